Context: an optimization exercise on an open-source flow, tuned for small area, a short achievable clock period and few clock cycles per item. The choices shown serve that exercise and are no tape-out recipe. RTL that was checked went through simulation tests only; none was proved equivalent to the original. The runs stand in the order in which they began. Some may have run side by side, so a run need not build on the results above it, and the first need not be the original design. Not every run is shown, and edits may drop behaviour that the tests do not exercise. The RTL of runs 2, 3, 5, 12, 19, 20, 22 and 24 was laid out without a check of its function.

$ cat run.sh
#!/bin/bash
# synth_recipe.tcl (not shown) runs the flow's synth.tcl, then flattens the netlist and writes it again
# the make line also repeats each setting of config.mk as NAME=value (left out here)
make -C /OpenROAD-flow-scripts/flow DESIGN_CONFIG=/design/flow/config.mk WORK_HOME=/design/flow/orfs CLKGATE_MAP_FILE= SYNTH_SCRIPT=/design/flow/synth_recipe.tcl finish
$ cat config.mk
export PLATFORM = sky130hd
export DESIGN_NAME = classifierTop
export DESIGN_NICKNAME = classifierTop
export VERILOG_FILES = /design/flow/design.v
export SDC_FILE = /design/flow/constraint.sdc
export NUM_CORES = 4
export LEC_CHECK = 0
export CAP_MARGIN = 20
export CORE_MARGIN = 2
export CORE_UTILIZATION = 40
export SLEW_MARGIN = 20
$ cat constraint.sdc
create_clock -name core_clock -period 10.0 [get_ports {i_clk100}]
set_input_delay 2.0000 -clock core_clock [delete_from_list [all_inputs] [get_ports {i_clk100}]]
set_output_delay 2.0000 -clock core_clock [all_outputs]
set_load 0.01 [all_outputs]
$ cat design.v
`default_nettype none
package cnnPkg;
    typedef logic [7:0]        pixel_t;             
    typedef logic signed [7:0] coeff_t;
    typedef coeff_t [9-1:0] kernel_t;    
    typedef logic [15:0] convOut_t;                 
    typedef logic [15:0] feature_t;
    typedef feature_t [4-1:0] featureVec_t;   
    typedef struct packed {
        coeff_t [4-1:0] weight;
        logic signed [15:0]         bias;
    } fcCfg_t;
    typedef logic signed [31:0] score_t;
    typedef struct packed {
        logic       vsync;
        logic       href;
        logic [7:0] data;
    } camBus_t;
    typedef struct packed {
        logic                    wr;
        logic [6-1:0] addr;
        pixel_t                  data;
    } pixWr_t;
endpackage
`default_nettype wire
`timescale 1ns/10ps
`default_nettype none
module camCapture (
    input  wire          i_clk100,
    input  wire          i_rstN,
    input  wire cnnPkg::camBus_t i_cam,
    input  wire          i_arm,
    output cnnPkg::pixWr_t       o_pixWr,
    output logic         o_frameDone
);
    logic                    armed;
    logic                    inFrame;       
    logic                    phase;         
    logic [6-1:0] wrAddr;
    cnnPkg::pixel_t                  firstByte;
    logic                    takeByte;
    assign takeByte = armed && inFrame && i_cam.href;
    always_ff @(posedge i_clk100 or negedge i_rstN) begin
        if (!i_rstN) begin
            armed       <= 1'b0;
            inFrame     <= 1'b0;
            phase       <= 1'b0;
            wrAddr      <= '0;
            o_pixWr     <= '0;
            o_frameDone <= 1'b0;
        end else begin
            o_pixWr.wr  <= 1'b0;
            o_frameDone <= 1'b0;
            if (i_arm) begin
                armed   <= 1'b1;
                inFrame <= 1'b0;
                phase   <= 1'b0;
                wrAddr  <= '0;
            end else if (armed && !inFrame) begin
                inFrame <= i_cam.vsync;                   
            end else if (takeByte) begin
                phase <= ~phase;
                if (phase) begin                          
                    o_pixWr.wr   <= 1'b1;
                    o_pixWr.addr <= wrAddr;
                    o_pixWr.data <= firstByte;
                    wrAddr       <= wrAddr + 1'b1;
                    if (wrAddr == ((8 * 8) - 1)) begin
                        armed       <= 1'b0;              
                        o_frameDone <= 1'b1;
                    end
                end
            end
        end
    end
    always_ff @(posedge i_clk100) begin
        if (takeByte && !phase)
            firstByte <= i_cam.data;                      
    end
endmodule
`default_nettype wire
`timescale 1ns/10ps
`default_nettype none
module tileRam (
    input  wire                    i_clk100,
    input  wire cnnPkg::pixWr_t            i_pixWr,
    input  wire [6-1:0] i_rdAddr,
    output cnnPkg::pixel_t                 o_rdData
);
    cnnPkg::pixel_t mem [(8 * 8)];
    always_ff @(posedge i_clk100) begin
        if (i_pixWr.wr)
            mem[i_pixWr.addr] <= i_pixWr.data;
        o_rdData <= mem[i_rdAddr];                        
    end
endmodule
`default_nettype wire
`timescale 1ns/10ps
`default_nettype none
module convEngine (
    input  wire                      i_clk100,
    input  wire                      i_rstN,
    input  wire                      i_start,
    input  wire cnnPkg::kernel_t             i_kernel,
    input  wire cnnPkg::pixel_t              i_rdData,
    output logic [6-1:0]  o_rdAddr,
    output logic                     o_resValid,
    output logic [6-1:0]  o_resPos,
    output cnnPkg::convOut_t                 o_res,
    output logic                     o_done
);
    localparam logic [3:0] LAST_PHASE = 4'd9;             
    logic                    running;
    logic [6-1:0] pos;
    logic [3:0]              phase;
    logic                    active;
    logic                    lastPhase;
    logic [1:0]              tapRow;
    logic [1:0]              tapCol;
    logic [4:0]              nRow;
    logic [4:0]              nCol;
    logic                    padded;
    logic                    accEn;
    logic                    tapPad;
    cnnPkg::coeff_t                  tapW;
    logic signed [16:0]      product;
    logic signed [19:0]      acc;
    logic signed [19:0]      sum;
    cnnPkg::convOut_t                clipped;
    logic [8*9-1:0] kernelBits;             
    assign kernelBits = i_kernel;
    assign active    = running || i_start;                
    assign lastPhase = running && (phase == LAST_PHASE);
    always_comb begin
        tapRow = 2'(phase / 4'd3);
        tapCol = 2'(phase % 4'd3);
        nRow   = {2'b00, pos[5:3]} + {3'b000, tapRow} - 5'd1;    
        nCol   = {2'b00, pos[2:0]} + {3'b000, tapCol} - 5'd1;
    end
    assign padded   = nRow[4] | nRow[3] | nCol[4] | nCol[3];    
    assign o_rdAddr = {nRow[2:0], nCol[2:0]};
    assign product = $signed({1'b0, i_rdData}) * tapW;
    assign sum     = acc + ((accEn && !tapPad) ? 20'(product) : 20'sd0);
    always_comb begin
        if (sum[19])
            clipped = '0;                                 
        else if (|sum[18:16])
            clipped = 16'hFFFF;                           
        else
            clipped = sum[15:0];
    end
    always_ff @(posedge i_clk100 or negedge i_rstN) begin
        if (!i_rstN) begin
            running    <= 1'b0;
            pos        <= '0;
            phase      <= '0;
            accEn      <= 1'b0;
            acc        <= '0;
            o_resValid <= 1'b0;
            o_done     <= 1'b0;
        end else begin
            accEn      <= active && (phase != LAST_PHASE);
            o_resValid <= lastPhase;
            o_done     <= lastPhase && (pos == ((8 * 8) - 1));
            if (i_start)
                running <= 1'b1;
            if (active) begin
                if (phase == LAST_PHASE) begin
                    phase <= '0;
                    pos   <= pos + 1'b1;
                    acc   <= '0;                          
                    if (pos == ((8 * 8) - 1))
                        running <= 1'b0;
                end else begin
                    phase <= phase + 1'b1;
                    acc   <= sum;
                end
            end
        end
    end
    always_ff @(posedge i_clk100) begin
        if (active && (phase != LAST_PHASE)) begin
            tapPad <= padded;                             
            tapW   <= kernelBits[8*phase +: 8];
        end
        if (lastPhase) begin
            o_res    <= clipped;
            o_resPos <= pos;
        end
    end
endmodule
`default_nettype wire
`timescale 1ns/10ps
`default_nettype none
module poolAverage (
    input  wire                    i_clk100,
    input  wire                    i_rstN,
    input  wire                    i_clear,
    input  wire                    i_resValid,
    input  wire [6-1:0] i_resPos,
    input  wire cnnPkg::convOut_t          i_res,
    output cnnPkg::featureVec_t            o_features
);
    logic [19:0] sums [4];
    logic [1:0]  quad;
    assign quad = {i_resPos[5], i_resPos[2]};             
    always_ff @(posedge i_clk100 or negedge i_rstN) begin
        if (!i_rstN) begin
            for (int q = 0; q < 4; q++)
                sums[q] <= '0;
        end else if (i_clear) begin
            for (int q = 0; q < 4; q++)
                sums[q] <= '0;                            
        end else if (i_resValid) begin
            sums[quad] <= sums[quad] + 20'(i_res);
        end
    end
    assign o_features = {16'(sums[3] >> 4), 16'(sums[2] >> 4),
                         16'(sums[1] >> 4), 16'(sums[0] >> 4)};
endmodule
`default_nettype wire
`timescale 1ns/10ps
`default_nettype none
module fullyConnected (
    input  wire              i_clk100,
    input  wire              i_rstN,
    input  wire              i_start,
    input  wire cnnPkg::featureVec_t i_features,
    input  wire cnnPkg::fcCfg_t      i_fc,
    output cnnPkg::score_t           o_score,
    output logic             o_led,
    output logic             o_done
);
    logic               running;
    logic [1:0]         idx;                              
    cnnPkg::score_t             acc;
    cnnPkg::score_t             sum;
    logic signed [24:0] product;
    logic [31:0]        weightBits;                   
    logic [63:0]        featureBits;                  
    assign weightBits  = i_fc.weight;
    assign featureBits = i_features;
    assign product = $signed(weightBits[8*idx +: 8]) * $signed({1'b0, featureBits[16*idx +: 16]});
    assign sum     = acc + product;
    always_ff @(posedge i_clk100 or negedge i_rstN) begin
        if (!i_rstN) begin
            running <= 1'b0;
            idx     <= '0;
            acc     <= '0;
            o_score <= '0;
            o_led   <= 1'b0;
            o_done  <= 1'b0;
        end else begin
            o_done <= 1'b0;
            if (i_start) begin
                running <= 1'b1;
                idx     <= '0;
                acc     <= 32'($signed(i_fc.bias));           
            end else if (running) begin
                idx <= idx + 1'b1;
                acc <= sum;
                if (idx == 2'd3) begin
                    running <= 1'b0;
                    o_score <= sum;
                    o_led   <= sum[31];                   
                    o_done  <= 1'b1;
                end
            end
        end
    end
endmodule
`default_nettype wire
`timescale 1ns/10ps
`default_nettype none
module weightRegs (
    input  wire                   i_clk100,
    input  wire                   i_rstN,
    input  wire                   i_cfgWr,
    input  wire [4-1:0] i_cfgAddr,
    input  wire [15:0]            i_cfgData,
    output cnnPkg::kernel_t               o_kernel,
    output cnnPkg::fcCfg_t                o_fc
);
    logic [1:0]                 fcIdx;
    logic [8*9-1:0]  kernelBits;          
    logic [31:0]                weightBits;          
    logic [15:0]                biasBits;
    assign fcIdx    = 2'(i_cfgAddr - 9);      
    assign o_kernel = kernelBits;
    assign o_fc     = {weightBits, biasBits};
    always_ff @(posedge i_clk100 or negedge i_rstN) begin
        if (!i_rstN) begin
            kernelBits <= '0;
            weightBits <= '0;
            biasBits   <= '0;
        end else if (i_cfgWr) begin
            if (i_cfgAddr < 9) begin
                for (int t = 0; t < 9; t++)
                    if (i_cfgAddr == t)
                        kernelBits[8*t +: 8] <= i_cfgData[7:0];
            end else if (i_cfgAddr < 13) begin
                for (int w = 0; w < 4; w++)
                    if (fcIdx == w)
                        weightBits[8*w +: 8] <= i_cfgData[7:0];
            end else if (i_cfgAddr == 13)
                biasBits <= i_cfgData;
        end
    end
endmodule
`default_nettype wire
`timescale 1ns/10ps
`default_nettype none
module masterControl (
    input  wire  i_clk100,
    input  wire  i_rstN,
    input  wire  i_start,
    input  wire  i_frameDone,
    input  wire  i_convDone,
    input  wire  i_fcDone,
    output logic o_arm,
    output logic o_convStart,
    output logic o_fcStart,
    output logic o_busy,
    output logic o_done
);
    typedef enum logic [2:0] {IDLE, CAPTURE, CONV, SETTLE, SCORE} state_t;
    state_t state;
    always_ff @(posedge i_clk100 or negedge i_rstN) begin
        if (!i_rstN) begin
            state       <= IDLE;
            o_arm       <= 1'b0;
            o_convStart <= 1'b0;
            o_fcStart   <= 1'b0;
        end else begin
            o_arm       <= 1'b0;
            o_convStart <= 1'b0;
            o_fcStart   <= 1'b0;
            case (state)
                IDLE: if (i_start) begin                  
                    state <= CAPTURE;
                    o_arm <= 1'b1;
                end
                CAPTURE: if (i_frameDone) begin
                    state       <= CONV;
                    o_convStart <= 1'b1;
                end
                CONV: if (i_convDone)
                    state <= SETTLE;
                SETTLE: begin                             
                    state     <= SCORE;
                    o_fcStart <= 1'b1;
                end
                SCORE: if (i_fcDone)
                    state <= IDLE;
                default: state <= IDLE;
            endcase
        end
    end
    assign o_busy = (state != IDLE);
    assign o_done = (state == SCORE) && i_fcDone;         
endmodule
`default_nettype wire
`timescale 1ns/10ps
`default_nettype none
module classifierTop (
    input  wire                   i_clk100,
    input  wire                   i_rstN,
    input  wire cnnPkg::camBus_t          i_cam,
    input  wire                   i_start,
    input  wire                   i_cfgWr,
    input  wire [4-1:0] i_cfgAddr,
    input  wire [15:0]            i_cfgData,
    output logic                  o_busy,
    output logic                  o_done,
    output cnnPkg::score_t                o_score,
    output logic                  o_led
);
    cnnPkg::pixWr_t                  pixWr;
    cnnPkg::pixel_t                  rdData;
    logic [6-1:0] rdAddr;
    logic [6-1:0] resPos;
    logic                    resValid;
    cnnPkg::convOut_t                res;
    cnnPkg::featureVec_t             features;
    cnnPkg::kernel_t                 kernel;
    cnnPkg::fcCfg_t                  fcCfg;
    logic                    arm, frameDone;
    logic                    convStart, convDone;
    logic                    fcStart, fcDone;
    camCapture camCaptureBlock (
        .i_clk100(i_clk100),
        .i_rstN(i_rstN),
        .i_cam(i_cam),
        .i_arm(arm),
        .o_pixWr(pixWr),
        .o_frameDone(frameDone)
    );
    tileRam tileRamBlock (
        .i_clk100(i_clk100),
        .i_pixWr(pixWr),
        .i_rdAddr(rdAddr),
        .o_rdData(rdData)
    );
    convEngine convEngineBlock (
        .i_clk100(i_clk100),
        .i_rstN(i_rstN),
        .i_start(convStart),
        .i_kernel(kernel),
        .i_rdData(rdData),
        .o_rdAddr(rdAddr),
        .o_resValid(resValid),
        .o_resPos(resPos),
        .o_res(res),
        .o_done(convDone)
    );
    poolAverage poolAverageBlock (
        .i_clk100(i_clk100),
        .i_rstN(i_rstN),
        .i_clear(convStart),                              
        .i_resValid(resValid),
        .i_resPos(resPos),
        .i_res(res),
        .o_features(features)
    );
    fullyConnected fullyConnectedBlock (
        .i_clk100(i_clk100),
        .i_rstN(i_rstN),
        .i_start(fcStart),
        .i_features(features),
        .i_fc(fcCfg),
        .o_score(o_score),
        .o_led(o_led),
        .o_done(fcDone)
    );
    weightRegs weightRegsBlock (
        .i_clk100(i_clk100),
        .i_rstN(i_rstN),
        .i_cfgWr(i_cfgWr),
        .i_cfgAddr(i_cfgAddr),
        .i_cfgData(i_cfgData),
        .o_kernel(kernel),
        .o_fc(fcCfg)
    );
    masterControl masterControlBlock (
        .i_clk100(i_clk100),
        .i_rstN(i_rstN),
        .i_start(i_start),
        .i_frameDone(frameDone),
        .i_convDone(convDone),
        .i_fcDone(fcDone),
        .o_arm(arm),
        .o_convStart(convStart),
        .o_fcStart(fcStart),
        .o_busy(o_busy),
        .o_done(o_done)
    );
endmodule
`default_nettype wire
==> results of run 1 <==
-- metrics by stage --
step                      setup WS, ns  std cells  utilization [%]  hold slack [ns]
after floorplan                  3.507       3868                -           0.4196
after global placement           2.876       5273            42.38           0.4579
after detailed placement         2.793       5273            42.38           0.4641
after CTS                        2.759       5440            45.06           0.4755
after global routing             2.304       5441            45.09           0.4864
final                            2.796       5442            45.09           0.4734
-- sequential cells by signal (all words and copies together), names as in the netlist, 20 cells and up --
name	flops
convEngineBlock.acc	20
fullyConnectedBlock.acc	32
fullyConnectedBlock.o_score	31
poolAverageBlock.sums	80
tileRamBlock.mem	512
weightRegsBlock.kernelBits	72
weightRegsBlock.weightBits	32
-- synthesized netlist by cell type (29+ instances only) --
library cell                 n
sky130_fd_sc_hd__mux2i_1    44
sky130_fd_sc_hd__nand3_1   186
sky130_fd_sc_hd__nand2b_1   39
sky130_fd_sc_hd__clkbuf_1  149
sky130_fd_sc_hd__nor2_1    189
sky130_fd_sc_hd__o31ai_1    38
sky130_fd_sc_hd__xor2_1     37
sky130_fd_sc_hd__nand2_1   722
sky130_fd_sc_hd__mux4_2     60
sky130_fd_sc_hd__fa_1      148
sky130_fd_sc_hd__o21ai_0   119
sky130_fd_sc_hd__ha_1      182
sky130_fd_sc_hd__buf_2      29
sky130_fd_sc_hd__a31oi_1    80
sky130_fd_sc_hd__xnor2_1    48
sky130_fd_sc_hd__dfrtp_1   333
sky130_fd_sc_hd__edfxtp_1  547
sky130_fd_sc_hd__nand4_1    68
sky130_fd_sc_hd__mux2_2    156
sky130_fd_sc_hd__and2_1    100
sky130_fd_sc_hd__a21oi_1    82
sky130_fd_sc_hd__inv_1     208
-- area by class of cell --
| cell class | count | area (um^2) | share of cell area, % |
|---|---|---|---|
| inverter | 208 | 780.7 | 1.535 |
| timing repair buffer | 105 | 1033 | 2.032 |
| clock inverter | 29 | 416.7 | 0.8191 |
| sequential | 888 | 24930 | 49.02 |
| tap | 1500 | 1877 | 3.690 |
| multi-input combinational | 2573 | 19210 | 37.78 |
| antenna | 1 | 2.502 | 0.004920 |
| clock buffer | 138 | 2606 | 5.124 |
-- cells by family (layout without fill, tap and decap cells) --
family / Yosys count / count (layout) / synth area share [%]
AND/OR/NAND/NOR: 1407 / 1407 / 13.93
adder cells (fa/ha/maj): 330 / 330 / 11.48
multiplexers: 260 / 260 / 7.774
XOR/XNOR: 89 / 89 / 1.774
AO/OA/AOI/OAI: 487 / 487 / 6.976
buffers and inverters: 407 / 480 / 3.476
flip-flops: 888 / 888 / 54.59
other: 0 / 1 / 0
-- worst max-delay path: stages, from the launching register on --
cell and delay [ns]:
sky130_fd_sc_hd__edfxtp_1 0.44, sky130_fd_sc_hd__inv_1 0.22, sky130_fd_sc_hd__nor2_1 0.09, sky130_fd_sc_hd__fa_1 0.51
sky130_fd_sc_hd__fa_1 0.52, sky130_fd_sc_hd__fa_1 0.54, sky130_fd_sc_hd__inv_1 0.05, sky130_fd_sc_hd__fa_1 0.53
sky130_fd_sc_hd__inv_1 0.04, sky130_fd_sc_hd__ha_1 0.21, sky130_fd_sc_hd__or3_1 0.39, sky130_fd_sc_hd__o211ai_1 0.21
sky130_fd_sc_hd__nand2b_1 0.11, sky130_fd_sc_hd__a21o_1 0.19, sky130_fd_sc_hd__a21oi_1 0.18, sky130_fd_sc_hd__xor2_1 0.16
sky130_fd_sc_hd__nor2_1 0.07, sky130_fd_sc_hd__ha_1 0.41, sky130_fd_sc_hd__o211a_1 0.21, sky130_fd_sc_hd__nor3b_1 0.18
sky130_fd_sc_hd__nand3_1 0.12, sky130_fd_sc_hd__a31oi_1 0.26, sky130_fd_sc_hd__o22ai_1 0.14, sky130_fd_sc_hd__xor2_2 0.19
sky130_fd_sc_hd__xnor2_2 0.72, sky130_fd_sc_hd__o21ba_1 0.24
-- final timing paths --
check / from / cells after the start / slack [ns] / to
min in group asynchronous: i_rstN / 1 / 1.27 / poolAverageBlock.sums[0][0]
hold / removal: weightRegsBlock.biasBits[6] / 2 / 0.47 / fullyConnectedBlock.acc[6]
max in group asynchronous: i_rstN / 3 / 7.00 / fullyConnectedBlock.o_score[13]
setup / recovery: convEngineBlock.tapW[7] / 25 / 2.80 / convEngineBlock.o_res[9]
setup reg to reg: convEngineBlock.tapW[7] / 25 / 2.80 / convEngineBlock.o_res[9]
hold reg to reg: weightRegsBlock.biasBits[6] / 2 / 0.47 / fullyConnectedBlock.acc[6]
-- per-layer routing --
metal / track usage (%) / part of all wire (%) / vias up
met5: 0 / 0.019 / -
met4: 5.846 / 2.8 / 4
met3: 2.389 / 4.1 / 180
met2: 31.68 / 49 / 610
met1: 25.50 / 44 / 14339
li1: - / - / 13633
==> run notes, run 1 <==
----------------------------------------------------
[Timing]
  Final sum of negative setup slack ... 0 ns
  Headroom to the max-slew limit ... 31.85%
  Count of final setup violators ... 0
  Unrepaired setup endpoints after global routing ... no
  Max frequency ... 138.8 MHz
  Final-report hold violation count ... 0
  Transition at the pin with the smallest max-transition slack ... 1.018 ns
  Final critical delay including setup and external delays ... 7.204 ns
  Share of the cycle needed by the critical path after routing ... 72.04%
  Final number of max-transition violations ... 0
  Clock Skew ... 0.05327 ns

[Global routing]
  Overall track demand over capacity in global routing ... 18.86%
  Global-route wire length before repair ... 173500 um
  Largest net degree at the start of global routing ... 198
  Overflow left after global routing ... 0
  Number of antenna violations at the first check in global routing ... 3
  Via count of the first global-routing pass ... 29367

[Synthesis]
  Area share of the leading cell type in the synthesized netlist ... 35.99%
  Ys flop type ... sky130_fd_sc_hd__edfxtp_1
  Number of enable flip-flop cells after synthesis ... 547
  Fraction of the yosys area taken by sequential cells ... 54.59%
  Avg Inst Size Synth ... 11.80 um^2
  Ranking of synthesized cells by area ... sky130_fd_sc_hd__edfxtp_1 (36%), sky130_fd_sc_hd__dfrtp_1 (18%), sky130_fd_sc_hd__fa_1 (6.5%), sky130_fd_sc_hd__nand2_1 (5.9%), sky130_fd_sc_hd__ha_1 (5.0%)
  Library cell occupying the most area in the post-synthesis netlist ... sky130_fd_sc_hd__edfxtp_1
  Mapped Nets ... 4232
  Count of distinct cell types in the synthesized netlist ... 83
  Number of synthesized register bits ... 888
  Summed instance area of the synthesized netlist ... 0.04565 mm^2
  Synth Instances ... 3868
  Ys Warns ... 8
  Proportion of synthesized flip-flops having asynchronous set or reset ... 37.50%

[Clock tree]
  Post-CTS setup buffer count ... 0
  CTS buffer count ... 92
  Clock tree from TritonCTS ... built
  Hold-fix buffer count after cts ... 0
  Buffer levels on the longest clock path ... 3
  Clock Pin Slew Worst Setup and Hold Paths ... 0.06 ns
  Clock sink count ... 888
  Number of cells upsized or downsized after cts ... 0
  Clock network latency to the later pin of the worst-skew pair ... 0.68 ns
  H-tree levels ... 3
  Clock tree root buffer cell ... sky130_fd_sc_hd__clkbuf_16

[Floorplanning]
  Floorplan die area ... 0.1168 mm^2
  Core region area ... 0.1128 mm^2
  Num ports ... 69
  Initial Utilization ... 40.46%
  Site Rows ... 123
  Vertical die dimension ... 341.8 um
  Chip Width ... 341.8 um

[Setup path]
  Required time of the critical path ... 10.38 ns
  Data arrival at the endpoint of the critical path ... 7.59 ns
  Start-to-end type of the worst setup path ... register to register
  Worst-path maximum fanout ... 16
  Endpoint class of the critical path ... register
  Kind of launch point of the worst setup path ... register

[Run status]
  Status ... finished clean

[Route]
  Routed via count divided by cell count ... 5.286
  Drc violations ... 0
  Antenna violation net count after detailed routing ... 0
  Final Routed Wirelength ... 109000 um
  Detailed-route via count ... 28766
  Starting DRC count in detailed routing ... 2202
  Total iterations of the first detailed-routing run ... 5
  Routed wire per std cell ... 20.03 um

[Finish]
  Area growth from synthesis to final layout ... 11.44%
  Non-Filler Cell Area, Final ... 0.05087 mm^2
  Most common cell after layout, fill and taps aside ... sky130_fd_sc_hd__nand2_1
  Filler instances ... 10223
  Most frequent cells in the layout ... sky130_fd_sc_hd__nand2_1 (721), sky130_fd_sc_hd__edfxtp_1 (547), sky130_fd_sc_hd__dfrtp_1 (323), sky130_fd_sc_hd__inv_1 (208), sky130_fd_sc_hd__nand3_1 (186)
  Number of nets in the finished design ... 4232
  Share of post-route cells with drive strength above 1 ... 11.37%

[Placement]
  Count of input and output buffers ... 68
  HPWL after DPL ... 70330 um
  Total cell area at the placement stage ... 0.04781 mm^2
  Routability Congestion ... 0.8262

[Hold path]
  Hold crit path type ... register to register

[Run]
  Number of max-cap violations ... 0

----------------------------------------------------
Testbench counts, summed over its fixed seeds: cycles 158,351, tiles 192.
Power of run 1 is not shown: the default activity estimate is doubtful for this run.
==> run 2: too many edits to list; what changed since run 1 <==
design.v: 458 -> 1891 lines; modules unchanged: 0
  classifierTop: edited, 93 -> 1863 lines, shown in part
  removed: camCapture, tileRam, convEngine, poolAverage, fullyConnected, weightRegs, masterControl
  code outside the modules changed too, not shown
==> module classifierTop as of run 2, first 51 of 1863 lines <==
module classifierTop (
    input  wire                   i_clk100,
    input  wire                   i_rstN,
    input  wire cnnPkg::camBus_t  i_cam,
    input  wire                   i_start,
    input  wire                   i_cfgWr,
    input  wire [4-1:0] i_cfgAddr,
    input  wire [15:0]            i_cfgData,
    output logic                  o_busy,
    output logic                  o_done,
    output cnnPkg::score_t        o_score,
    output logic                  o_led
);
    logic [7:0]  kern [9];
    logic [7:0]  fcW  [4];
    logic [15:0] bias;
    logic        cfgWrQ;
    logic [3:0]  cfgAddrQ;
    logic [15:0] cfgDataQ;
    always_ff @(posedge i_clk100 or negedge i_rstN) begin
        if (!i_rstN) cfgWrQ <= 1'b0;
        else         cfgWrQ <= i_cfgWr;
    end
    always_ff @(posedge i_clk100) begin
        cfgAddrQ <= i_cfgAddr;
        cfgDataQ <= i_cfgData;
    end
    always_ff @(posedge i_clk100 or negedge i_rstN) begin
        if (!i_rstN) begin
            for (int t = 0; t < 9; t++) kern[t] <= '0;
            for (int w = 0; w < 4; w++) fcW[w] <= '0;
            bias <= '0;
        end else if (cfgWrQ) begin
            for (int t = 0; t < 9; t++)
                if (cfgAddrQ == 4'(t)) kern[t] <= cfgDataQ[7:0];
            for (int w = 0; w < 4; w++)
                if (cfgAddrQ == 4'(9 + w)) fcW[w] <= cfgDataQ[7:0];
            if (cfgAddrQ == 4'd13) bias <= cfgDataQ;
        end
    end
    logic [9:0] camQ;
    always_ff @(posedge i_clk100) camQ <= i_cam;
    wire camVs   = camQ[9];
    wire camHref = camQ[8];
    logic       busy;           
    logic       waitVs;         
    logic       inFrame;        
    logic       phase;          
    logic [6:0] sIdx;           
    logic       pA, pB;         
    logic       doneR;
removed: run.sh
==> flow/run.sh (new file) <==
#!/bin/bash
set -euo pipefail
bash standard.sh SETUP_SLACK_MARGIN=6.7 finish > standard.log 2>&1
==> standard.sh (new file) <==
#!/bin/bash
# synth_recipe.tcl (not shown) runs the flow's synth.tcl, then flattens the netlist and writes it again
# the make line also repeats each setting of config.mk as NAME=value (left out here)
make -C /OpenROAD-flow-scripts/flow DESIGN_CONFIG=/design/flow/config.mk WORK_HOME=/design/flow/orfs CLKGATE_MAP_FILE= SYNTH_SCRIPT=/design/flow/synth_recipe.tcl "${@:-finish}"
==> run 2 against run 1 <==
Effect of this change:
- wire length down 23%
- critical path depth down 15
- cell area down 24%
- sequential share of layout area down 10 points
- area after synthesis down 29%
- die area down 29%
- setup slack better by 3.5 ns
- synthesized cell count down 32%
==> run notes, run 2 <==
----------------------------------------------------
[Global routing]
  Overall track demand over capacity in global routing ... 20.33%
  Via count of the first global-routing pass ... 21432
  Overflow left after global routing ... 0
  Number of antenna violations at the first check in global routing ... 4
  Largest net degree at the start of global routing ... 89
  Global-route wire length before repair ... 127000 um

[Run status]
  Status ... finished clean

[Synthesis]
  Proportion of synthesized flip-flops having asynchronous set or reset ... 24.19%
  Number of synthesized register bits ... 587
  Fraction of the yosys area taken by sequential cells ... 46.62%
  Number of enable flip-flop cells after synthesis ... 260
  Count of distinct cell types in the synthesized netlist ... 69
  Ranking of synthesized cells by area ... sky130_fd_sc_hd__edfxtp_1 (24%), sky130_fd_sc_hd__fa_1 (19%), sky130_fd_sc_hd__dfxtp_1 (11%), sky130_fd_sc_hd__dfrtp_1 (11%), sky130_fd_sc_hd__mux2_2 (6.9%)
  Avg Inst Size Synth ... 12.35 um^2
  Area share of the leading cell type in the synthesized netlist ... 24.16%
  Ys Warns ... 4
  Cell with the most instances after synthesis ... sky130_fd_sc_hd__inv_1
  Most common library cells after synthesis ... sky130_fd_sc_hd__inv_1 (367), sky130_fd_sc_hd__fa_1 (311), sky130_fd_sc_hd__edfxtp_1 (260)
  Library cell occupying the most area in the post-synthesis netlist ... sky130_fd_sc_hd__edfxtp_1
  Summed instance area of the synthesized netlist ... 0.03231 mm^2
  Mapped Nets ... 3081
  Ys flop type ... sky130_fd_sc_hd__edfxtp_1
  Synth Instances ... 2616

[Clock tree]
  Buffer levels on the longest clock path ... 3
  Clock Pin Slew Worst Setup and Hold Paths ... 0.06 ns
  Clock network latency to the later pin of the worst-skew pair ... 0.61 ns
  Clock sink count ... 587
  Clock tree from TritonCTS ... built
  Clock tree root buffer cell ... sky130_fd_sc_hd__clkbuf_16
  H-tree levels ... 3
  CTS buffer count ... 67

[Route]
  Final Routed Wirelength ... 83880 um
  Routed wire per std cell ... 21.34 um
  Total iterations of the first detailed-routing run ... 6
  Drc violations ... 0
  Antenna violation net count after detailed routing ... 0
  Detailed-route via count ... 20246
  Routed via count divided by cell count ... 5.150
  Starting DRC count in detailed routing ... 1437

[Timing]
  Final sum of negative setup slack ... 0 ns
  Final number of max-transition violations ... 0
  Headroom to the max-slew limit ... 21.33%
  Max frequency ... 267.6 MHz
  Unrepaired setup endpoints after global routing ... yes
  Worst-case hold slack ... 0.3253 ns
  Final-report hold violation count ... 0
  Share of the cycle needed by the critical path after routing ... 37.37%
  Clock Skew ... 0.02536 ns
  Transition at the pin with the smallest max-transition slack ... 1.178 ns
  Final critical delay including setup and external delays ... 3.737 ns
  Count of final setup violators ... 0

[Finish]
  Most common cell after layout, fill and taps aside ... sky130_fd_sc_hd__inv_1
  Most frequent cells in the layout ... sky130_fd_sc_hd__inv_1 (334), sky130_fd_sc_hd__edfxtp_1 (260), sky130_fd_sc_hd__fa_1 (249), sky130_fd_sc_hd__mux2_2 (198), sky130_fd_sc_hd__nand2_1 (195)
  Non-Filler Cell Area, Final ... 0.03861 mm^2
  Number of nets in the finished design ... 3281
  Largest registers ... lb (152), aR (75), kern (72)
  Area growth from synthesis to final layout ... 19.49%
  Diodes inserted ... 0
  Largest register FFs ... 152
  Share of post-route cells with drive strength above 1 ... 26.51%
  Largest reg by FF count ... lb

[Setup path]
  Data arrival at the endpoint of the critical path ... 4.28 ns
  Kind of launch point of the worst setup path ... register
  Start-to-end type of the worst setup path ... register to register
  Required time of the critical path ... 10.54 ns
  Worst-path maximum fanout ... 6
  Endpoint class of the critical path ... register

[Floorplanning]
  Floorplan die area ... 0.08308 mm^2
  Num ports ... 69
  Initial Utilization ... 40.25%
  Chip Width ... 288.2 um
  Core region area ... 0.08029 mm^2
  Site Rows ... 104
  Vertical die dimension ... 288.2 um

[Placement]
  Total cell area at the placement stage ... 0.03426 mm^2
  HPWL after DPL ... 61010 um
  Routability Congestion ... 0.9458
  Count of input and output buffers ... 68

[Run]
  Number of max-cap violations ... 0

[Hold path]
  Hold crit path type ... register to register

----------------------------------------------------
## run 2: cell types whose count changed after synthesis, sizes merged, moves of 112 or more
cell / change
edfxtp: -287
dfrtp: -191
inv: +159
dfxtp: +177
nand3: -134
nand2: -503
and3: +112
nor2: -119
fa: +163
## run 2: timing repair
action	4_1_cts	5_1_grt
setup endpoints to repair	211	181
resized for setup	278	118
hold buffers	0	0
setup buffers	109	33
cloned	6	1
pin swaps	94	99
## run 2: per-layer routing
metal / up-vias / share of wire (%) / wire length (um) / global-route usage, %
met2: 601 / 47 / 39790 / 33.19
met5: - / 0.014 / 12 / 0
met3: 198 / 5.3 / 4431 / 2.654
met4: 2 / 4.4 / 3699 / 8.018
met1: 10396 / 43 / 35950 / 27.64
li1: 9049 / - / - / -
## run 2: cell type report
class,count,area [um^2]
fillers,7117,41680
clock buffers,97,1892
multi-input cells,1564,16580
inverters,368,1385
repair buffers,228,2073
well taps,1060,1326
clock inverters,27,276.5
flip-flops and latches,587,15080
## run 2: cell families after synthesis
| group | synth area share, % |
|---|---|
| flops | 46.62 |
| mux | 7.643 |
| other cells | 0.01160 |
| fa+ha+maj | 23.91 |
| xor+xnor | 2.327 |
| buf+inv | 5.556 |
| compound gates | 4.522 |
| simple gates | 9.409 |
## run 2: worst paths after layout
path | start | to | slack (ns) | depth (start not counted)
max | mUse[2] | aR[7] | 6.26 | 10
min | tACol[0] | tBCol[0] | 0.33 | 0
max reg2reg | mUse[2] | aR[7] | 6.26 | 10
min reg2reg | tACol[0] | tBCol[0] | 0.33 | 0
max in group asynchronous | i_rstN | bias[1] | 7.38 | 2
min in group asynchronous | i_rstN | kern[8][1] | 1.41 | 1
## run 2: through the flow
stage	instances	worst slack [ns]	util, %
floorplan	2616	6.348	-
global placement	3658	6.013	42.67
detailed placement	3658	5.926	42.67
CTS	3897	6.288	47.19
global route	3931	6.192	48.09
finish	3931	6.263	48.09
## run 2: worst max-delay path, stage by stage (launching register included)
cell and delay [ns]:
sky130_fd_sc_hd__edfxtp_1 0.54, sky130_fd_sc_hd__buf_6 0.19, sky130_fd_sc_hd__and3_1 0.17, sky130_fd_sc_hd__fa_1 0.50
sky130_fd_sc_hd__fa_2 0.62, sky130_fd_sc_hd__inv_2 0.04, sky130_fd_sc_hd__fa_1 0.48, sky130_fd_sc_hd__inv_1 0.05
sky130_fd_sc_hd__fa_2 0.52, sky130_fd_sc_hd__inv_2 0.04, sky130_fd_sc_hd__fa_2 0.50
Power of run 2 is not shown: the default activity estimate is doubtful for this run.
==> inputs of run 3 (changes only) <==
==> run.sh (new file) <==
#!/bin/bash
# synth_recipe.tcl (not shown) runs the flow's synth.tcl, then flattens the netlist and writes it again
# the make line also repeats each setting of config.mk as NAME=value (left out here)
make -C /OpenROAD-flow-scripts/flow DESIGN_CONFIG=/design/flow/config.mk WORK_HOME=/design/flow/orfs CLKGATE_MAP_FILE= SYNTH_SCRIPT=/design/flow/synth_recipe.tcl finish
--- a/config.mk
+++ b/config.mk
@@ -10,2 +10,3 @@
 export CORE_UTILIZATION = 40
+export SETUP_SLACK_MARGIN = 5
 export SLEW_MARGIN = 20
removed: flow/run.sh
removed: standard.sh
==> run 3 against run 2 <==
Effect of this change:
- cell area is 6.2% lower
- core utilization is 3.0 points lower
- still clean on timing, DRC and antenna
- clock skew is 0.0099 ns higher
- cell count is 3.9% lower
- first-iteration DRC count is 5.7% lower
- synthesized cell count stayed put
- count of clock-buffer cells in the layout is 5 lower
- die area stayed put
- setup slack worse by 0.53 ns
- area after synthesis stayed put
==> run notes, run 3 <==
----------------------------------------------------
[Global routing]
  Overflow left after global routing ... 0
  Via count of the first global-routing pass ... 20406
  Largest net degree at the start of global routing ... 177
  Overall track demand over capacity in global routing ... 19.04%
  Global-route wire length before repair ... 120500 um
  Number of antenna violations at the first check in global routing ... 3

[Setup path]
  Endpoint class of the critical path ... register
  Worst-path maximum fanout ... 29
  Critical R2R Capture ... score[26]
  Kind of launch point of the worst setup path ... register
  Worst r2r src ... featQ[1]
  R2R depth ... 14
  Reg2Reg Setup Slack ... 5.73 ns
  Required time of the critical path ... 10.36 ns
  Start-to-end type of the worst setup path ... register to register
  Data arrival at the endpoint of the critical path ... 4.62 ns

[Timing]
  Final-report hold violation count ... 0
  Final number of max-transition violations ... 0
  Share of the cycle needed by the critical path after routing ... 42.65%
  Clock Skew ... 0.03522 ns
  Final critical delay including setup and external delays ... 4.265 ns
  Final sum of negative setup slack ... 0 ns
  Headroom to the max-slew limit ... 29.99%
  Max frequency ... 234.4 MHz
  Unrepaired setup endpoints after global routing ... no
  Final setup margin ... 5.735 ns
  Worst-case hold slack ... 0.3246 ns
  Transition at the pin with the smallest max-transition slack ... 1.049 ns
  Count of final setup violators ... 0

[Finish]
  Largest registers ... lb (152), aR (75), kern (72)
  Share of post-route cells with drive strength above 1 ... 12.67%
  Utilization after layout ... 45.12%
  Largest reg by FF count ... lb
  Diodes inserted ... 0
  Largest register FFs ... 152
  Most frequent cells in the layout ... sky130_fd_sc_hd__inv_1 (367), sky130_fd_sc_hd__fa_1 (311), sky130_fd_sc_hd__edfxtp_1 (260), sky130_fd_sc_hd__nand2_1 (219), sky130_fd_sc_hd__mux2_2 (198)
  Most common cell after layout, fill and taps aside ... sky130_fd_sc_hd__inv_1
  Number of nets in the finished design ... 3129
  Area growth from synthesis to final layout ... 12.11%

[Clock tree]
  CTS buffer count ... 66
  Buffer levels on the longest clock path ... 3
  Clock tree root buffer cell ... sky130_fd_sc_hd__clkbuf_16
  Number of cells upsized or downsized after cts ... 0
  Clock sink count ... 587
  Hold-fix buffer count after cts ... 0
  Clock network latency to the later pin of the worst-skew pair ... 0.63 ns
  Post-CTS setup buffer count ... 0
  H-tree levels ... 3
  Clock Pin Slew Worst Setup and Hold Paths ... 0.06 ns
  Clock tree from TritonCTS ... built

[Route]
  Total iterations of the first detailed-routing run ... 7
  Routed via count divided by cell count ... 5.028
  Drc violations ... 0
  Antenna violation net count after detailed routing ... 0
  Final Routed Wirelength ... 76630 um
  Detailed-route via count ... 18986
  Routed wire per std cell ... 20.29 um
  Starting DRC count in detailed routing ... 1355

[Synthesis]
  Avg Inst Size Synth ... 12.35 um^2
  Ys Warns ... 4
  Cell with the most instances after synthesis ... sky130_fd_sc_hd__inv_1
  Fraction of the yosys area taken by sequential cells ... 46.62%
  Number of enable flip-flop cells after synthesis ... 260
  Library cell occupying the most area in the post-synthesis netlist ... sky130_fd_sc_hd__edfxtp_1
  Mapped Nets ... 3081
  Count of distinct cell types in the synthesized netlist ... 69
  Summed instance area of the synthesized netlist ... 0.03231 mm^2
  Synth Instances ... 2616
  Most common library cells after synthesis ... sky130_fd_sc_hd__inv_1 (367), sky130_fd_sc_hd__fa_1 (311), sky130_fd_sc_hd__edfxtp_1 (260)
  Area share of the leading cell type in the synthesized netlist ... 24.16%
  Proportion of synthesized flip-flops having asynchronous set or reset ... 24.19%
  Ranking of synthesized cells by area ... sky130_fd_sc_hd__edfxtp_1 (24%), sky130_fd_sc_hd__fa_1 (19%), sky130_fd_sc_hd__dfxtp_1 (11%), sky130_fd_sc_hd__dfrtp_1 (11%), sky130_fd_sc_hd__mux2_2 (6.9%)
  Number of synthesized register bits ... 587
  Ys flop type ... sky130_fd_sc_hd__edfxtp_1

[Hold path]
  Hold Crit Start ... tBRow[2]
  Hold crit path type ... register to register
  Worst hold stages ... 0
  Endpoint of the worst hold path ... tCRow[2]

[Floorplanning]
  Core region area ... 0.08029 mm^2
  Vertical die dimension ... 288.2 um
  Site Rows ... 104
  Floorplan die area ... 0.08308 mm^2
  Num ports ... 69
  Initial Utilization ... 40.25%
  Chip Width ... 288.2 um

[Placement]
  Routability Congestion ... 0.9476
  Count of input and output buffers ... 68
  HPWL after DPL ... 59820 um
  Post-placement setup slack ... 5.748 ns

[Run status]
  Status ... finished clean

[Run]
  Number of max-cap violations ... 0

----------------------------------------------------
==> run 3: cell counts after synthesis <==
Identical to the previous run, type by type.
==> run 3: critical path, cell delays in order (launching register included) <==
cell	delay (ns)
sky130_fd_sc_hd__edfxtp_1	0.58
sky130_fd_sc_hd__or2_2	0.61
sky130_fd_sc_hd__nand2_1	0.15
sky130_fd_sc_hd__nand2_1	0.06
sky130_fd_sc_hd__ha_1	0.19
sky130_fd_sc_hd__fa_1	0.43
sky130_fd_sc_hd__a211oi_1	0.35
sky130_fd_sc_hd__o21ai_1	0.19
sky130_fd_sc_hd__a32o_1	0.37
sky130_fd_sc_hd__a221oi_2	0.28
sky130_fd_sc_hd__a21oi_1	0.14
sky130_fd_sc_hd__a21oi_1	0.24
sky130_fd_sc_hd__o21bai_1	0.12
sky130_fd_sc_hd__a21oi_1	0.20
sky130_fd_sc_hd__xnor2_1	0.08
==> run 3: cell families after synthesis <==
family	Yosys count	share of synthesized area (%)
buffers and inverters	467	5.556
DFF	587	46.62
other	1	0.01160
and+or+nand+nor	611	9.409
AOI/OAI and AO/OA	212	4.522
xor gates and xnor gates	85	2.327
muxes	222	7.643
adders and majority gates	431	23.91
==> run 3: per-layer routing <==
metal / GRT usage, % / vias to the layer above / part of all wire (%)
met1: 25.46 / 9707 / 44
met2: 31.87 / 412 / 49
met5: 0 / - / 0
li1: - / 8747 / -
met4: 6.865 / 0 / 3.4
met3: 2.504 / 120 / 3.9
==> run 3: per-stage QoR <==
| step | std cells | instance area, um^2 |
|---|---|---|
| after floorplan | 2616 | 32310 |
| after global placement | 3656 | 34060 |
| after detailed placement | 3656 | 34060 |
| after CTS | 3776 | 36220 |
| after global routing | 3776 | 36230 |
| final | 3776 | 36230 |
==> run 3: area by class of cell <==
| type | instances | area, um^2 |
|---|---|---|
| Fill cell | 7288 | 44060 |
| Multi-Input combinational cell | 1562 | 15510 |
| Sequential cell | 587 | 15070 |
| Clock buffer | 92 | 1866 |
| Inverter | 368 | 1381 |
| Tap cell | 1060 | 1326 |
| Timing Repair Buffer | 79 | 780.7 |
| Clock inverter | 28 | 295.3 |
==> run 3: how the worst max path moves through the flow <==
stage / from / to / depth (start not counted)
final: featQ[1] / score[26] / 14
after global routing: dL[1] / P[23] / 14
after CTS: featQ[1] / score[26] / 14
after detailed placement: featQ[0] / score[26] / 14
after global placement: featQ[0] / score[26] / 14
after floorplan: sIdx[0] / lb[0][0] / 9
Power of run 3 is not shown: the default activity estimate is doubtful for this run.
==> inputs of run 4 (changes only) <==
--- a/design.v
+++ b/design.v
@@ -67,6 +67,5 @@
     end
-    logic [9:0] camQ;
-    always_ff @(posedge i_clk100) camQ <= i_cam;
-    wire camVs   = camQ[9];
-    wire camHref = camQ[8];
+    wire [7:0] camData = i_cam[7:0];
+    wire       camVs   = i_cam[9];
+    wire       camHref = i_cam[8];
     logic       busy;           
@@ -117,3 +116,3 @@
         if (shiftEv) begin
-            lb[0] <= {camQ[3:0], camQ[7:4]};
+            lb[0] <= {camData[3:0], camData[7:4]};
             lb[1] <= {lb[0][3:0], lb[0][7:4]};
@@ -188,3 +187,3 @@
     wire [3:0] nib8 = lb[0][3:0];
-    wire [75-1:0] aD;
+    wire [107-1:0] aD;
     wire pa_1, pa_2, pa_3, pa_4, pa_5, pa_6, pa_7, pa_8;
@@ -236,11 +235,3 @@
     wire pa_369, pa_370, pa_371, pa_372, pa_373, pa_374, pa_375, pa_376;
-    wire pa_377, pa_378, pa_379, pa_380, pa_381, pa_382, pa_383, pa_384;
-    wire pa_385, pa_386, pa_387, pa_388, pa_389, pa_390, pa_391, pa_392;
-    wire pa_393, pa_394, pa_395, pa_396, pa_397, pa_398, pa_399, pa_400;
-    wire pa_401, pa_402, pa_403, pa_404, pa_405, pa_406, pa_407, pa_408;
-    wire pa_409, pa_410, pa_411, pa_412, pa_413, pa_414, pa_415, pa_416;
-    wire pa_417, pa_418, pa_419, pa_420, pa_421, pa_422, pa_423, pa_424;
-    wire pa_425, pa_426, pa_427, pa_428, pa_429, pa_430, pa_431, pa_432;
-    wire pa_433, pa_434, pa_435, pa_436, pa_437, pa_438, pa_439, pa_440;
-    wire pa_441, pa_442, pa_443, pa_444, pa_445, pa_446, pa_447, pa_448;
+    wire pa_377, pa_378;
     assign pa_1 = (nib0[0] & kern[0][3] & mUse[0]) ^ (nib0[1] & kern[0][2] & mUse[0]) ^ (nib0[2] & kern[0][1] & mUse[0]);
@@ -623,148 +614,110 @@
     assign pa_378 = (pa_290 & pa_292) | (pa_290 & pa_294) | (pa_292 & pa_294);
-    assign pa_379 = (nib0[0] & kern[0][0] & mUse[0]) ^ (nib1[0] & kern[1][0] & mUse[1]) ^ (nib2[0] & kern[2][0] & mUse[2]);
-    assign pa_380 = ((nib0[0] & kern[0][0] & mUse[0]) & (nib1[0] & kern[1][0] & mUse[1])) | ((nib0[0] & kern[0][0] & mUse[0]) & (nib2[0] & kern[2][0] & mUse[2])) | ((nib1[0] & kern[1][0] & mUse[1]) & (nib2[0] & kern[2][0] & mUse[2]));
-    assign pa_381 = (nib3[0] & kern[3][0] & mUse[3]) ^ (nib4[0] & kern[4][0] & mUse[4]);
-    assign pa_382 = (nib3[0] & kern[3][0] & mUse[3]) & (nib4[0] & kern[4][0] & mUse[4]);
-    assign pa_383 = pa_305 ^ pa_307 ^ (nib5[1] & kern[5][0] & mUse[5]);
-    assign pa_384 = (pa_305 & pa_307) | (pa_305 & (nib5[1] & kern[5][0] & mUse[5])) | (pa_307 & (nib5[1] & kern[5][0] & mUse[5]));
-    assign pa_385 = (nib6[0] & kern[6][1] & mUse[6]) ^ (nib6[1] & kern[6][0] & mUse[6]) ^ (nib7[0] & kern[7][1] & mUse[7]);
-    assign pa_386 = ((nib6[0] & kern[6][1] & mUse[6]) & (nib6[1] & kern[6][0] & mUse[6])) | ((nib6[0] & kern[6][1] & mUse[6]) & (nib7[0] & kern[7][1] & mUse[7])) | ((nib6[1] & kern[6][0] & mUse[6]) & (nib7[0] & kern[7][1] & mUse[7]));
-    assign pa_387 = (nib7[1] & kern[7][0] & mUse[7]) ^ (nib8[0] & kern[8][1] & mUse[8]);
-    assign pa_388 = (nib7[1] & kern[7][0] & mUse[7]) & (nib8[0] & kern[8][1] & mUse[8]);
-    assign pa_389 = pa_309 ^ pa_311 ^ pa_313;
-    assign pa_390 = (pa_309 & pa_311) | (pa_309 & pa_313) | (pa_311 & pa_313);
-    assign pa_391 = (nib8[2] & kern[8][0] & mUse[8]) ^ pa_198 ^ pa_200;
-    assign pa_392 = ((nib8[2] & kern[8][0] & mUse[8]) & pa_198) | ((nib8[2] & kern[8][0] & mUse[8]) & pa_200) | (pa_198 & pa_200);
-    assign pa_393 = pa_202 ^ pa_306 ^ pa_308;
-    assign pa_394 = (pa_202 & pa_306) | (pa_202 & pa_308) | (pa_306 & pa_308);
-    assign pa_395 = pa_315 ^ pa_317 ^ pa_319;
-    assign pa_396 = (pa_315 & pa_317) | (pa_315 & pa_319) | (pa_317 & pa_319);
-    assign pa_397 = pa_321 ^ pa_210 ^ pa_212;
-    assign pa_398 = (pa_321 & pa_210) | (pa_321 & pa_212) | (pa_210 & pa_212);
-    assign pa_399 = pa_310 ^ pa_312 ^ pa_314;
-    assign pa_400 = (pa_310 & pa_312) | (pa_310 & pa_314) | (pa_312 & pa_314);
-    assign pa_401 = pa_323 ^ pa_325 ^ pa_327;
-    assign pa_402 = (pa_323 & pa_325) | (pa_323 & pa_327) | (pa_325 & pa_327);
-    assign pa_403 = pa_329 ^ pa_224 ^ pa_316;
-    assign pa_404 = (pa_329 & pa_224) | (pa_329 & pa_316) | (pa_224 & pa_316);
-    assign pa_405 = pa_318 ^ pa_320 ^ pa_322;
-    assign pa_406 = (pa_318 & pa_320) | (pa_318 & pa_322) | (pa_320 & pa_322);
-    assign pa_407 = pa_331 ^ pa_333 ^ pa_335;
-    assign pa_408 = (pa_331 & pa_333) | (pa_331 & pa_335) | (pa_333 & pa_335);
-    assign pa_409 = pa_337 ^ pa_236 ^ pa_324;
-    assign pa_410 = (pa_337 & pa_236) | (pa_337 & pa_324) | (pa_236 & pa_324);
-    assign pa_411 = pa_326 ^ pa_328 ^ pa_330;
-    assign pa_412 = (pa_326 & pa_328) | (pa_326 & pa_330) | (pa_328 & pa_330);
-    assign pa_413 = pa_339 ^ pa_341 ^ pa_343;
-    assign pa_414 = (pa_339 & pa_341) | (pa_339 & pa_343) | (pa_341 & pa_343);
-    assign pa_415 = pa_345 ^ pa_248 ^ pa_332;
-    assign pa_416 = (pa_345 & pa_248) | (pa_345 & pa_332) | (pa_248 & pa_332);
-    assign pa_417 = pa_334 ^ pa_336 ^ pa_338;
-    assign pa_418 = (pa_334 & pa_336) | (pa_334 & pa_338) | (pa_336 & pa_338);
-    assign pa_419 = pa_347 ^ pa_349 ^ pa_351;
-    assign pa_420 = (pa_347 & pa_349) | (pa_347 & pa_351) | (pa_349 & pa_351);
-    assign pa_421 = pa_353 ^ pa_260 ^ pa_340;
-    assign pa_422 = (pa_353 & pa_260) | (pa_353 & pa_340) | (pa_260 & pa_340);
-    assign pa_423 = pa_342 ^ pa_344 ^ pa_346;
-    assign pa_424 = (pa_342 & pa_344) | (pa_342 & pa_346) | (pa_344 & pa_346);
-    assign pa_425 = pa_355 ^ pa_357 ^ pa_359;
-    assign pa_426 = (pa_355 & pa_357) | (pa_355 & pa_359) | (pa_357 & pa_359);
-    assign pa_427 = pa_361 ^ pa_272 ^ pa_348;
-    assign pa_428 = (pa_361 & pa_272) | (pa_361 & pa_348) | (pa_272 & pa_348);
-    assign pa_429 = pa_350 ^ pa_352 ^ pa_354;
-    assign pa_430 = (pa_350 & pa_352) | (pa_350 & pa_354) | (pa_352 & pa_354);
-    assign pa_431 = pa_363 ^ pa_365 ^ pa_367;
-    assign pa_432 = (pa_363 & pa_365) | (pa_363 & pa_367) | (pa_365 & pa_367);
-    assign pa_433 = pa_369 ^ pa_284 ^ pa_356;
-    assign pa_434 = (pa_369 & pa_284) | (pa_369 & pa_356) | (pa_284 & pa_356);
-    assign pa_435 = pa_358 ^ pa_360 ^ pa_362;
-    assign pa_436 = (pa_358 & pa_360) | (pa_358 & pa_362) | (pa_360 & pa_362);
-    assign pa_437 = pa_371 ^ pa_373 ^ pa_375;
-    assign pa_438 = (pa_371 & pa_373) | (pa_371 & pa_375) | (pa_373 & pa_375);
-    assign pa_439 = pa_377 ^ pa_296 ^ pa_364;
-    assign pa_440 = (pa_377 & pa_296) | (pa_377 & pa_364) | (pa_296 & pa_364);
-    assign pa_441 = pa_366 ^ pa_368 ^ pa_370;
-    assign pa_442 = (pa_366 & pa_368) | (pa_366 & pa_370) | (pa_368 & pa_370);
-    assign pa_443 = pa_298 ^ pa_300 ^ pa_302;
-    assign pa_444 = (pa_298 & pa_300) | (pa_298 & pa_302) | (pa_300 & pa_302);
-    assign pa_445 = pa_304 ^ pa_372 ^ pa_374;
-    assign pa_446 = (pa_304 & pa_372) | (pa_304 & pa_374) | (pa_372 & pa_374);
-    assign pa_447 = pa_376 ^ pa_378;
-    assign pa_448 = pa_376 & pa_378;
-    assign aD[0] = pa_379;
-    assign aD[1] = pa_383;
-    assign aD[2] = pa_389;
-    assign aD[3] = pa_395;
-    assign aD[4] = pa_401;
-    assign aD[5] = pa_407;
-    assign aD[6] = pa_413;
-    assign aD[7] = pa_419;
-    assign aD[8] = pa_425;
-    assign aD[9] = pa_431;
-    assign aD[10] = pa_437;
-    assign aD[11] = pa_443;
-    assign aD[12] = pa_444;
-    assign aD[13] = pa_381;
-    assign aD[14] = pa_385;
-    assign aD[15] = pa_391;
-    assign aD[16] = pa_397;
-    assign aD[17] = pa_403;
-    assign aD[18] = pa_409;
-    assign aD[19] = pa_415;
-    assign aD[20] = pa_421;
-    assign aD[21] = pa_427;
-    assign aD[22] = pa_433;
-    assign aD[23] = pa_439;
-    assign aD[24] = pa_445;
-    assign aD[25] = pa_446;
-    assign aD[26] = (nib5[0] & kern[5][0] & mUse[5]);
-    assign aD[27] = pa_387;
-    assign aD[28] = pa_393;
-    assign aD[29] = pa_399;
-    assign aD[30] = pa_405;
-    assign aD[31] = pa_411;
-    assign aD[32] = pa_417;
-    assign aD[33] = pa_423;
-    assign aD[34] = pa_429;
-    assign aD[35] = pa_435;
-    assign aD[36] = pa_441;
-    assign aD[37] = pa_447;
-    assign aD[38] = pa_448;
-    assign aD[39] = (nib6[0] & kern[6][0] & mUse[6]);
-    assign aD[40] = (nib8[1] & kern[8][0] & mUse[8]);
-    assign aD[41] = pa_384;
-    assign aD[42] = pa_390;
-    assign aD[43] = pa_396;
-    assign aD[44] = pa_402;
-    assign aD[45] = pa_408;
-    assign aD[46] = pa_414;
-    assign aD[47] = pa_420;
-    assign aD[48] = pa_426;
-    assign aD[49] = pa_432;
-    assign aD[50] = pa_438;
-    assign aD[51] = (nib7[0] & kern[7][0] & mUse[7]);
-    assign aD[52] = pa_380;
-    assign aD[53] = pa_386;
-    assign aD[54] = pa_392;
-    assign aD[55] = pa_398;
-    assign aD[56] = pa_404;
-    assign aD[57] = pa_410;
-    assign aD[58] = pa_416;
-    assign aD[59] = pa_422;
-    assign aD[60] = pa_428;
-    assign aD[61] = pa_434;
-    assign aD[62] = pa_440;
-    assign aD[63] = (nib8[0] & kern[8][0] & mUse[8]);
-    assign aD[64] = pa_382;
-    assign aD[65] = pa_388;
-    assign aD[66] = pa_394;
-    assign aD[67] = pa_400;
-    assign aD[68] = pa_406;
-    assign aD[69] = pa_412;
-    assign aD[70] = pa_418;
-    assign aD[71] = pa_424;
-    assign aD[72] = pa_430;
-    assign aD[73] = pa_436;
-    assign aD[74] = pa_442;
-    logic [75-1:0] aR;
+    assign aD[0] = (nib0[0] & kern[0][0] & mUse[0]);
+    assign aD[1] = pa_305;
+    assign aD[2] = pa_309;
+    assign aD[3] = pa_315;
+    assign aD[4] = pa_323;
+    assign aD[5] = pa_331;
+    assign aD[6] = pa_339;
+    assign aD[7] = pa_347;
+    assign aD[8] = pa_355;
+    assign aD[9] = pa_363;
+    assign aD[10] = pa_371;
+    assign aD[11] = pa_298;
+    assign aD[12] = (nib1[0] & kern[1][0] & mUse[1]);
+    assign aD[13] = pa_307;
+    assign aD[14] = pa_311;
+    assign aD[15] = pa_317;
+    assign aD[16] = pa_325;
+    assign aD[17] = pa_333;
+    assign aD[18] = pa_341;
+    assign aD[19] = pa_349;
+    assign aD[20] = pa_357;
+    assign aD[21] = pa_365;
+    assign aD[22] = pa_373;
+    assign aD[23] = pa_300;
+    assign aD[24] = (nib2[0] & kern[2][0] & mUse[2]);
+    assign aD[25] = (nib5[1] & kern[5][0] & mUse[5]);
+    assign aD[26] = pa_313;
+    assign aD[27] = pa_319;
+    assign aD[28] = pa_327;
+    assign aD[29] = pa_335;
+    assign aD[30] = pa_343;
+    assign aD[31] = pa_351;
+    assign aD[32] = pa_359;
+    assign aD[33] = pa_367;
+    assign aD[34] = pa_375;
+    assign aD[35] = pa_302;
+    assign aD[36] = (nib3[0] & kern[3][0] & mUse[3]);
+    assign aD[37] = (nib6[0] & kern[6][1] & mUse[6]);
+    assign aD[38] = (nib8[2] & kern[8][0] & mUse[8]);
+    assign aD[39] = pa_321;
+    assign aD[40] = pa_329;
+    assign aD[41] = pa_337;
+    assign aD[42] = pa_345;
+    assign aD[43] = pa_353;
+    assign aD[44] = pa_361;
+    assign aD[45] = pa_369;
+    assign aD[46] = pa_377;
+    assign aD[47] = pa_304;
+    assign aD[48] = (nib4[0] & kern[4][0] & mUse[4]);
+    assign aD[49] = (nib6[1] & kern[6][0] & mUse[6]);
+    assign aD[50] = pa_198;
+    assign aD[51] = pa_210;
+    assign aD[52] = pa_224;
+    assign aD[53] = pa_236;
+    assign aD[54] = pa_248;
+    assign aD[55] = pa_260;
+    assign aD[56] = pa_272;
+    assign aD[57] = pa_284;
+    assign aD[58] = pa_296;
+    assign aD[59] = pa_372;
+    assign aD[60] = (nib5[0] & kern[5][0] & mUse[5]);
+    assign aD[61] = (nib7[0] & kern[7][1] & mUse[7]);
+    assign aD[62] = pa_200;
+    assign aD[63] = pa_212;
+    assign aD[64] = pa_316;
+    assign aD[65] = pa_324;
+    assign aD[66] = pa_332;
+    assign aD[67] = pa_340;
+    assign aD[68] = pa_348;
+    assign aD[69] = pa_356;
+    assign aD[70] = pa_364;
+    assign aD[71] = pa_374;
+    assign aD[72] = (nib6[0] & kern[6][0] & mUse[6]);
+    assign aD[73] = (nib7[1] & kern[7][0] & mUse[7]);
+    assign aD[74] = pa_202;
+    assign aD[75] = pa_310;
+    assign aD[76] = pa_318;
+    assign aD[77] = pa_326;
+    assign aD[78] = pa_334;
+    assign aD[79] = pa_342;
+    assign aD[80] = pa_350;
+    assign aD[81] = pa_358;
+    assign aD[82] = pa_366;
+    assign aD[83] = pa_376;
+    assign aD[84] = (nib7[0] & kern[7][0] & mUse[7]);
+    assign aD[85] = (nib8[0] & kern[8][1] & mUse[8]);
+    assign aD[86] = pa_306;
+    assign aD[87] = pa_312;
+    assign aD[88] = pa_320;
+    assign aD[89] = pa_328;
+    assign aD[90] = pa_336;
+    assign aD[91] = pa_344;
+    assign aD[92] = pa_352;
+    assign aD[93] = pa_360;
+    assign aD[94] = pa_368;
+    assign aD[95] = pa_378;
+    assign aD[96] = (nib8[0] & kern[8][0] & mUse[8]);
+    assign aD[97] = (nib8[1] & kern[8][0] & mUse[8]);
+    assign aD[98] = pa_308;
+    assign aD[99] = pa_314;
+    assign aD[100] = pa_322;
+    assign aD[101] = pa_330;
+    assign aD[102] = pa_338;
+    assign aD[103] = pa_346;
+    assign aD[104] = pa_354;
+    assign aD[105] = pa_362;
+    assign aD[106] = pa_370;
+    logic [107-1:0] aR;
     logic            tAV, tALo;
@@ -806,183 +759,261 @@
     wire pb_169, pb_170, pb_171, pb_172, pb_173, pb_174, pb_175, pb_176;
-    wire pb_177, pb_178;
-    assign pb_1 = aR[4] ^ aR[17] ^ aR[30];
-    assign pb_2 = (aR[4] & aR[17]) | (aR[4] & aR[30]) | (aR[17] & aR[30]);
-    assign pb_3 = aR[5] ^ aR[18] ^ aR[31];
-    assign pb_4 = (aR[5] & aR[18]) | (aR[5] & aR[31]) | (aR[18] & aR[31]);
-    assign pb_5 = aR[44] ^ aR[56];
-    assign pb_6 = aR[44] & aR[56];
-    assign pb_7 = aR[6] ^ aR[19] ^ aR[32];
-    assign pb_8 = (aR[6] & aR[19]) | (aR[6] & aR[32]) | (aR[19] & aR[32]);
-    assign pb_9 = aR[45] ^ aR[57] ^ aR[69];
-    assign pb_10 = (aR[45] & aR[57]) | (aR[45] & aR[69]) | (aR[57] & aR[69]);
-    assign pb_11 = aR[7] ^ aR[20] ^ aR[33];
-    assign pb_12 = (aR[7] & aR[20]) | (aR[7] & aR[33]) | (aR[20] & aR[33]);
-    assign pb_13 = aR[46] ^ aR[58] ^ aR[70];
-    assign pb_14 = (aR[46] & aR[58]) | (aR[46] & aR[70]) | (aR[58] & aR[70]);
-    assign pb_15 = (fbEn & cs0[3]) ^ (fbEn & cs1[3]);
-    assign pb_16 = (fbEn & cs0[3]) & (fbEn & cs1[3]);
-    assign pb_17 = aR[8] ^ aR[21] ^ aR[34];
-    assign pb_18 = (aR[8] & aR[21]) | (aR[8] & aR[34]) | (aR[21] & aR[34]);
-    assign pb_19 = aR[47] ^ aR[59] ^ aR[71];
-    assign pb_20 = (aR[47] & aR[59]) | (aR[47] & aR[71]) | (aR[59] & aR[71]);
-    assign pb_21 = (fbEn & cs0[4]) ^ (fbEn & cs1[4]);
-    assign pb_22 = (fbEn & cs0[4]) & (fbEn & cs1[4]);
-    assign pb_23 = aR[9] ^ aR[22] ^ aR[35];
-    assign pb_24 = (aR[9] & aR[22]) | (aR[9] & aR[35]) | (aR[22] & aR[35]);
-    assign pb_25 = aR[48] ^ aR[60] ^ aR[72];
-    assign pb_26 = (aR[48] & aR[60]) | (aR[48] & aR[72]) | (aR[60] & aR[72]);
-    assign pb_27 = (fbEn & cs0[5]) ^ (fbEn & cs1[5]);
-    assign pb_28 = (fbEn & cs0[5]) & (fbEn & cs1[5]);
-    assign pb_29 = aR[10] ^ aR[23] ^ aR[36];
-    assign pb_30 = (aR[10] & aR[23]) | (aR[10] & aR[36]) | (aR[23] & aR[36]);
-    assign pb_31 = aR[49] ^ aR[61] ^ aR[73];
-    assign pb_32 = (aR[49] & aR[61]) | (aR[49] & aR[73]) | (aR[61] & aR[73]);
-    assign pb_33 = (fbEn & cs0[6]) ^ (fbEn & cs1[6]) ^ 1'b1;
-    assign pb_34 = ((fbEn & cs0[6]) & (fbEn & cs1[6])) | ((fbEn & cs0[6]) & 1'b1) | ((fbEn & cs1[6]) & 1'b1);
-    assign pb_35 = aR[11] ^ aR[24] ^ aR[37];
-    assign pb_36 = (aR[11] & aR[24]) | (aR[11] & aR[37]) | (aR[24] & aR[37]);
-    assign pb_37 = aR[50] ^ aR[62] ^ aR[74];
-    assign pb_38 = (aR[50] & aR[62]) | (aR[50] & aR[74]) | (aR[62] & aR[74]);
-    assign pb_39 = (fbEn & cs0[7]) ^ (fbEn & cs1[7]) ^ 1'b1;
-    assign pb_40 = ((fbEn & cs0[7]) & (fbEn & cs1[7])) | ((fbEn & cs0[7]) & 1'b1) | ((fbEn & cs1[7]) & 1'b1);
-    assign pb_41 = aR[12] ^ aR[25] ^ aR[38];
-    assign pb_42 = (aR[12] & aR[25]) | (aR[12] & aR[38]) | (aR[25] & aR[38]);
-    assign pb_43 = (fbEn & cs0[8]) ^ (fbEn & cs1[8]);
-    assign pb_44 = (fbEn & cs0[8]) & (fbEn & cs1[8]);
-    assign pb_45 = aR[0] ^ aR[13] ^ aR[26];
-    assign pb_46 = (aR[0] & aR[13]) | (aR[0] & aR[26]) | (aR[13] & aR[26]);
-    assign pb_47 = aR[1] ^ aR[14] ^ aR[27];
-    assign pb_48 = (aR[1] & aR[14]) | (aR[1] & aR[27]) | (aR[14] & aR[27]);
-    assign pb_49 = aR[40] ^ aR[52];
-    assign pb_50 = aR[40] & aR[52];
-    assign pb_51 = aR[2] ^ aR[15] ^ aR[28];
-    assign pb_52 = (aR[2] & aR[15]) | (aR[2] & aR[28]) | (aR[15] & aR[28]);
-    assign pb_53 = aR[41] ^ aR[53] ^ aR[65];
-    assign pb_54 = (aR[41] & aR[53]) | (aR[41] & aR[65]) | (aR[53] & aR[65]);
-    assign pb_55 = aR[3] ^ aR[16] ^ aR[29];
-    assign pb_56 = (aR[3] & aR[16]) | (aR[3] & aR[29]) | (aR[16] & aR[29]);
-    assign pb_57 = aR[42] ^ aR[54] ^ aR[66];
-    assign pb_58 = (aR[42] & aR[54]) | (aR[42] & aR[66]) | (aR[54] & aR[66]);
-    assign pb_59 = pb_1 ^ aR[43] ^ aR[55];
-    assign pb_60 = (pb_1 & aR[43]) | (pb_1 & aR[55]) | (aR[43] & aR[55]);
-    assign pb_61 = aR[67] ^ (fbEn & cs0[0]) ^ (fbEn & cs1[0]);
-    assign pb_62 = (aR[67] & (fbEn & cs0[0])) | (aR[67] & (fbEn & cs1[0])) | ((fbEn & cs0[0]) & (fbEn & cs1[0]));
-    assign pb_63 = pb_3 ^ pb_5 ^ aR[68];
-    assign pb_64 = (pb_3 & pb_5) | (pb_3 & aR[68]) | (pb_5 & aR[68]);
-    assign pb_65 = (fbEn & cs0[1]) ^ (fbEn & cs1[1]) ^ pb_2;
-    assign pb_66 = ((fbEn & cs0[1]) & (fbEn & cs1[1])) | ((fbEn & cs0[1]) & pb_2) | ((fbEn & cs1[1]) & pb_2);
-    assign pb_67 = pb_7 ^ pb_9 ^ (fbEn & cs0[2]);
-    assign pb_68 = (pb_7 & pb_9) | (pb_7 & (fbEn & cs0[2])) | (pb_9 & (fbEn & cs0[2]));
-    assign pb_69 = (fbEn & cs1[2]) ^ pb_4 ^ pb_6;
-    assign pb_70 = ((fbEn & cs1[2]) & pb_4) | ((fbEn & cs1[2]) & pb_6) | (pb_4 & pb_6);
-    assign pb_71 = pb_11 ^ pb_13 ^ pb_15;
-    assign pb_72 = (pb_11 & pb_13) | (pb_11 & pb_15) | (pb_13 & pb_15);
-    assign pb_73 = pb_8 ^ pb_10 ^ 1'b1;
-    assign pb_74 = (pb_8 & pb_10) | (pb_8 & 1'b1) | (pb_10 & 1'b1);
-    assign pb_75 = pb_17 ^ pb_19 ^ pb_21;
-    assign pb_76 = (pb_17 & pb_19) | (pb_17 & pb_21) | (pb_19 & pb_21);
-    assign pb_77 = pb_12 ^ pb_14 ^ pb_16;
-    assign pb_78 = (pb_12 & pb_14) | (pb_12 & pb_16) | (pb_14 & pb_16);
-    assign pb_79 = pb_23 ^ pb_25 ^ pb_27;
-    assign pb_80 = (pb_23 & pb_25) | (pb_23 & pb_27) | (pb_25 & pb_27);
-    assign pb_81 = pb_18 ^ pb_20 ^ pb_22;
-    assign pb_82 = (pb_18 & pb_20) | (pb_18 & pb_22) | (pb_20 & pb_22);
-    assign pb_83 = pb_29 ^ pb_31 ^ pb_33;
-    assign pb_84 = (pb_29 & pb_31) | (pb_29 & pb_33) | (pb_31 & pb_33);
-    assign pb_85 = pb_24 ^ pb_26 ^ pb_28;
-    assign pb_86 = (pb_24 & pb_26) | (pb_24 & pb_28) | (pb_26 & pb_28);
-    assign pb_87 = pb_35 ^ pb_37 ^ pb_39;
-    assign pb_88 = (pb_35 & pb_37) | (pb_35 & pb_39) | (pb_37 & pb_39);
-    assign pb_89 = pb_30 ^ pb_32 ^ pb_34;
-    assign pb_90 = (pb_30 & pb_32) | (pb_30 & pb_34) | (pb_32 & pb_34);
-    assign pb_91 = pb_41 ^ pb_43 ^ pb_36;
-    assign pb_92 = (pb_41 & pb_43) | (pb_41 & pb_36) | (pb_43 & pb_36);
-    assign pb_93 = pb_38 ^ pb_40 ^ 1'b1;
-    assign pb_94 = (pb_38 & pb_40) | (pb_38 & 1'b1) | (pb_40 & 1'b1);
-    assign pb_95 = (fbEn & cs0[9]) ^ (fbEn & cs1[9]) ^ pb_42;
-    assign pb_96 = ((fbEn & cs0[9]) & (fbEn & cs1[9])) | ((fbEn & cs0[9]) & pb_42) | ((fbEn & cs1[9]) & pb_42);
-    assign pb_97 = pb_44 ^ 1'b1;
-    assign pb_98 = pb_44 & 1'b1;
-    assign pb_99 = pb_45 ^ aR[39];
-    assign pb_100 = pb_45 & aR[39];
-    assign pb_101 = pb_47 ^ pb_49 ^ aR[64];
-    assign pb_102 = (pb_47 & pb_49) | (pb_47 & aR[64]) | (pb_49 & aR[64]);
-    assign pb_103 = pb_51 ^ pb_53 ^ pb_48;
-    assign pb_104 = (pb_51 & pb_53) | (pb_51 & pb_48) | (pb_53 & pb_48);
-    assign pb_105 = pb_55 ^ pb_57 ^ pb_52;
-    assign pb_106 = (pb_55 & pb_57) | (pb_55 & pb_52) | (pb_57 & pb_52);
-    assign pb_107 = pb_59 ^ pb_61 ^ pb_56;
-    assign pb_108 = (pb_59 & pb_61) | (pb_59 & pb_56) | (pb_61 & pb_56);
-    assign pb_109 = pb_63 ^ pb_65 ^ pb_60;
-    assign pb_110 = (pb_63 & pb_65) | (pb_63 & pb_60) | (pb_65 & pb_60);
-    assign pb_111 = pb_67 ^ pb_69 ^ pb_64;
-    assign pb_112 = (pb_67 & pb_69) | (pb_67 & pb_64) | (pb_69 & pb_64);
-    assign pb_113 = pb_71 ^ pb_73 ^ pb_68;
-    assign pb_114 = (pb_71 & pb_73) | (pb_71 & pb_68) | (pb_73 & pb_68);
-    assign pb_115 = pb_75 ^ pb_77 ^ pb_72;
-    assign pb_116 = (pb_75 & pb_77) | (pb_75 & pb_72) | (pb_77 & pb_72);
-    assign pb_117 = pb_79 ^ pb_81 ^ pb_76;
-    assign pb_118 = (pb_79 & pb_81) | (pb_79 & pb_76) | (pb_81 & pb_76);
-    assign pb_119 = pb_83 ^ pb_85 ^ pb_80;
-    assign pb_120 = (pb_83 & pb_85) | (pb_83 & pb_80) | (pb_85 & pb_80);
-    assign pb_121 = pb_87 ^ pb_89 ^ pb_84;
-    assign pb_122 = (pb_87 & pb_89) | (pb_87 & pb_84) | (pb_89 & pb_84);
-    assign pb_123 = pb_91 ^ pb_93 ^ pb_88;
-    assign pb_124 = (pb_91 & pb_93) | (pb_91 & pb_88) | (pb_93 & pb_88);
-    assign pb_125 = pb_95 ^ pb_97 ^ pb_92;
-    assign pb_126 = (pb_95 & pb_97) | (pb_95 & pb_92) | (pb_97 & pb_92);
-    assign pb_127 = (fbEn & cs0[10]) ^ (fbEn & cs1[10]) ^ pb_96;
-    assign pb_128 = ((fbEn & cs0[10]) & (fbEn & cs1[10])) | ((fbEn & cs0[10]) & pb_96) | ((fbEn & cs1[10]) & pb_96);
-    assign pb_129 = (fbEn & cs0[11]) ^ (fbEn & cs1[11]);
-    assign pb_130 = (fbEn & cs0[11]) & (fbEn & cs1[11]);
-    assign pb_131 = (fbEn & cs0[12]) ^ (fbEn & cs1[12]);
-    assign pb_132 = (fbEn & cs0[12]) & (fbEn & cs1[12]);
-    assign pb_133 = (fbEn & cs0[13]) ^ (fbEn & cs1[13]);
-    assign pb_134 = (fbEn & cs0[13]) & (fbEn & cs1[13]);
-    assign pb_135 = (fbEn & cs0[14]) ^ (fbEn & cs1[14]);
-    assign pb_136 = (fbEn & cs0[14]) & (fbEn & cs1[14]);
-    assign pb_137 = (fbEn & cs0[15]) ^ (fbEn & cs1[15]);
-    assign pb_138 = (fbEn & cs0[15]) & (fbEn & cs1[15]);
-    assign pb_139 = pb_99 ^ aR[51];
-    assign pb_140 = pb_99 & aR[51];
-    assign pb_141 = pb_101 ^ pb_46 ^ pb_100;
-    assign pb_142 = (pb_101 & pb_46) | (pb_101 & pb_100) | (pb_46 & pb_100);
-    assign pb_143 = pb_103 ^ pb_50 ^ pb_102;
-    assign pb_144 = (pb_103 & pb_50) | (pb_103 & pb_102) | (pb_50 & pb_102);
-    assign pb_145 = pb_105 ^ pb_54 ^ pb_104;
-    assign pb_146 = (pb_105 & pb_54) | (pb_105 & pb_104) | (pb_54 & pb_104);
-    assign pb_147 = pb_107 ^ pb_58 ^ pb_106;
-    assign pb_148 = (pb_107 & pb_58) | (pb_107 & pb_106) | (pb_58 & pb_106);
-    assign pb_149 = pb_109 ^ pb_62 ^ pb_108;
-    assign pb_150 = (pb_109 & pb_62) | (pb_109 & pb_108) | (pb_62 & pb_108);
-    assign pb_151 = pb_111 ^ pb_66 ^ pb_110;
-    assign pb_152 = (pb_111 & pb_66) | (pb_111 & pb_110) | (pb_66 & pb_110);
-    assign pb_153 = pb_113 ^ pb_70 ^ pb_112;
-    assign pb_154 = (pb_113 & pb_70) | (pb_113 & pb_112) | (pb_70 & pb_112);
-    assign pb_155 = pb_115 ^ pb_74 ^ pb_114;
-    assign pb_156 = (pb_115 & pb_74) | (pb_115 & pb_114) | (pb_74 & pb_114);
-    assign pb_157 = pb_117 ^ pb_78 ^ pb_116;
-    assign pb_158 = (pb_117 & pb_78) | (pb_117 & pb_116) | (pb_78 & pb_116);
-    assign pb_159 = pb_119 ^ pb_82 ^ pb_118;
-    assign pb_160 = (pb_119 & pb_82) | (pb_119 & pb_118) | (pb_82 & pb_118);
-    assign pb_161 = pb_121 ^ pb_86 ^ pb_120;
-    assign pb_162 = (pb_121 & pb_86) | (pb_121 & pb_120) | (pb_86 & pb_120);
-    assign pb_163 = pb_123 ^ pb_90 ^ pb_122;
-    assign pb_164 = (pb_123 & pb_90) | (pb_123 & pb_122) | (pb_90 & pb_122);
-    assign pb_165 = pb_125 ^ pb_94 ^ pb_124;
-    assign pb_166 = (pb_125 & pb_94) | (pb_125 & pb_124) | (pb_94 & pb_124);
-    assign pb_167 = pb_127 ^ pb_98 ^ pb_126;
-    assign pb_168 = (pb_127 & pb_98) | (pb_127 & pb_126) | (pb_98 & pb_126);
-    assign pb_169 = pb_129 ^ pb_128 ^ 1'b1;
-    assign pb_170 = (pb_129 & pb_128) | (pb_129 & 1'b1) | (pb_128 & 1'b1);
-    assign pb_171 = pb_131 ^ pb_130 ^ 1'b1;
-    assign pb_172 = (pb_131 & pb_130) | (pb_131 & 1'b1) | (pb_130 & 1'b1);
-    assign pb_173 = pb_133 ^ pb_132 ^ 1'b1;
-    assign pb_174 = (pb_133 & pb_132) | (pb_133 & 1'b1) | (pb_132 & 1'b1);
-    assign pb_175 = pb_135 ^ pb_134 ^ 1'b1;
-    assign pb_176 = (pb_135 & pb_134) | (pb_135 & 1'b1) | (pb_134 & 1'b1);
-    assign pb_177 = pb_137 ^ pb_136 ^ 1'b1;
-    assign pb_178 = (pb_137 & pb_136) | (pb_137 & 1'b1) | (pb_136 & 1'b1);
-    assign csD0 = {pb_177, pb_175, pb_173, pb_171, pb_169, pb_167, pb_165, pb_163, pb_161, pb_159, pb_157, pb_155, pb_153, pb_151, pb_149, pb_147, pb_145, pb_143, pb_141, pb_139};
-    assign csD1 = {pb_176, pb_174, pb_172, pb_170, pb_168, pb_166, pb_164, pb_162, pb_160, pb_158, pb_156, pb_154, pb_152, pb_150, pb_148, pb_146, pb_144, pb_142, pb_140, aR[63]};
+    wire pb_177, pb_178, pb_179, pb_180, pb_181, pb_182, pb_183, pb_184;
+    wire pb_185, pb_186, pb_187, pb_188, pb_189, pb_190, pb_191, pb_192;
+    wire pb_193, pb_194, pb_195, pb_196, pb_197, pb_198, pb_199, pb_200;
+    wire pb_201, pb_202, pb_203, pb_204, pb_205, pb_206, pb_207, pb_208;
+    wire pb_209, pb_210, pb_211, pb_212, pb_213, pb_214, pb_215, pb_216;
+    wire pb_217, pb_218, pb_219, pb_220, pb_221, pb_222, pb_223, pb_224;
+    wire pb_225, pb_226, pb_227, pb_228, pb_229, pb_230, pb_231, pb_232;
+    wire pb_233, pb_234, pb_235, pb_236, pb_237, pb_238, pb_239, pb_240;
+    wire pb_241, pb_242, pb_243, pb_244, pb_245, pb_246, pb_247, pb_248;
+    assign pb_1 = aR[4] ^ aR[16] ^ aR[28];
+    assign pb_2 = (aR[4] & aR[16]) | (aR[4] & aR[28]) | (aR[16] & aR[28]);
+    assign pb_3 = aR[5] ^ aR[17] ^ aR[29];
+    assign pb_4 = (aR[5] & aR[17]) | (aR[5] & aR[29]) | (aR[17] & aR[29]);
+    assign pb_5 = aR[41] ^ aR[53];
+    assign pb_6 = aR[41] & aR[53];
+    assign pb_7 = aR[6] ^ aR[18] ^ aR[30];
+    assign pb_8 = (aR[6] & aR[18]) | (aR[6] & aR[30]) | (aR[18] & aR[30]);
+    assign pb_9 = aR[42] ^ aR[54] ^ aR[66];
+    assign pb_10 = (aR[42] & aR[54]) | (aR[42] & aR[66]) | (aR[54] & aR[66]);
+    assign pb_11 = aR[7] ^ aR[19] ^ aR[31];
+    assign pb_12 = (aR[7] & aR[19]) | (aR[7] & aR[31]) | (aR[19] & aR[31]);
+    assign pb_13 = aR[43] ^ aR[55] ^ aR[67];
+    assign pb_14 = (aR[43] & aR[55]) | (aR[43] & aR[67]) | (aR[55] & aR[67]);
+    assign pb_15 = aR[79] ^ aR[91];
+    assign pb_16 = aR[79] & aR[91];
+    assign pb_17 = aR[8] ^ aR[20] ^ aR[32];
+    assign pb_18 = (aR[8] & aR[20]) | (aR[8] & aR[32]) | (aR[20] & aR[32]);
+    assign pb_19 = aR[44] ^ aR[56] ^ aR[68];
+    assign pb_20 = (aR[44] & aR[56]) | (aR[44] & aR[68]) | (aR[56] & aR[68]);
+    assign pb_21 = aR[80] ^ aR[92];
+    assign pb_22 = aR[80] & aR[92];
+    assign pb_23 = aR[9] ^ aR[21] ^ aR[33];
+    assign pb_24 = (aR[9] & aR[21]) | (aR[9] & aR[33]) | (aR[21] & aR[33]);
+    assign pb_25 = aR[45] ^ aR[57] ^ aR[69];
+    assign pb_26 = (aR[45] & aR[57]) | (aR[45] & aR[69]) | (aR[57] & aR[69]);
+    assign pb_27 = aR[81] ^ aR[93];
+    assign pb_28 = aR[81] & aR[93];
+    assign pb_29 = aR[10] ^ aR[22] ^ aR[34];
+    assign pb_30 = (aR[10] & aR[22]) | (aR[10] & aR[34]) | (aR[22] & aR[34]);
+    assign pb_31 = aR[46] ^ aR[58] ^ aR[70];
+    assign pb_32 = (aR[46] & aR[58]) | (aR[46] & aR[70]) | (aR[58] & aR[70]);
+    assign pb_33 = aR[82] ^ aR[94] ^ aR[106];
+    assign pb_34 = (aR[82] & aR[94]) | (aR[82] & aR[106]) | (aR[94] & aR[106]);
+    assign pb_35 = aR[11] ^ aR[23] ^ aR[35];
+    assign pb_36 = (aR[11] & aR[23]) | (aR[11] & aR[35]) | (aR[23] & aR[35]);
+    assign pb_37 = aR[47] ^ aR[59] ^ aR[71];
+    assign pb_38 = (aR[47] & aR[59]) | (aR[47] & aR[71]) | (aR[59] & aR[71]);
+    assign pb_39 = aR[83] ^ aR[95];
+    assign pb_40 = aR[83] & aR[95];
+    assign pb_41 = aR[0] ^ aR[12] ^ aR[24];
+    assign pb_42 = (aR[0] & aR[12]) | (aR[0] & aR[24]) | (aR[12] & aR[24]);
+    assign pb_43 = aR[36] ^ aR[48];
+    assign pb_44 = aR[36] & aR[48];
+    assign pb_45 = aR[1] ^ aR[13] ^ aR[25];
+    assign pb_46 = (aR[1] & aR[13]) | (aR[1] & aR[25]) | (aR[13] & aR[25]);
+    assign pb_47 = aR[37] ^ aR[49] ^ aR[61];
+    assign pb_48 = (aR[37] & aR[49]) | (aR[37] & aR[61]) | (aR[49] & aR[61]);
+    assign pb_49 = aR[73] ^ aR[85];
+    assign pb_50 = aR[73] & aR[85];
+    assign pb_51 = aR[2] ^ aR[14] ^ aR[26];
+    assign pb_52 = (aR[2] & aR[14]) | (aR[2] & aR[26]) | (aR[14] & aR[26]);
+    assign pb_53 = aR[38] ^ aR[50] ^ aR[62];
+    assign pb_54 = (aR[38] & aR[50]) | (aR[38] & aR[62]) | (aR[50] & aR[62]);
+    assign pb_55 = aR[74] ^ aR[86] ^ aR[98];
+    assign pb_56 = (aR[74] & aR[86]) | (aR[74] & aR[98]) | (aR[86] & aR[98]);
+    assign pb_57 = aR[3] ^ aR[15] ^ aR[27];
+    assign pb_58 = (aR[3] & aR[15]) | (aR[3] & aR[27]) | (aR[15] & aR[27]);
+    assign pb_59 = aR[39] ^ aR[51] ^ aR[63];
+    assign pb_60 = (aR[39] & aR[51]) | (aR[39] & aR[63]) | (aR[51] & aR[63]);
+    assign pb_61 = aR[75] ^ aR[87] ^ aR[99];
+    assign pb_62 = (aR[75] & aR[87]) | (aR[75] & aR[99]) | (aR[87] & aR[99]);
+    assign pb_63 = pb_1 ^ aR[40] ^ aR[52];
+    assign pb_64 = (pb_1 & aR[40]) | (pb_1 & aR[52]) | (aR[40] & aR[52]);
+    assign pb_65 = aR[64] ^ aR[76] ^ aR[88];
+    assign pb_66 = (aR[64] & aR[76]) | (aR[64] & aR[88]) | (aR[76] & aR[88]);
+    assign pb_67 = aR[100] ^ (fbEn & cs0[0]) ^ (fbEn & cs1[0]);
+    assign pb_68 = (aR[100] & (fbEn & cs0[0])) | (aR[100] & (fbEn & cs1[0])) | ((fbEn & cs0[0]) & (fbEn & cs1[0]));
+    assign pb_69 = pb_3 ^ pb_5 ^ aR[65];
+    assign pb_70 = (pb_3 & pb_5) | (pb_3 & aR[65]) | (pb_5 & aR[65]);
+    assign pb_71 = aR[77] ^ aR[89] ^ aR[101];
+    assign pb_72 = (aR[77] & aR[89]) | (aR[77] & aR[101]) | (aR[89] & aR[101]);
+    assign pb_73 = (fbEn & cs0[1]) ^ (fbEn & cs1[1]) ^ pb_2;
+    assign pb_74 = ((fbEn & cs0[1]) & (fbEn & cs1[1])) | ((fbEn & cs0[1]) & pb_2) | ((fbEn & cs1[1]) & pb_2);
+    assign pb_75 = pb_7 ^ pb_9 ^ aR[78];
+    assign pb_76 = (pb_7 & pb_9) | (pb_7 & aR[78]) | (pb_9 & aR[78]);
+    assign pb_77 = aR[90] ^ aR[102] ^ (fbEn & cs0[2]);
+    assign pb_78 = (aR[90] & aR[102]) | (aR[90] & (fbEn & cs0[2])) | (aR[102] & (fbEn & cs0[2]));
+    assign pb_79 = (fbEn & cs1[2]) ^ pb_4 ^ pb_6;
+    assign pb_80 = ((fbEn & cs1[2]) & pb_4) | ((fbEn & cs1[2]) & pb_6) | (pb_4 & pb_6);
+    assign pb_81 = pb_11 ^ pb_13 ^ pb_15;
+    assign pb_82 = (pb_11 & pb_13) | (pb_11 & pb_15) | (pb_13 & pb_15);
+    assign pb_83 = aR[103] ^ (fbEn & cs0[3]) ^ (fbEn & cs1[3]);
+    assign pb_84 = (aR[103] & (fbEn & cs0[3])) | (aR[103] & (fbEn & cs1[3])) | ((fbEn & cs0[3]) & (fbEn & cs1[3]));
+    assign pb_85 = pb_8 ^ pb_10 ^ 1'b1;
+    assign pb_86 = (pb_8 & pb_10) | (pb_8 & 1'b1) | (pb_10 & 1'b1);
+    assign pb_87 = pb_17 ^ pb_19 ^ pb_21;
+    assign pb_88 = (pb_17 & pb_19) | (pb_17 & pb_21) | (pb_19 & pb_21);
+    assign pb_89 = aR[104] ^ (fbEn & cs0[4]) ^ (fbEn & cs1[4]);
+    assign pb_90 = (aR[104] & (fbEn & cs0[4])) | (aR[104] & (fbEn & cs1[4])) | ((fbEn & cs0[4]) & (fbEn & cs1[4]));
+    assign pb_91 = pb_12 ^ pb_14 ^ pb_16;
+    assign pb_92 = (pb_12 & pb_14) | (pb_12 & pb_16) | (pb_14 & pb_16);
+    assign pb_93 = pb_23 ^ pb_25 ^ pb_27;
+    assign pb_94 = (pb_23 & pb_25) | (pb_23 & pb_27) | (pb_25 & pb_27);
+    assign pb_95 = aR[105] ^ (fbEn & cs0[5]) ^ (fbEn & cs1[5]);
+    assign pb_96 = (aR[105] & (fbEn & cs0[5])) | (aR[105] & (fbEn & cs1[5])) | ((fbEn & cs0[5]) & (fbEn & cs1[5]));
+    assign pb_97 = pb_18 ^ pb_20 ^ pb_22;
+    assign pb_98 = (pb_18 & pb_20) | (pb_18 & pb_22) | (pb_20 & pb_22);
+    assign pb_99 = pb_29 ^ pb_31 ^ pb_33;
+    assign pb_100 = (pb_29 & pb_31) | (pb_29 & pb_33) | (pb_31 & pb_33);
+    assign pb_101 = (fbEn & cs0[6]) ^ (fbEn & cs1[6]) ^ pb_24;
+    assign pb_102 = ((fbEn & cs0[6]) & (fbEn & cs1[6])) | ((fbEn & cs0[6]) & pb_24) | ((fbEn & cs1[6]) & pb_24);
+    assign pb_103 = pb_26 ^ pb_28 ^ 1'b1;
+    assign pb_104 = (pb_26 & pb_28) | (pb_26 & 1'b1) | (pb_28 & 1'b1);
+    assign pb_105 = pb_35 ^ pb_37 ^ pb_39;
+    assign pb_106 = (pb_35 & pb_37) | (pb_35 & pb_39) | (pb_37 & pb_39);
+    assign pb_107 = (fbEn & cs0[7]) ^ (fbEn & cs1[7]) ^ pb_30;
+    assign pb_108 = ((fbEn & cs0[7]) & (fbEn & cs1[7])) | ((fbEn & cs0[7]) & pb_30) | ((fbEn & cs1[7]) & pb_30);
+    assign pb_109 = pb_32 ^ pb_34 ^ 1'b1;
+    assign pb_110 = (pb_32 & pb_34) | (pb_32 & 1'b1) | (pb_34 & 1'b1);
+    assign pb_111 = (fbEn & cs0[8]) ^ (fbEn & cs1[8]) ^ pb_36;
+    assign pb_112 = ((fbEn & cs0[8]) & (fbEn & cs1[8])) | ((fbEn & cs0[8]) & pb_36) | ((fbEn & cs1[8]) & pb_36);
+    assign pb_113 = pb_38 ^ pb_40;
+    assign pb_114 = pb_38 & pb_40;
+    assign pb_115 = pb_41 ^ pb_43 ^ aR[60];
+    assign pb_116 = (pb_41 & pb_43) | (pb_41 & aR[60]) | (pb_43 & aR[60]);
+    assign pb_117 = pb_45 ^ pb_47 ^ pb_49;
+    assign pb_118 = (pb_45 & pb_47) | (pb_45 & pb_49) | (pb_47 & pb_49);
+    assign pb_119 = aR[97] ^ pb_42;
+    assign pb_120 = aR[97] & pb_42;
+    assign pb_121 = pb_51 ^ pb_53 ^ pb_55;
+    assign pb_122 = (pb_51 & pb_53) | (pb_51 & pb_55) | (pb_53 & pb_55);
+    assign pb_123 = pb_46 ^ pb_48 ^ pb_50;
+    assign pb_124 = (pb_46 & pb_48) | (pb_46 & pb_50) | (pb_48 & pb_50);
+    assign pb_125 = pb_57 ^ pb_59 ^ pb_61;
+    assign pb_126 = (pb_57 & pb_59) | (pb_57 & pb_61) | (pb_59 & pb_61);
+    assign pb_127 = pb_52 ^ pb_54 ^ pb_56;
+    assign pb_128 = (pb_52 & pb_54) | (pb_52 & pb_56) | (pb_54 & pb_56);
+    assign pb_129 = pb_63 ^ pb_65 ^ pb_67;
+    assign pb_130 = (pb_63 & pb_65) | (pb_63 & pb_67) | (pb_65 & pb_67);
+    assign pb_131 = pb_58 ^ pb_60 ^ pb_62;
+    assign pb_132 = (pb_58 & pb_60) | (pb_58 & pb_62) | (pb_60 & pb_62);
+    assign pb_133 = pb_69 ^ pb_71 ^ pb_73;
+    assign pb_134 = (pb_69 & pb_71) | (pb_69 & pb_73) | (pb_71 & pb_73);
+    assign pb_135 = pb_64 ^ pb_66 ^ pb_68;
+    assign pb_136 = (pb_64 & pb_66) | (pb_64 & pb_68) | (pb_66 & pb_68);
+    assign pb_137 = pb_75 ^ pb_77 ^ pb_79;
+    assign pb_138 = (pb_75 & pb_77) | (pb_75 & pb_79) | (pb_77 & pb_79);
+    assign pb_139 = pb_70 ^ pb_72 ^ pb_74;
+    assign pb_140 = (pb_70 & pb_72) | (pb_70 & pb_74) | (pb_72 & pb_74);
+    assign pb_141 = pb_81 ^ pb_83 ^ pb_85;
+    assign pb_142 = (pb_81 & pb_83) | (pb_81 & pb_85) | (pb_83 & pb_85);
+    assign pb_143 = pb_76 ^ pb_78 ^ pb_80;
+    assign pb_144 = (pb_76 & pb_78) | (pb_76 & pb_80) | (pb_78 & pb_80);
+    assign pb_145 = pb_87 ^ pb_89 ^ pb_91;
+    assign pb_146 = (pb_87 & pb_89) | (pb_87 & pb_91) | (pb_89 & pb_91);
+    assign pb_147 = pb_82 ^ pb_84 ^ pb_86;
+    assign pb_148 = (pb_82 & pb_84) | (pb_82 & pb_86) | (pb_84 & pb_86);
+    assign pb_149 = pb_93 ^ pb_95 ^ pb_97;
+    assign pb_150 = (pb_93 & pb_95) | (pb_93 & pb_97) | (pb_95 & pb_97);
+    assign pb_151 = pb_88 ^ pb_90 ^ pb_92;
+    assign pb_152 = (pb_88 & pb_90) | (pb_88 & pb_92) | (pb_90 & pb_92);
+    assign pb_153 = pb_99 ^ pb_101 ^ pb_103;
+    assign pb_154 = (pb_99 & pb_101) | (pb_99 & pb_103) | (pb_101 & pb_103);
+    assign pb_155 = pb_94 ^ pb_96 ^ pb_98;
+    assign pb_156 = (pb_94 & pb_96) | (pb_94 & pb_98) | (pb_96 & pb_98);
+    assign pb_157 = pb_105 ^ pb_107 ^ pb_109;
+    assign pb_158 = (pb_105 & pb_107) | (pb_105 & pb_109) | (pb_107 & pb_109);
+    assign pb_159 = pb_100 ^ pb_102 ^ pb_104;
+    assign pb_160 = (pb_100 & pb_102) | (pb_100 & pb_104) | (pb_102 & pb_104);
+    assign pb_161 = pb_111 ^ pb_113 ^ pb_106;
+    assign pb_162 = (pb_111 & pb_113) | (pb_111 & pb_106) | (pb_113 & pb_106);
+    assign pb_163 = pb_108 ^ pb_110 ^ 1'b1;
+    assign pb_164 = (pb_108 & pb_110) | (pb_108 & 1'b1) | (pb_110 & 1'b1);
+    assign pb_165 = (fbEn & cs0[9]) ^ (fbEn & cs1[9]) ^ pb_112;
+    assign pb_166 = ((fbEn & cs0[9]) & (fbEn & cs1[9])) | ((fbEn & cs0[9]) & pb_112) | ((fbEn & cs1[9]) & pb_112);
+    assign pb_167 = pb_114 ^ 1'b1;
+    assign pb_168 = pb_114 & 1'b1;
+    assign pb_169 = pb_115 ^ aR[72];
+    assign pb_170 = pb_115 & aR[72];
+    assign pb_171 = pb_117 ^ pb_119 ^ pb_44;
+    assign pb_172 = (pb_117 & pb_119) | (pb_117 & pb_44) | (pb_119 & pb_44);
+    assign pb_173 = pb_121 ^ pb_123 ^ pb_118;
+    assign pb_174 = (pb_121 & pb_123) | (pb_121 & pb_118) | (pb_123 & pb_118);
+    assign pb_175 = pb_125 ^ pb_127 ^ pb_122;
+    assign pb_176 = (pb_125 & pb_127) | (pb_125 & pb_122) | (pb_127 & pb_122);
+    assign pb_177 = pb_129 ^ pb_131 ^ pb_126;
+    assign pb_178 = (pb_129 & pb_131) | (pb_129 & pb_126) | (pb_131 & pb_126);
+    assign pb_179 = pb_133 ^ pb_135 ^ pb_130;
+    assign pb_180 = (pb_133 & pb_135) | (pb_133 & pb_130) | (pb_135 & pb_130);
+    assign pb_181 = pb_137 ^ pb_139 ^ pb_134;
+    assign pb_182 = (pb_137 & pb_139) | (pb_137 & pb_134) | (pb_139 & pb_134);
+    assign pb_183 = pb_141 ^ pb_143 ^ pb_138;
+    assign pb_184 = (pb_141 & pb_143) | (pb_141 & pb_138) | (pb_143 & pb_138);
+    assign pb_185 = pb_145 ^ pb_147 ^ pb_142;
+    assign pb_186 = (pb_145 & pb_147) | (pb_145 & pb_142) | (pb_147 & pb_142);
+    assign pb_187 = pb_149 ^ pb_151 ^ pb_146;
+    assign pb_188 = (pb_149 & pb_151) | (pb_149 & pb_146) | (pb_151 & pb_146);
+    assign pb_189 = pb_153 ^ pb_155 ^ pb_150;
+    assign pb_190 = (pb_153 & pb_155) | (pb_153 & pb_150) | (pb_155 & pb_150);
+    assign pb_191 = pb_157 ^ pb_159 ^ pb_154;
+    assign pb_192 = (pb_157 & pb_159) | (pb_157 & pb_154) | (pb_159 & pb_154);
+    assign pb_193 = pb_161 ^ pb_163 ^ pb_158;
+    assign pb_194 = (pb_161 & pb_163) | (pb_161 & pb_158) | (pb_163 & pb_158);
+    assign pb_195 = pb_165 ^ pb_167 ^ pb_162;
+    assign pb_196 = (pb_165 & pb_167) | (pb_165 & pb_162) | (pb_167 & pb_162);
+    assign pb_197 = (fbEn & cs0[10]) ^ (fbEn & cs1[10]) ^ pb_166;
+    assign pb_198 = ((fbEn & cs0[10]) & (fbEn & cs1[10])) | ((fbEn & cs0[10]) & pb_166) | ((fbEn & cs1[10]) & pb_166);
+    assign pb_199 = (fbEn & cs0[11]) ^ (fbEn & cs1[11]);
+    assign pb_200 = (fbEn & cs0[11]) & (fbEn & cs1[11]);
+    assign pb_201 = (fbEn & cs0[12]) ^ (fbEn & cs1[12]);
+    assign pb_202 = (fbEn & cs0[12]) & (fbEn & cs1[12]);
+    assign pb_203 = (fbEn & cs0[13]) ^ (fbEn & cs1[13]);
+    assign pb_204 = (fbEn & cs0[13]) & (fbEn & cs1[13]);
+    assign pb_205 = (fbEn & cs0[14]) ^ (fbEn & cs1[14]);
+    assign pb_206 = (fbEn & cs0[14]) & (fbEn & cs1[14]);
+    assign pb_207 = (fbEn & cs0[15]) ^ (fbEn & cs1[15]);
+    assign pb_208 = (fbEn & cs0[15]) & (fbEn & cs1[15]);
+    assign pb_209 = pb_169 ^ aR[84];
+    assign pb_210 = pb_169 & aR[84];
+    assign pb_211 = pb_171 ^ pb_116 ^ pb_170;
+    assign pb_212 = (pb_171 & pb_116) | (pb_171 & pb_170) | (pb_116 & pb_170);
+    assign pb_213 = pb_173 ^ pb_120 ^ pb_172;
+    assign pb_214 = (pb_173 & pb_120) | (pb_173 & pb_172) | (pb_120 & pb_172);
+    assign pb_215 = pb_175 ^ pb_124 ^ pb_174;
+    assign pb_216 = (pb_175 & pb_124) | (pb_175 & pb_174) | (pb_124 & pb_174);
+    assign pb_217 = pb_177 ^ pb_128 ^ pb_176;
+    assign pb_218 = (pb_177 & pb_128) | (pb_177 & pb_176) | (pb_128 & pb_176);
+    assign pb_219 = pb_179 ^ pb_132 ^ pb_178;
+    assign pb_220 = (pb_179 & pb_132) | (pb_179 & pb_178) | (pb_132 & pb_178);
+    assign pb_221 = pb_181 ^ pb_136 ^ pb_180;
+    assign pb_222 = (pb_181 & pb_136) | (pb_181 & pb_180) | (pb_136 & pb_180);
+    assign pb_223 = pb_183 ^ pb_140 ^ pb_182;
+    assign pb_224 = (pb_183 & pb_140) | (pb_183 & pb_182) | (pb_140 & pb_182);
+    assign pb_225 = pb_185 ^ pb_144 ^ pb_184;
+    assign pb_226 = (pb_185 & pb_144) | (pb_185 & pb_184) | (pb_144 & pb_184);
+    assign pb_227 = pb_187 ^ pb_148 ^ pb_186;
+    assign pb_228 = (pb_187 & pb_148) | (pb_187 & pb_186) | (pb_148 & pb_186);
+    assign pb_229 = pb_189 ^ pb_152 ^ pb_188;
+    assign pb_230 = (pb_189 & pb_152) | (pb_189 & pb_188) | (pb_152 & pb_188);
+    assign pb_231 = pb_191 ^ pb_156 ^ pb_190;
+    assign pb_232 = (pb_191 & pb_156) | (pb_191 & pb_190) | (pb_156 & pb_190);
+    assign pb_233 = pb_193 ^ pb_160 ^ pb_192;
+    assign pb_234 = (pb_193 & pb_160) | (pb_193 & pb_192) | (pb_160 & pb_192);
+    assign pb_235 = pb_195 ^ pb_164 ^ pb_194;
+    assign pb_236 = (pb_195 & pb_164) | (pb_195 & pb_194) | (pb_164 & pb_194);
+    assign pb_237 = pb_197 ^ pb_168 ^ pb_196;
+    assign pb_238 = (pb_197 & pb_168) | (pb_197 & pb_196) | (pb_168 & pb_196);
+    assign pb_239 = pb_199 ^ pb_198 ^ 1'b1;
+    assign pb_240 = (pb_199 & pb_198) | (pb_199 & 1'b1) | (pb_198 & 1'b1);
+    assign pb_241 = pb_201 ^ pb_200 ^ 1'b1;
+    assign pb_242 = (pb_201 & pb_200) | (pb_201 & 1'b1) | (pb_200 & 1'b1);
+    assign pb_243 = pb_203 ^ pb_202 ^ 1'b1;
+    assign pb_244 = (pb_203 & pb_202) | (pb_203 & 1'b1) | (pb_202 & 1'b1);
+    assign pb_245 = pb_205 ^ pb_204 ^ 1'b1;
+    assign pb_246 = (pb_205 & pb_204) | (pb_205 & 1'b1) | (pb_204 & 1'b1);
+    assign pb_247 = pb_207 ^ pb_206 ^ 1'b1;
+    assign pb_248 = (pb_207 & pb_206) | (pb_207 & 1'b1) | (pb_206 & 1'b1);
+    assign csD0 = {pb_247, pb_245, pb_243, pb_241, pb_239, pb_237, pb_235, pb_233, pb_231, pb_229, pb_227, pb_225, pb_223, pb_221, pb_219, pb_217, pb_215, pb_213, pb_211, pb_209};
+    assign csD1 = {pb_246, pb_244, pb_242, pb_240, pb_238, pb_236, pb_234, pb_232, pb_230, pb_228, pb_226, pb_224, pb_222, pb_220, pb_218, pb_216, pb_214, pb_212, pb_210, aR[96]};
     logic        tBV;
@@ -1173,2 +1204,3 @@
     logic [2:0]  tCRow, tCCol;
+    logic        tCFirst, tCLast;
     always_ff @(posedge i_clk100 or negedge i_rstN) begin
@@ -1181,2 +1213,4 @@
         tCCol <= tBCol;
+        tCFirst <= (tBRow[1:0] == 2'd0) && (tBCol[1:0] == 2'd0);
+        tCLast  <= (tBRow[1:0] == 2'd3) && (tBCol[1:0] == 2'd3);
     end
@@ -1184,4 +1218,4 @@
     logic [19:0] accNext;
-    wire firstQ = (tCRow[1:0] == 2'd0) && (tCCol[1:0] == 2'd0);
-    wire lastQ  = (tCRow[1:0] == 2'd3) && (tCCol[1:0] == 2'd3);
+    wire firstQ = tCFirst;
+    wire lastQ  = tCLast;
     wire  [19:0] accIn = firstQ ? 20'd0 : acc[tCCol[2]];
@@ -1354,3 +1388,3 @@
     logic [1:0]  featQ;
-    logic        fcLast;
+    logic        fcLast, scInit;
     logic [1:0]  dL, dR;        
@@ -1636,2 +1670,3 @@
             fcLast <= qD == 2'd3;
+            scInit <= qD == 2'd0;
             dL     <= tCCol[2] ? 2'd0 : wD[7:6];
@@ -1651,3 +1686,3 @@
     end
-    wire [26:0] scBase = (featQ == 2'd0) ? 27'($signed(bias)) : score;
+    wire [26:0] scBase = scInit ? 27'($signed(bias)) : score;
     wire [26:0] scP    = {{3{P[23]}}, P};
==> flow/run.sh (new file) <==
#!/bin/bash
set -euo pipefail
bash standard.sh SETUP_SLACK_MARGIN=6.9 MATCH_CELL_FOOTPRINT=0 finish > standard.log 2>&1
==> standard.sh (new file) <==
#!/bin/bash
# synth_recipe.tcl (not shown) runs the flow's synth.tcl, then flattens the netlist and writes it again
# the make line also repeats each setting of config.mk as NAME=value (left out here)
make -C /OpenROAD-flow-scripts/flow DESIGN_CONFIG=/design/flow/config.mk WORK_HOME=/design/flow/orfs CLKGATE_MAP_FILE= SYNTH_SCRIPT=/design/flow/synth_recipe.tcl "${@:-finish}"
--- a/config.mk
+++ b/config.mk
@@ -10,3 +10,2 @@
 export CORE_UTILIZATION = 40
-export SETUP_SLACK_MARGIN = 5
 export SLEW_MARGIN = 20
removed: run.sh
==> run 4 against run 3 <==
Effect of this change:
- core utilization up 3.4 points
- area after synthesis up 1.4%
- cell area rose by 8.2%
- critical endpoint is now P[22]
- non-clock buffer count up 184
- sequential cell count increased by 21
- highest routed layer unchanged
- count of clock-buffer cells in the layout fell by 2
- hold slack gained 0.0020 ns
- critical path type unchanged
- sequential share of layout area fell by 2.0 points
- cell count is 4.7% higher
- wire length increased by 8.2%
==> run notes, run 4 <==
----------------------------------------------------
[Timing]
  Share of the cycle needed by the critical path after routing ... 35.57%
  Headroom to the max-slew limit ... 25.21%
  Final critical delay including setup and external delays ... 3.557 ns
  Unrepaired setup endpoints after global routing ... yes
  Final-report hold violation count ... 0
  Count of final setup violators ... 0
  Clock Skew ... 0.03197 ns
  Final sum of negative setup slack ... 0 ns
  Final number of max-transition violations ... 0
  Max frequency ... 281.1 MHz
  Transition at the pin with the smallest max-transition slack ... 1.117 ns

[Global routing]
  Overall track demand over capacity in global routing ... 19.95%
  Largest net degree at the start of global routing ... 90
  Via count of the first global-routing pass ... 21974
  Number of antenna violations at the first check in global routing ... 5
  Global-route wire length before repair ... 129100 um
  Overflow left after global routing ... 0

[Placement]
  Count of input and output buffers ... 68
  HPWL after DPL ... 58090 um
  Routability Congestion ... 0.9109

[Synthesis]
  Library cell occupying the most area in the post-synthesis netlist ... sky130_fd_sc_hd__edfxtp_1
  Number of enable flip-flop cells after synthesis ... 261
  Most common library cells after synthesis ... sky130_fd_sc_hd__inv_1 (356), sky130_fd_sc_hd__fa_1 (311), sky130_fd_sc_hd__edfxtp_1 (261)
  Avg Inst Size Synth ... 12.55 um^2
  Count of distinct cell types in the synthesized netlist ... 66
  Number of synthesized register bits ... 608
  Summed instance area of the synthesized netlist ... 0.03275 mm^2
  Cell with the most instances after synthesis ... sky130_fd_sc_hd__inv_1
  Proportion of synthesized flip-flops having asynchronous set or reset ... 23.36%
  Ys flop type ... sky130_fd_sc_hd__edfxtp_1
  Mapped Nets ... 3074
  Synth Instances ... 2610
  Area share of the leading cell type in the synthesized netlist ... 23.93%
  Ranking of synthesized cells by area ... sky130_fd_sc_hd__edfxtp_1 (24%), sky130_fd_sc_hd__fa_1 (19%), sky130_fd_sc_hd__dfxtp_1 (13%), sky130_fd_sc_hd__dfrtp_1 (11%), sky130_fd_sc_hd__mux2_2 (7.1%)
  Ys Warns ... 4
  Fraction of the yosys area taken by sequential cells ... 47.31%

[Finish]
  Area growth from synthesis to final layout ... 19.64%
  Most frequent cells in the layout ... sky130_fd_sc_hd__inv_1 (346), sky130_fd_sc_hd__fa_1 (295), sky130_fd_sc_hd__edfxtp_1 (261), sky130_fd_sc_hd__mux2_2 (205), sky130_fd_sc_hd__dfxtp_1 (196)
  Filler instances ... 6992
  Share of post-route cells with drive strength above 1 ... 24.06%
  Largest reg by FF count ... lb
  Largest registers ... lb (152), aR (107), kern (72)
  Number of nets in the finished design ... 3303
  Sequential cell area ... 0.01552 mm^2
  Multi-input gate area in the final layout ... 0.01618 mm^2
  Largest register FFs ... 152
  Diodes inserted ... 0
  Most common cell after layout, fill and taps aside ... sky130_fd_sc_hd__inv_1

[Hold path]
  Hold crit path type ... register to register
  Endpoint of the worst hold path ... tBCol[1]
  Worst hold stages ... 0
  Hold Crit Start ... tACol[1]

[Route]
  Final Routed Wirelength ... 82890 um
  Starting DRC count in detailed routing ... 1347
  Detailed-route via count ... 20224
  Routed via count divided by cell count ... 5.116
  Total iterations of the first detailed-routing run ... 5
  Routed wire per std cell ... 20.97 um
  Drc violations ... 0
  Antenna violation net count after detailed routing ... 0

[Clock tree]
  H-tree levels ... 3
  Hold-fix buffer count after cts ... 0
  Clock Pin Slew Worst Setup and Hold Paths ... 0.06 ns
  CTS buffer count ... 68
  Clock tree root buffer cell ... sky130_fd_sc_hd__clkbuf_16
  Clock sink count ... 608
  Buffer levels on the longest clock path ... 3
  Clock network latency to the later pin of the worst-skew pair ... 0.63 ns
  Clock tree from TritonCTS ... built

[Setup path]
  Required time of the critical path ... 10.45 ns
  Start-to-end type of the worst setup path ... register to register
  Endpoint class of the critical path ... register
  Worst-path maximum fanout ... 8
  Kind of launch point of the worst setup path ... register
  Critical R2R Capture ... P[22]
  Worst r2r src ... dL[1]
  Data arrival at the endpoint of the critical path ... 4.01 ns
  Reg2Reg Setup Slack ... 6.44 ns
  R2R depth ... 14

[Floorplanning]
  Floorplan die area ... 0.08419 mm^2
  Chip Width ... 290.2 um
  Initial Utilization ... 40.53%
  Core region area ... 0.08081 mm^2
  Vertical die dimension ... 290.2 um
  Site Rows ... 104
  Num ports ... 69

[Run]
  Number of max-cap violations ... 0

[Run status]
  Status ... finished clean

----------------------------------------------------
## run 4: cell types whose count changed in the layout (fill, tap and decap cells not counted), sizes merged, moves of 9 or more
cell	previous run	this run
clkdlybuf4s50	67	31
and3	129	138
nand2	219	149
a21o	31	16
o21ai	30	49
xor2	43	33
clkbuf	92	125
inv	374	361
buf	12	197
nand3	52	72
dfxtp	185	205
## run 4: cell type report
cell class / instances / area share (%)
Timing Repair Buffer: 263 / 6.258
Multi-Input combinational cell: 1542 / 41.30
Clock inverter: 34 / 1.181
Sequential cell: 608 / 39.60
Tap cell: 1060 / 3.385
Clock buffer: 90 / 4.866
Inverter: 356 / 3.410
## run 4: timing repair
action | in CTS | in global routing
cloned | 9 | 2
endpoints found under the setup margin | 410 | 287
resized for setup | 212 | 78
pin swaps | 78 | 77
setup buffers | 110 | 59
## run 4: how the worst max path moves through the flow
| stage | startpoint | to | slack [ns] | cells after the start |
|---|---|---|---|---|
| final | dL[1] | P[22] | 6.44 | 14 |
| after global routing | acc[0][5] | P[16] | 6.30 | 15 |
| after CTS | dL[1] | P[22] | 6.51 | 14 |
| after detailed placement | i_cam[8] | lb[1][3] | 4.94 | 6 |
| after global placement | i_cam[8] | lb[0][5] | 4.98 | 6 |
| after floorplan | i_cam[8] | lb[0][0] | 6.08 | 5 |
## run 4: through the flow
step	std cells	worst slack, ns	utilization, %	cell area [um^2]	hold WS (ns)
5_1_grt	3953	6.305	48.49	39190	0.3344
4_1_cts	3891	6.515	47.51	38390	0.3266
2_1_floorplan	2610	6.084	-	33000	0.3095
3_3_place_gp	3648	4.981	42.82	34600	0.3135
6_report	3953	6.443	48.49	39190	0.3266
3_5_place_dp	3648	4.938	42.82	34600	0.3121
## run 4: kinds of logic (layout without fill, tap and decap cells)
logic type                 after synthesis  in the layout  synth area share [%]
muxes                                  238            238                 8.061
xor gates and xnor gates                82             82                 2.193
buffers and inverters                  460            743                 5.421
adders and majority gates              430            430                 23.56
DFF                                    608            608                 47.31
AOI/OAI and AO/OA                      208            208                 4.217
and+or+nand+nor                        584            584                 9.245
## run 4: critical path: stages (launching register included)
cell,delay [ns]
sky130_fd_sc_hd__dfxtp_4,0.38
sky130_fd_sc_hd__a22oi_2,0.23
sky130_fd_sc_hd__xor2_2,0.10
sky130_fd_sc_hd__fa_1,0.57
sky130_fd_sc_hd__inv_2,0.06
sky130_fd_sc_hd__ha_4,0.27
sky130_fd_sc_hd__a211oi_2,0.07
sky130_fd_sc_hd__o21a_1,0.21
sky130_fd_sc_hd__o21ai_2,0.20
sky130_fd_sc_hd__a31oi_4,0.13
sky130_fd_sc_hd__o21ai_4,0.21
sky130_fd_sc_hd__nand4_1,0.15
sky130_fd_sc_hd__a41o_4,0.28
sky130_fd_sc_hd__or4_1,0.41
sky130_fd_sc_hd__o211ai_1,0.12
## run 4: per-layer routing
| metal | up-vias | share of wire, % | global-route usage (%) |
|---|---|---|---|
| met5 | - | 0 | 0 |
| met4 | 0 | 4.1 | 7.444 |
| met3 | 175 | 4.5 | 3.217 |
| met2 | 498 | 49 | 33.96 |
| met1 | 10385 | 42 | 25.62 |
| li1 | 9166 | - | - |
Testbench counts for the RTL of run 4, summed over its fixed seeds: cycles 39,099, tiles 192.
Power of run 4 is not shown: the default activity estimate is doubtful for this run.
==> inputs of run 5 (changes only) <==
--- a/design.v
+++ b/design.v
@@ -1389,4 +1389,5 @@
     logic        fcLast, scInit;
-    logic [1:0]  dL, dR;        
-    logic        neg, first;
+    logic [1:0]  dg;            
+    logic        neg;
+    logic [15:0] fv;            
     logic [23:0] P;
@@ -1394,4 +1395,2 @@
     logic signed [26:0] score;
-    wire  [19:0] accL = acc[0];
-    wire  [19:0] accR = acc[1];
     wire  [7:0]  wQ   = fcW[featQ];
@@ -1405,49 +1404,49 @@
     wire pp_41, pp_42, pp_43, pp_44, pp_45, pp_46;
-    assign pp_1 = (((dL[1] & accL[4]) | (dR[1] & accR[4])) ^ neg) ^ ((dL[0] & accL[5]) | (dR[0] & accR[5]));
-    assign pp_2 = (((dL[1] & accL[4]) | (dR[1] & accR[4])) ^ neg) & ((dL[0] & accL[5]) | (dR[0] & accR[5]));
-    assign pp_3 = (P[0] & ~first) ^ (((dL[1] & accL[5]) | (dR[1] & accR[5])) ^ neg) ^ ((dL[0] & accL[6]) | (dR[0] & accR[6]));
-    assign pp_4 = ((P[0] & ~first) & (((dL[1] & accL[5]) | (dR[1] & accR[5])) ^ neg)) | ((P[0] & ~first) & ((dL[0] & accL[6]) | (dR[0] & accR[6]))) | ((((dL[1] & accL[5]) | (dR[1] & accR[5])) ^ neg) & ((dL[0] & accL[6]) | (dR[0] & accR[6])));
-    assign pp_5 = (P[1] & ~first) ^ (((dL[1] & accL[6]) | (dR[1] & accR[6])) ^ neg) ^ ((dL[0] & accL[7]) | (dR[0] & accR[7]));
-    assign pp_6 = ((P[1] & ~first) & (((dL[1] & accL[6]) | (dR[1] & accR[6])) ^ neg)) | ((P[1] & ~first) & ((dL[0] & accL[7]) | (dR[0] & accR[7]))) | ((((dL[1] & accL[6]) | (dR[1] & accR[6])) ^ neg) & ((dL[0] & accL[7]) | (dR[0] & accR[7])));
-    assign pp_7 = (P[2] & ~first) ^ (((dL[1] & accL[7]) | (dR[1] & accR[7])) ^ neg) ^ ((dL[0] & accL[8]) | (dR[0] & accR[8]));
-    assign pp_8 = ((P[2] & ~first) & (((dL[1] & accL[7]) | (dR[1] & accR[7])) ^ neg)) | ((P[2] & ~first) & ((dL[0] & accL[8]) | (dR[0] & accR[8]))) | ((((dL[1] & accL[7]) | (dR[1] & accR[7])) ^ neg) & ((dL[0] & accL[8]) | (dR[0] & accR[8])));
-    assign pp_9 = (P[3] & ~first) ^ (((dL[1] & accL[8]) | (dR[1] & accR[8])) ^ neg) ^ ((dL[0] & accL[9]) | (dR[0] & accR[9]));
-    assign pp_10 = ((P[3] & ~first) & (((dL[1] & accL[8]) | (dR[1] & accR[8])) ^ neg)) | ((P[3] & ~first) & ((dL[0] & accL[9]) | (dR[0] & accR[9]))) | ((((dL[1] & accL[8]) | (dR[1] & accR[8])) ^ neg) & ((dL[0] & accL[9]) | (dR[0] & accR[9])));
-    assign pp_11 = (P[4] & ~first) ^ (((dL[1] & accL[9]) | (dR[1] & accR[9])) ^ neg) ^ ((dL[0] & accL[10]) | (dR[0] & accR[10]));
-    assign pp_12 = ((P[4] & ~first) & (((dL[1] & accL[9]) | (dR[1] & accR[9])) ^ neg)) | ((P[4] & ~first) & ((dL[0] & accL[10]) | (dR[0] & accR[10]))) | ((((dL[1] & accL[9]) | (dR[1] & accR[9])) ^ neg) & ((dL[0] & accL[10]) | (dR[0] & accR[10])));
-    assign pp_13 = (P[5] & ~first) ^ (((dL[1] & accL[10]) | (dR[1] & accR[10])) ^ neg) ^ ((dL[0] & accL[11]) | (dR[0] & accR[11]));
-    assign pp_14 = ((P[5] & ~first) & (((dL[1] & accL[10]) | (dR[1] & accR[10])) ^ neg)) | ((P[5] & ~first) & ((dL[0] & accL[11]) | (dR[0] & accR[11]))) | ((((dL[1] & accL[10]) | (dR[1] & accR[10])) ^ neg) & ((dL[0] & accL[11]) | (dR[0] & accR[11])));
-    assign pp_15 = (P[6] & ~first) ^ (((dL[1] & accL[11]) | (dR[1] & accR[11])) ^ neg) ^ ((dL[0] & accL[12]) | (dR[0] & accR[12]));
-    assign pp_16 = ((P[6] & ~first) & (((dL[1] & accL[11]) | (dR[1] & accR[11])) ^ neg)) | ((P[6] & ~first) & ((dL[0] & accL[12]) | (dR[0] & accR[12]))) | ((((dL[1] & accL[11]) | (dR[1] & accR[11])) ^ neg) & ((dL[0] & accL[12]) | (dR[0] & accR[12])));
-    assign pp_17 = (P[7] & ~first) ^ (((dL[1] & accL[12]) | (dR[1] & accR[12])) ^ neg) ^ ((dL[0] & accL[13]) | (dR[0] & accR[13]));
-    assign pp_18 = ((P[7] & ~first) & (((dL[1] & accL[12]) | (dR[1] & accR[12])) ^ neg)) | ((P[7] & ~first) & ((dL[0] & accL[13]) | (dR[0] & accR[13]))) | ((((dL[1] & accL[12]) | (dR[1] & accR[12])) ^ neg) & ((dL[0] & accL[13]) | (dR[0] & accR[13])));
-    assign pp_19 = (P[8] & ~first) ^ (((dL[1] & accL[13]) | (dR[1] & accR[13])) ^ neg) ^ ((dL[0] & accL[14]) | (dR[0] & accR[14]));
-    assign pp_20 = ((P[8] & ~first) & (((dL[1] & accL[13]) | (dR[1] & accR[13])) ^ neg)) | ((P[8] & ~first) & ((dL[0] & accL[14]) | (dR[0] & accR[14]))) | ((((dL[1] & accL[13]) | (dR[1] & accR[13])) ^ neg) & ((dL[0] & accL[14]) | (dR[0] & accR[14])));
-    assign pp_21 = (P[9] & ~first) ^ (((dL[1] & accL[14]) | (dR[1] & accR[14])) ^ neg) ^ ((dL[0] & accL[15]) | (dR[0] & accR[15]));
-    assign pp_22 = ((P[9] & ~first) & (((dL[1] & accL[14]) | (dR[1] & accR[14])) ^ neg)) | ((P[9] & ~first) & ((dL[0] & accL[15]) | (dR[0] & accR[15]))) | ((((dL[1] & accL[14]) | (dR[1] & accR[14])) ^ neg) & ((dL[0] & accL[15]) | (dR[0] & accR[15])));
-    assign pp_23 = (P[10] & ~first) ^ (((dL[1] & accL[15]) | (dR[1] & accR[15])) ^ neg) ^ ((dL[0] & accL[16]) | (dR[0] & accR[16]));
-    assign pp_24 = ((P[10] & ~first) & (((dL[1] & accL[15]) | (dR[1] & accR[15])) ^ neg)) | ((P[10] & ~first) & ((dL[0] & accL[16]) | (dR[0] & accR[16]))) | ((((dL[1] & accL[15]) | (dR[1] & accR[15])) ^ neg) & ((dL[0] & accL[16]) | (dR[0] & accR[16])));
-    assign pp_25 = (P[11] & ~first) ^ (((dL[1] & accL[16]) | (dR[1] & accR[16])) ^ neg) ^ ((dL[0] & accL[17]) | (dR[0] & accR[17]));
-    assign pp_26 = ((P[11] & ~first) & (((dL[1] & accL[16]) | (dR[1] & accR[16])) ^ neg)) | ((P[11] & ~first) & ((dL[0] & accL[17]) | (dR[0] & accR[17]))) | ((((dL[1] & accL[16]) | (dR[1] & accR[16])) ^ neg) & ((dL[0] & accL[17]) | (dR[0] & accR[17])));
-    assign pp_27 = (P[12] & ~first) ^ (((dL[1] & accL[17]) | (dR[1] & accR[17])) ^ neg) ^ ((dL[0] & accL[18]) | (dR[0] & accR[18]));
-    assign pp_28 = ((P[12] & ~first) & (((dL[1] & accL[17]) | (dR[1] & accR[17])) ^ neg)) | ((P[12] & ~first) & ((dL[0] & accL[18]) | (dR[0] & accR[18]))) | ((((dL[1] & accL[17]) | (dR[1] & accR[17])) ^ neg) & ((dL[0] & accL[18]) | (dR[0] & accR[18])));
-    assign pp_29 = (P[13] & ~first) ^ (((dL[1] & accL[18]) | (dR[1] & accR[18])) ^ neg) ^ ((dL[0] & accL[19]) | (dR[0] & accR[19]));
-    assign pp_30 = ((P[13] & ~first) & (((dL[1] & accL[18]) | (dR[1] & accR[18])) ^ neg)) | ((P[13] & ~first) & ((dL[0] & accL[19]) | (dR[0] & accR[19]))) | ((((dL[1] & accL[18]) | (dR[1] & accR[18])) ^ neg) & ((dL[0] & accL[19]) | (dR[0] & accR[19])));
-    assign pp_31 = (P[14] & ~first) ^ (((dL[1] & accL[19]) | (dR[1] & accR[19])) ^ neg);
-    assign pp_32 = (P[14] & ~first) & (((dL[1] & accL[19]) | (dR[1] & accR[19])) ^ neg);
-    assign pp_33 = (P[15] & ~first) ^ neg;
-    assign pp_34 = (P[15] & ~first) & neg;
-    assign pp_35 = (P[16] & ~first) ^ neg;
-    assign pp_36 = (P[16] & ~first) & neg;
-    assign pp_37 = (P[17] & ~first) ^ neg;
-    assign pp_38 = (P[17] & ~first) & neg;
-    assign pp_39 = (P[18] & ~first) ^ neg;
-    assign pp_40 = (P[18] & ~first) & neg;
-    assign pp_41 = (P[19] & ~first) ^ neg;
-    assign pp_42 = (P[19] & ~first) & neg;
-    assign pp_43 = (P[20] & ~first) ^ neg;
-    assign pp_44 = (P[20] & ~first) & neg;
-    assign pp_45 = (P[21] & ~first) ^ neg;
-    assign pp_46 = (P[21] & ~first) & neg;
-    assign pSum0 = {pp_45, pp_43, pp_41, pp_39, pp_37, pp_35, pp_33, pp_31, pp_29, pp_27, pp_25, pp_23, pp_21, pp_19, pp_17, pp_15, pp_13, pp_11, pp_9, pp_7, pp_5, pp_3, pp_1, ((dL[0] & accL[4]) | (dR[0] & accR[4]))};
+    assign pp_1 = ((dg[1] & fv[0]) ^ neg) ^ (dg[0] & fv[1]);
+    assign pp_2 = ((dg[1] & fv[0]) ^ neg) & (dg[0] & fv[1]);
+    assign pp_3 = P[0] ^ ((dg[1] & fv[1]) ^ neg) ^ (dg[0] & fv[2]);
+    assign pp_4 = (P[0] & ((dg[1] & fv[1]) ^ neg)) | (P[0] & (dg[0] & fv[2])) | (((dg[1] & fv[1]) ^ neg) & (dg[0] & fv[2]));
+    assign pp_5 = P[1] ^ ((dg[1] & fv[2]) ^ neg) ^ (dg[0] & fv[3]);
+    assign pp_6 = (P[1] & ((dg[1] & fv[2]) ^ neg)) | (P[1] & (dg[0] & fv[3])) | (((dg[1] & fv[2]) ^ neg) & (dg[0] & fv[3]));
+    assign pp_7 = P[2] ^ ((dg[1] & fv[3]) ^ neg) ^ (dg[0] & fv[4]);
+    assign pp_8 = (P[2] & ((dg[1] & fv[3]) ^ neg)) | (P[2] & (dg[0] & fv[4])) | (((dg[1] & fv[3]) ^ neg) & (dg[0] & fv[4]));
+    assign pp_9 = P[3] ^ ((dg[1] & fv[4]) ^ neg) ^ (dg[0] & fv[5]);
+    assign pp_10 = (P[3] & ((dg[1] & fv[4]) ^ neg)) | (P[3] & (dg[0] & fv[5])) | (((dg[1] & fv[4]) ^ neg) & (dg[0] & fv[5]));
+    assign pp_11 = P[4] ^ ((dg[1] & fv[5]) ^ neg) ^ (dg[0] & fv[6]);
+    assign pp_12 = (P[4] & ((dg[1] & fv[5]) ^ neg)) | (P[4] & (dg[0] & fv[6])) | (((dg[1] & fv[5]) ^ neg) & (dg[0] & fv[6]));
+    assign pp_13 = P[5] ^ ((dg[1] & fv[6]) ^ neg) ^ (dg[0] & fv[7]);
+    assign pp_14 = (P[5] & ((dg[1] & fv[6]) ^ neg)) | (P[5] & (dg[0] & fv[7])) | (((dg[1] & fv[6]) ^ neg) & (dg[0] & fv[7]));
+    assign pp_15 = P[6] ^ ((dg[1] & fv[7]) ^ neg) ^ (dg[0] & fv[8]);
+    assign pp_16 = (P[6] & ((dg[1] & fv[7]) ^ neg)) | (P[6] & (dg[0] & fv[8])) | (((dg[1] & fv[7]) ^ neg) & (dg[0] & fv[8]));
+    assign pp_17 = P[7] ^ ((dg[1] & fv[8]) ^ neg) ^ (dg[0] & fv[9]);
+    assign pp_18 = (P[7] & ((dg[1] & fv[8]) ^ neg)) | (P[7] & (dg[0] & fv[9])) | (((dg[1] & fv[8]) ^ neg) & (dg[0] & fv[9]));
+    assign pp_19 = P[8] ^ ((dg[1] & fv[9]) ^ neg) ^ (dg[0] & fv[10]);
+    assign pp_20 = (P[8] & ((dg[1] & fv[9]) ^ neg)) | (P[8] & (dg[0] & fv[10])) | (((dg[1] & fv[9]) ^ neg) & (dg[0] & fv[10]));
+    assign pp_21 = P[9] ^ ((dg[1] & fv[10]) ^ neg) ^ (dg[0] & fv[11]);
+    assign pp_22 = (P[9] & ((dg[1] & fv[10]) ^ neg)) | (P[9] & (dg[0] & fv[11])) | (((dg[1] & fv[10]) ^ neg) & (dg[0] & fv[11]));
+    assign pp_23 = P[10] ^ ((dg[1] & fv[11]) ^ neg) ^ (dg[0] & fv[12]);
+    assign pp_24 = (P[10] & ((dg[1] & fv[11]) ^ neg)) | (P[10] & (dg[0] & fv[12])) | (((dg[1] & fv[11]) ^ neg) & (dg[0] & fv[12]));
+    assign pp_25 = P[11] ^ ((dg[1] & fv[12]) ^ neg) ^ (dg[0] & fv[13]);
+    assign pp_26 = (P[11] & ((dg[1] & fv[12]) ^ neg)) | (P[11] & (dg[0] & fv[13])) | (((dg[1] & fv[12]) ^ neg) & (dg[0] & fv[13]));
+    assign pp_27 = P[12] ^ ((dg[1] & fv[13]) ^ neg) ^ (dg[0] & fv[14]);
+    assign pp_28 = (P[12] & ((dg[1] & fv[13]) ^ neg)) | (P[12] & (dg[0] & fv[14])) | (((dg[1] & fv[13]) ^ neg) & (dg[0] & fv[14]));
+    assign pp_29 = P[13] ^ ((dg[1] & fv[14]) ^ neg) ^ (dg[0] & fv[15]);
+    assign pp_30 = (P[13] & ((dg[1] & fv[14]) ^ neg)) | (P[13] & (dg[0] & fv[15])) | (((dg[1] & fv[14]) ^ neg) & (dg[0] & fv[15]));
+    assign pp_31 = P[14] ^ ((dg[1] & fv[15]) ^ neg);
+    assign pp_32 = P[14] & ((dg[1] & fv[15]) ^ neg);
+    assign pp_33 = P[15] ^ neg;
+    assign pp_34 = P[15] & neg;
+    assign pp_35 = P[16] ^ neg;
+    assign pp_36 = P[16] & neg;
+    assign pp_37 = P[17] ^ neg;
+    assign pp_38 = P[17] & neg;
+    assign pp_39 = P[18] ^ neg;
+    assign pp_40 = P[18] & neg;
+    assign pp_41 = P[19] ^ neg;
+    assign pp_42 = P[19] & neg;
+    assign pp_43 = P[20] ^ neg;
+    assign pp_44 = P[20] & neg;
+    assign pp_45 = P[21] ^ neg;
+    assign pp_46 = P[21] & neg;
+    assign pSum0 = {pp_45, pp_43, pp_41, pp_39, pp_37, pp_35, pp_33, pp_31, pp_29, pp_27, pp_25, pp_23, pp_21, pp_19, pp_17, pp_15, pp_13, pp_11, pp_9, pp_7, pp_5, pp_3, pp_1, (dg[0] & fv[0])};
     assign pSum1 = {pp_44, pp_42, pp_40, pp_38, pp_36, pp_34, pp_32, pp_30, pp_28, pp_26, pp_24, pp_22, pp_20, pp_18, pp_16, pp_14, pp_12, pp_10, pp_8, pp_6, pp_4, pp_2, neg, 1'b0};
@@ -1671,19 +1670,19 @@
             scInit <= qD == 2'd0;
-            dL     <= tCCol[2] ? 2'd0 : wD[7:6];
-            dR     <= tCCol[2] ? wD[7:6] : 2'd0;
+            dg     <= wD[7:6];
             neg    <= 1'b1;
-            first  <= 1'b1;
+            fv     <= accNext[19:4];
+            P      <= '0;
         end else begin
-            neg   <= 1'b0;
-            first <= 1'b0;
+            neg <= 1'b0;
             case (fcSt)
-                3'd1: begin dL <= featQ[0] ? 2'd0 : wQ[5:4]; dR <= featQ[0] ? wQ[5:4] : 2'd0; end
-                3'd2: begin dL <= featQ[0] ? 2'd0 : wQ[3:2]; dR <= featQ[0] ? wQ[3:2] : 2'd0; end
-                default: begin dL <= featQ[0] ? 2'd0 : wQ[1:0]; dR <= featQ[0] ? wQ[1:0] : 2'd0; end
+                3'd1:    dg <= wQ[5:4];
+                3'd2:    dg <= wQ[3:2];
+                default: dg <= wQ[1:0];
             endcase
+            if (fcSt >= 3'd1 && fcSt <= 3'd4) P <= pNext;
         end
-        if (fcSt >= 3'd1 && fcSt <= 3'd4) P <= pNext;
     end
-    wire [26:0] scBase = scInit ? 27'($signed(bias)) : score;
-    wire [26:0] scP    = {{3{P[23]}}, P};
+    wire        scAdd  = fcSt == 3'd5;
+    wire [26:0] scBase = (scAdd && scInit) ? 27'($signed(bias)) : score;
+    wire [26:0] scP    = scAdd ? {{3{P[23]}}, P} : 27'd0;
     wire [26:0] scSum;
@@ -1918,3 +1917,3 @@
     always_ff @(posedge i_clk100) begin
-        if (fcSt == 3'd5) score <= scSum;
+        score <= scSum;
     end
==> flow/run.sh (replaced) <==
#!/bin/bash
set -euo pipefail
bash standard.sh SETUP_SLACK_MARGIN=6.7 finish > standard.log 2>&1
==> run 5 against run 4 <==
Effect of this change:
- count of clock-buffer cells in the layout is 3 higher
- non-clock buffer count is 95 lower
- clock skew is 0.0039 ns higher
- cell area is 1.1% lower
- sequential cell count is 14 higher
- area after synthesis is 1.0% higher
- wire length hardly changed
==> run notes, run 5 <==
----------------------------------------------------
[Synthesis]
  Ys flop type ... sky130_fd_sc_hd__dfxtp_1
  Number of enable flip-flop cells after synthesis ... 226
  Summed instance area of the synthesized netlist ... 0.03310 mm^2
  Library cell occupying the most area in the post-synthesis netlist ... sky130_fd_sc_hd__edfxtp_1
  Number of synthesized register bits ... 622
  Synth Instances ... 2708
  Avg Inst Size Synth ... 12.22 um^2
  Ranking of synthesized cells by area ... sky130_fd_sc_hd__edfxtp_1 (21%), sky130_fd_sc_hd__fa_1 (19%), sky130_fd_sc_hd__dfxtp_1 (15%), sky130_fd_sc_hd__dfrtp_1 (11%), sky130_fd_sc_hd__mux2_2 (7.1%)
  Mapped Nets ... 3183
  Count of distinct cell types in the synthesized netlist ... 64
  Cell with the most instances after synthesis ... sky130_fd_sc_hd__inv_1
  Fraction of the yosys area taken by sequential cells ... 46.61%
  Proportion of synthesized flip-flops having asynchronous set or reset ... 22.83%
  Most common library cells after synthesis ... sky130_fd_sc_hd__inv_1 (370), sky130_fd_sc_hd__fa_1 (311), sky130_fd_sc_hd__dfxtp_1 (254)
  Ys Warns ... 4
  Area share of the leading cell type in the synthesized netlist ... 20.51%

[Run]
  Number of max-cap violations ... 0

[Finish]
  Filler instances ... 7395
  Most common cell after layout, fill and taps aside ... sky130_fd_sc_hd__inv_1
  Number of nets in the finished design ... 3321
  Most frequent cells in the layout ... sky130_fd_sc_hd__inv_1 (362), sky130_fd_sc_hd__fa_1 (303), sky130_fd_sc_hd__dfxtp_1 (246), sky130_fd_sc_hd__edfxtp_1 (226), sky130_fd_sc_hd__mux2_2 (207)
  Multi-input gate area in the final layout ... 0.01656 mm^2
  Largest reg by FF count ... lb
  Sequential cell area ... 0.01545 mm^2
  Diodes inserted ... 0
  Largest registers ... lb (152), aR (107), kern (72)
  Share of post-route cells with drive strength above 1 ... 19.25%
  Largest register FFs ... 152
  Area growth from synthesis to final layout ... 17.09%

[Setup path]
  Required time of the critical path ... 10.56 ns
  Start-to-end type of the worst setup path ... register to register
  Kind of launch point of the worst setup path ... register
  Max stage delay on crit path ... 0.49 ns
  Worst-path maximum fanout ... 5
  Slowest library cell on the worst path ... sky130_fd_sc_hd__fa_2
  Cell with the most instances on the worst path ... sky130_fd_sc_hd__o211ai_1
  Endpoint class of the critical path ... register
  Data arrival at the endpoint of the critical path ... 3.99 ns
  Sequence of cells on the critical path ... buf_12, xnor2_4, fa_2, ha_4, o211ai_1, o211ai_1, nand4_1, a31oi_2, a41o_1, o21ai_2, or4_1, nand3_1

[Global routing]
  Via count of the first global-routing pass ... 21668
  Global-route wire length before repair ... 127500 um
  Largest net degree at the start of global routing ... 81
  Overflow left after global routing ... 0
  Overall track demand over capacity in global routing ... 19.64%
  Number of antenna violations at the first check in global routing ... 2

[Timing]
  Headroom to the max-slew limit ... 23.72%
  Clock Skew ... 0.03587 ns
  Unrepaired setup endpoints after global routing ... yes
  Final sum of negative setup slack ... 0 ns
  Count of final setup violators ... 0
  Max frequency ... 291.5 MHz
  Share of the cycle needed by the critical path after routing ... 34.31%
  Transition at the pin with the smallest max-transition slack ... 1.143 ns
  Final critical delay including setup and external delays ... 3.431 ns
  Final-report hold violation count ... 0
  Final number of max-transition violations ... 0

[Placement]
  Routability Congestion ... 0.8982
  Count of input and output buffers ... 68
  HPWL after DPL ... 59370 um

[Clock tree]
  Clock tree from TritonCTS ... built
  Clock sink count ... 622
  Hold-fix buffer count after cts ... 0
  Clock tree root buffer cell ... sky130_fd_sc_hd__clkbuf_16
  H-tree levels ... 3
  Buffer levels on the longest clock path ... 3
  Clock network latency to the later pin of the worst-skew pair ... 0.62 ns
  CTS buffer count ... 71
  Clock Pin Slew Worst Setup and Hold Paths ... 0.06 ns

[Route]
  Routed via count divided by cell count ... 5.086
  Starting DRC count in detailed routing ... 1346
  Final Routed Wirelength ... 82850 um
  Drc violations ... 0
  Routed wire per std cell ... 20.85 um
  Total iterations of the first detailed-routing run ... 5
  Detailed-route via count ... 20212
  Antenna violation net count after detailed routing ... 0

[Floorplanning]
  Chip Width ... 291.6 um
  Vertical die dimension ... 291.6 um
  Initial Utilization ... 40.37%
  Floorplan die area ... 0.08506 mm^2
  Core region area ... 0.08198 mm^2
  Num ports ... 69
  Site Rows ... 105

[Hold path]
  Hold crit path type ... register to register

[Run status]
  Status ... finished clean

----------------------------------------------------
run 5: cell types whose count changed in the layout (fill, tap and decap cells not counted), sizes merged, moves of 28 or more:
cell / delta
edfxtp: -35
o21ai: -28
dfxtp: +49
a22oi: -28
clkbuf: -31
buf: -98
nand2: +47
run 5: per-stage QoR:
stage / setup WS [ns] / hold slack, ns / area [um^2] / util [%] / std cells
6_report: 6.569 / 0.3242 / 38750 / 47.27 / 3974
5_1_grt: 6.462 / 0.3282 / 38750 / 47.27 / 3974
4_1_cts: 6.572 / 0.3249 / 38060 / 46.43 / 3937
3_5_place_dp: 5.092 / 0.3121 / 34940 / 42.62 / 3751
3_3_place_gp: 5.161 / 0.3124 / 34930 / 42.60 / 3751
2_1_floorplan: 6.051 / 0.3095 / 33320 / - / 2708
run 5: per-layer routing:
metal	global-route usage [%]	up-vias	part of all wire, %
li1	-	9223	-
met1	24.19	10318	41
met3	2.550	157	4.1
met2	34.87	514	51
met5	0	-	0
met4	7.845	0	4.0
run 5: cells by family after synthesis:
kind of cell | share of synthesized area, %
compound gates | 3.452
xor+xnor | 2.435
fa+ha+maj | 23.73
buf+inv | 5.486
flops | 46.61
mux | 8.106
simple gates | 10.19
run 5: final cells by class:
cell class,count,area share [%]
multi-input cells,1611,42.72
flip-flops and latches,622,39.87
clock buffers,93,5.201
repair buffers,168,4.288
inverters,372,3.616
well taps,1070,3.455
clock inverters,38,0.8427
run 5: path summary, 6_finish.rpt:
kind | start | end | slack [ns] | depth (start not counted)
min in group asynchronous | i_rstN | kern[1][2] | 1.31 | 1
worst min-delay path | aR[96] | cs1[0] | 0.32 | 0
max in group asynchronous | i_rstN | fcSt[2] | 7.50 | 2
worst max register to register | neg | P[22] | 6.57 | 12
worst max-delay path | neg | P[22] | 6.57 | 12
worst min register to register | aR[96] | cs1[0] | 0.32 | 0
run 5: repair_timing:
item                       4_1_cts  5_1_grt
hold endpoints to repair         0        0
cloned                           4        3
setup buffers                   51       34
pin swaps                       27       54
setup endpoints to repair      406      129
gates resized for setup        101       88
run 5: critical path, delay by kind of cell, from the launching register on:
kind,cells,cell delay [ns]
buffers and inverters,1,0.16
AOI/OAI and AO/OA,5,1.18
xor gates and xnor gates,1,0.16
DFF,1,0.39
and+or+nand+nor,3,0.72
adders and majority gates,2,0.76
Power of run 5 is not shown: the default activity estimate is doubtful for this run.
==> inputs of run 6 (changes only) <==
==> design.v: back to that of run 4 <==
==> run 6 against run 5 <==
Effect of this change:
- cell count shrank 2.6%
- area after synthesis decreased by 1.0%
- hold slack got worse by 0.011 ns
- sequential cell count fell by 14
- largest cell class unchanged
- highest routed layer unchanged
==> run notes, run 6 <==
----------------------------------------------------
[Route]
  Antenna violation net count after detailed routing ... 0
  Detailed-route via count ... 20061
  Final Routed Wirelength ... 80200 um
  Routed wire per std cell ... 20.73 um
  Total iterations of the first detailed-routing run ... 5
  Drc violations ... 0
  Routed via count divided by cell count ... 5.185
  Starting DRC count in detailed routing ... 1308

[Synthesis]
  Summed instance area of the synthesized netlist ... 0.03275 mm^2
  Cell with the most instances after synthesis ... sky130_fd_sc_hd__inv_1
  Ranking of synthesized cells by area ... sky130_fd_sc_hd__edfxtp_1 (24%), sky130_fd_sc_hd__fa_1 (19%), sky130_fd_sc_hd__dfxtp_1 (13%), sky130_fd_sc_hd__dfrtp_1 (11%), sky130_fd_sc_hd__mux2_2 (7.1%)
  Area share of the leading cell type in the synthesized netlist ... 23.93%
  Fraction of the yosys area taken by sequential cells ... 47.31%
  Number of synthesized register bits ... 608
  Ys Warns ... 4
  Ys flop type ... sky130_fd_sc_hd__edfxtp_1
  Count of distinct cell types in the synthesized netlist ... 66
  Most common library cells after synthesis ... sky130_fd_sc_hd__inv_1 (356), sky130_fd_sc_hd__fa_1 (311), sky130_fd_sc_hd__edfxtp_1 (261)
  Number of enable flip-flop cells after synthesis ... 261
  Proportion of synthesized flip-flops having asynchronous set or reset ... 23.36%
  Library cell occupying the most area in the post-synthesis netlist ... sky130_fd_sc_hd__edfxtp_1
  Synth Instances ... 2610
  Avg Inst Size Synth ... 12.55 um^2
  Mapped Nets ... 3074

[Placement]
  Routability Congestion ... 0.8738
  Post-placement setup slack ... 4.946 ns
  HPWL after DPL ... 57950 um
  Count of input and output buffers ... 68

[Finish]
  Largest registers ... lb (152), aR (107), kern (72)
  Largest reg by FF count ... lb
  Number of nets in the finished design ... 3218
  Most common cell after layout, fill and taps aside ... sky130_fd_sc_hd__inv_1
  Most frequent cells in the layout ... sky130_fd_sc_hd__inv_1 (355), sky130_fd_sc_hd__fa_1 (302), sky130_fd_sc_hd__edfxtp_1 (261), sky130_fd_sc_hd__mux2_2 (206), sky130_fd_sc_hd__dfxtp_1 (196)
  Utilization after layout ... 47.38%
  Largest register FFs ... 152
  Area growth from synthesis to final layout ... 16.91%
  Share of post-route cells with drive strength above 1 ... 20.16%

[Run status]
  Status ... finished clean

[Hold path]
  Hold Crit Start ... tBRow[2]
  Hold crit path type ... register to register
  Worst hold stages ... 0
  Endpoint of the worst hold path ... tCRow[2]

[Setup path]
  Critical path buffers and inverters ... 2
  Kind of launch point of the worst setup path ... register
  Worst r2r src ... neg
  Required time of the critical path ... 10.44 ns
  Max stage delay on crit path ... 0.55 ns
  Critical R2R Capture ... P[22]
  Sequence of cells on the critical path ... buf_12, nand2b_1, fa_1, inv_1, ha_1, o21a_1, o21ai_2, o21ai_2, a31oi_4, o21ai_4, nand4_1, a41o_4, or4_1, o211ai_1
  Endpoint class of the critical path ... register
  Worst-path maximum fanout ... 24
  R2R depth ... 14
  Data arrival at the endpoint of the critical path ... 4.04 ns
  Start-to-end type of the worst setup path ... register to register
  Cell with the most instances on the worst path ... sky130_fd_sc_hd__o21ai_2
  Reg2Reg Setup Slack ... 6.40 ns
  Slowest library cell on the worst path ... sky130_fd_sc_hd__fa_1
  Dominant delay contributor by cell family on the critical path ... compound AO/OA/AOI/OAI gates

[Global routing]
  Largest net degree at the start of global routing ... 90
  Global-route wire length before repair ... 125200 um
  Overflow left after global routing ... 0
  Number of antenna violations at the first check in global routing ... 0
  Overall track demand over capacity in global routing ... 19.21%
  Via count of the first global-routing pass ... 21559

[Timing]
  Share of the cycle needed by the critical path after routing ... 35.97%
  Worst-case hold slack ... 0.3135 ns
  Count of final setup violators ... 0
  Transition at the pin with the smallest max-transition slack ... 1.099 ns
  Final number of max-transition violations ... 0
  Headroom to the max-slew limit ... 26.49%
  Unrepaired setup endpoints after global routing ... yes
  Final sum of negative setup slack ... 0 ns
  Final critical delay including setup and external delays ... 3.597 ns
  Clock Skew ... 0.03709 ns
  Max frequency ... 278.0 MHz
  Final-report hold violation count ... 0
  Final setup margin ... 6.403 ns

[Floorplanning]
  Num ports ... 69
  Vertical die dimension ... 290.2 um
  Site Rows ... 104
  Core region area ... 0.08081 mm^2
  Chip Width ... 290.2 um
  Floorplan die area ... 0.08419 mm^2
  Initial Utilization ... 40.53%

[Clock tree]
  Hold-fix buffer count after cts ... 0
  CTS buffer count ... 69
  Clock tree from TritonCTS ... built
  Clock network latency to the later pin of the worst-skew pair ... 0.62 ns
  Clock sink count ... 608
  H-tree levels ... 3
  Buffer levels on the longest clock path ... 3
  Clock Pin Slew Worst Setup and Hold Paths ... 0.06 ns
  Clock tree root buffer cell ... sky130_fd_sc_hd__clkbuf_16

[Run]
  Number of max-cap violations ... 0

----------------------------------------------------
## run 6: cell count changes after synthesis, moves of 14 or more
cell | previous run | this run
sky130_fd_sc_hd__nand2_1 | 195 | 149
sky130_fd_sc_hd__a22oi_1 | 0 | 28
sky130_fd_sc_hd__edfxtp_1 | 226 | 261
sky130_fd_sc_hd__and2_1 | 71 | 57
sky130_fd_sc_hd__dfxtp_1 | 254 | 205
sky130_fd_sc_hd__and3_1 | 155 | 138
sky130_fd_sc_hd__o21ai_0 | 19 | 44
sky130_fd_sc_hd__inv_1 | 370 | 356
sky130_fd_sc_hd__nand3_1 | 86 | 72
sky130_fd_sc_hd__a21oi_1 | 72 | 53
## run 6: per-layer routing
layer / GRT usage (%) / up-vias / share of wire, %
li1: - / 9007 / -
met1: 24.74 / 10362 / 42
met2: 32.84 / 523 / 50
met3: 2.727 / 169 / 4.7
met4: 7.368 / 0 / 3.9
met5: 0 / - / 0
## run 6: logic make-up (layout without fill, tap and decap cells)
kind of cell             count (synthesis)  after routing  synth area share, %
AND/OR/NAND/NOR                        584            587                9.245
flip-flops                             608            608                47.31
other                                    0              1                    0
multiplexers                           238            238                8.061
AO/OA/AOI/OAI                          208            209                4.217
buffers and inverters                  460            654                5.421
XOR/XNOR                                82             82                2.193
adder cells (fa/ha/maj)                430            430                23.56
## run 6: worst max-delay path by stage
| stage | startpoint | to | slack, ns | depth (start not counted) |
|---|---|---|---|---|
| floorplan | i_cam[8] | lb[0][0] | 6.06 | 5 |
| global placement | i_cam[8] | lb[0][5] | 5.00 | 5 |
| detailed placement | i_cam[8] | lb[2][6] | 4.95 | 5 |
| CTS | acc[0][5] | P[22] | 6.41 | 14 |
| global route | acc[0][5] | P[22] | 6.18 | 14 |
| finish | neg | P[22] | 6.40 | 14 |
## run 6: layout make-up
cell class,instances,area (um^2)
antenna,1,2.502
clock buffer,89,1996
clock inverter,36,314.1
fill,7097,42520
inverter,356,1336
multi-input combinational,1546,16070
sequential,608,15510
tap,1060,1326
timing repair buffer,173,1733
## run 6: per-stage QoR
step,instance area [um^2],cells
6_report,38290,3869
5_1_grt,38290,3868
3_5_place_dp,34540,3645
4_1_cts,37830,3839
3_3_place_gp,34530,3645
2_1_floorplan,32950,2610
## run 6: what timing repair did
action	CTS	global route
setup buffers	60	27
cloned	9	1
setup endpoints to repair	376	71
pin swaps	33	25
gates resized for setup	193	56
Testbench counts for the RTL of run 6, summed over its fixed seeds: cycles 39,099, tiles 192.
Power of run 6 is not shown: the default activity estimate is doubtful for this run.
==> inputs of run 7 (changes only) <==
--- a/design.v
+++ b/design.v
@@ -1388,10 +1388,9 @@
     logic [1:0]  featQ;
-    logic        fcLast, scInit;
-    logic [1:0]  dL, dR;        
-    logic        neg, first;
+    logic        fcLast, scInit, scAdd, scFirst;
+    logic        s1, s2, neg;   
+    logic [15:0] fv;            
     logic [23:0] P;
-    wire  [23:0] pSum0, pSum1, pNext;
+    wire  [23:0] pFour = {P[21:0], 1'b0, neg};    
+    wire  [23:0] pRow, pNext;
     logic signed [26:0] score;
-    wire  [19:0] accL = acc[0];
-    wire  [19:0] accR = acc[1];
     wire  [7:0]  wQ   = fcW[featQ];
@@ -1399,56 +1398,40 @@
     wire  [7:0]  wD   = fcW[qD];
-    wire pp_1, pp_2, pp_3, pp_4, pp_5, pp_6, pp_7, pp_8;
-    wire pp_9, pp_10, pp_11, pp_12, pp_13, pp_14, pp_15, pp_16;
-    wire pp_17, pp_18, pp_19, pp_20, pp_21, pp_22, pp_23, pp_24;
-    wire pp_25, pp_26, pp_27, pp_28, pp_29, pp_30, pp_31, pp_32;
-    wire pp_33, pp_34, pp_35, pp_36, pp_37, pp_38, pp_39, pp_40;
-    wire pp_41, pp_42, pp_43, pp_44, pp_45, pp_46;
-    assign pp_1 = (((dL[1] & accL[4]) | (dR[1] & accR[4])) ^ neg) ^ ((dL[0] & accL[5]) | (dR[0] & accR[5]));
-    assign pp_2 = (((dL[1] & accL[4]) | (dR[1] & accR[4])) ^ neg) & ((dL[0] & accL[5]) | (dR[0] & accR[5]));
-    assign pp_3 = (P[0] & ~first) ^ (((dL[1] & accL[5]) | (dR[1] & accR[5])) ^ neg) ^ ((dL[0] & accL[6]) | (dR[0] & accR[6]));
-    assign pp_4 = ((P[0] & ~first) & (((dL[1] & accL[5]) | (dR[1] & accR[5])) ^ neg)) | ((P[0] & ~first) & ((dL[0] & accL[6]) | (dR[0] & accR[6]))) | ((((dL[1] & accL[5]) | (dR[1] & accR[5])) ^ neg) & ((dL[0] & accL[6]) | (dR[0] & accR[6])));
-    assign pp_5 = (P[1] & ~first) ^ (((dL[1] & accL[6]) | (dR[1] & accR[6])) ^ neg) ^ ((dL[0] & accL[7]) | (dR[0] & accR[7]));
-    assign pp_6 = ((P[1] & ~first) & (((dL[1] & accL[6]) | (dR[1] & accR[6])) ^ neg)) | ((P[1] & ~first) & ((dL[0] & accL[7]) | (dR[0] & accR[7]))) | ((((dL[1] & accL[6]) | (dR[1] & accR[6])) ^ neg) & ((dL[0] & accL[7]) | (dR[0] & accR[7])));
-    assign pp_7 = (P[2] & ~first) ^ (((dL[1] & accL[7]) | (dR[1] & accR[7])) ^ neg) ^ ((dL[0] & accL[8]) | (dR[0] & accR[8]));
-    assign pp_8 = ((P[2] & ~first) & (((dL[1] & accL[7]) | (dR[1] & accR[7])) ^ neg)) | ((P[2] & ~first) & ((dL[0] & accL[8]) | (dR[0] & accR[8]))) | ((((dL[1] & accL[7]) | (dR[1] & accR[7])) ^ neg) & ((dL[0] & accL[8]) | (dR[0] & accR[8])));
-    assign pp_9 = (P[3] & ~first) ^ (((dL[1] & accL[8]) | (dR[1] & accR[8])) ^ neg) ^ ((dL[0] & accL[9]) | (dR[0] & accR[9]));
-    assign pp_10 = ((P[3] & ~first) & (((dL[1] & accL[8]) | (dR[1] & accR[8])) ^ neg)) | ((P[3] & ~first) & ((dL[0] & accL[9]) | (dR[0] & accR[9]))) | ((((dL[1] & accL[8]) | (dR[1] & accR[8])) ^ neg) & ((dL[0] & accL[9]) | (dR[0] & accR[9])));
-    assign pp_11 = (P[4] & ~first) ^ (((dL[1] & accL[9]) | (dR[1] & accR[9])) ^ neg) ^ ((dL[0] & accL[10]) | (dR[0] & accR[10]));
-    assign pp_12 = ((P[4] & ~first) & (((dL[1] & accL[9]) | (dR[1] & accR[9])) ^ neg)) | ((P[4] & ~first) & ((dL[0] & accL[10]) | (dR[0] & accR[10]))) | ((((dL[1] & accL[9]) | (dR[1] & accR[9])) ^ neg) & ((dL[0] & accL[10]) | (dR[0] & accR[10])));
-    assign pp_13 = (P[5] & ~first) ^ (((dL[1] & accL[10]) | (dR[1] & accR[10])) ^ neg) ^ ((dL[0] & accL[11]) | (dR[0] & accR[11]));
-    assign pp_14 = ((P[5] & ~first) & (((dL[1] & accL[10]) | (dR[1] & accR[10])) ^ neg)) | ((P[5] & ~first) & ((dL[0] & accL[11]) | (dR[0] & accR[11]))) | ((((dL[1] & accL[10]) | (dR[1] & accR[10])) ^ neg) & ((dL[0] & accL[11]) | (dR[0] & accR[11])));
-    assign pp_15 = (P[6] & ~first) ^ (((dL[1] & accL[11]) | (dR[1] & accR[11])) ^ neg) ^ ((dL[0] & accL[12]) | (dR[0] & accR[12]));
-    assign pp_16 = ((P[6] & ~first) & (((dL[1] & accL[11]) | (dR[1] & accR[11])) ^ neg)) | ((P[6] & ~first) & ((dL[0] & accL[12]) | (dR[0] & accR[12]))) | ((((dL[1] & accL[11]) | (dR[1] & accR[11])) ^ neg) & ((dL[0] & accL[12]) | (dR[0] & accR[12])));
-    assign pp_17 = (P[7] & ~first) ^ (((dL[1] & accL[12]) | (dR[1] & accR[12])) ^ neg) ^ ((dL[0] & accL[13]) | (dR[0] & accR[13]));
-    assign pp_18 = ((P[7] & ~first) & (((dL[1] & accL[12]) | (dR[1] & accR[12])) ^ neg)) | ((P[7] & ~first) & ((dL[0] & accL[13]) | (dR[0] & accR[13]))) | ((((dL[1] & accL[12]) | (dR[1] & accR[12])) ^ neg) & ((dL[0] & accL[13]) | (dR[0] & accR[13])));
-    assign pp_19 = (P[8] & ~first) ^ (((dL[1] & accL[13]) | (dR[1] & accR[13])) ^ neg) ^ ((dL[0] & accL[14]) | (dR[0] & accR[14]));
-    assign pp_20 = ((P[8] & ~first) & (((dL[1] & accL[13]) | (dR[1] & accR[13])) ^ neg)) | ((P[8] & ~first) & ((dL[0] & accL[14]) | (dR[0] & accR[14]))) | ((((dL[1] & accL[13]) | (dR[1] & accR[13])) ^ neg) & ((dL[0] & accL[14]) | (dR[0] & accR[14])));
-    assign pp_21 = (P[9] & ~first) ^ (((dL[1] & accL[14]) | (dR[1] & accR[14])) ^ neg) ^ ((dL[0] & accL[15]) | (dR[0] & accR[15]));
-    assign pp_22 = ((P[9] & ~first) & (((dL[1] & accL[14]) | (dR[1] & accR[14])) ^ neg)) | ((P[9] & ~first) & ((dL[0] & accL[15]) | (dR[0] & accR[15]))) | ((((dL[1] & accL[14]) | (dR[1] & accR[14])) ^ neg) & ((dL[0] & accL[15]) | (dR[0] & accR[15])));
-    assign pp_23 = (P[10] & ~first) ^ (((dL[1] & accL[15]) | (dR[1] & accR[15])) ^ neg) ^ ((dL[0] & accL[16]) | (dR[0] & accR[16]));
-    assign pp_24 = ((P[10] & ~first) & (((dL[1] & accL[15]) | (dR[1] & accR[15])) ^ neg)) | ((P[10] & ~first) & ((dL[0] & accL[16]) | (dR[0] & accR[16]))) | ((((dL[1] & accL[15]) | (dR[1] & accR[15])) ^ neg) & ((dL[0] & accL[16]) | (dR[0] & accR[16])));
-    assign pp_25 = (P[11] & ~first) ^ (((dL[1] & accL[16]) | (dR[1] & accR[16])) ^ neg) ^ ((dL[0] & accL[17]) | (dR[0] & accR[17]));
-    assign pp_26 = ((P[11] & ~first) & (((dL[1] & accL[16]) | (dR[1] & accR[16])) ^ neg)) | ((P[11] & ~first) & ((dL[0] & accL[17]) | (dR[0] & accR[17]))) | ((((dL[1] & accL[16]) | (dR[1] & accR[16])) ^ neg) & ((dL[0] & accL[17]) | (dR[0] & accR[17])));
-    assign pp_27 = (P[12] & ~first) ^ (((dL[1] & accL[17]) | (dR[1] & accR[17])) ^ neg) ^ ((dL[0] & accL[18]) | (dR[0] & accR[18]));
-    assign pp_28 = ((P[12] & ~first) & (((dL[1] & accL[17]) | (dR[1] & accR[17])) ^ neg)) | ((P[12] & ~first) & ((dL[0] & accL[18]) | (dR[0] & accR[18]))) | ((((dL[1] & accL[17]) | (dR[1] & accR[17])) ^ neg) & ((dL[0] & accL[18]) | (dR[0] & accR[18])));
-    assign pp_29 = (P[13] & ~first) ^ (((dL[1] & accL[18]) | (dR[1] & accR[18])) ^ neg) ^ ((dL[0] & accL[19]) | (dR[0] & accR[19]));
-    assign pp_30 = ((P[13] & ~first) & (((dL[1] & accL[18]) | (dR[1] & accR[18])) ^ neg)) | ((P[13] & ~first) & ((dL[0] & accL[19]) | (dR[0] & accR[19]))) | ((((dL[1] & accL[18]) | (dR[1] & accR[18])) ^ neg) & ((dL[0] & accL[19]) | (dR[0] & accR[19])));
-    assign pp_31 = (P[14] & ~first) ^ (((dL[1] & accL[19]) | (dR[1] & accR[19])) ^ neg);
-    assign pp_32 = (P[14] & ~first) & (((dL[1] & accL[19]) | (dR[1] & accR[19])) ^ neg);
-    assign pp_33 = (P[15] & ~first) ^ neg;
-    assign pp_34 = (P[15] & ~first) & neg;
-    assign pp_35 = (P[16] & ~first) ^ neg;
-    assign pp_36 = (P[16] & ~first) & neg;
-    assign pp_37 = (P[17] & ~first) ^ neg;
-    assign pp_38 = (P[17] & ~first) & neg;
-    assign pp_39 = (P[18] & ~first) ^ neg;
-    assign pp_40 = (P[18] & ~first) & neg;
-    assign pp_41 = (P[19] & ~first) ^ neg;
-    assign pp_42 = (P[19] & ~first) & neg;
-    assign pp_43 = (P[20] & ~first) ^ neg;
-    assign pp_44 = (P[20] & ~first) & neg;
-    assign pp_45 = (P[21] & ~first) ^ neg;
-    assign pp_46 = (P[21] & ~first) & neg;
-    assign pSum0 = {pp_45, pp_43, pp_41, pp_39, pp_37, pp_35, pp_33, pp_31, pp_29, pp_27, pp_25, pp_23, pp_21, pp_19, pp_17, pp_15, pp_13, pp_11, pp_9, pp_7, pp_5, pp_3, pp_1, ((dL[0] & accL[4]) | (dR[0] & accR[4]))};
-    assign pSum1 = {pp_44, pp_42, pp_40, pp_38, pp_36, pp_34, pp_32, pp_30, pp_28, pp_26, pp_24, pp_22, pp_20, pp_18, pp_16, pp_14, pp_12, pp_10, pp_8, pp_6, pp_4, pp_2, neg, 1'b0};
+    function automatic logic [2:0] booth(input logic [2:0] b);
+        booth[0] = b[1] ^ b[0];                                         
+        booth[1] = (b[2] & !b[1] & !b[0]) | (!b[2] & b[1] & b[0]);      
+        booth[2] = b[2] & !(b[1] & b[0]);                               
+    endfunction
+    logic [2:0] bD, bNext;
+    assign bD = booth(wD[7:5]);
+    always_comb begin
+        case (fcSt)
+            3'd1:    bNext = booth(wQ[5:3]);
+            3'd2:    bNext = booth(wQ[3:1]);
+            default: bNext = booth({wQ[1:0], 1'b0});
+        endcase
+    end
+    assign pRow[0] = ((s1 & fv[0]) | 1'b0) ^ neg;
+    assign pRow[1] = ((s1 & fv[1]) | (s2 & fv[0])) ^ neg;
+    assign pRow[2] = ((s1 & fv[2]) | (s2 & fv[1])) ^ neg;
+    assign pRow[3] = ((s1 & fv[3]) | (s2 & fv[2])) ^ neg;
+    assign pRow[4] = ((s1 & fv[4]) | (s2 & fv[3])) ^ neg;
+    assign pRow[5] = ((s1 & fv[5]) | (s2 & fv[4])) ^ neg;
+    assign pRow[6] = ((s1 & fv[6]) | (s2 & fv[5])) ^ neg;
+    assign pRow[7] = ((s1 & fv[7]) | (s2 & fv[6])) ^ neg;
+    assign pRow[8] = ((s1 & fv[8]) | (s2 & fv[7])) ^ neg;
+    assign pRow[9] = ((s1 & fv[9]) | (s2 & fv[8])) ^ neg;
+    assign pRow[10] = ((s1 & fv[10]) | (s2 & fv[9])) ^ neg;
+    assign pRow[11] = ((s1 & fv[11]) | (s2 & fv[10])) ^ neg;
+    assign pRow[12] = ((s1 & fv[12]) | (s2 & fv[11])) ^ neg;
+    assign pRow[13] = ((s1 & fv[13]) | (s2 & fv[12])) ^ neg;
+    assign pRow[14] = ((s1 & fv[14]) | (s2 & fv[13])) ^ neg;
+    assign pRow[15] = ((s1 & fv[15]) | (s2 & fv[14])) ^ neg;
+    assign pRow[16] = (1'b0 | (s2 & fv[15])) ^ neg;
+    assign pRow[17] = neg;
+    assign pRow[18] = neg;
+    assign pRow[19] = neg;
+    assign pRow[20] = neg;
+    assign pRow[21] = neg;
+    assign pRow[22] = neg;
+    assign pRow[23] = neg;
     wire ap_g0_0, ap_p0_0, ap_g0_1, ap_p0_1, ap_g0_2, ap_p0_2, ap_g0_3, ap_p0_3;
@@ -1475,50 +1458,50 @@
     wire ap_s_16, ap_s_17, ap_s_18, ap_s_19, ap_s_20, ap_s_21, ap_s_22, ap_s_23;
-    assign ap_g0_0 = pSum0[0] & pSum1[0];
-    assign ap_p0_0 = pSum0[0] ^ pSum1[0];
-    assign ap_g0_1 = pSum0[1] & pSum1[1];
-    assign ap_p0_1 = pSum0[1] ^ pSum1[1];
-    assign ap_g0_2 = pSum0[2] & pSum1[2];
-    assign ap_p0_2 = pSum0[2] ^ pSum1[2];
-    assign ap_g0_3 = pSum0[3] & pSum1[3];
-    assign ap_p0_3 = pSum0[3] ^ pSum1[3];
-    assign ap_g0_4 = pSum0[4] & pSum1[4];
-    assign ap_p0_4 = pSum0[4] ^ pSum1[4];
-    assign ap_g0_5 = pSum0[5] & pSum1[5];
-    assign ap_p0_5 = pSum0[5] ^ pSum1[5];
-    assign ap_g0_6 = pSum0[6] & pSum1[6];
-    assign ap_p0_6 = pSum0[6] ^ pSum1[6];
-    assign ap_g0_7 = pSum0[7] & pSum1[7];
-    assign ap_p0_7 = pSum0[7] ^ pSum1[7];
-    assign ap_g0_8 = pSum0[8] & pSum1[8];
-    assign ap_p0_8 = pSum0[8] ^ pSum1[8];
-    assign ap_g0_9 = pSum0[9] & pSum1[9];
-    assign ap_p0_9 = pSum0[9] ^ pSum1[9];
-    assign ap_g0_10 = pSum0[10] & pSum1[10];
-    assign ap_p0_10 = pSum0[10] ^ pSum1[10];
-    assign ap_g0_11 = pSum0[11] & pSum1[11];
-    assign ap_p0_11 = pSum0[11] ^ pSum1[11];
-    assign ap_g0_12 = pSum0[12] & pSum1[12];
-    assign ap_p0_12 = pSum0[12] ^ pSum1[12];
-    assign ap_g0_13 = pSum0[13] & pSum1[13];
-    assign ap_p0_13 = pSum0[13] ^ pSum1[13];
-    assign ap_g0_14 = pSum0[14] & pSum1[14];
-    assign ap_p0_14 = pSum0[14] ^ pSum1[14];
-    assign ap_g0_15 = pSum0[15] & pSum1[15];
-    assign ap_p0_15 = pSum0[15] ^ pSum1[15];
-    assign ap_g0_16 = pSum0[16] & pSum1[16];
-    assign ap_p0_16 = pSum0[16] ^ pSum1[16];
-    assign ap_g0_17 = pSum0[17] & pSum1[17];
-    assign ap_p0_17 = pSum0[17] ^ pSum1[17];
-    assign ap_g0_18 = pSum0[18] & pSum1[18];
-    assign ap_p0_18 = pSum0[18] ^ pSum1[18];
-    assign ap_g0_19 = pSum0[19] & pSum1[19];
-    assign ap_p0_19 = pSum0[19] ^ pSum1[19];
-    assign ap_g0_20 = pSum0[20] & pSum1[20];
-    assign ap_p0_20 = pSum0[20] ^ pSum1[20];
-    assign ap_g0_21 = pSum0[21] & pSum1[21];
-    assign ap_p0_21 = pSum0[21] ^ pSum1[21];
-    assign ap_g0_22 = pSum0[22] & pSum1[22];
-    assign ap_p0_22 = pSum0[22] ^ pSum1[22];
-    assign ap_g0_23 = pSum0[23] & pSum1[23];
-    assign ap_p0_23 = pSum0[23] ^ pSum1[23];
+    assign ap_g0_0 = pFour[0] & pRow[0];
+    assign ap_p0_0 = pFour[0] ^ pRow[0];
+    assign ap_g0_1 = pFour[1] & pRow[1];
+    assign ap_p0_1 = pFour[1] ^ pRow[1];
+    assign ap_g0_2 = pFour[2] & pRow[2];
+    assign ap_p0_2 = pFour[2] ^ pRow[2];
+    assign ap_g0_3 = pFour[3] & pRow[3];
+    assign ap_p0_3 = pFour[3] ^ pRow[3];
+    assign ap_g0_4 = pFour[4] & pRow[4];
+    assign ap_p0_4 = pFour[4] ^ pRow[4];
+    assign ap_g0_5 = pFour[5] & pRow[5];
+    assign ap_p0_5 = pFour[5] ^ pRow[5];
+    assign ap_g0_6 = pFour[6] & pRow[6];
+    assign ap_p0_6 = pFour[6] ^ pRow[6];
+    assign ap_g0_7 = pFour[7] & pRow[7];
+    assign ap_p0_7 = pFour[7] ^ pRow[7];
+    assign ap_g0_8 = pFour[8] & pRow[8];
+    assign ap_p0_8 = pFour[8] ^ pRow[8];
+    assign ap_g0_9 = pFour[9] & pRow[9];
+    assign ap_p0_9 = pFour[9] ^ pRow[9];
+    assign ap_g0_10 = pFour[10] & pRow[10];
+    assign ap_p0_10 = pFour[10] ^ pRow[10];
+    assign ap_g0_11 = pFour[11] & pRow[11];
+    assign ap_p0_11 = pFour[11] ^ pRow[11];
+    assign ap_g0_12 = pFour[12] & pRow[12];
+    assign ap_p0_12 = pFour[12] ^ pRow[12];
+    assign ap_g0_13 = pFour[13] & pRow[13];
+    assign ap_p0_13 = pFour[13] ^ pRow[13];
+    assign ap_g0_14 = pFour[14] & pRow[14];
+    assign ap_p0_14 = pFour[14] ^ pRow[14];
+    assign ap_g0_15 = pFour[15] & pRow[15];
+    assign ap_p0_15 = pFour[15] ^ pRow[15];
+    assign ap_g0_16 = pFour[16] & pRow[16];
+    assign ap_p0_16 = pFour[16] ^ pRow[16];
+    assign ap_g0_17 = pFour[17] & pRow[17];
+    assign ap_p0_17 = pFour[17] ^ pRow[17];
+    assign ap_g0_18 = pFour[18] & pRow[18];
+    assign ap_p0_18 = pFour[18] ^ pRow[18];
+    assign ap_g0_19 = pFour[19] & pRow[19];
+    assign ap_p0_19 = pFour[19] ^ pRow[19];
+    assign ap_g0_20 = pFour[20] & pRow[20];
+    assign ap_p0_20 = pFour[20] ^ pRow[20];
+    assign ap_g0_21 = pFour[21] & pRow[21];
+    assign ap_p0_21 = pFour[21] ^ pRow[21];
+    assign ap_g0_22 = pFour[22] & pRow[22];
+    assign ap_p0_22 = pFour[22] ^ pRow[22];
+    assign ap_g0_23 = pFour[23] & pRow[23];
+    assign ap_p0_23 = pFour[23] ^ pRow[23];
     assign ap_g1_1 = ap_g0_1 | (ap_p0_1 & ap_g0_0);
@@ -1655,2 +1638,3 @@
             fcSt  <= '0;
+            scAdd <= 1'b0;
             doneR <= 1'b0;
@@ -1658,2 +1642,3 @@
             doneR <= (fcSt == 3'd5) && fcLast;
+            scAdd <= fcSt == 3'd4;
             if (tCV && lastQ)
@@ -1667,2 +1652,3 @@
     always_ff @(posedge i_clk100) begin
+        scFirst <= (fcSt == 3'd4) && scInit;
         if (tCV && lastQ) begin
@@ -1671,19 +1657,12 @@
             scInit <= qD == 2'd0;
-            dL     <= tCCol[2] ? 2'd0 : wD[7:6];
-            dR     <= tCCol[2] ? wD[7:6] : 2'd0;
-            neg    <= 1'b1;
-            first  <= 1'b1;
+            {neg, s2, s1} <= bD;
+            fv     <= accNext[19:4];
+            P      <= '0;
         end else begin
-            neg   <= 1'b0;
-            first <= 1'b0;
-            case (fcSt)
-                3'd1: begin dL <= featQ[0] ? 2'd0 : wQ[5:4]; dR <= featQ[0] ? wQ[5:4] : 2'd0; end
-                3'd2: begin dL <= featQ[0] ? 2'd0 : wQ[3:2]; dR <= featQ[0] ? wQ[3:2] : 2'd0; end
-                default: begin dL <= featQ[0] ? 2'd0 : wQ[1:0]; dR <= featQ[0] ? wQ[1:0] : 2'd0; end
-            endcase
+            {neg, s2, s1} <= bNext;
+            if (fcSt >= 3'd1 && fcSt <= 3'd4) P <= pNext;
         end
-        if (fcSt >= 3'd1 && fcSt <= 3'd4) P <= pNext;
     end
-    wire [26:0] scBase = scInit ? 27'($signed(bias)) : score;
-    wire [26:0] scP    = {{3{P[23]}}, P};
+    wire [26:0] scBase = scFirst ? 27'($signed(bias)) : score;
+    wire [26:0] scP    = scAdd ? {{3{P[23]}}, P} : 27'd0;
     wire [26:0] scSum;
@@ -1918,3 +1897,3 @@
     always_ff @(posedge i_clk100) begin
-        if (fcSt == 3'd5) score <= scSum;
+        score <= scSum;
     end
--- a/config.mk
+++ b/config.mk
@@ -10,2 +10,4 @@
 export CORE_UTILIZATION = 40
+export CTS_BUF_LIST = sky130_fd_sc_hd__clkbuf_8
+export CTS_CLUSTER_SIZE = 30
 export SLEW_MARGIN = 20
==> run 7 against run 6 <==
Effect of this change:
- global-route usage down 0.090 points
- first-iteration DRC count up 29%
- wire length up 1.0%
- hold slack better by 0.014 ns
- sequential share of layout area up 0.68 points
- synthesized cell count up 3.7%
- sequential cell count up 16
- count of clock-buffer cells in the layout up 33
- setup slack better by 0.30 ns
- critical path type is now register to output port
- largest cell class unchanged
- highest routed layer is now met5
==> run notes, run 7 <==
----------------------------------------------------
[Floorplanning]
  Chip Width ... 291.6 um
  Num ports ... 69
  Site Rows ... 105
  Vertical die dimension ... 291.6 um
  Floorplan die area ... 0.08505 mm^2
  Initial Utilization ... 40.37%
  Core region area ... 0.08198 mm^2

[Synthesis]
  Number of enable flip-flop cells after synthesis ... 226
  Proportion of synthesized flip-flops having asynchronous set or reset ... 22.92%
  Summed instance area of the synthesized netlist ... 0.03309 mm^2
  Ys flop type ... sky130_fd_sc_hd__dfxtp_1
  Synth Instances ... 2706
  Ys Warns ... 4
  Ranking of synthesized cells by area ... sky130_fd_sc_hd__edfxtp_1 (21%), sky130_fd_sc_hd__fa_1 (18%), sky130_fd_sc_hd__dfxtp_1 (15%), sky130_fd_sc_hd__dfrtp_1 (11%), sky130_fd_sc_hd__mux2_2 (7.0%)
  Number of synthesized register bits ... 624
  Most common library cells after synthesis ... sky130_fd_sc_hd__inv_1 (364), sky130_fd_sc_hd__fa_1 (297), sky130_fd_sc_hd__dfxtp_1 (255)
  Area share of the leading cell type in the synthesized netlist ... 20.51%
  Library cell occupying the most area in the post-synthesis netlist ... sky130_fd_sc_hd__edfxtp_1
  Fraction of the yosys area taken by sequential cells ... 46.75%
  Mapped Nets ... 3162
  Cell with the most instances after synthesis ... sky130_fd_sc_hd__inv_1
  Count of distinct cell types in the synthesized netlist ... 67
  Avg Inst Size Synth ... 12.23 um^2

[Route]
  Antenna violation net count after detailed routing ... 0
  Final Routed Wirelength ... 81010 um
  Starting DRC count in detailed routing ... 1689
  Routed wire per std cell ... 20.31 um
  Routed via count divided by cell count ... 5.163
  Drc violations ... 0
  Total iterations of the first detailed-routing run ... 6
  Detailed-route via count ... 20590

[Placement]
  HPWL after DPL ... 58140 um
  Routability Congestion ... 0.8706
  Total cell area at the placement stage ... 0.03478 mm^2
  Count of input and output buffers ... 68

[Global routing]
  Overflow left after global routing ... 0
  Largest net degree at the start of global routing ... 90
  Overall track demand over capacity in global routing ... 19.12%
  Number of antenna violations at the first check in global routing ... 2
  Via count of the first global-routing pass ... 21904
  Global-route wire length before repair ... 125400 um

[Run]
  Number of max-cap violations ... 0

[Setup path]
  Data arrival at the endpoint of the critical path ... 1.30 ns
  Sequence of cells on the critical path ... buf_6, buf_6
  Critical R2R Capture ... convR[5]
  R2R depth ... 13
  Worst-path maximum fanout ... 7
  Reg2Reg Setup Slack ... 6.74 ns
  Kind of launch point of the worst setup path ... register
  Worst r2r src ... cs0[0]
  Max stage delay on crit path ... 0.36 ns
  Cell with the most instances on the worst path ... sky130_fd_sc_hd__buf_6
  Endpoint class of the critical path ... output port
  Start-to-end type of the worst setup path ... register to output port
  Required time of the critical path ... 8.00 ns
  Slowest library cell on the worst path ... sky130_fd_sc_hd__dfxtp_4

[Timing]
  Share of the cycle needed by the critical path after routing ... 33.01%
  Final sum of negative setup slack ... 0 ns
  Final number of max-transition violations ... 0
  Unrepaired setup endpoints after global routing ... yes
  Worst-case hold slack ... 0.3279 ns
  Final-report hold violation count ... 0
  Headroom to the max-slew limit ... 29.05%
  Transition at the pin with the smallest max-transition slack ... 1.060 ns
  Max frequency ... 303.0 MHz
  Final critical delay including setup and external delays ... 3.301 ns
  Clock Skew ... 0.06370 ns
  Count of final setup violators ... 0

[Hold path]
  Endpoint of the worst hold path ... tCCol[2]
  Hold crit path type ... register to register
  Hold Crit Start ... tBCol[2]
  Worst hold stages ... 0

[Finish]
  Largest registers ... lb (152), aR (107), kern (72)
  Most common cell after layout, fill and taps aside ... sky130_fd_sc_hd__inv_1
  Utilization after layout ... 45.91%
  Share of post-route cells with drive strength above 1 ... 18.14%
  Largest reg by FF count ... lb
  Number of nets in the finished design ... 3285
  Filler instances ... 7458
  Largest register FFs ... 152
  Most frequent cells in the layout ... sky130_fd_sc_hd__inv_1 (393), sky130_fd_sc_hd__fa_1 (295), sky130_fd_sc_hd__dfxtp_1 (238), sky130_fd_sc_hd__edfxtp_1 (226), sky130_fd_sc_hd__mux2_2 (205)
  Area growth from synthesis to final layout ... 13.74%
  Non-Filler Cell Area, Final ... 0.03764 mm^2

[Clock tree]
  Clock Pin Slew Worst Setup and Hold Paths ... 0.06 ns
  Hold-fix buffer count after cts ... 0
  Clock tree root buffer cell ... sky130_fd_sc_hd__clkbuf_8
  Clock network latency to the later pin of the worst-skew pair ... 0.72 ns
  Clock sink count ... 624
  Buffer levels on the longest clock path ... 3
  CTS buffer count ... 102
  Clock tree from TritonCTS ... built
  H-tree levels ... 3

[Run status]
  Status ... finished clean

----------------------------------------------------
[run 7: cell types whose count changed after synthesis, sizes merged, moves of 12 or more]
cell	before	now
dfxtp	205	255
nor2b	19	7
nand3	72	94
a22oi	28	15
nor2	75	87
edfxtp	261	226
fa	311	297
[run 7: kinds of logic after synthesis]
kind of cell | after synthesis | synth area share, %
compound gates | 240 | 4.707
xor+xnor | 92 | 2.435
fa+ha+maj | 422 | 22.69
buf+inv | 483 | 5.649
flops | 624 | 46.75
mux | 240 | 8.420
simple gates | 605 | 9.347
[run 7: worst max-delay path by stage]
stage / start / endpoint / slack [ns]
final: score[26] / o_score[29] / 6.70
after global routing: cs0[3] / convR[3] / 6.60
after floorplan: i_cam[8] / lb[0][0] / 6.08
after global placement: i_cam[8] / lb[16][4] / 5.02
after CTS: score[26] / o_score[29] / 6.60
after detailed placement: i_cam[8] / lb[18][4] / 4.92
[run 7: layer usage]
metal  up-vias  share of wire, %  routed length [um]  GRT usage [%]
met5         -             0.015                  12              0
met4         2               3.9                3183          7.481
met3       217               5.2                4225          2.953
met2       643                48               38840          31.50
met1     10423                43               34750          25.41
li1       9305                 -                   -              -
[run 7: worst max-delay path, delay by kind of cell, from the launching register on]
family | cells | cell delay, ns
flops | 1 | 0.36
buf+inv | 2 | 0.23
[run 7: cell type report]
| type | count | area [um^2] | area share [%] |
|---|---|---|---|
| flip-flops and latches | 624 | 15500 | 41.20 |
| multi-input cells | 1602 | 15970 | 42.44 |
| clock buffers | 122 | 1679 | 4.461 |
| diodes | 1 | 2.502 | 0.006649 |
| repair buffers | 133 | 1237 | 3.288 |
| clock inverters | 70 | 526.8 | 1.400 |
| inverters | 366 | 1374 | 3.650 |
| well taps | 1070 | 1339 | 3.557 |
[run 7: metrics by stage]
stage                     std cells  worst slack [ns]
final                          3988             6.699
after global routing           3988             6.599
after CTS                      3950             6.602
after detailed placement       3738             4.916
after global placement         3738             5.019
after floorplan                2706             6.080
[run 7: what timing repair did]
action,4_1_cts,5_1_grt
gates resized for setup,175,37
endpoints found under the setup margin,364,224
pin swaps,5,19
cloned,6,1
setup buffers,14,36
Testbench counts for the RTL of run 7, summed over its fixed seeds: cycles 39,099, tiles 192.
Power of run 7 is not shown: the default activity estimate is doubtful for this run.
==> inputs of run 8 (changes only) <==
--- a/config.mk
+++ b/config.mk
@@ -10,4 +10,2 @@
 export CORE_UTILIZATION = 40
-export CTS_BUF_LIST = sky130_fd_sc_hd__clkbuf_8
-export CTS_CLUSTER_SIZE = 30
 export SLEW_MARGIN = 20
==> run 8 against run 7 <==
Effect of this change:
- hold slack hardly changed
- area after synthesis stayed put
- core utilization increased by 0.66 points
- clock skew rose by 0.0052 ns
- global-route usage rose by 0.055 points
- sequential share of layout area shrank 0.61 points
- critical path depth shrank 1
- via count is 1.1% lower
- cell count is 1.5% lower
- cell area up 1.4%
- wire length barely moved
==> run notes, run 8 <==
----------------------------------------------------
[Run status]
  Status ... finished clean

[Setup path]
  Required time of the critical path ... 8.00 ns
  Max stage delay on crit path ... 0.34 ns
  Worst-path maximum fanout ... 2
  Kind of launch point of the worst setup path ... register
  Slowest library cell on the worst path ... sky130_fd_sc_hd__dfxtp_1
  Endpoint class of the critical path ... output port
  Dominant delay contributor by cell family on the critical path ... flip-flops
  Worst r2r src ... mUse[2]
  Reg2Reg Setup Slack ... 6.75 ns
  Start-to-end type of the worst setup path ... register to output port
  Critical path buffers and inverters ... 1
  Sequence of cells on the critical path ... dlygate4sd2_1
  R2R depth ... 9
  Critical R2R Capture ... aR[8]
  Data arrival at the endpoint of the critical path ... 1.25 ns

[Timing]
  Share of the cycle needed by the critical path after routing ... 32.54%
  Max frequency ... 307.3 MHz
  Final critical delay including setup and external delays ... 3.254 ns
  Final sum of negative setup slack ... 0 ns
  Transition at the pin with the smallest max-transition slack ... 1.066 ns
  Unrepaired setup endpoints after global routing ... yes
  Final setup margin ... 6.746 ns
  Clock Skew ... 0.06892 ns
  Count of final setup violators ... 0
  Final-report hold violation count ... 0
  Final number of max-transition violations ... 0
  Headroom to the max-slew limit ... 28.66%

[Global routing]
  Overall track demand over capacity in global routing ... 19.17%
  Via count of the first global-routing pass ... 21686
  Largest net degree at the start of global routing ... 90
  Global-route wire length before repair ... 125300 um
  Number of antenna violations at the first check in global routing ... 2
  Overflow left after global routing ... 0

[Synthesis]
  Count of distinct cell types in the synthesized netlist ... 67
  Most common library cells after synthesis ... sky130_fd_sc_hd__inv_1 (364), sky130_fd_sc_hd__fa_1 (297), sky130_fd_sc_hd__dfxtp_1 (255)
  Ys Warns ... 4
  Ys flop type ... sky130_fd_sc_hd__dfxtp_1
  Cell with the most instances after synthesis ... sky130_fd_sc_hd__inv_1
  Proportion of synthesized flip-flops having asynchronous set or reset ... 22.92%
  Library cell occupying the most area in the post-synthesis netlist ... sky130_fd_sc_hd__edfxtp_1
  Mapped Nets ... 3162
  Avg Inst Size Synth ... 12.23 um^2
  Summed instance area of the synthesized netlist ... 0.03309 mm^2
  Area share of the leading cell type in the synthesized netlist ... 20.51%
  Fraction of the yosys area taken by sequential cells ... 46.75%
  Number of synthesized register bits ... 624
  Synth Instances ... 2706
  Ranking of synthesized cells by area ... sky130_fd_sc_hd__edfxtp_1 (21%), sky130_fd_sc_hd__fa_1 (18%), sky130_fd_sc_hd__dfxtp_1 (15%), sky130_fd_sc_hd__dfrtp_1 (11%), sky130_fd_sc_hd__mux2_2 (7.0%)
  Number of enable flip-flop cells after synthesis ... 226

[Finish]
  Non-Filler Cell Area, Final ... 0.03818 mm^2
  Sequential cell area ... 0.01550 mm^2
  Most frequent cells in the layout ... sky130_fd_sc_hd__inv_1 (364), sky130_fd_sc_hd__fa_1 (294), sky130_fd_sc_hd__dfxtp_1 (249), sky130_fd_sc_hd__edfxtp_1 (226), sky130_fd_sc_hd__mux2_2 (205)
  Most common cell after layout, fill and taps aside ... sky130_fd_sc_hd__inv_1
  Largest reg by FF count ... lb
  Multi-input gate area in the final layout ... 0.01600 mm^2
  Largest register FFs ... 152
  Filler instances ... 7397
  Largest registers ... lb (152), aR (107), kern (72)
  Utilization after layout ... 46.58%
  Share of post-route cells with drive strength above 1 ... 16.09%
  Diodes inserted ... 0
  Area growth from synthesis to final layout ... 15.38%
  Number of nets in the finished design ... 3257

[Hold path]
  Hold crit path type ... register to register
  Endpoint of the worst hold path ... tCRow[2]
  Hold Crit Start ... tBRow[2]
  Worst hold stages ... 0

[Route]
  Total iterations of the first detailed-routing run ... 6
  Starting DRC count in detailed routing ... 1650
  Final Routed Wirelength ... 81020 um
  Detailed-route via count ... 20354
  Routed wire per std cell ... 20.62 um
  Drc violations ... 0
  Routed via count divided by cell count ... 5.180
  Antenna violation net count after detailed routing ... 0

[Floorplanning]
  Floorplan die area ... 0.08505 mm^2
  Site Rows ... 105
  Initial Utilization ... 40.37%
  Core region area ... 0.08198 mm^2
  Chip Width ... 291.6 um
  Num ports ... 69
  Vertical die dimension ... 291.6 um

[Placement]
  Count of input and output buffers ... 68
  Routability Congestion ... 0.8706
  Total cell area at the placement stage ... 0.03478 mm^2
  HPWL after DPL ... 58140 um
  Post-placement setup slack ... 4.916 ns

[Clock tree]
  Hold-fix buffer count after cts ... 0
  Clock Pin Slew Worst Setup and Hold Paths ... 0.06 ns
  Clock sink count ... 624
  Clock network latency to the later pin of the worst-skew pair ... 0.65 ns
  Clock tree from TritonCTS ... built
  Buffer levels on the longest clock path ... 3
  H-tree levels ... 3
  CTS buffer count ... 70
  Clock tree root buffer cell ... sky130_fd_sc_hd__clkbuf_16

[Run]
  Number of max-cap violations ... 0

----------------------------------------------------
run 8: timing repair:
action	in CTS	in global routing
setup endpoints to repair	381	96
setup buffers	18	35
resized for setup	80	56
gates cloned	7	1
pin swaps	6	21
run 8: per-layer routing:
layer	GRT usage [%]	wire, um	vias up
met1	25.27	34240	10279
met2	31.81	38900	647
li1	-	-	9216
met5	0	12	-
met3	2.740	4372	210
met4	7.921	3495	2
run 8: how the worst max path moves through the flow:
| stage | start | slack, ns | endpoint | cells after the start |
|---|---|---|---|---|
| 6_report | score[11] | 6.75 | o_score[11] | 1 |
| 5_1_grt | cs0[3] | 6.65 | convR[10] | 11 |
| 4_1_cts | score[18] | 6.70 | o_score[18] | 1 |
| 3_5_place_dp | i_cam[8] | 4.92 | lb[18][4] | 5 |
| 3_3_place_gp | i_cam[8] | 5.02 | lb[16][4] | 5 |
| 2_1_floorplan | i_cam[8] | 6.08 | lb[0][0] | 5 |
run 8: final cells by class:
type	count	share of cell area, %
Clock buffer	106	5.669
Clock inverter	24	0.9339
Inverter	366	3.598
Multi-Input combinational cell	1602	41.90
Sequential cell	624	40.59
Tap cell	1070	3.506
Timing Repair Buffer	137	3.811
run 8: logic make-up after synthesis:
kind of cell | synth area share, %
compound gates | 4.707
mux | 8.420
simple gates | 9.347
flops | 46.75
fa+ha+maj | 22.69
buf+inv | 5.649
xor+xnor | 2.435
run 8: stage by stage:
stage | instances | hold WS, ns
5_1_grt | 3929 | 0.3324
3_3_place_gp | 3738 | 0.3109
3_5_place_dp | 3738 | 0.3121
4_1_cts | 3893 | 0.3294
2_1_floorplan | 2706 | 0.3096
6_report | 3929 | 0.3274
Power of run 8 is not shown: the default activity estimate is doubtful for this run.
==> inputs of run 9 (changes only) <==
--- a/config.mk
+++ b/config.mk
@@ -7,2 +7,3 @@
 export LEC_CHECK = 0
+export ABC_AREA = 1
 export CAP_MARGIN = 20
==> run 9 against run 8 <==
Effect of this change:
- still clean on timing, DRC and antenna
- hold slack got worse by 0.0049 ns
- setup slack got worse by 0.0076 ns
- count of clock-buffer cells in the layout fell by 9
- sequential share of layout area rose by 0.43 points
- global-route usage rose by 0.063 points
- cell count rose by 18%
- via count rose by 9.4%
- clock skew fell by 0.036 ns
- die area rose by 0.63%
- synthesized cell count rose by 27%
- cell area fell by 1.2%
- highest routed layer is now met4
==> run notes, run 9 <==
----------------------------------------------------
[Run status]
  Status ... finished clean

[Timing]
  Clock Skew ... 0.03320 ns
  Max frequency ... 306.6 MHz
  Final sum of negative setup slack ... 0 ns
  Headroom to the max-slew limit ... 35.07%
  Final critical delay including setup and external delays ... 3.262 ns
  Unrepaired setup endpoints after global routing ... yes
  Final-report hold violation count ... 0
  Share of the cycle needed by the critical path after routing ... 32.62%
  Count of final setup violators ... 0
  Transition at the pin with the smallest max-transition slack ... 0.9687 ns
  Final number of max-transition violations ... 0

[Synthesis]
  Summed instance area of the synthesized netlist ... 0.03330 mm^2
  Mapped Nets ... 3881
  Ranking of synthesized cells by area ... sky130_fd_sc_hd__edfxtp_1 (20%), sky130_fd_sc_hd__fa_1 (18%), sky130_fd_sc_hd__dfxtp_1 (15%), sky130_fd_sc_hd__dfrtp_1 (11%), sky130_fd_sc_hd__nand2_1 (8.4%)
  Share of synthesized cell area in and, or, nand and nor gates ... 14.16%
  Most common library cells after synthesis ... sky130_fd_sc_hd__nand2_1 (746), sky130_fd_sc_hd__inv_1 (688), sky130_fd_sc_hd__fa_1 (297)
  Proportion of synthesized flip-flops having asynchronous set or reset ... 22.92%
  Share of synthesized area spent on multiplexers ... 0.7064%
  Ys Warns ... 4
  Number of enable flip-flop cells after synthesis ... 226
  Ys flop type ... sky130_fd_sc_hd__dfxtp_1
  Cell with the most instances after synthesis ... sky130_fd_sc_hd__nand2_1
  Fraction of the yosys area taken by sequential cells ... 46.46%
  Largest family of logic cells by synthesized area ... adder cells
  Avg Inst Size Synth ... 9.723 um^2
  Synth Instances ... 3425
  XOR/XNOR share of the synthesized area ... 1.473%
  Area fraction in compound gates after synthesis ... 5.737%
  Adder-cell share of the synthesized area ... 22.55%
  Number of synthesized register bits ... 624
  Count of distinct cell types in the synthesized netlist ... 47
  Library cell occupying the most area in the post-synthesis netlist ... sky130_fd_sc_hd__edfxtp_1
  Area share of the leading cell type in the synthesized netlist ... 20.38%

[Setup path]
  Max stage delay on crit path ... 0.60 ns
  Critical path buffers and inverters ... 4
  Start-to-end type of the worst setup path ... register to register
  Dominant delay contributor by cell family on the critical path ... adder cells
  Required time of the critical path ... 10.47 ns
  Kind of launch point of the worst setup path ... register
  Data arrival at the endpoint of the critical path ... 3.73 ns
  Worst-path maximum fanout ... 5
  Sequence of cells on the critical path ... buf_4, nand3_1, fa_1, inv_1, fa_1, inv_2, fa_1, inv_1, fa_1
  Endpoint class of the critical path ... register
  Slowest library cell on the worst path ... sky130_fd_sc_hd__fa_1
  Cell with the most instances on the worst path ... sky130_fd_sc_hd__fa_1

[Floorplanning]
  Vertical die dimension ... 292.5 um
  Initial Utilization ... 40.49%
  Chip Width ... 292.5 um
  Floorplan die area ... 0.08558 mm^2
  Core region area ... 0.08224 mm^2
  Site Rows ... 105
  Num ports ... 69

[Placement]
  Count of input and output buffers ... 68
  Placed cells ... 4494
  Routability Congestion ... 0.9471
  HPWL after DPL ... 60930 um

[Finish]
  Non-filler cells in the finished layout ... 4651
  Utilization after layout ... 45.89%
  Most common cell after layout, fill and taps aside ... sky130_fd_sc_hd__nand2_1
  Largest registers ... lb (152), aR (107), kern (72)
  Share of post-route cells with drive strength above 1 ... 6.451%
  Most frequent cells in the layout ... sky130_fd_sc_hd__nand2_1 (732), sky130_fd_sc_hd__inv_1 (675), sky130_fd_sc_hd__fa_1 (296), sky130_fd_sc_hd__nor2_1 (292), sky130_fd_sc_hd__dfxtp_1 (253)
  Largest reg by FF count ... lb
  Number of nets in the finished design ... 3981
  Diodes inserted ... 0
  Largest register FFs ... 152
  Area growth from synthesis to final layout ... 13.34%

[Route]
  Final Routed Wirelength ... 80980 um
  Total iterations of the first detailed-routing run ... 6
  Detailed-route via count ... 22261
  Routed wire per std cell ... 17.41 um
  Antenna violation net count after detailed routing ... 0
  Drc violations ... 0
  Starting DRC count in detailed routing ... 1647
  Routed via count divided by cell count ... 4.786

[Clock tree]
  Clock tree root buffer cell ... sky130_fd_sc_hd__clkbuf_16
  H-tree levels ... 3
  Hold-fix buffer count after cts ... 0
  Clock Pin Slew Worst Setup and Hold Paths ... 0.06 ns
  Buffer levels on the longest clock path ... 3
  CTS buffer count ... 69
  Clock tree from TritonCTS ... built
  Clock sink count ... 624
  Clock network latency to the later pin of the worst-skew pair ... 0.63 ns

[Global routing]
  Largest net degree at the start of global routing ... 86
  Overflow left after global routing ... 0
  Overall track demand over capacity in global routing ... 19.24%
  Number of antenna violations at the first check in global routing ... 0
  Global-route wire length before repair ... 126200 um
  Via count of the first global-routing pass ... 22149

[Run]
  Number of max-cap violations ... 0

[Hold path]
  Hold crit path type ... register to register

----------------------------------------------------
==> run 9: changes by cell type after synthesis, sizes merged, moves of 14 or more <==
cell	change
a21o	-14
a22oi	-15
and2	-58
and3	-144
clkbuf	-37
inv	+328
mux2	-185
mux2i	-25
nand2	+607
nand3	-25
nand4	+21
nor2	+207
o21ai	+173
xnor2	-43
==> run 9: cells by family (layout without fill, tap and decap cells) <==
| family | count (synthesis) | after routing |
|---|---|---|
| compound gates | 351 | 351 |
| xor+xnor | 56 | 56 |
| buf+inv | 772 | 924 |
| simple gates | 1179 | 1183 |
| fa+ha+maj | 422 | 422 |
| flops | 624 | 624 |
| mux | 21 | 21 |
==> run 9: repair_timing <==
| item | CTS | global route |
|---|---|---|
| pin swaps | 2 | 10 |
| cloned | 7 | 0 |
| gates resized for setup | 71 | 38 |
| endpoints found under the setup margin | 266 | 126 |
| setup buffers | 9 | 13 |
==> run 9: worst reg2reg max path, cell delays in order (launching register included) <==
cell and delay, ns:
sky130_fd_sc_hd__edfxtp_1 0.47, sky130_fd_sc_hd__buf_4 0.17, sky130_fd_sc_hd__nand3_1 0.10, sky130_fd_sc_hd__fa_1 0.57, sky130_fd_sc_hd__inv_1 0.07, sky130_fd_sc_hd__fa_1 0.60
sky130_fd_sc_hd__inv_2 0.07, sky130_fd_sc_hd__fa_1 0.53, sky130_fd_sc_hd__inv_1 0.05, sky130_fd_sc_hd__fa_1 0.50
==> run 9: layer usage <==
metal | GRT usage (%) | vias up | share of wire [%]
li1 | - | 10757 | -
met1 | 26.07 | 10798 | 44
met2 | 30.80 | 553 | 46
met3 | 3.695 | 153 | 5.8
met4 | 6.992 | 0 | 3.8
met5 | 0 | - | 0
==> run 9: final timing paths <==
kind,start,end,slack (ns),depth (start not counted)
worst max register to register,mUse[1],aR[3],6.74,9
min in group asynchronous,i_rstN,bias[8],1.36,1
worst max-delay path,mUse[1],aR[3],6.74,9
max in group asynchronous,i_rstN,kern[8][2],7.07,2
worst min-delay path,tARow[0],tBRow[0],0.32,0
worst min register to register,tARow[0],tBRow[0],0.32,0
==> run 9: through the flow <==
step                      setup slack, ns  hold slack [ns]  area (um^2)
after CTS                           6.699           0.3259        37570
after global routing                6.611           0.3342        37740
after floorplan                     6.630           0.3096        33330
after detailed placement            4.559           0.3121        35080
after global placement              4.675           0.3108        35050
final                               6.738           0.3225        37740
==> run 9: layout make-up <==
class / instances / area [um^2]
clock buffers: 97 / 1947
clock inverters: 30 / 314.1
fillers: 7826 / 44500
inverters: 693 / 2619
multi-input cells: 2033 / 15020
flip-flops and latches: 624 / 15480
well taps: 1070 / 1339
repair buffers: 103 / 1012
repair inverters: 1 / 7.507
Power of run 9 is not shown: the default activity estimate is doubtful for this run.
==> inputs of run 10 (changes only) <==
--- a/config.mk
+++ b/config.mk
@@ -7,6 +7,6 @@
 export LEC_CHECK = 0
-export ABC_AREA = 1
 export CAP_MARGIN = 20
 export CORE_MARGIN = 2
-export CORE_UTILIZATION = 40
+export CORE_UTILIZATION = 60
+export PLACE_DENSITY = 0.75
 export SLEW_MARGIN = 20
==> run 10 against run 9 <==
Effect of this change:
- die area down 33%
- area after synthesis down 0.63%
- global-route usage up 8.6 points
- highest routed layer unchanged
- core utilization up 22 points
- hold slack better by 0.0014 ns
- setup slack worse by 0.00098 ns
- non-clock buffer count up 20
- critical path type unchanged
- sequential cell count unchanged
- register-to-register slack about the same
- synthesized cell count down 21%
- maximum frequency about the same
- first-iteration DRC count down 14%
==> run notes, run 10 <==
----------------------------------------------------
[Route]
  Starting DRC count in detailed routing ... 1419
  Routed via count divided by cell count ... 5.818
  Routed wire per std cell ... 21.90 um
  Final Routed Wirelength ... 77630 um
  Detailed-route via count ... 20620
  Antenna violation net count after detailed routing ... 0
  Total iterations of the first detailed-routing run ... 6
  Drc violations ... 0

[Synthesis]
  Library cell occupying the most area in the post-synthesis netlist ... sky130_fd_sc_hd__edfxtp_1
  Count of distinct cell types in the synthesized netlist ... 67
  Number of enable flip-flop cells after synthesis ... 226
  Share of synthesized cell area in and, or, nand and nor gates ... 9.347%
  Number of synthesized register bits ... 624
  Adder-cell share of the synthesized area ... 22.69%
  Proportion of synthesized flip-flops having asynchronous set or reset ... 22.92%
  Area fraction in compound gates after synthesis ... 4.707%
  Cell with the most instances after synthesis ... sky130_fd_sc_hd__inv_1
  Ys Warns ... 4
  Fraction of the yosys area taken by sequential cells ... 46.75%
  Summed instance area of the synthesized netlist ... 0.03309 mm^2
  Largest family of logic cells by synthesized area ... adder cells
  Most common library cells after synthesis ... sky130_fd_sc_hd__inv_1 (364), sky130_fd_sc_hd__fa_1 (297), sky130_fd_sc_hd__dfxtp_1 (255)
  Mapped Nets ... 3162
  Share of synthesized area spent on multiplexers ... 8.420%
  Ranking of synthesized cells by area ... sky130_fd_sc_hd__edfxtp_1 (21%), sky130_fd_sc_hd__fa_1 (18%), sky130_fd_sc_hd__dfxtp_1 (15%), sky130_fd_sc_hd__dfrtp_1 (11%), sky130_fd_sc_hd__mux2_2 (7.0%)
  Avg Inst Size Synth ... 12.23 um^2
  Ys flop type ... sky130_fd_sc_hd__dfxtp_1
  XOR/XNOR share of the synthesized area ... 2.435%
  Synth Instances ... 2706
  Area share of the leading cell type in the synthesized netlist ... 20.51%

[Timing]
  Headroom to the max-slew limit ... 18.28%
  Clock Skew ... 0.04182 ns
  Final-report hold violation count ... 0
  Final sum of negative setup slack ... 0 ns
  Final setup margin ... 6.737 ns
  Count of final setup violators ... 0
  Unrepaired setup endpoints after global routing ... yes
  Final number of max-transition violations ... 0
  Max frequency ... 306.5 MHz
  Transition at the pin with the smallest max-transition slack ... 1.221 ns
  Share of the cycle needed by the critical path after routing ... 32.63%
  Final critical delay including setup and external delays ... 3.263 ns

[Finish]
  Most common cell after layout, fill and taps aside ... sky130_fd_sc_hd__inv_1
  Largest register FFs ... 152
  Most frequent cells in the layout ... sky130_fd_sc_hd__inv_1 (362), sky130_fd_sc_hd__fa_1 (294), sky130_fd_sc_hd__dfxtp_1 (249), sky130_fd_sc_hd__edfxtp_1 (226), sky130_fd_sc_hd__mux2_2 (205)
  Largest reg by FF count ... lb
  Area growth from synthesis to final layout ... 13.09%
  Largest registers ... lb (152), aR (107), kern (72)
  Filler instances ... 3722
  Number of nets in the finished design ... 3239
  Share of post-route cells with drive strength above 1 ... 15.08%

[Setup path]
  Endpoint class of the critical path ... register
  Start-to-end type of the worst setup path ... register to register
  Critical R2R Capture ... aR[8]
  Required time of the critical path ... 10.50 ns
  R2R depth ... 9
  Critical path origin ... mUse[2]
  Worst r2r src ... mUse[2]
  Reg2Reg Setup Slack ... 6.74 ns
  Worst-path maximum fanout ... 14
  Kind of launch point of the worst setup path ... register
  Data arrival at the endpoint of the critical path ... 3.76 ns

[Clock tree]
  Clock network latency to the later pin of the worst-skew pair ... 0.64 ns
  Hold-fix buffer count after cts ... 0
  CTS buffer count ... 68
  Clock Pin Slew Worst Setup and Hold Paths ... 0.07 ns
  Buffer levels on the longest clock path ... 3
  Clock tree from TritonCTS ... built
  Clock sink count ... 624
  H-tree levels ... 3
  Clock tree root buffer cell ... sky130_fd_sc_hd__clkbuf_16

[Floorplanning]
  Site Rows ... 86
  Vertical die dimension ... 238.8 um
  Floorplan die area ... 0.05705 mm^2
  Initial Utilization ... 60.42%
  Core region area ... 0.05477 mm^2
  Chip Width ... 238.8 um
  Num ports ... 69

[Placement]
  HPWL after DPL ... 54770 um
  Routability Congestion ... 0.9780
  Count of input and output buffers ... 68
  Post-placement setup slack ... 4.588 ns

[Hold path]
  Hold crit path type ... register to register
  Worst hold stages ... 0
  Endpoint of the worst hold path ... cs1[0]
  Hold Crit Start ... aR[96]

[Run]
  Number of max-cap violations ... 0

[Global routing]
  Number of antenna violations at the first check in global routing ... 2
  Largest net degree at the start of global routing ... 95
  Overflow left after global routing ... 0
  Overall track demand over capacity in global routing ... 27.84%
  Global-route wire length before repair ... 120400 um
  Via count of the first global-routing pass ... 21977

[Run status]
  Status ... finished clean

----------------------------------------------------
## run 10: cell count changes after synthesis, sizes merged, moves of 43 or more
cell,change
and2,+58
and3,+144
inv,-328
mux2,+185
nand2,-607
nor2,-207
o21ai,-173
xnor2,+43
## run 10: worst max-delay path by stage
stage | to | slack, ns | cells after the start
final | aR[8] | 6.74 | 9
after global routing | P[15] | 6.64 | 11
after CTS | acc[1][17] | 6.67 | 13
after detailed placement | lb[16][5] | 4.59 | 6
after global placement | lb[16][0] | 4.65 | 6
after floorplan | lb[0][0] | 6.08 | 5
## run 10: kinds of logic (layout without fill, tap and decap cells)
kind of cell,Yosys count,in the layout
AO/OA/AOI/OAI,240,240
XOR/XNOR,92,92
adder cells (fa/ha/maj),422,422
buffers and inverters,483,615
flip-flops,624,624
multiplexers,240,240
other,0,1
AND/OR/NAND/NOR,605,606
## run 10: worst max-delay path, cell delays in order, from the launching register on
cell and delay (ns):
sky130_fd_sc_hd__edfxtp_1 0.50, sky130_fd_sc_hd__buf_6 0.21, sky130_fd_sc_hd__and3_1 0.19, sky130_fd_sc_hd__fa_1 0.55, sky130_fd_sc_hd__inv_1 0.06, sky130_fd_sc_hd__fa_1 0.47
sky130_fd_sc_hd__inv_1 0.06, sky130_fd_sc_hd__fa_1 0.57, sky130_fd_sc_hd__inv_1 0.07, sky130_fd_sc_hd__fa_1 0.46
## run 10: final cells by class
type	instances	area, um^2	share of cell area [%]
Antenna cell	1	2.502	0.006687
Clock buffer	85	1901	5.078
Clock inverter	41	546.8	1.461
Inverter	366	1374	3.671
Multi-Input combinational cell	1600	15930	42.56
Sequential cell	624	15490	41.39
Tap cell	704	880.8	2.354
Timing Repair Buffer	123	1301	3.477
## run 10: per-layer routing
| layer | share of wire [%] | GRT usage (%) | vias to the layer above |
|---|---|---|---|
| li1 | - | - | 9194 |
| met1 | 40 | 35.25 | 10372 |
| met2 | 49 | 47.07 | 804 |
| met3 | 6.1 | 4.827 | 250 |
| met4 | 5.1 | 12.69 | 0 |
| met5 | 0 | 0 | - |
## run 10: per-stage QoR
| stage | instances | hold slack, ns | cell area, um^2 | util [%] |
|---|---|---|---|---|
| CTS | 3523 | 0.3236 | 37180 | 67.88 |
| global route | 3544 | 0.3307 | 37420 | 68.33 |
| finish | 3544 | 0.3240 | 37420 | 68.33 |
| detailed placement | 3373 | 0.3121 | 34320 | 62.66 |
| floorplan | 2706 | 0.3096 | 33180 | - |
| global placement | 3372 | 0.3118 | 34300 | 62.63 |
## run 10: repair_timing
action | 4_1_cts | 5_1_grt
setup buffers | 17 | 19
cloned | 7 | 0
pin swaps | 3 | 16
gates resized for setup | 65 | 36
endpoints found under the setup margin | 374 | 75
Power of run 10 is not shown: the default activity estimate is doubtful for this run.
==> inputs of run 11 (changes only) <==
--- a/design.v
+++ b/design.v
@@ -1388,8 +1388,6 @@
     logic [1:0]  featQ;
-    logic        fcLast, scInit, scAdd, scFirst;
+    logic        fcLast, scInit, scFirst;
     logic        s1, s2, neg;   
-    logic [15:0] fv;            
-    logic [23:0] P;
-    wire  [23:0] pFour = {P[21:0], 1'b0, neg};    
-    wire  [23:0] pRow, pNext;
+    logic [21:0] fv;            
+    wire  [26:0] scRow;
     logic signed [26:0] score;
@@ -1404,233 +1402,38 @@
     logic [2:0] bD, bNext;
-    assign bD = booth(wD[7:5]);
+    assign bD = booth({wD[1:0], 1'b0});
     always_comb begin
         case (fcSt)
-            3'd1:    bNext = booth(wQ[5:3]);
-            3'd2:    bNext = booth(wQ[3:1]);
-            default: bNext = booth({wQ[1:0], 1'b0});
+            3'd1:    bNext = booth(wQ[3:1]);
+            3'd2:    bNext = booth(wQ[5:3]);
+            3'd3:    bNext = booth(wQ[7:5]);
+            default: bNext = 3'b000;
         endcase
     end
-    assign pRow[0] = ((s1 & fv[0]) | 1'b0) ^ neg;
-    assign pRow[1] = ((s1 & fv[1]) | (s2 & fv[0])) ^ neg;
-    assign pRow[2] = ((s1 & fv[2]) | (s2 & fv[1])) ^ neg;
-    assign pRow[3] = ((s1 & fv[3]) | (s2 & fv[2])) ^ neg;
-    assign pRow[4] = ((s1 & fv[4]) | (s2 & fv[3])) ^ neg;
-    assign pRow[5] = ((s1 & fv[5]) | (s2 & fv[4])) ^ neg;
-    assign pRow[6] = ((s1 & fv[6]) | (s2 & fv[5])) ^ neg;
-    assign pRow[7] = ((s1 & fv[7]) | (s2 & fv[6])) ^ neg;
-    assign pRow[8] = ((s1 & fv[8]) | (s2 & fv[7])) ^ neg;
-    assign pRow[9] = ((s1 & fv[9]) | (s2 & fv[8])) ^ neg;
-    assign pRow[10] = ((s1 & fv[10]) | (s2 & fv[9])) ^ neg;
-    assign pRow[11] = ((s1 & fv[11]) | (s2 & fv[10])) ^ neg;
-    assign pRow[12] = ((s1 & fv[12]) | (s2 & fv[11])) ^ neg;
-    assign pRow[13] = ((s1 & fv[13]) | (s2 & fv[12])) ^ neg;
-    assign pRow[14] = ((s1 & fv[14]) | (s2 & fv[13])) ^ neg;
-    assign pRow[15] = ((s1 & fv[15]) | (s2 & fv[14])) ^ neg;
-    assign pRow[16] = (1'b0 | (s2 & fv[15])) ^ neg;
-    assign pRow[17] = neg;
-    assign pRow[18] = neg;
-    assign pRow[19] = neg;
-    assign pRow[20] = neg;
-    assign pRow[21] = neg;
-    assign pRow[22] = neg;
-    assign pRow[23] = neg;
-    wire ap_g0_0, ap_p0_0, ap_g0_1, ap_p0_1, ap_g0_2, ap_p0_2, ap_g0_3, ap_p0_3;
-    wire ap_g0_4, ap_p0_4, ap_g0_5, ap_p0_5, ap_g0_6, ap_p0_6, ap_g0_7, ap_p0_7;
-    wire ap_g0_8, ap_p0_8, ap_g0_9, ap_p0_9, ap_g0_10, ap_p0_10, ap_g0_11, ap_p0_11;
-    wire ap_g0_12, ap_p0_12, ap_g0_13, ap_p0_13, ap_g0_14, ap_p0_14, ap_g0_15, ap_p0_15;
-    wire ap_g0_16, ap_p0_16, ap_g0_17, ap_p0_17, ap_g0_18, ap_p0_18, ap_g0_19, ap_p0_19;
-    wire ap_g0_20, ap_p0_20, ap_g0_21, ap_p0_21, ap_g0_22, ap_p0_22, ap_g0_23, ap_p0_23;
-    wire ap_g1_1, ap_p1_1, ap_g1_3, ap_p1_3, ap_g1_5, ap_p1_5, ap_g1_7, ap_p1_7;
-    wire ap_g1_9, ap_p1_9, ap_g1_11, ap_p1_11, ap_g1_13, ap_p1_13, ap_g1_15, ap_p1_15;
-    wire ap_g1_17, ap_p1_17, ap_g1_19, ap_p1_19, ap_g1_21, ap_p1_21, ap_g1_23, ap_p1_23;
-    wire ap_g2_2, ap_p2_2, ap_g2_3, ap_p2_3, ap_g2_6, ap_p2_6, ap_g2_7, ap_p2_7;
-    wire ap_g2_10, ap_p2_10, ap_g2_11, ap_p2_11, ap_g2_14, ap_p2_14, ap_g2_15, ap_p2_15;
-    wire ap_g2_18, ap_p2_18, ap_g2_19, ap_p2_19, ap_g2_22, ap_p2_22, ap_g2_23, ap_p2_23;
-    wire ap_g3_4, ap_p3_4, ap_g3_5, ap_p3_5, ap_g3_6, ap_p3_6, ap_g3_7, ap_p3_7;
-    wire ap_g3_12, ap_p3_12, ap_g3_13, ap_p3_13, ap_g3_14, ap_p3_14, ap_g3_15, ap_p3_15;
-    wire ap_g3_20, ap_p3_20, ap_g3_21, ap_p3_21, ap_g3_22, ap_p3_22, ap_g3_23, ap_p3_23;
-    wire ap_g4_8, ap_p4_8, ap_g4_9, ap_p4_9, ap_g4_10, ap_p4_10, ap_g4_11, ap_p4_11;
-    wire ap_g4_12, ap_p4_12, ap_g4_13, ap_p4_13, ap_g4_14, ap_p4_14, ap_g4_15, ap_p4_15;
-    wire ap_g5_16, ap_p5_16, ap_g5_17, ap_p5_17, ap_g5_18, ap_p5_18, ap_g5_19, ap_p5_19;
-    wire ap_g5_20, ap_p5_20, ap_g5_21, ap_p5_21, ap_g5_22, ap_p5_22, ap_g5_23, ap_p5_23;
-    wire ap_s_0, ap_s_1, ap_s_2, ap_s_3, ap_s_4, ap_s_5, ap_s_6, ap_s_7;
-    wire ap_s_8, ap_s_9, ap_s_10, ap_s_11, ap_s_12, ap_s_13, ap_s_14, ap_s_15;
-    wire ap_s_16, ap_s_17, ap_s_18, ap_s_19, ap_s_20, ap_s_21, ap_s_22, ap_s_23;
-    assign ap_g0_0 = pFour[0] & pRow[0];
-    assign ap_p0_0 = pFour[0] ^ pRow[0];
-    assign ap_g0_1 = pFour[1] & pRow[1];
-    assign ap_p0_1 = pFour[1] ^ pRow[1];
-    assign ap_g0_2 = pFour[2] & pRow[2];
-    assign ap_p0_2 = pFour[2] ^ pRow[2];
-    assign ap_g0_3 = pFour[3] & pRow[3];
-    assign ap_p0_3 = pFour[3] ^ pRow[3];
-    assign ap_g0_4 = pFour[4] & pRow[4];
-    assign ap_p0_4 = pFour[4] ^ pRow[4];
-    assign ap_g0_5 = pFour[5] & pRow[5];
-    assign ap_p0_5 = pFour[5] ^ pRow[5];
-    assign ap_g0_6 = pFour[6] & pRow[6];
-    assign ap_p0_6 = pFour[6] ^ pRow[6];
-    assign ap_g0_7 = pFour[7] & pRow[7];
-    assign ap_p0_7 = pFour[7] ^ pRow[7];
-    assign ap_g0_8 = pFour[8] & pRow[8];
-    assign ap_p0_8 = pFour[8] ^ pRow[8];
-    assign ap_g0_9 = pFour[9] & pRow[9];
-    assign ap_p0_9 = pFour[9] ^ pRow[9];
-    assign ap_g0_10 = pFour[10] & pRow[10];
-    assign ap_p0_10 = pFour[10] ^ pRow[10];
-    assign ap_g0_11 = pFour[11] & pRow[11];
-    assign ap_p0_11 = pFour[11] ^ pRow[11];
-    assign ap_g0_12 = pFour[12] & pRow[12];
-    assign ap_p0_12 = pFour[12] ^ pRow[12];
-    assign ap_g0_13 = pFour[13] & pRow[13];
-    assign ap_p0_13 = pFour[13] ^ pRow[13];
-    assign ap_g0_14 = pFour[14] & pRow[14];
-    assign ap_p0_14 = pFour[14] ^ pRow[14];
-    assign ap_g0_15 = pFour[15] & pRow[15];
-    assign ap_p0_15 = pFour[15] ^ pRow[15];
-    assign ap_g0_16 = pFour[16] & pRow[16];
-    assign ap_p0_16 = pFour[16] ^ pRow[16];
-    assign ap_g0_17 = pFour[17] & pRow[17];
-    assign ap_p0_17 = pFour[17] ^ pRow[17];
-    assign ap_g0_18 = pFour[18] & pRow[18];
-    assign ap_p0_18 = pFour[18] ^ pRow[18];
-    assign ap_g0_19 = pFour[19] & pRow[19];
-    assign ap_p0_19 = pFour[19] ^ pRow[19];
-    assign ap_g0_20 = pFour[20] & pRow[20];
-    assign ap_p0_20 = pFour[20] ^ pRow[20];
-    assign ap_g0_21 = pFour[21] & pRow[21];
-    assign ap_p0_21 = pFour[21] ^ pRow[21];
-    assign ap_g0_22 = pFour[22] & pRow[22];
-    assign ap_p0_22 = pFour[22] ^ pRow[22];
-    assign ap_g0_23 = pFour[23] & pRow[23];
-    assign ap_p0_23 = pFour[23] ^ pRow[23];
-    assign ap_g1_1 = ap_g0_1 | (ap_p0_1 & ap_g0_0);
-    assign ap_p1_1 = ap_p0_1 & ap_p0_0;
-    assign ap_g1_3 = ap_g0_3 | (ap_p0_3 & ap_g0_2);
-    assign ap_p1_3 = ap_p0_3 & ap_p0_2;
-    assign ap_g1_5 = ap_g0_5 | (ap_p0_5 & ap_g0_4);
-    assign ap_p1_5 = ap_p0_5 & ap_p0_4;
-    assign ap_g1_7 = ap_g0_7 | (ap_p0_7 & ap_g0_6);
-    assign ap_p1_7 = ap_p0_7 & ap_p0_6;
-    assign ap_g1_9 = ap_g0_9 | (ap_p0_9 & ap_g0_8);
-    assign ap_p1_9 = ap_p0_9 & ap_p0_8;
-    assign ap_g1_11 = ap_g0_11 | (ap_p0_11 & ap_g0_10);
-    assign ap_p1_11 = ap_p0_11 & ap_p0_10;
-    assign ap_g1_13 = ap_g0_13 | (ap_p0_13 & ap_g0_12);
-    assign ap_p1_13 = ap_p0_13 & ap_p0_12;
-    assign ap_g1_15 = ap_g0_15 | (ap_p0_15 & ap_g0_14);
-    assign ap_p1_15 = ap_p0_15 & ap_p0_14;
-    assign ap_g1_17 = ap_g0_17 | (ap_p0_17 & ap_g0_16);
-    assign ap_p1_17 = ap_p0_17 & ap_p0_16;
-    assign ap_g1_19 = ap_g0_19 | (ap_p0_19 & ap_g0_18);
-    assign ap_p1_19 = ap_p0_19 & ap_p0_18;
-    assign ap_g1_21 = ap_g0_21 | (ap_p0_21 & ap_g0_20);
-    assign ap_p1_21 = ap_p0_21 & ap_p0_20;
-    assign ap_g1_23 = ap_g0_23 | (ap_p0_23 & ap_g0_22);
-    assign ap_p1_23 = ap_p0_23 & ap_p0_22;
-    assign ap_g2_2 = ap_g0_2 | (ap_p0_2 & ap_g1_1);
-    assign ap_p2_2 = ap_p0_2 & ap_p1_1;
-    assign ap_g2_3 = ap_g1_3 | (ap_p1_3 & ap_g1_1);
-    assign ap_p2_3 = ap_p1_3 & ap_p1_1;
-    assign ap_g2_6 = ap_g0_6 | (ap_p0_6 & ap_g1_5);
-    assign ap_p2_6 = ap_p0_6 & ap_p1_5;
-    assign ap_g2_7 = ap_g1_7 | (ap_p1_7 & ap_g1_5);
-    assign ap_p2_7 = ap_p1_7 & ap_p1_5;
-    assign ap_g2_10 = ap_g0_10 | (ap_p0_10 & ap_g1_9);
-    assign ap_p2_10 = ap_p0_10 & ap_p1_9;
-    assign ap_g2_11 = ap_g1_11 | (ap_p1_11 & ap_g1_9);
-    assign ap_p2_11 = ap_p1_11 & ap_p1_9;
-    assign ap_g2_14 = ap_g0_14 | (ap_p0_14 & ap_g1_13);
-    assign ap_p2_14 = ap_p0_14 & ap_p1_13;
-    assign ap_g2_15 = ap_g1_15 | (ap_p1_15 & ap_g1_13);
-    assign ap_p2_15 = ap_p1_15 & ap_p1_13;
-    assign ap_g2_18 = ap_g0_18 | (ap_p0_18 & ap_g1_17);
-    assign ap_p2_18 = ap_p0_18 & ap_p1_17;
-    assign ap_g2_19 = ap_g1_19 | (ap_p1_19 & ap_g1_17);
-    assign ap_p2_19 = ap_p1_19 & ap_p1_17;
-    assign ap_g2_22 = ap_g0_22 | (ap_p0_22 & ap_g1_21);
-    assign ap_p2_22 = ap_p0_22 & ap_p1_21;
-    assign ap_g2_23 = ap_g1_23 | (ap_p1_23 & ap_g1_21);
-    assign ap_p2_23 = ap_p1_23 & ap_p1_21;
-    assign ap_g3_4 = ap_g0_4 | (ap_p0_4 & ap_g2_3);
-    assign ap_p3_4 = ap_p0_4 & ap_p2_3;
-    assign ap_g3_5 = ap_g1_5 | (ap_p1_5 & ap_g2_3);
-    assign ap_p3_5 = ap_p1_5 & ap_p2_3;
-    assign ap_g3_6 = ap_g2_6 | (ap_p2_6 & ap_g2_3);
-    assign ap_p3_6 = ap_p2_6 & ap_p2_3;
-    assign ap_g3_7 = ap_g2_7 | (ap_p2_7 & ap_g2_3);
-    assign ap_p3_7 = ap_p2_7 & ap_p2_3;
-    assign ap_g3_12 = ap_g0_12 | (ap_p0_12 & ap_g2_11);
-    assign ap_p3_12 = ap_p0_12 & ap_p2_11;
-    assign ap_g3_13 = ap_g1_13 | (ap_p1_13 & ap_g2_11);
-    assign ap_p3_13 = ap_p1_13 & ap_p2_11;
-    assign ap_g3_14 = ap_g2_14 | (ap_p2_14 & ap_g2_11);
-    assign ap_p3_14 = ap_p2_14 & ap_p2_11;
-    assign ap_g3_15 = ap_g2_15 | (ap_p2_15 & ap_g2_11);
-    assign ap_p3_15 = ap_p2_15 & ap_p2_11;
-    assign ap_g3_20 = ap_g0_20 | (ap_p0_20 & ap_g2_19);
-    assign ap_p3_20 = ap_p0_20 & ap_p2_19;
-    assign ap_g3_21 = ap_g1_21 | (ap_p1_21 & ap_g2_19);
-    assign ap_p3_21 = ap_p1_21 & ap_p2_19;
-    assign ap_g3_22 = ap_g2_22 | (ap_p2_22 & ap_g2_19);
-    assign ap_p3_22 = ap_p2_22 & ap_p2_19;
-    assign ap_g3_23 = ap_g2_23 | (ap_p2_23 & ap_g2_19);
-    assign ap_p3_23 = ap_p2_23 & ap_p2_19;
-    assign ap_g4_8 = ap_g0_8 | (ap_p0_8 & ap_g3_7);
-    assign ap_p4_8 = ap_p0_8 & ap_p3_7;
-    assign ap_g4_9 = ap_g1_9 | (ap_p1_9 & ap_g3_7);
-    assign ap_p4_9 = ap_p1_9 & ap_p3_7;
-    assign ap_g4_10 = ap_g2_10 | (ap_p2_10 & ap_g3_7);
-    assign ap_p4_10 = ap_p2_10 & ap_p3_7;
-    assign ap_g4_11 = ap_g2_11 | (ap_p2_11 & ap_g3_7);
-    assign ap_p4_11 = ap_p2_11 & ap_p3_7;
-    assign ap_g4_12 = ap_g3_12 | (ap_p3_12 & ap_g3_7);
-    assign ap_p4_12 = ap_p3_12 & ap_p3_7;
-    assign ap_g4_13 = ap_g3_13 | (ap_p3_13 & ap_g3_7);
-    assign ap_p4_13 = ap_p3_13 & ap_p3_7;
-    assign ap_g4_14 = ap_g3_14 | (ap_p3_14 & ap_g3_7);
-    assign ap_p4_14 = ap_p3_14 & ap_p3_7;
-    assign ap_g4_15 = ap_g3_15 | (ap_p3_15 & ap_g3_7);
-    assign ap_p4_15 = ap_p3_15 & ap_p3_7;
-    assign ap_g5_16 = ap_g0_16 | (ap_p0_16 & ap_g4_15);
-    assign ap_p5_16 = ap_p0_16 & ap_p4_15;
-    assign ap_g5_17 = ap_g1_17 | (ap_p1_17 & ap_g4_15);
-    assign ap_p5_17 = ap_p1_17 & ap_p4_15;
-    assign ap_g5_18 = ap_g2_18 | (ap_p2_18 & ap_g4_15);
-    assign ap_p5_18 = ap_p2_18 & ap_p4_15;
-    assign ap_g5_19 = ap_g2_19 | (ap_p2_19 & ap_g4_15);
-    assign ap_p5_19 = ap_p2_19 & ap_p4_15;
-    assign ap_g5_20 = ap_g3_20 | (ap_p3_20 & ap_g4_15);
-    assign ap_p5_20 = ap_p3_20 & ap_p4_15;
-    assign ap_g5_21 = ap_g3_21 | (ap_p3_21 & ap_g4_15);
-    assign ap_p5_21 = ap_p3_21 & ap_p4_15;
-    assign ap_g5_22 = ap_g3_22 | (ap_p3_22 & ap_g4_15);
-    assign ap_p5_22 = ap_p3_22 & ap_p4_15;
-    assign ap_g5_23 = ap_g3_23 | (ap_p3_23 & ap_g4_15);
-    assign ap_p5_23 = ap_p3_23 & ap_p4_15;
-    assign ap_s_0 = ap_p0_0;
-    assign ap_s_1 = ap_p0_1 ^ ap_g0_0;
-    assign ap_s_2 = ap_p0_2 ^ ap_g1_1;
-    assign ap_s_3 = ap_p0_3 ^ ap_g2_2;
-    assign ap_s_4 = ap_p0_4 ^ ap_g2_3;
-    assign ap_s_5 = ap_p0_5 ^ ap_g3_4;
-    assign ap_s_6 = ap_p0_6 ^ ap_g3_5;
-    assign ap_s_7 = ap_p0_7 ^ ap_g3_6;
-    assign ap_s_8 = ap_p0_8 ^ ap_g3_7;
-    assign ap_s_9 = ap_p0_9 ^ ap_g4_8;
-    assign ap_s_10 = ap_p0_10 ^ ap_g4_9;
-    assign ap_s_11 = ap_p0_11 ^ ap_g4_10;
-    assign ap_s_12 = ap_p0_12 ^ ap_g4_11;
-    assign ap_s_13 = ap_p0_13 ^ ap_g4_12;
-    assign ap_s_14 = ap_p0_14 ^ ap_g4_13;
-    assign ap_s_15 = ap_p0_15 ^ ap_g4_14;
-    assign ap_s_16 = ap_p0_16 ^ ap_g4_15;
-    assign ap_s_17 = ap_p0_17 ^ ap_g5_16;
-    assign ap_s_18 = ap_p0_18 ^ ap_g5_17;
-    assign ap_s_19 = ap_p0_19 ^ ap_g5_18;
-    assign ap_s_20 = ap_p0_20 ^ ap_g5_19;
-    assign ap_s_21 = ap_p0_21 ^ ap_g5_20;
-    assign ap_s_22 = ap_p0_22 ^ ap_g5_21;
-    assign ap_s_23 = ap_p0_23 ^ ap_g5_22;
-    assign pNext = {ap_s_23, ap_s_22, ap_s_21, ap_s_20, ap_s_19, ap_s_18, ap_s_17, ap_s_16, ap_s_15, ap_s_14, ap_s_13, ap_s_12, ap_s_11, ap_s_10, ap_s_9, ap_s_8, ap_s_7, ap_s_6, ap_s_5, ap_s_4, ap_s_3, ap_s_2, ap_s_1, ap_s_0};
+    assign scRow[0] = ((s1 & fv[0]) | 1'b0) ^ neg;
+    assign scRow[1] = ((s1 & fv[1]) | (s2 & fv[0])) ^ neg;
+    assign scRow[2] = ((s1 & fv[2]) | (s2 & fv[1])) ^ neg;
+    assign scRow[3] = ((s1 & fv[3]) | (s2 & fv[2])) ^ neg;
+    assign scRow[4] = ((s1 & fv[4]) | (s2 & fv[3])) ^ neg;
+    assign scRow[5] = ((s1 & fv[5]) | (s2 & fv[4])) ^ neg;
+    assign scRow[6] = ((s1 & fv[6]) | (s2 & fv[5])) ^ neg;
+    assign scRow[7] = ((s1 & fv[7]) | (s2 & fv[6])) ^ neg;
+    assign scRow[8] = ((s1 & fv[8]) | (s2 & fv[7])) ^ neg;
+    assign scRow[9] = ((s1 & fv[9]) | (s2 & fv[8])) ^ neg;
+    assign scRow[10] = ((s1 & fv[10]) | (s2 & fv[9])) ^ neg;
+    assign scRow[11] = ((s1 & fv[11]) | (s2 & fv[10])) ^ neg;
+    assign scRow[12] = ((s1 & fv[12]) | (s2 & fv[11])) ^ neg;
+    assign scRow[13] = ((s1 & fv[13]) | (s2 & fv[12])) ^ neg;
+    assign scRow[14] = ((s1 & fv[14]) | (s2 & fv[13])) ^ neg;
+    assign scRow[15] = ((s1 & fv[15]) | (s2 & fv[14])) ^ neg;
+    assign scRow[16] = ((s1 & fv[16]) | (s2 & fv[15])) ^ neg;
+    assign scRow[17] = ((s1 & fv[17]) | (s2 & fv[16])) ^ neg;
+    assign scRow[18] = ((s1 & fv[18]) | (s2 & fv[17])) ^ neg;
+    assign scRow[19] = ((s1 & fv[19]) | (s2 & fv[18])) ^ neg;
+    assign scRow[20] = ((s1 & fv[20]) | (s2 & fv[19])) ^ neg;
+    assign scRow[21] = ((s1 & fv[21]) | (s2 & fv[20])) ^ neg;
+    assign scRow[22] = (1'b0 | (s2 & fv[21])) ^ neg;
+    assign scRow[23] = neg;
+    assign scRow[24] = neg;
+    assign scRow[25] = neg;
+    assign scRow[26] = neg;
     always_ff @(posedge i_clk100 or negedge i_rstN) begin
@@ -1638,10 +1441,8 @@
             fcSt  <= '0;
-            scAdd <= 1'b0;
             doneR <= 1'b0;
         end else begin
-            doneR <= (fcSt == 3'd5) && fcLast;
-            scAdd <= fcSt == 3'd4;
+            doneR <= (fcSt == 3'd4) && fcLast;
             if (tCV && lastQ)
                 fcSt <= 3'd1;
-            else if (fcSt == 3'd5)
+            else if (fcSt == 3'd4)
                 fcSt <= 3'd0;
@@ -1652,13 +1453,12 @@
     always_ff @(posedge i_clk100) begin
-        scFirst <= (fcSt == 3'd4) && scInit;
         if (tCV && lastQ) begin
-            featQ  <= qD;
-            fcLast <= qD == 2'd3;
-            scInit <= qD == 2'd0;
+            featQ   <= qD;
+            fcLast  <= qD == 2'd3;
+            scFirst <= qD == 2'd0;
             {neg, s2, s1} <= bD;
-            fv     <= accNext[19:4];
-            P      <= '0;
+            fv      <= {6'd0, accNext[19:4]};
         end else begin
+            scFirst <= 1'b0;
             {neg, s2, s1} <= bNext;
-            if (fcSt >= 3'd1 && fcSt <= 3'd4) P <= pNext;
+            if (fcSt != 3'd0) fv <= {fv[19:0], 2'b00};
         end
@@ -1666,3 +1466,2 @@
     wire [26:0] scBase = scFirst ? 27'($signed(bias)) : score;
-    wire [26:0] scP    = scAdd ? {{3{P[23]}}, P} : 27'd0;
     wire [26:0] scSum;
@@ -1694,56 +1493,56 @@
     wire as_s_26;
-    assign as_g0_0 = scBase[0] & scP[0];
-    assign as_p0_0 = scBase[0] ^ scP[0];
-    assign as_g0_1 = scBase[1] & scP[1];
-    assign as_p0_1 = scBase[1] ^ scP[1];
-    assign as_g0_2 = scBase[2] & scP[2];
-    assign as_p0_2 = scBase[2] ^ scP[2];
-    assign as_g0_3 = scBase[3] & scP[3];
-    assign as_p0_3 = scBase[3] ^ scP[3];
-    assign as_g0_4 = scBase[4] & scP[4];
-    assign as_p0_4 = scBase[4] ^ scP[4];
-    assign as_g0_5 = scBase[5] & scP[5];
-    assign as_p0_5 = scBase[5] ^ scP[5];
-    assign as_g0_6 = scBase[6] & scP[6];
-    assign as_p0_6 = scBase[6] ^ scP[6];
-    assign as_g0_7 = scBase[7] & scP[7];
-    assign as_p0_7 = scBase[7] ^ scP[7];
-    assign as_g0_8 = scBase[8] & scP[8];
-    assign as_p0_8 = scBase[8] ^ scP[8];
-    assign as_g0_9 = scBase[9] & scP[9];
-    assign as_p0_9 = scBase[9] ^ scP[9];
-    assign as_g0_10 = scBase[10] & scP[10];
-    assign as_p0_10 = scBase[10] ^ scP[10];
-    assign as_g0_11 = scBase[11] & scP[11];
-    assign as_p0_11 = scBase[11] ^ scP[11];
-    assign as_g0_12 = scBase[12] & scP[12];
-    assign as_p0_12 = scBase[12] ^ scP[12];
-    assign as_g0_13 = scBase[13] & scP[13];
-    assign as_p0_13 = scBase[13] ^ scP[13];
-    assign as_g0_14 = scBase[14] & scP[14];
-    assign as_p0_14 = scBase[14] ^ scP[14];
-    assign as_g0_15 = scBase[15] & scP[15];
-    assign as_p0_15 = scBase[15] ^ scP[15];
-    assign as_g0_16 = scBase[16] & scP[16];
-    assign as_p0_16 = scBase[16] ^ scP[16];
-    assign as_g0_17 = scBase[17] & scP[17];
-    assign as_p0_17 = scBase[17] ^ scP[17];
-    assign as_g0_18 = scBase[18] & scP[18];
-    assign as_p0_18 = scBase[18] ^ scP[18];
-    assign as_g0_19 = scBase[19] & scP[19];
-    assign as_p0_19 = scBase[19] ^ scP[19];
-    assign as_g0_20 = scBase[20] & scP[20];
-    assign as_p0_20 = scBase[20] ^ scP[20];
-    assign as_g0_21 = scBase[21] & scP[21];
-    assign as_p0_21 = scBase[21] ^ scP[21];
-    assign as_g0_22 = scBase[22] & scP[22];
-    assign as_p0_22 = scBase[22] ^ scP[22];
-    assign as_g0_23 = scBase[23] & scP[23];
-    assign as_p0_23 = scBase[23] ^ scP[23];
-    assign as_g0_24 = scBase[24] & scP[24];
-    assign as_p0_24 = scBase[24] ^ scP[24];
-    assign as_g0_25 = scBase[25] & scP[25];
-    assign as_p0_25 = scBase[25] ^ scP[25];
-    assign as_g0_26 = scBase[26] & scP[26];
-    assign as_p0_26 = scBase[26] ^ scP[26];
+    assign as_g0_0 = (scBase[0] & scRow[0]) | ((scBase[0] ^ scRow[0]) & neg);
+    assign as_p0_0 = scBase[0] ^ scRow[0];
+    assign as_g0_1 = scBase[1] & scRow[1];
+    assign as_p0_1 = scBase[1] ^ scRow[1];
+    assign as_g0_2 = scBase[2] & scRow[2];
+    assign as_p0_2 = scBase[2] ^ scRow[2];
+    assign as_g0_3 = scBase[3] & scRow[3];
+    assign as_p0_3 = scBase[3] ^ scRow[3];
+    assign as_g0_4 = scBase[4] & scRow[4];
+    assign as_p0_4 = scBase[4] ^ scRow[4];
+    assign as_g0_5 = scBase[5] & scRow[5];
+    assign as_p0_5 = scBase[5] ^ scRow[5];
+    assign as_g0_6 = scBase[6] & scRow[6];
+    assign as_p0_6 = scBase[6] ^ scRow[6];
+    assign as_g0_7 = scBase[7] & scRow[7];
+    assign as_p0_7 = scBase[7] ^ scRow[7];
+    assign as_g0_8 = scBase[8] & scRow[8];
+    assign as_p0_8 = scBase[8] ^ scRow[8];
+    assign as_g0_9 = scBase[9] & scRow[9];
+    assign as_p0_9 = scBase[9] ^ scRow[9];
+    assign as_g0_10 = scBase[10] & scRow[10];
+    assign as_p0_10 = scBase[10] ^ scRow[10];
+    assign as_g0_11 = scBase[11] & scRow[11];
+    assign as_p0_11 = scBase[11] ^ scRow[11];
+    assign as_g0_12 = scBase[12] & scRow[12];
+    assign as_p0_12 = scBase[12] ^ scRow[12];
+    assign as_g0_13 = scBase[13] & scRow[13];
+    assign as_p0_13 = scBase[13] ^ scRow[13];
+    assign as_g0_14 = scBase[14] & scRow[14];
+    assign as_p0_14 = scBase[14] ^ scRow[14];
+    assign as_g0_15 = scBase[15] & scRow[15];
+    assign as_p0_15 = scBase[15] ^ scRow[15];
+    assign as_g0_16 = scBase[16] & scRow[16];
+    assign as_p0_16 = scBase[16] ^ scRow[16];
+    assign as_g0_17 = scBase[17] & scRow[17];
+    assign as_p0_17 = scBase[17] ^ scRow[17];
+    assign as_g0_18 = scBase[18] & scRow[18];
+    assign as_p0_18 = scBase[18] ^ scRow[18];
+    assign as_g0_19 = scBase[19] & scRow[19];
+    assign as_p0_19 = scBase[19] ^ scRow[19];
+    assign as_g0_20 = scBase[20] & scRow[20];
+    assign as_p0_20 = scBase[20] ^ scRow[20];
+    assign as_g0_21 = scBase[21] & scRow[21];
+    assign as_p0_21 = scBase[21] ^ scRow[21];
+    assign as_g0_22 = scBase[22] & scRow[22];
+    assign as_p0_22 = scBase[22] ^ scRow[22];
+    assign as_g0_23 = scBase[23] & scRow[23];
+    assign as_p0_23 = scBase[23] ^ scRow[23];
+    assign as_g0_24 = scBase[24] & scRow[24];
+    assign as_p0_24 = scBase[24] ^ scRow[24];
+    assign as_g0_25 = scBase[25] & scRow[25];
+    assign as_p0_25 = scBase[25] ^ scRow[25];
+    assign as_g0_26 = scBase[26] & scRow[26];
+    assign as_p0_26 = scBase[26] ^ scRow[26];
     assign as_g1_1 = as_g0_1 | (as_p0_1 & as_g0_0);
@@ -1868,3 +1667,3 @@
     assign as_p5_26 = as_p4_26 & as_p4_15;
-    assign as_s_0 = as_p0_0;
+    assign as_s_0 = as_p0_0 ^ neg;
     assign as_s_1 = as_p0_1 ^ as_g0_0;
--- a/config.mk
+++ b/config.mk
@@ -9,4 +9,3 @@
 export CORE_MARGIN = 2
-export CORE_UTILIZATION = 60
-export PLACE_DENSITY = 0.75
+export CORE_UTILIZATION = 40
 export SLEW_MARGIN = 20
==> run 11 against run 10 <==
Effect of this change:
- cell count is 5.8% higher
- non-clock buffer count grew 10
- largest cell class unchanged
- still clean
- cell area down 2.1%
- clock skew down 0.020 ns
- maximum frequency is 0.74% lower
- setup slack got worse by 0.024 ns
- sequential share of layout area is 0.21 points lower
- area after synthesis is 4.3% lower
- hold slack improved by 0.00084 ns
==> run notes, run 11 <==
----------------------------------------------------
[Route]
  Detailed-route via count ... 19223
  Starting DRC count in detailed routing ... 1334
  Routed via count divided by cell count ... 5.126
  Drc violations ... 0
  Antenna violation net count after detailed routing ... 0
  Final Routed Wirelength ... 78070 um
  Routed wire per std cell ... 20.82 um
  Total iterations of the first detailed-routing run ... 5

[Timing]
  Share of the cycle needed by the critical path after routing ... 32.87%
  Transition at the pin with the smallest max-transition slack ... 1.237 ns
  Headroom to the max-slew limit ... 16.77%
  Clock Skew ... 0.02214 ns
  Final number of max-transition violations ... 0
  Final sum of negative setup slack ... 0 ns
  Worst-case hold slack ... 0.3248 ns
  Unrepaired setup endpoints after global routing ... yes
  Final-report hold violation count ... 0
  Final setup margin ... 6.713 ns
  Final critical delay including setup and external delays ... 3.287 ns
  Max frequency ... 304.2 MHz
  Count of final setup violators ... 0

[Synthesis]
  Avg Inst Size Synth ... 12.46 um^2
  Area share of the leading cell type in the synthesized netlist ... 21.33%
  Most common library cells after synthesis ... sky130_fd_sc_hd__inv_1 (359), sky130_fd_sc_hd__fa_1 (293), sky130_fd_sc_hd__dfxtp_1 (237)
  Library cell occupying the most area in the post-synthesis netlist ... sky130_fd_sc_hd__edfxtp_1
  Ranking of synthesized cells by area ... sky130_fd_sc_hd__edfxtp_1 (21%), sky130_fd_sc_hd__fa_1 (19%), sky130_fd_sc_hd__dfxtp_1 (15%), sky130_fd_sc_hd__dfrtp_1 (11%), sky130_fd_sc_hd__mux2_2 (7.4%)
  Proportion of synthesized flip-flops having asynchronous set or reset ... 23.51%
  Cell with the most instances after synthesis ... sky130_fd_sc_hd__inv_1
  Number of enable flip-flop cells after synthesis ... 225
  Summed instance area of the synthesized netlist ... 0.03168 mm^2
  Number of synthesized register bits ... 604
  Mapped Nets ... 2977
  Count of distinct cell types in the synthesized netlist ... 67
  Synth Instances ... 2543
  Ys Warns ... 4
  Fraction of the yosys area taken by sequential cells ... 47.52%
  Ys flop type ... sky130_fd_sc_hd__dfxtp_1

[Global routing]
  Overall track demand over capacity in global routing ... 19.33%
  Largest net degree at the start of global routing ... 90
  Number of antenna violations at the first check in global routing ... 2
  Overflow left after global routing ... 0
  Via count of the first global-routing pass ... 20136
  Global-route wire length before repair ... 120300 um

[Floorplanning]
  Vertical die dimension ... 285.4 um
  Floorplan die area ... 0.08146 mm^2
  Site Rows ... 103
  Core region area ... 0.07874 mm^2
  Initial Utilization ... 40.23%
  Chip Width ... 285.4 um
  Num ports ... 69

[Finish]
  Number of nets in the finished design ... 3078
  Diodes inserted ... 0
  Share of post-route cells with drive strength above 1 ... 18.22%
  Largest registers ... lb (152), aR (107), kern (72)
  Most common cell after layout, fill and taps aside ... sky130_fd_sc_hd__inv_1
  Largest register FFs ... 152
  Most frequent cells in the layout ... sky130_fd_sc_hd__inv_1 (356), sky130_fd_sc_hd__fa_1 (285), sky130_fd_sc_hd__dfxtp_1 (227), sky130_fd_sc_hd__edfxtp_1 (225), sky130_fd_sc_hd__mux2_2 (208)
  Area growth from synthesis to final layout ... 15.60%
  Largest reg by FF count ... lb

[Clock tree]
  Clock tree root buffer cell ... sky130_fd_sc_hd__clkbuf_16
  Clock Pin Slew Worst Setup and Hold Paths ... 0.06 ns
  Hold-fix buffer count after cts ... 0
  Clock sink count ... 604
  Buffer levels on the longest clock path ... 3
  H-tree levels ... 3
  Clock tree from TritonCTS ... built
  CTS buffer count ... 69
  Clock network latency to the later pin of the worst-skew pair ... 0.62 ns

[Setup path]
  Data arrival at the endpoint of the critical path ... 3.76 ns
  Endpoint class of the critical path ... register
  R2R depth ... 8
  Required time of the critical path ... 10.47 ns
  Worst-path maximum fanout ... 5
  Critical path origin ... mUse[2]
  Start-to-end type of the worst setup path ... register to register
  Worst r2r src ... mUse[2]
  Kind of launch point of the worst setup path ... register
  Critical R2R Capture ... aR[6]
  Reg2Reg Setup Slack ... 6.71 ns

[Hold path]
  Hold Crit Start ... tACol[1]
  Worst hold stages ... 0
  Endpoint of the worst hold path ... tBCol[1]
  Hold crit path type ... register to register

[Placement]
  Count of input and output buffers ... 68
  Routability Congestion ... 0.9226
  HPWL after DPL ... 57050 um
  Post-placement setup slack ... 4.957 ns

[Run status]
  Status ... finished clean

[Run]
  Number of max-cap violations ... 0

----------------------------------------------------
run 11: worst max-delay path by stage:
stage | endpoint | depth (start not counted)
floorplan | lb[0][0] | 5
global placement | lb[16][4] | 5
detailed placement | lb[16][4] | 5
CTS | o_score[1] | 1
global route | fv[14] | 13
finish | aR[6] | 8
run 11: per-layer routing:
metal / GRT usage [%] / share of wire (%) / vias to the layer above
li1: - / - / 8644
met1: 26.47 / 44 / 9973
met2: 31.66 / 48 / 497
met3: 3.278 / 5.0 / 109
met4: 5.720 / 2.6 / 0
met5: 0 / 0 / -
run 11: layout make-up:
cell class                      instances  area (um^2)
Timing Repair Buffer                  133         1390
Multi-Input combinational cell       1476        15140
Sequential cell                       604        15080
Clock buffer                           97         2047
Fill cell                            6942        42120
Clock inverter                         30        294.0
Tap cell                             1050         1314
Inverter                              360         1351
run 11: critical path: stages, from the launching register on:
cell                       delay, ns
sky130_fd_sc_hd__edfxtp_1       0.54
sky130_fd_sc_hd__buf_6          0.19
sky130_fd_sc_hd__and3_1         0.18
sky130_fd_sc_hd__fa_1           0.53
sky130_fd_sc_hd__inv_1          0.08
sky130_fd_sc_hd__fa_1           0.53
sky130_fd_sc_hd__fa_1           0.52
sky130_fd_sc_hd__inv_1          0.06
sky130_fd_sc_hd__fa_1           0.50
run 11: repair_timing:
item / CTS / global route
cloned: 7 / 2
setup buffers: 24 / 26
endpoints found under the setup margin: 380 / 55
pin swaps: 14 / 37
resized for setup: 82 / 64
run 11: kinds of logic after synthesis:
group           synth area share, %
flops                         47.52
simple gates                  9.278
buf+inv                       5.628
fa+ha+maj                     22.74
mux                           8.792
compound gates                3.910
xor+xnor                      2.129
run 11: metrics by stage:
step                      std cells  instance area [um^2]  utilization (%)
after floorplan                2543                 31800                -
after global placement         3564                 33380            42.39
after detailed placement       3564                 33380            42.39
after CTS                      3722                 36170            45.94
after global routing           3750                 36620            46.51
final                          3750                 36620            46.51
Testbench counts for the RTL of run 11, summed over its fixed seeds: cycles 38,907, tiles 192.
Power of run 11 is not shown: the default activity estimate is doubtful for this run.
## Run 12: large edit since run 11, in outline
design.v: 1704 -> 1408 lines; modules unchanged: 0
  classifierTop: edited, 1676 -> 1361 lines, shown in part
  csaFA: new, 10 lines
  csaHA: new, 9 lines
==> module classifierTop, changes in run 12, first 40 of 1055 lines <==
@@ -16,13 +16,2 @@
     logic [15:0] bias;
-    logic        cfgWrQ;
-    logic [3:0]  cfgAddrQ;
-    logic [15:0] cfgDataQ;
-    always_ff @(posedge i_clk100 or negedge i_rstN) begin
-        if (!i_rstN) cfgWrQ <= 1'b0;
-        else         cfgWrQ <= i_cfgWr;
-    end
-    always_ff @(posedge i_clk100) begin
-        cfgAddrQ <= i_cfgAddr;
-        cfgDataQ <= i_cfgData;
-    end
     always_ff @(posedge i_clk100 or negedge i_rstN) begin
@@ -32,8 +21,8 @@
             bias <= '0;
-        end else if (cfgWrQ) begin
+        end else if (i_cfgWr) begin
             for (int t = 0; t < 9; t++)
-                if (cfgAddrQ == 4'(t)) kern[t] <= cfgDataQ[7:0];
+                if (i_cfgAddr == 4'(t)) kern[t] <= i_cfgData[7:0];
             for (int w = 0; w < 4; w++)
-                if (cfgAddrQ == 4'(9 + w)) fcW[w] <= cfgDataQ[7:0];
-            if (cfgAddrQ == 4'd13) bias <= cfgDataQ;
+                if (i_cfgAddr == 4'(9 + w)) fcW[w] <= i_cfgData[7:0];
+            if (i_cfgAddr == 4'd13) bias <= i_cfgData;
         end
@@ -121,3 +110,2 @@
     logic       mValid;
-    logic [2:0] mRow, mCol;
     logic [8:0] mUse;           
@@ -146,4 +134,2 @@
         if (shiftEv) begin
-            mRow <= oRowW[2:0];
-            mCol <= oColW;
             mUse <= ~padW;
@@ -209,380 +195,191 @@
     wire pa_377, pa_378;
-    assign pa_1 = (nib0[0] & kern[0][3] & mUse[0]) ^ (nib0[1] & kern[0][2] & mUse[0]) ^ (nib0[2] & kern[0][1] & mUse[0]);
-    assign pa_2 = ((nib0[0] & kern[0][3] & mUse[0]) & (nib0[1] & kern[0][2] & mUse[0])) | ((nib0[0] & kern[0][3] & mUse[0]) & (nib0[2] & kern[0][1] & mUse[0])) | ((nib0[1] & kern[0][2] & mUse[0]) & (nib0[2] & kern[0][1] & mUse[0]));
==> module csaFA as of run 12 <==
module csaFA (
    input  wire a,
    input  wire b,
    input  wire c,
    output wire s,
    output wire co
);
    assign s  = a ^ b ^ c;
    assign co = (a & b) | (a & c) | (b & c);
endmodule
==> module csaHA as of run 12 <==
module csaHA (
    input  wire a,
    input  wire b,
    output wire s,
    output wire co
);
    assign s  = a ^ b;
    assign co = a & b;
endmodule
--- a/config.mk
+++ b/config.mk
@@ -11 +11,2 @@
 export SLEW_MARGIN = 20
+export SYNTH_HIERARCHICAL = 1
==> run 12 against run 11 <==
Effect of this change:
- still clean on timing, DRC and antenna
- sequential cell count down 33
- synthesized cell count down 5.2%
- setup slack worse by 0.075 ns
==> run notes, run 12 <==
----------------------------------------------------
[Clock tree]
  Clock sink count ... 571
  Clock tree root buffer cell ... sky130_fd_sc_hd__clkbuf_16
  Clock network latency to the later pin of the worst-skew pair ... 0.63 ns
  H-tree levels ... 2
  Clock Pin Slew Worst Setup and Hold Paths ... 0.06 ns
  Clock tree from TritonCTS ... built
  CTS buffer count ... 60
  Hold-fix buffer count after cts ... 0
  Buffer levels on the longest clock path ... 3

[Setup path]
  R2R depth ... 16
  Endpoint class of the critical path ... register
  Required time of the critical path ... 10.50 ns
  Data arrival at the endpoint of the critical path ... 3.86 ns
  Slowest library cell on the worst path ... sky130_fd_sc_hd__nor2_2
  Reg2Reg Setup Slack ... 6.80 ns
  Critical R2R Capture ... fv[13]
  Max stage delay on crit path ... 0.60 ns
  Start-to-end type of the worst setup path ... primary input to register
  Sequence of cells on the critical path ... clkdlybuf4s50_1, nand3b_1, nor2_2, mux2_2
  Worst r2r src ... tCRight
  Worst-path maximum fanout ... 8
  Kind of launch point of the worst setup path ... primary input

[Synthesis]
  Cell with the most instances after synthesis ... sky130_fd_sc_hd__nand2_1
  Most common library cells after synthesis ... sky130_fd_sc_hd__nand2_1 (322), sky130_fd_sc_hd__fa_1 (293), sky130_fd_sc_hd__and3_1 (231)
  Number of enable flip-flop cells after synthesis ... 219
  Area share of the leading cell type in the synthesized netlist ... 21.70%
  Ys Warns ... 10
  Avg Inst Size Synth ... 12.58 um^2
  Library cell occupying the most area in the post-synthesis netlist ... sky130_fd_sc_hd__edfxtp_1
  Ranking of synthesized cells by area ... sky130_fd_sc_hd__edfxtp_1 (22%), sky130_fd_sc_hd__fa_1 (19%), sky130_fd_sc_hd__dfxtp_1 (14%), sky130_fd_sc_hd__dfrtp_1 (12%), sky130_fd_sc_hd__mux2_2 (5.1%)
  Fraction of the yosys area taken by sequential cells ... 47.38%
  Count of distinct cell types in the synthesized netlist ... 64
  Summed instance area of the synthesized netlist ... 0.03031 mm^2
  Proportion of synthesized flip-flops having asynchronous set or reset ... 25.74%
  Synth Instances ... 2410
  Mapped Nets ... 2848
  Number of synthesized register bits ... 571
  Ys flop type ... sky130_fd_sc_hd__edfxtp_1

[Global routing]
  Overflow left after global routing ... 0
  Largest net degree at the start of global routing ... 80
  Number of antenna violations at the first check in global routing ... 3
  Via count of the first global-routing pass ... 19857
  Overall track demand over capacity in global routing ... 19.41%
  Global-route wire length before repair ... 116700 um

[Timing]
  Unrepaired setup endpoints after global routing ... yes
  Transition at the pin with the smallest max-transition slack ... 1.104 ns
  Final setup margin ... 6.638 ns
  Count of final setup violators ... 0
  Share of the cycle needed by the critical path after routing ... 33.62%
  Final-report hold violation count ... 0
  Clock Skew ... 0.02327 ns
  Final number of max-transition violations ... 0
  Final sum of negative setup slack ... 0 ns
  Final critical delay including setup and external delays ... 3.362 ns
  Max frequency ... 297.4 MHz
  Headroom to the max-slew limit ... 26.41%

[Route]
  Antenna violation net count after detailed routing ... 0
  Routed wire per std cell ... 21.26 um
  Routed via count divided by cell count ... 5.309
  Detailed-route via count ... 18661
  Starting DRC count in detailed routing ... 1259
  Final Routed Wirelength ... 74730 um
  Total iterations of the first detailed-routing run ... 6
  Drc violations ... 0

[Floorplanning]
  Chip Width ... 279.3 um
  Initial Utilization ... 40.57%
  Core region area ... 0.07470 mm^2
  Floorplan die area ... 0.07799 mm^2
  Vertical die dimension ... 279.3 um
  Num ports ... 69
  Site Rows ... 100

[Placement]
  Post-placement setup slack ... 5.002 ns
  Routability Congestion ... 0.8873
  HPWL after DPL ... 53890 um
  Count of input and output buffers ... 68

[Hold path]
  Worst hold stages ... 0
  Hold Crit Start ... aR[96]
  Hold crit path type ... register to register
  Endpoint of the worst hold path ... cs1[0]

[Finish]
  Most common cell after layout, fill and taps aside ... sky130_fd_sc_hd__nand2_1
  Filler instances ... 6571
  Number of nets in the finished design ... 2932
  Sequential cell area ... 0.01439 mm^2
  Most frequent cells in the layout ... sky130_fd_sc_hd__nand2_1 (320), sky130_fd_sc_hd__fa_1 (291), sky130_fd_sc_hd__and3_1 (231), sky130_fd_sc_hd__edfxtp_1 (219), sky130_fd_sc_hd__dfxtp_1 (196)
  Area growth from synthesis to final layout ... 14.56%
  Share of post-route cells with drive strength above 1 ... 14.96%
  Largest register FFs ... 152
  Largest reg by FF count ... lb
  Diodes inserted ... 0
  Largest registers ... lb (152), aR (107), kern (72)
  Multi-input gate area in the final layout ... 0.01548 mm^2

[Run status]
  Status ... finished clean

[Run]
  Number of max-cap violations ... 0

----------------------------------------------------
## run 12: cell types whose count changed in the layout (fill, tap and decap cells not counted), moves of 10 or more
| cell | change |
|---|---|
| sky130_fd_sc_hd__buf_4 | -10 |
| sky130_fd_sc_hd__and3_1 | +84 |
| sky130_fd_sc_hd__dfxtp_1 | -31 |
| sky130_fd_sc_hd__nand2_1 | +164 |
| sky130_fd_sc_hd__nand3_1 | -53 |
| sky130_fd_sc_hd__mux2_2 | -71 |
| sky130_fd_sc_hd__inv_1 | -266 |
| sky130_fd_sc_hd__and2_1 | +27 |
## run 12: routing by layer
layer	global-route usage (%)	vias to the layer above	share of wire (%)	wire, um
met2	32.23	539	48	36040
met4	5.390	2	2.4	1790
met3	2.929	133	6.2	4620
met5	0	-	0.015	11
li1	-	8437	-	-
met1	26.53	9550	43	32270
## run 12: cell families after synthesis
kind of cell	count (synthesis)	synth area share [%]
flip-flops	571	47.38
multiplexers	170	6.552
AND/OR/NAND/NOR	810	13.31
XOR/XNOR	79	2.283
AO/OA/AOI/OAI	182	4.029
buffers and inverters	194	2.514
adder cells (fa/ha/maj)	404	23.94
## run 12: Yosys stat by module (local to each module, per instance)
module / times used / flops+latches
classifierTop: 1 / 571
csaFA: 279 / 0
csaHA: 24 / 0
## run 12: timing repair
action                                  in CTS  in global routing
cloned                                       7                  1
gates resized for setup                    112                 40
pin swaps                                   15                 26
setup buffers                               22                 15
endpoints found under the setup margin     422                213
## run 12: cell type report
cell class	count	area share, %
Multi-Input combinational cell	1649	44.57
Sequential cell	571	41.43
Clock buffer	82	5.131
Timing Repair Buffer	119	3.596
Tap cell	969	3.492
Inverter	93	1.005
Clock inverter	32	0.7711
## run 12: per-stage QoR
step	hold WS [ns]	area [um^2]	utilization, %	instances
floorplan	0.3096	30380	-	2410
global placement	0.3198	31910	42.72	3356
global route	0.3435	34720	46.48	3515
detailed placement	0.3151	31910	42.72	3356
CTS	0.3278	34470	46.15	3499
finish	0.3234	34720	46.48	3515
## run 12: worst max-delay path, delay by kind of cell
family	cells	cell delay, ns
buf+inv	1	0.47
mux	1	0.40
simple gates	2	0.98
## run 12: worst max path at each step
stage                             from          to  cells after the start
after floorplan               i_cam[8]    lb[0][0]                      5
after global placement        i_cam[8]   lb[15][1]                      5
after detailed placement      i_cam[8]   lb[16][1]                      7
after CTS                 i_cfgAddr[3]  kern[7][7]                      4
after global routing      i_cfgAddr[3]  kern[7][5]                      4
final                     i_cfgAddr[3]  kern[5][7]                      4
Power of run 12 is not shown: the default activity estimate is doubtful for this run.
==> inputs of run 13 (changes only) <==
--- a/design.v
+++ b/design.v
@@ -43,2 +43,13 @@
     logic [15:0] bias;
+    logic        cfgWrQ;
+    logic [3:0]  cfgAddrQ;
+    logic [15:0] cfgDataQ;
+    always_ff @(posedge i_clk100 or negedge i_rstN) begin
+        if (!i_rstN) cfgWrQ <= 1'b0;
+        else         cfgWrQ <= i_cfgWr;
+    end
+    always_ff @(posedge i_clk100) begin
+        cfgAddrQ <= i_cfgAddr;
+        cfgDataQ <= i_cfgData;
+    end
     always_ff @(posedge i_clk100 or negedge i_rstN) begin
@@ -48,8 +59,8 @@
             bias <= '0;
-        end else if (i_cfgWr) begin
+        end else if (cfgWrQ) begin
             for (int t = 0; t < 9; t++)
-                if (i_cfgAddr == 4'(t)) kern[t] <= i_cfgData[7:0];
+                if (cfgAddrQ == 4'(t)) kern[t] <= cfgDataQ[7:0];
             for (int w = 0; w < 4; w++)
-                if (i_cfgAddr == 4'(9 + w)) fcW[w] <= i_cfgData[7:0];
-            if (i_cfgAddr == 4'd13) bias <= i_cfgData;
+                if (cfgAddrQ == 4'(9 + w)) fcW[w] <= cfgDataQ[7:0];
+            if (cfgAddrQ == 4'd13) bias <= cfgDataQ;
         end
==> run 13 against run 12 <==
Effect of this change:
- core utilization is 0.068 points lower
- register-to-register slack worse by 0.06 ns
- sequential share of layout area is 0.60 points higher
- critical path type is now register to register
- sequential cell count is 21 higher
- setup slack better by 0.10 ns
- highest routed layer is now met4
- synthesized cell count is 0.62% higher
- clock skew is 0.030 ns higher
- wire length is 0.81% lower
- still clean
- die area is 1.2% higher
- first-iteration DRC count is 6.2% higher
==> run notes, run 13 <==
----------------------------------------------------
[Clock tree]
  Buffer levels on the longest clock path ... 3
  Hold-fix buffer count after cts ... 0
  Clock sink count ... 592
  Clock tree from TritonCTS ... built
  Clock network latency to the later pin of the worst-skew pair ... 0.66 ns
  H-tree levels ... 2
  CTS buffer count ... 61
  Clock tree root buffer cell ... sky130_fd_sc_hd__clkbuf_16
  Clock Pin Slew Worst Setup and Hold Paths ... 0.07 ns

[Synthesis]
  Mapped Nets ... 2863
  Synth Instances ... 2425
  Summed instance area of the synthesized netlist ... 0.03068 mm^2
  Proportion of synthesized flip-flops having asynchronous set or reset ... 25.00%
  Area share of the leading cell type in the synthesized netlist ... 21.43%
  Ys Warns ... 10
  Ranking of synthesized cells by area ... sky130_fd_sc_hd__edfxtp_1 (21%), sky130_fd_sc_hd__fa_1 (19%), sky130_fd_sc_hd__dfxtp_1 (15%), sky130_fd_sc_hd__dfrtp_1 (12%), sky130_fd_sc_hd__mux2_2 (5.1%)
  Cell with the most instances after synthesis ... sky130_fd_sc_hd__nand2_1
  Ys flop type ... sky130_fd_sc_hd__dfxtp_1
  Most common library cells after synthesis ... sky130_fd_sc_hd__nand2_1 (319), sky130_fd_sc_hd__fa_1 (293), sky130_fd_sc_hd__and3_1 (233)
  Avg Inst Size Synth ... 12.65 um^2
  Count of distinct cell types in the synthesized netlist ... 65
  Fraction of the yosys area taken by sequential cells ... 48.19%
  Number of enable flip-flop cells after synthesis ... 219
  Number of synthesized register bits ... 592
  Library cell occupying the most area in the post-synthesis netlist ... sky130_fd_sc_hd__edfxtp_1

[Finish]
  Most common cell after layout, fill and taps aside ... sky130_fd_sc_hd__nand2_1
  Sequential cell area ... 0.01482 mm^2
  Number of nets in the finished design ... 2945
  Filler instances ... 6747
  Largest register FFs ... 152
  Largest registers ... lb (152), aR (107), kern (72)
  Largest reg by FF count ... lb
  Diodes inserted ... 0
  Share of post-route cells with drive strength above 1 ... 15.04%
  Area growth from synthesis to final layout ... 14.90%
  Most frequent cells in the layout ... sky130_fd_sc_hd__nand2_1 (317), sky130_fd_sc_hd__fa_1 (290), sky130_fd_sc_hd__and3_1 (232), sky130_fd_sc_hd__edfxtp_1 (219), sky130_fd_sc_hd__dfxtp_1 (211)
  Multi-input gate area in the final layout ... 0.01540 mm^2

[Floorplanning]
  Initial Utilization ... 40.40%
  Chip Width ... 281.0 um
  Core region area ... 0.07595 mm^2
  Num ports ... 69
  Site Rows ... 101
  Vertical die dimension ... 281.0 um
  Floorplan die area ... 0.07894 mm^2

[Route]
  Drc violations ... 0
  Detailed-route via count ... 18692
  Antenna violation net count after detailed routing ... 0
  Starting DRC count in detailed routing ... 1337
  Routed wire per std cell ... 20.65 um
  Total iterations of the first detailed-routing run ... 7
  Routed via count divided by cell count ... 5.207
  Final Routed Wirelength ... 74130 um

[Run]
  Number of max-cap violations ... 0

[Setup path]
  Max stage delay on crit path ... 0.44 ns
  Cell with the most instances on the worst path ... sky130_fd_sc_hd__nand2_1
  Critical R2R Capture ... fv[13]
  Required time of the critical path ... 10.40 ns
  Worst r2r src ... tCRight
  Slowest library cell on the worst path ... sky130_fd_sc_hd__dfxtp_4
  Worst setup path endpoint ... fv[13]
  Reg2Reg Setup Slack ... 6.74 ns
  Data arrival at the endpoint of the critical path ... 3.66 ns
  Worst-path maximum fanout ... 6
  Sequence of cells on the critical path ... buf_6, mux2i_1, nor2_1, ha_1, a311o_1, a211oi_2, o311a_1, nor3b_1, o21a_1, or2_4, ha_4, xor2_2, nand2_1, nand2_1
  Start-to-end type of the worst setup path ... register to register
  Kind of launch point of the worst setup path ... register
  R2R depth ... 14
  Critical path origin ... tCRight
  Endpoint class of the critical path ... register

[Global routing]
  Largest net degree at the start of global routing ... 93
  Overflow left after global routing ... 0
  Via count of the first global-routing pass ... 19915
  Number of antenna violations at the first check in global routing ... 1
  Overall track demand over capacity in global routing ... 19.19%
  Global-route wire length before repair ... 116200 um

[Timing]
  Final sum of negative setup slack ... 0 ns
  Unrepaired setup endpoints after global routing ... yes
  Max frequency ... 306.7 MHz
  Final number of max-transition violations ... 0
  Final critical delay including setup and external delays ... 3.261 ns
  Count of final setup violators ... 0
  Headroom to the max-slew limit ... 29.54%
  Transition at the pin with the smallest max-transition slack ... 1.057 ns
  Final-report hold violation count ... 0
  Clock Skew ... 0.05369 ns
  Share of the cycle needed by the critical path after routing ... 32.61%

[Placement]
  Count of input and output buffers ... 68
  Routability Congestion ... 0.8851
  HPWL after DPL ... 54110 um

[Hold path]
  Hold crit path type ... register to register

[Run status]
  Status ... finished clean

----------------------------------------------------
[run 13: cell types whose count changed after synthesis, moves of 5 or more]
cell / previous run / this run
sky130_fd_sc_hd__dfxtp_1: 205 / 225
sky130_fd_sc_hd__nor3_1: 21 / 15
sky130_fd_sc_hd__o21ai_0: 35 / 41
sky130_fd_sc_hd__xor2_1: 20 / 26
sky130_fd_sc_hd__xnor2_1: 59 / 54
[run 13: repair_timing]
action,4_1_cts,5_1_grt
pin swaps,7,24
resized for setup,118,44
cloned,7,1
endpoints found under the hold margin,0,0
setup endpoints to repair,380,125
setup buffers,16,14
[run 13: logic make-up after synthesis]
family / count (synthesis) / synth area share (%)
simple gates: 803 / 13.11
flops: 592 / 48.19
fa+ha+maj: 404 / 23.64
buf+inv: 191 / 2.422
compound gates: 182 / 3.776
mux: 173 / 6.574
xor+xnor: 80 / 2.284
[run 13: metrics by stage]
stage               utilization [%]  hold slack [ns]  instances  worst slack, ns  instance area, um^2
floorplan                         -           0.3096       2425            6.348                30790
global placement              42.67           0.3202       3435            5.034                32410
detailed placement            42.68           0.3321       3435            4.974                32410
CTS                           46.07           0.3467       3574            6.676                34990
global route                  46.42           0.3483       3590            6.557                35250
finish                        46.42           0.3455       3590            6.739                35250
[run 13: modules after synthesis, one instance, submodules excluded]
module	flops+latches	cell area (um^2)
classifierTop	592	24800
csaHA	0	12.51
csaFA	0	20.02
[run 13: per-layer routing]
metal | share of wire, % | wire length (um) | global-route usage [%] | up-vias
li1 | - | - | - | 8499
met5 | 0 | 0 | 0 | -
met3 | 4.6 | 3440 | 2.427 | 127
met2 | 48 | 35840 | 31.64 | 481
met1 | 44 | 32950 | 26.41 | 9585
met4 | 2.6 | 1906 | 5.992 | 0
[run 13: how the worst min path moves through the flow]
stage	startpoint	endpoint	slack [ns]	cells past startpoint
6_report	aR[96]	cs1[0]	0.35	0
5_1_grt	aR[96]	cs1[0]	0.35	0
4_1_cts	aR[96]	cs1[0]	0.35	0
3_5_place_dp	aR[96]	cs1[0]	0.33	0
3_3_place_gp	aR[96]	cs1[0]	0.32	0
2_1_floorplan	aR[96]	cs1[0]	0.31	0
[run 13: critical path: cells and delay by family, from the launching register on]
| family | cells | cell delay [ns] |
|---|---|---|
| AOI/OAI and AO/OA | 4 | 1.08 |
| xor gates and xnor gates | 1 | 0.17 |
| adders and majority gates | 2 | 0.51 |
| buffers and inverters | 1 | 0.12 |
| DFF | 1 | 0.44 |
| muxes | 1 | 0.17 |
| and+or+nand+nor | 5 | 0.53 |
[run 13: cell type report]
cell class	count	area share, %
multi-input combinational	1646	43.69
sequential	592	42.03
clock buffer	75	4.831
tap	1030	3.656
timing repair buffer	114	3.294
clock inverter	41	1.494
inverter	92	1.001
Testbench counts for the RTL of run 13, summed over its fixed seeds: cycles 38,907, tiles 192.
Power of run 13 is not shown: the default activity estimate is doubtful for this run.
==> inputs of run 14 (changes only) <==
--- a/config.mk
+++ b/config.mk
@@ -10,2 +10,4 @@
 export CORE_UTILIZATION = 40
+export CTS_CLUSTER_DIAMETER = 100
+export CTS_CLUSTER_SIZE = 24
 export SLEW_MARGIN = 20
==> run 14 against run 13 <==
Effect of this change:
- still clean
- wire length shrank 0.91%
- via count shrank 1.5%
- synthesized cell count is the same
- non-clock buffer count shrank 3
- core utilization shrank 1.6 points
- area after synthesis is the same
- critical path depth shrank 13
==> run notes, run 14 <==
----------------------------------------------------
[Clock tree]
  Clock Pin Slew Worst Setup and Hold Paths ... 0.10 ns
  Clock tree from TritonCTS ... built
  Clock tree root buffer cell ... sky130_fd_sc_hd__clkbuf_16
  Clock sink count ... 592
  H-tree levels ... 1
  Clock network latency to the later pin of the worst-skew pair ... 0.63 ns
  Buffer levels on the longest clock path ... 3
  Hold-fix buffer count after cts ... 0
  CTS buffer count ... 30

[Timing]
  Final setup margin ... 6.742 ns
  Final sum of negative setup slack ... 0 ns
  Headroom to the max-slew limit ... 30.28%
  Final critical delay including setup and external delays ... 3.258 ns
  Final-report hold violation count ... 0
  Transition at the pin with the smallest max-transition slack ... 1.042 ns
  Clock Skew ... 0.02638 ns
  Unrepaired setup endpoints after global routing ... yes
  Count of final setup violators ... 0
  Max frequency ... 307.0 MHz
  Share of the cycle needed by the critical path after routing ... 32.58%
  Worst-case hold slack ... 0.3562 ns
  Final number of max-transition violations ... 0

[Synthesis]
  Fraction of the yosys area taken by sequential cells ... 48.19%
  Synth Instances ... 2425
  Most common library cells after synthesis ... sky130_fd_sc_hd__nand2_1 (319), sky130_fd_sc_hd__fa_1 (293), sky130_fd_sc_hd__and3_1 (233)
  Proportion of synthesized flip-flops having asynchronous set or reset ... 25.00%
  Area share of the leading cell type in the synthesized netlist ... 21.43%
  Number of enable flip-flop cells after synthesis ... 219
  Summed instance area of the synthesized netlist ... 0.03068 mm^2
  Avg Inst Size Synth ... 12.65 um^2
  Count of distinct cell types in the synthesized netlist ... 65
  Ranking of synthesized cells by area ... sky130_fd_sc_hd__edfxtp_1 (21%), sky130_fd_sc_hd__fa_1 (19%), sky130_fd_sc_hd__dfxtp_1 (15%), sky130_fd_sc_hd__dfrtp_1 (12%), sky130_fd_sc_hd__mux2_2 (5.1%)
  Number of synthesized register bits ... 592
  Ys Warns ... 10
  Mapped Nets ... 2863
  Library cell occupying the most area in the post-synthesis netlist ... sky130_fd_sc_hd__edfxtp_1
  Cell with the most instances after synthesis ... sky130_fd_sc_hd__nand2_1
  Ys flop type ... sky130_fd_sc_hd__dfxtp_1

[Floorplanning]
  Floorplan die area ... 0.07894 mm^2
  Site Rows ... 101
  Initial Utilization ... 40.40%
  Num ports ... 69
  Core region area ... 0.07595 mm^2
  Vertical die dimension ... 281.0 um
  Chip Width ... 281.0 um

[Finish]
  Number of nets in the finished design ... 2911
  Largest registers ... lb (152), aR (107), kern (72)
  Multi-input gate area in the final layout ... 0.01545 mm^2
  Largest register FFs ... 152
  Most common cell after layout, fill and taps aside ... sky130_fd_sc_hd__nand2_1
  Share of post-route cells with drive strength above 1 ... 12.38%
  Area growth from synthesis to final layout ... 10.84%
  Non-filler cells in the finished layout ... 3527
  Sequential cell area ... 0.01482 mm^2
  Largest reg by FF count ... lb
  Filler instances ... 6855
  Most frequent cells in the layout ... sky130_fd_sc_hd__nand2_1 (316), sky130_fd_sc_hd__fa_1 (289), sky130_fd_sc_hd__and3_1 (232), sky130_fd_sc_hd__edfxtp_1 (219), sky130_fd_sc_hd__dfxtp_1 (212)

[Setup path]
  Worst-path maximum fanout ... 8
  Data arrival at the endpoint of the critical path ... 1.26 ns
  Max stage delay on crit path ... 0.40 ns
  Sequence of cells on the critical path ... clkdlybuf4s15_2
  Required time of the critical path ... 8.00 ns
  Reg2Reg Setup Slack ... 6.74 ns
  Critical path buffers and inverters ... 1
  Endpoint class of the critical path ... output port
  Start-to-end type of the worst setup path ... register to output port
  Kind of launch point of the worst setup path ... register
  Dominant delay contributor by cell family on the critical path ... flip-flops
  Slowest library cell on the worst path ... sky130_fd_sc_hd__dfxtp_4

[Route]
  Starting DRC count in detailed routing ... 1287
  Routed via count divided by cell count ... 5.221
  Detailed-route via count ... 18415
  Drc violations ... 0
  Final Routed Wirelength ... 73460 um
  Total iterations of the first detailed-routing run ... 6
  Routed wire per std cell ... 20.83 um
  Antenna violation net count after detailed routing ... 0

[Placement]
  Routability Congestion ... 0.8851
  HPWL after DPL ... 54110 um
  Count of input and output buffers ... 68
  Placed cells ... 3435
  Post-placement setup slack ... 4.974 ns

[Run status]
  Status ... finished clean

[Global routing]
  Overall track demand over capacity in global routing ... 18.88%
  Via count of the first global-routing pass ... 19496
  Largest net degree at the start of global routing ... 93
  Number of antenna violations at the first check in global routing ... 2
  Overflow left after global routing ... 0
  Global-route wire length before repair ... 114800 um

[Run]
  Number of max-cap violations ... 0

[Hold path]
  Hold crit path type ... register to register

----------------------------------------------------
[run 14: cell counts after synthesis]
No cell type changed its count.
[run 14: final cells by class]
class | count | share of cell area, %
multi-input cells | 1646 | 45.43
flip-flops and latches | 592 | 43.57
well taps | 1030 | 3.790
repair buffers | 111 | 3.341
clock buffers | 47 | 2.583
inverters | 92 | 1.038
clock inverters | 8 | 0.2502
diodes | 1 | 0.007358
[run 14: kinds of logic (layout without fill, tap and decap cells)]
kind of cell,Yosys count,in the layout,synth area share (%)
flops,592,592,48.19
fa+ha+maj,404,404,23.64
mux,173,173,6.574
simple gates,803,807,13.11
other cells,0,1,0
compound gates,182,182,3.776
xor+xnor,80,80,2.284
buf+inv,191,258,2.422
[run 14: per-module statistics from Yosys (local to each module, per instance)]
module	copies in the design	area, um^2	cells
classifierTop	1	24800	2122
csaFA	279	20.02	1
csaHA	24	12.51	1
[run 14: timing repair]
action | 4_1_cts | 5_1_grt
gates resized for setup | 82 | 56
setup buffers | 18 | 10
endpoints found under the setup margin | 372 | 76
pin swaps | 10 | 21
gates cloned | 7 | 0
[run 14: path summary, 6_finish.rpt]
kind                          endpoint  cells after the start  startpoint
max                        o_score[27]                      1   score[26]
min                             cs1[0]                      0      aR[96]
max reg2reg                     fv[13]                     14     tCRight
min reg2reg                     cs1[0]                      0      aR[96]
max in group asynchronous     bias[11]                      2      i_rstN
min in group asynchronous   kern[2][6]                      1      i_rstN
[run 14: worst reg2reg max path: cells and delay by family, from the launching register on]
family / cells / cell delay, ns
and+or+nand+nor: 5 / 0.53
buffers and inverters: 1 / 0.14
AOI/OAI and AO/OA: 4 / 1.05
DFF: 1 / 0.46
xor gates and xnor gates: 1 / 0.18
muxes: 1 / 0.17
adders and majority gates: 2 / 0.50
[run 14: stage by stage]
stage / utilization, % / cell area [um^2]
global route: 44.77 / 34010
detailed placement: 42.68 / 32410
global placement: 42.67 / 32410
CTS: 44.42 / 33740
floorplan: - / 30790
finish: 44.78 / 34010
[run 14: routing by layer]
layer / up-vias / track usage (%) / part of all wire, % / wire [um]
met4: 2 / 4.635 / 2.4 / 1734
met1: 9516 / 26.57 / 45 / 32960
met2: 419 / 31.50 / 48 / 35540
met5: - / 0 / 0.018 / 13
li1: 8375 / - / - / -
met3: 103 / 1.812 / 4.4 / 3214
Power of run 14 is not shown: the default activity estimate is doubtful for this run.
==> inputs of run 15 (changes only) <==
--- a/config.mk
+++ b/config.mk
@@ -7,2 +7,3 @@
 export LEC_CHECK = 0
+export ABC_AREA = 1
 export CAP_MARGIN = 20
==> run 15 against run 14 <==
Effect of this change:
- still clean on timing, DRC and antenna
- sequential share of layout area increased by 0.26 points
- die area up 0.92%
- cell area shrank 0.70%
- highest routed layer is now met4
==> run notes, run 15 <==
----------------------------------------------------
[Route]
  Detailed-route via count ... 20062
  Routed wire per std cell ... 17.85 um
  Final Routed Wirelength ... 73640 um
  Antenna violation net count after detailed routing ... 0
  Starting DRC count in detailed routing ... 1621
  Total iterations of the first detailed-routing run ... 6
  Routed via count divided by cell count ... 4.864
  Drc violations ... 0

[Synthesis]
  Ys Warns ... 10
  Fraction of the yosys area taken by sequential cells ... 47.74%
  Most common library cells after synthesis ... sky130_fd_sc_hd__nand2_1 (680), sky130_fd_sc_hd__inv_1 (358), sky130_fd_sc_hd__nor2_1 (332)
  Mapped Nets ... 3460
  Share of synthesized area spent on multiplexers ... 0.3596%
  Ys flop type ... sky130_fd_sc_hd__dfxtp_1
  Number of enable flip-flop cells after synthesis ... 219
  Adder-cell share of the synthesized area ... 23.43%
  Library cell occupying the most area in the post-synthesis netlist ... sky130_fd_sc_hd__edfxtp_1
  Area fraction in compound gates after synthesis ... 5.305%
  Synth Instances ... 3022
  Cell with the most instances after synthesis ... sky130_fd_sc_hd__nand2_1
  Area share of the leading cell type in the synthesized netlist ... 21.24%
  Count of distinct cell types in the synthesized netlist ... 55
  Avg Inst Size Synth ... 10.25 um^2
  Largest family of logic cells by synthesized area ... adder cells
  Summed instance area of the synthesized netlist ... 0.03097 mm^2
  Number of synthesized register bits ... 592
  Ranking of synthesized cells by area ... sky130_fd_sc_hd__edfxtp_1 (21%), sky130_fd_sc_hd__fa_1 (19%), sky130_fd_sc_hd__dfxtp_1 (15%), sky130_fd_sc_hd__dfrtp_1 (12%), sky130_fd_sc_hd__nand2_1 (8.2%)
  Proportion of synthesized flip-flops having asynchronous set or reset ... 25.00%
  Share of synthesized cell area in and, or, nand and nor gates ... 15.87%
  XOR/XNOR share of the synthesized area ... 1.414%

[Setup path]
  Slowest library cell on the worst path ... sky130_fd_sc_hd__dfxtp_4
  Data arrival at the endpoint of the critical path ... 1.26 ns
  Sequence of cells on the critical path ... dlygate4sd2_1
  Endpoint class of the critical path ... output port
  Required time of the critical path ... 8.00 ns
  Max stage delay on crit path ... 0.39 ns
  Worst-path maximum fanout ... 8
  Start-to-end type of the worst setup path ... register to output port
  Critical path buffers and inverters ... 1
  Dominant delay contributor by cell family on the critical path ... flip-flops
  Kind of launch point of the worst setup path ... register

[Clock tree]
  Clock Pin Slew Worst Setup and Hold Paths ... 0.10 ns
  Clock network latency to the later pin of the worst-skew pair ... 0.62 ns
  Buffer levels on the longest clock path ... 3
  Clock tree from TritonCTS ... built
  CTS buffer count ... 29
  Clock sink count ... 592
  Clock tree root buffer cell ... sky130_fd_sc_hd__clkbuf_16
  H-tree levels ... 1

[Timing]
  Final sum of negative setup slack ... 0 ns
  Clock Skew ... 0.03113 ns
  Count of final setup violators ... 0
  Final number of max-transition violations ... 0
  Final critical delay including setup and external delays ... 3.263 ns
  Unrepaired setup endpoints after global routing ... yes
  Share of the cycle needed by the critical path after routing ... 32.63%
  Max frequency ... 306.5 MHz
  Transition at the pin with the smallest max-transition slack ... 1.289 ns
  Final-report hold violation count ... 0
  Headroom to the max-slew limit ... 13.96%

[Floorplanning]
  Vertical die dimension ... 282.2 um
  Initial Utilization ... 40.17%
  Floorplan die area ... 0.07966 mm^2
  Site Rows ... 102
  Chip Width ... 282.2 um
  Num ports ... 69
  Core region area ... 0.07708 mm^2

[Run status]
  Status ... finished clean

[Finish]
  Most frequent cells in the layout ... sky130_fd_sc_hd__nand2_1 (676), sky130_fd_sc_hd__inv_1 (353), sky130_fd_sc_hd__nor2_1 (331), sky130_fd_sc_hd__fa_1 (293), sky130_fd_sc_hd__edfxtp_1 (219)
  Filler instances ... 7446
  Non-Filler Cell Area, Final ... 0.03377 mm^2
  Largest registers ... lb (152), aR (107), kern (72)
  Most common cell after layout, fill and taps aside ... sky130_fd_sc_hd__nand2_1
  Largest reg by FF count ... lb
  Share of post-route cells with drive strength above 1 ... 4.896%
  Number of nets in the finished design ... 3500
  Largest register FFs ... 152
  Area growth from synthesis to final layout ... 9.050%

[Global routing]
  Met2 track demand over resource ... 30.97%
  Number of antenna violations at the first check in global routing ... 1
  Via count of the first global-routing pass ... 19665
  Global routing met3 resource utilization ... 2.098%
  Met1 track demand over resource ... 25.96%
  Global-route wire length before repair ... 112500 um
  Overflow left after global routing ... 0
  Routing layer with the top usage in global route ... met2
  Largest net degree at the start of global routing ... 79
  Overall track demand over capacity in global routing ... 18.48%

[Hold path]
  Hold crit path type ... register to register

[Placement]
  HPWL after DPL ... 55980 um
  Count of input and output buffers ... 68
  Total cell area at the placement stage ... 0.03261 mm^2
  Routability Congestion ... 0.9013

[Run]
  Number of max-cap violations ... 0

----------------------------------------------------
run 15: changes by cell type after synthesis, moves of 22 or more:
cell                       before  now
sky130_fd_sc_hd__nand2_1      319  680
sky130_fd_sc_hd__inv_1         91  358
sky130_fd_sc_hd__nor2_1        71  332
sky130_fd_sc_hd__and3_1       233    1
sky130_fd_sc_hd__mux2_2       138    1
sky130_fd_sc_hd__o21ai_1        1   98
sky130_fd_sc_hd__and2_1        71   11
sky130_fd_sc_hd__nand3_1       42   93
sky130_fd_sc_hd__xnor2_1       54   14
sky130_fd_sc_hd__o21ai_0       41   79
sky130_fd_sc_hd__clkbuf_1      81   54
sky130_fd_sc_hd__mux2i_1       26    1
sky130_fd_sc_hd__a22oi_1       22    0
run 15: area by class of cell:
| cell class | count | area (um^2) | share of cell area (%) |
|---|---|---|---|
| timing repair buffer | 87 | 858.3 | 2.542 |
| clock buffer | 46 | 789.5 | 2.338 |
| antenna | 1 | 2.502 | 0.007410 |
| inverter | 374 | 1433 | 4.242 |
| timing repair inverter | 3 | 17.52 | 0.05187 |
| multi-input combinational | 1975 | 14500 | 42.94 |
| clock inverter | 7 | 67.56 | 0.2001 |
| tap | 1040 | 1301 | 3.853 |
| sequential | 592 | 14800 | 43.83 |
run 15: per-module statistics from Yosys (local to each module, per instance):
module         cells inside  area, um^2  flip-flops and latches  copies in the design
csaFA                     1       20.02                       0                   279
csaHA                     1       12.51                       0                    24
classifierTop          2719       25080                     592                     1
run 15: routing by layer:
layer,vias up,part of all wire (%)
li1,9636,-
met1,9877,45
met2,469,48
met3,80,4.6
met4,0,2.2
met5,-,0
run 15: worst register-to-register path, cell delays in order, from the launching register on:
cell	delay (ns)
sky130_fd_sc_hd__edfxtp_1	0.56
sky130_fd_sc_hd__nand2_1	0.33
sky130_fd_sc_hd__nor2_1	0.26
sky130_fd_sc_hd__fa_1	0.46
sky130_fd_sc_hd__fa_1	0.54
sky130_fd_sc_hd__fa_1	0.47
sky130_fd_sc_hd__fa_1	0.50
run 15: final timing paths:
check / start / endpoint / slack, ns / depth (start not counted)
max: score[26] / o_score[26] / 6.74 / 1
min: aR[96] / cs1[0] / 0.34 / 0
max reg2reg: mUse[5] / aR[7] / 6.77 / 6
min reg2reg: aR[96] / cs1[0] / 0.34 / 0
max in group asynchronous: i_rstN / kern[4][3] / 7.53 / 3
min in group asynchronous: i_rstN / bias[13] / 1.38 / 1
run 15: logic make-up (layout without fill, tap and decap cells):
kind of cell	Yosys count	after routing
buf+inv	461	517
xor+xnor	50	50
fa+ha+maj	404	404
other cells	0	1
compound gates	303	303
flops	592	592
simple gates	1202	1208
mux	10	10
run 15: metrics by stage:
step           setup WS [ns]  hold WS (ns)  utilization [%]  cells
2_1_floorplan          6.617        0.3096                -   3022
3_3_place_gp           5.417        0.3118            42.30   4049
3_5_place_dp           5.365        0.3189            42.30   4049
4_1_cts                6.679        0.3414            43.57   4111
5_1_grt                6.658        0.3528            43.81   4124
6_report               6.737        0.3368            43.81   4125
run 15: timing repair:
| item | in CTS | in global routing |
|---|---|---|
| endpoints found under the setup margin | 232 | 100 |
| hold buffers | 0 | 0 |
| pin swaps | 2 | 0 |
| gates cloned | 7 | 4 |
| setup buffers | 2 | 8 |
| gates resized for setup | 62 | 35 |
Power of run 15 is not shown: the default activity estimate is doubtful for this run.
--- run 16: outline of the changes from run 15 ---
design.v: 1419 -> 1367 lines; modules unchanged: 2
  classifierTop: edited, 1372 -> 1320 lines, shown in part
==> module classifierTop as of run 16, first 50 of 1320 lines <==
module classifierTop (
    input  wire                   i_clk100,
    input  wire                   i_rstN,
    input  wire cnnPkg::camBus_t  i_cam,
    input  wire                   i_start,
    input  wire                   i_cfgWr,
    input  wire [4-1:0] i_cfgAddr,
    input  wire [15:0]            i_cfgData,
    output logic                  o_busy,
    output logic                  o_done,
    output cnnPkg::score_t        o_score,
    output logic                  o_led
);
    logic [7:0]  kern [9];
    logic [7:0]  fcW  [4];
    logic [15:0] bias;
    logic        cfgWrQ;
    logic [3:0]  cfgAddrQ;
    logic [15:0] cfgDataQ;
    always_ff @(posedge i_clk100 or negedge i_rstN) begin
        if (!i_rstN) cfgWrQ <= 1'b0;
        else         cfgWrQ <= i_cfgWr;
    end
    always_ff @(posedge i_clk100) begin
        cfgAddrQ <= i_cfgAddr;
        cfgDataQ <= i_cfgData;
    end
    always_ff @(posedge i_clk100 or negedge i_rstN) begin
        if (!i_rstN) begin
            for (int t = 0; t < 9; t++) kern[t] <= '0;
            for (int w = 0; w < 4; w++) fcW[w] <= '0;
            bias <= '0;
        end else if (cfgWrQ) begin
            for (int t = 0; t < 9; t++)
                if (cfgAddrQ == 4'(t)) kern[t] <= cfgDataQ[7:0];
            for (int w = 0; w < 4; w++)
                if (cfgAddrQ == 4'(9 + w)) fcW[w] <= cfgDataQ[7:0];
            if (cfgAddrQ == 4'd13) bias <= cfgDataQ;
        end
    end
    wire [7:0] camData = i_cam[7:0];
    wire       camVs   = i_cam[9];
    wire       camHref = i_cam[8];
    logic       busy;           
    logic       waitVs;         
    logic       inFrame;        
    logic       phase;          
    logic [6:0] sIdx;           
    logic       pA, pB;         
    logic       doneR;
==> run 16 against run 15 <==
Effect of this change:
- via count shrank 2.8%
- first-iteration DRC count shrank 15%
- wire length shrank 6.2%
- setup slack gained 0.011 ns
==> run notes, run 16 <==
----------------------------------------------------
[Clock tree]
  H-tree levels ... 1
  Clock tree from TritonCTS ... built
  CTS buffer count ... 27
  Buffer levels on the longest clock path ... 3
  Clock network latency to the later pin of the worst-skew pair ... 0.62 ns
  Hold-fix buffer count after cts ... 0
  Clock Pin Slew Worst Setup and Hold Paths ... 0.12 ns
  Clock tree root buffer cell ... sky130_fd_sc_hd__clkbuf_16
  Clock sink count ... 549

[Setup path]
  Kind of launch point of the worst setup path ... register
  Data arrival at the endpoint of the critical path ... 1.25 ns
  Sequence of cells on the critical path ... dlygate4sd2_1
  Max stage delay on crit path ... 0.36 ns
  Critical path origin ... score[17]
  Endpoint class of the critical path ... output port
  Slowest library cell on the worst path ... sky130_fd_sc_hd__dfxtp_1
  Required time of the critical path ... 8.00 ns
  Worst r2r src ... mUse[2]
  Start-to-end type of the worst setup path ... register to output port
  Worst-path maximum fanout ... 2
  Reg2Reg Setup Slack ... 6.82 ns
  Critical path buffers and inverters ... 1
  Dominant delay contributor by cell family on the critical path ... flip-flops

[Synthesis]
  XOR/XNOR share of the synthesized area ... 1.461%
  Library cell occupying the most area in the post-synthesis netlist ... sky130_fd_sc_hd__edfxtp_1
  Count of distinct cell types in the synthesized netlist ... 60
  Cell with the most instances after synthesis ... sky130_fd_sc_hd__nand2_1
  Synth Instances ... 2956
  Avg Inst Size Synth ... 10.14 um^2
  Ranking of synthesized cells by area ... sky130_fd_sc_hd__edfxtp_1 (22%), sky130_fd_sc_hd__fa_1 (20%), sky130_fd_sc_hd__dfrtp_1 (12%), sky130_fd_sc_hd__dfxtp_1 (12%), sky130_fd_sc_hd__nand2_1 (8.8%)
  Proportion of synthesized flip-flops having asynchronous set or reset ... 26.96%
  Fraction of the yosys area taken by sequential cells ... 46.46%
  Number of enable flip-flop cells after synthesis ... 219
  Ys Warns ... 10
  Adder-cell share of the synthesized area ... 23.82%
  Share of synthesized cell area in and, or, nand and nor gates ... 16.88%
  Area fraction in compound gates after synthesis ... 5.286%
  Area share of the leading cell type in the synthesized netlist ... 21.94%
  Most common library cells after synthesis ... sky130_fd_sc_hd__nand2_1 (702), sky130_fd_sc_hd__nor2_1 (347), sky130_fd_sc_hd__inv_1 (319)
  Largest family of logic cells by synthesized area ... adder cells
  Mapped Nets ... 3384
  Share of synthesized area spent on multiplexers ... 0.3716%
  Ys flop type ... sky130_fd_sc_hd__edfxtp_1
  Summed instance area of the synthesized netlist ... 0.02997 mm^2
  Number of synthesized register bits ... 549

[Finish]
  Sequential cell area ... 0.01394 mm^2
  Multi-input gate area in the final layout ... 0.01446 mm^2
  Non-Filler Cell Area, Final ... 0.03256 mm^2
  Most common cell after layout, fill and taps aside ... sky130_fd_sc_hd__nand2_1
  Area growth from synthesis to final layout ... 8.659%
  Most frequent cells in the layout ... sky130_fd_sc_hd__nand2_1 (698), sky130_fd_sc_hd__nor2_1 (347), sky130_fd_sc_hd__inv_1 (314), sky130_fd_sc_hd__fa_1 (294), sky130_fd_sc_hd__edfxtp_1 (219)
  Share of post-route cells with drive strength above 1 ... 5.410%
  Largest register FFs ... 152
  Number of nets in the finished design ... 3420
  Filler instances ... 7116
  Largest registers ... lb (152), kern (72), aR (65)
  Largest reg by FF count ... lb
  Diodes inserted ... 0

[Floorplanning]
  Core region area ... 0.07432 mm^2
  Floorplan die area ... 0.07712 mm^2
  Site Rows ... 100
  Initial Utilization ... 40.32%
  Vertical die dimension ... 277.7 um
  Num ports ... 69
  Chip Width ... 277.7 um

[Hold path]
  Hold crit path type ... register to register
  Hold Crit Start ... aR[0]

[Timing]
  Share of the cycle needed by the critical path after routing ... 32.52%
  Final setup margin ... 6.748 ns
  Final sum of negative setup slack ... 0 ns
  Final critical delay including setup and external delays ... 3.252 ns
  Headroom to the max-slew limit ... 35.11%
  Final number of max-transition violations ... 0
  Max frequency ... 307.5 MHz
  Clock Skew ... 0.02821 ns
  Count of final setup violators ... 0
  Final-report hold violation count ... 0
  Unrepaired setup endpoints after global routing ... yes
  Transition at the pin with the smallest max-transition slack ... 0.9681 ns

[Route]
  Detailed-route via count ... 19504
  Routed via count divided by cell count ... 4.898
  Starting DRC count in detailed routing ... 1370
  Total iterations of the first detailed-routing run ... 5
  Final Routed Wirelength ... 69050 um
  Antenna violation net count after detailed routing ... 0
  Routed wire per std cell ... 17.34 um
  Drc violations ... 0

[Global routing]
  Via count of the first global-routing pass ... 19531
  Largest net degree at the start of global routing ... 83
  Global-route wire length before repair ... 108800 um
  Overflow left after global routing ... 0
  Number of antenna violations at the first check in global routing ... 3
  Overall track demand over capacity in global routing ... 17.94%

[Placement]
  Count of input and output buffers ... 68
  Post-placement setup slack ... 5.421 ns
  Total cell area at the placement stage ... 0.03152 mm^2
  Routability Congestion ... 0.9003
  HPWL after DPL ... 52250 um

[Run]
  Number of max-cap violations ... 0

[Run status]
  Status ... finished clean

----------------------------------------------------
==> run 16: cell types whose count changed in the layout (fill, tap and decap cells not counted), moves of 16 or more <==
cell and change:
sky130_fd_sc_hd__inv_1 -39, sky130_fd_sc_hd__dfxtp_1 -44, sky130_fd_sc_hd__o21ai_0 +33, sky130_fd_sc_hd__nor2_1 +16, sky130_fd_sc_hd__nand2_1 +22, sky130_fd_sc_hd__o21ai_1 -51
==> run 16: per-stage QoR <==
| step | hold WS (ns) | util [%] | instances |
|---|---|---|---|
| after floorplan | 0.3096 | - | 2956 |
| after global placement | 0.3138 | 42.41 | 3915 |
| after detailed placement | 0.3121 | 42.41 | 3915 |
| after CTS | 0.3341 | 43.65 | 3972 |
| after global routing | 0.3413 | 43.81 | 3982 |
| final | 0.3332 | 43.81 | 3982 |
==> run 16: per-module statistics from Yosys (local to each module, per instance) <==
module	times used	cells inside	flops+latches	area, um^2
classifierTop	1	2661	549	24170
csaFA	281	1	0	20.02
csaHA	14	1	0	12.51
==> run 16: what timing repair did <==
| item | 4_1_cts | 5_1_grt |
|---|---|---|
| pin swaps | 2 | 0 |
| gates resized for setup | 71 | 29 |
| endpoints found under the hold margin | 0 | 0 |
| cloned | 7 | 3 |
| setup buffers | 0 | 7 |
| setup endpoints to repair | 225 | 33 |
==> run 16: area by class of cell <==
cell class	count	area share [%]
repair buffers	84	2.478
clock inverters	4	0.2382
clock buffers	46	2.294
inverters	342	4.004
repair inverters	3	0.04611
well taps	969	3.723
multi-input cells	1985	44.40
flip-flops and latches	549	42.81
==> run 16: kinds of logic (layout without fill, tap and decap cells) <==
kind of cell    Yosys count  after routing
xor+xnor                 50             50
other cells               1              1
simple gates           1237           1243
buf+inv                 428            479
mux                      10             10
compound gates          287            287
fa+ha+maj               394            394
flops                   549            549
==> run 16: worst paths after layout <==
check / to / cells past startpoint
hold reg to reg: cs0[0] / 0
setup / recovery: o_score[17] / 1
max in group asynchronous: kern[0][0] / 2
min in group asynchronous: busy / 1
hold / removal: cs0[0] / 0
setup reg to reg: aR[44] / 6
==> run 16: metal layers <==
metal  part of all wire (%)  global-route usage [%]  routed length [um]  vias up
met5                  0.032                       0                  22        -
met4                    3.9                   6.140                2678        4
met3                    3.7                   1.659                2528      111
met2                     46                   29.32               32010      396
met1                     46                   25.13               31810     9576
li1                       -                       -                   -     9417
Testbench counts for the RTL of run 16, summed over its fixed seeds: cycles 38,907, tiles 192.
Power of run 16 is not shown: the default activity estimate is doubtful for this run.
==> inputs of run 17 (changes only) <==
--- a/config.mk
+++ b/config.mk
@@ -7,3 +7,2 @@
 export LEC_CHECK = 0
-export ABC_AREA = 1
 export CAP_MARGIN = 20
==> run 17 against run 16 <==
Effect of this change:
- critical path depth unchanged
- clock skew up 0.026 ns
- sequential cell count unchanged
- global-route usage up 0.54 points
- non-clock buffer count up 35
- maximum frequency up 0.35%
- area after synthesis down 1.1%
- count of clock-buffer cells in the layout down 1
- highest routed layer is now met4
==> run notes, run 17 <==
----------------------------------------------------
[Floorplanning]
  Core region area ... 0.07321 mm^2
  Chip Width ... 276.3 um
  Site Rows ... 99
  Floorplan die area ... 0.07632 mm^2
  Vertical die dimension ... 276.3 um
  Num ports ... 69
  Initial Utilization ... 40.50%

[Global routing]
  Overall track demand over capacity in global routing ... 18.48%
  Largest net degree at the start of global routing ... 98
  Overflow left after global routing ... 0
  Global-route wire length before repair ... 110700 um
  Met2 track demand over resource ... 30.89%
  Number of antenna violations at the first check in global routing ... 2
  Global routing met3 resource utilization ... 2.121%
  Via count of the first global-routing pass ... 18995
  Routing layer with the top usage in global route ... met2
  Met1 track demand over resource ... 24.81%

[Timing]
  Headroom to the max-slew limit ... 29.14%
  Count of final setup violators ... 0
  Worst-case hold slack ... 0.3344 ns
  Max frequency ... 308.6 MHz
  Clock Skew ... 0.05373 ns
  Final-report hold violation count ... 0
  Final number of max-transition violations ... 0
  Share of the cycle needed by the critical path after routing ... 32.40%
  Final critical delay including setup and external delays ... 3.240 ns
  Final sum of negative setup slack ... 0 ns
  Transition at the pin with the smallest max-transition slack ... 1.061 ns
  Unrepaired setup endpoints after global routing ... yes

[Setup path]
  Start-to-end type of the worst setup path ... register to output port
  Data arrival at the endpoint of the critical path ... 1.24 ns
  Slowest library cell on the worst path ... sky130_fd_sc_hd__dfxtp_2
  Endpoint class of the critical path ... output port
  Max stage delay on crit path ... 0.37 ns
  Dominant delay contributor by cell family on the critical path ... flip-flops
  Crit. path cell count ... 1
  Kind of launch point of the worst setup path ... register
  Worst r2r src ... lb[0][1]
  Worst-path maximum fanout ... 2
  Critical path buffers and inverters ... 1
  Critical path origin ... score[16]
  Required time of the critical path ... 8.00 ns
  R2R depth ... 5
  Sequence of cells on the critical path ... clkdlybuf4s15_1

[Route]
  Routed via count divided by cell count ... 5.350
  Final Routed Wirelength ... 71100 um
  Starting DRC count in detailed routing ... 1471
  Detailed-route via count ... 18100
  Drc violations ... 0
  Total iterations of the first detailed-routing run ... 5
  Antenna violation net count after detailed routing ... 0
  Routed wire per std cell ... 21.02 um

[Clock tree]
  Clock tree root buffer cell ... sky130_fd_sc_hd__clkbuf_16
  H-tree levels ... 1
  Hold-fix buffer count after cts ... 0
  Clock tree from TritonCTS ... built
  Clock network latency to the later pin of the worst-skew pair ... 0.63 ns
  CTS buffer count ... 27
  Clock Pin Slew Worst Setup and Hold Paths ... 0.10 ns
  Buffer levels on the longest clock path ... 3
  Clock sink count ... 549

[Finish]
  Largest register FFs ... 152
  Filler instances ... 6601
  Area growth from synthesis to final layout ... 10.36%
  Non-filler cells in the finished layout ... 3383
  Sequential cell area ... 0.01395 mm^2
  Largest registers ... lb (152), kern (72), aR (65)
  Largest reg by FF count ... lb
  Most frequent cells in the layout ... sky130_fd_sc_hd__nand2_1 (298), sky130_fd_sc_hd__fa_1 (293), sky130_fd_sc_hd__and3_1 (230), sky130_fd_sc_hd__edfxtp_1 (219), sky130_fd_sc_hd__dfxtp_1 (174)
  Number of nets in the finished design ... 2830
  Multi-input gate area in the final layout ... 0.01513 mm^2
  Most common cell after layout, fill and taps aside ... sky130_fd_sc_hd__nand2_1
  Share of post-route cells with drive strength above 1 ... 11.51%

[Synthesis]
  Fraction of the yosys area taken by sequential cells ... 46.96%
  Synth Instances ... 2348
  Avg Inst Size Synth ... 12.63 um^2
  Number of enable flip-flop cells after synthesis ... 219
  Ys flop type ... sky130_fd_sc_hd__edfxtp_1
  Mapped Nets ... 2776
  Ys Warns ... 10
  Area share of the leading cell type in the synthesized netlist ... 22.18%
  Summed instance area of the synthesized netlist ... 0.02965 mm^2
  Number of synthesized register bits ... 549
  Ranking of synthesized cells by area ... sky130_fd_sc_hd__edfxtp_1 (22%), sky130_fd_sc_hd__fa_1 (20%), sky130_fd_sc_hd__dfrtp_1 (12%), sky130_fd_sc_hd__dfxtp_1 (12%), sky130_fd_sc_hd__mux2_2 (5.2%)
  Cell with the most instances after synthesis ... sky130_fd_sc_hd__nand2_1
  Library cell occupying the most area in the post-synthesis netlist ... sky130_fd_sc_hd__edfxtp_1
  Most common library cells after synthesis ... sky130_fd_sc_hd__nand2_1 (300), sky130_fd_sc_hd__fa_1 (294), sky130_fd_sc_hd__and3_1 (230)
  Proportion of synthesized flip-flops having asynchronous set or reset ... 26.96%
  Count of distinct cell types in the synthesized netlist ... 68

[Hold path]
  Hold crit path type ... register to register
  Worst hold stages ... 0
  Hold Crit Start ... aR[1]

[Placement]
  Placed cells ... 3289
  Count of input and output buffers ... 68
  Routability Congestion ... 0.9195
  HPWL after DPL ... 51450 um

[Run status]
  Status ... finished clean

[Run]
  Number of max-cap violations ... 0

----------------------------------------------------
[run 17: cell types whose count changed after synthesis, moves of 47 or more]
| cell | before | now |
|---|---|---|
| sky130_fd_sc_hd__nor2_1 | 347 | 70 |
| sky130_fd_sc_hd__nand2_1 | 702 | 300 |
| sky130_fd_sc_hd__and3_1 | 1 | 230 |
| sky130_fd_sc_hd__o21ai_1 | 47 | 0 |
| sky130_fd_sc_hd__inv_1 | 319 | 89 |
| sky130_fd_sc_hd__and2_1 | 12 | 63 |
| sky130_fd_sc_hd__o21ai_0 | 112 | 31 |
| sky130_fd_sc_hd__mux2_2 | 5 | 138 |
[run 17: final cells by class]
class	count	share of cell area, %
multi-input combinational	1615	46.23
antenna	1	0.007648
inverter	90	1.048
clock inverter	5	0.1721
timing repair buffer	119	3.954
sequential	549	42.62
tap	959	3.667
clock buffer	45	2.302
[run 17: final timing paths]
path                               end  slack (ns)
max                        o_score[16]        6.76
min                             cs0[1]        0.33
max reg2reg                     aR[55]        6.77
min reg2reg                     cs0[1]        0.33
max in group asynchronous     bias[12]        7.13
min in group asynchronous   kern[0][0]        1.45
[run 17: cell families after synthesis]
logic type,count (synthesis),share of synthesized area (%)
AOI/OAI and AO/OA,179,3.992
xor gates and xnor gates,81,2.393
adders and majority gates,394,24.07
buffers and inverters,187,2.481
DFF,549,46.96
muxes,172,6.769
other,1,0.01265
and+or+nand+nor,785,13.32
[run 17: layer usage]
| layer | share of wire [%] | vias up |
|---|---|---|
| met5 | 0 | - |
| met1 | 43 | 9278 |
| met2 | 48 | 549 |
| met4 | 4.2 | 0 |
| li1 | - | 8142 |
| met3 | 5.0 | 131 |
[run 17: timing repair]
item,4_1_cts,5_1_grt
resized for setup,61,31
pin swaps,7,8
setup buffers,22,13
setup endpoints to repair,360,108
cloned,6,2
[run 17: Yosys stat by module (local to each module, per instance)]
module	area, um^2	flip-flops and latches
csaFA	20.02	0
classifierTop	23850	549
csaHA	12.51	0
[run 17: worst reg2reg max path, stage by stage, from the launching register on]
cell and delay [ns]:
sky130_fd_sc_hd__edfxtp_1 0.74, sky130_fd_sc_hd__nand3_1 0.20, sky130_fd_sc_hd__fa_1 0.49, sky130_fd_sc_hd__fa_1 0.58, sky130_fd_sc_hd__fa_1 0.60, sky130_fd_sc_hd__fa_1 0.45
[run 17: stage by stage]
step / instance area (um^2) / setup WS, ns / utilization [%]
2_1_floorplan: 29760 / 6.462 / -
3_3_place_gp: 31270 / 5.083 / 42.72
3_5_place_dp: 31270 / 5.028 / 42.72
4_1_cts: 32450 / 6.703 / 44.33
5_1_grt: 32720 / 6.635 / 44.69
6_report: 32720 / 6.760 / 44.70
Power of run 17 is not shown: the default activity estimate is doubtful for this run.
==> inputs of run 18 (changes only) <==
==> flow/run.sh (replaced) <==
#!/bin/bash
set -euo pipefail
bash standard.sh SETUP_SLACK_MARGIN=6.9 "BUFFER_PORTS_ARGS=-buffer_cell sky130_fd_sc_hd__buf_2" finish > standard.log 2>&1
==> run 18 against run 17 <==
Effect of this change:
- setup slack better by 0.054 ns
- non-clock buffer count increased by 41
- still clean
- critical endpoint is now fv[7]
- maximum frequency increased by 1.7%
- clock skew down 0.028 ns
- global-route usage grew 0.050 points
- count of clock-buffer cells in the layout unchanged
- wire length increased by 0.87%
- first-iteration DRC count decreased by 6.7%
- register-to-register slack improved by 0.04 ns
- sequential cell count unchanged
==> run notes, run 18 <==
----------------------------------------------------
[Synthesis]
  Number of enable flip-flop cells after synthesis ... 219
  Avg Inst Size Synth ... 12.63 um^2
  Share of synthesized area spent on multiplexers ... 6.769%
  Cell with the most instances after synthesis ... sky130_fd_sc_hd__nand2_1
  Most common library cells after synthesis ... sky130_fd_sc_hd__nand2_1 (300), sky130_fd_sc_hd__fa_1 (294), sky130_fd_sc_hd__and3_1 (230)
  Area share of the leading cell type in the synthesized netlist ... 22.18%
  Adder-cell share of the synthesized area ... 24.07%
  Proportion of synthesized flip-flops having asynchronous set or reset ... 26.96%
  Fraction of the yosys area taken by sequential cells ... 46.96%
  Mapped Nets ... 2776
  XOR/XNOR share of the synthesized area ... 2.393%
  Largest family of logic cells by synthesized area ... adder cells
  Summed instance area of the synthesized netlist ... 0.02965 mm^2
  Area fraction in compound gates after synthesis ... 3.992%
  Share of synthesized cell area in and, or, nand and nor gates ... 13.32%
  Ys flop type ... sky130_fd_sc_hd__edfxtp_1
  Ys Warns ... 10
  Number of synthesized register bits ... 549
  Count of distinct cell types in the synthesized netlist ... 68
  Library cell occupying the most area in the post-synthesis netlist ... sky130_fd_sc_hd__edfxtp_1
  Synth Instances ... 2348
  Ranking of synthesized cells by area ... sky130_fd_sc_hd__edfxtp_1 (22%), sky130_fd_sc_hd__fa_1 (20%), sky130_fd_sc_hd__dfrtp_1 (12%), sky130_fd_sc_hd__dfxtp_1 (12%), sky130_fd_sc_hd__mux2_2 (5.2%)

[Timing]
  Final number of max-transition violations ... 0
  Headroom to the max-slew limit ... 29.63%
  Transition at the pin with the smallest max-transition slack ... 1.056 ns
  Unrepaired setup endpoints after global routing ... yes
  Final critical delay including setup and external delays ... 3.186 ns
  Final setup margin ... 6.814 ns
  Worst-case hold slack ... 0.3350 ns
  Clock Skew ... 0.02607 ns
  Count of final setup violators ... 0
  Share of the cycle needed by the critical path after routing ... 31.86%
  Final sum of negative setup slack ... 0 ns
  Max frequency ... 313.9 MHz
  Final-report hold violation count ... 0

[Setup path]
  Crit. path cell count ... 13
  Slowest library cell on the worst path ... sky130_fd_sc_hd__dfxtp_4
  Max stage delay on crit path ... 0.43 ns
  Kind of launch point of the worst setup path ... register
  Worst-path maximum fanout ... 6
  Sequence of cells on the critical path ... mux2i_1, nor2_1, ha_2, fa_2, a21oi_2, o211ai_1, o311ai_2, buf_4, buf_6, nand2b_4, a31oi_2, xnor2_1, mux2_4
  Start-to-end type of the worst setup path ... register to register
  Reg2Reg Setup Slack ... 6.81 ns
  R2R depth ... 13
  Endpoint class of the critical path ... register
  Dominant delay contributor by cell family on the critical path ... compound AO/OA/AOI/OAI gates
  Data arrival at the endpoint of the critical path ... 3.54 ns
  Worst r2r src ... tCRight
  Critical path origin ... tCRight
  Critical R2R Capture ... fv[7]
  Critical path buffers and inverters ... 2
  Required time of the critical path ... 10.36 ns
  Worst setup path endpoint ... fv[7]

[Clock tree]
  Clock network latency to the later pin of the worst-skew pair ... 0.61 ns
  Clock tree from TritonCTS ... built
  CTS buffer count ... 28
  Clock tree root buffer cell ... sky130_fd_sc_hd__clkbuf_16
  Clock Pin Slew Worst Setup and Hold Paths ... 0.10 ns
  H-tree levels ... 1
  Buffer levels on the longest clock path ... 3
  Clock sink count ... 549

[Placement]
  HPWL after DPL ... 51550 um
  Count of input and output buffers ... 68
  Post-placement setup slack ... 5.449 ns
  Placed cells ... 3288
  Routability Congestion ... 0.9569

[Global routing]
  Largest net degree at the start of global routing ... 103
  Overall track demand over capacity in global routing ... 18.53%
  Via count of the first global-routing pass ... 19018
  Global-route wire length before repair ... 111500 um
  Overflow left after global routing ... 0
  Number of antenna violations at the first check in global routing ... 3

[Route]
  Top routing layer in use ... met4
  Met1 wire length ... 31520 um
  Final Routed Wirelength ... 71720 um
  Sum of met2 wire segment lengths after detailed routing ... 34410 um
  Met3 wirelength from detailed routing ... 3176 um
  Total iterations of the first detailed-routing run ... 6
  Routed via count divided by cell count ... 5.329
  Starting DRC count in detailed routing ... 1373
  Antenna violation net count after detailed routing ... 0
  Detailed-route via count ... 18251
  Routed wire per std cell ... 20.94 um
  Drc violations ... 0

[Run]
  Number of max-cap violations ... 0

[Finish]
  Largest register FFs ... 152
  Number of nets in the finished design ... 2872
  Largest reg by FF count ... lb
  Most common cell after layout, fill and taps aside ... sky130_fd_sc_hd__nand2_1
  Largest registers ... lb (152), kern (72), aR (65)
  Share of post-route cells with drive strength above 1 ... 17.97%
  Non-filler cells in the finished layout ... 3425
  Most frequent cells in the layout ... sky130_fd_sc_hd__nand2_1 (297), sky130_fd_sc_hd__fa_1 (283), sky130_fd_sc_hd__and3_1 (230), sky130_fd_sc_hd__edfxtp_1 (219), sky130_fd_sc_hd__dfxtp_1 (149)
  Filler instances ... 6563
  Area growth from synthesis to final layout ... 12.10%

[Floorplanning]
  Chip Width ... 276.3 um
  Site Rows ... 99
  Initial Utilization ... 40.50%
  Vertical die dimension ... 276.3 um
  Core region area ... 0.07321 mm^2
  Floorplan die area ... 0.07632 mm^2
  Num ports ... 69

[Hold path]
  Hold Crit Start ... aR[0]
  Hold crit path type ... register to register

[Run status]
  Status ... finished clean

----------------------------------------------------
run 18: cell types whose count changed in the layout (fill, tap and decap cells not counted), sizes merged:
cell	change
dlymetal6s2s	-1
dlygate4sd2	-23
clkdlybuf4s15	-12
clkdlybuf4s50	-31
inv	+1
buf	+108
run 18: how the worst min path moves through the flow:
| stage | to | depth (start not counted) | slack (ns) |
|---|---|---|---|
| floorplan | cs0[0] | 0 | 0.31 |
| global placement | cs1[1] | 0 | 0.32 |
| detailed placement | cs0[0] | 0 | 0.31 |
| CTS | cs0[0] | 0 | 0.34 |
| global route | cs1[1] | 0 | 0.34 |
| finish | cs0[0] | 0 | 0.33 |
run 18: timing repair:
action                                  in CTS  in global routing
pin swaps                                   12                 32
gates cloned                                 4                  2
resized for setup                           77                 73
hold endpoints to repair                     0                  0
setup buffers                               40                 38
endpoints found under the setup margin     362                279
hold buffers                                 0                  0
run 18: per-layer routing:
metal | track usage (%) | vias up
li1 | - | 8226
met1 | 25.33 | 9465
met2 | 30.89 | 457
met3 | 1.986 | 103
met4 | 6.305 | 0
met5 | 0 | -
run 18: worst reg2reg max path, stage by stage (launching register included):
cell	delay (ns)
sky130_fd_sc_hd__dfxtp_4	0.43
sky130_fd_sc_hd__mux2i_1	0.21
sky130_fd_sc_hd__nor2_1	0.06
sky130_fd_sc_hd__ha_2	0.20
sky130_fd_sc_hd__fa_2	0.40
sky130_fd_sc_hd__a21oi_2	0.16
sky130_fd_sc_hd__o211ai_1	0.18
sky130_fd_sc_hd__o311ai_2	0.39
sky130_fd_sc_hd__buf_4	0.18
sky130_fd_sc_hd__buf_6	0.11
sky130_fd_sc_hd__nand2b_4	0.07
sky130_fd_sc_hd__a31oi_2	0.15
sky130_fd_sc_hd__xnor2_1	0.15
sky130_fd_sc_hd__mux2_4	0.28
run 18: stage by stage:
step / area, um^2 / utilization, %
5_1_grt: 33230 / 45.40
3_5_place_dp: 30940 / 42.26
2_1_floorplan: 29780 / -
6_report: 33240 / 45.40
4_1_cts: 32540 / 44.45
3_3_place_gp: 30930 / 42.25
run 18: cell families (layout without fill, tap and decap cells):
family / after synthesis / in the layout
other: 1 / 2
AOI/OAI and AO/OA: 179 / 179
xor gates and xnor gates: 81 / 81
buffers and inverters: 187 / 301
and+or+nand+nor: 785 / 788
muxes: 172 / 172
DFF: 549 / 549
adders and majority gates: 394 / 394
run 18: layout make-up:
type                    instances  area (um^2)  area share, %
clock inverters                 6        80.08         0.2409
diodes                          1        2.502       0.007529
inverters                      90        342.8          1.031
clock buffers                  45        785.8          2.364
repair buffers                160         1478          4.446
well taps                     959         1200          3.610
multi-input cells            1615        15360          46.22
flip-flops and latches        549        13990          42.08
run 18: Yosys stat by module, one instance, submodules excluded:
module,cells,copies in the design
csaHA,1,14
csaFA,1,281
classifierTop,2053,1
Power of run 18 is not shown: the default activity estimate is doubtful for this run.
==> inputs of run 19 (changes only) <==
--- a/design.v
+++ b/design.v
@@ -54,8 +54,12 @@
     end
+    logic [13:0] cfgSet;
     always_ff @(posedge i_clk100 or negedge i_rstN) begin
-        if (!i_rstN) begin
-            for (int t = 0; t < 9; t++) kern[t] <= '0;
-            for (int w = 0; w < 4; w++) fcW[w] <= '0;
-            bias <= '0;
-        end else if (cfgWrQ) begin
+        if (!i_rstN)
+            cfgSet <= '0;
+        else if (cfgWrQ)
+            for (int r = 0; r < 14; r++)
+                if (cfgAddrQ == 4'(r)) cfgSet[r] <= 1'b1;
+    end
+    always_ff @(posedge i_clk100) begin
+        if (cfgWrQ) begin
             for (int t = 0; t < 9; t++)
@@ -67,2 +71,8 @@
     end
+    logic [7:0]  fcWv [4];      
+    logic [15:0] biasV;
+    always_comb begin
+        for (int w = 0; w < 4; w++) fcWv[w] = cfgSet[9 + w] ? fcW[w] : 8'd0;
+        biasV = cfgSet[13] ? bias : 16'd0;
+    end
     wire [7:0] camData = i_cam[7:0];
@@ -172,3 +182,3 @@
         if (shiftEv) begin
-            mUse <= ~padW;
+            mUse <= ~padW & cfgSet[8:0];
         end
@@ -1037,5 +1047,5 @@
     logic signed [26:0] score;
-    wire  [7:0]  wQ   = fcW[featQ];
+    wire  [7:0]  wQ   = fcWv[featQ];
     wire  [1:0]  qD   = {tCBottom, tCRight};
-    wire  [7:0]  wD   = fcW[qD];
+    wire  [7:0]  wD   = fcWv[{tCBottom, tCRight}];
     function automatic logic [2:0] booth(input logic [2:0] b);
@@ -1109,3 +1119,3 @@
     end
-    wire [26:0] scBase = scFirst ? 27'($signed(bias)) : score;
+    wire [26:0] scBase = scFirst ? 27'($signed(biasV)) : score;
     wire [26:0] scSum;
==> flow/run.sh (replaced) <==
#!/bin/bash
set -euo pipefail
bash standard.sh SETUP_SLACK_MARGIN=6.7 "BUFFER_PORTS_ARGS=-buffer_cell sky130_fd_sc_hd__buf_2" finish > standard.log 2>&1
==> run 19 against run 18 <==
Effect of this change:
- core utilization fell by 0.96 points
- hold slack got worse by 0.00069 ns
- global-route usage barely moved
- critical path depth fell by 8
- count of clock-buffer cells in the layout rose by 2
- cell area fell by 2.6%
- sequential share of layout area rose by 4.0 points
- clock skew rose by 0.0041 ns
- synthesized cell count fell by 1.7%
- first-iteration DRC count rose by 13%
- sequential cell count rose by 15
- critical path type unchanged
==> run notes, run 19 <==
----------------------------------------------------
[Finish]
  Number of nets in the finished design ... 2801
  Largest registers ... lb (152), kern (72), aR (65)
  Largest register FFs ... 152
  Most common cell after layout, fill and taps aside ... sky130_fd_sc_hd__edfxtp_1
  Diodes inserted ... 0
  Area growth from synthesis to final layout ... 10.02%
  Largest reg by FF count ... lb
  Most frequent cells in the layout ... sky130_fd_sc_hd__edfxtp_1 (340), sky130_fd_sc_hd__nand2_1 (309), sky130_fd_sc_hd__fa_1 (293), sky130_fd_sc_hd__and3_1 (263), sky130_fd_sc_hd__dfxtp_1 (178)
  Non-filler cells in the finished layout ... 3354
  Utilization after layout ... 44.44%
  Share of post-route cells with drive strength above 1 ... 9.729%

[Synthesis]
  Synth Instances ... 2309
  Most common library cells after synthesis ... sky130_fd_sc_hd__edfxtp_1 (340), sky130_fd_sc_hd__nand2_1 (310), sky130_fd_sc_hd__fa_1 (294)
  Library cell occupying the most area in the post-synthesis netlist ... sky130_fd_sc_hd__edfxtp_1
  Ys Warns ... 11
  Summed instance area of the synthesized netlist ... 0.02942 mm^2
  Number of synthesized register bits ... 564
  Cell with the most instances after synthesis ... sky130_fd_sc_hd__edfxtp_1
  Fraction of the yosys area taken by sequential cells ... 50.67%
  Ys flop type ... sky130_fd_sc_hd__edfxtp_1
  Number of enable flip-flop cells after synthesis ... 340
  Area share of the leading cell type in the synthesized netlist ... 34.71%
  Count of distinct cell types in the synthesized netlist ... 76
  Avg Inst Size Synth ... 12.74 um^2
  Mapped Nets ... 2736
  Ranking of synthesized cells by area ... sky130_fd_sc_hd__edfxtp_1 (35%), sky130_fd_sc_hd__fa_1 (20%), sky130_fd_sc_hd__dfxtp_1 (12%), sky130_fd_sc_hd__and3_1 (5.6%), sky130_fd_sc_hd__ha_1 (4.2%)
  Proportion of synthesized flip-flops having asynchronous set or reset ... 7.447%

[Placement]
  Placed cells ... 3263
  Count of input and output buffers ... 68
  HPWL after DPL ... 51310 um
  Routability Congestion ... 0.9067

[Hold path]
  Hold Crit Start ... aR[0]
  Hold crit path type ... register to register
  Worst hold stages ... 0
  Endpoint of the worst hold path ... cs0[0]

[Timing]
  Max frequency ... 309.8 MHz
  Headroom to the max-slew limit ... 30.02%
  Final-report hold violation count ... 0
  Worst-case hold slack ... 0.3343 ns
  Final sum of negative setup slack ... 0 ns
  Unrepaired setup endpoints after global routing ... yes
  Transition at the pin with the smallest max-transition slack ... 1.050 ns
  Count of final setup violators ... 0
  Final critical delay including setup and external delays ... 3.228 ns
  Clock Skew ... 0.03012 ns
  Share of the cycle needed by the critical path after routing ... 32.28%
  Final number of max-transition violations ... 0

[Global routing]
  Number of antenna violations at the first check in global routing ... 1
  Largest net degree at the start of global routing ... 54
  Overflow left after global routing ... 0
  Via count of the first global-routing pass ... 18335
  Global-route wire length before repair ... 107300 um
  Overall track demand over capacity in global routing ... 18.53%

[Setup path]
  Reg2Reg Setup Slack ... 6.77 ns
  Worst-path maximum fanout ... 10
  Kind of launch point of the worst setup path ... register
  Data arrival at the endpoint of the critical path ... 3.68 ns
  Worst r2r src ... lb[0][3]
  R2R depth ... 5
  Endpoint class of the critical path ... register
  Critical R2R Capture ... aR[55]
  Start-to-end type of the worst setup path ... register to register
  Required time of the critical path ... 10.46 ns

[Route]
  Detailed-route via count ... 17830
  Total iterations of the first detailed-routing run ... 5
  Final Routed Wirelength ... 70570 um
  Antenna violation net count after detailed routing ... 0
  Routed wire per std cell ... 21.04 um
  Drc violations ... 0
  Starting DRC count in detailed routing ... 1552
  Routed via count divided by cell count ... 5.316

[Floorplanning]
  Chip Width ... 275.2 um
  Num ports ... 69
  Core region area ... 0.07283 mm^2
  Floorplan die area ... 0.07573 mm^2
  Vertical die dimension ... 275.2 um
  Initial Utilization ... 40.39%
  Site Rows ... 99

[Clock tree]
  Clock Pin Slew Worst Setup and Hold Paths ... 0.09 ns
  Clock tree from TritonCTS ... built
  Clock network latency to the later pin of the worst-skew pair ... 0.62 ns
  Clock sink count ... 564
  Clock tree root buffer cell ... sky130_fd_sc_hd__clkbuf_16
  H-tree levels ... 1
  Buffer levels on the longest clock path ... 3
  Hold-fix buffer count after cts ... 0
  CTS buffer count ... 28

[Run]
  Number of max-cap violations ... 0

[Run status]
  Status ... finished clean

----------------------------------------------------
==> run 19: changes by cell type in the layout (fill, tap and decap cells not counted), sizes merged, moves of 11 or more <==
cell / previous run / this run
and2: 63 / 40
and3: 230 / 263
buf: 157 / 118
dfrtp: 148 / 42
edfxtp: 219 / 340
mux2: 138 / 5
nor2: 70 / 101
or2: 11 / 22
==> run 19: cells by family after synthesis <==
group	share of synthesized area (%)
AND/OR/NAND/NOR	14.63
AO/OA/AOI/OAI	4.632
multiplexers	1.076
other	0.01275
adder cells (fa/ha/maj)	24.22
XOR/XNOR	2.382
buffers and inverters	2.386
flip-flops	50.67
==> run 19: metal layers <==
layer	part of all wire [%]	vias to the layer above	GRT usage, %
met2	48	535	30.80
li1	-	8091	-
met1	43	9101	25.53
met3	5.0	103	1.911
met4	3.5	0	6.117
met5	0	-	0
==> run 19: area by class of cell <==
cell class / instances / area (um^2)
fill: 6648 / 40470
sequential: 564 / 14920
multi-input combinational: 1568 / 14040
tap: 959 / 1200
timing repair buffer: 123 / 1025
clock buffer: 47 / 793.3
inverter: 89 / 336.6
clock inverter: 4 / 57.56
==> run 19: worst max path at each step <==
stage                         from        end  slack, ns  depth (start not counted)
after global routing       tCRight     fv[13]       6.55                         15
after floorplan           i_cam[8]   lb[0][0]       6.46                          4
after global placement    i_cam[8]  lb[16][6]       4.55                          8
final                     lb[0][3]     aR[55]       6.77                          5
after detailed placement  i_cam[8]  lb[18][7]       4.55                          9
after CTS                  tCRight     fv[13]       6.69                         15
==> run 19: timing repair <==
item	CTS	global route
resized for setup	30	26
endpoints found under the setup margin	270	84
pin swaps	8	17
setup buffers	18	16
gates cloned	5	1
==> run 19: critical path, stage by stage, from the launching register on <==
cell,delay [ns]
sky130_fd_sc_hd__edfxtp_1,0.65
sky130_fd_sc_hd__and3_1,0.31
sky130_fd_sc_hd__fa_1,0.60
sky130_fd_sc_hd__fa_1,0.49
sky130_fd_sc_hd__fa_1,0.53
sky130_fd_sc_hd__fa_1,0.48
==> run 19: metrics by stage <==
step,instance area [um^2],setup WS (ns)
2_1_floorplan,29530,6.462
3_3_place_gp,30760,4.547
3_5_place_dp,30780,4.548
4_1_cts,32050,6.695
5_1_grt,32370,6.554
6_report,32370,6.772
==> run 19: modules after synthesis, one instance, submodules excluded <==
module	cells	times used
csaFA	1	281
classifierTop	2014	1
csaHA	1	14
Power of run 19 is not shown: the default activity estimate is doubtful for this run.
==> inputs of run 20 (changes only) <==
==> flow/run.sh (replaced) <==
#!/bin/bash
set -euo pipefail
bash standard.sh SETUP_SLACK_MARGIN=6.5 "BUFFER_PORTS_ARGS=-buffer_cell sky130_fd_sc_hd__buf_2" finish > standard.log 2>&1
==> run 20 against run 19 <==
Effect of this change:
- still clean
- setup slack got worse by 0.21 ns
- via count is 1.6% lower
- hold slack got worse by 0.00057 ns
- cell count is 0.83% lower
- clock skew rose by 0.022 ns
- cell area decreased by 1.6%
- global-route usage fell by 0.54 points
- core utilization decreased by 0.71 points
- register-to-register slack lost 0.21 ns
- critical path depth unchanged
- area after synthesis stayed put
- critical path type unchanged
- largest cell class unchanged
==> run notes, run 20 <==
----------------------------------------------------
[Finish]
  Largest register FFs ... 152
  Area growth from synthesis to final layout ... 8.273%
  Diodes inserted ... 0
  Non-filler cells in the finished layout ... 3326
  Number of nets in the finished design ... 2774
  Most frequent cells in the layout ... sky130_fd_sc_hd__edfxtp_1 (340), sky130_fd_sc_hd__nand2_1 (309), sky130_fd_sc_hd__fa_1 (294), sky130_fd_sc_hd__and3_1 (263), sky130_fd_sc_hd__dfxtp_1 (177)
  Sequential cell area ... 0.01492 mm^2
  Most common cell after layout, fill and taps aside ... sky130_fd_sc_hd__edfxtp_1
  Largest reg by FF count ... lb
  Share of post-route cells with drive strength above 1 ... 7.985%
  Utilization after layout ... 43.73%
  Multi-input gate area in the final layout ... 0.01392 mm^2
  Largest registers ... lb (152), kern (72), aR (65)
  Filler instances ... 6746

[Setup path]
  Reg2Reg Setup Slack ... 6.56 ns
  Max stage delay on crit path ... 0.87 ns
  Slowest library cell on the worst path ... sky130_fd_sc_hd__edfxtp_1
  Critical R2R Capture ... aR[55]
  R2R depth ... 5
  Worst-path maximum fanout ... 32
  Start-to-end type of the worst setup path ... register to register
  Cell with the most instances on the worst path ... sky130_fd_sc_hd__fa_1
  Data arrival at the endpoint of the critical path ... 3.88 ns
  Endpoint class of the critical path ... register
  Worst r2r src ... mUse[5]
  Kind of launch point of the worst setup path ... register
  Sequence of cells on the critical path ... nand3_1, fa_1, fa_1, fa_1, fa_1
  Required time of the critical path ... 10.44 ns

[Run]
  Number of max-cap violations ... 0

[Route]
  Final Routed Wirelength ... 69310 um
  Total iterations of the first detailed-routing run ... 7
  Routed via count divided by cell count ... 5.275
  Antenna violation net count after detailed routing ... 0
  Detailed-route via count ... 17544
  Drc violations ... 0
  Routed wire per std cell ... 20.84 um
  Starting DRC count in detailed routing ... 1359

[Clock tree]
  Clock network latency to the later pin of the worst-skew pair ... 0.63 ns
  H-tree levels ... 1
  CTS buffer count ... 28
  Clock sink count ... 564
  Hold-fix buffer count after cts ... 0
  Buffer levels on the longest clock path ... 3
  Clock tree from TritonCTS ... built
  Clock tree root buffer cell ... sky130_fd_sc_hd__clkbuf_16
  Clock Pin Slew Worst Setup and Hold Paths ... 0.10 ns

[Synthesis]
  Synth Instances ... 2309
  Proportion of synthesized flip-flops having asynchronous set or reset ... 7.447%
  Mapped Nets ... 2736
  Cell with the most instances after synthesis ... sky130_fd_sc_hd__edfxtp_1
  Summed instance area of the synthesized netlist ... 0.02942 mm^2
  Ys Warns ... 11
  Most common library cells after synthesis ... sky130_fd_sc_hd__edfxtp_1 (340), sky130_fd_sc_hd__nand2_1 (310), sky130_fd_sc_hd__fa_1 (294)
  Library cell occupying the most area in the post-synthesis netlist ... sky130_fd_sc_hd__edfxtp_1
  Number of synthesized register bits ... 564
  Ranking of synthesized cells by area ... sky130_fd_sc_hd__edfxtp_1 (35%), sky130_fd_sc_hd__fa_1 (20%), sky130_fd_sc_hd__dfxtp_1 (12%), sky130_fd_sc_hd__and3_1 (5.6%), sky130_fd_sc_hd__ha_1 (4.2%)
  Fraction of the yosys area taken by sequential cells ... 50.67%
  Avg Inst Size Synth ... 12.74 um^2
  Count of distinct cell types in the synthesized netlist ... 76
  Area share of the leading cell type in the synthesized netlist ... 34.71%
  Ys flop type ... sky130_fd_sc_hd__edfxtp_1
  Number of enable flip-flop cells after synthesis ... 340

[Global routing]
  Largest net degree at the start of global routing ... 175
  Via count of the first global-routing pass ... 17940
  Overall track demand over capacity in global routing ... 17.99%
  Met2 track demand over resource ... 29.50%
  Global routing met3 resource utilization ... 2.784%
  Number of antenna violations at the first check in global routing ... 1
  Global-route wire length before repair ... 104500 um
  Overflow left after global routing ... 0
  Met1 track demand over resource ... 24.49%
  Routing layer with the top usage in global route ... met2

[Timing]
  Clock Skew ... 0.05175 ns
  Final sum of negative setup slack ... 0 ns
  Unrepaired setup endpoints after global routing ... yes
  Final critical delay including setup and external delays ... 3.438 ns
  Worst-case hold slack ... 0.3337 ns
  Count of final setup violators ... 0
  Max frequency ... 290.9 MHz
  Final number of max-transition violations ... 0
  Share of the cycle needed by the critical path after routing ... 34.38%
  Final-report hold violation count ... 0
  Headroom to the max-slew limit ... 32.86%
  Transition at the pin with the smallest max-transition slack ... 1.003 ns

[Run status]
  Status ... finished clean

[Placement]
  HPWL after DPL ... 50880 um
  Count of input and output buffers ... 68
  Placed cells ... 3260
  Routability Congestion ... 0.9095

[Floorplanning]
  Num ports ... 69
  Vertical die dimension ... 275.2 um
  Floorplan die area ... 0.07573 mm^2
  Site Rows ... 99
  Initial Utilization ... 40.39%
  Core region area ... 0.07283 mm^2
  Chip Width ... 275.2 um

[Hold path]
  Endpoint of the worst hold path ... cs0[1]
  Hold Crit Start ... aR[1]
  Hold crit path type ... register to register
  Worst hold stages ... 0

----------------------------------------------------
run 20: cell counts after synthesis:
No cell type changed its count.
run 20: area by class of cell:
type | instances | area share (%)
sequential | 564 | 46.83
clock inverter | 3 | 0.1807
inverter | 89 | 1.057
clock buffer | 47 | 2.459
tap | 959 | 3.767
multi-input combinational | 1568 | 43.70
timing repair buffer | 96 | 2.003
run 20: modules after synthesis (local to each module, per instance):
module	flip-flops and latches	cells
csaFA	0	1
csaHA	0	1
classifierTop	564	2014
run 20: kinds of logic (layout without fill, tap and decap cells):
kind of cell    after synthesis  after routing  share of synthesized area [%]
xor+xnor                     80             80                          2.382
other cells                   1              1                        0.01275
flops                       564            564                          50.67
mux                          31             31                          1.076
fa+ha+maj                   393            393                          24.22
compound gates              203            203                          4.632
buf+inv                     178            235                          2.386
simple gates                859            860                          14.63
run 20: critical path: cells and delay by family (launching register included):
family	cells	cell delay, ns
and+or+nand+nor	1	0.22
adders and majority gates	4	2.15
DFF	1	0.87
run 20: how the worst max path moves through the flow:
stage | to | slack [ns] | cells past startpoint | from
global route | score[26] | 6.45 | 12 | scFirst
floorplan | lb[0][0] | 6.46 | 4 | i_cam[8]
CTS | fv[13] | 6.45 | 15 | tCRight
finish | aR[55] | 6.56 | 5 | mUse[5]
global placement | lb[17][3] | 5.54 | 5 | i_cam[8]
detailed placement | lb[17][2] | 5.49 | 5 | i_cam[8]
run 20: repair_timing:
action | in CTS | in global routing
gates cloned | 1 | 2
endpoints found under the setup margin | 180 | 185
pin swaps | 4 | 2
gates resized for setup | 16 | 11
setup buffers | 4 | 9
run 20: per-layer routing:
layer  part of all wire (%)  vias to the layer above  wire [um]
met1                     43                     8896      29780
met2                     48                      505      32980
met4                    3.9                        2       2717
met5                  0.019                        -         13
li1                       -                     8023          -
met3                    5.5                      118       3819
run 20: metrics by stage:
stage | worst slack (ns) | area (um^2)
6_report | 6.562 | 31850
2_1_floorplan | 6.462 | 29500
4_1_cts | 6.454 | 31670
3_3_place_gp | 5.537 | 30750
5_1_grt | 6.454 | 31850
3_5_place_dp | 5.490 | 30750
Power of run 20 is not shown: the default activity estimate is doubtful for this run.
==> inputs of run 21 (changes only) <==
--- a/design.v
+++ b/design.v
@@ -54,12 +54,8 @@
     end
-    logic [13:0] cfgSet;
     always_ff @(posedge i_clk100 or negedge i_rstN) begin
-        if (!i_rstN)
-            cfgSet <= '0;
-        else if (cfgWrQ)
-            for (int r = 0; r < 14; r++)
-                if (cfgAddrQ == 4'(r)) cfgSet[r] <= 1'b1;
-    end
-    always_ff @(posedge i_clk100) begin
-        if (cfgWrQ) begin
+        if (!i_rstN) begin
+            for (int t = 0; t < 9; t++) kern[t] <= '0;
+            for (int w = 0; w < 4; w++) fcW[w] <= '0;
+            bias <= '0;
+        end else if (cfgWrQ) begin
             for (int t = 0; t < 9; t++)
@@ -71,8 +67,2 @@
     end
-    logic [7:0]  fcWv [4];      
-    logic [15:0] biasV;
-    always_comb begin
-        for (int w = 0; w < 4; w++) fcWv[w] = cfgSet[9 + w] ? fcW[w] : 8'd0;
-        biasV = cfgSet[13] ? bias : 16'd0;
-    end
     wire [7:0] camData = i_cam[7:0];
@@ -182,3 +172,3 @@
         if (shiftEv) begin
-            mUse <= ~padW & cfgSet[8:0];
+            mUse <= ~padW;
         end
@@ -1047,5 +1037,5 @@
     logic signed [26:0] score;
-    wire  [7:0]  wQ   = fcWv[featQ];
+    wire  [7:0]  wQ   = fcW[featQ];
     wire  [1:0]  qD   = {tCBottom, tCRight};
-    wire  [7:0]  wD   = fcWv[{tCBottom, tCRight}];
+    wire  [7:0]  wD   = fcW[qD];
     function automatic logic [2:0] booth(input logic [2:0] b);
@@ -1119,3 +1109,3 @@
     end
-    wire [26:0] scBase = scFirst ? 27'($signed(biasV)) : score;
+    wire [26:0] scBase = scFirst ? 27'($signed(bias)) : score;
     wire [26:0] scSum;
==> flow/run.sh (replaced) <==
#!/bin/bash
set -euo pipefail
bash standard.sh SETUP_SLACK_MARGIN=6.7 "BUFFER_PORTS_ARGS=-buffer_cell sky130_fd_sc_hd__buf_2" finish > standard.log 2>&1
==> run 21 against run 20 <==
Effect of this change:
- synthesized cell count up 1.7%
- sequential share of layout area down 3.7 points
- non-clock buffer count up 13
- register-to-register slack better by 0.21 ns
- wire length up 2.3%
- die area up 0.78%
- highest routed layer unchanged
- first-iteration DRC count up 2.4%
- critical endpoint is now aR[54]
- sequential cell count down 15
- count of clock-buffer cells in the layout down 2
==> run notes, run 21 <==
----------------------------------------------------
[Clock tree]
  Clock network latency to the later pin of the worst-skew pair ... 0.63 ns
  CTS buffer count ... 29
  H-tree levels ... 1
  Hold-fix buffer count after cts ... 0
  Clock tree root buffer cell ... sky130_fd_sc_hd__clkbuf_16
  Clock Pin Slew Worst Setup and Hold Paths ... 0.10 ns
  Clock sink count ... 549
  Clock tree from TritonCTS ... built
  Buffer levels on the longest clock path ... 3

[Timing]
  Worst-case hold slack ... 0.3339 ns
  Final number of max-transition violations ... 0
  Transition at the pin with the smallest max-transition slack ... 1.057 ns
  Count of final setup violators ... 0
  Max frequency ... 309.6 MHz
  Final critical delay including setup and external delays ... 3.229 ns
  Final-report hold violation count ... 0
  Headroom to the max-slew limit ... 29.40%
  Final sum of negative setup slack ... 0 ns
  Unrepaired setup endpoints after global routing ... no
  Share of the cycle needed by the critical path after routing ... 32.29%
  Clock Skew ... 0.04647 ns

[Floorplanning]
  Initial Utilization ... 40.50%
  Vertical die dimension ... 276.3 um
  Floorplan die area ... 0.07632 mm^2
  Site Rows ... 99
  Num ports ... 69
  Core region area ... 0.07321 mm^2
  Chip Width ... 276.3 um

[Setup path]
  Critical path buffers and inverters ... 0
  Worst r2r src ... lb[2][3]
  Dominant delay contributor by cell family on the critical path ... adder cells
  Endpoint class of the critical path ... register
  Slowest library cell on the worst path ... sky130_fd_sc_hd__edfxtp_1
  Required time of the critical path ... 10.46 ns
  Reg2Reg Setup Slack ... 6.77 ns
  Worst-path maximum fanout ... 10
  Max stage delay on crit path ... 0.63 ns
  Start-to-end type of the worst setup path ... register to register
  Kind of launch point of the worst setup path ... register
  Cell with the most instances on the worst path ... sky130_fd_sc_hd__fa_1
  Data arrival at the endpoint of the critical path ... 3.69 ns
  Critical path origin ... lb[2][3]
  Sequence of cells on the critical path ... and3_1, fa_1, fa_1, fa_1, fa_1

[Placement]
  Routability Congestion ... 0.8882
  Count of input and output buffers ... 68
  Total cell area at the placement stage ... 0.03094 mm^2
  Placed cells ... 3289
  HPWL after DPL ... 51810 um

[Finish]
  Share of post-route cells with drive strength above 1 ... 13.87%
  Most common cell after layout, fill and taps aside ... sky130_fd_sc_hd__nand2_1
  Most frequent cells in the layout ... sky130_fd_sc_hd__nand2_1 (298), sky130_fd_sc_hd__fa_1 (293), sky130_fd_sc_hd__and3_1 (230), sky130_fd_sc_hd__edfxtp_1 (219), sky130_fd_sc_hd__dfxtp_1 (177)
  Diodes inserted ... 0
  Area growth from synthesis to final layout ... 9.081%
  Largest registers ... lb (152), kern (72), aR (65)
  Non-Filler Cell Area, Final ... 0.03234 mm^2
  Largest register FFs ... 152
  Largest reg by FF count ... lb
  Number of nets in the finished design ... 2822
  Non-filler cells in the finished layout ... 3374

[Route]
  Routed via count divided by cell count ... 5.335
  Drc violations ... 0
  Detailed-route via count ... 18000
  Antenna violation net count after detailed routing ... 0
  Starting DRC count in detailed routing ... 1391
  Total iterations of the first detailed-routing run ... 6
  Final Routed Wirelength ... 70900 um
  Routed wire per std cell ... 21.01 um

[Global routing]
  Via count of the first global-routing pass ... 19075
  Overall track demand over capacity in global routing ... 18.46%
  Number of antenna violations at the first check in global routing ... 2
  Overflow left after global routing ... 0
  Largest net degree at the start of global routing ... 90
  Global-route wire length before repair ... 110600 um

[Synthesis]
  Avg Inst Size Synth ... 12.63 um^2
  Synth Instances ... 2348
  Ys flop type ... sky130_fd_sc_hd__edfxtp_1
  Count of distinct cell types in the synthesized netlist ... 68
  Proportion of synthesized flip-flops having asynchronous set or reset ... 26.96%
  Number of enable flip-flop cells after synthesis ... 219
  Ys Warns ... 10
  Number of synthesized register bits ... 549
  Fraction of the yosys area taken by sequential cells ... 46.96%
  Summed instance area of the synthesized netlist ... 0.02965 mm^2
  Ranking of synthesized cells by area ... sky130_fd_sc_hd__edfxtp_1 (22%), sky130_fd_sc_hd__fa_1 (20%), sky130_fd_sc_hd__dfrtp_1 (12%), sky130_fd_sc_hd__dfxtp_1 (12%), sky130_fd_sc_hd__mux2_2 (5.2%)
  Most common library cells after synthesis ... sky130_fd_sc_hd__nand2_1 (300), sky130_fd_sc_hd__fa_1 (294), sky130_fd_sc_hd__and3_1 (230)
  Area share of the leading cell type in the synthesized netlist ... 22.18%
  Library cell occupying the most area in the post-synthesis netlist ... sky130_fd_sc_hd__edfxtp_1
  Mapped Nets ... 2776
  Cell with the most instances after synthesis ... sky130_fd_sc_hd__nand2_1

[Hold path]
  Hold crit path type ... register to register
  Hold Crit Start ... aR[1]

[Run]
  Number of max-cap violations ... 0

[Run status]
  Status ... finished clean

----------------------------------------------------
## run 21: final timing paths
kind,end,cells past startpoint
hold / removal,cs0[1],0
setup reg to reg,aR[54],5
max in group asynchronous,bias[12],3
setup / recovery,aR[54],5
min in group asynchronous,kern[4][7],1
hold reg to reg,cs0[1],0
## run 21: through the flow
| step | worst slack [ns] | util [%] |
|---|---|---|
| finish | 6.771 | 44.18 |
| detailed placement | 5.475 | 42.27 |
| global route | 6.676 | 44.18 |
| CTS | 6.711 | 43.92 |
| floorplan | 6.462 | - |
| global placement | 5.535 | 42.26 |
## run 21: layer usage
layer  up-vias  GRT usage [%]  share of wire [%]
met5         -              0              0.018
li1       8123              -                  -
met3       115          1.851                4.4
met4         2          5.941                3.4
met1      9267          25.03                 44
met2       493          31.26                 48
## run 21: Yosys stat by module, one instance, submodules excluded
module / cell area (um^2) / cells / flops+latches
csaFA: 20.02 / 1 / 0
classifierTop: 23850 / 2053 / 549
csaHA: 12.51 / 1 / 0
## run 21: area by class of cell
class	instances	area (um^2)
clock buffer	45	795.8
clock inverter	7	91.34
fill	6619	40860
inverter	90	342.8
multi-input combinational	1615	15130
sequential	549	13930
tap	959	1200
timing repair buffer	109	848.3
## run 21: repair_timing
action / CTS / global route
endpoints found under the setup margin: 240 / 152
gates cloned: 5 / 1
gates resized for setup: 16 / 19
setup buffers: 18 / 9
pin swaps: 7 / 7
## run 21: cell families (layout without fill, tap and decap cells)
| family | after synthesis | in the layout | synth area share (%) |
|---|---|---|---|
| xor+xnor | 81 | 81 | 2.393 |
| compound gates | 179 | 179 | 3.992 |
| simple gates | 785 | 788 | 13.32 |
| other cells | 1 | 1 | 0.01265 |
| fa+ha+maj | 394 | 394 | 24.07 |
| mux | 172 | 172 | 6.769 |
| buf+inv | 187 | 251 | 2.481 |
| flops | 549 | 549 | 46.96 |
Testbench counts for the RTL of run 21, summed over its fixed seeds: cycles 38,907, tiles 192.
Power of run 21 is not shown: the default activity estimate is doubtful for this run.
==> inputs of run 22 (changes only) <==
--- a/design.v
+++ b/design.v
@@ -43,13 +43,2 @@
     logic [15:0] bias;
-    logic        cfgWrQ;
-    logic [3:0]  cfgAddrQ;
-    logic [15:0] cfgDataQ;
-    always_ff @(posedge i_clk100 or negedge i_rstN) begin
-        if (!i_rstN) cfgWrQ <= 1'b0;
-        else         cfgWrQ <= i_cfgWr;
-    end
-    always_ff @(posedge i_clk100) begin
-        cfgAddrQ <= i_cfgAddr;
-        cfgDataQ <= i_cfgData;
-    end
     always_ff @(posedge i_clk100 or negedge i_rstN) begin
@@ -59,8 +48,8 @@
             bias <= '0;
-        end else if (cfgWrQ) begin
+        end else if (i_cfgWr) begin
             for (int t = 0; t < 9; t++)
-                if (cfgAddrQ == 4'(t)) kern[t] <= cfgDataQ[7:0];
+                if (i_cfgAddr == 4'(t)) kern[t] <= i_cfgData[7:0];
             for (int w = 0; w < 4; w++)
-                if (cfgAddrQ == 4'(9 + w)) fcW[w] <= cfgDataQ[7:0];
-            if (cfgAddrQ == 4'd13) bias <= cfgDataQ;
+                if (i_cfgAddr == 4'(9 + w)) fcW[w] <= i_cfgData[7:0];
+            if (i_cfgAddr == 4'd13) bias <= i_cfgData;
         end
==> run 22 against run 21 <==
Effect of this change:
- still clean
- die area decreased by 1.4%
- cell count shrank 0.15%
- setup slack got worse by 0.099 ns
- sequential share of layout area down 1.0 points
- register-to-register slack worse by 0.099 ns
- clock skew increased by 0.00065 ns
- hold slack worse by 0.013 ns
- core utilization about the same
- via count is 0.24% lower
- critical path type unchanged
- largest cell class unchanged
- highest routed layer unchanged
==> run notes, run 22 <==
----------------------------------------------------
[Timing]
  Final-report hold violation count ... 0
  Clock Skew ... 0.04712 ns
  Max frequency ... 300.4 MHz
  Count of final setup violators ... 0
  Headroom to the max-slew limit ... 31.30%
  Final number of max-transition violations ... 0
  Share of the cycle needed by the critical path after routing ... 33.29%
  Unrepaired setup endpoints after global routing ... yes
  Transition at the pin with the smallest max-transition slack ... 1.031 ns
  Final critical delay including setup and external delays ... 3.329 ns
  Final sum of negative setup slack ... 0 ns

[Setup path]
  Endpoint class of the critical path ... register
  Reg2Reg Setup Slack ... 6.67 ns
  Crit. path cell count ... 14
  Start-to-end type of the worst setup path ... register to register
  Slowest library cell on the worst path ... sky130_fd_sc_hd__o311ai_4
  Kind of launch point of the worst setup path ... register
  R2R depth ... 14
  Required time of the critical path ... 10.44 ns
  Dominant delay contributor by cell family on the critical path ... compound AO/OA/AOI/OAI gates
  Data arrival at the endpoint of the critical path ... 3.77 ns
  Max stage delay on crit path ... 0.38 ns
  Critical path buffers and inverters ... 1
  Sequence of cells on the critical path ... ha_4, a21o_1, a41oi_2, a21boi_2, a22o_4, a21oi_4, o21ba_4, fa_2, xor2_2, nand2_2, or3_4, o311ai_4, buf_6, a21oi_1
  Worst-path maximum fanout ... 6

[Synthesis]
  Library cell occupying the most area in the post-synthesis netlist ... sky130_fd_sc_hd__edfxtp_1
  Fraction of the yosys area taken by sequential cells ... 46.17%
  Number of enable flip-flop cells after synthesis ... 219
  Ys Warns ... 10
  Ranking of synthesized cells by area ... sky130_fd_sc_hd__edfxtp_1 (22%), sky130_fd_sc_hd__fa_1 (20%), sky130_fd_sc_hd__dfrtp_1 (13%), sky130_fd_sc_hd__dfxtp_1 (11%), sky130_fd_sc_hd__mux2_2 (5.3%)
  Number of synthesized register bits ... 528
  Most common library cells after synthesis ... sky130_fd_sc_hd__nand2_1 (306), sky130_fd_sc_hd__fa_1 (294), sky130_fd_sc_hd__and3_1 (230)
  Area share of the leading cell type in the synthesized netlist ... 22.49%
  Avg Inst Size Synth ... 12.58 um^2
  Mapped Nets ... 2752
  Ys flop type ... sky130_fd_sc_hd__edfxtp_1
  Synth Instances ... 2324
  Cell with the most instances after synthesis ... sky130_fd_sc_hd__nand2_1
  Summed instance area of the synthesized netlist ... 0.02924 mm^2
  Proportion of synthesized flip-flops having asynchronous set or reset ... 27.84%
  Count of distinct cell types in the synthesized netlist ... 73

[Route]
  Routed via count divided by cell count ... 5.330
  Antenna violation net count after detailed routing ... 0
  Starting DRC count in detailed routing ... 1203
  Total iterations of the first detailed-routing run ... 5
  Final Routed Wirelength ... 72060 um
  Routed wire per std cell ... 21.39 um
  Drc violations ... 0
  Detailed-route via count ... 17956

[Global routing]
  Via count of the first global-routing pass ... 18731
  Global-route wire length before repair ... 111700 um
  Overflow left after global routing ... 0
  Number of antenna violations at the first check in global routing ... 9
  Overall track demand over capacity in global routing ... 19.29%
  Largest net degree at the start of global routing ... 90

[Hold path]
  Worst hold stages ... 0
  Hold crit path type ... register to register

[Floorplanning]
  Site Rows ... 99
  Vertical die dimension ... 274.4 um
  Floorplan die area ... 0.07527 mm^2
  Num ports ... 69
  Initial Utilization ... 40.21%
  Chip Width ... 274.4 um
  Core region area ... 0.07271 mm^2

[Finish]
  Largest reg by FF count ... lb
  Utilization after layout ... 44.23%
  Most frequent cells in the layout ... sky130_fd_sc_hd__nand2_1 (304), sky130_fd_sc_hd__fa_1 (292), sky130_fd_sc_hd__and3_1 (230), sky130_fd_sc_hd__edfxtp_1 (219), sky130_fd_sc_hd__dfxtp_1 (151)
  Largest registers ... lb (152), kern (72), aR (65)
  Most common cell after layout, fill and taps aside ... sky130_fd_sc_hd__nand2_1
  Largest register FFs ... 152
  Share of post-route cells with drive strength above 1 ... 15.46%
  Filler instances ... 6583
  Area growth from synthesis to final layout ... 9.993%
  Number of nets in the finished design ... 2812

[Clock tree]
  Clock sink count ... 528
  Clock tree from TritonCTS ... built
  Buffer levels on the longest clock path ... 3
  Clock tree root buffer cell ... sky130_fd_sc_hd__clkbuf_16
  H-tree levels ... 1
  CTS buffer count ... 28
  Clock Pin Slew Worst Setup and Hold Paths ... 0.10 ns
  Clock network latency to the later pin of the worst-skew pair ... 0.63 ns

[Run status]
  Status ... finished clean

[Placement]
  HPWL after DPL ... 52750 um
  Routability Congestion ... 0.8794
  Count of input and output buffers ... 68

[Run]
  Number of max-cap violations ... 0

----------------------------------------------------
run 22: path summary, 6_finish.rpt:
check                        from    endpoint
setup / recovery           cs1[2]    convR[0]
hold / removal             aR[25]      cs1[2]
setup reg to reg           cs1[2]    convR[0]
hold reg to reg            aR[25]      cs1[2]
max in group asynchronous  i_rstN  kern[0][5]
min in group asynchronous  i_rstN    bias[11]
run 22: logic make-up after synthesis:
kind of cell,count (synthesis),synth area share (%)
muxes,170,6.792
and+or+nand+nor,781,13.35
DFF,528,46.17
xor gates and xnor gates,82,2.457
other,1,0.01283
adders and majority gates,394,24.41
buffers and inverters,183,2.482
AOI/OAI and AO/OA,185,4.327
run 22: final cells by class:
class	count	area, um^2	area share, %
antenna	4	10.01	0.03113
timing repair buffer	122	937.1	2.914
multi-input combinational	1616	15280	47.52
tap	959	1200	3.731
inverter	88	335.3	1.043
sequential	528	13520	42.05
clock buffer	44	782.0	2.432
clock inverter	8	90.09	0.2801
run 22: modules after synthesis (local to each module, per instance):
module | flops+latches | cells inside
classifierTop | 528 | 2029
csaFA | 0 | 1
csaHA | 0 | 1
run 22: metal layers:
| metal | vias up | GRT usage, % | part of all wire (%) |
|---|---|---|---|
| met4 | 10 | 6.007 | 3.7 |
| met2 | 458 | 31.70 | 47 |
| met3 | 125 | 2.951 | 5.1 |
| met1 | 9261 | 26.35 | 44 |
| li1 | 8102 | - | - |
| met5 | - | 0 | 0.086 |
run 22: metrics by stage:
stage | cell area, um^2 | worst slack (ns) | hold slack [ns] | cells
4_1_cts | 31830 | 6.671 | 0.3292 | 3343
2_1_floorplan | 29390 | 6.462 | 0.3096 | 2324
6_report | 32160 | 6.671 | 0.3206 | 3369
3_3_place_gp | 30540 | 5.514 | 0.3162 | 3263
3_5_place_dp | 30540 | 5.479 | 0.3154 | 3263
5_1_grt | 32160 | 6.518 | 0.3388 | 3369
run 22: what timing repair did:
action / CTS / global route
cloned: 6 / 1
hold buffers: 0 / 0
setup endpoints to repair: 252 / 87
resized for setup: 23 / 32
pin swaps: 7 / 14
setup buffers: 22 / 21
hold endpoints to repair: 0 / 0
Power of run 22 is not shown: the default activity estimate is doubtful for this run.
==> inputs of run 23 (changes only) <==
--- a/design.v
+++ b/design.v
@@ -43,2 +43,13 @@
     logic [15:0] bias;
+    logic        cfgWrQ;
+    logic [3:0]  cfgAddrQ;
+    logic [15:0] cfgDataQ;
+    always_ff @(posedge i_clk100 or negedge i_rstN) begin
+        if (!i_rstN) cfgWrQ <= 1'b0;
+        else         cfgWrQ <= i_cfgWr;
+    end
+    always_ff @(posedge i_clk100) begin
+        cfgAddrQ <= i_cfgAddr;
+        cfgDataQ <= i_cfgData;
+    end
     always_ff @(posedge i_clk100 or negedge i_rstN) begin
@@ -48,8 +59,8 @@
             bias <= '0;
-        end else if (i_cfgWr) begin
+        end else if (cfgWrQ) begin
             for (int t = 0; t < 9; t++)
-                if (i_cfgAddr == 4'(t)) kern[t] <= i_cfgData[7:0];
+                if (cfgAddrQ == 4'(t)) kern[t] <= cfgDataQ[7:0];
             for (int w = 0; w < 4; w++)
-                if (i_cfgAddr == 4'(9 + w)) fcW[w] <= i_cfgData[7:0];
-            if (i_cfgAddr == 4'd13) bias <= i_cfgData;
+                if (cfgAddrQ == 4'(9 + w)) fcW[w] <= cfgDataQ[7:0];
+            if (cfgAddrQ == 4'd13) bias <= cfgDataQ;
         end
--- a/config.mk
+++ b/config.mk
@@ -10,2 +10,3 @@
 export CORE_UTILIZATION = 40
+export CTS_BUF_LIST = sky130_fd_sc_hd__clkbuf_8 sky130_fd_sc_hd__clkbuf_16
 export CTS_CLUSTER_DIAMETER = 100
==> run 23 against run 22 <==
Effect of this change:
- still clean
- sequential cell count up 21
- cell area up 0.57%
- non-clock buffer count decreased by 13
- first-iteration DRC count rose by 26%
- highest routed layer unchanged
==> run notes, run 23 <==
----------------------------------------------------
[Floorplanning]
  Site Rows ... 99
  Floorplan die area ... 0.07632 mm^2
  Core region area ... 0.07321 mm^2
  Initial Utilization ... 40.50%
  Vertical die dimension ... 276.3 um
  Chip Width ... 276.3 um
  Num ports ... 69

[Finish]
  Largest registers ... lb (152), kern (72), aR (65)
  Filler instances ... 6619
  Area growth from synthesis to final layout ... 9.073%
  Largest register FFs ... 152
  Non-Filler Cell Area, Final ... 0.03234 mm^2
  Multi-input gate area in the final layout ... 0.01513 mm^2
  Sequential cell area ... 0.01393 mm^2
  Share of post-route cells with drive strength above 1 ... 13.87%
  Most frequent cells in the layout ... sky130_fd_sc_hd__nand2_1 (298), sky130_fd_sc_hd__fa_1 (293), sky130_fd_sc_hd__and3_1 (230), sky130_fd_sc_hd__edfxtp_1 (219), sky130_fd_sc_hd__dfxtp_1 (177)
  Number of nets in the finished design ... 2822
  Most common cell after layout, fill and taps aside ... sky130_fd_sc_hd__nand2_1
  Diodes inserted ... 0
  Largest reg by FF count ... lb

[Synthesis]
  Adder-cell share of the synthesized area ... 24.07%
  Ys Warns ... 10
  Synth Instances ... 2348
  Most common library cells after synthesis ... sky130_fd_sc_hd__nand2_1 (300), sky130_fd_sc_hd__fa_1 (294), sky130_fd_sc_hd__and3_1 (230)
  Avg Inst Size Synth ... 12.63 um^2
  Ranking of synthesized cells by area ... sky130_fd_sc_hd__edfxtp_1 (22%), sky130_fd_sc_hd__fa_1 (20%), sky130_fd_sc_hd__dfrtp_1 (12%), sky130_fd_sc_hd__dfxtp_1 (12%), sky130_fd_sc_hd__mux2_2 (5.2%)
  Largest family of logic cells by synthesized area ... adder cells
  Library cell occupying the most area in the post-synthesis netlist ... sky130_fd_sc_hd__edfxtp_1
  Share of synthesized area spent on multiplexers ... 6.769%
  Area share of the leading cell type in the synthesized netlist ... 22.18%
  Ys flop type ... sky130_fd_sc_hd__edfxtp_1
  Summed instance area of the synthesized netlist ... 0.02965 mm^2
  Area fraction in compound gates after synthesis ... 3.992%
  Number of synthesized register bits ... 549
  Fraction of the yosys area taken by sequential cells ... 46.96%
  Mapped Nets ... 2776
  Cell with the most instances after synthesis ... sky130_fd_sc_hd__nand2_1
  Proportion of synthesized flip-flops having asynchronous set or reset ... 26.96%
  Count of distinct cell types in the synthesized netlist ... 68
  XOR/XNOR share of the synthesized area ... 2.393%
  Number of enable flip-flop cells after synthesis ... 219
  Share of synthesized cell area in and, or, nand and nor gates ... 13.32%

[Setup path]
  R2R depth ... 5
  Data arrival at the endpoint of the critical path ... 3.70 ns
  Sequence of cells on the critical path ... and3_1, fa_1, fa_1, fa_1, fa_1
  Required time of the critical path ... 10.46 ns
  Endpoint class of the critical path ... register
  Max stage delay on crit path ... 0.63 ns
  Worst-path maximum fanout ... 10
  Slowest library cell on the worst path ... sky130_fd_sc_hd__edfxtp_1
  Start-to-end type of the worst setup path ... register to register
  Kind of launch point of the worst setup path ... register
  Cell with the most instances on the worst path ... sky130_fd_sc_hd__fa_1

[Route]
  Final Routed Wirelength ... 71040 um
  Routed via count divided by cell count ... 5.365
  Starting DRC count in detailed routing ... 1510
  Detailed-route via count ... 18103
  Total iterations of the first detailed-routing run ... 6
  Antenna violation net count after detailed routing ... 0
  Drc violations ... 0
  Routed wire per std cell ... 21.06 um

[Clock tree]
  Hold-fix buffer count after cts ... 0
  H-tree levels ... 1
  Clock tree root buffer cell ... sky130_fd_sc_hd__clkbuf_16
  Clock network latency to the later pin of the worst-skew pair ... 0.62 ns
  CTS buffer count ... 29
  Clock tree from TritonCTS ... built
  Clock Pin Slew Worst Setup and Hold Paths ... 0.10 ns
  Buffer levels on the longest clock path ... 3
  Clock sink count ... 549

[Placement]
  Total cell area at the placement stage ... 0.03094 mm^2
  Count of input and output buffers ... 68
  HPWL after DPL ... 51810 um
  Routability Congestion ... 0.8882

[Hold path]
  Worst hold stages ... 0
  Hold crit path type ... register to register

[Timing]
  Final number of max-transition violations ... 0
  Unrepaired setup endpoints after global routing ... no
  Headroom to the max-slew limit ... 32.49%
  Count of final setup violators ... 0
  Max frequency ... 308.2 MHz
  Final-report hold violation count ... 0
  Share of the cycle needed by the critical path after routing ... 32.45%
  Final critical delay including setup and external delays ... 3.245 ns
  Final sum of negative setup slack ... 0 ns
  Transition at the pin with the smallest max-transition slack ... 1.011 ns
  Clock Skew ... 0.04264 ns

[Global routing]
  Number of antenna violations at the first check in global routing ... 2
  Via count of the first global-routing pass ... 19076
  Global-route wire length before repair ... 110500 um
  Overall track demand over capacity in global routing ... 18.45%
  Largest net degree at the start of global routing ... 90
  Overflow left after global routing ... 0

[Run]
  Number of max-cap violations ... 0

[Run status]
  Status ... finished clean

----------------------------------------------------
[run 23: cell types whose count changed in the layout (fill, tap and decap cells not counted), moves of 7 or more]
cell / change
sky130_fd_sc_hd__a21oi_2: -11
sky130_fd_sc_hd__a21oi_1: +16
sky130_fd_sc_hd__o21ai_0: -7
sky130_fd_sc_hd__buf_4: -12
sky130_fd_sc_hd__clkbuf_1: -15
sky130_fd_sc_hd__inv_1: +18
sky130_fd_sc_hd__dfxtp_1: +26
[run 23: stage by stage]
step	utilization (%)	instances	hold slack, ns	setup slack, ns
2_1_floorplan	-	2348	0.3096	6.462
3_3_place_gp	42.26	3289	0.3130	5.535
3_5_place_dp	42.27	3289	0.3121	5.475
4_1_cts	43.92	3364	0.3305	6.712
5_1_grt	44.18	3374	0.3380	6.675
6_report	44.18	3374	0.3340	6.755
[run 23: final timing paths]
kind | start | endpoint | slack, ns
min reg2reg | aR[0] | cs0[0] | 0.33
min | aR[0] | cs0[0] | 0.33
max | lb[2][3] | aR[54] | 6.76
max in group asynchronous | i_rstN | bias[12] | 7.10
max reg2reg | lb[2][3] | aR[54] | 6.76
min in group asynchronous | i_rstN | kern[4][7] | 1.30
[run 23: Yosys stat by module (local to each module, per instance)]
module	flops+latches	copies in the design	cell area, um^2	cells
csaFA	0	281	20.02	1
classifierTop	549	1	23850	2053
csaHA	0	14	12.51	1
[run 23: layout make-up]
type,instances,area share [%]
inverters,90,1.060
well taps,959,3.710
clock buffers,30,2.287
multi-input cells,1615,46.78
clock inverters,22,0.4565
flip-flops and latches,549,43.09
repair buffers,109,2.623
[run 23: logic make-up after synthesis]
kind of cell | Yosys count
simple gates | 785
flops | 549
buf+inv | 187
mux | 172
other cells | 1
fa+ha+maj | 394
xor+xnor | 81
compound gates | 179
[run 23: what timing repair did]
| action | in CTS | in global routing |
|---|---|---|
| cloned | 5 | 1 |
| setup endpoints to repair | 240 | 153 |
| pin swaps | 7 | 7 |
| endpoints found under the hold margin | 0 | 0 |
| setup buffers | 18 | 9 |
| gates resized for setup | 16 | 18 |
[run 23: worst max-delay path: cells and delay by family, from the launching register on]
kind | cells | cell delay (ns)
AND/OR/NAND/NOR | 1 | 0.31
adder cells (fa/ha/maj) | 4 | 2.13
flip-flops | 1 | 0.63
[run 23: metal layers]
metal / vias up / track usage, % / routed length [um]
li1: 8121 / - / -
met1: 9362 / 25.03 / 31350
met2: 506 / 31.26 / 34210
met3: 112 / 1.851 / 3064
met4: 2 / 5.927 / 2409
met5: - / 0 / 13
Testbench counts for the RTL of run 23, summed over its fixed seeds: cycles 38,907, tiles 192.
Power of run 23 is not shown: the default activity estimate is doubtful for this run.
==> inputs of run 24 (changes only) <==
--- a/design.v
+++ b/design.v
@@ -43,26 +43,25 @@
     logic [15:0] bias;
-    logic        cfgWrQ;
-    logic [3:0]  cfgAddrQ;
-    logic [15:0] cfgDataQ;
+    logic [13:0] cfgSet;
     always_ff @(posedge i_clk100 or negedge i_rstN) begin
-        if (!i_rstN) cfgWrQ <= 1'b0;
-        else         cfgWrQ <= i_cfgWr;
+        if (!i_rstN)
+            cfgSet <= '0;
+        else if (i_cfgWr)
+            for (int r = 0; r < 14; r++)
+                if (i_cfgAddr == 4'(r)) cfgSet[r] <= 1'b1;
     end
     always_ff @(posedge i_clk100) begin
-        cfgAddrQ <= i_cfgAddr;
-        cfgDataQ <= i_cfgData;
-    end
-    always_ff @(posedge i_clk100 or negedge i_rstN) begin
-        if (!i_rstN) begin
-            for (int t = 0; t < 9; t++) kern[t] <= '0;
-            for (int w = 0; w < 4; w++) fcW[w] <= '0;
-            bias <= '0;
-        end else if (cfgWrQ) begin
+        if (i_cfgWr) begin
             for (int t = 0; t < 9; t++)
-                if (cfgAddrQ == 4'(t)) kern[t] <= cfgDataQ[7:0];
+                if (i_cfgAddr == 4'(t)) kern[t] <= i_cfgData[7:0];
             for (int w = 0; w < 4; w++)
-                if (cfgAddrQ == 4'(9 + w)) fcW[w] <= cfgDataQ[7:0];
-            if (cfgAddrQ == 4'd13) bias <= cfgDataQ;
+                if (i_cfgAddr == 4'(9 + w)) fcW[w] <= i_cfgData[7:0];
+            if (i_cfgAddr == 4'd13) bias <= i_cfgData;
         end
     end
+    logic [7:0]  fcWv [4];      
+    logic [15:0] biasV;
+    always_comb begin
+        for (int w = 0; w < 4; w++) fcWv[w] = cfgSet[9 + w] ? fcW[w] : 8'd0;
+        biasV = cfgSet[13] ? bias : 16'd0;
+    end
     wire [7:0] camData = i_cam[7:0];
@@ -172,3 +171,3 @@
         if (shiftEv) begin
-            mUse <= ~padW;
+            mUse <= ~padW & cfgSet[8:0];
         end
@@ -1037,5 +1036,5 @@
     logic signed [26:0] score;
-    wire  [7:0]  wQ   = fcW[featQ];
+    wire  [7:0]  wQ   = fcWv[featQ];
     wire  [1:0]  qD   = {tCBottom, tCRight};
-    wire  [7:0]  wD   = fcW[qD];
+    wire  [7:0]  wD   = fcWv[{tCBottom, tCRight}];
     function automatic logic [2:0] booth(input logic [2:0] b);
@@ -1109,3 +1108,3 @@
     end
-    wire [26:0] scBase = scFirst ? 27'($signed(bias)) : score;
+    wire [26:0] scBase = scFirst ? 27'($signed(biasV)) : score;
     wire [26:0] scSum;
--- a/config.mk
+++ b/config.mk
@@ -10,3 +10,2 @@
 export CORE_UTILIZATION = 40
-export CTS_BUF_LIST = sky130_fd_sc_hd__clkbuf_8 sky130_fd_sc_hd__clkbuf_16
 export CTS_CLUSTER_DIAMETER = 100
==> run 24 against run 23 <==
Effect of this change:
- critical path depth is 2 lower
- synthesized cell count is 2.6% lower
- register-to-register slack better by 0.02 ns
- global-route usage is 0.52 points lower
- largest cell class is now flip-flops and latches
- clock skew is 0.0016 ns higher
- die area is 2.2% lower
- wire length is 5.9% lower
- cell area is 1.3% lower
- critical path type is now primary input to register
- still clean
- sequential share of layout area is 2.3 points higher
- core utilization is 0.40 points higher
==> run notes, run 24 <==
----------------------------------------------------
[Finish]
  Largest registers ... lb (152), kern (72), aR (65)
  Utilization after layout ... 44.58%
  Most common cell after layout, fill and taps aside ... sky130_fd_sc_hd__edfxtp_1
  Area growth from synthesis to final layout ... 10.11%
  Most frequent cells in the layout ... sky130_fd_sc_hd__edfxtp_1 (340), sky130_fd_sc_hd__nand2_1 (315), sky130_fd_sc_hd__fa_1 (293), sky130_fd_sc_hd__and3_1 (265), sky130_fd_sc_hd__dfxtp_1 (159)
  Largest reg by FF count ... lb
  Diodes inserted ... 0
  Number of nets in the finished design ... 2779
  Largest register FFs ... 152
  Share of post-route cells with drive strength above 1 ... 9.945%

[Timing]
  Clock Skew ... 0.04423 ns
  Final number of max-transition violations ... 0
  Share of the cycle needed by the critical path after routing ... 32.66%
  Final sum of negative setup slack ... 0 ns
  Unrepaired setup endpoints after global routing ... yes
  Count of final setup violators ... 0
  Final-report hold violation count ... 0
  Transition at the pin with the smallest max-transition slack ... 1.016 ns
  Max frequency ... 306.2 MHz
  Headroom to the max-slew limit ... 32.00%
  Final critical delay including setup and external delays ... 3.266 ns

[Clock tree]
  Clock Pin Slew Worst Setup and Hold Paths ... 0.10 ns
  CTS buffer count ... 29
  Clock tree root buffer cell ... sky130_fd_sc_hd__clkbuf_16
  H-tree levels ... 1
  Clock network latency to the later pin of the worst-skew pair ... 0.63 ns
  Buffer levels on the longest clock path ... 3
  Clock sink count ... 543
  Clock tree from TritonCTS ... built
  Hold-fix buffer count after cts ... 0

[Synthesis]
  Count of distinct cell types in the synthesized netlist ... 73
  Ys flop type ... sky130_fd_sc_hd__edfxtp_1
  Area share of the leading cell type in the synthesized netlist ... 35.22%
  Number of synthesized register bits ... 543
  Most common library cells after synthesis ... sky130_fd_sc_hd__edfxtp_1 (340), sky130_fd_sc_hd__nand2_1 (316), sky130_fd_sc_hd__fa_1 (294)
  Mapped Nets ... 2715
  Avg Inst Size Synth ... 12.67 um^2
  Ranking of synthesized cells by area ... sky130_fd_sc_hd__edfxtp_1 (35%), sky130_fd_sc_hd__fa_1 (20%), sky130_fd_sc_hd__dfxtp_1 (11%), sky130_fd_sc_hd__and3_1 (5.7%), sky130_fd_sc_hd__ha_1 (4.3%)
  Synth Instances ... 2288
  Proportion of synthesized flip-flops having asynchronous set or reset ... 7.551%
  Summed instance area of the synthesized netlist ... 0.02899 mm^2
  Library cell occupying the most area in the post-synthesis netlist ... sky130_fd_sc_hd__edfxtp_1
  Fraction of the yosys area taken by sequential cells ... 49.95%
  Ys Warns ... 11
  Cell with the most instances after synthesis ... sky130_fd_sc_hd__edfxtp_1
  Number of enable flip-flop cells after synthesis ... 340

[Run status]
  Status ... finished clean

[Global routing]
  Largest net degree at the start of global routing ... 99
  Global-route wire length before repair ... 104000 um
  Number of antenna violations at the first check in global routing ... 1
  Overflow left after global routing ... 0
  Overall track demand over capacity in global routing ... 17.93%
  Via count of the first global-routing pass ... 18001

[Setup path]
  Dominant delay contributor by cell family on the critical path ... simple AND/OR/NAND/NOR gates
  Max stage delay on crit path ... 0.82 ns
  R2R depth ... 5
  Worst-path maximum fanout ... 9
  Endpoint class of the critical path ... register
  Sequence of cells on the critical path ... buf_2, or3b_2, nor2_1
  Data arrival at the endpoint of the critical path ... 3.52 ns
  Worst r2r src ... lb[2][3]
  Kind of launch point of the worst setup path ... primary input
  Start-to-end type of the worst setup path ... primary input to register
  Required time of the critical path ... 10.26 ns
  Reg2Reg Setup Slack ... 6.78 ns
  Slowest library cell on the worst path ... sky130_fd_sc_hd__nor2_1
  Critical path buffers and inverters ... 1
  Critical R2R Capture ... aR[44]

[Route]
  Antenna violation net count after detailed routing ... 0
  Drc violations ... 0
  Routed via count divided by cell count ... 5.286
  Starting DRC count in detailed routing ... 1492
  Total iterations of the first detailed-routing run ... 5
  Routed wire per std cell ... 20.12 um
  Final Routed Wirelength ... 66860 um
  Detailed-route via count ... 17566

[Floorplanning]
  Core region area ... 0.07161 mm^2
  Initial Utilization ... 40.48%
  Site Rows ... 98
  Chip Width ... 273.2 um
  Floorplan die area ... 0.07464 mm^2
  Vertical die dimension ... 273.2 um
  Num ports ... 69

[Hold path]
  Endpoint of the worst hold path ... cs0[1]
  Hold crit path type ... register to register
  Hold Crit Start ... aR[1]
  Worst hold stages ... 0

[Placement]
  Routability Congestion ... 0.9253
  Count of input and output buffers ... 68
  HPWL after DPL ... 49660 um

[Run]
  Number of max-cap violations ... 0

----------------------------------------------------
[run 24: changes by cell type in the layout (fill, tap and decap cells not counted), sizes merged, moves of 16 or more]
cell and change:
mux2 -133, edfxtp +121, dfrtp -107, and3 +35, and2 -26, nor2 +25
dfxtp -20, nand2 +16
[run 24: worst max path at each step]
stage / start / end / depth (start not counted)
final: i_cfgAddr[3] / kern[2][7] / 3
after global routing: tCRight / fv[13] / 15
after CTS: s1 / score[17] / 11
after detailed placement: i_cam[8] / lb[16][1] / 7
after global placement: i_cam[8] / lb[18][5] / 7
after floorplan: i_cam[8] / lb[0][0] / 4
[run 24: worst reg2reg max path: stages, from the launching register on]
cell                       delay [ns]
sky130_fd_sc_hd__edfxtp_1        0.63
sky130_fd_sc_hd__and3_1          0.32
sky130_fd_sc_hd__fa_1            0.51
sky130_fd_sc_hd__fa_1            0.52
sky130_fd_sc_hd__fa_1            0.56
sky130_fd_sc_hd__fa_1            0.53
[run 24: logic make-up (layout without fill, tap and decap cells)]
logic type | count (synthesis) | in the layout | share of synthesized area (%)
fa+ha+maj | 393 | 393 | 24.58
compound gates | 196 | 196 | 4.601
xor+xnor | 80 | 80 | 2.417
other cells | 1 | 1 | 0.01294
buf+inv | 183 | 268 | 2.486
mux | 29 | 29 | 1.023
simple gates | 863 | 863 | 14.94
flops | 543 | 543 | 49.95
[run 24: routing by layer]
layer | track usage [%] | part of all wire [%] | up-vias
met5 | 0 | 0.024 | -
met4 | 5.105 | 3.3 | 2
met3 | 2.000 | 4.4 | 101
met2 | 30.72 | 49 | 471
met1 | 24.14 | 43 | 8977
li1 | - | - | 8015
[run 24: per-module statistics from Yosys, one instance, submodules excluded]
module         flip-flops and latches  cell area (um^2)
classifierTop                     543             23190
csaHA                               0             12.51
csaFA                               0             20.02
[run 24: layout make-up]
cell class / instances / area (um^2)
clock buffer: 43 / 824.5
multi-input combinational: 1562 / 14000
fill: 6515 / 39690
clock inverter: 9 / 113.9
sequential: 543 / 14490
timing repair buffer: 122 / 948.4
inverter: 94 / 357.8
tap: 950 / 1189
[run 24: stage by stage]
| stage | std cells | setup slack [ns] | area (um^2) | hold slack [ns] |
|---|---|---|---|---|
| finish | 3323 | 6.734 | 31920 | 0.3221 |
| global placement | 3229 | 5.224 | 30300 | 0.3139 |
| CTS | 3302 | 6.687 | 31540 | 0.3256 |
| floorplan | 2288 | 6.462 | 29110 | 0.3096 |
| global route | 3323 | 6.609 | 31920 | 0.3400 |
| detailed placement | 3229 | 5.483 | 30310 | 0.3121 |
[run 24: repair_timing]
action / CTS / global route
setup buffers: 20 / 20
setup endpoints to repair: 154 / 215
gates cloned: 1 / 0
hold endpoints to repair: 0 / 0
pin swaps: 7 / 14
resized for setup: 23 / 30
Power of run 24 is not shown: the default activity estimate is doubtful for this run.

-- afterwards: timing with drivers on the ports --
Ports are ideal in the flow. The routed layouts listed here were re-timed in OpenROAD. Step 1 sets driving cells, clkbuf_16 on the clock port and buf_2 on the other inputs (assumed; they add their load-dependent delay and slew). Step 2, shift: input delay + t, output delay - t, t = (earliest + latest rising clock arrival at the registers) / 2. This alone moves slack from input paths to output paths. Slacks: no drivers / after step 1 / after step 2; pairs: no drivers / after step 1.
run | shift t [ns] | slack for setup (ns) | clock arrival spread, ns | worst data-port slew with drivers (ns)
run 1 | 0.731 | 2.796 / 2.796 / 2.796 | 0.068 / 0.068 | 0.17
run 2 | 0.661 | 6.263 / 6.263 / 6.263 | 0.028 / 0.027 | 0.07
run 3 | 0.683 | 5.735 / 5.735 / 5.735 | 0.035 / 0.035 | 0.04
run 4 | 0.678 | 6.443 / 6.443 / 6.286 | 0.032 / 0.033 | 0.04
run 5 | 0.671 | 6.569 / 6.569 / 6.178 | 0.037 / 0.037 | 0.05
run 6 | 0.667 | 6.403 / 6.403 / 6.154 | 0.039 / 0.038 | 0.04
run 7 | 0.752 | 6.699 / 6.636 / 6.360 | 0.065 / 0.065 | 0.04
run 8 | 0.686 | 6.746 / 6.678 / 6.201 | 0.070 / 0.070 | 0.04
run 9 | 0.677 | 6.738 / 6.698 / 6.146 | 0.033 / 0.034 | 0.09
run 10 | 0.679 | 6.737 / 6.685 / 6.187 | 0.043 / 0.042 | 0.09
run 11 | 0.669 | 6.713 / 6.691 / 6.167 | 0.023 / 0.023 | 0.06
run 12 | 0.682 | 6.638 / 6.677 / 5.994 | 0.025 / 0.025 | 0.07
run 13 | 0.699 | 6.739 / 6.693 / 6.165 | 0.058 / 0.058 | 0.06
run 14 | 0.679 | 6.742 / 6.677 / 6.165 | 0.027 / 0.027 | 0.06
run 15 | 0.669 | 6.737 / 6.675 / 6.210 | 0.032 / 0.032 | 0.08
run 16 | 0.669 | 6.748 / 6.685 / 6.152 | 0.031 / 0.032 | 0.05
run 17 | 0.669 | 6.760 / 6.696 / 6.417 | 0.055 / 0.055 | 0.06
run 18 | 0.655 | 6.814 / 6.789 / 6.365 | 0.030 / 0.029 | 0.05
run 19 | 0.666 | 6.772 / 6.743 / 6.151 | 0.034 / 0.034 | 0.04
run 20 | 0.664 | 6.562 / 6.562 / 6.064 | 0.056 / 0.055 | 0.04
run 21 | 0.667 | 6.771 / 6.733 / 6.250 | 0.047 / 0.047 | 0.05
run 22 | 0.665 | 6.671 / 6.671 / 6.168 | 0.048 / 0.048 | 0.07
run 23 | 0.668 | 6.755 / 6.731 / 6.199 | 0.042 / 0.042 | 0.05
run 24 | 0.674 | 6.734 / 6.751 / 6.100 | 0.048 / 0.048 | 0.07
After both steps every run listed still meets setup and hold. For run 12, which loses most, drivers alone change the setup slack by +0.039 ns; drivers and shift together by -0.644 ns.
